Context: an optimization exercise on an open-source flow, tuned for small area and a short achievable clock period. The choices shown serve that exercise and are no tape-out recipe.
The RTL was checked by simulation tests, not by an equivalence proof against the original design.
The runs stand in the order in which they began. Some may have run side by side, so a run need not build on the results above it, and the first need not be the original design.
Not every run is shown, and edits may drop behaviour that the tests do not exercise.

**flow/run.sh**
```bash
#!/bin/bash
# synth_recipe.tcl (not shown) runs the flow's synth.tcl, then flattens the netlist and writes it again
# the make line also repeats each setting of config.mk as NAME=value (left out here)
make -C /OpenROAD-flow-scripts/flow DESIGN_CONFIG=/design/flow/config.mk WORK_HOME=/design/flow/orfs CLKGATE_MAP_FILE= SYNTH_SCRIPT=/design/flow/synth_recipe.tcl finish
```
**flow/config.mk**
```make
export PLATFORM = sky130hd
export DESIGN_NAME = iir_biquad_mc
export DESIGN_NICKNAME = iir_biquad_mc
export VERILOG_FILES = /design/flow/design.v
export SDC_FILE = /design/flow/constraint.sdc
export NUM_CORES = 4
export LEC_CHECK = 0
export ABC_AREA = 1
export CAP_MARGIN = 20
export CORE_MARGIN = 2
export CORE_UTILIZATION = 40
export SLEW_MARGIN = 20
export SYNTH_HIERARCHICAL = 1
```
**flow/constraint.sdc**
```tcl
create_clock -name core_clock -period 22.0 [get_ports {CLK}]
set_input_delay 4.4000 -clock core_clock [delete_from_list [all_inputs] [get_ports {CLK}]]
set_output_delay 4.4000 -clock core_clock [all_outputs]
set_load 0.01 [all_outputs]
```
**flow/design.v**
```verilog
module iir_biquad_mc #(
  parameter int W    = 14,
  parameter int FRAC = 11,
  parameter int CH   = 4,
  parameter int CHW  = (CH > 1) ? $clog2(CH) : 1
) (
  input  logic           CLK,
  input  logic           RST,
  input  logic [W-1:0]   DIN,
  input  logic           VIN,
  input  logic [CHW-1:0] CH_IN,
  input  logic [W-1:0]   B0,
  input  logic [W-1:0]   B1,
  input  logic [W-1:0]   B2,
  input  logic [W-1:0]   A1,
  input  logic [W-1:0]   A2,
  input  logic           BYPASS,
  input  logic           CLR,
  input  logic [CHW-1:0] CLR_CH,
  output logic [W-1:0]   DOUT,
  output logic           VOUT,
  output logic [CHW-1:0] CH_OUT,
  output logic           SAT,
  input  logic           SAT_CLR
);
  localparam int SW = 2 * W + 1;     
  localparam int HW = SW - FRAC;     
  logic [W-1:0]   w1_st [CH];
  logic [W-1:0]   w2_st [CH];
  logic           vld_q, pend_q;
  logic [CHW-1:0] ch_q;
  logic [HW-1:0]  fbs_q, fbc_q;
  logic           fbcin_q;
  logic [W-1:0]   b0_q, b1_q, b2_q, w1_q, w2_q;
  logic           vout_q, sat_q;
  logic [W-1:0]   dout_q;
  logic [CHW-1:0] ch_out_q;
  logic           clr_hit, fwd;
  logic [W-1:0]   rd_w1, rd_w2;
  logic [HW-1:0]  fb_sh, ff_sh;
  logic           ovf_fb, ovf_ff;
  logic [W-1:0]   w_b, y_v;
  assign clr_hit = CLR && (CLR_CH == CH_IN);
  assign fwd     = pend_q && (ch_q == CH_IN);
  always_comb begin
    rd_w1 = fwd ? w_b : w1_st[CH_IN];
    rd_w2 = fwd ? w1_q : w2_st[CH_IN];
    if (clr_hit) begin
      rd_w1 = '0;
      rd_w2 = '0;
    end
  end
  wire fa_A1_0_one = A1[0] ^ 1'b0;
  wire fa_A1_0_two = (A1[1] & ~A1[0] & ~1'b0) | (~A1[1] & A1[0] & 1'b0);
  wire fa_A1_0_neg = ~A1[1];
  wire fa_A1_0_p0 = ((fa_A1_0_one & rd_w1[0]) | (fa_A1_0_two & 1'b0)) ^ fa_A1_0_neg;
  wire fa_A1_0_p1 = ((fa_A1_0_one & rd_w1[1]) | (fa_A1_0_two & rd_w1[0])) ^ fa_A1_0_neg;
  wire fa_A1_0_p2 = ((fa_A1_0_one & rd_w1[2]) | (fa_A1_0_two & rd_w1[1])) ^ fa_A1_0_neg;
  wire fa_A1_0_p3 = ((fa_A1_0_one & rd_w1[3]) | (fa_A1_0_two & rd_w1[2])) ^ fa_A1_0_neg;
  wire fa_A1_0_p4 = ((fa_A1_0_one & rd_w1[4]) | (fa_A1_0_two & rd_w1[3])) ^ fa_A1_0_neg;
  wire fa_A1_0_p5 = ((fa_A1_0_one & rd_w1[5]) | (fa_A1_0_two & rd_w1[4])) ^ fa_A1_0_neg;
  wire fa_A1_0_p6 = ((fa_A1_0_one & rd_w1[6]) | (fa_A1_0_two & rd_w1[5])) ^ fa_A1_0_neg;
  wire fa_A1_0_p7 = ((fa_A1_0_one & rd_w1[7]) | (fa_A1_0_two & rd_w1[6])) ^ fa_A1_0_neg;
  wire fa_A1_0_p8 = ((fa_A1_0_one & rd_w1[8]) | (fa_A1_0_two & rd_w1[7])) ^ fa_A1_0_neg;
  wire fa_A1_0_p9 = ((fa_A1_0_one & rd_w1[9]) | (fa_A1_0_two & rd_w1[8])) ^ fa_A1_0_neg;
  wire fa_A1_0_p10 = ((fa_A1_0_one & rd_w1[10]) | (fa_A1_0_two & rd_w1[9])) ^ fa_A1_0_neg;
  wire fa_A1_0_p11 = ((fa_A1_0_one & rd_w1[11]) | (fa_A1_0_two & rd_w1[10])) ^ fa_A1_0_neg;
  wire fa_A1_0_p12 = ((fa_A1_0_one & rd_w1[12]) | (fa_A1_0_two & rd_w1[11])) ^ fa_A1_0_neg;
  wire fa_A1_0_p13 = ((fa_A1_0_one & rd_w1[13]) | (fa_A1_0_two & rd_w1[12])) ^ fa_A1_0_neg;
  wire fa_A1_0_p14 = ((fa_A1_0_one & rd_w1[13]) | (fa_A1_0_two & rd_w1[13])) ^ fa_A1_0_neg;
  wire fa_A1_1_one = A1[2] ^ A1[1];
  wire fa_A1_1_two = (A1[3] & ~A1[2] & ~A1[1]) | (~A1[3] & A1[2] & A1[1]);
  wire fa_A1_1_neg = ~A1[3];
  wire fa_A1_1_p0 = ((fa_A1_1_one & rd_w1[0]) | (fa_A1_1_two & 1'b0)) ^ fa_A1_1_neg;
  wire fa_A1_1_p1 = ((fa_A1_1_one & rd_w1[1]) | (fa_A1_1_two & rd_w1[0])) ^ fa_A1_1_neg;
  wire fa_A1_1_p2 = ((fa_A1_1_one & rd_w1[2]) | (fa_A1_1_two & rd_w1[1])) ^ fa_A1_1_neg;
  wire fa_A1_1_p3 = ((fa_A1_1_one & rd_w1[3]) | (fa_A1_1_two & rd_w1[2])) ^ fa_A1_1_neg;
  wire fa_A1_1_p4 = ((fa_A1_1_one & rd_w1[4]) | (fa_A1_1_two & rd_w1[3])) ^ fa_A1_1_neg;
  wire fa_A1_1_p5 = ((fa_A1_1_one & rd_w1[5]) | (fa_A1_1_two & rd_w1[4])) ^ fa_A1_1_neg;
  wire fa_A1_1_p6 = ((fa_A1_1_one & rd_w1[6]) | (fa_A1_1_two & rd_w1[5])) ^ fa_A1_1_neg;
  wire fa_A1_1_p7 = ((fa_A1_1_one & rd_w1[7]) | (fa_A1_1_two & rd_w1[6])) ^ fa_A1_1_neg;
  wire fa_A1_1_p8 = ((fa_A1_1_one & rd_w1[8]) | (fa_A1_1_two & rd_w1[7])) ^ fa_A1_1_neg;
  wire fa_A1_1_p9 = ((fa_A1_1_one & rd_w1[9]) | (fa_A1_1_two & rd_w1[8])) ^ fa_A1_1_neg;
  wire fa_A1_1_p10 = ((fa_A1_1_one & rd_w1[10]) | (fa_A1_1_two & rd_w1[9])) ^ fa_A1_1_neg;
  wire fa_A1_1_p11 = ((fa_A1_1_one & rd_w1[11]) | (fa_A1_1_two & rd_w1[10])) ^ fa_A1_1_neg;
  wire fa_A1_1_p12 = ((fa_A1_1_one & rd_w1[12]) | (fa_A1_1_two & rd_w1[11])) ^ fa_A1_1_neg;
  wire fa_A1_1_p13 = ((fa_A1_1_one & rd_w1[13]) | (fa_A1_1_two & rd_w1[12])) ^ fa_A1_1_neg;
  wire fa_A1_1_p14 = ((fa_A1_1_one & rd_w1[13]) | (fa_A1_1_two & rd_w1[13])) ^ fa_A1_1_neg;
  wire fa_A1_2_one = A1[4] ^ A1[3];
  wire fa_A1_2_two = (A1[5] & ~A1[4] & ~A1[3]) | (~A1[5] & A1[4] & A1[3]);
  wire fa_A1_2_neg = ~A1[5];
  wire fa_A1_2_p0 = ((fa_A1_2_one & rd_w1[0]) | (fa_A1_2_two & 1'b0)) ^ fa_A1_2_neg;
  wire fa_A1_2_p1 = ((fa_A1_2_one & rd_w1[1]) | (fa_A1_2_two & rd_w1[0])) ^ fa_A1_2_neg;
  wire fa_A1_2_p2 = ((fa_A1_2_one & rd_w1[2]) | (fa_A1_2_two & rd_w1[1])) ^ fa_A1_2_neg;
  wire fa_A1_2_p3 = ((fa_A1_2_one & rd_w1[3]) | (fa_A1_2_two & rd_w1[2])) ^ fa_A1_2_neg;
  wire fa_A1_2_p4 = ((fa_A1_2_one & rd_w1[4]) | (fa_A1_2_two & rd_w1[3])) ^ fa_A1_2_neg;
  wire fa_A1_2_p5 = ((fa_A1_2_one & rd_w1[5]) | (fa_A1_2_two & rd_w1[4])) ^ fa_A1_2_neg;
  wire fa_A1_2_p6 = ((fa_A1_2_one & rd_w1[6]) | (fa_A1_2_two & rd_w1[5])) ^ fa_A1_2_neg;
  wire fa_A1_2_p7 = ((fa_A1_2_one & rd_w1[7]) | (fa_A1_2_two & rd_w1[6])) ^ fa_A1_2_neg;
  wire fa_A1_2_p8 = ((fa_A1_2_one & rd_w1[8]) | (fa_A1_2_two & rd_w1[7])) ^ fa_A1_2_neg;
  wire fa_A1_2_p9 = ((fa_A1_2_one & rd_w1[9]) | (fa_A1_2_two & rd_w1[8])) ^ fa_A1_2_neg;
  wire fa_A1_2_p10 = ((fa_A1_2_one & rd_w1[10]) | (fa_A1_2_two & rd_w1[9])) ^ fa_A1_2_neg;
  wire fa_A1_2_p11 = ((fa_A1_2_one & rd_w1[11]) | (fa_A1_2_two & rd_w1[10])) ^ fa_A1_2_neg;
  wire fa_A1_2_p12 = ((fa_A1_2_one & rd_w1[12]) | (fa_A1_2_two & rd_w1[11])) ^ fa_A1_2_neg;
  wire fa_A1_2_p13 = ((fa_A1_2_one & rd_w1[13]) | (fa_A1_2_two & rd_w1[12])) ^ fa_A1_2_neg;
  wire fa_A1_2_p14 = ((fa_A1_2_one & rd_w1[13]) | (fa_A1_2_two & rd_w1[13])) ^ fa_A1_2_neg;
  wire fa_A1_3_one = A1[6] ^ A1[5];
  wire fa_A1_3_two = (A1[7] & ~A1[6] & ~A1[5]) | (~A1[7] & A1[6] & A1[5]);
  wire fa_A1_3_neg = ~A1[7];
  wire fa_A1_3_p0 = ((fa_A1_3_one & rd_w1[0]) | (fa_A1_3_two & 1'b0)) ^ fa_A1_3_neg;
  wire fa_A1_3_p1 = ((fa_A1_3_one & rd_w1[1]) | (fa_A1_3_two & rd_w1[0])) ^ fa_A1_3_neg;
  wire fa_A1_3_p2 = ((fa_A1_3_one & rd_w1[2]) | (fa_A1_3_two & rd_w1[1])) ^ fa_A1_3_neg;
  wire fa_A1_3_p3 = ((fa_A1_3_one & rd_w1[3]) | (fa_A1_3_two & rd_w1[2])) ^ fa_A1_3_neg;
  wire fa_A1_3_p4 = ((fa_A1_3_one & rd_w1[4]) | (fa_A1_3_two & rd_w1[3])) ^ fa_A1_3_neg;
  wire fa_A1_3_p5 = ((fa_A1_3_one & rd_w1[5]) | (fa_A1_3_two & rd_w1[4])) ^ fa_A1_3_neg;
  wire fa_A1_3_p6 = ((fa_A1_3_one & rd_w1[6]) | (fa_A1_3_two & rd_w1[5])) ^ fa_A1_3_neg;
  wire fa_A1_3_p7 = ((fa_A1_3_one & rd_w1[7]) | (fa_A1_3_two & rd_w1[6])) ^ fa_A1_3_neg;
  wire fa_A1_3_p8 = ((fa_A1_3_one & rd_w1[8]) | (fa_A1_3_two & rd_w1[7])) ^ fa_A1_3_neg;
  wire fa_A1_3_p9 = ((fa_A1_3_one & rd_w1[9]) | (fa_A1_3_two & rd_w1[8])) ^ fa_A1_3_neg;
  wire fa_A1_3_p10 = ((fa_A1_3_one & rd_w1[10]) | (fa_A1_3_two & rd_w1[9])) ^ fa_A1_3_neg;
  wire fa_A1_3_p11 = ((fa_A1_3_one & rd_w1[11]) | (fa_A1_3_two & rd_w1[10])) ^ fa_A1_3_neg;
  wire fa_A1_3_p12 = ((fa_A1_3_one & rd_w1[12]) | (fa_A1_3_two & rd_w1[11])) ^ fa_A1_3_neg;
  wire fa_A1_3_p13 = ((fa_A1_3_one & rd_w1[13]) | (fa_A1_3_two & rd_w1[12])) ^ fa_A1_3_neg;
  wire fa_A1_3_p14 = ((fa_A1_3_one & rd_w1[13]) | (fa_A1_3_two & rd_w1[13])) ^ fa_A1_3_neg;
  wire fa_A1_4_one = A1[8] ^ A1[7];
  wire fa_A1_4_two = (A1[9] & ~A1[8] & ~A1[7]) | (~A1[9] & A1[8] & A1[7]);
  wire fa_A1_4_neg = ~A1[9];
  wire fa_A1_4_p0 = ((fa_A1_4_one & rd_w1[0]) | (fa_A1_4_two & 1'b0)) ^ fa_A1_4_neg;
  wire fa_A1_4_p1 = ((fa_A1_4_one & rd_w1[1]) | (fa_A1_4_two & rd_w1[0])) ^ fa_A1_4_neg;
  wire fa_A1_4_p2 = ((fa_A1_4_one & rd_w1[2]) | (fa_A1_4_two & rd_w1[1])) ^ fa_A1_4_neg;
  wire fa_A1_4_p3 = ((fa_A1_4_one & rd_w1[3]) | (fa_A1_4_two & rd_w1[2])) ^ fa_A1_4_neg;
  wire fa_A1_4_p4 = ((fa_A1_4_one & rd_w1[4]) | (fa_A1_4_two & rd_w1[3])) ^ fa_A1_4_neg;
  wire fa_A1_4_p5 = ((fa_A1_4_one & rd_w1[5]) | (fa_A1_4_two & rd_w1[4])) ^ fa_A1_4_neg;
  wire fa_A1_4_p6 = ((fa_A1_4_one & rd_w1[6]) | (fa_A1_4_two & rd_w1[5])) ^ fa_A1_4_neg;
  wire fa_A1_4_p7 = ((fa_A1_4_one & rd_w1[7]) | (fa_A1_4_two & rd_w1[6])) ^ fa_A1_4_neg;
  wire fa_A1_4_p8 = ((fa_A1_4_one & rd_w1[8]) | (fa_A1_4_two & rd_w1[7])) ^ fa_A1_4_neg;
  wire fa_A1_4_p9 = ((fa_A1_4_one & rd_w1[9]) | (fa_A1_4_two & rd_w1[8])) ^ fa_A1_4_neg;
  wire fa_A1_4_p10 = ((fa_A1_4_one & rd_w1[10]) | (fa_A1_4_two & rd_w1[9])) ^ fa_A1_4_neg;
  wire fa_A1_4_p11 = ((fa_A1_4_one & rd_w1[11]) | (fa_A1_4_two & rd_w1[10])) ^ fa_A1_4_neg;
  wire fa_A1_4_p12 = ((fa_A1_4_one & rd_w1[12]) | (fa_A1_4_two & rd_w1[11])) ^ fa_A1_4_neg;
  wire fa_A1_4_p13 = ((fa_A1_4_one & rd_w1[13]) | (fa_A1_4_two & rd_w1[12])) ^ fa_A1_4_neg;
  wire fa_A1_4_p14 = ((fa_A1_4_one & rd_w1[13]) | (fa_A1_4_two & rd_w1[13])) ^ fa_A1_4_neg;
  wire fa_A1_5_one = A1[10] ^ A1[9];
  wire fa_A1_5_two = (A1[11] & ~A1[10] & ~A1[9]) | (~A1[11] & A1[10] & A1[9]);
  wire fa_A1_5_neg = ~A1[11];
  wire fa_A1_5_p0 = ((fa_A1_5_one & rd_w1[0]) | (fa_A1_5_two & 1'b0)) ^ fa_A1_5_neg;
  wire fa_A1_5_p1 = ((fa_A1_5_one & rd_w1[1]) | (fa_A1_5_two & rd_w1[0])) ^ fa_A1_5_neg;
  wire fa_A1_5_p2 = ((fa_A1_5_one & rd_w1[2]) | (fa_A1_5_two & rd_w1[1])) ^ fa_A1_5_neg;
  wire fa_A1_5_p3 = ((fa_A1_5_one & rd_w1[3]) | (fa_A1_5_two & rd_w1[2])) ^ fa_A1_5_neg;
  wire fa_A1_5_p4 = ((fa_A1_5_one & rd_w1[4]) | (fa_A1_5_two & rd_w1[3])) ^ fa_A1_5_neg;
  wire fa_A1_5_p5 = ((fa_A1_5_one & rd_w1[5]) | (fa_A1_5_two & rd_w1[4])) ^ fa_A1_5_neg;
  wire fa_A1_5_p6 = ((fa_A1_5_one & rd_w1[6]) | (fa_A1_5_two & rd_w1[5])) ^ fa_A1_5_neg;
  wire fa_A1_5_p7 = ((fa_A1_5_one & rd_w1[7]) | (fa_A1_5_two & rd_w1[6])) ^ fa_A1_5_neg;
  wire fa_A1_5_p8 = ((fa_A1_5_one & rd_w1[8]) | (fa_A1_5_two & rd_w1[7])) ^ fa_A1_5_neg;
  wire fa_A1_5_p9 = ((fa_A1_5_one & rd_w1[9]) | (fa_A1_5_two & rd_w1[8])) ^ fa_A1_5_neg;
  wire fa_A1_5_p10 = ((fa_A1_5_one & rd_w1[10]) | (fa_A1_5_two & rd_w1[9])) ^ fa_A1_5_neg;
  wire fa_A1_5_p11 = ((fa_A1_5_one & rd_w1[11]) | (fa_A1_5_two & rd_w1[10])) ^ fa_A1_5_neg;
  wire fa_A1_5_p12 = ((fa_A1_5_one & rd_w1[12]) | (fa_A1_5_two & rd_w1[11])) ^ fa_A1_5_neg;
  wire fa_A1_5_p13 = ((fa_A1_5_one & rd_w1[13]) | (fa_A1_5_two & rd_w1[12])) ^ fa_A1_5_neg;
  wire fa_A1_5_p14 = ((fa_A1_5_one & rd_w1[13]) | (fa_A1_5_two & rd_w1[13])) ^ fa_A1_5_neg;
  wire fa_A1_6_one = A1[12] ^ A1[11];
  wire fa_A1_6_two = (A1[13] & ~A1[12] & ~A1[11]) | (~A1[13] & A1[12] & A1[11]);
  wire fa_A1_6_neg = ~A1[13];
  wire fa_A1_6_p0 = ((fa_A1_6_one & rd_w1[0]) | (fa_A1_6_two & 1'b0)) ^ fa_A1_6_neg;
  wire fa_A1_6_p1 = ((fa_A1_6_one & rd_w1[1]) | (fa_A1_6_two & rd_w1[0])) ^ fa_A1_6_neg;
  wire fa_A1_6_p2 = ((fa_A1_6_one & rd_w1[2]) | (fa_A1_6_two & rd_w1[1])) ^ fa_A1_6_neg;
  wire fa_A1_6_p3 = ((fa_A1_6_one & rd_w1[3]) | (fa_A1_6_two & rd_w1[2])) ^ fa_A1_6_neg;
  wire fa_A1_6_p4 = ((fa_A1_6_one & rd_w1[4]) | (fa_A1_6_two & rd_w1[3])) ^ fa_A1_6_neg;
  wire fa_A1_6_p5 = ((fa_A1_6_one & rd_w1[5]) | (fa_A1_6_two & rd_w1[4])) ^ fa_A1_6_neg;
  wire fa_A1_6_p6 = ((fa_A1_6_one & rd_w1[6]) | (fa_A1_6_two & rd_w1[5])) ^ fa_A1_6_neg;
  wire fa_A1_6_p7 = ((fa_A1_6_one & rd_w1[7]) | (fa_A1_6_two & rd_w1[6])) ^ fa_A1_6_neg;
  wire fa_A1_6_p8 = ((fa_A1_6_one & rd_w1[8]) | (fa_A1_6_two & rd_w1[7])) ^ fa_A1_6_neg;
  wire fa_A1_6_p9 = ((fa_A1_6_one & rd_w1[9]) | (fa_A1_6_two & rd_w1[8])) ^ fa_A1_6_neg;
  wire fa_A1_6_p10 = ((fa_A1_6_one & rd_w1[10]) | (fa_A1_6_two & rd_w1[9])) ^ fa_A1_6_neg;
  wire fa_A1_6_p11 = ((fa_A1_6_one & rd_w1[11]) | (fa_A1_6_two & rd_w1[10])) ^ fa_A1_6_neg;
  wire fa_A1_6_p12 = ((fa_A1_6_one & rd_w1[12]) | (fa_A1_6_two & rd_w1[11])) ^ fa_A1_6_neg;
  wire fa_A1_6_p13 = ((fa_A1_6_one & rd_w1[13]) | (fa_A1_6_two & rd_w1[12])) ^ fa_A1_6_neg;
  wire fa_A1_6_p14 = ((fa_A1_6_one & rd_w1[13]) | (fa_A1_6_two & rd_w1[13])) ^ fa_A1_6_neg;
  wire fa_A2_0_one = A2[0] ^ 1'b0;
  wire fa_A2_0_two = (A2[1] & ~A2[0] & ~1'b0) | (~A2[1] & A2[0] & 1'b0);
  wire fa_A2_0_neg = ~A2[1];
  wire fa_A2_0_p0 = ((fa_A2_0_one & rd_w2[0]) | (fa_A2_0_two & 1'b0)) ^ fa_A2_0_neg;
  wire fa_A2_0_p1 = ((fa_A2_0_one & rd_w2[1]) | (fa_A2_0_two & rd_w2[0])) ^ fa_A2_0_neg;
  wire fa_A2_0_p2 = ((fa_A2_0_one & rd_w2[2]) | (fa_A2_0_two & rd_w2[1])) ^ fa_A2_0_neg;
  wire fa_A2_0_p3 = ((fa_A2_0_one & rd_w2[3]) | (fa_A2_0_two & rd_w2[2])) ^ fa_A2_0_neg;
  wire fa_A2_0_p4 = ((fa_A2_0_one & rd_w2[4]) | (fa_A2_0_two & rd_w2[3])) ^ fa_A2_0_neg;
  wire fa_A2_0_p5 = ((fa_A2_0_one & rd_w2[5]) | (fa_A2_0_two & rd_w2[4])) ^ fa_A2_0_neg;
  wire fa_A2_0_p6 = ((fa_A2_0_one & rd_w2[6]) | (fa_A2_0_two & rd_w2[5])) ^ fa_A2_0_neg;
  wire fa_A2_0_p7 = ((fa_A2_0_one & rd_w2[7]) | (fa_A2_0_two & rd_w2[6])) ^ fa_A2_0_neg;
  wire fa_A2_0_p8 = ((fa_A2_0_one & rd_w2[8]) | (fa_A2_0_two & rd_w2[7])) ^ fa_A2_0_neg;
  wire fa_A2_0_p9 = ((fa_A2_0_one & rd_w2[9]) | (fa_A2_0_two & rd_w2[8])) ^ fa_A2_0_neg;
  wire fa_A2_0_p10 = ((fa_A2_0_one & rd_w2[10]) | (fa_A2_0_two & rd_w2[9])) ^ fa_A2_0_neg;
  wire fa_A2_0_p11 = ((fa_A2_0_one & rd_w2[11]) | (fa_A2_0_two & rd_w2[10])) ^ fa_A2_0_neg;
  wire fa_A2_0_p12 = ((fa_A2_0_one & rd_w2[12]) | (fa_A2_0_two & rd_w2[11])) ^ fa_A2_0_neg;
  wire fa_A2_0_p13 = ((fa_A2_0_one & rd_w2[13]) | (fa_A2_0_two & rd_w2[12])) ^ fa_A2_0_neg;
  wire fa_A2_0_p14 = ((fa_A2_0_one & rd_w2[13]) | (fa_A2_0_two & rd_w2[13])) ^ fa_A2_0_neg;
  wire fa_A2_1_one = A2[2] ^ A2[1];
  wire fa_A2_1_two = (A2[3] & ~A2[2] & ~A2[1]) | (~A2[3] & A2[2] & A2[1]);
  wire fa_A2_1_neg = ~A2[3];
  wire fa_A2_1_p0 = ((fa_A2_1_one & rd_w2[0]) | (fa_A2_1_two & 1'b0)) ^ fa_A2_1_neg;
  wire fa_A2_1_p1 = ((fa_A2_1_one & rd_w2[1]) | (fa_A2_1_two & rd_w2[0])) ^ fa_A2_1_neg;
  wire fa_A2_1_p2 = ((fa_A2_1_one & rd_w2[2]) | (fa_A2_1_two & rd_w2[1])) ^ fa_A2_1_neg;
  wire fa_A2_1_p3 = ((fa_A2_1_one & rd_w2[3]) | (fa_A2_1_two & rd_w2[2])) ^ fa_A2_1_neg;
  wire fa_A2_1_p4 = ((fa_A2_1_one & rd_w2[4]) | (fa_A2_1_two & rd_w2[3])) ^ fa_A2_1_neg;
  wire fa_A2_1_p5 = ((fa_A2_1_one & rd_w2[5]) | (fa_A2_1_two & rd_w2[4])) ^ fa_A2_1_neg;
  wire fa_A2_1_p6 = ((fa_A2_1_one & rd_w2[6]) | (fa_A2_1_two & rd_w2[5])) ^ fa_A2_1_neg;
  wire fa_A2_1_p7 = ((fa_A2_1_one & rd_w2[7]) | (fa_A2_1_two & rd_w2[6])) ^ fa_A2_1_neg;
  wire fa_A2_1_p8 = ((fa_A2_1_one & rd_w2[8]) | (fa_A2_1_two & rd_w2[7])) ^ fa_A2_1_neg;
  wire fa_A2_1_p9 = ((fa_A2_1_one & rd_w2[9]) | (fa_A2_1_two & rd_w2[8])) ^ fa_A2_1_neg;
  wire fa_A2_1_p10 = ((fa_A2_1_one & rd_w2[10]) | (fa_A2_1_two & rd_w2[9])) ^ fa_A2_1_neg;
  wire fa_A2_1_p11 = ((fa_A2_1_one & rd_w2[11]) | (fa_A2_1_two & rd_w2[10])) ^ fa_A2_1_neg;
  wire fa_A2_1_p12 = ((fa_A2_1_one & rd_w2[12]) | (fa_A2_1_two & rd_w2[11])) ^ fa_A2_1_neg;
  wire fa_A2_1_p13 = ((fa_A2_1_one & rd_w2[13]) | (fa_A2_1_two & rd_w2[12])) ^ fa_A2_1_neg;
  wire fa_A2_1_p14 = ((fa_A2_1_one & rd_w2[13]) | (fa_A2_1_two & rd_w2[13])) ^ fa_A2_1_neg;
  wire fa_A2_2_one = A2[4] ^ A2[3];
  wire fa_A2_2_two = (A2[5] & ~A2[4] & ~A2[3]) | (~A2[5] & A2[4] & A2[3]);
  wire fa_A2_2_neg = ~A2[5];
  wire fa_A2_2_p0 = ((fa_A2_2_one & rd_w2[0]) | (fa_A2_2_two & 1'b0)) ^ fa_A2_2_neg;
  wire fa_A2_2_p1 = ((fa_A2_2_one & rd_w2[1]) | (fa_A2_2_two & rd_w2[0])) ^ fa_A2_2_neg;
  wire fa_A2_2_p2 = ((fa_A2_2_one & rd_w2[2]) | (fa_A2_2_two & rd_w2[1])) ^ fa_A2_2_neg;
  wire fa_A2_2_p3 = ((fa_A2_2_one & rd_w2[3]) | (fa_A2_2_two & rd_w2[2])) ^ fa_A2_2_neg;
  wire fa_A2_2_p4 = ((fa_A2_2_one & rd_w2[4]) | (fa_A2_2_two & rd_w2[3])) ^ fa_A2_2_neg;
  wire fa_A2_2_p5 = ((fa_A2_2_one & rd_w2[5]) | (fa_A2_2_two & rd_w2[4])) ^ fa_A2_2_neg;
  wire fa_A2_2_p6 = ((fa_A2_2_one & rd_w2[6]) | (fa_A2_2_two & rd_w2[5])) ^ fa_A2_2_neg;
  wire fa_A2_2_p7 = ((fa_A2_2_one & rd_w2[7]) | (fa_A2_2_two & rd_w2[6])) ^ fa_A2_2_neg;
  wire fa_A2_2_p8 = ((fa_A2_2_one & rd_w2[8]) | (fa_A2_2_two & rd_w2[7])) ^ fa_A2_2_neg;
  wire fa_A2_2_p9 = ((fa_A2_2_one & rd_w2[9]) | (fa_A2_2_two & rd_w2[8])) ^ fa_A2_2_neg;
  wire fa_A2_2_p10 = ((fa_A2_2_one & rd_w2[10]) | (fa_A2_2_two & rd_w2[9])) ^ fa_A2_2_neg;
  wire fa_A2_2_p11 = ((fa_A2_2_one & rd_w2[11]) | (fa_A2_2_two & rd_w2[10])) ^ fa_A2_2_neg;
  wire fa_A2_2_p12 = ((fa_A2_2_one & rd_w2[12]) | (fa_A2_2_two & rd_w2[11])) ^ fa_A2_2_neg;
  wire fa_A2_2_p13 = ((fa_A2_2_one & rd_w2[13]) | (fa_A2_2_two & rd_w2[12])) ^ fa_A2_2_neg;
  wire fa_A2_2_p14 = ((fa_A2_2_one & rd_w2[13]) | (fa_A2_2_two & rd_w2[13])) ^ fa_A2_2_neg;
  wire fa_A2_3_one = A2[6] ^ A2[5];
  wire fa_A2_3_two = (A2[7] & ~A2[6] & ~A2[5]) | (~A2[7] & A2[6] & A2[5]);
  wire fa_A2_3_neg = ~A2[7];
  wire fa_A2_3_p0 = ((fa_A2_3_one & rd_w2[0]) | (fa_A2_3_two & 1'b0)) ^ fa_A2_3_neg;
  wire fa_A2_3_p1 = ((fa_A2_3_one & rd_w2[1]) | (fa_A2_3_two & rd_w2[0])) ^ fa_A2_3_neg;
  wire fa_A2_3_p2 = ((fa_A2_3_one & rd_w2[2]) | (fa_A2_3_two & rd_w2[1])) ^ fa_A2_3_neg;
  wire fa_A2_3_p3 = ((fa_A2_3_one & rd_w2[3]) | (fa_A2_3_two & rd_w2[2])) ^ fa_A2_3_neg;
  wire fa_A2_3_p4 = ((fa_A2_3_one & rd_w2[4]) | (fa_A2_3_two & rd_w2[3])) ^ fa_A2_3_neg;
  wire fa_A2_3_p5 = ((fa_A2_3_one & rd_w2[5]) | (fa_A2_3_two & rd_w2[4])) ^ fa_A2_3_neg;
  wire fa_A2_3_p6 = ((fa_A2_3_one & rd_w2[6]) | (fa_A2_3_two & rd_w2[5])) ^ fa_A2_3_neg;
  wire fa_A2_3_p7 = ((fa_A2_3_one & rd_w2[7]) | (fa_A2_3_two & rd_w2[6])) ^ fa_A2_3_neg;
  wire fa_A2_3_p8 = ((fa_A2_3_one & rd_w2[8]) | (fa_A2_3_two & rd_w2[7])) ^ fa_A2_3_neg;
  wire fa_A2_3_p9 = ((fa_A2_3_one & rd_w2[9]) | (fa_A2_3_two & rd_w2[8])) ^ fa_A2_3_neg;
  wire fa_A2_3_p10 = ((fa_A2_3_one & rd_w2[10]) | (fa_A2_3_two & rd_w2[9])) ^ fa_A2_3_neg;
  wire fa_A2_3_p11 = ((fa_A2_3_one & rd_w2[11]) | (fa_A2_3_two & rd_w2[10])) ^ fa_A2_3_neg;
  wire fa_A2_3_p12 = ((fa_A2_3_one & rd_w2[12]) | (fa_A2_3_two & rd_w2[11])) ^ fa_A2_3_neg;
  wire fa_A2_3_p13 = ((fa_A2_3_one & rd_w2[13]) | (fa_A2_3_two & rd_w2[12])) ^ fa_A2_3_neg;
  wire fa_A2_3_p14 = ((fa_A2_3_one & rd_w2[13]) | (fa_A2_3_two & rd_w2[13])) ^ fa_A2_3_neg;
  wire fa_A2_4_one = A2[8] ^ A2[7];
  wire fa_A2_4_two = (A2[9] & ~A2[8] & ~A2[7]) | (~A2[9] & A2[8] & A2[7]);
  wire fa_A2_4_neg = ~A2[9];
  wire fa_A2_4_p0 = ((fa_A2_4_one & rd_w2[0]) | (fa_A2_4_two & 1'b0)) ^ fa_A2_4_neg;
  wire fa_A2_4_p1 = ((fa_A2_4_one & rd_w2[1]) | (fa_A2_4_two & rd_w2[0])) ^ fa_A2_4_neg;
  wire fa_A2_4_p2 = ((fa_A2_4_one & rd_w2[2]) | (fa_A2_4_two & rd_w2[1])) ^ fa_A2_4_neg;
  wire fa_A2_4_p3 = ((fa_A2_4_one & rd_w2[3]) | (fa_A2_4_two & rd_w2[2])) ^ fa_A2_4_neg;
  wire fa_A2_4_p4 = ((fa_A2_4_one & rd_w2[4]) | (fa_A2_4_two & rd_w2[3])) ^ fa_A2_4_neg;
  wire fa_A2_4_p5 = ((fa_A2_4_one & rd_w2[5]) | (fa_A2_4_two & rd_w2[4])) ^ fa_A2_4_neg;
  wire fa_A2_4_p6 = ((fa_A2_4_one & rd_w2[6]) | (fa_A2_4_two & rd_w2[5])) ^ fa_A2_4_neg;
  wire fa_A2_4_p7 = ((fa_A2_4_one & rd_w2[7]) | (fa_A2_4_two & rd_w2[6])) ^ fa_A2_4_neg;
  wire fa_A2_4_p8 = ((fa_A2_4_one & rd_w2[8]) | (fa_A2_4_two & rd_w2[7])) ^ fa_A2_4_neg;
  wire fa_A2_4_p9 = ((fa_A2_4_one & rd_w2[9]) | (fa_A2_4_two & rd_w2[8])) ^ fa_A2_4_neg;
  wire fa_A2_4_p10 = ((fa_A2_4_one & rd_w2[10]) | (fa_A2_4_two & rd_w2[9])) ^ fa_A2_4_neg;
  wire fa_A2_4_p11 = ((fa_A2_4_one & rd_w2[11]) | (fa_A2_4_two & rd_w2[10])) ^ fa_A2_4_neg;
  wire fa_A2_4_p12 = ((fa_A2_4_one & rd_w2[12]) | (fa_A2_4_two & rd_w2[11])) ^ fa_A2_4_neg;
  wire fa_A2_4_p13 = ((fa_A2_4_one & rd_w2[13]) | (fa_A2_4_two & rd_w2[12])) ^ fa_A2_4_neg;
  wire fa_A2_4_p14 = ((fa_A2_4_one & rd_w2[13]) | (fa_A2_4_two & rd_w2[13])) ^ fa_A2_4_neg;
  wire fa_A2_5_one = A2[10] ^ A2[9];
  wire fa_A2_5_two = (A2[11] & ~A2[10] & ~A2[9]) | (~A2[11] & A2[10] & A2[9]);
  wire fa_A2_5_neg = ~A2[11];
  wire fa_A2_5_p0 = ((fa_A2_5_one & rd_w2[0]) | (fa_A2_5_two & 1'b0)) ^ fa_A2_5_neg;
  wire fa_A2_5_p1 = ((fa_A2_5_one & rd_w2[1]) | (fa_A2_5_two & rd_w2[0])) ^ fa_A2_5_neg;
  wire fa_A2_5_p2 = ((fa_A2_5_one & rd_w2[2]) | (fa_A2_5_two & rd_w2[1])) ^ fa_A2_5_neg;
  wire fa_A2_5_p3 = ((fa_A2_5_one & rd_w2[3]) | (fa_A2_5_two & rd_w2[2])) ^ fa_A2_5_neg;
  wire fa_A2_5_p4 = ((fa_A2_5_one & rd_w2[4]) | (fa_A2_5_two & rd_w2[3])) ^ fa_A2_5_neg;
  wire fa_A2_5_p5 = ((fa_A2_5_one & rd_w2[5]) | (fa_A2_5_two & rd_w2[4])) ^ fa_A2_5_neg;
  wire fa_A2_5_p6 = ((fa_A2_5_one & rd_w2[6]) | (fa_A2_5_two & rd_w2[5])) ^ fa_A2_5_neg;
  wire fa_A2_5_p7 = ((fa_A2_5_one & rd_w2[7]) | (fa_A2_5_two & rd_w2[6])) ^ fa_A2_5_neg;
  wire fa_A2_5_p8 = ((fa_A2_5_one & rd_w2[8]) | (fa_A2_5_two & rd_w2[7])) ^ fa_A2_5_neg;
  wire fa_A2_5_p9 = ((fa_A2_5_one & rd_w2[9]) | (fa_A2_5_two & rd_w2[8])) ^ fa_A2_5_neg;
  wire fa_A2_5_p10 = ((fa_A2_5_one & rd_w2[10]) | (fa_A2_5_two & rd_w2[9])) ^ fa_A2_5_neg;
  wire fa_A2_5_p11 = ((fa_A2_5_one & rd_w2[11]) | (fa_A2_5_two & rd_w2[10])) ^ fa_A2_5_neg;
  wire fa_A2_5_p12 = ((fa_A2_5_one & rd_w2[12]) | (fa_A2_5_two & rd_w2[11])) ^ fa_A2_5_neg;
  wire fa_A2_5_p13 = ((fa_A2_5_one & rd_w2[13]) | (fa_A2_5_two & rd_w2[12])) ^ fa_A2_5_neg;
  wire fa_A2_5_p14 = ((fa_A2_5_one & rd_w2[13]) | (fa_A2_5_two & rd_w2[13])) ^ fa_A2_5_neg;
  wire fa_A2_6_one = A2[12] ^ A2[11];
  wire fa_A2_6_two = (A2[13] & ~A2[12] & ~A2[11]) | (~A2[13] & A2[12] & A2[11]);
  wire fa_A2_6_neg = ~A2[13];
  wire fa_A2_6_p0 = ((fa_A2_6_one & rd_w2[0]) | (fa_A2_6_two & 1'b0)) ^ fa_A2_6_neg;
  wire fa_A2_6_p1 = ((fa_A2_6_one & rd_w2[1]) | (fa_A2_6_two & rd_w2[0])) ^ fa_A2_6_neg;
  wire fa_A2_6_p2 = ((fa_A2_6_one & rd_w2[2]) | (fa_A2_6_two & rd_w2[1])) ^ fa_A2_6_neg;
  wire fa_A2_6_p3 = ((fa_A2_6_one & rd_w2[3]) | (fa_A2_6_two & rd_w2[2])) ^ fa_A2_6_neg;
  wire fa_A2_6_p4 = ((fa_A2_6_one & rd_w2[4]) | (fa_A2_6_two & rd_w2[3])) ^ fa_A2_6_neg;
  wire fa_A2_6_p5 = ((fa_A2_6_one & rd_w2[5]) | (fa_A2_6_two & rd_w2[4])) ^ fa_A2_6_neg;
  wire fa_A2_6_p6 = ((fa_A2_6_one & rd_w2[6]) | (fa_A2_6_two & rd_w2[5])) ^ fa_A2_6_neg;
  wire fa_A2_6_p7 = ((fa_A2_6_one & rd_w2[7]) | (fa_A2_6_two & rd_w2[6])) ^ fa_A2_6_neg;
  wire fa_A2_6_p8 = ((fa_A2_6_one & rd_w2[8]) | (fa_A2_6_two & rd_w2[7])) ^ fa_A2_6_neg;
  wire fa_A2_6_p9 = ((fa_A2_6_one & rd_w2[9]) | (fa_A2_6_two & rd_w2[8])) ^ fa_A2_6_neg;
  wire fa_A2_6_p10 = ((fa_A2_6_one & rd_w2[10]) | (fa_A2_6_two & rd_w2[9])) ^ fa_A2_6_neg;
  wire fa_A2_6_p11 = ((fa_A2_6_one & rd_w2[11]) | (fa_A2_6_two & rd_w2[10])) ^ fa_A2_6_neg;
  wire fa_A2_6_p12 = ((fa_A2_6_one & rd_w2[12]) | (fa_A2_6_two & rd_w2[11])) ^ fa_A2_6_neg;
  wire fa_A2_6_p13 = ((fa_A2_6_one & rd_w2[13]) | (fa_A2_6_two & rd_w2[12])) ^ fa_A2_6_neg;
  wire fa_A2_6_p14 = ((fa_A2_6_one & rd_w2[13]) | (fa_A2_6_two & rd_w2[13])) ^ fa_A2_6_neg;
  wire fa_hs0, fa_hc0;
  bq_ha u_fa_ha0 (.a(fa_A1_5_neg), .b(fa_A2_5_neg), .s(fa_hs0), .co(fa_hc0));
  wire fa_hs1, fa_hc1;
  bq_ha u_fa_ha1 (.a(DIN[0]), .b(fa_A1_0_p11), .s(fa_hs1), .co(fa_hc1));
  wire fa_fs0, fa_fc0;
  bq_fa u_fa_fa0 (.a(DIN[1]), .b(fa_A1_6_neg), .c(fa_A2_6_neg), .s(fa_fs0), .co(fa_fc0));
  wire fa_fs1, fa_fc1;
  bq_fa u_fa_fa1 (.a(fa_A1_0_p12), .b(fa_A1_1_p10), .c(fa_A1_2_p8), .s(fa_fs1), .co(fa_fc1));
  wire fa_hs2, fa_hc2;
  bq_ha u_fa_ha2 (.a(fa_A1_3_p6), .b(fa_A1_4_p4), .s(fa_hs2), .co(fa_hc2));
  wire fa_fs2, fa_fc2;
  bq_fa u_fa_fa2 (.a(DIN[2]), .b(fa_A1_0_p13), .c(fa_A1_1_p11), .s(fa_fs2), .co(fa_fc2));
  wire fa_fs3, fa_fc3;
  bq_fa u_fa_fa3 (.a(fa_A1_2_p9), .b(fa_A1_3_p7), .c(fa_A1_4_p5), .s(fa_fs3), .co(fa_fc3));
  wire fa_hs3, fa_hc3;
  bq_ha u_fa_ha3 (.a(fa_A1_5_p3), .b(fa_A1_6_p1), .s(fa_hs3), .co(fa_hc3));
  wire fa_fs4, fa_fc4;
  bq_fa u_fa_fa4 (.a(DIN[3]), .b(fa_A1_1_p12), .c(fa_A1_2_p10), .s(fa_fs4), .co(fa_fc4));
  wire fa_fs5, fa_fc5;
  bq_fa u_fa_fa5 (.a(fa_A1_3_p8), .b(fa_A1_4_p6), .c(fa_A1_5_p4), .s(fa_fs5), .co(fa_fc5));
  wire fa_hs4, fa_hc4;
  bq_ha u_fa_ha4 (.a(fa_A1_6_p2), .b(fa_A2_1_p12), .s(fa_hs4), .co(fa_hc4));
  wire fa_fs6, fa_fc6;
  bq_fa u_fa_fa6 (.a(1'b1), .b(DIN[4]), .c(fa_A1_1_p13), .s(fa_fs6), .co(fa_fc6));
  wire fa_fs7, fa_fc7;
  bq_fa u_fa_fa7 (.a(fa_A1_2_p11), .b(fa_A1_3_p9), .c(fa_A1_4_p7), .s(fa_fs7), .co(fa_fc7));
  wire fa_fs8, fa_fc8;
  bq_fa u_fa_fa8 (.a(1'b1), .b(DIN[5]), .c(fa_A1_2_p12), .s(fa_fs8), .co(fa_fc8));
  wire fa_hs5, fa_hc5;
  bq_ha u_fa_ha5 (.a(fa_A1_3_p10), .b(fa_A1_4_p8), .s(fa_hs5), .co(fa_hc5));
  wire fa_hs6, fa_hc6;
  bq_ha u_fa_ha6 (.a(fa_A1_3_neg), .b(fa_A2_3_neg), .s(fa_hs6), .co(fa_hc6));
  wire fa_fs9, fa_fc9;
  bq_fa u_fa_fa9 (.a(fa_A1_4_neg), .b(fa_A2_4_neg), .c(fa_A1_0_p8), .s(fa_fs9), .co(fa_fc9));
  wire fa_hs7, fa_hc7;
  bq_ha u_fa_ha7 (.a(fa_A1_1_p6), .b(fa_A1_2_p4), .s(fa_hs7), .co(fa_hc7));
  wire fa_fs10, fa_fc10;
  bq_fa u_fa_fa10 (.a(fa_A1_0_p9), .b(fa_A1_1_p7), .c(fa_A1_2_p5), .s(fa_fs10), .co(fa_fc10));
  wire fa_hs8, fa_hc8;
  bq_ha u_fa_ha8 (.a(fa_A1_3_p3), .b(fa_A1_4_p1), .s(fa_hs8), .co(fa_hc8));
  wire fa_fs11, fa_fc11;
  bq_fa u_fa_fa11 (.a(fa_A1_0_p10), .b(fa_A1_1_p8), .c(fa_A1_2_p6), .s(fa_fs11), .co(fa_fc11));
  wire fa_fs12, fa_fc12;
  bq_fa u_fa_fa12 (.a(fa_A1_3_p4), .b(fa_A1_4_p2), .c(fa_A1_5_p0), .s(fa_fs12), .co(fa_fc12));
  wire fa_fs13, fa_fc13;
  bq_fa u_fa_fa13 (.a(fa_A2_0_p10), .b(fa_A2_1_p8), .c(fa_A2_2_p6), .s(fa_fs13), .co(fa_fc13));
  wire fa_fs14, fa_fc14;
  bq_fa u_fa_fa14 (.a(fa_A1_1_p9), .b(fa_A1_2_p7), .c(fa_A1_3_p5), .s(fa_fs14), .co(fa_fc14));
  wire fa_fs15, fa_fc15;
  bq_fa u_fa_fa15 (.a(fa_A1_4_p3), .b(fa_A1_5_p1), .c(fa_A2_0_p11), .s(fa_fs15), .co(fa_fc15));
  wire fa_fs16, fa_fc16;
  bq_fa u_fa_fa16 (.a(fa_A2_1_p9), .b(fa_A2_2_p7), .c(fa_A2_3_p5), .s(fa_fs16), .co(fa_fc16));
  wire fa_hs9, fa_hc9;
  bq_ha u_fa_ha9 (.a(fa_A2_4_p3), .b(fa_A2_5_p1), .s(fa_hs9), .co(fa_hc9));
  wire fa_fs17, fa_fc17;
  bq_fa u_fa_fa17 (.a(fa_A1_5_p2), .b(fa_A1_6_p0), .c(fa_A2_0_p12), .s(fa_fs17), .co(fa_fc17));
  wire fa_fs18, fa_fc18;
  bq_fa u_fa_fa18 (.a(fa_A2_1_p10), .b(fa_A2_2_p8), .c(fa_A2_3_p6), .s(fa_fs18), .co(fa_fc18));
  wire fa_fs19, fa_fc19;
  bq_fa u_fa_fa19 (.a(fa_A2_4_p4), .b(fa_A2_5_p2), .c(fa_A2_6_p0), .s(fa_fs19), .co(fa_fc19));
  wire fa_fs20, fa_fc20;
  bq_fa u_fa_fa20 (.a(fa_fs0), .b(fa_hc1), .c(fa_hs2), .s(fa_fs20), .co(fa_fc20));
  wire fa_fs21, fa_fc21;
  bq_fa u_fa_fa21 (.a(fa_A2_0_p13), .b(fa_A2_1_p11), .c(fa_A2_2_p9), .s(fa_fs21), .co(fa_fc21));
  wire fa_fs22, fa_fc22;
  bq_fa u_fa_fa22 (.a(fa_A2_3_p7), .b(fa_A2_4_p5), .c(fa_A2_5_p3), .s(fa_fs22), .co(fa_fc22));
  wire fa_fs23, fa_fc23;
  bq_fa u_fa_fa23 (.a(fa_A2_6_p1), .b(fa_fc0), .c(fa_hc2), .s(fa_fs23), .co(fa_fc23));
  wire fa_fs24, fa_fc24;
  bq_fa u_fa_fa24 (.a(fa_hs3), .b(fa_fc1), .c(fa_fs2), .s(fa_fs24), .co(fa_fc24));
  wire fa_fs25, fa_fc25;
  bq_fa u_fa_fa25 (.a(fa_A2_2_p10), .b(fa_A2_3_p8), .c(fa_A2_4_p6), .s(fa_fs25), .co(fa_fc25));
  wire fa_fs26, fa_fc26;
  bq_fa u_fa_fa26 (.a(fa_A2_5_p4), .b(fa_A2_6_p2), .c(~fa_A1_0_p14), .s(fa_fs26), .co(fa_fc26));
  wire fa_fs27, fa_fc27;
  bq_fa u_fa_fa27 (.a(~fa_A2_0_p14), .b(fa_hc3), .c(fa_hs4), .s(fa_fs27), .co(fa_fc27));
  wire fa_fs28, fa_fc28;
  bq_fa u_fa_fa28 (.a(fa_fc2), .b(fa_fc3), .c(fa_fs4), .s(fa_fs28), .co(fa_fc28));
  wire fa_fs29, fa_fc29;
  bq_fa u_fa_fa29 (.a(fa_A1_5_p5), .b(fa_A1_6_p3), .c(fa_A2_1_p13), .s(fa_fs29), .co(fa_fc29));
  wire fa_fs30, fa_fc30;
  bq_fa u_fa_fa30 (.a(fa_A2_2_p11), .b(fa_A2_3_p9), .c(fa_A2_4_p7), .s(fa_fs30), .co(fa_fc30));
  wire fa_fs31, fa_fc31;
  bq_fa u_fa_fa31 (.a(fa_A2_5_p5), .b(fa_A2_6_p3), .c(fa_hc4), .s(fa_fs31), .co(fa_fc31));
  wire fa_fs32, fa_fc32;
  bq_fa u_fa_fa32 (.a(fa_fc4), .b(fa_fc5), .c(fa_fs6), .s(fa_fs32), .co(fa_fc32));
  wire fa_fs33, fa_fc33;
  bq_fa u_fa_fa33 (.a(fa_A1_5_p6), .b(fa_A1_6_p4), .c(fa_A2_2_p12), .s(fa_fs33), .co(fa_fc33));
  wire fa_fs34, fa_fc34;
  bq_fa u_fa_fa34 (.a(fa_A2_3_p10), .b(fa_A2_4_p8), .c(fa_A2_5_p6), .s(fa_fs34), .co(fa_fc34));
  wire fa_fs35, fa_fc35;
  bq_fa u_fa_fa35 (.a(fa_A2_6_p4), .b(~fa_A1_1_p14), .c(~fa_A2_1_p14), .s(fa_fs35), .co(fa_fc35));
  wire fa_fs36, fa_fc36;
  bq_fa u_fa_fa36 (.a(fa_hs5), .b(fa_fc6), .c(fa_fc7), .s(fa_fs36), .co(fa_fc36));
  wire fa_fs37, fa_fc37;
  bq_fa u_fa_fa37 (.a(DIN[6]), .b(fa_A1_2_p13), .c(fa_A1_3_p11), .s(fa_fs37), .co(fa_fc37));
  wire fa_fs38, fa_fc38;
  bq_fa u_fa_fa38 (.a(fa_A1_4_p9), .b(fa_A1_5_p7), .c(fa_A1_6_p5), .s(fa_fs38), .co(fa_fc38));
  wire fa_fs39, fa_fc39;
  bq_fa u_fa_fa39 (.a(fa_A2_2_p13), .b(fa_A2_3_p11), .c(fa_A2_4_p9), .s(fa_fs39), .co(fa_fc39));
  wire fa_fs40, fa_fc40;
  bq_fa u_fa_fa40 (.a(fa_A2_5_p7), .b(fa_A2_6_p5), .c(fa_hc5), .s(fa_fs40), .co(fa_fc40));
  wire fa_fs41, fa_fc41;
  bq_fa u_fa_fa41 (.a(1'b1), .b(DIN[7]), .c(fa_A1_3_p12), .s(fa_fs41), .co(fa_fc41));
  wire fa_fs42, fa_fc42;
  bq_fa u_fa_fa42 (.a(fa_A1_4_p10), .b(fa_A1_5_p8), .c(fa_A1_6_p6), .s(fa_fs42), .co(fa_fc42));
  wire fa_fs43, fa_fc43;
  bq_fa u_fa_fa43 (.a(fa_A2_3_p12), .b(fa_A2_4_p10), .c(fa_A2_5_p8), .s(fa_fs43), .co(fa_fc43));
  wire fa_hs10, fa_hc10;
  bq_ha u_fa_ha10 (.a(fa_A2_6_p6), .b(~fa_A1_2_p14), .s(fa_hs10), .co(fa_hc10));
  wire fa_fs44, fa_fc44;
  bq_fa u_fa_fa44 (.a(DIN[8]), .b(fa_A1_3_p13), .c(fa_A1_4_p11), .s(fa_fs44), .co(fa_fc44));
  wire fa_fs45, fa_fc45;
  bq_fa u_fa_fa45 (.a(fa_A1_5_p9), .b(fa_A1_6_p7), .c(fa_A2_3_p13), .s(fa_fs45), .co(fa_fc45));
  wire fa_fs46, fa_fc46;
  bq_fa u_fa_fa46 (.a(1'b1), .b(DIN[9]), .c(fa_A1_4_p12), .s(fa_fs46), .co(fa_fc46));
  wire fa_hs11, fa_hc11;
  bq_ha u_fa_ha11 (.a(fa_A1_5_p10), .b(fa_A1_6_p8), .s(fa_hs11), .co(fa_hc11));
  wire fa_fs47, fa_fc47;
  bq_fa u_fa_fa47 (.a(fa_A1_2_neg), .b(fa_A2_2_neg), .c(fa_A1_0_p4), .s(fa_fs47), .co(fa_fc47));
  wire fa_hs12, fa_hc12;
  bq_ha u_fa_ha12 (.a(fa_A1_0_p5), .b(fa_A1_1_p3), .s(fa_hs12), .co(fa_hc12));
  wire fa_fs48, fa_fc48;
  bq_fa u_fa_fa48 (.a(fa_A1_0_p6), .b(fa_A1_1_p4), .c(fa_A1_2_p2), .s(fa_fs48), .co(fa_fc48));
  wire fa_fs49, fa_fc49;
  bq_fa u_fa_fa49 (.a(fa_A1_3_p0), .b(fa_A2_0_p6), .c(fa_A2_1_p4), .s(fa_fs49), .co(fa_fc49));
  wire fa_fs50, fa_fc50;
  bq_fa u_fa_fa50 (.a(fa_A1_0_p7), .b(fa_A1_1_p5), .c(fa_A1_2_p3), .s(fa_fs50), .co(fa_fc50));
  wire fa_fs51, fa_fc51;
  bq_fa u_fa_fa51 (.a(fa_A1_3_p1), .b(fa_A2_0_p7), .c(fa_A2_1_p5), .s(fa_fs51), .co(fa_fc51));
  wire fa_hs13, fa_hc13;
  bq_ha u_fa_ha13 (.a(fa_A2_2_p3), .b(fa_A2_3_p1), .s(fa_hs13), .co(fa_hc13));
  wire fa_fs52, fa_fc52;
  bq_fa u_fa_fa52 (.a(fa_A1_3_p2), .b(fa_A1_4_p0), .c(fa_A2_0_p8), .s(fa_fs52), .co(fa_fc52));
  wire fa_fs53, fa_fc53;
  bq_fa u_fa_fa53 (.a(fa_A2_1_p6), .b(fa_A2_2_p4), .c(fa_A2_3_p2), .s(fa_fs53), .co(fa_fc53));
  wire fa_fs54, fa_fc54;
  bq_fa u_fa_fa54 (.a(fa_A2_4_p0), .b(fa_hs7), .c(fa_fs9), .s(fa_fs54), .co(fa_fc54));
  wire fa_fs55, fa_fc55;
  bq_fa u_fa_fa55 (.a(fa_A2_0_p9), .b(fa_A2_1_p7), .c(fa_A2_2_p5), .s(fa_fs55), .co(fa_fc55));
  wire fa_fs56, fa_fc56;
  bq_fa u_fa_fa56 (.a(fa_A2_3_p3), .b(fa_A2_4_p1), .c(fa_hc7), .s(fa_fs56), .co(fa_fc56));
  wire fa_fs57, fa_fc57;
  bq_fa u_fa_fa57 (.a(fa_hs8), .b(fa_fc9), .c(fa_fs10), .s(fa_fs57), .co(fa_fc57));
  wire fa_fs58, fa_fc58;
  bq_fa u_fa_fa58 (.a(fa_A2_3_p4), .b(fa_A2_4_p2), .c(fa_A2_5_p0), .s(fa_fs58), .co(fa_fc58));
  wire fa_fs59, fa_fc59;
  bq_fa u_fa_fa59 (.a(fa_hs0), .b(fa_hc8), .c(fa_fc10), .s(fa_fs59), .co(fa_fc59));
  wire fa_fs60, fa_fc60;
  bq_fa u_fa_fa60 (.a(fa_fs11), .b(fa_fs12), .c(fa_fs13), .s(fa_fs60), .co(fa_fc60));
  wire fa_fs61, fa_fc61;
  bq_fa u_fa_fa61 (.a(fa_hc0), .b(fa_hs1), .c(fa_hs9), .s(fa_fs61), .co(fa_fc61));
  wire fa_fs62, fa_fc62;
  bq_fa u_fa_fa62 (.a(fa_fc11), .b(fa_fc12), .c(fa_fc13), .s(fa_fs62), .co(fa_fc62));
  wire fa_fs63, fa_fc63;
  bq_fa u_fa_fa63 (.a(fa_fs14), .b(fa_fs15), .c(fa_fs16), .s(fa_fs63), .co(fa_fc63));
  wire fa_fs64, fa_fc64;
  bq_fa u_fa_fa64 (.a(fa_hc9), .b(fa_fc14), .c(fa_fc15), .s(fa_fs64), .co(fa_fc64));
  wire fa_fs65, fa_fc65;
  bq_fa u_fa_fa65 (.a(fa_fc16), .b(fa_fs1), .c(fa_fs17), .s(fa_fs65), .co(fa_fc65));
  wire fa_fs66, fa_fc66;
  bq_fa u_fa_fa66 (.a(fa_fs18), .b(fa_fs19), .c(fa_fs20), .s(fa_fs66), .co(fa_fc66));
  wire fa_fs67, fa_fc67;
  bq_fa u_fa_fa67 (.a(fa_fc17), .b(fa_fc18), .c(fa_fc19), .s(fa_fs67), .co(fa_fc67));
  wire fa_fs68, fa_fc68;
  bq_fa u_fa_fa68 (.a(fa_fs21), .b(fa_fs22), .c(fa_fs3), .s(fa_fs68), .co(fa_fc68));
  wire fa_fs69, fa_fc69;
  bq_fa u_fa_fa69 (.a(fa_fc20), .b(fa_fs23), .c(fa_fs24), .s(fa_fs69), .co(fa_fc69));
  wire fa_fs70, fa_fc70;
  bq_fa u_fa_fa70 (.a(fa_fc21), .b(fa_fc22), .c(fa_fs25), .s(fa_fs70), .co(fa_fc70));
  wire fa_fs71, fa_fc71;
  bq_fa u_fa_fa71 (.a(fa_fs5), .b(fa_fs26), .c(fa_fc23), .s(fa_fs71), .co(fa_fc71));
  wire fa_fs72, fa_fc72;
  bq_fa u_fa_fa72 (.a(fa_fs27), .b(fa_fc24), .c(fa_fs28), .s(fa_fs72), .co(fa_fc72));
  wire fa_fs73, fa_fc73;
  bq_fa u_fa_fa73 (.a(fa_fc25), .b(fa_fc26), .c(fa_fs29), .s(fa_fs73), .co(fa_fc73));
  wire fa_fs74, fa_fc74;
  bq_fa u_fa_fa74 (.a(fa_fs30), .b(fa_fs7), .c(fa_fc27), .s(fa_fs74), .co(fa_fc74));
  wire fa_fs75, fa_fc75;
  bq_fa u_fa_fa75 (.a(fa_fs31), .b(fa_fc28), .c(fa_fs32), .s(fa_fs75), .co(fa_fc75));
  wire fa_fs76, fa_fc76;
  bq_fa u_fa_fa76 (.a(fa_fc29), .b(fa_fc30), .c(fa_fs33), .s(fa_fs76), .co(fa_fc76));
  wire fa_fs77, fa_fc77;
  bq_fa u_fa_fa77 (.a(fa_fs34), .b(fa_fs8), .c(fa_fs35), .s(fa_fs77), .co(fa_fc77));
  wire fa_fs78, fa_fc78;
  bq_fa u_fa_fa78 (.a(fa_fc31), .b(fa_fc32), .c(fa_fs36), .s(fa_fs78), .co(fa_fc78));
  wire fa_fs79, fa_fc79;
  bq_fa u_fa_fa79 (.a(fa_fc33), .b(fa_fc34), .c(fa_fc8), .s(fa_fs79), .co(fa_fc79));
  wire fa_fs80, fa_fc80;
  bq_fa u_fa_fa80 (.a(fa_fc35), .b(fa_fs37), .c(fa_fs38), .s(fa_fs80), .co(fa_fc80));
  wire fa_fs81, fa_fc81;
  bq_fa u_fa_fa81 (.a(fa_fs39), .b(fa_fs40), .c(fa_fc36), .s(fa_fs81), .co(fa_fc81));
  wire fa_fs82, fa_fc82;
  bq_fa u_fa_fa82 (.a(~fa_A2_2_p14), .b(fa_hs10), .c(fa_fc37), .s(fa_fs82), .co(fa_fc82));
  wire fa_fs83, fa_fc83;
  bq_fa u_fa_fa83 (.a(fa_fc38), .b(fa_fc39), .c(fa_fs41), .s(fa_fs83), .co(fa_fc83));
  wire fa_fs84, fa_fc84;
  bq_fa u_fa_fa84 (.a(fa_fs42), .b(fa_fs43), .c(fa_fc40), .s(fa_fs84), .co(fa_fc84));
  wire fa_fs85, fa_fc85;
  bq_fa u_fa_fa85 (.a(fa_A2_4_p11), .b(fa_A2_5_p9), .c(fa_A2_6_p7), .s(fa_fs85), .co(fa_fc85));
  wire fa_fs86, fa_fc86;
  bq_fa u_fa_fa86 (.a(fa_hc10), .b(fa_fc41), .c(fa_fc42), .s(fa_fs86), .co(fa_fc86));
  wire fa_fs87, fa_fc87;
  bq_fa u_fa_fa87 (.a(fa_fc43), .b(fa_fs44), .c(fa_fs45), .s(fa_fs87), .co(fa_fc87));
  wire fa_fs88, fa_fc88;
  bq_fa u_fa_fa88 (.a(fa_A2_4_p12), .b(fa_A2_5_p10), .c(fa_A2_6_p8), .s(fa_fs88), .co(fa_fc88));
  wire fa_fs89, fa_fc89;
  bq_fa u_fa_fa89 (.a(~fa_A1_3_p14), .b(~fa_A2_3_p14), .c(fa_hs11), .s(fa_fs89), .co(fa_fc89));
  wire fa_fs90, fa_fc90;
  bq_fa u_fa_fa90 (.a(fa_fc44), .b(fa_fc45), .c(fa_fs46), .s(fa_fs90), .co(fa_fc90));
  wire fa_fs91, fa_fc91;
  bq_fa u_fa_fa91 (.a(DIN[10]), .b(fa_A1_4_p13), .c(fa_A1_5_p11), .s(fa_fs91), .co(fa_fc91));
  wire fa_fs92, fa_fc92;
  bq_fa u_fa_fa92 (.a(fa_A1_6_p9), .b(fa_A2_4_p13), .c(fa_A2_5_p11), .s(fa_fs92), .co(fa_fc92));
  wire fa_fs93, fa_fc93;
  bq_fa u_fa_fa93 (.a(fa_A2_6_p9), .b(fa_hc11), .c(fa_fc46), .s(fa_fs93), .co(fa_fc93));
  wire fa_fs94, fa_fc94;
  bq_fa u_fa_fa94 (.a(1'b1), .b(DIN[11]), .c(fa_A1_5_p12), .s(fa_fs94), .co(fa_fc94));
  wire fa_fs95, fa_fc95;
  bq_fa u_fa_fa95 (.a(fa_A1_6_p10), .b(fa_A2_5_p12), .c(fa_A2_6_p10), .s(fa_fs95), .co(fa_fc95));
  wire fa_hs14, fa_hc14;
  bq_ha u_fa_ha14 (.a(~fa_A1_4_p14), .b(~fa_A2_4_p14), .s(fa_hs14), .co(fa_hc14));
  wire fa_fs96, fa_fc96;
  bq_fa u_fa_fa96 (.a(DIN[12]), .b(fa_A1_5_p13), .c(fa_A1_6_p11), .s(fa_fs96), .co(fa_fc96));
  wire fa_fs97, fa_fc97;
  bq_fa u_fa_fa97 (.a(fa_A1_1_neg), .b(fa_A2_1_neg), .c(fa_A1_0_p2), .s(fa_fs97), .co(fa_fc97));
  wire fa_hs15, fa_hc15;
  bq_ha u_fa_ha15 (.a(fa_A1_0_p3), .b(fa_A1_1_p1), .s(fa_hs15), .co(fa_hc15));
  wire fa_fs98, fa_fc98;
  bq_fa u_fa_fa98 (.a(fa_A1_1_p2), .b(fa_A1_2_p0), .c(fa_A2_0_p4), .s(fa_fs98), .co(fa_fc98));
  wire fa_hs16, fa_hc16;
  bq_ha u_fa_ha16 (.a(fa_A2_1_p2), .b(fa_A2_2_p0), .s(fa_hs16), .co(fa_hc16));
  wire fa_fs99, fa_fc99;
  bq_fa u_fa_fa99 (.a(fa_A1_2_p1), .b(fa_A2_0_p5), .c(fa_A2_1_p3), .s(fa_fs99), .co(fa_fc99));
  wire fa_fs100, fa_fc100;
  bq_fa u_fa_fa100 (.a(fa_A2_2_p1), .b(fa_hs12), .c(fa_fc47), .s(fa_fs100), .co(fa_fc100));
  wire fa_fs101, fa_fc101;
  bq_fa u_fa_fa101 (.a(fa_A2_2_p2), .b(fa_A2_3_p0), .c(fa_hs6), .s(fa_fs101), .co(fa_fc101));
  wire fa_fs102, fa_fc102;
  bq_fa u_fa_fa102 (.a(fa_hc12), .b(fa_fs48), .c(fa_fs49), .s(fa_fs102), .co(fa_fc102));
  wire fa_fs103, fa_fc103;
  bq_fa u_fa_fa103 (.a(fa_hc6), .b(fa_hs13), .c(fa_fc48), .s(fa_fs103), .co(fa_fc103));
  wire fa_fs104, fa_fc104;
  bq_fa u_fa_fa104 (.a(fa_fc49), .b(fa_fs50), .c(fa_fs51), .s(fa_fs104), .co(fa_fc104));
  wire fa_fs105, fa_fc105;
  bq_fa u_fa_fa105 (.a(fa_hc13), .b(fa_fc50), .c(fa_fc51), .s(fa_fs105), .co(fa_fc105));
  wire fa_fs106, fa_fc106;
  bq_fa u_fa_fa106 (.a(fa_fs52), .b(fa_fs53), .c(fa_fs54), .s(fa_fs106), .co(fa_fc106));
  wire fa_fs107, fa_fc107;
  bq_fa u_fa_fa107 (.a(fa_fc52), .b(fa_fc53), .c(fa_fs55), .s(fa_fs107), .co(fa_fc107));
  wire fa_fs108, fa_fc108;
  bq_fa u_fa_fa108 (.a(fa_fs56), .b(fa_fc54), .c(fa_fs57), .s(fa_fs108), .co(fa_fc108));
  wire fa_fs109, fa_fc109;
  bq_fa u_fa_fa109 (.a(fa_fc55), .b(fa_fs58), .c(fa_fc56), .s(fa_fs109), .co(fa_fc109));
  wire fa_fs110, fa_fc110;
  bq_fa u_fa_fa110 (.a(fa_fc57), .b(fa_fs59), .c(fa_fs60), .s(fa_fs110), .co(fa_fc110));
  wire fa_fs111, fa_fc111;
  bq_fa u_fa_fa111 (.a(fa_fc58), .b(fa_fs61), .c(fa_fc59), .s(fa_fs111), .co(fa_fc111));
  wire fa_fs112, fa_fc112;
  bq_fa u_fa_fa112 (.a(fa_fc60), .b(fa_fs62), .c(fa_fs63), .s(fa_fs112), .co(fa_fc112));
  wire fa_fs113, fa_fc113;
  bq_fa u_fa_fa113 (.a(fa_fc61), .b(fa_fc62), .c(fa_fc63), .s(fa_fs113), .co(fa_fc113));
  wire fa_fs114, fa_fc114;
  bq_fa u_fa_fa114 (.a(fa_fs64), .b(fa_fs65), .c(fa_fs66), .s(fa_fs114), .co(fa_fc114));
  wire fa_fs115, fa_fc115;
  bq_fa u_fa_fa115 (.a(fa_fc64), .b(fa_fc65), .c(fa_fs67), .s(fa_fs115), .co(fa_fc115));
  wire fa_fs116, fa_fc116;
  bq_fa u_fa_fa116 (.a(fa_fs68), .b(fa_fc66), .c(fa_fs69), .s(fa_fs116), .co(fa_fc116));
  wire fa_fs117, fa_fc117;
  bq_fa u_fa_fa117 (.a(fa_fc67), .b(fa_fc68), .c(fa_fs70), .s(fa_fs117), .co(fa_fc117));
  wire fa_fs118, fa_fc118;
  bq_fa u_fa_fa118 (.a(fa_fs71), .b(fa_fc69), .c(fa_fs72), .s(fa_fs118), .co(fa_fc118));
  wire fa_fs119, fa_fc119;
  bq_fa u_fa_fa119 (.a(fa_fc70), .b(fa_fs73), .c(fa_fc71), .s(fa_fs119), .co(fa_fc119));
  wire fa_fs120, fa_fc120;
  bq_fa u_fa_fa120 (.a(fa_fs74), .b(fa_fc72), .c(fa_fs75), .s(fa_fs120), .co(fa_fc120));
  wire fa_fs121, fa_fc121;
  bq_fa u_fa_fa121 (.a(fa_fc73), .b(fa_fs76), .c(fa_fs77), .s(fa_fs121), .co(fa_fc121));
  wire fa_fs122, fa_fc122;
  bq_fa u_fa_fa122 (.a(fa_fc74), .b(fa_fc75), .c(fa_fs78), .s(fa_fs122), .co(fa_fc122));
  wire fa_fs123, fa_fc123;
  bq_fa u_fa_fa123 (.a(fa_fc76), .b(fa_fs79), .c(fa_fs80), .s(fa_fs123), .co(fa_fc123));
  wire fa_fs124, fa_fc124;
  bq_fa u_fa_fa124 (.a(fa_fc77), .b(fa_fc78), .c(fa_fs81), .s(fa_fs124), .co(fa_fc124));
  wire fa_fs125, fa_fc125;
  bq_fa u_fa_fa125 (.a(fa_fc79), .b(fa_fc80), .c(fa_fs82), .s(fa_fs125), .co(fa_fc125));
  wire fa_fs126, fa_fc126;
  bq_fa u_fa_fa126 (.a(fa_fs83), .b(fa_fs84), .c(fa_fc81), .s(fa_fs126), .co(fa_fc126));
  wire fa_fs127, fa_fc127;
  bq_fa u_fa_fa127 (.a(fa_fs85), .b(fa_fc82), .c(fa_fc83), .s(fa_fs127), .co(fa_fc127));
  wire fa_fs128, fa_fc128;
  bq_fa u_fa_fa128 (.a(fa_fs86), .b(fa_fs87), .c(fa_fc84), .s(fa_fs128), .co(fa_fc128));
  wire fa_fs129, fa_fc129;
  bq_fa u_fa_fa129 (.a(fa_fc85), .b(fa_fs88), .c(fa_fs89), .s(fa_fs129), .co(fa_fc129));
  wire fa_fs130, fa_fc130;
  bq_fa u_fa_fa130 (.a(fa_fc86), .b(fa_fc87), .c(fa_fs90), .s(fa_fs130), .co(fa_fc130));
  wire fa_fs131, fa_fc131;
  bq_fa u_fa_fa131 (.a(fa_fc88), .b(fa_fs91), .c(fa_fs92), .s(fa_fs131), .co(fa_fc131));
  wire fa_fs132, fa_fc132;
  bq_fa u_fa_fa132 (.a(fa_fc89), .b(fa_fc90), .c(fa_fs93), .s(fa_fs132), .co(fa_fc132));
  wire fa_fs133, fa_fc133;
  bq_fa u_fa_fa133 (.a(fa_hs14), .b(fa_fc91), .c(fa_fc92), .s(fa_fs133), .co(fa_fc133));
  wire fa_fs134, fa_fc134;
  bq_fa u_fa_fa134 (.a(fa_fs94), .b(fa_fs95), .c(fa_fc93), .s(fa_fs134), .co(fa_fc134));
  wire fa_fs135, fa_fc135;
  bq_fa u_fa_fa135 (.a(fa_A2_5_p13), .b(fa_A2_6_p11), .c(fa_hc14), .s(fa_fs135), .co(fa_fc135));
  wire fa_fs136, fa_fc136;
  bq_fa u_fa_fa136 (.a(fa_fc94), .b(fa_fc95), .c(fa_fs96), .s(fa_fs136), .co(fa_fc136));
  wire fa_fs137, fa_fc137;
  bq_fa u_fa_fa137 (.a(~DIN[13]), .b(fa_A1_6_p12), .c(fa_A2_6_p12), .s(fa_fs137), .co(fa_fc137));
  wire fa_fs138, fa_fc138;
  bq_fa u_fa_fa138 (.a(~fa_A1_5_p14), .b(~fa_A2_5_p14), .c(fa_fc96), .s(fa_fs138), .co(fa_fc138));
  wire fa_hs17, fa_hc17;
  bq_ha u_fa_ha17 (.a(fa_A1_0_neg), .b(fa_A2_0_neg), .s(fa_hs17), .co(fa_hc17));
  wire fa_hs18, fa_hc18;
  bq_ha u_fa_ha18 (.a(fa_A1_1_p0), .b(fa_A2_0_p2), .s(fa_hs18), .co(fa_hc18));
  wire fa_fs139, fa_fc139;
  bq_fa u_fa_fa139 (.a(fa_A2_0_p3), .b(fa_A2_1_p1), .c(fa_hs15), .s(fa_fs139), .co(fa_fc139));
  wire fa_fs140, fa_fc140;
  bq_fa u_fa_fa140 (.a(fa_hc15), .b(fa_hs16), .c(fa_fs47), .s(fa_fs140), .co(fa_fc140));
  wire fa_fs141, fa_fc141;
  bq_fa u_fa_fa141 (.a(fa_hc16), .b(fa_fc98), .c(fa_fs99), .s(fa_fs141), .co(fa_fc141));
  wire fa_fs142, fa_fc142;
  bq_fa u_fa_fa142 (.a(fa_fc99), .b(fa_fs101), .c(fa_fc100), .s(fa_fs142), .co(fa_fc142));
  wire fa_fs143, fa_fc143;
  bq_fa u_fa_fa143 (.a(fa_fc101), .b(fa_fc102), .c(fa_fs103), .s(fa_fs143), .co(fa_fc143));
  wire fa_fs144, fa_fc144;
  bq_fa u_fa_fa144 (.a(fa_fc103), .b(fa_fc104), .c(fa_fs105), .s(fa_fs144), .co(fa_fc144));
  wire fa_fs145, fa_fc145;
  bq_fa u_fa_fa145 (.a(fa_fc105), .b(fa_fs107), .c(fa_fc106), .s(fa_fs145), .co(fa_fc145));
  wire fa_fs146, fa_fc146;
  bq_fa u_fa_fa146 (.a(fa_fc107), .b(fa_fs109), .c(fa_fc108), .s(fa_fs146), .co(fa_fc146));
  wire fa_fs147, fa_fc147;
  bq_fa u_fa_fa147 (.a(fa_fc109), .b(fa_fs111), .c(fa_fc110), .s(fa_fs147), .co(fa_fc147));
  wire fa_fs148, fa_fc148;
  bq_fa u_fa_fa148 (.a(fa_fc111), .b(fa_fc112), .c(fa_fs113), .s(fa_fs148), .co(fa_fc148));
  wire fa_fs149, fa_fc149;
  bq_fa u_fa_fa149 (.a(fa_fc113), .b(fa_fs115), .c(fa_fc114), .s(fa_fs149), .co(fa_fc149));
  wire fa_fs150, fa_fc150;
  bq_fa u_fa_fa150 (.a(fa_fc115), .b(fa_fs117), .c(fa_fc116), .s(fa_fs150), .co(fa_fc150));
  wire fa_fs151, fa_fc151;
  bq_fa u_fa_fa151 (.a(fa_fc117), .b(fa_fs119), .c(fa_fc118), .s(fa_fs151), .co(fa_fc151));
  wire fa_fs152, fa_fc152;
  bq_fa u_fa_fa152 (.a(fa_fs121), .b(fa_fc119), .c(fa_fc120), .s(fa_fs152), .co(fa_fc152));
  wire fa_fs153, fa_fc153;
  bq_fa u_fa_fa153 (.a(fa_fc121), .b(fa_fs123), .c(fa_fc122), .s(fa_fs153), .co(fa_fc153));
  wire fa_fs154, fa_fc154;
  bq_fa u_fa_fa154 (.a(fa_fc123), .b(fa_fs125), .c(fa_fc124), .s(fa_fs154), .co(fa_fc154));
  wire fa_fs155, fa_fc155;
  bq_fa u_fa_fa155 (.a(fa_fc125), .b(fa_fs127), .c(fa_fs128), .s(fa_fs155), .co(fa_fc155));
  wire fa_fs156, fa_fc156;
  bq_fa u_fa_fa156 (.a(fa_fs129), .b(fa_fc127), .c(fa_fs130), .s(fa_fs156), .co(fa_fc156));
  wire fa_fs157, fa_fc157;
  bq_fa u_fa_fa157 (.a(fa_fs131), .b(fa_fc129), .c(fa_fc130), .s(fa_fs157), .co(fa_fc157));
  wire fa_fs158, fa_fc158;
  bq_fa u_fa_fa158 (.a(fa_fc131), .b(fa_fs133), .c(fa_fc132), .s(fa_fs158), .co(fa_fc158));
  wire fa_fs159, fa_fc159;
  bq_fa u_fa_fa159 (.a(fa_fs135), .b(fa_fc133), .c(fa_fs136), .s(fa_fs159), .co(fa_fc159));
  wire fa_fs160, fa_fc160;
  bq_fa u_fa_fa160 (.a(fa_fs137), .b(fa_fc135), .c(fa_fc136), .s(fa_fs160), .co(fa_fc160));
  wire fa_fs161, fa_fc161;
  bq_fa u_fa_fa161 (.a(fa_A1_6_p13), .b(fa_A2_6_p13), .c(fa_fc137), .s(fa_fs161), .co(fa_fc161));
  wire fa_hs19, fa_hc19;
  bq_ha u_fa_ha19 (.a(1'b1), .b(~fa_A1_6_p14), .s(fa_hs19), .co(fa_hc19));
  wire fa_hs20, fa_hc20;
  bq_ha u_fa_ha20 (.a(fa_A1_0_p0), .b(fa_A2_0_p0), .s(fa_hs20), .co(fa_hc20));
  wire fa_fs162, fa_fc162;
  bq_fa u_fa_fa162 (.a(fa_A1_0_p1), .b(fa_A2_0_p1), .c(fa_hc17), .s(fa_fs162), .co(fa_fc162));
  wire fa_fs163, fa_fc163;
  bq_fa u_fa_fa163 (.a(fa_A2_1_p0), .b(fa_hs18), .c(fa_fs97), .s(fa_fs163), .co(fa_fc163));
  wire fa_fs164, fa_fc164;
  bq_fa u_fa_fa164 (.a(fa_hc18), .b(fa_fc97), .c(fa_fs139), .s(fa_fs164), .co(fa_fc164));
  wire fa_fs165, fa_fc165;
  bq_fa u_fa_fa165 (.a(fa_fs98), .b(fa_fc139), .c(fa_fs140), .s(fa_fs165), .co(fa_fc165));
  wire fa_fs166, fa_fc166;
  bq_fa u_fa_fa166 (.a(fa_fc140), .b(fa_fs100), .c(fa_fs141), .s(fa_fs166), .co(fa_fc166));
  wire fa_fs167, fa_fc167;
  bq_fa u_fa_fa167 (.a(fa_fc141), .b(fa_fs102), .c(fa_fs142), .s(fa_fs167), .co(fa_fc167));
  wire fa_fs168, fa_fc168;
  bq_fa u_fa_fa168 (.a(fa_fs104), .b(fa_fc142), .c(fa_fs143), .s(fa_fs168), .co(fa_fc168));
  wire fa_fs169, fa_fc169;
  bq_fa u_fa_fa169 (.a(fa_fc143), .b(fa_fs144), .c(fa_fs106), .s(fa_fs169), .co(fa_fc169));
  wire fa_fs170, fa_fc170;
  bq_fa u_fa_fa170 (.a(fa_fc144), .b(fa_fs108), .c(fa_fs145), .s(fa_fs170), .co(fa_fc170));
  wire fa_fs171, fa_fc171;
  bq_fa u_fa_fa171 (.a(fa_fs110), .b(fa_fc145), .c(fa_fs146), .s(fa_fs171), .co(fa_fc171));
  wire fa_fs172, fa_fc172;
  bq_fa u_fa_fa172 (.a(fa_fs112), .b(fa_fc146), .c(fa_fs147), .s(fa_fs172), .co(fa_fc172));
  wire fa_fs173, fa_fc173;
  bq_fa u_fa_fa173 (.a(fa_fs114), .b(fa_fc147), .c(fa_fs148), .s(fa_fs173), .co(fa_fc173));
  wire fa_fs174, fa_fc174;
  bq_fa u_fa_fa174 (.a(fa_fc148), .b(fa_fs116), .c(fa_fs149), .s(fa_fs174), .co(fa_fc174));
  wire fa_fs175, fa_fc175;
  bq_fa u_fa_fa175 (.a(fa_fs118), .b(fa_fc149), .c(fa_fs150), .s(fa_fs175), .co(fa_fc175));
  wire fa_fs176, fa_fc176;
  bq_fa u_fa_fa176 (.a(fa_fs120), .b(fa_fc150), .c(fa_fs151), .s(fa_fs176), .co(fa_fc176));
  wire fa_fs177, fa_fc177;
  bq_fa u_fa_fa177 (.a(fa_fs122), .b(fa_fc151), .c(fa_fs152), .s(fa_fs177), .co(fa_fc177));
  wire fa_fs178, fa_fc178;
  bq_fa u_fa_fa178 (.a(fa_fs124), .b(fa_fc152), .c(fa_fs153), .s(fa_fs178), .co(fa_fc178));
  wire fa_fs179, fa_fc179;
  bq_fa u_fa_fa179 (.a(fa_fs126), .b(fa_fc153), .c(fa_fs154), .s(fa_fs179), .co(fa_fc179));
  wire fa_fs180, fa_fc180;
  bq_fa u_fa_fa180 (.a(fa_fc126), .b(fa_fs155), .c(fa_fc154), .s(fa_fs180), .co(fa_fc180));
  wire fa_fs181, fa_fc181;
  bq_fa u_fa_fa181 (.a(fa_fc128), .b(fa_fs156), .c(fa_fc155), .s(fa_fs181), .co(fa_fc181));
  wire fa_fs182, fa_fc182;
  bq_fa u_fa_fa182 (.a(fa_fs132), .b(fa_fc156), .c(fa_fs157), .s(fa_fs182), .co(fa_fc182));
  wire fa_fs183, fa_fc183;
  bq_fa u_fa_fa183 (.a(fa_fs134), .b(fa_fc157), .c(fa_fs158), .s(fa_fs183), .co(fa_fc183));
  wire fa_fs184, fa_fc184;
  bq_fa u_fa_fa184 (.a(fa_fc134), .b(fa_fs159), .c(fa_fc158), .s(fa_fs184), .co(fa_fc184));
  wire fa_fs185, fa_fc185;
  bq_fa u_fa_fa185 (.a(fa_fs138), .b(fa_fc159), .c(fa_fs160), .s(fa_fs185), .co(fa_fc185));
  wire fa_fs186, fa_fc186;
  bq_fa u_fa_fa186 (.a(fa_fc138), .b(fa_fs161), .c(fa_fc160), .s(fa_fs186), .co(fa_fc186));
  wire fa_fs187, fa_fc187;
  bq_fa u_fa_fa187 (.a(~fa_A2_6_p14), .b(fa_hs19), .c(fa_fc161), .s(fa_fs187), .co(fa_fc187));
  wire [28:0] fa_x = {1'b1, fa_hc19, fa_fs187, fa_fc185, fa_fs185, fa_fc183, fa_fc182, fa_fs182, fa_fs181, fa_fc179, fa_fc178, fa_fc177, fa_fc176, fa_fc175, fa_fc174, fa_fc173, fa_fc172, fa_fc171, fa_fc170, fa_fc169, fa_fc168, fa_fc167, fa_fc166, fa_fc165, fa_fc164, fa_fc163, fa_fc162, fa_hc20, fa_hs17};
  wire [28:0] fa_y = {1'b0, fa_fc187, fa_fc186, fa_fs186, fa_fc184, fa_fs184, fa_fs183, fa_fc181, fa_fc180, fa_fs180, fa_fs179, fa_fs178, fa_fs177, fa_fs176, fa_fs175, fa_fs174, fa_fs173, fa_fs172, fa_fs171, fa_fs170, fa_fs169, fa_fs168, fa_fs167, fa_fs166, fa_fs165, fa_fs164, fa_fs163, fa_fs162, fa_hs20};
  wire fb_b1_q_0_one = b1_q[0] ^ 1'b0;
  wire fb_b1_q_0_two = (b1_q[1] & ~b1_q[0] & ~1'b0) | (~b1_q[1] & b1_q[0] & 1'b0);
  wire fb_b1_q_0_neg = b1_q[1];
  wire fb_b1_q_0_p0 = ((fb_b1_q_0_one & w1_q[0]) | (fb_b1_q_0_two & 1'b0)) ^ fb_b1_q_0_neg;
  wire fb_b1_q_0_p1 = ((fb_b1_q_0_one & w1_q[1]) | (fb_b1_q_0_two & w1_q[0])) ^ fb_b1_q_0_neg;
  wire fb_b1_q_0_p2 = ((fb_b1_q_0_one & w1_q[2]) | (fb_b1_q_0_two & w1_q[1])) ^ fb_b1_q_0_neg;
  wire fb_b1_q_0_p3 = ((fb_b1_q_0_one & w1_q[3]) | (fb_b1_q_0_two & w1_q[2])) ^ fb_b1_q_0_neg;
  wire fb_b1_q_0_p4 = ((fb_b1_q_0_one & w1_q[4]) | (fb_b1_q_0_two & w1_q[3])) ^ fb_b1_q_0_neg;
  wire fb_b1_q_0_p5 = ((fb_b1_q_0_one & w1_q[5]) | (fb_b1_q_0_two & w1_q[4])) ^ fb_b1_q_0_neg;
  wire fb_b1_q_0_p6 = ((fb_b1_q_0_one & w1_q[6]) | (fb_b1_q_0_two & w1_q[5])) ^ fb_b1_q_0_neg;
  wire fb_b1_q_0_p7 = ((fb_b1_q_0_one & w1_q[7]) | (fb_b1_q_0_two & w1_q[6])) ^ fb_b1_q_0_neg;
  wire fb_b1_q_0_p8 = ((fb_b1_q_0_one & w1_q[8]) | (fb_b1_q_0_two & w1_q[7])) ^ fb_b1_q_0_neg;
  wire fb_b1_q_0_p9 = ((fb_b1_q_0_one & w1_q[9]) | (fb_b1_q_0_two & w1_q[8])) ^ fb_b1_q_0_neg;
  wire fb_b1_q_0_p10 = ((fb_b1_q_0_one & w1_q[10]) | (fb_b1_q_0_two & w1_q[9])) ^ fb_b1_q_0_neg;
  wire fb_b1_q_0_p11 = ((fb_b1_q_0_one & w1_q[11]) | (fb_b1_q_0_two & w1_q[10])) ^ fb_b1_q_0_neg;
  wire fb_b1_q_0_p12 = ((fb_b1_q_0_one & w1_q[12]) | (fb_b1_q_0_two & w1_q[11])) ^ fb_b1_q_0_neg;
  wire fb_b1_q_0_p13 = ((fb_b1_q_0_one & w1_q[13]) | (fb_b1_q_0_two & w1_q[12])) ^ fb_b1_q_0_neg;
  wire fb_b1_q_0_p14 = ((fb_b1_q_0_one & w1_q[13]) | (fb_b1_q_0_two & w1_q[13])) ^ fb_b1_q_0_neg;
  wire fb_b1_q_1_one = b1_q[2] ^ b1_q[1];
  wire fb_b1_q_1_two = (b1_q[3] & ~b1_q[2] & ~b1_q[1]) | (~b1_q[3] & b1_q[2] & b1_q[1]);
  wire fb_b1_q_1_neg = b1_q[3];
  wire fb_b1_q_1_p0 = ((fb_b1_q_1_one & w1_q[0]) | (fb_b1_q_1_two & 1'b0)) ^ fb_b1_q_1_neg;
  wire fb_b1_q_1_p1 = ((fb_b1_q_1_one & w1_q[1]) | (fb_b1_q_1_two & w1_q[0])) ^ fb_b1_q_1_neg;
  wire fb_b1_q_1_p2 = ((fb_b1_q_1_one & w1_q[2]) | (fb_b1_q_1_two & w1_q[1])) ^ fb_b1_q_1_neg;
  wire fb_b1_q_1_p3 = ((fb_b1_q_1_one & w1_q[3]) | (fb_b1_q_1_two & w1_q[2])) ^ fb_b1_q_1_neg;
  wire fb_b1_q_1_p4 = ((fb_b1_q_1_one & w1_q[4]) | (fb_b1_q_1_two & w1_q[3])) ^ fb_b1_q_1_neg;
  wire fb_b1_q_1_p5 = ((fb_b1_q_1_one & w1_q[5]) | (fb_b1_q_1_two & w1_q[4])) ^ fb_b1_q_1_neg;
  wire fb_b1_q_1_p6 = ((fb_b1_q_1_one & w1_q[6]) | (fb_b1_q_1_two & w1_q[5])) ^ fb_b1_q_1_neg;
  wire fb_b1_q_1_p7 = ((fb_b1_q_1_one & w1_q[7]) | (fb_b1_q_1_two & w1_q[6])) ^ fb_b1_q_1_neg;
  wire fb_b1_q_1_p8 = ((fb_b1_q_1_one & w1_q[8]) | (fb_b1_q_1_two & w1_q[7])) ^ fb_b1_q_1_neg;
  wire fb_b1_q_1_p9 = ((fb_b1_q_1_one & w1_q[9]) | (fb_b1_q_1_two & w1_q[8])) ^ fb_b1_q_1_neg;
  wire fb_b1_q_1_p10 = ((fb_b1_q_1_one & w1_q[10]) | (fb_b1_q_1_two & w1_q[9])) ^ fb_b1_q_1_neg;
  wire fb_b1_q_1_p11 = ((fb_b1_q_1_one & w1_q[11]) | (fb_b1_q_1_two & w1_q[10])) ^ fb_b1_q_1_neg;
  wire fb_b1_q_1_p12 = ((fb_b1_q_1_one & w1_q[12]) | (fb_b1_q_1_two & w1_q[11])) ^ fb_b1_q_1_neg;
  wire fb_b1_q_1_p13 = ((fb_b1_q_1_one & w1_q[13]) | (fb_b1_q_1_two & w1_q[12])) ^ fb_b1_q_1_neg;
  wire fb_b1_q_1_p14 = ((fb_b1_q_1_one & w1_q[13]) | (fb_b1_q_1_two & w1_q[13])) ^ fb_b1_q_1_neg;
  wire fb_b1_q_2_one = b1_q[4] ^ b1_q[3];
  wire fb_b1_q_2_two = (b1_q[5] & ~b1_q[4] & ~b1_q[3]) | (~b1_q[5] & b1_q[4] & b1_q[3]);
  wire fb_b1_q_2_neg = b1_q[5];
  wire fb_b1_q_2_p0 = ((fb_b1_q_2_one & w1_q[0]) | (fb_b1_q_2_two & 1'b0)) ^ fb_b1_q_2_neg;
  wire fb_b1_q_2_p1 = ((fb_b1_q_2_one & w1_q[1]) | (fb_b1_q_2_two & w1_q[0])) ^ fb_b1_q_2_neg;
  wire fb_b1_q_2_p2 = ((fb_b1_q_2_one & w1_q[2]) | (fb_b1_q_2_two & w1_q[1])) ^ fb_b1_q_2_neg;
  wire fb_b1_q_2_p3 = ((fb_b1_q_2_one & w1_q[3]) | (fb_b1_q_2_two & w1_q[2])) ^ fb_b1_q_2_neg;
  wire fb_b1_q_2_p4 = ((fb_b1_q_2_one & w1_q[4]) | (fb_b1_q_2_two & w1_q[3])) ^ fb_b1_q_2_neg;
  wire fb_b1_q_2_p5 = ((fb_b1_q_2_one & w1_q[5]) | (fb_b1_q_2_two & w1_q[4])) ^ fb_b1_q_2_neg;
  wire fb_b1_q_2_p6 = ((fb_b1_q_2_one & w1_q[6]) | (fb_b1_q_2_two & w1_q[5])) ^ fb_b1_q_2_neg;
  wire fb_b1_q_2_p7 = ((fb_b1_q_2_one & w1_q[7]) | (fb_b1_q_2_two & w1_q[6])) ^ fb_b1_q_2_neg;
  wire fb_b1_q_2_p8 = ((fb_b1_q_2_one & w1_q[8]) | (fb_b1_q_2_two & w1_q[7])) ^ fb_b1_q_2_neg;
  wire fb_b1_q_2_p9 = ((fb_b1_q_2_one & w1_q[9]) | (fb_b1_q_2_two & w1_q[8])) ^ fb_b1_q_2_neg;
  wire fb_b1_q_2_p10 = ((fb_b1_q_2_one & w1_q[10]) | (fb_b1_q_2_two & w1_q[9])) ^ fb_b1_q_2_neg;
  wire fb_b1_q_2_p11 = ((fb_b1_q_2_one & w1_q[11]) | (fb_b1_q_2_two & w1_q[10])) ^ fb_b1_q_2_neg;
  wire fb_b1_q_2_p12 = ((fb_b1_q_2_one & w1_q[12]) | (fb_b1_q_2_two & w1_q[11])) ^ fb_b1_q_2_neg;
  wire fb_b1_q_2_p13 = ((fb_b1_q_2_one & w1_q[13]) | (fb_b1_q_2_two & w1_q[12])) ^ fb_b1_q_2_neg;
  wire fb_b1_q_2_p14 = ((fb_b1_q_2_one & w1_q[13]) | (fb_b1_q_2_two & w1_q[13])) ^ fb_b1_q_2_neg;
  wire fb_b1_q_3_one = b1_q[6] ^ b1_q[5];
  wire fb_b1_q_3_two = (b1_q[7] & ~b1_q[6] & ~b1_q[5]) | (~b1_q[7] & b1_q[6] & b1_q[5]);
  wire fb_b1_q_3_neg = b1_q[7];
  wire fb_b1_q_3_p0 = ((fb_b1_q_3_one & w1_q[0]) | (fb_b1_q_3_two & 1'b0)) ^ fb_b1_q_3_neg;
  wire fb_b1_q_3_p1 = ((fb_b1_q_3_one & w1_q[1]) | (fb_b1_q_3_two & w1_q[0])) ^ fb_b1_q_3_neg;
  wire fb_b1_q_3_p2 = ((fb_b1_q_3_one & w1_q[2]) | (fb_b1_q_3_two & w1_q[1])) ^ fb_b1_q_3_neg;
  wire fb_b1_q_3_p3 = ((fb_b1_q_3_one & w1_q[3]) | (fb_b1_q_3_two & w1_q[2])) ^ fb_b1_q_3_neg;
  wire fb_b1_q_3_p4 = ((fb_b1_q_3_one & w1_q[4]) | (fb_b1_q_3_two & w1_q[3])) ^ fb_b1_q_3_neg;
  wire fb_b1_q_3_p5 = ((fb_b1_q_3_one & w1_q[5]) | (fb_b1_q_3_two & w1_q[4])) ^ fb_b1_q_3_neg;
  wire fb_b1_q_3_p6 = ((fb_b1_q_3_one & w1_q[6]) | (fb_b1_q_3_two & w1_q[5])) ^ fb_b1_q_3_neg;
  wire fb_b1_q_3_p7 = ((fb_b1_q_3_one & w1_q[7]) | (fb_b1_q_3_two & w1_q[6])) ^ fb_b1_q_3_neg;
  wire fb_b1_q_3_p8 = ((fb_b1_q_3_one & w1_q[8]) | (fb_b1_q_3_two & w1_q[7])) ^ fb_b1_q_3_neg;
  wire fb_b1_q_3_p9 = ((fb_b1_q_3_one & w1_q[9]) | (fb_b1_q_3_two & w1_q[8])) ^ fb_b1_q_3_neg;
  wire fb_b1_q_3_p10 = ((fb_b1_q_3_one & w1_q[10]) | (fb_b1_q_3_two & w1_q[9])) ^ fb_b1_q_3_neg;
  wire fb_b1_q_3_p11 = ((fb_b1_q_3_one & w1_q[11]) | (fb_b1_q_3_two & w1_q[10])) ^ fb_b1_q_3_neg;
  wire fb_b1_q_3_p12 = ((fb_b1_q_3_one & w1_q[12]) | (fb_b1_q_3_two & w1_q[11])) ^ fb_b1_q_3_neg;
  wire fb_b1_q_3_p13 = ((fb_b1_q_3_one & w1_q[13]) | (fb_b1_q_3_two & w1_q[12])) ^ fb_b1_q_3_neg;
  wire fb_b1_q_3_p14 = ((fb_b1_q_3_one & w1_q[13]) | (fb_b1_q_3_two & w1_q[13])) ^ fb_b1_q_3_neg;
  wire fb_b1_q_4_one = b1_q[8] ^ b1_q[7];
  wire fb_b1_q_4_two = (b1_q[9] & ~b1_q[8] & ~b1_q[7]) | (~b1_q[9] & b1_q[8] & b1_q[7]);
  wire fb_b1_q_4_neg = b1_q[9];
  wire fb_b1_q_4_p0 = ((fb_b1_q_4_one & w1_q[0]) | (fb_b1_q_4_two & 1'b0)) ^ fb_b1_q_4_neg;
  wire fb_b1_q_4_p1 = ((fb_b1_q_4_one & w1_q[1]) | (fb_b1_q_4_two & w1_q[0])) ^ fb_b1_q_4_neg;
  wire fb_b1_q_4_p2 = ((fb_b1_q_4_one & w1_q[2]) | (fb_b1_q_4_two & w1_q[1])) ^ fb_b1_q_4_neg;
  wire fb_b1_q_4_p3 = ((fb_b1_q_4_one & w1_q[3]) | (fb_b1_q_4_two & w1_q[2])) ^ fb_b1_q_4_neg;
  wire fb_b1_q_4_p4 = ((fb_b1_q_4_one & w1_q[4]) | (fb_b1_q_4_two & w1_q[3])) ^ fb_b1_q_4_neg;
  wire fb_b1_q_4_p5 = ((fb_b1_q_4_one & w1_q[5]) | (fb_b1_q_4_two & w1_q[4])) ^ fb_b1_q_4_neg;
  wire fb_b1_q_4_p6 = ((fb_b1_q_4_one & w1_q[6]) | (fb_b1_q_4_two & w1_q[5])) ^ fb_b1_q_4_neg;
  wire fb_b1_q_4_p7 = ((fb_b1_q_4_one & w1_q[7]) | (fb_b1_q_4_two & w1_q[6])) ^ fb_b1_q_4_neg;
  wire fb_b1_q_4_p8 = ((fb_b1_q_4_one & w1_q[8]) | (fb_b1_q_4_two & w1_q[7])) ^ fb_b1_q_4_neg;
  wire fb_b1_q_4_p9 = ((fb_b1_q_4_one & w1_q[9]) | (fb_b1_q_4_two & w1_q[8])) ^ fb_b1_q_4_neg;
  wire fb_b1_q_4_p10 = ((fb_b1_q_4_one & w1_q[10]) | (fb_b1_q_4_two & w1_q[9])) ^ fb_b1_q_4_neg;
  wire fb_b1_q_4_p11 = ((fb_b1_q_4_one & w1_q[11]) | (fb_b1_q_4_two & w1_q[10])) ^ fb_b1_q_4_neg;
  wire fb_b1_q_4_p12 = ((fb_b1_q_4_one & w1_q[12]) | (fb_b1_q_4_two & w1_q[11])) ^ fb_b1_q_4_neg;
  wire fb_b1_q_4_p13 = ((fb_b1_q_4_one & w1_q[13]) | (fb_b1_q_4_two & w1_q[12])) ^ fb_b1_q_4_neg;
  wire fb_b1_q_4_p14 = ((fb_b1_q_4_one & w1_q[13]) | (fb_b1_q_4_two & w1_q[13])) ^ fb_b1_q_4_neg;
  wire fb_b1_q_5_one = b1_q[10] ^ b1_q[9];
  wire fb_b1_q_5_two = (b1_q[11] & ~b1_q[10] & ~b1_q[9]) | (~b1_q[11] & b1_q[10] & b1_q[9]);
  wire fb_b1_q_5_neg = b1_q[11];
  wire fb_b1_q_5_p0 = ((fb_b1_q_5_one & w1_q[0]) | (fb_b1_q_5_two & 1'b0)) ^ fb_b1_q_5_neg;
  wire fb_b1_q_5_p1 = ((fb_b1_q_5_one & w1_q[1]) | (fb_b1_q_5_two & w1_q[0])) ^ fb_b1_q_5_neg;
  wire fb_b1_q_5_p2 = ((fb_b1_q_5_one & w1_q[2]) | (fb_b1_q_5_two & w1_q[1])) ^ fb_b1_q_5_neg;
  wire fb_b1_q_5_p3 = ((fb_b1_q_5_one & w1_q[3]) | (fb_b1_q_5_two & w1_q[2])) ^ fb_b1_q_5_neg;
  wire fb_b1_q_5_p4 = ((fb_b1_q_5_one & w1_q[4]) | (fb_b1_q_5_two & w1_q[3])) ^ fb_b1_q_5_neg;
  wire fb_b1_q_5_p5 = ((fb_b1_q_5_one & w1_q[5]) | (fb_b1_q_5_two & w1_q[4])) ^ fb_b1_q_5_neg;
  wire fb_b1_q_5_p6 = ((fb_b1_q_5_one & w1_q[6]) | (fb_b1_q_5_two & w1_q[5])) ^ fb_b1_q_5_neg;
  wire fb_b1_q_5_p7 = ((fb_b1_q_5_one & w1_q[7]) | (fb_b1_q_5_two & w1_q[6])) ^ fb_b1_q_5_neg;
  wire fb_b1_q_5_p8 = ((fb_b1_q_5_one & w1_q[8]) | (fb_b1_q_5_two & w1_q[7])) ^ fb_b1_q_5_neg;
  wire fb_b1_q_5_p9 = ((fb_b1_q_5_one & w1_q[9]) | (fb_b1_q_5_two & w1_q[8])) ^ fb_b1_q_5_neg;
  wire fb_b1_q_5_p10 = ((fb_b1_q_5_one & w1_q[10]) | (fb_b1_q_5_two & w1_q[9])) ^ fb_b1_q_5_neg;
  wire fb_b1_q_5_p11 = ((fb_b1_q_5_one & w1_q[11]) | (fb_b1_q_5_two & w1_q[10])) ^ fb_b1_q_5_neg;
  wire fb_b1_q_5_p12 = ((fb_b1_q_5_one & w1_q[12]) | (fb_b1_q_5_two & w1_q[11])) ^ fb_b1_q_5_neg;
  wire fb_b1_q_5_p13 = ((fb_b1_q_5_one & w1_q[13]) | (fb_b1_q_5_two & w1_q[12])) ^ fb_b1_q_5_neg;
  wire fb_b1_q_5_p14 = ((fb_b1_q_5_one & w1_q[13]) | (fb_b1_q_5_two & w1_q[13])) ^ fb_b1_q_5_neg;
  wire fb_b1_q_6_one = b1_q[12] ^ b1_q[11];
  wire fb_b1_q_6_two = (b1_q[13] & ~b1_q[12] & ~b1_q[11]) | (~b1_q[13] & b1_q[12] & b1_q[11]);
  wire fb_b1_q_6_neg = b1_q[13];
  wire fb_b1_q_6_p0 = ((fb_b1_q_6_one & w1_q[0]) | (fb_b1_q_6_two & 1'b0)) ^ fb_b1_q_6_neg;
  wire fb_b1_q_6_p1 = ((fb_b1_q_6_one & w1_q[1]) | (fb_b1_q_6_two & w1_q[0])) ^ fb_b1_q_6_neg;
  wire fb_b1_q_6_p2 = ((fb_b1_q_6_one & w1_q[2]) | (fb_b1_q_6_two & w1_q[1])) ^ fb_b1_q_6_neg;
  wire fb_b1_q_6_p3 = ((fb_b1_q_6_one & w1_q[3]) | (fb_b1_q_6_two & w1_q[2])) ^ fb_b1_q_6_neg;
  wire fb_b1_q_6_p4 = ((fb_b1_q_6_one & w1_q[4]) | (fb_b1_q_6_two & w1_q[3])) ^ fb_b1_q_6_neg;
  wire fb_b1_q_6_p5 = ((fb_b1_q_6_one & w1_q[5]) | (fb_b1_q_6_two & w1_q[4])) ^ fb_b1_q_6_neg;
  wire fb_b1_q_6_p6 = ((fb_b1_q_6_one & w1_q[6]) | (fb_b1_q_6_two & w1_q[5])) ^ fb_b1_q_6_neg;
  wire fb_b1_q_6_p7 = ((fb_b1_q_6_one & w1_q[7]) | (fb_b1_q_6_two & w1_q[6])) ^ fb_b1_q_6_neg;
  wire fb_b1_q_6_p8 = ((fb_b1_q_6_one & w1_q[8]) | (fb_b1_q_6_two & w1_q[7])) ^ fb_b1_q_6_neg;
  wire fb_b1_q_6_p9 = ((fb_b1_q_6_one & w1_q[9]) | (fb_b1_q_6_two & w1_q[8])) ^ fb_b1_q_6_neg;
  wire fb_b1_q_6_p10 = ((fb_b1_q_6_one & w1_q[10]) | (fb_b1_q_6_two & w1_q[9])) ^ fb_b1_q_6_neg;
  wire fb_b1_q_6_p11 = ((fb_b1_q_6_one & w1_q[11]) | (fb_b1_q_6_two & w1_q[10])) ^ fb_b1_q_6_neg;
  wire fb_b1_q_6_p12 = ((fb_b1_q_6_one & w1_q[12]) | (fb_b1_q_6_two & w1_q[11])) ^ fb_b1_q_6_neg;
  wire fb_b1_q_6_p13 = ((fb_b1_q_6_one & w1_q[13]) | (fb_b1_q_6_two & w1_q[12])) ^ fb_b1_q_6_neg;
  wire fb_b1_q_6_p14 = ((fb_b1_q_6_one & w1_q[13]) | (fb_b1_q_6_two & w1_q[13])) ^ fb_b1_q_6_neg;
  wire fb_b2_q_0_one = b2_q[0] ^ 1'b0;
  wire fb_b2_q_0_two = (b2_q[1] & ~b2_q[0] & ~1'b0) | (~b2_q[1] & b2_q[0] & 1'b0);
  wire fb_b2_q_0_neg = b2_q[1];
  wire fb_b2_q_0_p0 = ((fb_b2_q_0_one & w2_q[0]) | (fb_b2_q_0_two & 1'b0)) ^ fb_b2_q_0_neg;
  wire fb_b2_q_0_p1 = ((fb_b2_q_0_one & w2_q[1]) | (fb_b2_q_0_two & w2_q[0])) ^ fb_b2_q_0_neg;
  wire fb_b2_q_0_p2 = ((fb_b2_q_0_one & w2_q[2]) | (fb_b2_q_0_two & w2_q[1])) ^ fb_b2_q_0_neg;
  wire fb_b2_q_0_p3 = ((fb_b2_q_0_one & w2_q[3]) | (fb_b2_q_0_two & w2_q[2])) ^ fb_b2_q_0_neg;
  wire fb_b2_q_0_p4 = ((fb_b2_q_0_one & w2_q[4]) | (fb_b2_q_0_two & w2_q[3])) ^ fb_b2_q_0_neg;
  wire fb_b2_q_0_p5 = ((fb_b2_q_0_one & w2_q[5]) | (fb_b2_q_0_two & w2_q[4])) ^ fb_b2_q_0_neg;
  wire fb_b2_q_0_p6 = ((fb_b2_q_0_one & w2_q[6]) | (fb_b2_q_0_two & w2_q[5])) ^ fb_b2_q_0_neg;
  wire fb_b2_q_0_p7 = ((fb_b2_q_0_one & w2_q[7]) | (fb_b2_q_0_two & w2_q[6])) ^ fb_b2_q_0_neg;
  wire fb_b2_q_0_p8 = ((fb_b2_q_0_one & w2_q[8]) | (fb_b2_q_0_two & w2_q[7])) ^ fb_b2_q_0_neg;
  wire fb_b2_q_0_p9 = ((fb_b2_q_0_one & w2_q[9]) | (fb_b2_q_0_two & w2_q[8])) ^ fb_b2_q_0_neg;
  wire fb_b2_q_0_p10 = ((fb_b2_q_0_one & w2_q[10]) | (fb_b2_q_0_two & w2_q[9])) ^ fb_b2_q_0_neg;
  wire fb_b2_q_0_p11 = ((fb_b2_q_0_one & w2_q[11]) | (fb_b2_q_0_two & w2_q[10])) ^ fb_b2_q_0_neg;
  wire fb_b2_q_0_p12 = ((fb_b2_q_0_one & w2_q[12]) | (fb_b2_q_0_two & w2_q[11])) ^ fb_b2_q_0_neg;
  wire fb_b2_q_0_p13 = ((fb_b2_q_0_one & w2_q[13]) | (fb_b2_q_0_two & w2_q[12])) ^ fb_b2_q_0_neg;
  wire fb_b2_q_0_p14 = ((fb_b2_q_0_one & w2_q[13]) | (fb_b2_q_0_two & w2_q[13])) ^ fb_b2_q_0_neg;
  wire fb_b2_q_1_one = b2_q[2] ^ b2_q[1];
  wire fb_b2_q_1_two = (b2_q[3] & ~b2_q[2] & ~b2_q[1]) | (~b2_q[3] & b2_q[2] & b2_q[1]);
  wire fb_b2_q_1_neg = b2_q[3];
  wire fb_b2_q_1_p0 = ((fb_b2_q_1_one & w2_q[0]) | (fb_b2_q_1_two & 1'b0)) ^ fb_b2_q_1_neg;
  wire fb_b2_q_1_p1 = ((fb_b2_q_1_one & w2_q[1]) | (fb_b2_q_1_two & w2_q[0])) ^ fb_b2_q_1_neg;
  wire fb_b2_q_1_p2 = ((fb_b2_q_1_one & w2_q[2]) | (fb_b2_q_1_two & w2_q[1])) ^ fb_b2_q_1_neg;
  wire fb_b2_q_1_p3 = ((fb_b2_q_1_one & w2_q[3]) | (fb_b2_q_1_two & w2_q[2])) ^ fb_b2_q_1_neg;
  wire fb_b2_q_1_p4 = ((fb_b2_q_1_one & w2_q[4]) | (fb_b2_q_1_two & w2_q[3])) ^ fb_b2_q_1_neg;
  wire fb_b2_q_1_p5 = ((fb_b2_q_1_one & w2_q[5]) | (fb_b2_q_1_two & w2_q[4])) ^ fb_b2_q_1_neg;
  wire fb_b2_q_1_p6 = ((fb_b2_q_1_one & w2_q[6]) | (fb_b2_q_1_two & w2_q[5])) ^ fb_b2_q_1_neg;
  wire fb_b2_q_1_p7 = ((fb_b2_q_1_one & w2_q[7]) | (fb_b2_q_1_two & w2_q[6])) ^ fb_b2_q_1_neg;
  wire fb_b2_q_1_p8 = ((fb_b2_q_1_one & w2_q[8]) | (fb_b2_q_1_two & w2_q[7])) ^ fb_b2_q_1_neg;
  wire fb_b2_q_1_p9 = ((fb_b2_q_1_one & w2_q[9]) | (fb_b2_q_1_two & w2_q[8])) ^ fb_b2_q_1_neg;
  wire fb_b2_q_1_p10 = ((fb_b2_q_1_one & w2_q[10]) | (fb_b2_q_1_two & w2_q[9])) ^ fb_b2_q_1_neg;
  wire fb_b2_q_1_p11 = ((fb_b2_q_1_one & w2_q[11]) | (fb_b2_q_1_two & w2_q[10])) ^ fb_b2_q_1_neg;
  wire fb_b2_q_1_p12 = ((fb_b2_q_1_one & w2_q[12]) | (fb_b2_q_1_two & w2_q[11])) ^ fb_b2_q_1_neg;
  wire fb_b2_q_1_p13 = ((fb_b2_q_1_one & w2_q[13]) | (fb_b2_q_1_two & w2_q[12])) ^ fb_b2_q_1_neg;
  wire fb_b2_q_1_p14 = ((fb_b2_q_1_one & w2_q[13]) | (fb_b2_q_1_two & w2_q[13])) ^ fb_b2_q_1_neg;
  wire fb_b2_q_2_one = b2_q[4] ^ b2_q[3];
  wire fb_b2_q_2_two = (b2_q[5] & ~b2_q[4] & ~b2_q[3]) | (~b2_q[5] & b2_q[4] & b2_q[3]);
  wire fb_b2_q_2_neg = b2_q[5];
  wire fb_b2_q_2_p0 = ((fb_b2_q_2_one & w2_q[0]) | (fb_b2_q_2_two & 1'b0)) ^ fb_b2_q_2_neg;
  wire fb_b2_q_2_p1 = ((fb_b2_q_2_one & w2_q[1]) | (fb_b2_q_2_two & w2_q[0])) ^ fb_b2_q_2_neg;
  wire fb_b2_q_2_p2 = ((fb_b2_q_2_one & w2_q[2]) | (fb_b2_q_2_two & w2_q[1])) ^ fb_b2_q_2_neg;
  wire fb_b2_q_2_p3 = ((fb_b2_q_2_one & w2_q[3]) | (fb_b2_q_2_two & w2_q[2])) ^ fb_b2_q_2_neg;
  wire fb_b2_q_2_p4 = ((fb_b2_q_2_one & w2_q[4]) | (fb_b2_q_2_two & w2_q[3])) ^ fb_b2_q_2_neg;
  wire fb_b2_q_2_p5 = ((fb_b2_q_2_one & w2_q[5]) | (fb_b2_q_2_two & w2_q[4])) ^ fb_b2_q_2_neg;
  wire fb_b2_q_2_p6 = ((fb_b2_q_2_one & w2_q[6]) | (fb_b2_q_2_two & w2_q[5])) ^ fb_b2_q_2_neg;
  wire fb_b2_q_2_p7 = ((fb_b2_q_2_one & w2_q[7]) | (fb_b2_q_2_two & w2_q[6])) ^ fb_b2_q_2_neg;
  wire fb_b2_q_2_p8 = ((fb_b2_q_2_one & w2_q[8]) | (fb_b2_q_2_two & w2_q[7])) ^ fb_b2_q_2_neg;
  wire fb_b2_q_2_p9 = ((fb_b2_q_2_one & w2_q[9]) | (fb_b2_q_2_two & w2_q[8])) ^ fb_b2_q_2_neg;
  wire fb_b2_q_2_p10 = ((fb_b2_q_2_one & w2_q[10]) | (fb_b2_q_2_two & w2_q[9])) ^ fb_b2_q_2_neg;
  wire fb_b2_q_2_p11 = ((fb_b2_q_2_one & w2_q[11]) | (fb_b2_q_2_two & w2_q[10])) ^ fb_b2_q_2_neg;
  wire fb_b2_q_2_p12 = ((fb_b2_q_2_one & w2_q[12]) | (fb_b2_q_2_two & w2_q[11])) ^ fb_b2_q_2_neg;
  wire fb_b2_q_2_p13 = ((fb_b2_q_2_one & w2_q[13]) | (fb_b2_q_2_two & w2_q[12])) ^ fb_b2_q_2_neg;
  wire fb_b2_q_2_p14 = ((fb_b2_q_2_one & w2_q[13]) | (fb_b2_q_2_two & w2_q[13])) ^ fb_b2_q_2_neg;
  wire fb_b2_q_3_one = b2_q[6] ^ b2_q[5];
  wire fb_b2_q_3_two = (b2_q[7] & ~b2_q[6] & ~b2_q[5]) | (~b2_q[7] & b2_q[6] & b2_q[5]);
  wire fb_b2_q_3_neg = b2_q[7];
  wire fb_b2_q_3_p0 = ((fb_b2_q_3_one & w2_q[0]) | (fb_b2_q_3_two & 1'b0)) ^ fb_b2_q_3_neg;
  wire fb_b2_q_3_p1 = ((fb_b2_q_3_one & w2_q[1]) | (fb_b2_q_3_two & w2_q[0])) ^ fb_b2_q_3_neg;
  wire fb_b2_q_3_p2 = ((fb_b2_q_3_one & w2_q[2]) | (fb_b2_q_3_two & w2_q[1])) ^ fb_b2_q_3_neg;
  wire fb_b2_q_3_p3 = ((fb_b2_q_3_one & w2_q[3]) | (fb_b2_q_3_two & w2_q[2])) ^ fb_b2_q_3_neg;
  wire fb_b2_q_3_p4 = ((fb_b2_q_3_one & w2_q[4]) | (fb_b2_q_3_two & w2_q[3])) ^ fb_b2_q_3_neg;
  wire fb_b2_q_3_p5 = ((fb_b2_q_3_one & w2_q[5]) | (fb_b2_q_3_two & w2_q[4])) ^ fb_b2_q_3_neg;
  wire fb_b2_q_3_p6 = ((fb_b2_q_3_one & w2_q[6]) | (fb_b2_q_3_two & w2_q[5])) ^ fb_b2_q_3_neg;
  wire fb_b2_q_3_p7 = ((fb_b2_q_3_one & w2_q[7]) | (fb_b2_q_3_two & w2_q[6])) ^ fb_b2_q_3_neg;
  wire fb_b2_q_3_p8 = ((fb_b2_q_3_one & w2_q[8]) | (fb_b2_q_3_two & w2_q[7])) ^ fb_b2_q_3_neg;
  wire fb_b2_q_3_p9 = ((fb_b2_q_3_one & w2_q[9]) | (fb_b2_q_3_two & w2_q[8])) ^ fb_b2_q_3_neg;
  wire fb_b2_q_3_p10 = ((fb_b2_q_3_one & w2_q[10]) | (fb_b2_q_3_two & w2_q[9])) ^ fb_b2_q_3_neg;
  wire fb_b2_q_3_p11 = ((fb_b2_q_3_one & w2_q[11]) | (fb_b2_q_3_two & w2_q[10])) ^ fb_b2_q_3_neg;
  wire fb_b2_q_3_p12 = ((fb_b2_q_3_one & w2_q[12]) | (fb_b2_q_3_two & w2_q[11])) ^ fb_b2_q_3_neg;
  wire fb_b2_q_3_p13 = ((fb_b2_q_3_one & w2_q[13]) | (fb_b2_q_3_two & w2_q[12])) ^ fb_b2_q_3_neg;
  wire fb_b2_q_3_p14 = ((fb_b2_q_3_one & w2_q[13]) | (fb_b2_q_3_two & w2_q[13])) ^ fb_b2_q_3_neg;
  wire fb_b2_q_4_one = b2_q[8] ^ b2_q[7];
  wire fb_b2_q_4_two = (b2_q[9] & ~b2_q[8] & ~b2_q[7]) | (~b2_q[9] & b2_q[8] & b2_q[7]);
  wire fb_b2_q_4_neg = b2_q[9];
  wire fb_b2_q_4_p0 = ((fb_b2_q_4_one & w2_q[0]) | (fb_b2_q_4_two & 1'b0)) ^ fb_b2_q_4_neg;
  wire fb_b2_q_4_p1 = ((fb_b2_q_4_one & w2_q[1]) | (fb_b2_q_4_two & w2_q[0])) ^ fb_b2_q_4_neg;
  wire fb_b2_q_4_p2 = ((fb_b2_q_4_one & w2_q[2]) | (fb_b2_q_4_two & w2_q[1])) ^ fb_b2_q_4_neg;
  wire fb_b2_q_4_p3 = ((fb_b2_q_4_one & w2_q[3]) | (fb_b2_q_4_two & w2_q[2])) ^ fb_b2_q_4_neg;
  wire fb_b2_q_4_p4 = ((fb_b2_q_4_one & w2_q[4]) | (fb_b2_q_4_two & w2_q[3])) ^ fb_b2_q_4_neg;
  wire fb_b2_q_4_p5 = ((fb_b2_q_4_one & w2_q[5]) | (fb_b2_q_4_two & w2_q[4])) ^ fb_b2_q_4_neg;
  wire fb_b2_q_4_p6 = ((fb_b2_q_4_one & w2_q[6]) | (fb_b2_q_4_two & w2_q[5])) ^ fb_b2_q_4_neg;
  wire fb_b2_q_4_p7 = ((fb_b2_q_4_one & w2_q[7]) | (fb_b2_q_4_two & w2_q[6])) ^ fb_b2_q_4_neg;
  wire fb_b2_q_4_p8 = ((fb_b2_q_4_one & w2_q[8]) | (fb_b2_q_4_two & w2_q[7])) ^ fb_b2_q_4_neg;
  wire fb_b2_q_4_p9 = ((fb_b2_q_4_one & w2_q[9]) | (fb_b2_q_4_two & w2_q[8])) ^ fb_b2_q_4_neg;
  wire fb_b2_q_4_p10 = ((fb_b2_q_4_one & w2_q[10]) | (fb_b2_q_4_two & w2_q[9])) ^ fb_b2_q_4_neg;
  wire fb_b2_q_4_p11 = ((fb_b2_q_4_one & w2_q[11]) | (fb_b2_q_4_two & w2_q[10])) ^ fb_b2_q_4_neg;
  wire fb_b2_q_4_p12 = ((fb_b2_q_4_one & w2_q[12]) | (fb_b2_q_4_two & w2_q[11])) ^ fb_b2_q_4_neg;
  wire fb_b2_q_4_p13 = ((fb_b2_q_4_one & w2_q[13]) | (fb_b2_q_4_two & w2_q[12])) ^ fb_b2_q_4_neg;
  wire fb_b2_q_4_p14 = ((fb_b2_q_4_one & w2_q[13]) | (fb_b2_q_4_two & w2_q[13])) ^ fb_b2_q_4_neg;
  wire fb_b2_q_5_one = b2_q[10] ^ b2_q[9];
  wire fb_b2_q_5_two = (b2_q[11] & ~b2_q[10] & ~b2_q[9]) | (~b2_q[11] & b2_q[10] & b2_q[9]);
  wire fb_b2_q_5_neg = b2_q[11];
  wire fb_b2_q_5_p0 = ((fb_b2_q_5_one & w2_q[0]) | (fb_b2_q_5_two & 1'b0)) ^ fb_b2_q_5_neg;
  wire fb_b2_q_5_p1 = ((fb_b2_q_5_one & w2_q[1]) | (fb_b2_q_5_two & w2_q[0])) ^ fb_b2_q_5_neg;
  wire fb_b2_q_5_p2 = ((fb_b2_q_5_one & w2_q[2]) | (fb_b2_q_5_two & w2_q[1])) ^ fb_b2_q_5_neg;
  wire fb_b2_q_5_p3 = ((fb_b2_q_5_one & w2_q[3]) | (fb_b2_q_5_two & w2_q[2])) ^ fb_b2_q_5_neg;
  wire fb_b2_q_5_p4 = ((fb_b2_q_5_one & w2_q[4]) | (fb_b2_q_5_two & w2_q[3])) ^ fb_b2_q_5_neg;
  wire fb_b2_q_5_p5 = ((fb_b2_q_5_one & w2_q[5]) | (fb_b2_q_5_two & w2_q[4])) ^ fb_b2_q_5_neg;
  wire fb_b2_q_5_p6 = ((fb_b2_q_5_one & w2_q[6]) | (fb_b2_q_5_two & w2_q[5])) ^ fb_b2_q_5_neg;
  wire fb_b2_q_5_p7 = ((fb_b2_q_5_one & w2_q[7]) | (fb_b2_q_5_two & w2_q[6])) ^ fb_b2_q_5_neg;
  wire fb_b2_q_5_p8 = ((fb_b2_q_5_one & w2_q[8]) | (fb_b2_q_5_two & w2_q[7])) ^ fb_b2_q_5_neg;
  wire fb_b2_q_5_p9 = ((fb_b2_q_5_one & w2_q[9]) | (fb_b2_q_5_two & w2_q[8])) ^ fb_b2_q_5_neg;
  wire fb_b2_q_5_p10 = ((fb_b2_q_5_one & w2_q[10]) | (fb_b2_q_5_two & w2_q[9])) ^ fb_b2_q_5_neg;
  wire fb_b2_q_5_p11 = ((fb_b2_q_5_one & w2_q[11]) | (fb_b2_q_5_two & w2_q[10])) ^ fb_b2_q_5_neg;
  wire fb_b2_q_5_p12 = ((fb_b2_q_5_one & w2_q[12]) | (fb_b2_q_5_two & w2_q[11])) ^ fb_b2_q_5_neg;
  wire fb_b2_q_5_p13 = ((fb_b2_q_5_one & w2_q[13]) | (fb_b2_q_5_two & w2_q[12])) ^ fb_b2_q_5_neg;
  wire fb_b2_q_5_p14 = ((fb_b2_q_5_one & w2_q[13]) | (fb_b2_q_5_two & w2_q[13])) ^ fb_b2_q_5_neg;
  wire fb_b2_q_6_one = b2_q[12] ^ b2_q[11];
  wire fb_b2_q_6_two = (b2_q[13] & ~b2_q[12] & ~b2_q[11]) | (~b2_q[13] & b2_q[12] & b2_q[11]);
  wire fb_b2_q_6_neg = b2_q[13];
  wire fb_b2_q_6_p0 = ((fb_b2_q_6_one & w2_q[0]) | (fb_b2_q_6_two & 1'b0)) ^ fb_b2_q_6_neg;
  wire fb_b2_q_6_p1 = ((fb_b2_q_6_one & w2_q[1]) | (fb_b2_q_6_two & w2_q[0])) ^ fb_b2_q_6_neg;
  wire fb_b2_q_6_p2 = ((fb_b2_q_6_one & w2_q[2]) | (fb_b2_q_6_two & w2_q[1])) ^ fb_b2_q_6_neg;
  wire fb_b2_q_6_p3 = ((fb_b2_q_6_one & w2_q[3]) | (fb_b2_q_6_two & w2_q[2])) ^ fb_b2_q_6_neg;
  wire fb_b2_q_6_p4 = ((fb_b2_q_6_one & w2_q[4]) | (fb_b2_q_6_two & w2_q[3])) ^ fb_b2_q_6_neg;
  wire fb_b2_q_6_p5 = ((fb_b2_q_6_one & w2_q[5]) | (fb_b2_q_6_two & w2_q[4])) ^ fb_b2_q_6_neg;
  wire fb_b2_q_6_p6 = ((fb_b2_q_6_one & w2_q[6]) | (fb_b2_q_6_two & w2_q[5])) ^ fb_b2_q_6_neg;
  wire fb_b2_q_6_p7 = ((fb_b2_q_6_one & w2_q[7]) | (fb_b2_q_6_two & w2_q[6])) ^ fb_b2_q_6_neg;
  wire fb_b2_q_6_p8 = ((fb_b2_q_6_one & w2_q[8]) | (fb_b2_q_6_two & w2_q[7])) ^ fb_b2_q_6_neg;
  wire fb_b2_q_6_p9 = ((fb_b2_q_6_one & w2_q[9]) | (fb_b2_q_6_two & w2_q[8])) ^ fb_b2_q_6_neg;
  wire fb_b2_q_6_p10 = ((fb_b2_q_6_one & w2_q[10]) | (fb_b2_q_6_two & w2_q[9])) ^ fb_b2_q_6_neg;
  wire fb_b2_q_6_p11 = ((fb_b2_q_6_one & w2_q[11]) | (fb_b2_q_6_two & w2_q[10])) ^ fb_b2_q_6_neg;
  wire fb_b2_q_6_p12 = ((fb_b2_q_6_one & w2_q[12]) | (fb_b2_q_6_two & w2_q[11])) ^ fb_b2_q_6_neg;
  wire fb_b2_q_6_p13 = ((fb_b2_q_6_one & w2_q[13]) | (fb_b2_q_6_two & w2_q[12])) ^ fb_b2_q_6_neg;
  wire fb_b2_q_6_p14 = ((fb_b2_q_6_one & w2_q[13]) | (fb_b2_q_6_two & w2_q[13])) ^ fb_b2_q_6_neg;
  wire fb_b0_q_0_one = b0_q[0] ^ 1'b0;
  wire fb_b0_q_0_two = (b0_q[1] & ~b0_q[0] & ~1'b0) | (~b0_q[1] & b0_q[0] & 1'b0);
  wire fb_b0_q_0_neg = b0_q[1];
  wire fb_b0_q_0_p0 = ((fb_b0_q_0_one & w_b[0]) | (fb_b0_q_0_two & 1'b0)) ^ fb_b0_q_0_neg;
  wire fb_b0_q_0_p1 = ((fb_b0_q_0_one & w_b[1]) | (fb_b0_q_0_two & w_b[0])) ^ fb_b0_q_0_neg;
  wire fb_b0_q_0_p2 = ((fb_b0_q_0_one & w_b[2]) | (fb_b0_q_0_two & w_b[1])) ^ fb_b0_q_0_neg;
  wire fb_b0_q_0_p3 = ((fb_b0_q_0_one & w_b[3]) | (fb_b0_q_0_two & w_b[2])) ^ fb_b0_q_0_neg;
  wire fb_b0_q_0_p4 = ((fb_b0_q_0_one & w_b[4]) | (fb_b0_q_0_two & w_b[3])) ^ fb_b0_q_0_neg;
  wire fb_b0_q_0_p5 = ((fb_b0_q_0_one & w_b[5]) | (fb_b0_q_0_two & w_b[4])) ^ fb_b0_q_0_neg;
  wire fb_b0_q_0_p6 = ((fb_b0_q_0_one & w_b[6]) | (fb_b0_q_0_two & w_b[5])) ^ fb_b0_q_0_neg;
  wire fb_b0_q_0_p7 = ((fb_b0_q_0_one & w_b[7]) | (fb_b0_q_0_two & w_b[6])) ^ fb_b0_q_0_neg;
  wire fb_b0_q_0_p8 = ((fb_b0_q_0_one & w_b[8]) | (fb_b0_q_0_two & w_b[7])) ^ fb_b0_q_0_neg;
  wire fb_b0_q_0_p9 = ((fb_b0_q_0_one & w_b[9]) | (fb_b0_q_0_two & w_b[8])) ^ fb_b0_q_0_neg;
  wire fb_b0_q_0_p10 = ((fb_b0_q_0_one & w_b[10]) | (fb_b0_q_0_two & w_b[9])) ^ fb_b0_q_0_neg;
  wire fb_b0_q_0_p11 = ((fb_b0_q_0_one & w_b[11]) | (fb_b0_q_0_two & w_b[10])) ^ fb_b0_q_0_neg;
  wire fb_b0_q_0_p12 = ((fb_b0_q_0_one & w_b[12]) | (fb_b0_q_0_two & w_b[11])) ^ fb_b0_q_0_neg;
  wire fb_b0_q_0_p13 = ((fb_b0_q_0_one & w_b[13]) | (fb_b0_q_0_two & w_b[12])) ^ fb_b0_q_0_neg;
  wire fb_b0_q_0_p14 = ((fb_b0_q_0_one & w_b[13]) | (fb_b0_q_0_two & w_b[13])) ^ fb_b0_q_0_neg;
  wire fb_b0_q_1_one = b0_q[2] ^ b0_q[1];
  wire fb_b0_q_1_two = (b0_q[3] & ~b0_q[2] & ~b0_q[1]) | (~b0_q[3] & b0_q[2] & b0_q[1]);
  wire fb_b0_q_1_neg = b0_q[3];
  wire fb_b0_q_1_p0 = ((fb_b0_q_1_one & w_b[0]) | (fb_b0_q_1_two & 1'b0)) ^ fb_b0_q_1_neg;
  wire fb_b0_q_1_p1 = ((fb_b0_q_1_one & w_b[1]) | (fb_b0_q_1_two & w_b[0])) ^ fb_b0_q_1_neg;
  wire fb_b0_q_1_p2 = ((fb_b0_q_1_one & w_b[2]) | (fb_b0_q_1_two & w_b[1])) ^ fb_b0_q_1_neg;
  wire fb_b0_q_1_p3 = ((fb_b0_q_1_one & w_b[3]) | (fb_b0_q_1_two & w_b[2])) ^ fb_b0_q_1_neg;
  wire fb_b0_q_1_p4 = ((fb_b0_q_1_one & w_b[4]) | (fb_b0_q_1_two & w_b[3])) ^ fb_b0_q_1_neg;
  wire fb_b0_q_1_p5 = ((fb_b0_q_1_one & w_b[5]) | (fb_b0_q_1_two & w_b[4])) ^ fb_b0_q_1_neg;
  wire fb_b0_q_1_p6 = ((fb_b0_q_1_one & w_b[6]) | (fb_b0_q_1_two & w_b[5])) ^ fb_b0_q_1_neg;
  wire fb_b0_q_1_p7 = ((fb_b0_q_1_one & w_b[7]) | (fb_b0_q_1_two & w_b[6])) ^ fb_b0_q_1_neg;
  wire fb_b0_q_1_p8 = ((fb_b0_q_1_one & w_b[8]) | (fb_b0_q_1_two & w_b[7])) ^ fb_b0_q_1_neg;
  wire fb_b0_q_1_p9 = ((fb_b0_q_1_one & w_b[9]) | (fb_b0_q_1_two & w_b[8])) ^ fb_b0_q_1_neg;
  wire fb_b0_q_1_p10 = ((fb_b0_q_1_one & w_b[10]) | (fb_b0_q_1_two & w_b[9])) ^ fb_b0_q_1_neg;
  wire fb_b0_q_1_p11 = ((fb_b0_q_1_one & w_b[11]) | (fb_b0_q_1_two & w_b[10])) ^ fb_b0_q_1_neg;
  wire fb_b0_q_1_p12 = ((fb_b0_q_1_one & w_b[12]) | (fb_b0_q_1_two & w_b[11])) ^ fb_b0_q_1_neg;
  wire fb_b0_q_1_p13 = ((fb_b0_q_1_one & w_b[13]) | (fb_b0_q_1_two & w_b[12])) ^ fb_b0_q_1_neg;
  wire fb_b0_q_1_p14 = ((fb_b0_q_1_one & w_b[13]) | (fb_b0_q_1_two & w_b[13])) ^ fb_b0_q_1_neg;
  wire fb_b0_q_2_one = b0_q[4] ^ b0_q[3];
  wire fb_b0_q_2_two = (b0_q[5] & ~b0_q[4] & ~b0_q[3]) | (~b0_q[5] & b0_q[4] & b0_q[3]);
  wire fb_b0_q_2_neg = b0_q[5];
  wire fb_b0_q_2_p0 = ((fb_b0_q_2_one & w_b[0]) | (fb_b0_q_2_two & 1'b0)) ^ fb_b0_q_2_neg;
  wire fb_b0_q_2_p1 = ((fb_b0_q_2_one & w_b[1]) | (fb_b0_q_2_two & w_b[0])) ^ fb_b0_q_2_neg;
  wire fb_b0_q_2_p2 = ((fb_b0_q_2_one & w_b[2]) | (fb_b0_q_2_two & w_b[1])) ^ fb_b0_q_2_neg;
  wire fb_b0_q_2_p3 = ((fb_b0_q_2_one & w_b[3]) | (fb_b0_q_2_two & w_b[2])) ^ fb_b0_q_2_neg;
  wire fb_b0_q_2_p4 = ((fb_b0_q_2_one & w_b[4]) | (fb_b0_q_2_two & w_b[3])) ^ fb_b0_q_2_neg;
  wire fb_b0_q_2_p5 = ((fb_b0_q_2_one & w_b[5]) | (fb_b0_q_2_two & w_b[4])) ^ fb_b0_q_2_neg;
  wire fb_b0_q_2_p6 = ((fb_b0_q_2_one & w_b[6]) | (fb_b0_q_2_two & w_b[5])) ^ fb_b0_q_2_neg;
  wire fb_b0_q_2_p7 = ((fb_b0_q_2_one & w_b[7]) | (fb_b0_q_2_two & w_b[6])) ^ fb_b0_q_2_neg;
  wire fb_b0_q_2_p8 = ((fb_b0_q_2_one & w_b[8]) | (fb_b0_q_2_two & w_b[7])) ^ fb_b0_q_2_neg;
  wire fb_b0_q_2_p9 = ((fb_b0_q_2_one & w_b[9]) | (fb_b0_q_2_two & w_b[8])) ^ fb_b0_q_2_neg;
  wire fb_b0_q_2_p10 = ((fb_b0_q_2_one & w_b[10]) | (fb_b0_q_2_two & w_b[9])) ^ fb_b0_q_2_neg;
  wire fb_b0_q_2_p11 = ((fb_b0_q_2_one & w_b[11]) | (fb_b0_q_2_two & w_b[10])) ^ fb_b0_q_2_neg;
  wire fb_b0_q_2_p12 = ((fb_b0_q_2_one & w_b[12]) | (fb_b0_q_2_two & w_b[11])) ^ fb_b0_q_2_neg;
  wire fb_b0_q_2_p13 = ((fb_b0_q_2_one & w_b[13]) | (fb_b0_q_2_two & w_b[12])) ^ fb_b0_q_2_neg;
  wire fb_b0_q_2_p14 = ((fb_b0_q_2_one & w_b[13]) | (fb_b0_q_2_two & w_b[13])) ^ fb_b0_q_2_neg;
  wire fb_b0_q_3_one = b0_q[6] ^ b0_q[5];
  wire fb_b0_q_3_two = (b0_q[7] & ~b0_q[6] & ~b0_q[5]) | (~b0_q[7] & b0_q[6] & b0_q[5]);
  wire fb_b0_q_3_neg = b0_q[7];
  wire fb_b0_q_3_p0 = ((fb_b0_q_3_one & w_b[0]) | (fb_b0_q_3_two & 1'b0)) ^ fb_b0_q_3_neg;
  wire fb_b0_q_3_p1 = ((fb_b0_q_3_one & w_b[1]) | (fb_b0_q_3_two & w_b[0])) ^ fb_b0_q_3_neg;
  wire fb_b0_q_3_p2 = ((fb_b0_q_3_one & w_b[2]) | (fb_b0_q_3_two & w_b[1])) ^ fb_b0_q_3_neg;
  wire fb_b0_q_3_p3 = ((fb_b0_q_3_one & w_b[3]) | (fb_b0_q_3_two & w_b[2])) ^ fb_b0_q_3_neg;
  wire fb_b0_q_3_p4 = ((fb_b0_q_3_one & w_b[4]) | (fb_b0_q_3_two & w_b[3])) ^ fb_b0_q_3_neg;
  wire fb_b0_q_3_p5 = ((fb_b0_q_3_one & w_b[5]) | (fb_b0_q_3_two & w_b[4])) ^ fb_b0_q_3_neg;
  wire fb_b0_q_3_p6 = ((fb_b0_q_3_one & w_b[6]) | (fb_b0_q_3_two & w_b[5])) ^ fb_b0_q_3_neg;
  wire fb_b0_q_3_p7 = ((fb_b0_q_3_one & w_b[7]) | (fb_b0_q_3_two & w_b[6])) ^ fb_b0_q_3_neg;
  wire fb_b0_q_3_p8 = ((fb_b0_q_3_one & w_b[8]) | (fb_b0_q_3_two & w_b[7])) ^ fb_b0_q_3_neg;
  wire fb_b0_q_3_p9 = ((fb_b0_q_3_one & w_b[9]) | (fb_b0_q_3_two & w_b[8])) ^ fb_b0_q_3_neg;
  wire fb_b0_q_3_p10 = ((fb_b0_q_3_one & w_b[10]) | (fb_b0_q_3_two & w_b[9])) ^ fb_b0_q_3_neg;
  wire fb_b0_q_3_p11 = ((fb_b0_q_3_one & w_b[11]) | (fb_b0_q_3_two & w_b[10])) ^ fb_b0_q_3_neg;
  wire fb_b0_q_3_p12 = ((fb_b0_q_3_one & w_b[12]) | (fb_b0_q_3_two & w_b[11])) ^ fb_b0_q_3_neg;
  wire fb_b0_q_3_p13 = ((fb_b0_q_3_one & w_b[13]) | (fb_b0_q_3_two & w_b[12])) ^ fb_b0_q_3_neg;
  wire fb_b0_q_3_p14 = ((fb_b0_q_3_one & w_b[13]) | (fb_b0_q_3_two & w_b[13])) ^ fb_b0_q_3_neg;
  wire fb_b0_q_4_one = b0_q[8] ^ b0_q[7];
  wire fb_b0_q_4_two = (b0_q[9] & ~b0_q[8] & ~b0_q[7]) | (~b0_q[9] & b0_q[8] & b0_q[7]);
  wire fb_b0_q_4_neg = b0_q[9];
  wire fb_b0_q_4_p0 = ((fb_b0_q_4_one & w_b[0]) | (fb_b0_q_4_two & 1'b0)) ^ fb_b0_q_4_neg;
  wire fb_b0_q_4_p1 = ((fb_b0_q_4_one & w_b[1]) | (fb_b0_q_4_two & w_b[0])) ^ fb_b0_q_4_neg;
  wire fb_b0_q_4_p2 = ((fb_b0_q_4_one & w_b[2]) | (fb_b0_q_4_two & w_b[1])) ^ fb_b0_q_4_neg;
  wire fb_b0_q_4_p3 = ((fb_b0_q_4_one & w_b[3]) | (fb_b0_q_4_two & w_b[2])) ^ fb_b0_q_4_neg;
  wire fb_b0_q_4_p4 = ((fb_b0_q_4_one & w_b[4]) | (fb_b0_q_4_two & w_b[3])) ^ fb_b0_q_4_neg;
  wire fb_b0_q_4_p5 = ((fb_b0_q_4_one & w_b[5]) | (fb_b0_q_4_two & w_b[4])) ^ fb_b0_q_4_neg;
  wire fb_b0_q_4_p6 = ((fb_b0_q_4_one & w_b[6]) | (fb_b0_q_4_two & w_b[5])) ^ fb_b0_q_4_neg;
  wire fb_b0_q_4_p7 = ((fb_b0_q_4_one & w_b[7]) | (fb_b0_q_4_two & w_b[6])) ^ fb_b0_q_4_neg;
  wire fb_b0_q_4_p8 = ((fb_b0_q_4_one & w_b[8]) | (fb_b0_q_4_two & w_b[7])) ^ fb_b0_q_4_neg;
  wire fb_b0_q_4_p9 = ((fb_b0_q_4_one & w_b[9]) | (fb_b0_q_4_two & w_b[8])) ^ fb_b0_q_4_neg;
  wire fb_b0_q_4_p10 = ((fb_b0_q_4_one & w_b[10]) | (fb_b0_q_4_two & w_b[9])) ^ fb_b0_q_4_neg;
  wire fb_b0_q_4_p11 = ((fb_b0_q_4_one & w_b[11]) | (fb_b0_q_4_two & w_b[10])) ^ fb_b0_q_4_neg;
  wire fb_b0_q_4_p12 = ((fb_b0_q_4_one & w_b[12]) | (fb_b0_q_4_two & w_b[11])) ^ fb_b0_q_4_neg;
  wire fb_b0_q_4_p13 = ((fb_b0_q_4_one & w_b[13]) | (fb_b0_q_4_two & w_b[12])) ^ fb_b0_q_4_neg;
  wire fb_b0_q_4_p14 = ((fb_b0_q_4_one & w_b[13]) | (fb_b0_q_4_two & w_b[13])) ^ fb_b0_q_4_neg;
  wire fb_b0_q_5_one = b0_q[10] ^ b0_q[9];
  wire fb_b0_q_5_two = (b0_q[11] & ~b0_q[10] & ~b0_q[9]) | (~b0_q[11] & b0_q[10] & b0_q[9]);
  wire fb_b0_q_5_neg = b0_q[11];
  wire fb_b0_q_5_p0 = ((fb_b0_q_5_one & w_b[0]) | (fb_b0_q_5_two & 1'b0)) ^ fb_b0_q_5_neg;
  wire fb_b0_q_5_p1 = ((fb_b0_q_5_one & w_b[1]) | (fb_b0_q_5_two & w_b[0])) ^ fb_b0_q_5_neg;
  wire fb_b0_q_5_p2 = ((fb_b0_q_5_one & w_b[2]) | (fb_b0_q_5_two & w_b[1])) ^ fb_b0_q_5_neg;
  wire fb_b0_q_5_p3 = ((fb_b0_q_5_one & w_b[3]) | (fb_b0_q_5_two & w_b[2])) ^ fb_b0_q_5_neg;
  wire fb_b0_q_5_p4 = ((fb_b0_q_5_one & w_b[4]) | (fb_b0_q_5_two & w_b[3])) ^ fb_b0_q_5_neg;
  wire fb_b0_q_5_p5 = ((fb_b0_q_5_one & w_b[5]) | (fb_b0_q_5_two & w_b[4])) ^ fb_b0_q_5_neg;
  wire fb_b0_q_5_p6 = ((fb_b0_q_5_one & w_b[6]) | (fb_b0_q_5_two & w_b[5])) ^ fb_b0_q_5_neg;
  wire fb_b0_q_5_p7 = ((fb_b0_q_5_one & w_b[7]) | (fb_b0_q_5_two & w_b[6])) ^ fb_b0_q_5_neg;
  wire fb_b0_q_5_p8 = ((fb_b0_q_5_one & w_b[8]) | (fb_b0_q_5_two & w_b[7])) ^ fb_b0_q_5_neg;
  wire fb_b0_q_5_p9 = ((fb_b0_q_5_one & w_b[9]) | (fb_b0_q_5_two & w_b[8])) ^ fb_b0_q_5_neg;
  wire fb_b0_q_5_p10 = ((fb_b0_q_5_one & w_b[10]) | (fb_b0_q_5_two & w_b[9])) ^ fb_b0_q_5_neg;
  wire fb_b0_q_5_p11 = ((fb_b0_q_5_one & w_b[11]) | (fb_b0_q_5_two & w_b[10])) ^ fb_b0_q_5_neg;
  wire fb_b0_q_5_p12 = ((fb_b0_q_5_one & w_b[12]) | (fb_b0_q_5_two & w_b[11])) ^ fb_b0_q_5_neg;
  wire fb_b0_q_5_p13 = ((fb_b0_q_5_one & w_b[13]) | (fb_b0_q_5_two & w_b[12])) ^ fb_b0_q_5_neg;
  wire fb_b0_q_5_p14 = ((fb_b0_q_5_one & w_b[13]) | (fb_b0_q_5_two & w_b[13])) ^ fb_b0_q_5_neg;
  wire fb_b0_q_6_one = b0_q[12] ^ b0_q[11];
  wire fb_b0_q_6_two = (b0_q[13] & ~b0_q[12] & ~b0_q[11]) | (~b0_q[13] & b0_q[12] & b0_q[11]);
  wire fb_b0_q_6_neg = b0_q[13];
  wire fb_b0_q_6_p0 = ((fb_b0_q_6_one & w_b[0]) | (fb_b0_q_6_two & 1'b0)) ^ fb_b0_q_6_neg;
  wire fb_b0_q_6_p1 = ((fb_b0_q_6_one & w_b[1]) | (fb_b0_q_6_two & w_b[0])) ^ fb_b0_q_6_neg;
  wire fb_b0_q_6_p2 = ((fb_b0_q_6_one & w_b[2]) | (fb_b0_q_6_two & w_b[1])) ^ fb_b0_q_6_neg;
  wire fb_b0_q_6_p3 = ((fb_b0_q_6_one & w_b[3]) | (fb_b0_q_6_two & w_b[2])) ^ fb_b0_q_6_neg;
  wire fb_b0_q_6_p4 = ((fb_b0_q_6_one & w_b[4]) | (fb_b0_q_6_two & w_b[3])) ^ fb_b0_q_6_neg;
  wire fb_b0_q_6_p5 = ((fb_b0_q_6_one & w_b[5]) | (fb_b0_q_6_two & w_b[4])) ^ fb_b0_q_6_neg;
  wire fb_b0_q_6_p6 = ((fb_b0_q_6_one & w_b[6]) | (fb_b0_q_6_two & w_b[5])) ^ fb_b0_q_6_neg;
  wire fb_b0_q_6_p7 = ((fb_b0_q_6_one & w_b[7]) | (fb_b0_q_6_two & w_b[6])) ^ fb_b0_q_6_neg;
  wire fb_b0_q_6_p8 = ((fb_b0_q_6_one & w_b[8]) | (fb_b0_q_6_two & w_b[7])) ^ fb_b0_q_6_neg;
  wire fb_b0_q_6_p9 = ((fb_b0_q_6_one & w_b[9]) | (fb_b0_q_6_two & w_b[8])) ^ fb_b0_q_6_neg;
  wire fb_b0_q_6_p10 = ((fb_b0_q_6_one & w_b[10]) | (fb_b0_q_6_two & w_b[9])) ^ fb_b0_q_6_neg;
  wire fb_b0_q_6_p11 = ((fb_b0_q_6_one & w_b[11]) | (fb_b0_q_6_two & w_b[10])) ^ fb_b0_q_6_neg;
  wire fb_b0_q_6_p12 = ((fb_b0_q_6_one & w_b[12]) | (fb_b0_q_6_two & w_b[11])) ^ fb_b0_q_6_neg;
  wire fb_b0_q_6_p13 = ((fb_b0_q_6_one & w_b[13]) | (fb_b0_q_6_two & w_b[12])) ^ fb_b0_q_6_neg;
  wire fb_b0_q_6_p14 = ((fb_b0_q_6_one & w_b[13]) | (fb_b0_q_6_two & w_b[13])) ^ fb_b0_q_6_neg;
  wire fb_hs0, fb_hc0;
  bq_ha u_fb_ha0 (.a(fb_b1_q_5_neg), .b(fb_b2_q_5_neg), .s(fb_hs0), .co(fb_hc0));
  wire fb_fs0, fb_fc0;
  bq_fa u_fb_fa0 (.a(fb_b1_q_6_neg), .b(fb_b2_q_6_neg), .c(fb_b1_q_0_p12), .s(fb_fs0), .co(fb_fc0));
  wire fb_hs1, fb_hc1;
  bq_ha u_fb_ha1 (.a(fb_b1_q_1_p10), .b(fb_b1_q_2_p8), .s(fb_hs1), .co(fb_hc1));
  wire fb_fs1, fb_fc1;
  bq_fa u_fb_fa1 (.a(fb_b1_q_0_p13), .b(fb_b1_q_1_p11), .c(fb_b1_q_2_p9), .s(fb_fs1), .co(fb_fc1));
  wire fb_hs2, fb_hc2;
  bq_ha u_fb_ha2 (.a(fb_b1_q_3_p7), .b(fb_b1_q_4_p5), .s(fb_hs2), .co(fb_hc2));
  wire fb_fs2, fb_fc2;
  bq_fa u_fb_fa2 (.a(1'b1), .b(fb_b1_q_1_p12), .c(fb_b1_q_2_p10), .s(fb_fs2), .co(fb_fc2));
  wire fb_fs3, fb_fc3;
  bq_fa u_fb_fa3 (.a(fb_b1_q_3_p8), .b(fb_b1_q_4_p6), .c(fb_b1_q_5_p4), .s(fb_fs3), .co(fb_fc3));
  wire fb_hs3, fb_hc3;
  bq_ha u_fb_ha3 (.a(fb_b1_q_1_p13), .b(fb_b1_q_2_p11), .s(fb_hs3), .co(fb_hc3));
  wire fb_hs4, fb_hc4;
  bq_ha u_fb_ha4 (.a(fb_b1_q_3_neg), .b(fb_b2_q_3_neg), .s(fb_hs4), .co(fb_hc4));
  wire fb_fs4, fb_fc4;
  bq_fa u_fb_fa4 (.a(fb_b1_q_4_neg), .b(fb_b2_q_4_neg), .c(fb_b1_q_0_p8), .s(fb_fs4), .co(fb_fc4));
  wire fb_hs5, fb_hc5;
  bq_ha u_fb_ha5 (.a(fb_b1_q_1_p6), .b(fb_b1_q_2_p4), .s(fb_hs5), .co(fb_hc5));
  wire fb_fs5, fb_fc5;
  bq_fa u_fb_fa5 (.a(fb_b1_q_0_p9), .b(fb_b1_q_1_p7), .c(fb_b1_q_2_p5), .s(fb_fs5), .co(fb_fc5));
  wire fb_hs6, fb_hc6;
  bq_ha u_fb_ha6 (.a(fb_b1_q_3_p3), .b(fb_b1_q_4_p1), .s(fb_hs6), .co(fb_hc6));
  wire fb_fs6, fb_fc6;
  bq_fa u_fb_fa6 (.a(fb_b1_q_0_p10), .b(fb_b1_q_1_p8), .c(fb_b1_q_2_p6), .s(fb_fs6), .co(fb_fc6));
  wire fb_fs7, fb_fc7;
  bq_fa u_fb_fa7 (.a(fb_b1_q_3_p4), .b(fb_b1_q_4_p2), .c(fb_b1_q_5_p0), .s(fb_fs7), .co(fb_fc7));
  wire fb_fs8, fb_fc8;
  bq_fa u_fb_fa8 (.a(fb_b2_q_0_p10), .b(fb_b2_q_1_p8), .c(fb_b2_q_2_p6), .s(fb_fs8), .co(fb_fc8));
  wire fb_fs9, fb_fc9;
  bq_fa u_fb_fa9 (.a(fb_b1_q_0_p11), .b(fb_b1_q_1_p9), .c(fb_b1_q_2_p7), .s(fb_fs9), .co(fb_fc9));
  wire fb_fs10, fb_fc10;
  bq_fa u_fb_fa10 (.a(fb_b1_q_3_p5), .b(fb_b1_q_4_p3), .c(fb_b1_q_5_p1), .s(fb_fs10), .co(fb_fc10));
  wire fb_fs11, fb_fc11;
  bq_fa u_fb_fa11 (.a(fb_b2_q_0_p11), .b(fb_b2_q_1_p9), .c(fb_b2_q_2_p7), .s(fb_fs11), .co(fb_fc11));
  wire fb_hs7, fb_hc7;
  bq_ha u_fb_ha7 (.a(fb_b2_q_3_p5), .b(fb_b2_q_4_p3), .s(fb_hs7), .co(fb_hc7));
  wire fb_fs12, fb_fc12;
  bq_fa u_fb_fa12 (.a(fb_b1_q_3_p6), .b(fb_b1_q_4_p4), .c(fb_b1_q_5_p2), .s(fb_fs12), .co(fb_fc12));
  wire fb_fs13, fb_fc13;
  bq_fa u_fb_fa13 (.a(fb_b1_q_6_p0), .b(fb_b2_q_0_p12), .c(fb_b2_q_1_p10), .s(fb_fs13), .co(fb_fc13));
  wire fb_fs14, fb_fc14;
  bq_fa u_fb_fa14 (.a(fb_b2_q_2_p8), .b(fb_b2_q_3_p6), .c(fb_b2_q_4_p4), .s(fb_fs14), .co(fb_fc14));
  wire fb_fs15, fb_fc15;
  bq_fa u_fb_fa15 (.a(fb_b2_q_5_p2), .b(fb_b2_q_6_p0), .c(fb_hs1), .s(fb_fs15), .co(fb_fc15));
  wire fb_fs16, fb_fc16;
  bq_fa u_fb_fa16 (.a(fb_b1_q_5_p3), .b(fb_b1_q_6_p1), .c(fb_b2_q_0_p13), .s(fb_fs16), .co(fb_fc16));
  wire fb_fs17, fb_fc17;
  bq_fa u_fb_fa17 (.a(fb_b2_q_1_p11), .b(fb_b2_q_2_p9), .c(fb_b2_q_3_p7), .s(fb_fs17), .co(fb_fc17));
  wire fb_fs18, fb_fc18;
  bq_fa u_fb_fa18 (.a(fb_b2_q_4_p5), .b(fb_b2_q_5_p3), .c(fb_b2_q_6_p1), .s(fb_fs18), .co(fb_fc18));
  wire fb_fs19, fb_fc19;
  bq_fa u_fb_fa19 (.a(fb_hc1), .b(fb_hs2), .c(fb_fc0), .s(fb_fs19), .co(fb_fc19));
  wire fb_fs20, fb_fc20;
  bq_fa u_fb_fa20 (.a(fb_b1_q_6_p2), .b(fb_b2_q_1_p12), .c(fb_b2_q_2_p10), .s(fb_fs20), .co(fb_fc20));
  wire fb_fs21, fb_fc21;
  bq_fa u_fb_fa21 (.a(fb_b2_q_3_p8), .b(fb_b2_q_4_p6), .c(fb_b2_q_5_p4), .s(fb_fs21), .co(fb_fc21));
  wire fb_fs22, fb_fc22;
  bq_fa u_fb_fa22 (.a(fb_b2_q_6_p2), .b(~fb_b1_q_0_p14), .c(~fb_b2_q_0_p14), .s(fb_fs22), .co(fb_fc22));
  wire fb_fs23, fb_fc23;
  bq_fa u_fb_fa23 (.a(fb_hc2), .b(fb_fc1), .c(fb_fs2), .s(fb_fs23), .co(fb_fc23));
  wire fb_fs24, fb_fc24;
  bq_fa u_fb_fa24 (.a(fb_b1_q_3_p9), .b(fb_b1_q_4_p7), .c(fb_b1_q_5_p5), .s(fb_fs24), .co(fb_fc24));
  wire fb_fs25, fb_fc25;
  bq_fa u_fb_fa25 (.a(fb_b1_q_6_p3), .b(fb_b2_q_1_p13), .c(fb_b2_q_2_p11), .s(fb_fs25), .co(fb_fc25));
  wire fb_fs26, fb_fc26;
  bq_fa u_fb_fa26 (.a(fb_b2_q_3_p9), .b(fb_b2_q_4_p7), .c(fb_b2_q_5_p5), .s(fb_fs26), .co(fb_fc26));
  wire fb_fs27, fb_fc27;
  bq_fa u_fb_fa27 (.a(fb_b2_q_6_p3), .b(fb_hs3), .c(fb_fc2), .s(fb_fs27), .co(fb_fc27));
  wire fb_fs28, fb_fc28;
  bq_fa u_fb_fa28 (.a(fb_b1_q_2_p12), .b(fb_b1_q_3_p10), .c(fb_b1_q_4_p8), .s(fb_fs28), .co(fb_fc28));
  wire fb_fs29, fb_fc29;
  bq_fa u_fb_fa29 (.a(fb_b1_q_5_p6), .b(fb_b1_q_6_p4), .c(fb_b2_q_2_p12), .s(fb_fs29), .co(fb_fc29));
  wire fb_fs30, fb_fc30;
  bq_fa u_fb_fa30 (.a(fb_b2_q_3_p10), .b(fb_b2_q_4_p8), .c(fb_b2_q_5_p6), .s(fb_fs30), .co(fb_fc30));
  wire fb_fs31, fb_fc31;
  bq_fa u_fb_fa31 (.a(fb_b2_q_6_p4), .b(~fb_b1_q_1_p14), .c(~fb_b2_q_1_p14), .s(fb_fs31), .co(fb_fc31));
  wire fb_fs32, fb_fc32;
  bq_fa u_fb_fa32 (.a(fb_b1_q_2_p13), .b(fb_b1_q_3_p11), .c(fb_b1_q_4_p9), .s(fb_fs32), .co(fb_fc32));
  wire fb_fs33, fb_fc33;
  bq_fa u_fb_fa33 (.a(fb_b1_q_5_p7), .b(fb_b1_q_6_p5), .c(fb_b2_q_2_p13), .s(fb_fs33), .co(fb_fc33));
  wire fb_hs8, fb_hc8;
  bq_ha u_fb_ha8 (.a(fb_b2_q_3_p11), .b(fb_b2_q_4_p9), .s(fb_hs8), .co(fb_hc8));
  wire fb_fs34, fb_fc34;
  bq_fa u_fb_fa34 (.a(fb_b1_q_3_p12), .b(fb_b1_q_4_p10), .c(fb_b1_q_5_p8), .s(fb_fs34), .co(fb_fc34));
  wire fb_fs35, fb_fc35;
  bq_fa u_fb_fa35 (.a(fb_b1_q_6_p6), .b(fb_b2_q_3_p12), .c(fb_b2_q_4_p10), .s(fb_fs35), .co(fb_fc35));
  wire fb_hs9, fb_hc9;
  bq_ha u_fb_ha9 (.a(fb_b1_q_3_p13), .b(fb_b1_q_4_p11), .s(fb_hs9), .co(fb_hc9));
  wire fb_fs36, fb_fc36;
  bq_fa u_fb_fa36 (.a(fb_b1_q_2_neg), .b(fb_b2_q_2_neg), .c(fb_b1_q_0_p4), .s(fb_fs36), .co(fb_fc36));
  wire fb_hs10, fb_hc10;
  bq_ha u_fb_ha10 (.a(fb_b1_q_0_p5), .b(fb_b1_q_1_p3), .s(fb_hs10), .co(fb_hc10));
  wire fb_fs37, fb_fc37;
  bq_fa u_fb_fa37 (.a(fb_b1_q_0_p6), .b(fb_b1_q_1_p4), .c(fb_b1_q_2_p2), .s(fb_fs37), .co(fb_fc37));
  wire fb_fs38, fb_fc38;
  bq_fa u_fb_fa38 (.a(fb_b1_q_3_p0), .b(fb_b2_q_0_p6), .c(fb_b2_q_1_p4), .s(fb_fs38), .co(fb_fc38));
  wire fb_fs39, fb_fc39;
  bq_fa u_fb_fa39 (.a(fb_b1_q_0_p7), .b(fb_b1_q_1_p5), .c(fb_b1_q_2_p3), .s(fb_fs39), .co(fb_fc39));
  wire fb_fs40, fb_fc40;
  bq_fa u_fb_fa40 (.a(fb_b1_q_3_p1), .b(fb_b2_q_0_p7), .c(fb_b2_q_1_p5), .s(fb_fs40), .co(fb_fc40));
  wire fb_hs11, fb_hc11;
  bq_ha u_fb_ha11 (.a(fb_b2_q_2_p3), .b(fb_b2_q_3_p1), .s(fb_hs11), .co(fb_hc11));
  wire fb_fs41, fb_fc41;
  bq_fa u_fb_fa41 (.a(fb_b1_q_3_p2), .b(fb_b1_q_4_p0), .c(fb_b2_q_0_p8), .s(fb_fs41), .co(fb_fc41));
  wire fb_fs42, fb_fc42;
  bq_fa u_fb_fa42 (.a(fb_b2_q_1_p6), .b(fb_b2_q_2_p4), .c(fb_b2_q_3_p2), .s(fb_fs42), .co(fb_fc42));
  wire fb_fs43, fb_fc43;
  bq_fa u_fb_fa43 (.a(fb_b2_q_4_p0), .b(fb_hs5), .c(fb_fs4), .s(fb_fs43), .co(fb_fc43));
  wire fb_fs44, fb_fc44;
  bq_fa u_fb_fa44 (.a(fb_b2_q_0_p9), .b(fb_b2_q_1_p7), .c(fb_b2_q_2_p5), .s(fb_fs44), .co(fb_fc44));
  wire fb_fs45, fb_fc45;
  bq_fa u_fb_fa45 (.a(fb_b2_q_3_p3), .b(fb_b2_q_4_p1), .c(fb_hc5), .s(fb_fs45), .co(fb_fc45));
  wire fb_fs46, fb_fc46;
  bq_fa u_fb_fa46 (.a(fb_hs6), .b(fb_fc4), .c(fb_fs5), .s(fb_fs46), .co(fb_fc46));
  wire fb_fs47, fb_fc47;
  bq_fa u_fb_fa47 (.a(fb_b2_q_3_p4), .b(fb_b2_q_4_p2), .c(fb_b2_q_5_p0), .s(fb_fs47), .co(fb_fc47));
  wire fb_fs48, fb_fc48;
  bq_fa u_fb_fa48 (.a(fb_hs0), .b(fb_hc6), .c(fb_fc5), .s(fb_fs48), .co(fb_fc48));
  wire fb_fs49, fb_fc49;
  bq_fa u_fb_fa49 (.a(fb_fs6), .b(fb_fs7), .c(fb_fs8), .s(fb_fs49), .co(fb_fc49));
  wire fb_fs50, fb_fc50;
  bq_fa u_fb_fa50 (.a(fb_b2_q_5_p1), .b(fb_hc0), .c(fb_hs7), .s(fb_fs50), .co(fb_fc50));
  wire fb_fs51, fb_fc51;
  bq_fa u_fb_fa51 (.a(fb_fc6), .b(fb_fc7), .c(fb_fc8), .s(fb_fs51), .co(fb_fc51));
  wire fb_fs52, fb_fc52;
  bq_fa u_fb_fa52 (.a(fb_fs10), .b(fb_fs11), .c(fb_fs9), .s(fb_fs52), .co(fb_fc52));
  wire fb_fs53, fb_fc53;
  bq_fa u_fb_fa53 (.a(fb_hc7), .b(fb_fc10), .c(fb_fc11), .s(fb_fs53), .co(fb_fc53));
  wire fb_fs54, fb_fc54;
  bq_fa u_fb_fa54 (.a(fb_fc9), .b(fb_fs0), .c(fb_fs12), .s(fb_fs54), .co(fb_fc54));
  wire fb_fs55, fb_fc55;
  bq_fa u_fb_fa55 (.a(fb_fs13), .b(fb_fs14), .c(fb_fs15), .s(fb_fs55), .co(fb_fc55));
  wire fb_fs56, fb_fc56;
  bq_fa u_fb_fa56 (.a(fb_fc12), .b(fb_fc13), .c(fb_fc14), .s(fb_fs56), .co(fb_fc56));
  wire fb_fs57, fb_fc57;
  bq_fa u_fb_fa57 (.a(fb_fs1), .b(fb_fs16), .c(fb_fs17), .s(fb_fs57), .co(fb_fc57));
  wire fb_fs58, fb_fc58;
  bq_fa u_fb_fa58 (.a(fb_fs18), .b(fb_fc15), .c(fb_fs19), .s(fb_fs58), .co(fb_fc58));
  wire fb_fs59, fb_fc59;
  bq_fa u_fb_fa59 (.a(fb_fc16), .b(fb_fc17), .c(fb_fc18), .s(fb_fs59), .co(fb_fc59));
  wire fb_fs60, fb_fc60;
  bq_fa u_fb_fa60 (.a(fb_fs20), .b(fb_fs21), .c(fb_fs3), .s(fb_fs60), .co(fb_fc60));
  wire fb_fs61, fb_fc61;
  bq_fa u_fb_fa61 (.a(fb_fs22), .b(fb_fc19), .c(fb_fs23), .s(fb_fs61), .co(fb_fc61));
  wire fb_fs62, fb_fc62;
  bq_fa u_fb_fa62 (.a(fb_fc20), .b(fb_fc21), .c(fb_fc3), .s(fb_fs62), .co(fb_fc62));
  wire fb_fs63, fb_fc63;
  bq_fa u_fb_fa63 (.a(fb_fc22), .b(fb_fs24), .c(fb_fs25), .s(fb_fs63), .co(fb_fc63));
  wire fb_fs64, fb_fc64;
  bq_fa u_fb_fa64 (.a(fb_fs26), .b(fb_fc23), .c(fb_fs27), .s(fb_fs64), .co(fb_fc64));
  wire fb_fs65, fb_fc65;
  bq_fa u_fb_fa65 (.a(fb_hc3), .b(fb_fc24), .c(fb_fc25), .s(fb_fs65), .co(fb_fc65));
  wire fb_fs66, fb_fc66;
  bq_fa u_fb_fa66 (.a(fb_fc26), .b(fb_fs28), .c(fb_fs29), .s(fb_fs66), .co(fb_fc66));
  wire fb_fs67, fb_fc67;
  bq_fa u_fb_fa67 (.a(fb_fs30), .b(fb_fs31), .c(fb_fc27), .s(fb_fs67), .co(fb_fc67));
  wire fb_fs68, fb_fc68;
  bq_fa u_fb_fa68 (.a(fb_b2_q_5_p7), .b(fb_b2_q_6_p5), .c(fb_hs8), .s(fb_fs68), .co(fb_fc68));
  wire fb_fs69, fb_fc69;
  bq_fa u_fb_fa69 (.a(fb_fc28), .b(fb_fc29), .c(fb_fc30), .s(fb_fs69), .co(fb_fc69));
  wire fb_fs70, fb_fc70;
  bq_fa u_fb_fa70 (.a(fb_fc31), .b(fb_fs32), .c(fb_fs33), .s(fb_fs70), .co(fb_fc70));
  wire fb_fs71, fb_fc71;
  bq_fa u_fb_fa71 (.a(fb_b2_q_5_p8), .b(fb_b2_q_6_p6), .c(~fb_b1_q_2_p14), .s(fb_fs71), .co(fb_fc71));
  wire fb_fs72, fb_fc72;
  bq_fa u_fb_fa72 (.a(~fb_b2_q_2_p14), .b(fb_hc8), .c(fb_fc32), .s(fb_fs72), .co(fb_fc72));
  wire fb_fs73, fb_fc73;
  bq_fa u_fb_fa73 (.a(fb_fc33), .b(fb_fs34), .c(fb_fs35), .s(fb_fs73), .co(fb_fc73));
  wire fb_fs74, fb_fc74;
  bq_fa u_fb_fa74 (.a(fb_b1_q_5_p9), .b(fb_b1_q_6_p7), .c(fb_b2_q_3_p13), .s(fb_fs74), .co(fb_fc74));
  wire fb_fs75, fb_fc75;
  bq_fa u_fb_fa75 (.a(fb_b2_q_4_p11), .b(fb_b2_q_5_p9), .c(fb_b2_q_6_p7), .s(fb_fs75), .co(fb_fc75));
  wire fb_fs76, fb_fc76;
  bq_fa u_fb_fa76 (.a(fb_hs9), .b(fb_fc34), .c(fb_fc35), .s(fb_fs76), .co(fb_fc76));
  wire fb_fs77, fb_fc77;
  bq_fa u_fb_fa77 (.a(fb_b1_q_4_p12), .b(fb_b1_q_5_p10), .c(fb_b1_q_6_p8), .s(fb_fs77), .co(fb_fc77));
  wire fb_fs78, fb_fc78;
  bq_fa u_fb_fa78 (.a(fb_b2_q_4_p12), .b(fb_b2_q_5_p10), .c(fb_b2_q_6_p8), .s(fb_fs78), .co(fb_fc78));
  wire fb_fs79, fb_fc79;
  bq_fa u_fb_fa79 (.a(~fb_b1_q_3_p14), .b(~fb_b2_q_3_p14), .c(fb_hc9), .s(fb_fs79), .co(fb_fc79));
  wire fb_fs80, fb_fc80;
  bq_fa u_fb_fa80 (.a(fb_b1_q_4_p13), .b(fb_b1_q_5_p11), .c(fb_b1_q_6_p9), .s(fb_fs80), .co(fb_fc80));
  wire fb_hs12, fb_hc12;
  bq_ha u_fb_ha12 (.a(fb_b2_q_4_p13), .b(fb_b2_q_5_p11), .s(fb_hs12), .co(fb_hc12));
  wire fb_fs81, fb_fc81;
  bq_fa u_fb_fa81 (.a(fb_b1_q_5_p12), .b(fb_b1_q_6_p10), .c(fb_b2_q_5_p12), .s(fb_fs81), .co(fb_fc81));
  wire fb_fs82, fb_fc82;
  bq_fa u_fb_fa82 (.a(fb_b1_q_1_neg), .b(fb_b2_q_1_neg), .c(fb_b1_q_0_p2), .s(fb_fs82), .co(fb_fc82));
  wire fb_hs13, fb_hc13;
  bq_ha u_fb_ha13 (.a(fb_b1_q_0_p3), .b(fb_b1_q_1_p1), .s(fb_hs13), .co(fb_hc13));
  wire fb_fs83, fb_fc83;
  bq_fa u_fb_fa83 (.a(fb_b1_q_1_p2), .b(fb_b1_q_2_p0), .c(fb_b2_q_0_p4), .s(fb_fs83), .co(fb_fc83));
  wire fb_hs14, fb_hc14;
  bq_ha u_fb_ha14 (.a(fb_b2_q_1_p2), .b(fb_b2_q_2_p0), .s(fb_hs14), .co(fb_hc14));
  wire fb_fs84, fb_fc84;
  bq_fa u_fb_fa84 (.a(fb_b1_q_2_p1), .b(fb_b2_q_0_p5), .c(fb_b2_q_1_p3), .s(fb_fs84), .co(fb_fc84));
  wire fb_fs85, fb_fc85;
  bq_fa u_fb_fa85 (.a(fb_b2_q_2_p1), .b(fb_hs10), .c(fb_fc36), .s(fb_fs85), .co(fb_fc85));
  wire fb_fs86, fb_fc86;
  bq_fa u_fb_fa86 (.a(fb_b2_q_2_p2), .b(fb_b2_q_3_p0), .c(fb_hs4), .s(fb_fs86), .co(fb_fc86));
  wire fb_fs87, fb_fc87;
  bq_fa u_fb_fa87 (.a(fb_hc10), .b(fb_fs37), .c(fb_fs38), .s(fb_fs87), .co(fb_fc87));
  wire fb_fs88, fb_fc88;
  bq_fa u_fb_fa88 (.a(fb_hc4), .b(fb_hs11), .c(fb_fc37), .s(fb_fs88), .co(fb_fc88));
  wire fb_fs89, fb_fc89;
  bq_fa u_fb_fa89 (.a(fb_fc38), .b(fb_fs39), .c(fb_fs40), .s(fb_fs89), .co(fb_fc89));
  wire fb_fs90, fb_fc90;
  bq_fa u_fb_fa90 (.a(fb_hc11), .b(fb_fc39), .c(fb_fc40), .s(fb_fs90), .co(fb_fc90));
  wire fb_fs91, fb_fc91;
  bq_fa u_fb_fa91 (.a(fb_fs41), .b(fb_fs42), .c(fb_fs43), .s(fb_fs91), .co(fb_fc91));
  wire fb_fs92, fb_fc92;
  bq_fa u_fb_fa92 (.a(fb_fc41), .b(fb_fc42), .c(fb_fs44), .s(fb_fs92), .co(fb_fc92));
  wire fb_fs93, fb_fc93;
  bq_fa u_fb_fa93 (.a(fb_fs45), .b(fb_fc43), .c(fb_fs46), .s(fb_fs93), .co(fb_fc93));
  wire fb_fs94, fb_fc94;
  bq_fa u_fb_fa94 (.a(fb_fc44), .b(fb_fs47), .c(fb_fc45), .s(fb_fs94), .co(fb_fc94));
  wire fb_fs95, fb_fc95;
  bq_fa u_fb_fa95 (.a(fb_fc46), .b(fb_fs48), .c(fb_fs49), .s(fb_fs95), .co(fb_fc95));
  wire fb_fs96, fb_fc96;
  bq_fa u_fb_fa96 (.a(fb_fc47), .b(fb_fs50), .c(fb_fc48), .s(fb_fs96), .co(fb_fc96));
  wire fb_fs97, fb_fc97;
  bq_fa u_fb_fa97 (.a(fb_fc49), .b(fb_fs51), .c(fb_fs52), .s(fb_fs97), .co(fb_fc97));
  wire fb_fs98, fb_fc98;
  bq_fa u_fb_fa98 (.a(fb_fc50), .b(fb_fc51), .c(fb_fc52), .s(fb_fs98), .co(fb_fc98));
  wire fb_fs99, fb_fc99;
  bq_fa u_fb_fa99 (.a(fb_fs53), .b(fb_fs54), .c(fb_fs55), .s(fb_fs99), .co(fb_fc99));
  wire fb_fs100, fb_fc100;
  bq_fa u_fb_fa100 (.a(fb_fc53), .b(fb_fc54), .c(fb_fs56), .s(fb_fs100), .co(fb_fc100));
  wire fb_fs101, fb_fc101;
  bq_fa u_fb_fa101 (.a(fb_fs57), .b(fb_fc55), .c(fb_fs58), .s(fb_fs101), .co(fb_fc101));
  wire fb_fs102, fb_fc102;
  bq_fa u_fb_fa102 (.a(fb_fc56), .b(fb_fc57), .c(fb_fs59), .s(fb_fs102), .co(fb_fc102));
  wire fb_fs103, fb_fc103;
  bq_fa u_fb_fa103 (.a(fb_fs60), .b(fb_fc58), .c(fb_fs61), .s(fb_fs103), .co(fb_fc103));
  wire fb_fs104, fb_fc104;
  bq_fa u_fb_fa104 (.a(fb_fc59), .b(fb_fc60), .c(fb_fs62), .s(fb_fs104), .co(fb_fc104));
  wire fb_fs105, fb_fc105;
  bq_fa u_fb_fa105 (.a(fb_fs63), .b(fb_fc61), .c(fb_fs64), .s(fb_fs105), .co(fb_fc105));
  wire fb_fs106, fb_fc106;
  bq_fa u_fb_fa106 (.a(fb_fc62), .b(fb_fc63), .c(fb_fs65), .s(fb_fs106), .co(fb_fc106));
  wire fb_fs107, fb_fc107;
  bq_fa u_fb_fa107 (.a(fb_fs66), .b(fb_fc64), .c(fb_fs67), .s(fb_fs107), .co(fb_fc107));
  wire fb_fs108, fb_fc108;
  bq_fa u_fb_fa108 (.a(fb_fs68), .b(fb_fc65), .c(fb_fc66), .s(fb_fs108), .co(fb_fc108));
  wire fb_fs109, fb_fc109;
  bq_fa u_fb_fa109 (.a(fb_fs69), .b(fb_fs70), .c(fb_fc67), .s(fb_fs109), .co(fb_fc109));
  wire fb_fs110, fb_fc110;
  bq_fa u_fb_fa110 (.a(fb_fs71), .b(fb_fc68), .c(fb_fc69), .s(fb_fs110), .co(fb_fc110));
  wire fb_fs111, fb_fc111;
  bq_fa u_fb_fa111 (.a(fb_fc70), .b(fb_fs72), .c(fb_fs73), .s(fb_fs111), .co(fb_fc111));
  wire fb_fs112, fb_fc112;
  bq_fa u_fb_fa112 (.a(fb_fc71), .b(fb_fs74), .c(fb_fs75), .s(fb_fs112), .co(fb_fc112));
  wire fb_fs113, fb_fc113;
  bq_fa u_fb_fa113 (.a(fb_fc72), .b(fb_fc73), .c(fb_fs76), .s(fb_fs113), .co(fb_fc113));
  wire fb_fs114, fb_fc114;
  bq_fa u_fb_fa114 (.a(fb_fc74), .b(fb_fc75), .c(fb_fs77), .s(fb_fs114), .co(fb_fc114));
  wire fb_fs115, fb_fc115;
  bq_fa u_fb_fa115 (.a(fb_fs78), .b(fb_fs79), .c(fb_fc76), .s(fb_fs115), .co(fb_fc115));
  wire fb_fs116, fb_fc116;
  bq_fa u_fb_fa116 (.a(fb_b2_q_6_p9), .b(fb_hs12), .c(fb_fc77), .s(fb_fs116), .co(fb_fc116));
  wire fb_fs117, fb_fc117;
  bq_fa u_fb_fa117 (.a(fb_fc78), .b(fb_fs80), .c(fb_fc79), .s(fb_fs117), .co(fb_fc117));
  wire fb_fs118, fb_fc118;
  bq_fa u_fb_fa118 (.a(fb_b2_q_6_p10), .b(~fb_b1_q_4_p14), .c(~fb_b2_q_4_p14), .s(fb_fs118), .co(fb_fc118));
  wire fb_fs119, fb_fc119;
  bq_fa u_fb_fa119 (.a(fb_hc12), .b(fb_fc80), .c(fb_fs81), .s(fb_fs119), .co(fb_fc119));
  wire fb_fs120, fb_fc120;
  bq_fa u_fb_fa120 (.a(fb_b1_q_5_p13), .b(fb_b1_q_6_p11), .c(fb_b2_q_5_p13), .s(fb_fs120), .co(fb_fc120));
  wire fb_hs15, fb_hc15;
  bq_ha u_fb_ha15 (.a(fb_b2_q_6_p11), .b(fb_fc81), .s(fb_hs15), .co(fb_hc15));
  wire fb_fs121, fb_fc121;
  bq_fa u_fb_fa121 (.a(fb_b1_q_6_p12), .b(fb_b2_q_6_p12), .c(~fb_b1_q_5_p14), .s(fb_fs121), .co(fb_fc121));
  wire fb_hs16, fb_hc16;
  bq_ha u_fb_ha16 (.a(fb_b1_q_0_neg), .b(fb_b2_q_0_neg), .s(fb_hs16), .co(fb_hc16));
  wire fb_hs17, fb_hc17;
  bq_ha u_fb_ha17 (.a(fb_b1_q_1_p0), .b(fb_b2_q_0_p2), .s(fb_hs17), .co(fb_hc17));
  wire fb_fs122, fb_fc122;
  bq_fa u_fb_fa122 (.a(fb_b2_q_0_p3), .b(fb_b2_q_1_p1), .c(fb_hs13), .s(fb_fs122), .co(fb_fc122));
  wire fb_fs123, fb_fc123;
  bq_fa u_fb_fa123 (.a(fb_hc13), .b(fb_hs14), .c(fb_fs36), .s(fb_fs123), .co(fb_fc123));
  wire fb_fs124, fb_fc124;
  bq_fa u_fb_fa124 (.a(fb_hc14), .b(fb_fc83), .c(fb_fs84), .s(fb_fs124), .co(fb_fc124));
  wire fb_fs125, fb_fc125;
  bq_fa u_fb_fa125 (.a(fb_fc84), .b(fb_fs86), .c(fb_fc85), .s(fb_fs125), .co(fb_fc125));
  wire fb_fs126, fb_fc126;
  bq_fa u_fb_fa126 (.a(fb_fc86), .b(fb_fc87), .c(fb_fs88), .s(fb_fs126), .co(fb_fc126));
  wire fb_fs127, fb_fc127;
  bq_fa u_fb_fa127 (.a(fb_fc88), .b(fb_fc89), .c(fb_fs90), .s(fb_fs127), .co(fb_fc127));
  wire fb_fs128, fb_fc128;
  bq_fa u_fb_fa128 (.a(fb_fc90), .b(fb_fs92), .c(fb_fc91), .s(fb_fs128), .co(fb_fc128));
  wire fb_fs129, fb_fc129;
  bq_fa u_fb_fa129 (.a(fb_fc92), .b(fb_fs94), .c(fb_fc93), .s(fb_fs129), .co(fb_fc129));
  wire fb_fs130, fb_fc130;
  bq_fa u_fb_fa130 (.a(fb_fc94), .b(fb_fs96), .c(fb_fc95), .s(fb_fs130), .co(fb_fc130));
  wire fb_fs131, fb_fc131;
  bq_fa u_fb_fa131 (.a(fb_fc96), .b(fb_fc97), .c(fb_fs98), .s(fb_fs131), .co(fb_fc131));
  wire fb_fs132, fb_fc132;
  bq_fa u_fb_fa132 (.a(fb_fc98), .b(fb_fs100), .c(fb_fc99), .s(fb_fs132), .co(fb_fc132));
  wire fb_fs133, fb_fc133;
  bq_fa u_fb_fa133 (.a(fb_fc100), .b(fb_fs102), .c(fb_fc101), .s(fb_fs133), .co(fb_fc133));
  wire fb_fs134, fb_fc134;
  bq_fa u_fb_fa134 (.a(fb_fc102), .b(fb_fs104), .c(fb_fc103), .s(fb_fs134), .co(fb_fc134));
  wire fb_fs135, fb_fc135;
  bq_fa u_fb_fa135 (.a(fb_fc104), .b(fb_fs106), .c(fb_fc105), .s(fb_fs135), .co(fb_fc135));
  wire fb_fs136, fb_fc136;
  bq_fa u_fb_fa136 (.a(fb_fc106), .b(fb_fs108), .c(fb_fc107), .s(fb_fs136), .co(fb_fc136));
  wire fb_fs137, fb_fc137;
  bq_fa u_fb_fa137 (.a(fb_fc108), .b(fb_fs110), .c(fb_fs111), .s(fb_fs137), .co(fb_fc137));
  wire fb_fs138, fb_fc138;
  bq_fa u_fb_fa138 (.a(fb_fs112), .b(fb_fc110), .c(fb_fc111), .s(fb_fs138), .co(fb_fc138));
  wire fb_fs139, fb_fc139;
  bq_fa u_fb_fa139 (.a(fb_fc112), .b(fb_fs114), .c(fb_fc113), .s(fb_fs139), .co(fb_fc139));
  wire fb_fs140, fb_fc140;
  bq_fa u_fb_fa140 (.a(fb_fc114), .b(fb_fs116), .c(fb_fs117), .s(fb_fs140), .co(fb_fc140));
  wire fb_fs141, fb_fc141;
  bq_fa u_fb_fa141 (.a(fb_fs118), .b(fb_fc116), .c(fb_fs119), .s(fb_fs141), .co(fb_fc141));
  wire fb_fs142, fb_fc142;
  bq_fa u_fb_fa142 (.a(fb_fc118), .b(fb_fs120), .c(fb_hs15), .s(fb_fs142), .co(fb_fc142));
  wire fb_fs143, fb_fc143;
  bq_fa u_fb_fa143 (.a(~fb_b2_q_5_p14), .b(fb_fc120), .c(fb_fs121), .s(fb_fs143), .co(fb_fc143));
  wire fb_hs18, fb_hc18;
  bq_ha u_fb_ha18 (.a(fb_b1_q_6_p13), .b(fb_b2_q_6_p13), .s(fb_hs18), .co(fb_hc18));
  wire fb_hs19, fb_hc19;
  bq_ha u_fb_ha19 (.a(fb_b1_q_0_p0), .b(fb_b2_q_0_p0), .s(fb_hs19), .co(fb_hc19));
  wire fb_fs144, fb_fc144;
  bq_fa u_fb_fa144 (.a(fb_b1_q_0_p1), .b(fb_b2_q_0_p1), .c(fb_hc16), .s(fb_fs144), .co(fb_fc144));
  wire fb_fs145, fb_fc145;
  bq_fa u_fb_fa145 (.a(fb_b2_q_1_p0), .b(fb_hs17), .c(fb_fs82), .s(fb_fs145), .co(fb_fc145));
  wire fb_fs146, fb_fc146;
  bq_fa u_fb_fa146 (.a(fb_hc17), .b(fb_fc82), .c(fb_fs122), .s(fb_fs146), .co(fb_fc146));
  wire fb_fs147, fb_fc147;
  bq_fa u_fb_fa147 (.a(fb_fs83), .b(fb_fc122), .c(fb_fs123), .s(fb_fs147), .co(fb_fc147));
  wire fb_fs148, fb_fc148;
  bq_fa u_fb_fa148 (.a(fb_fc123), .b(fb_fs85), .c(fb_fs124), .s(fb_fs148), .co(fb_fc148));
  wire fb_fs149, fb_fc149;
  bq_fa u_fb_fa149 (.a(fb_fc124), .b(fb_fs87), .c(fb_fs125), .s(fb_fs149), .co(fb_fc149));
  wire fb_fs150, fb_fc150;
  bq_fa u_fb_fa150 (.a(fb_fs89), .b(fb_fc125), .c(fb_fs126), .s(fb_fs150), .co(fb_fc150));
  wire fb_fs151, fb_fc151;
  bq_fa u_fb_fa151 (.a(fb_fc126), .b(fb_fs127), .c(fb_fs91), .s(fb_fs151), .co(fb_fc151));
  wire fb_fs152, fb_fc152;
  bq_fa u_fb_fa152 (.a(fb_fc127), .b(fb_fs93), .c(fb_fs128), .s(fb_fs152), .co(fb_fc152));
  wire fb_fs153, fb_fc153;
  bq_fa u_fb_fa153 (.a(fb_fs95), .b(fb_fc128), .c(fb_fs129), .s(fb_fs153), .co(fb_fc153));
  wire fb_fs154, fb_fc154;
  bq_fa u_fb_fa154 (.a(fb_fs97), .b(fb_fc129), .c(fb_fs130), .s(fb_fs154), .co(fb_fc154));
  wire fb_fs155, fb_fc155;
  bq_fa u_fb_fa155 (.a(fb_fs99), .b(fb_fc130), .c(fb_fs131), .s(fb_fs155), .co(fb_fc155));
  wire fb_fs156, fb_fc156;
  bq_fa u_fb_fa156 (.a(fb_fc131), .b(fb_fs101), .c(fb_fs132), .s(fb_fs156), .co(fb_fc156));
  wire fb_fs157, fb_fc157;
  bq_fa u_fb_fa157 (.a(fb_fs103), .b(fb_fc132), .c(fb_fs133), .s(fb_fs157), .co(fb_fc157));
  wire fb_fs158, fb_fc158;
  bq_fa u_fb_fa158 (.a(fb_fs105), .b(fb_fc133), .c(fb_fs134), .s(fb_fs158), .co(fb_fc158));
  wire fb_fs159, fb_fc159;
  bq_fa u_fb_fa159 (.a(fb_fs107), .b(fb_fc134), .c(fb_fs135), .s(fb_fs159), .co(fb_fc159));
  wire fb_fs160, fb_fc160;
  bq_fa u_fb_fa160 (.a(fb_fs109), .b(fb_fc135), .c(fb_fs136), .s(fb_fs160), .co(fb_fc160));
  wire fb_fs161, fb_fc161;
  bq_fa u_fb_fa161 (.a(fb_fc109), .b(fb_fs137), .c(fb_fc136), .s(fb_fs161), .co(fb_fc161));
  wire fb_fs162, fb_fc162;
  bq_fa u_fb_fa162 (.a(fb_fs113), .b(fb_fc137), .c(fb_fs138), .s(fb_fs162), .co(fb_fc162));
  wire fb_fs163, fb_fc163;
  bq_fa u_fb_fa163 (.a(fb_fs115), .b(fb_fc138), .c(fb_fs139), .s(fb_fs163), .co(fb_fc163));
  wire fb_fs164, fb_fc164;
  bq_fa u_fb_fa164 (.a(fb_fc115), .b(fb_fs140), .c(fb_fc139), .s(fb_fs164), .co(fb_fc164));
  wire fb_fs165, fb_fc165;
  bq_fa u_fb_fa165 (.a(fb_fc117), .b(fb_fs141), .c(fb_fc140), .s(fb_fs165), .co(fb_fc165));
  wire fb_fs166, fb_fc166;
  bq_fa u_fb_fa166 (.a(fb_fc119), .b(fb_fs142), .c(fb_fc141), .s(fb_fs166), .co(fb_fc166));
  wire fb_fs167, fb_fc167;
  bq_fa u_fb_fa167 (.a(fb_hc15), .b(fb_fs143), .c(fb_fc142), .s(fb_fs167), .co(fb_fc167));
  wire fb_fs168, fb_fc168;
  bq_fa u_fb_fa168 (.a(fb_hs18), .b(fb_fc121), .c(fb_fc143), .s(fb_fs168), .co(fb_fc168));
  wire fb_fs169, fb_fc169;
  bq_fa u_fb_fa169 (.a(~fb_b1_q_6_p14), .b(~fb_b2_q_6_p14), .c(fb_hc18), .s(fb_fs169), .co(fb_fc169));
  wire fb_hs20, fb_hc20;
  bq_ha u_fb_ha20 (.a(fb_b0_q_6_neg), .b(fb_b0_q_0_p12), .s(fb_hs20), .co(fb_hc20));
  wire fb_hs21, fb_hc21;
  bq_ha u_fb_ha21 (.a(fb_b0_q_0_p13), .b(fb_b0_q_1_p11), .s(fb_hs21), .co(fb_hc21));
  wire fb_hs22, fb_hc22;
  bq_ha u_fb_ha22 (.a(fb_b0_q_1_p12), .b(fb_b0_q_2_p10), .s(fb_hs22), .co(fb_hc22));
  wire fb_hs23, fb_hc23;
  bq_ha u_fb_ha23 (.a(fb_fc148), .b(fb_b0_q_3_neg), .s(fb_hs23), .co(fb_hc23));
  wire fb_hs24, fb_hc24;
  bq_ha u_fb_ha24 (.a(fb_fc149), .b(fb_fs150), .s(fb_hs24), .co(fb_hc24));
  wire fb_fs170, fb_fc170;
  bq_fa u_fb_fa170 (.a(fb_b0_q_4_neg), .b(fb_fc150), .c(fb_b0_q_0_p8), .s(fb_fs170), .co(fb_fc170));
  wire fb_hs25, fb_hc25;
  bq_ha u_fb_ha25 (.a(fb_b0_q_1_p6), .b(fb_b0_q_2_p4), .s(fb_hs25), .co(fb_hc25));
  wire fb_fs171, fb_fc171;
  bq_fa u_fb_fa171 (.a(fb_fc151), .b(fb_b0_q_0_p9), .c(fb_b0_q_1_p7), .s(fb_fs171), .co(fb_fc171));
  wire fb_hs26, fb_hc26;
  bq_ha u_fb_ha26 (.a(fb_b0_q_2_p5), .b(fb_b0_q_3_p3), .s(fb_hs26), .co(fb_hc26));
  wire fb_fs172, fb_fc172;
  bq_fa u_fb_fa172 (.a(fb_b0_q_5_neg), .b(fb_b0_q_0_p10), .c(fb_b0_q_1_p8), .s(fb_fs172), .co(fb_fc172));
  wire fb_fs173, fb_fc173;
  bq_fa u_fb_fa173 (.a(fb_b0_q_2_p6), .b(fb_b0_q_3_p4), .c(fb_b0_q_4_p2), .s(fb_fs173), .co(fb_fc173));
  wire fb_hs27, fb_hc27;
  bq_ha u_fb_ha27 (.a(fb_b0_q_5_p0), .b(fb_fc152), .s(fb_hs27), .co(fb_hc27));
  wire fb_fs174, fb_fc174;
  bq_fa u_fb_fa174 (.a(fb_b0_q_0_p11), .b(fb_b0_q_1_p9), .c(fb_b0_q_2_p7), .s(fb_fs174), .co(fb_fc174));
  wire fb_fs175, fb_fc175;
  bq_fa u_fb_fa175 (.a(fb_b0_q_3_p5), .b(fb_b0_q_4_p3), .c(fb_b0_q_5_p1), .s(fb_fs175), .co(fb_fc175));
  wire fb_hs28, fb_hc28;
  bq_ha u_fb_ha28 (.a(fb_fc153), .b(fb_fs154), .s(fb_hs28), .co(fb_hc28));
  wire fb_fs176, fb_fc176;
  bq_fa u_fb_fa176 (.a(fb_b0_q_1_p10), .b(fb_b0_q_2_p8), .c(fb_b0_q_3_p6), .s(fb_fs176), .co(fb_fc176));
  wire fb_fs177, fb_fc177;
  bq_fa u_fb_fa177 (.a(fb_b0_q_4_p4), .b(fb_b0_q_5_p2), .c(fb_b0_q_6_p0), .s(fb_fs177), .co(fb_fc177));
  wire fb_fs178, fb_fc178;
  bq_fa u_fb_fa178 (.a(fb_hs20), .b(fb_fc154), .c(fb_fs155), .s(fb_fs178), .co(fb_fc178));
  wire fb_fs179, fb_fc179;
  bq_fa u_fb_fa179 (.a(fb_b0_q_2_p9), .b(fb_b0_q_3_p7), .c(fb_b0_q_4_p5), .s(fb_fs179), .co(fb_fc179));
  wire fb_fs180, fb_fc180;
  bq_fa u_fb_fa180 (.a(fb_b0_q_5_p3), .b(fb_b0_q_6_p1), .c(fb_hc20), .s(fb_fs180), .co(fb_fc180));
  wire fb_fs181, fb_fc181;
  bq_fa u_fb_fa181 (.a(fb_hs21), .b(fb_fc155), .c(fb_fs156), .s(fb_fs181), .co(fb_fc181));
  wire fb_fs182, fb_fc182;
  bq_fa u_fb_fa182 (.a(fb_b0_q_3_p8), .b(fb_b0_q_4_p6), .c(fb_b0_q_5_p4), .s(fb_fs182), .co(fb_fc182));
  wire fb_fs183, fb_fc183;
  bq_fa u_fb_fa183 (.a(fb_b0_q_6_p2), .b(~fb_b0_q_0_p14), .c(fb_hc21), .s(fb_fs183), .co(fb_fc183));
  wire fb_fs184, fb_fc184;
  bq_fa u_fb_fa184 (.a(fb_hs22), .b(fb_fc156), .c(fb_fs157), .s(fb_fs184), .co(fb_fc184));
  wire fb_fs185, fb_fc185;
  bq_fa u_fb_fa185 (.a(fb_b0_q_1_p13), .b(fb_b0_q_2_p11), .c(fb_b0_q_3_p9), .s(fb_fs185), .co(fb_fc185));
  wire fb_fs186, fb_fc186;
  bq_fa u_fb_fa186 (.a(fb_b0_q_4_p7), .b(fb_b0_q_5_p5), .c(fb_b0_q_6_p3), .s(fb_fs186), .co(fb_fc186));
  wire fb_fs187, fb_fc187;
  bq_fa u_fb_fa187 (.a(fb_hc22), .b(fb_fc157), .c(fb_fs158), .s(fb_fs187), .co(fb_fc187));
  wire fb_fs188, fb_fc188;
  bq_fa u_fb_fa188 (.a(fb_b0_q_2_p12), .b(fb_b0_q_3_p10), .c(fb_b0_q_4_p8), .s(fb_fs188), .co(fb_fc188));
  wire fb_fs189, fb_fc189;
  bq_fa u_fb_fa189 (.a(fb_b0_q_5_p6), .b(fb_b0_q_6_p4), .c(~fb_b0_q_1_p14), .s(fb_fs189), .co(fb_fc189));
  wire fb_hs29, fb_hc29;
  bq_ha u_fb_ha29 (.a(fb_fc158), .b(fb_fs159), .s(fb_hs29), .co(fb_hc29));
  wire fb_fs190, fb_fc190;
  bq_fa u_fb_fa190 (.a(fb_b0_q_2_p13), .b(fb_b0_q_3_p11), .c(fb_b0_q_4_p9), .s(fb_fs190), .co(fb_fc190));
  wire fb_fs191, fb_fc191;
  bq_fa u_fb_fa191 (.a(fb_b0_q_5_p7), .b(fb_b0_q_6_p5), .c(fb_fc159), .s(fb_fs191), .co(fb_fc191));
  wire fb_fs192, fb_fc192;
  bq_fa u_fb_fa192 (.a(fb_b0_q_3_p12), .b(fb_b0_q_4_p10), .c(fb_b0_q_5_p8), .s(fb_fs192), .co(fb_fc192));
  wire fb_hs30, fb_hc30;
  bq_ha u_fb_ha30 (.a(fb_b0_q_6_p6), .b(~fb_b0_q_2_p14), .s(fb_hs30), .co(fb_hc30));
  wire fb_fs193, fb_fc193;
  bq_fa u_fb_fa193 (.a(fb_b0_q_3_p13), .b(fb_b0_q_4_p11), .c(fb_b0_q_5_p9), .s(fb_fs193), .co(fb_fc193));
  wire fb_hs31, fb_hc31;
  bq_ha u_fb_ha31 (.a(fb_b0_q_4_p12), .b(fb_b0_q_5_p10), .s(fb_hs31), .co(fb_hc31));
  wire fb_hs32, fb_hc32;
  bq_ha u_fb_ha32 (.a(fb_fc144), .b(fb_fs145), .s(fb_hs32), .co(fb_hc32));
  wire fb_hs33, fb_hc33;
  bq_ha u_fb_ha33 (.a(fb_fc145), .b(fb_fs146), .s(fb_hs33), .co(fb_hc33));
  wire fb_fs194, fb_fc194;
  bq_fa u_fb_fa194 (.a(fb_fc146), .b(fb_fs147), .c(fb_b0_q_2_neg), .s(fb_fs194), .co(fb_fc194));
  wire fb_hs34, fb_hc34;
  bq_ha u_fb_ha34 (.a(fb_b0_q_0_p4), .b(fb_b0_q_1_p2), .s(fb_hs34), .co(fb_hc34));
  wire fb_fs195, fb_fc195;
  bq_fa u_fb_fa195 (.a(fb_fc147), .b(fb_fs148), .c(fb_b0_q_0_p5), .s(fb_fs195), .co(fb_fc195));
  wire fb_hs35, fb_hc35;
  bq_ha u_fb_ha35 (.a(fb_b0_q_1_p3), .b(fb_b0_q_2_p1), .s(fb_hs35), .co(fb_hc35));
  wire fb_fs196, fb_fc196;
  bq_fa u_fb_fa196 (.a(fb_fs149), .b(fb_b0_q_0_p6), .c(fb_b0_q_1_p4), .s(fb_fs196), .co(fb_fc196));
  wire fb_fs197, fb_fc197;
  bq_fa u_fb_fa197 (.a(fb_b0_q_2_p2), .b(fb_b0_q_3_p0), .c(fb_hs23), .s(fb_fs197), .co(fb_fc197));
  wire fb_fs198, fb_fc198;
  bq_fa u_fb_fa198 (.a(fb_b0_q_0_p7), .b(fb_b0_q_1_p5), .c(fb_b0_q_2_p3), .s(fb_fs198), .co(fb_fc198));
  wire fb_fs199, fb_fc199;
  bq_fa u_fb_fa199 (.a(fb_b0_q_3_p1), .b(fb_hc23), .c(fb_hs24), .s(fb_fs199), .co(fb_fc199));
  wire fb_fs200, fb_fc200;
  bq_fa u_fb_fa200 (.a(fb_b0_q_3_p2), .b(fb_b0_q_4_p0), .c(fb_fs151), .s(fb_fs200), .co(fb_fc200));
  wire fb_fs201, fb_fc201;
  bq_fa u_fb_fa201 (.a(fb_hc24), .b(fb_hs25), .c(fb_fs170), .s(fb_fs201), .co(fb_fc201));
  wire fb_fs202, fb_fc202;
  bq_fa u_fb_fa202 (.a(fb_b0_q_4_p1), .b(fb_hc25), .c(fb_hs26), .s(fb_fs202), .co(fb_fc202));
  wire fb_fs203, fb_fc203;
  bq_fa u_fb_fa203 (.a(fb_fc170), .b(fb_fs152), .c(fb_fs171), .s(fb_fs203), .co(fb_fc203));
  wire fb_fs204, fb_fc204;
  bq_fa u_fb_fa204 (.a(fb_hc26), .b(fb_fc171), .c(fb_fs153), .s(fb_fs204), .co(fb_fc204));
  wire fb_fs205, fb_fc205;
  bq_fa u_fb_fa205 (.a(fb_fs172), .b(fb_fs173), .c(fb_hs27), .s(fb_fs205), .co(fb_fc205));
  wire fb_fs206, fb_fc206;
  bq_fa u_fb_fa206 (.a(fb_fc172), .b(fb_fc173), .c(fb_fs174), .s(fb_fs206), .co(fb_fc206));
  wire fb_fs207, fb_fc207;
  bq_fa u_fb_fa207 (.a(fb_fs175), .b(fb_hc27), .c(fb_hs28), .s(fb_fs207), .co(fb_fc207));
  wire fb_fs208, fb_fc208;
  bq_fa u_fb_fa208 (.a(fb_fc174), .b(fb_fc175), .c(fb_fs176), .s(fb_fs208), .co(fb_fc208));
  wire fb_fs209, fb_fc209;
  bq_fa u_fb_fa209 (.a(fb_fs177), .b(fb_hc28), .c(fb_fs178), .s(fb_fs209), .co(fb_fc209));
  wire fb_fs210, fb_fc210;
  bq_fa u_fb_fa210 (.a(fb_fc176), .b(fb_fc177), .c(fb_fs179), .s(fb_fs210), .co(fb_fc210));
  wire fb_fs211, fb_fc211;
  bq_fa u_fb_fa211 (.a(fb_fs180), .b(fb_fc178), .c(fb_fs181), .s(fb_fs211), .co(fb_fc211));
  wire fb_fs212, fb_fc212;
  bq_fa u_fb_fa212 (.a(fb_fc179), .b(fb_fs182), .c(fb_fc180), .s(fb_fs212), .co(fb_fc212));
  wire fb_fs213, fb_fc213;
  bq_fa u_fb_fa213 (.a(fb_fs183), .b(fb_fc181), .c(fb_fs184), .s(fb_fs213), .co(fb_fc213));
  wire fb_fs214, fb_fc214;
  bq_fa u_fb_fa214 (.a(fb_fc182), .b(fb_fs185), .c(fb_fs186), .s(fb_fs214), .co(fb_fc214));
  wire fb_fs215, fb_fc215;
  bq_fa u_fb_fa215 (.a(fb_fc183), .b(fb_fc184), .c(fb_fs187), .s(fb_fs215), .co(fb_fc215));
  wire fb_fs216, fb_fc216;
  bq_fa u_fb_fa216 (.a(fb_fc185), .b(fb_fc186), .c(fb_fs188), .s(fb_fs216), .co(fb_fc216));
  wire fb_fs217, fb_fc217;
  bq_fa u_fb_fa217 (.a(fb_fs189), .b(fb_hs29), .c(fb_fc187), .s(fb_fs217), .co(fb_fc217));
  wire fb_fs218, fb_fc218;
  bq_fa u_fb_fa218 (.a(fb_fc188), .b(fb_fc189), .c(fb_fs190), .s(fb_fs218), .co(fb_fc218));
  wire fb_fs219, fb_fc219;
  bq_fa u_fb_fa219 (.a(fb_fs160), .b(fb_hc29), .c(fb_fs191), .s(fb_fs219), .co(fb_fc219));
  wire fb_fs220, fb_fc220;
  bq_fa u_fb_fa220 (.a(fb_hs30), .b(fb_fc190), .c(fb_fs192), .s(fb_fs220), .co(fb_fc220));
  wire fb_fs221, fb_fc221;
  bq_fa u_fb_fa221 (.a(fb_fc160), .b(fb_fs161), .c(fb_fc191), .s(fb_fs221), .co(fb_fc221));
  wire fb_fs222, fb_fc222;
  bq_fa u_fb_fa222 (.a(fb_b0_q_6_p7), .b(fb_hc30), .c(fb_fc192), .s(fb_fs222), .co(fb_fc222));
  wire fb_fs223, fb_fc223;
  bq_fa u_fb_fa223 (.a(fb_fs162), .b(fb_fs193), .c(fb_fc161), .s(fb_fs223), .co(fb_fc223));
  wire fb_fs224, fb_fc224;
  bq_fa u_fb_fa224 (.a(fb_b0_q_6_p8), .b(~fb_b0_q_3_p14), .c(fb_hs31), .s(fb_fs224), .co(fb_fc224));
  wire fb_fs225, fb_fc225;
  bq_fa u_fb_fa225 (.a(fb_fc162), .b(fb_fs163), .c(fb_fc193), .s(fb_fs225), .co(fb_fc225));
  wire fb_fs226, fb_fc226;
  bq_fa u_fb_fa226 (.a(fb_b0_q_4_p13), .b(fb_b0_q_5_p11), .c(fb_b0_q_6_p9), .s(fb_fs226), .co(fb_fc226));
  wire fb_fs227, fb_fc227;
  bq_fa u_fb_fa227 (.a(fb_hc31), .b(fb_fc163), .c(fb_fs164), .s(fb_fs227), .co(fb_fc227));
  wire fb_fs228, fb_fc228;
  bq_fa u_fb_fa228 (.a(fb_b0_q_5_p12), .b(fb_b0_q_6_p10), .c(~fb_b0_q_4_p14), .s(fb_fs228), .co(fb_fc228));
  wire fb_hs36, fb_hc36;
  bq_ha u_fb_ha36 (.a(fb_fs165), .b(fb_fc164), .s(fb_hs36), .co(fb_hc36));
  wire fb_fs229, fb_fc229;
  bq_fa u_fb_fa229 (.a(fb_fs166), .b(fb_b0_q_5_p13), .c(fb_b0_q_6_p11), .s(fb_fs229), .co(fb_fc229));
  wire fb_hs37, fb_hc37;
  bq_ha u_fb_ha37 (.a(fb_fs167), .b(fb_fc166), .s(fb_hs37), .co(fb_hc37));
  wire fb_hs38, fb_hc38;
  bq_ha u_fb_ha38 (.a(fb_hs16), .b(fb_hs19), .s(fb_hs38), .co(fb_hc38));
  wire fb_hs39, fb_hc39;
  bq_ha u_fb_ha39 (.a(fb_hc19), .b(fb_fs144), .s(fb_hs39), .co(fb_hc39));
  wire fb_fs230, fb_fc230;
  bq_fa u_fb_fa230 (.a(fb_hs32), .b(fb_b0_q_1_neg), .c(fb_b0_q_0_p2), .s(fb_fs230), .co(fb_fc230));
  wire fb_fs231, fb_fc231;
  bq_fa u_fb_fa231 (.a(fb_hc32), .b(fb_hs33), .c(fb_b0_q_0_p3), .s(fb_fs231), .co(fb_fc231));
  wire fb_fs232, fb_fc232;
  bq_fa u_fb_fa232 (.a(fb_hc33), .b(fb_b0_q_2_p0), .c(fb_fs194), .s(fb_fs232), .co(fb_fc232));
  wire fb_fs233, fb_fc233;
  bq_fa u_fb_fa233 (.a(fb_fc194), .b(fb_hc34), .c(fb_hs35), .s(fb_fs233), .co(fb_fc233));
  wire fb_fs234, fb_fc234;
  bq_fa u_fb_fa234 (.a(fb_hc35), .b(fb_fc195), .c(fb_fs196), .s(fb_fs234), .co(fb_fc234));
  wire fb_fs235, fb_fc235;
  bq_fa u_fb_fa235 (.a(fb_fc196), .b(fb_fs198), .c(fb_fc197), .s(fb_fs235), .co(fb_fc235));
  wire fb_fs236, fb_fc236;
  bq_fa u_fb_fa236 (.a(fb_fc198), .b(fb_fs200), .c(fb_fc199), .s(fb_fs236), .co(fb_fc236));
  wire fb_fs237, fb_fc237;
  bq_fa u_fb_fa237 (.a(fb_fc200), .b(fb_fs202), .c(fb_fc201), .s(fb_fs237), .co(fb_fc237));
  wire fb_fs238, fb_fc238;
  bq_fa u_fb_fa238 (.a(fb_fc202), .b(fb_fc203), .c(fb_fs204), .s(fb_fs238), .co(fb_fc238));
  wire fb_fs239, fb_fc239;
  bq_fa u_fb_fa239 (.a(fb_fc204), .b(fb_fs206), .c(fb_fc205), .s(fb_fs239), .co(fb_fc239));
  wire fb_fs240, fb_fc240;
  bq_fa u_fb_fa240 (.a(fb_fc206), .b(fb_fs208), .c(fb_fc207), .s(fb_fs240), .co(fb_fc240));
  wire fb_fs241, fb_fc241;
  bq_fa u_fb_fa241 (.a(fb_fc208), .b(fb_fs210), .c(fb_fc209), .s(fb_fs241), .co(fb_fc241));
  wire fb_fs242, fb_fc242;
  bq_fa u_fb_fa242 (.a(fb_fc210), .b(fb_fs212), .c(fb_fc211), .s(fb_fs242), .co(fb_fc242));
  wire fb_fs243, fb_fc243;
  bq_fa u_fb_fa243 (.a(fb_fs214), .b(fb_fc212), .c(fb_fc213), .s(fb_fs243), .co(fb_fc243));
  wire fb_fs244, fb_fc244;
  bq_fa u_fb_fa244 (.a(fb_fc214), .b(fb_fs216), .c(fb_fs217), .s(fb_fs244), .co(fb_fc244));
  wire fb_fs245, fb_fc245;
  bq_fa u_fb_fa245 (.a(fb_fc216), .b(fb_fs218), .c(fb_fc217), .s(fb_fs245), .co(fb_fc245));
  wire fb_fs246, fb_fc246;
  bq_fa u_fb_fa246 (.a(fb_fc218), .b(fb_fs220), .c(fb_fc219), .s(fb_fs246), .co(fb_fc246));
  wire fb_fs247, fb_fc247;
  bq_fa u_fb_fa247 (.a(fb_fc220), .b(fb_fs222), .c(fb_fs223), .s(fb_fs247), .co(fb_fc247));
  wire fb_fs248, fb_fc248;
  bq_fa u_fb_fa248 (.a(fb_fs224), .b(fb_fc222), .c(fb_fs225), .s(fb_fs248), .co(fb_fc248));
  wire fb_fs249, fb_fc249;
  bq_fa u_fb_fa249 (.a(fb_fs226), .b(fb_fc224), .c(fb_fs227), .s(fb_fs249), .co(fb_fc249));
  wire fb_fs250, fb_fc250;
  bq_fa u_fb_fa250 (.a(fb_fc226), .b(fb_fs228), .c(fb_hs36), .s(fb_fs250), .co(fb_fc250));
  wire fb_fs251, fb_fc251;
  bq_fa u_fb_fa251 (.a(fb_fc165), .b(fb_fc228), .c(fb_fs229), .s(fb_fs251), .co(fb_fc251));
  wire fb_fs252, fb_fc252;
  bq_fa u_fb_fa252 (.a(fb_b0_q_6_p12), .b(~fb_b0_q_5_p14), .c(fb_hs37), .s(fb_fs252), .co(fb_fc252));
  wire fb_fs253, fb_fc253;
  bq_fa u_fb_fa253 (.a(fb_fs168), .b(fb_fc167), .c(fb_b0_q_6_p13), .s(fb_fs253), .co(fb_fc253));
  wire fb_hs40, fb_hc40;
  bq_ha u_fb_ha40 (.a(fb_fs169), .b(fb_fc168), .s(fb_hs40), .co(fb_hc40));
  wire fb_hs41, fb_hc41;
  bq_ha u_fb_ha41 (.a(fb_hs38), .b(fb_b0_q_0_neg), .s(fb_hs41), .co(fb_hc41));
  wire fb_fs254, fb_fc254;
  bq_fa u_fb_fa254 (.a(fb_hc38), .b(fb_hs39), .c(fb_b0_q_0_p1), .s(fb_fs254), .co(fb_fc254));
  wire fb_fs255, fb_fc255;
  bq_fa u_fb_fa255 (.a(fb_hc39), .b(fb_b0_q_1_p0), .c(fb_fs230), .s(fb_fs255), .co(fb_fc255));
  wire fb_fs256, fb_fc256;
  bq_fa u_fb_fa256 (.a(fb_b0_q_1_p1), .b(fb_fc230), .c(fb_fs231), .s(fb_fs256), .co(fb_fc256));
  wire fb_fs257, fb_fc257;
  bq_fa u_fb_fa257 (.a(fb_hs34), .b(fb_fc231), .c(fb_fs232), .s(fb_fs257), .co(fb_fc257));
  wire fb_fs258, fb_fc258;
  bq_fa u_fb_fa258 (.a(fb_fs195), .b(fb_fc232), .c(fb_fs233), .s(fb_fs258), .co(fb_fc258));
  wire fb_fs259, fb_fc259;
  bq_fa u_fb_fa259 (.a(fb_fs197), .b(fb_fc233), .c(fb_fs234), .s(fb_fs259), .co(fb_fc259));
  wire fb_fs260, fb_fc260;
  bq_fa u_fb_fa260 (.a(fb_fs199), .b(fb_fc234), .c(fb_fs235), .s(fb_fs260), .co(fb_fc260));
  wire fb_fs261, fb_fc261;
  bq_fa u_fb_fa261 (.a(fb_fc235), .b(fb_fs201), .c(fb_fs236), .s(fb_fs261), .co(fb_fc261));
  wire fb_fs262, fb_fc262;
  bq_fa u_fb_fa262 (.a(fb_fs203), .b(fb_fc236), .c(fb_fs237), .s(fb_fs262), .co(fb_fc262));
  wire fb_fs263, fb_fc263;
  bq_fa u_fb_fa263 (.a(fb_fs205), .b(fb_fc237), .c(fb_fs238), .s(fb_fs263), .co(fb_fc263));
  wire fb_fs264, fb_fc264;
  bq_fa u_fb_fa264 (.a(fb_fs207), .b(fb_fc238), .c(fb_fs239), .s(fb_fs264), .co(fb_fc264));
  wire fb_fs265, fb_fc265;
  bq_fa u_fb_fa265 (.a(fb_fs209), .b(fb_fc239), .c(fb_fs240), .s(fb_fs265), .co(fb_fc265));
  wire fb_fs266, fb_fc266;
  bq_fa u_fb_fa266 (.a(fb_fc240), .b(fb_fs211), .c(fb_fs241), .s(fb_fs266), .co(fb_fc266));
  wire fb_fs267, fb_fc267;
  bq_fa u_fb_fa267 (.a(fb_fc241), .b(fb_fs213), .c(fb_fs242), .s(fb_fs267), .co(fb_fc267));
  wire fb_fs268, fb_fc268;
  bq_fa u_fb_fa268 (.a(fb_fs215), .b(fb_fc242), .c(fb_fs243), .s(fb_fs268), .co(fb_fc268));
  wire fb_fs269, fb_fc269;
  bq_fa u_fb_fa269 (.a(fb_fc215), .b(fb_fc243), .c(fb_fs244), .s(fb_fs269), .co(fb_fc269));
  wire fb_fs270, fb_fc270;
  bq_fa u_fb_fa270 (.a(fb_fs219), .b(fb_fc244), .c(fb_fs245), .s(fb_fs270), .co(fb_fc270));
  wire fb_fs271, fb_fc271;
  bq_fa u_fb_fa271 (.a(fb_fs221), .b(fb_fc245), .c(fb_fs246), .s(fb_fs271), .co(fb_fc271));
  wire fb_fs272, fb_fc272;
  bq_fa u_fb_fa272 (.a(fb_fc221), .b(fb_fs247), .c(fb_fc246), .s(fb_fs272), .co(fb_fc272));
  wire fb_fs273, fb_fc273;
  bq_fa u_fb_fa273 (.a(fb_fc223), .b(fb_fs248), .c(fb_fc247), .s(fb_fs273), .co(fb_fc273));
  wire fb_fs274, fb_fc274;
  bq_fa u_fb_fa274 (.a(fb_fc225), .b(fb_fs249), .c(fb_fc248), .s(fb_fs274), .co(fb_fc274));
  wire fb_fs275, fb_fc275;
  bq_fa u_fb_fa275 (.a(fb_fc227), .b(fb_fs250), .c(fb_fc249), .s(fb_fs275), .co(fb_fc275));
  wire fb_fs276, fb_fc276;
  bq_fa u_fb_fa276 (.a(fb_hc36), .b(fb_fs251), .c(fb_fc250), .s(fb_fs276), .co(fb_fc276));
  wire fb_fs277, fb_fc277;
  bq_fa u_fb_fa277 (.a(fb_fc229), .b(fb_fs252), .c(fb_fc251), .s(fb_fs277), .co(fb_fc277));
  wire fb_fs278, fb_fc278;
  bq_fa u_fb_fa278 (.a(fb_hc37), .b(fb_fs253), .c(fb_fc252), .s(fb_fs278), .co(fb_fc278));
  wire fb_fs279, fb_fc279;
  bq_fa u_fb_fa279 (.a(fb_hs40), .b(~fb_b0_q_6_p14), .c(fb_fc253), .s(fb_fs279), .co(fb_fc279));
  wire fb_hs42, fb_hc42;
  bq_ha u_fb_ha42 (.a(fb_fc169), .b(fb_hc40), .s(fb_hs42), .co(fb_hc42));
  wire [28:0] fb_x = {1'b1, fb_hs42, fb_fs279, fb_fs278, fb_fs277, fb_fs276, fb_fs275, fb_fs274, fb_fs273, fb_fc271, fb_fc270, fb_fc269, fb_fc268, fb_fc267, fb_fc266, fb_fc265, fb_fc264, fb_fc263, fb_fc262, fb_fc261, fb_fc260, fb_fc259, fb_fc258, fb_fc257, fb_fc256, fb_fc255, fb_fc254, fb_hc41, fb_b0_q_0_p0};
  wire [28:0] fb_y = {fb_hc42, fb_fc279, fb_fc278, fb_fc277, fb_fc276, fb_fc275, fb_fc274, fb_fc273, fb_fc272, fb_fs272, fb_fs271, fb_fs270, fb_fs269, fb_fs268, fb_fs267, fb_fs266, fb_fs265, fb_fs264, fb_fs263, fb_fs262, fb_fs261, fb_fs260, fb_fs259, fb_fs258, fb_fs257, fb_fs256, fb_fs255, fb_fs254, fb_hs41};
  wire [FRAC:0] fa_low = {1'b0, fa_x[FRAC-1:0]} + {1'b0, fa_y[FRAC-1:0]};
  wire [HW:0] fb_sum = {fbs_q, fbcin_q} + {fbc_q, fbcin_q};
  assign fb_sh  = fb_sum[HW:1];
  assign ovf_fb = !((&fb_sh[HW-1:W-1]) || !(|fb_sh[HW-1:W-1]));
  assign w_b    = ovf_fb ? (fb_sh[HW-1] ? {1'b1, {(W-1){1'b0}}} : {1'b0, {(W-1){1'b1}}}) : fb_sh[W-1:0];
  wire [SW-1:0] ff = fb_x + fb_y;
  assign ff_sh  = ff[SW-1:FRAC];
  assign ovf_ff = !((&ff_sh[HW-1:W-1]) || !(|ff_sh[HW-1:W-1]));
  assign y_v    = ovf_ff ? (ff_sh[HW-1] ? {1'b1, {(W-1){1'b0}}} : {1'b0, {(W-1){1'b1}}}) : ff_sh[W-1:0];
  always_ff @(posedge CLK) begin
    ch_q    <= CH_IN;
    fbs_q   <= fa_x[SW-1:FRAC];
    fbc_q   <= fa_y[SW-1:FRAC];
    fbcin_q <= fa_low[FRAC];
    b0_q    <= BYPASS ? '0 : B0;
    b1_q    <= BYPASS ? W'(2 ** FRAC) : B1;
    b2_q    <= BYPASS ? '0 : B2;
    w1_q    <= BYPASS ? DIN : rd_w1;
    w2_q    <= rd_w2;
    if (RST) begin
      for (int c = 0; c < CH; c++) begin
        w1_st[c] <= '0;
        w2_st[c] <= '0;
      end
      vld_q    <= 1'b0;
      pend_q   <= 1'b0;
      vout_q   <= 1'b0;
      dout_q   <= '0;
      ch_out_q <= '0;
      sat_q    <= 1'b0;
    end else begin
      for (int c = 0; c < CH; c++) begin
        if (CLR && (CLR_CH == CHW'(c))) begin
          w1_st[c] <= '0;
          w2_st[c] <= '0;
        end else if (pend_q && (ch_q == CHW'(c))) begin
          w1_st[c] <= w_b;
          w2_st[c] <= w1_q;
        end
      end
      vld_q    <= VIN;
      pend_q   <= VIN && !BYPASS;
      vout_q   <= vld_q;
      if (vld_q) begin
        dout_q   <= y_v;
        ch_out_q <= ch_q;
      end
      sat_q <= (sat_q && !SAT_CLR) || (pend_q && ovf_fb) || (vld_q && ovf_ff);
    end
  end
  assign DOUT   = dout_q;
  assign VOUT   = vout_q;
  assign CH_OUT = ch_out_q;
  assign SAT    = sat_q;
endmodule
module bq_fa (input logic a, input logic b, input logic c, output logic s, output logic co);
  assign s  = a ^ b ^ c;
  assign co = (a & b) | (a & c) | (b & c);
endmodule
module bq_ha (input logic a, input logic b, output logic s, output logic co);
  assign s  = a ^ b;
  assign co = a & b;
endmodule
```
==> key figures, run 1 <==
Global route
  • Largest net degree at the start of global routing: 72
  • Vias in the first global route: between 20k and 30k
  • Met3 global-route usage: under 10%
  • Global-route wire length before repair: ~160 mm
  • Grt peak-use layer: met2
  • Grt ovf: 0
  • Total track usage: 25.56%
  • Initial antenna violation count: 0
  • M2 GR Usage: between 40% and 50%
  • GR Util met1: between 30% and 40%

Final layout
  • Layout cell share with drive strength beyond 1: approximately 5.1%
  • Multi-input gate area: between 0.02 and 0.025 sq mm
  • Storage element area: approximately 0.0048 sq mm
  • Nets: between 4k and 5k
  • Filler cells: 7,557
  • Layout area overhead: 9.243%
  • Antenna Cells: 0

Timing
  • # setup viols final: 0
  • Fin Setup TNS: 0 ps
  • Minimum clock period: 9992 ps
  • Worst Clk Skew: approximately 30 ps
  • Pins Over Slew Limit: 0
  • RSZ-0062 raised after global routing: false
  • Worst slew margin: between 20 and 30%
  • Final Cycle Share: 45.42%
  • Fin. Hold Viols: 0
  • Worst-margin pin slew: 1097 ps
  • FMAX: around 100 MHz

Yosys
  • Sequential cell area fraction in the yosys report: between 10% and 20%
  • Mux cell area share after synthesis: 0%
  • Post-synth EDFFs: 0
  • Largest family of logic cells by synthesized area: adder cells
  • Yosys cell types: 50
  • Adder-cell share of the synthesized area: 35.23%
  • Post-synth ARST share: 0%
  • YS warnings: 9
  • Post-Syn Area: 0.03084 sq mm
  • FF+latch count, synth: about 240
  • Post-synthesis simple-gate area fraction: between 8 and 9%
  • Syn Area/Cell: 8.667 sq um
  • Ys flop type: dfxtp_1
  • Post-synthesis compound-gate area fraction: 18.88%
  • XOR/XNOR Fraction of Synth Area: 14.91%
  • Synthesized instance count: 3,558

Setup path
  • R2R Path End: dout_q[0]
  • Worst setup EP type: flip-flop
  • Worst R2R Path Depth: 28
  • Critical Path End: fbc_q[4]
  • R2r setup slk: 12,820 ps
  • WP data required: 22,470 ps
  • CP arrival: 10,460 ps
  • Crit. Startpoint: CH_IN[0]
  • Worst Path Class, Setup: input pin to flip-flop
  • CP startpoint kind: input pin
  • Max FO, Critical Path: 15
  • Worst r2r src: b1_q[1]

Clocking
  • Clock sink count: ~240
  • CTS Buf Count: 31
  • Clk slew on worst S/H paths: about 60 ps
  • Root Buffer: clkbuf_16
  • Post_cts resized: 0
  • Skew-Pair Late Insertion Delay: just over 600 ps
  • H-tree depth: 1
  • CTS max path bufs: 3
  • # Post-CTS Setup Buffers: 0
  • Hold_buf cts: 0
  • CTS tree: built

Floorplan
  • Die X: 281.7 um
  • Floorplan core area: 0.07608 sq mm
  • Chip height: 281.7 um
  • Initial Util: 40.54%
  • Core Rows: 101
  • I/O pins: 112
  • Die area: roughly 0.08 sq mm

Run
  • Max Cap Violations: 0

Routing
  • Post-DR vias/cell: 5.783
  • Routed len/inst: 22.47 um
  • DR iter-0 viols: ~2.6k
  • DRT Wirelength: roughly 100 mm
  • Total number of vias: 26.28k
  • # DRC: 0
  • Routed Antenna Nets: 0
  • Drt first pass iters: 6

Placement
  • Number of port buffers: ~110
  • Final RePlAce weighted congestion: between 0.9 and 1
  • Hpwl dp: 75.44 mm

Status
  • Outcome: finished clean

Worst hold path
  • Hold Crit Class: flip-flop to flip-flop
==> synthesized netlist by cell type (14+ instances only) <==
| library cell | n | area share, % |
|---|---|---|
| o21ai_0 | 218 | 3.5 |
| dfxtp_1 | 239 | 16 |
| a21oi_1 | 245 | 4.0 |
| buf_1 | 68 | 0.83 |
| clkinv_1 | 14 | 0.17 |
| nor2_1 | 182 | 2.2 |
| inv_1 | 249 | 3.0 |
| clkbuf_1 | 181 | 2.2 |
| nand3_1 | 40 | 0.65 |
| inv_2 | 20 | 0.24 |
| nand2_2 | 22 | 0.45 |
| nand2_1 | 384 | 4.7 |
| ha_1 | 118 | 4.8 |
| a211oi_1 | 15 | 0.37 |
| fa_1 | 469 | 30 |
| xor2_1 | 502 | 14 |
| o22ai_1 | 435 | 8.8 |
| xnor2_1 | 23 | 0.65 |
==> worst max-delay path: stages <==
cell and delay [ps]:
clkdlybuf4s50_1 670, nand2_1 490, inv_1 610, nand2_1 100, nand2_1 90, a21oi_1 40, nand3_1 90, nand3_1 640
o22ai_1 460, xor2_1 150, fa_1 420, fa_1 540, fa_1 430, fa_1 400, fa_1 510, fa_1 410
==> modules after synthesis (local to each module, per instance) <==
module,flops+latches,times used,area [sq um],cells inside
bq_ha,0,64,12.51,1
bq_fa,0,468,20.02,1
iir_biquad_mc,239,1,20670,3026
==> registers in the layout, indices dropped and copies added (netlist names), 14 cells and up <==
name / cells
b0_q: 14
w1_q: 14
b2_q: 14
b1_q: 14
dout_q: 14
fbs_q: 17
w1_st: 56
fbc_q: 17
w2_st: 56
w2_q: 14
==> layout make-up <==
class / count / area share (%)
multi-input combinational: 2781 / 71.39
sequential: 239 / 14.21
timing repair buffer: 155 / 4.264
tap: 1030 / 3.825
inverter: 283 / 3.153
clock buffer: 39 / 2.481
clock inverter: 17 / 0.6797
==> worst min-delay path by stage <==
stage / from / to / depth (start not counted)
floorplan: w2_st[3][0] / w2_st[3][0] / 2
global placement: w2_st[3][0] / w2_st[3][0] / 2
detailed placement: w2_st[3][0] / w2_st[3][0] / 2
CTS: w2_st[3][0] / w2_st[3][0] / 2
global route: w2_st[3][13] / w2_st[3][13] / 2
finish: w2_st[3][8] / w2_st[3][8] / 2
==> cell families after synthesis <==
group,after synthesis
buffers and inverters,544
and+or+nand+nor,662
adders and majority gates,587
AOI/OAI and AO/OA,1000
other,1
xor gates and xnor gates,525
DFF,239
==> through the flow <==
step / area (sq um) / utilization, % / std cells / setup WS (ps) / hold slack [ps]
after CTS: 33670 / 44.26 / 4544 / 12100 / 458.7
after floorplan: 30860 / - / 3564 / 12970 / 429.5
after detailed placement: 32610 / 42.86 / 4488 / 11470 / 450.2
after global placement: 32610 / 42.86 / 4488 / 11580 / 442.5
after global routing: 33690 / 44.28 / 4544 / 11750 / 483.0
final: 33690 / 44.28 / 4544 / 12010 / 460.3
==> per-layer routing <==
layer  wire [um]  up-vias
li1            -    11816
met1       40110    12888
met2       48680     1287
met3        7514      286
met4        5804        0
met5           0        -
==> placed cells by master, fill, tap and decap left out, types with 7 or more instances in the layout <==
cell / netlist / final
o2111ai_1: 13 / 13
a211oi_1: 15 / 15
buf_4: 0 / 44
ha_1: 118 / 118
clkdlybuf4s50_1: 0 / 110
nand3_1: 40 / 40
inv_2: 20 / 20
a21oi_1: 245 / 241
conb_1: 1 / 7
clkinv_1: 14 / 14
a31oi_1: 13 / 13
nand2_1: 384 / 384
nor3_1: 11 / 7
o21ai_1: 10 / 10
o21ai_0: 218 / 218
fa_1: 469 / 469
xor2_1: 502 / 502
a21oi_2: 12 / 16
xnor2_1: 23 / 23
nand2_2: 22 / 22
dfxtp_1: 239 / 237
inv_1: 249 / 249
o22ai_1: 435 / 435
clkbuf_16: 0 / 31
nor2_1: 182 / 179
Power of run 1 is left out: the tool's default activity adds up to more than one toggle a clock period on the data nets, which glitch-free logic cannot reach.
==> run 2: changes to the inputs <==
==> flow/flow/run.sh (new file) <==
#!/bin/bash
# The standard layout (standard.sh: the standard synthesis, floorplan, placement, CTS and
# routing), with repair_timing asked for a larger setup slack margin so that it sizes the
# critical paths, and only the worst path repaired (no TNS repair) to keep the area down.
# The make output goes to flow_make.log; ORFS writes each step's log under orfs/logs/.
set -euo pipefail
bash standard.sh SETUP_SLACK_MARGIN=15 TNS_END_PERCENT=0 finish > flow_make.log 2>&1
==> flow/standard.sh (new file) <==
#!/bin/bash
# synth_recipe.tcl (not shown) runs the flow's synth.tcl, then flattens the netlist and writes it again
# the make line also repeats each setting of config.mk as NAME=value (left out here)
make -C /OpenROAD-flow-scripts/flow DESIGN_CONFIG=/design/flow/config.mk WORK_HOME=/design/flow/orfs CLKGATE_MAP_FILE= SYNTH_SCRIPT=/design/flow/synth_recipe.tcl "${@:-finish}"
removed: flow/run.sh
==> run 2 against run 1 <==
Worst hold slack improved by 2.3 ps; area after synthesis did not move; clock-buffer cell count shrank 5; via count increased by 3.9%; design area up 7.2%; register-to-register slack improved by 1100 ps; die area did not move; clock skew down 11 ps; wire length grew 5.6%; final cell count rose by 3.3%; global-route usage up 1.4 points; critical endpoint is now fbc_q[5].
==> key figures, run 2 <==
Yosys
  • Top post-synthesis cells by area: fa_1 (30%), dfxtp_1 (16%), xor2_1 (14%), o22ai_1 (8.8%), ha_1 (4.8%)
  • Syn Area/Cell: 8.667 sq um
  • Synthesized instance count: 3,558
  • Yosys top cell area share: 30.45%
  • Ys flop type: dfxtp_1
  • Post-synth EDFFs: 0
  • YS warnings: 9
  • Commonest cells in the netlist: xor2_1 (502), fa_1 (469), o22ai_1 (435)
  • Yosys cell types: 50
  • FF+latch count, synth: 239
  • Most instantiated library cell after synthesis: xor2_1
  • Post-synth ARST share: 0%
  • Post-Syn Area: 0.03084 sq mm
  • Sequential cell area fraction in the yosys report: 15.52%
  • Cell taking the most area after synthesis: fa_1

Clocking
  • CTS max path bufs: 3
  • H-tree depth: 1
  • Clock sink count: 239
  • Root Buffer: clkbuf_16
  • CTS Buf Count: 29
  • Skew-Pair Late Insertion Delay: roughly 600 ps
  • Clk slew on worst S/H paths: 70 ps
  • Hold_buf cts: 0
  • CTS tree: built

Setup path
  • Worst r2r src: w1_q[6]
  • Worst R2R Path Depth: 27
  • Max FO, Critical Path: 8
  • Worst setup EP type: flip-flop
  • R2R Path End: dout_q[0]
  • CP arrival: 8770 ps
  • R2r setup slk: 13,900 ps
  • Worst Path Class, Setup: input pin to flip-flop
  • WP data required: 22,470 ps
  • CP startpoint kind: input pin

Placement
  • Hpwl dp: 75.23 mm
  • Dpl cell area: 0.03270 sq mm
  • Final RePlAce weighted congestion: 0.9202
  • Number of port buffers: roughly 110

Global route
  • Vias in the first global route: around 27k
  • Largest net degree at the start of global routing: 72
  • Initial antenna violation count: 0
  • Grt ovf: 0
  • Total track usage: 26.95%
  • Global-route wire length before repair: 163.6 mm

Final layout
  • Final instance area: between 0.03 and 0.04 sq mm
  • Most common cell after layout, fill and taps aside: xor2_1
  • Layout cell share with drive strength beyond 1: 12.88%
  • Finished Core Util: 47.48%
  • Largest regs: w1_st (56), w2_st (56)
  • Most frequent cells in the layout: xor2_1 (498), fa_1 (456), o22ai_1 (427), nand2_1 (354), dfxtp_1 (237)
  • Antenna Cells: 0
  • Layout area overhead: 17.14%
  • Nets: 4,323

Routing
  • Routed Antenna Nets: 0
  • Total number of vias: 27.30k
  • Drt first pass iters: 8
  • Post-DR vias/cell: 5.816
  • DR iter-0 viols: 2,655
  • # DRC: 0
  • DRT Wirelength: between 100 and 150 mm
  • Routed len/inst: 22.98 um

Timing
  • RSZ-0062 raised after global routing: true
  • Worst slew margin: 27.31%
  • FMAX: 120.4 MHz
  • # setup viols final: 0
  • Fin Setup TNS: 0 ps
  • Worst-margin pin slew: approximately 1100 ps
  • Final Cycle Share: 37.76%
  • Minimum clock period: between 8000 and 9000 ps
  • Pins Over Slew Limit: 0
  • Fin. Hold Viols: 0
  • Worst Clk Skew: 18.37 ps

Floorplan
  • I/O pins: about 110
  • Initial Util: 40.54%
  • Core Rows: 101
  • Die X: 281.7 um
  • Die area: 0.07933 sq mm
  • Chip height: 281.7 um
  • Floorplan core area: 0.07608 sq mm

Status
  • Outcome: finished clean

Worst hold path
  • Hold path start: w2_st[3][7]
  • Hold Crit Class: flip-flop to flip-flop
  • Hold Crit Endpoint: w2_st[3][7]
  • Hold path depth: 2

Run
  • Max Cap Violations: 0
-- run 2: metrics by stage --
| stage | instances | hold WS, ps | worst slack, ps |
|---|---|---|---|
| after floorplan | 3564 | 429.5 | 13420 |
| after global placement | 4491 | 443.7 | 11600 |
| after detailed placement | 4491 | 448.0 | 11500 |
| after CTS | 4676 | 456.9 | 13770 |
| after global routing | 4694 | 474.4 | 13590 |
| final | 4694 | 462.6 | 13690 |
-- run 2: cell type report --
| type | instances | area, sq um |
|---|---|---|
| Multi-Input combinational cell | 2785 | 24710 |
| Sequential cell | 239 | 4790 |
| Fill cell | 7336 | 39950 |
| Clock inverter | 19 | 235.2 |
| Tap cell | 1030 | 1289 |
| Timing Repair Buffer | 302 | 3128 |
| Timing Repair inverter | 2 | 13.76 |
| Inverter | 283 | 1176 |
| Clock buffer | 34 | 784.5 |
-- run 2: layer usage --
layer	track usage [%]	share of wire (%)
met1	34.22	38
met5	0	0
met4	13.90	6.2
met3	3.969	7.7
met2	44.61	48
-- run 2: worst max path at each step --
stage / from / end / slack, ps / depth (start not counted)
after floorplan: CH_IN[0] / fbc_q[4] / 13420 / 17
after global placement: CH_IN[1] / fbcin_q / 11600 / 19
after detailed placement: CH_IN[1] / fbcin_q / 11500 / 19
after CTS: CH_IN[0] / fbc_q[4] / 13770 / 18
after global routing: CH_IN[1] / fbcin_q / 13590 / 20
final: CH_IN[1] / fbc_q[5] / 13690 / 17
-- run 2: cells by family (layout without fill, tap and decap cells) --
family | Yosys count | count (layout) | synth area share (%)
flip-flops | 239 | 239 | 15.52
XOR/XNOR | 525 | 525 | 14.91
adder cells (fa/ha/maj) | 587 | 587 | 35.23
AND/OR/NAND/NOR | 662 | 666 | 8.735
buffers and inverters | 544 | 640 | 6.711
other | 1 | 7 | 0.01216
AO/OA/AOI/OAI | 1000 | 1000 | 18.88
-- run 2: worst max-delay path: stages --
cell,delay [ps]
buf_16,120
clkinvlp_4,120
buf_4,170
nor2_4,190
buf_4,170
buf_4,170
nand2_1,90
o2111ai_2,120
nand2_4,110
buf_12,160
a21oi_1,140
xor2_1,310
fa_1,490
fa_1,610
fa_1,450
fa_1,520
fa_1,420
-- run 2: timing repair --
item | CTS | global route
gates cloned | 7 | 3
setup buffers | 125 | 15
pin swaps | 49 | 34
endpoints found under the setup margin | 50 | 49
resized for setup | 189 | 70
-- run 2: modules after synthesis (local to each module, per instance) --
module         area, sq um  times used
bq_fa                20.02         468
bq_ha                12.51          64
iir_biquad_mc        20670           1
Power of run 2 is left out for the same reason.
==> run 3: changes to the inputs <==
--- a/flow/flow/run.sh
+++ b/flow/flow/run.sh
@@ -4,4 +4,4 @@
 # critical paths, and only the worst path repaired (no TNS repair) to keep the area down.
 # The make output goes to flow_make.log; ORFS writes each step's log under orfs/logs/.
 set -euo pipefail
-bash standard.sh SETUP_SLACK_MARGIN=15 TNS_END_PERCENT=0 finish > flow_make.log 2>&1
+bash standard.sh SETUP_SLACK_MARGIN=16 TNS_END_PERCENT=0 finish > flow_make.log 2>&1
==> run 3 against run 2 <==
Critical endpoint unchanged; utilization is the same; critical path type unchanged; clock-buffer cell count is the same; register-to-register slack is essentially flat; via count is the same; maximum frequency is the same; setup slack is the same; first-iteration DRC count is the same; sequential share of layout area is the same; final cell count is the same; design area is the same; area after synthesis is the same.
==> key figures, run 3 <==
Global route
  • Largest net degree at the start of global routing: 72
  • Total track usage: between 20% and 30%
  • Initial antenna violation count: 0
  • Grt ovf: 0
  • Vias in the first global route: 27.06k
  • Global-route wire length before repair: 163.6 mm

Routing
  • # DRC: 0
  • Routed len/inst: around 23 um
  • Drt first pass iters: 8
  • Routed Antenna Nets: 0
  • Total number of vias: 27.30k
  • Post-DR vias/cell: slightly below 6
  • DRT Wirelength: 107.9 mm
  • DR iter-0 viols: 2,655

Setup path
  • WP data required: roughly 22,000 ps
  • R2R Path End: dout_q[0]
  • Worst Path Class, Setup: input pin to flip-flop
  • Worst setup EP type: flip-flop
  • R2r setup slk: 13,900 ps
  • Crit. Startpoint: CH_IN[1]
  • Worst R2R Path Depth: 27
  • CP startpoint kind: input pin
  • Max FO, Critical Path: 8
  • Critical Path End: fbc_q[5]
  • Worst r2r src: w1_q[6]
  • CP arrival: 8770 ps

Timing
  • Minimum clock period: 8307 ps
  • Fin Setup TNS: 0 ps
  • Final Cycle Share: 37.76%
  • Worst Clk Skew: between 15 and 20 ps
  • Fin. Hold Viols: 0
  • # setup viols final: 0
  • Worst-margin pin slew: 1088 ps
  • Post-route setup slack: 13,690 ps
  • RSZ-0062 raised after global routing: true
  • Pins Over Slew Limit: 0
  • Worst slew margin: 27.31%
  • FMAX: 120.4 MHz

Yosys
  • Yosys cell types: 50
  • Commonest cells in the netlist: xor2_1 (502), fa_1 (469), o22ai_1 (435)
  • Yosys top cell area share: 30.45%
  • Post-synth EDFFs: 0
  • Top post-synthesis cells by area: fa_1 (30%), dfxtp_1 (16%), xor2_1 (14%), o22ai_1 (8.8%), ha_1 (4.8%)
  • Cell taking the most area after synthesis: fa_1
  • FF+latch count, synth: 239
  • Most instantiated library cell after synthesis: xor2_1
  • Post-synth ARST share: 0%
  • Syn Area/Cell: 8.667 sq um
  • Ys flop type: dfxtp_1
  • Synthesized instance count: 3,558
  • Sequential cell area fraction in the yosys report: 15.52%
  • Post-Syn Area: 0.03084 sq mm
  • YS warnings: 9

Placement
  • Final RePlAce weighted congestion: 0.9202
  • Dpl ws: ~11,000 ps
  • Number of port buffers: 111
  • Dpl cell area: 0.03270 sq mm
  • Hpwl dp: around 75 mm
  • DP Cell Count: around 4.5k

Final layout
  • Most frequent cells in the layout: xor2_1 (498), fa_1 (456), o22ai_1 (427), nand2_1 (354), dfxtp_1 (237)
  • Layout area overhead: 17.14%
  • Post-Layout Cell Count: 4,694
  • Antenna Cells: 0
  • Layout cell share with drive strength beyond 1: 12.88%
  • Nets: 4,323
  • Largest regs: w1_st (56), w2_st (56)
  • Final instance area: ~0.036 sq mm
  • Most common cell after layout, fill and taps aside: xor2_1

Clocking
  • CTS max path bufs: 3
  • Clock sink count: 239
  • Skew-Pair Late Insertion Delay: 600 ps
  • CTS Buf Count: 29
  • Clk slew on worst S/H paths: 70 ps
  • CTS tree: built
  • H-tree depth: 1
  • Hold_buf cts: 0
  • Root Buffer: clkbuf_16

Floorplan
  • Die X: around 280 um
  • Initial Util: 40.54%
  • Die area: 0.07933 sq mm
  • I/O pins: around 110
  • Chip height: 281.7 um
  • Floorplan core area: 0.07608 sq mm
  • Core Rows: 101

Worst hold path
  • Hold Crit Class: flip-flop to flip-flop

Status
  • Outcome: finished clean

Run
  • Max Cap Violations: 0
-- run 3: cell counts in the layout (fill, tap and decap cells not counted) --
Identical to the previous run, type by type.
-- run 3: cells by family (layout without fill, tap and decap cells) --
group	count (synthesis)	count (layout)	synth area share, %
AO/OA/AOI/OAI	1000	1000	18.88
AND/OR/NAND/NOR	662	666	8.735
adder cells (fa/ha/maj)	587	587	35.23
buffers and inverters	544	640	6.711
XOR/XNOR	525	525	14.91
flip-flops	239	239	15.52
other	1	7	0.01216
-- run 3: per-layer routing --
layer  vias up  global-route usage, %  routed length (um)  part of all wire, %
li1      12143                      -                   -                    -
met1     13385                  34.22               41480                   38
met5         -                      0                   0                    0
met3       365                  3.969                8350                  7.7
met2      1405                  44.61               51360                   48
met4         0                  13.90                6687                  6.2
-- run 3: repair_timing --
item	4_1_cts	5_1_grt
endpoints found under the setup margin	186	161
gates cloned	7	3
setup buffers	125	15
resized for setup	189	70
pin swaps	49	34
-- run 3: cell type report --
cell class	count	area [sq um]
clock buffers	34	784.5
clock inverters	19	235.2
fillers	7336	39950
inverters	283	1176
multi-input cells	2785	24710
flip-flops and latches	239	4790
well taps	1030	1289
repair buffers	302	3128
repair inverters	2	13.76
-- run 3: how the worst min path moves through the flow --
| stage | depth (start not counted) | slack (ps) | startpoint | to |
|---|---|---|---|---|
| 2_1_floorplan | 2 | 430 | w2_st[3][0] | w2_st[3][0] |
| 3_3_place_gp | 2 | 440 | w2_st[3][9] | w2_st[3][9] |
| 3_5_place_dp | 2 | 450 | w2_st[3][9] | w2_st[3][9] |
| 4_1_cts | 2 | 460 | w2_st[3][9] | w2_st[3][9] |
| 5_1_grt | 2 | 470 | w2_st[3][9] | w2_st[3][9] |
| 6_report | 2 | 460 | w2_st[3][7] | w2_st[3][7] |
-- run 3: through the flow --
stage / utilization, % / hold WS, ps
5_1_grt: 47.48 / 474.4
3_3_place_gp: 42.99 / 443.7
3_5_place_dp: 42.99 / 448.0
6_report: 47.48 / 462.6
4_1_cts: 46.87 / 456.9
2_1_floorplan: - / 429.5
-- run 3: modules after synthesis (local to each module, per instance) --
module / flops+latches / cells inside
bq_ha: 0 / 1
bq_fa: 0 / 1
iir_biquad_mc: 239 / 3026
-- run 3: critical path, stage by stage --
cell,delay [ps]
buf_16,120
clkinvlp_4,120
buf_4,170
nor2_4,190
buf_4,170
buf_4,170
nand2_1,90
o2111ai_2,120
nand2_4,110
buf_12,160
a21oi_1,140
xor2_1,310
fa_1,490
fa_1,610
fa_1,450
fa_1,520
fa_1,420
Power of run 3 is left out for the same reason.
==> run 4: changes to the inputs <==
--- a/flow/flow/run.sh
+++ b/flow/flow/run.sh
@@ -4,4 +4,4 @@
 # critical paths, and only the worst path repaired (no TNS repair) to keep the area down.
 # The make output goes to flow_make.log; ORFS writes each step's log under orfs/logs/.
 set -euo pipefail
-bash standard.sh SETUP_SLACK_MARGIN=16 TNS_END_PERCENT=0 finish > flow_make.log 2>&1
+bash standard.sh SETUP_SLACK_MARGIN=14 TNS_END_PERCENT=0 finish > flow_make.log 2>&1
==> run 4 against run 3 <==
Still clean on timing, DRC and antenna; worst hold slack did not move; clock-buffer cell count did not move; setup slack did not move.
==> key figures, run 4 <==
Status
  • Outcome: finished clean

Setup path
  • CP startpoint kind: input pin
  • Critical Path End: fbc_q[5]
  • CP arrival: 8770 ps
  • Crit. Startpoint: CH_IN[1]
  • Worst Path Class, Setup: input pin to flip-flop
  • WP data required: 22,470 ps
  • Max FO, Critical Path: 8
  • R2r setup slk: approximately 14,000 ps
  • Worst r2r src: w1_q[6]
  • Worst setup EP type: flip-flop
  • Worst R2R Path Depth: 27
  • R2R Path End: dout_q[0]

Global route
  • Largest net degree at the start of global routing: 72
  • Vias in the first global route: 27.06k
  • Global-route wire length before repair: 163.6 mm
  • Grt ovf: 0
  • Total track usage: 26.95%
  • Initial antenna violation count: 0

Routing
  • DRT Wirelength: 107.9 mm
  • Post-DR vias/cell: 5.816
  • Total number of vias: 27.30k
  • Drt first pass iters: 8
  • DR iter-0 viols: about 2.7k
  • # DRC: 0
  • Routed len/inst: 22.98 um
  • Routed Antenna Nets: 0

Timing
  • Worst-margin pin slew: 1088 ps
  • Final Cycle Share: 37.76%
  • Minimum clock period: 8307 ps
  • Pins Over Slew Limit: 0
  • Fin Setup TNS: 0 ps
  • FMAX: 120.4 MHz
  • Final hold slack: around 460 ps
  • RSZ-0062 raised after global routing: true
  • # setup viols final: 0
  • Fin. Hold Viols: 0
  • Worst slew margin: 27.31%
  • Worst Clk Skew: 18.37 ps

Yosys
  • Most instantiated library cell after synthesis: xor2_1
  • Synthesized instance count: 3,558
  • Cell taking the most area after synthesis: fa_1
  • Commonest cells in the netlist: xor2_1 (502), fa_1 (469), o22ai_1 (435)
  • Post-synth EDFFs: 0
  • Top post-synthesis cells by area: fa_1 (30%), dfxtp_1 (16%), xor2_1 (14%), o22ai_1 (8.8%), ha_1 (4.8%)
  • Post-Syn Area: 0.03084 sq mm
  • Sequential cell area fraction in the yosys report: 15.52%
  • YS warnings: 9
  • FF+latch count, synth: 239
  • Yosys top cell area share: between 30% and 40%
  • Yosys cell types: 50
  • Post-synth ARST share: 0%
  • Ys flop type: dfxtp_1
  • Syn Area/Cell: 8.667 sq um

Clocking
  • Skew-Pair Late Insertion Delay: 600 ps
  • H-tree depth: 1
  • CTS max path bufs: 3
  • Clock sink count: roughly 240
  • CTS Buf Count: 29
  • CTS tree: built
  • Root Buffer: clkbuf_16
  • Clk slew on worst S/H paths: roughly 70 ps

Final layout
  • Layout cell share with drive strength beyond 1: 12.88%
  • Most common cell after layout, fill and taps aside: xor2_1
  • Largest regs: w1_st (56), w2_st (56)
  • Nets: 4,323
  • Antenna Cells: 0
  • Post-Layout Cell Count: 4,694
  • Layout area overhead: 17.14%
  • Most frequent cells in the layout: xor2_1 (498), fa_1 (456), o22ai_1 (427), nand2_1 (354), dfxtp_1 (237)
  • Multi-input gate area: ~0.025 sq mm
  • Storage element area: 0.004790 sq mm
  • Filler cells: between 7k and 8k

Worst hold path
  • Hold Crit Class: flip-flop to flip-flop

Floorplan
  • Die X: 281.7 um
  • Die area: 0.07933 sq mm
  • Core Rows: 101
  • Floorplan core area: 0.07608 sq mm
  • Initial Util: 40.54%
  • I/O pins: 112
  • Chip height: 281.7 um

Placement
  • Hpwl dp: between 70 and 80 mm
  • Final RePlAce weighted congestion: approximately 0.92
  • DP Cell Count: about 4.5k
  • Number of port buffers: roughly 110

Run
  • Max Cap Violations: 0
run 4: cell counts after synthesis:
No cell type changed its count.
run 4: how the worst min path moves through the flow:
stage / start / endpoint / slack, ps / cells after the start
floorplan: w2_st[3][0] / w2_st[3][0] / 430 / 2
global placement: w2_st[3][9] / w2_st[3][9] / 440 / 2
detailed placement: w2_st[3][9] / w2_st[3][9] / 450 / 2
CTS: w2_st[3][9] / w2_st[3][9] / 460 / 2
global route: w2_st[3][9] / w2_st[3][9] / 470 / 2
finish: w2_st[3][7] / w2_st[3][7] / 460 / 2
run 4: worst max-delay path, stage by stage:
cell and delay (ps):
buf_16 120, clkinvlp_4 120, buf_4 170, nor2_4 190, buf_4 170, buf_4 170, nand2_1 90, o2111ai_2 120
nand2_4 110, buf_12 160, a21oi_1 140, xor2_1 310, fa_1 490, fa_1 610, fa_1 450, fa_1 520
fa_1 420
run 4: cell type report:
cell class / count / area share, %
timing repair inverter: 2 / 0.03810
inverter: 283 / 3.256
tap: 1030 / 3.568
sequential: 239 / 13.26
timing repair buffer: 302 / 8.659
clock inverter: 19 / 0.6512
clock buffer: 34 / 2.172
multi-input combinational: 2785 / 68.40
run 4: Yosys stat by module (local to each module, per instance):
| module | flops+latches | copies in the design |
|---|---|---|
| bq_ha | 0 | 64 |
| bq_fa | 0 | 468 |
| iir_biquad_mc | 239 | 1 |
run 4: logic make-up (layout without fill, tap and decap cells):
group           Yosys count  count (layout)  synth area share (%)
compound gates         1000            1000                 18.88
simple gates            662             666                 8.735
fa+ha+maj               587             587                 35.23
buf+inv                 544             640                 6.711
xor+xnor                525             525                 14.91
flops                   239             239                 15.52
other cells               1               7               0.01216
run 4: per-layer routing:
metal / track usage, % / share of wire [%] / up-vias
met3: 3.969 / 7.7 / 365
met1: 34.22 / 38 / 13385
met4: 13.90 / 6.2 / 0
li1: - / - / 12143
met5: 0 / 0 / -
met2: 44.61 / 48 / 1405
run 4: timing repair:
item | CTS | global route
setup buffers | 125 | 15
endpoints found under the setup margin | 49 | 43
pin swaps | 49 | 34
hold buffers | 0 | 0
cloned | 7 | 3
resized for setup | 189 | 70
run 4: per-stage QoR:
stage	instance area, sq um	worst slack [ps]	utilization [%]
CTS	35650	13770	46.87
floorplan	31040	13420	-
global route	36120	13590	47.48
finish	36120	13690	47.48
global placement	32700	11600	42.99
detailed placement	32700	11500	42.99
Power of run 4 is left out for the same reason.
==> run 5: changes to the inputs <==
==> flow/flow/run.sh (replaced) <==
#!/bin/bash
# The standard layout (standard.sh: the standard synthesis, floorplan, placement, CTS and
# routing) with two changes to how it is made:
#  - repair_timing is asked for a larger setup slack margin, so that it sizes the critical
#    paths; only the worst path is repaired (no TNS repair) to keep the area down;
#  - the port buffers are buf_2 cells instead of the delay cells buffer_ports picks by default.
# The make output goes to flow_make.log; ORFS writes each step's log under orfs/logs/.
set -euo pipefail
bash standard.sh SETUP_SLACK_MARGIN=15 TNS_END_PERCENT=0 \
  'BUFFER_PORTS_ARGS=-buffer_cell sky130_fd_sc_hd__buf_2' finish > flow_make.log 2>&1
--- a/flow/config.mk
+++ b/flow/config.mk
@@ -9,5 +9,6 @@
 export CAP_MARGIN = 20
 export CORE_MARGIN = 2
 export CORE_UTILIZATION = 40
+export CTS_BUF_LIST = sky130_fd_sc_hd__clkbuf_8
 export SLEW_MARGIN = 20
 export SYNTH_HIERARCHICAL = 1
==> run 5 against run 4 <==
Still clean; first-iteration DRC count rose by 2.6%; clock skew rose by 6.3 ps; setup slack got worse by 79 ps; area after synthesis did not move; via count fell by 1.1%; utilization fell by 2.0 points; sequential share of layout area rose by 0.59 points; final cell count fell by 1.1%; wire length fell by 1.1%; synthesized cell count did not move; critical path depth fell by 1.
==> key figures, run 5 <==
Floorplan
  • Core Rows: 101
  • Initial Util: slightly above 40%
  • Die X: 281.7 um
  • Die area: ~0.08 sq mm
  • Chip height: about 280 um
  • I/O pins: 112
  • Floorplan core area: 0.07608 sq mm

Yosys
  • Syn Area/Cell: 8.667 sq um
  • Post-synth ARST share: 0%
  • Most instantiated library cell after synthesis: xor2_1
  • Ys flop type: dfxtp_1
  • Post-Syn Area: 0.03084 sq mm
  • Yosys top cell area share: 30.45%
  • FF+latch count, synth: 239
  • Cell taking the most area after synthesis: fa_1
  • Commonest cells in the netlist: xor2_1 (502), fa_1 (469), o22ai_1 (435)
  • Synthesized instance count: about 3.6k
  • YS warnings: 9
  • Sequential cell area fraction in the yosys report: 15.52%
  • Yosys cell types: 50
  • Post-synth EDFFs: 0
  • Top post-synthesis cells by area: fa_1 (30%), dfxtp_1 (16%), xor2_1 (14%), o22ai_1 (8.8%), ha_1 (4.8%)

Final layout
  • Post-Layout Cell Count: between 4k and 5k
  • Storage element area: roughly 0.0048 sq mm
  • Layout area overhead: 12.12%
  • Multi-input gate area: 0.02467 sq mm
  • Largest regs: w1_st (56), w2_st (56)
  • Layout cell share with drive strength beyond 1: 13.68%
  • Nets: between 4k and 5k
  • Filler cells: 7,455
  • Most common cell after layout, fill and taps aside: xor2_1
  • Most frequent cells in the layout: xor2_1 (498), fa_1 (459), o22ai_1 (423), nand2_1 (348), inv_1 (255)
  • Finished Core Util: 45.45%

Clocking
  • CTS tree: built
  • H-tree depth: 2
  • Hold_buf cts: 0
  • Clk slew on worst S/H paths: about 60 ps
  • Skew-Pair Late Insertion Delay: between 600 and 700 ps
  • CTS max path bufs: 3
  • CTS Buf Count: 44
  • Root Buffer: clkbuf_8
  • Clock sink count: 239

Routing
  • Total number of vias: 27.00k
  • Drt first pass iters: 6
  • DR iter-0 viols: 2,723
  • # DRC: 0
  • Routed len/inst: 22.98 um
  • Post-DR vias/cell: 5.815
  • Routed Antenna Nets: 0
  • DRT Wirelength: 106.7 mm

Timing
  • Minimum clock period: between 8000 and 9000 ps
  • # setup viols final: 0
  • Worst slew margin: 24.74%
  • Fin. Hold Viols: 0
  • FMAX: about 120 MHz
  • Worst Clk Skew: 24.68 ps
  • Worst-margin pin slew: around 1100 ps
  • Final Cycle Share: 38.12%
  • Final hold slack: approximately 460 ps
  • RSZ-0062 raised after global routing: true
  • Fin Setup TNS: 0 ps
  • Pins Over Slew Limit: 0

Status
  • Outcome: finished clean

Global route
  • Grt ovf: 0
  • Vias in the first global route: 26.97k
  • Largest net degree at the start of global routing: slightly above 70
  • Total track usage: 26.61%
  • Global-route wire length before repair: 161.0 mm
  • Initial antenna violation count: 2

Worst hold path
  • Hold Crit Class: flip-flop to flip-flop
  • Hold path start: w2_st[3][13]

Setup path
  • Worst setup EP type: flip-flop
  • Crit. Startpoint: CH_IN[1]
  • WP data required: 22,490 ps
  • CP startpoint kind: input pin
  • CP arrival: 8880 ps
  • Worst Path Class, Setup: input pin to flip-flop
  • Worst r2r src: w1_q[12]
  • Max FO, Critical Path: 9

Placement
  • Final RePlAce weighted congestion: 0.9271
  • Number of port buffers: between 100 and 150
  • DP Cell Count: 4,492
  • Hpwl dp: 75.71 mm

Run
  • Max Cap Violations: 0
-- run 5: cell types whose count changed in the layout (fill, tap and decap cells not counted), sizes merged --
| cell | before | now |
|---|---|---|
| clkdlybuf4s50 | 100 | 0 |
| buf | 194 | 224 |
| clkbuf | 35 | 53 |
| inv | 261 | 278 |
| clkinvlp | 26 | 11 |
| dlygate4sd2 | 5 | 0 |
| clkinv | 13 | 17 |
| clkdlybuf4s15 | 1 | 0 |
| diode | 0 | 1 |
| nand2 | 409 | 408 |
| nand3 | 43 | 44 |
-- run 5: repair_timing --
action | 4_1_cts | 5_1_grt
setup buffers | 46 | 19
resized for setup | 107 | 83
pin swaps | 14 | 20
cloned | 5 | 3
setup endpoints to repair | 49 | 49
-- run 5: through the flow --
| stage | instance area [sq um] | setup slack [ps] |
|---|---|---|
| finish | 34580 | 13610 |
| global route | 34580 | 13510 |
| CTS | 33990 | 13720 |
| detailed placement | 32160 | 12220 |
| global placement | 32160 | 12210 |
| floorplan | 31040 | 13420 |
-- run 5: path summary, 6_finish.rpt --
kind                                     end  slack, ps  depth (start not counted)
worst max-delay path                fbc_q[8]      13610                         16
worst min-delay path            w2_st[3][13]        460                          2
worst max register to register     dout_q[0]      13830                         28
worst min register to register  w2_st[3][13]        460                          2
-- run 5: layout make-up --
| type | count | share of cell area (%) |
|---|---|---|
| clock inverters | 25 | 0.6586 |
| flip-flops and latches | 239 | 13.85 |
| repair buffers | 226 | 5.063 |
| well taps | 1030 | 3.727 |
| diodes | 1 | 0.007237 |
| repair inverters | 2 | 0.03619 |
| inverters | 283 | 3.246 |
| clock buffers | 52 | 2.070 |
| multi-input cells | 2785 | 71.34 |
-- run 5: logic make-up (layout without fill, tap and decap cells) --
kind of cell / count (synthesis) / after routing / synth area share (%)
AO/OA/AOI/OAI: 1000 / 1000 / 18.88
XOR/XNOR: 525 / 525 / 14.91
buffers and inverters: 544 / 588 / 6.711
other: 1 / 8 / 0.01216
flip-flops: 239 / 239 / 15.52
adder cells (fa/ha/maj): 587 / 587 / 35.23
AND/OR/NAND/NOR: 662 / 666 / 8.735
-- run 5: modules after synthesis (local to each module, per instance) --
module	flip-flops and latches	area [sq um]	copies in the design	cells inside
bq_fa	0	20.02	468	1
bq_ha	0	12.51	64	1
iir_biquad_mc	239	20670	1	3026
-- run 5: critical path, stage by stage --
cell        delay (ps)
buf_12             140
clkinvlp_4         150
buf_12             150
nor2_4             270
nand2_1            120
a41oi_2            250
o21ai_2             90
buf_6              160
buf_4              160
o22ai_1            130
xor2_1             350
fa_1               500
fa_1               510
fa_1               530
fa_1               440
fa_1               490
-- run 5: routing by layer --
| metal | GRT usage (%) | vias up | routed length [um] |
|---|---|---|---|
| met5 | 0 | - | 0 |
| met4 | 14.62 | 0 | 6531 |
| met3 | 4.458 | 314 | 8537 |
| met2 | 43.26 | 1409 | 50300 |
| met1 | 33.77 | 13258 | 41330 |
| li1 | - | 12019 | - |
Power of run 5 is left out for the same reason.
==> run 6: changes to the inputs <==
--- a/flow/design.v
+++ b/flow/design.v
@@ -29,16 +29,15 @@
   logic [W-1:0]   w2_st [CH];
   logic           vld_q, pend_q;
   logic [CHW-1:0] ch_q;
-  logic [HW-1:0]  fbs_q, fbc_q;
-  logic           fbcin_q;
+  logic [81:0]  fbr_q;
   logic [W-1:0]   b0_q, b1_q, b2_q, w1_q, w2_q;
-  logic           vout_q, sat_q;
-  logic [W-1:0]   dout_q;
+  logic           vout_q, satr_q;
+  logic [HW-1:0]  ffsh_q;
   logic [CHW-1:0] ch_out_q;
   logic           clr_hit, fwd;
   logic [W-1:0]   rd_w1, rd_w2;
   logic [HW-1:0]  fb_sh, ff_sh;
-  logic           ovf_fb, ovf_ff;
+  logic           ovf_fb, ovf_ff, sat_o;
   logic [W-1:0]   w_b, y_v;
   assign clr_hit = CLR && (CLR_CH == CH_IN);
   assign fwd     = pend_q && (ch_q == CH_IN);
@@ -666,62 +665,62 @@
   bq_fa u_fa_fa161 (.a(fa_A1_6_p13), .b(fa_A2_6_p13), .c(fa_fc137), .s(fa_fs161), .co(fa_fc161));
   wire fa_hs19, fa_hc19;
   bq_ha u_fa_ha19 (.a(1'b1), .b(~fa_A1_6_p14), .s(fa_hs19), .co(fa_hc19));
-  wire fa_hs20, fa_hc20;
-  bq_ha u_fa_ha20 (.a(fa_A1_0_p0), .b(fa_A2_0_p0), .s(fa_hs20), .co(fa_hc20));
-  wire fa_fs162, fa_fc162;
-  bq_fa u_fa_fa162 (.a(fa_A1_0_p1), .b(fa_A2_0_p1), .c(fa_hc17), .s(fa_fs162), .co(fa_fc162));
-  wire fa_fs163, fa_fc163;
-  bq_fa u_fa_fa163 (.a(fa_A2_1_p0), .b(fa_hs18), .c(fa_fs97), .s(fa_fs163), .co(fa_fc163));
-  wire fa_fs164, fa_fc164;
-  bq_fa u_fa_fa164 (.a(fa_hc18), .b(fa_fc97), .c(fa_fs139), .s(fa_fs164), .co(fa_fc164));
-  wire fa_fs165, fa_fc165;
-  bq_fa u_fa_fa165 (.a(fa_fs98), .b(fa_fc139), .c(fa_fs140), .s(fa_fs165), .co(fa_fc165));
-  wire fa_fs166, fa_fc166;
-  bq_fa u_fa_fa166 (.a(fa_fc140), .b(fa_fs100), .c(fa_fs141), .s(fa_fs166), .co(fa_fc166));
-  wire fa_fs167, fa_fc167;
-  bq_fa u_fa_fa167 (.a(fa_fc141), .b(fa_fs102), .c(fa_fs142), .s(fa_fs167), .co(fa_fc167));
-  wire fa_fs168, fa_fc168;
-  bq_fa u_fa_fa168 (.a(fa_fs104), .b(fa_fc142), .c(fa_fs143), .s(fa_fs168), .co(fa_fc168));
-  wire fa_fs169, fa_fc169;
-  bq_fa u_fa_fa169 (.a(fa_fc143), .b(fa_fs144), .c(fa_fs106), .s(fa_fs169), .co(fa_fc169));
-  wire fa_fs170, fa_fc170;
-  bq_fa u_fa_fa170 (.a(fa_fc144), .b(fa_fs108), .c(fa_fs145), .s(fa_fs170), .co(fa_fc170));
-  wire fa_fs171, fa_fc171;
-  bq_fa u_fa_fa171 (.a(fa_fs110), .b(fa_fc145), .c(fa_fs146), .s(fa_fs171), .co(fa_fc171));
-  wire fa_fs172, fa_fc172;
-  bq_fa u_fa_fa172 (.a(fa_fs112), .b(fa_fc146), .c(fa_fs147), .s(fa_fs172), .co(fa_fc172));
-  wire fa_fs173, fa_fc173;
-  bq_fa u_fa_fa173 (.a(fa_fs114), .b(fa_fc147), .c(fa_fs148), .s(fa_fs173), .co(fa_fc173));
-  wire fa_fs174, fa_fc174;
-  bq_fa u_fa_fa174 (.a(fa_fc148), .b(fa_fs116), .c(fa_fs149), .s(fa_fs174), .co(fa_fc174));
-  wire fa_fs175, fa_fc175;
-  bq_fa u_fa_fa175 (.a(fa_fs118), .b(fa_fc149), .c(fa_fs150), .s(fa_fs175), .co(fa_fc175));
-  wire fa_fs176, fa_fc176;
-  bq_fa u_fa_fa176 (.a(fa_fs120), .b(fa_fc150), .c(fa_fs151), .s(fa_fs176), .co(fa_fc176));
-  wire fa_fs177, fa_fc177;
-  bq_fa u_fa_fa177 (.a(fa_fs122), .b(fa_fc151), .c(fa_fs152), .s(fa_fs177), .co(fa_fc177));
-  wire fa_fs178, fa_fc178;
-  bq_fa u_fa_fa178 (.a(fa_fs124), .b(fa_fc152), .c(fa_fs153), .s(fa_fs178), .co(fa_fc178));
-  wire fa_fs179, fa_fc179;
-  bq_fa u_fa_fa179 (.a(fa_fs126), .b(fa_fc153), .c(fa_fs154), .s(fa_fs179), .co(fa_fc179));
-  wire fa_fs180, fa_fc180;
-  bq_fa u_fa_fa180 (.a(fa_fc126), .b(fa_fs155), .c(fa_fc154), .s(fa_fs180), .co(fa_fc180));
-  wire fa_fs181, fa_fc181;
-  bq_fa u_fa_fa181 (.a(fa_fc128), .b(fa_fs156), .c(fa_fc155), .s(fa_fs181), .co(fa_fc181));
-  wire fa_fs182, fa_fc182;
-  bq_fa u_fa_fa182 (.a(fa_fs132), .b(fa_fc156), .c(fa_fs157), .s(fa_fs182), .co(fa_fc182));
-  wire fa_fs183, fa_fc183;
-  bq_fa u_fa_fa183 (.a(fa_fs134), .b(fa_fc157), .c(fa_fs158), .s(fa_fs183), .co(fa_fc183));
-  wire fa_fs184, fa_fc184;
-  bq_fa u_fa_fa184 (.a(fa_fc134), .b(fa_fs159), .c(fa_fc158), .s(fa_fs184), .co(fa_fc184));
-  wire fa_fs185, fa_fc185;
-  bq_fa u_fa_fa185 (.a(fa_fs138), .b(fa_fc159), .c(fa_fs160), .s(fa_fs185), .co(fa_fc185));
-  wire fa_fs186, fa_fc186;
-  bq_fa u_fa_fa186 (.a(fa_fc138), .b(fa_fs161), .c(fa_fc160), .s(fa_fs186), .co(fa_fc186));
-  wire fa_fs187, fa_fc187;
-  bq_fa u_fa_fa187 (.a(~fa_A2_6_p14), .b(fa_hs19), .c(fa_fc161), .s(fa_fs187), .co(fa_fc187));
-  wire [28:0] fa_x = {1'b1, fa_hc19, fa_fs187, fa_fc185, fa_fs185, fa_fc183, fa_fc182, fa_fs182, fa_fs181, fa_fc179, fa_fc178, fa_fc177, fa_fc176, fa_fc175, fa_fc174, fa_fc173, fa_fc172, fa_fc171, fa_fc170, fa_fc169, fa_fc168, fa_fc167, fa_fc166, fa_fc165, fa_fc164, fa_fc163, fa_fc162, fa_hc20, fa_hs17};
-  wire [28:0] fa_y = {1'b0, fa_fc187, fa_fc186, fa_fs186, fa_fc184, fa_fs184, fa_fs183, fa_fc181, fa_fc180, fa_fs180, fa_fs179, fa_fs178, fa_fs177, fa_fs176, fa_fs175, fa_fs174, fa_fs173, fa_fs172, fa_fs171, fa_fs170, fa_fs169, fa_fs168, fa_fs167, fa_fs166, fa_fs165, fa_fs164, fa_fs163, fa_fs162, fa_hs20};
+  wire fr_hs0, fr_hc0;
+  bq_ha u_fr_ha0 (.a(fbr_q[0]), .b(fbr_q[1]), .s(fr_hs0), .co(fr_hc0));
+  wire fr_fs0, fr_fc0;
+  bq_fa u_fr_fa0 (.a(fbr_q[3]), .b(fbr_q[4]), .c(fbr_q[5]), .s(fr_fs0), .co(fr_fc0));
+  wire fr_fs1, fr_fc1;
+  bq_fa u_fr_fa1 (.a(fbr_q[6]), .b(fbr_q[7]), .c(fbr_q[8]), .s(fr_fs1), .co(fr_fc1));
+  wire fr_fs2, fr_fc2;
+  bq_fa u_fr_fa2 (.a(fbr_q[10]), .b(fbr_q[11]), .c(fbr_q[9]), .s(fr_fs2), .co(fr_fc2));
+  wire fr_fs3, fr_fc3;
+  bq_fa u_fr_fa3 (.a(fbr_q[12]), .b(fbr_q[13]), .c(fbr_q[14]), .s(fr_fs3), .co(fr_fc3));
+  wire fr_fs4, fr_fc4;
+  bq_fa u_fr_fa4 (.a(fbr_q[15]), .b(fbr_q[16]), .c(fbr_q[17]), .s(fr_fs4), .co(fr_fc4));
+  wire fr_fs5, fr_fc5;
+  bq_fa u_fr_fa5 (.a(fbr_q[18]), .b(fbr_q[19]), .c(fbr_q[20]), .s(fr_fs5), .co(fr_fc5));
+  wire fr_fs6, fr_fc6;
+  bq_fa u_fr_fa6 (.a(fbr_q[21]), .b(fbr_q[22]), .c(fbr_q[23]), .s(fr_fs6), .co(fr_fc6));
+  wire fr_fs7, fr_fc7;
+  bq_fa u_fr_fa7 (.a(fbr_q[24]), .b(fbr_q[25]), .c(fbr_q[26]), .s(fr_fs7), .co(fr_fc7));
+  wire fr_fs8, fr_fc8;
+  bq_fa u_fr_fa8 (.a(fbr_q[27]), .b(fbr_q[28]), .c(fbr_q[29]), .s(fr_fs8), .co(fr_fc8));
+  wire fr_fs9, fr_fc9;
+  bq_fa u_fr_fa9 (.a(fbr_q[30]), .b(fbr_q[31]), .c(fbr_q[32]), .s(fr_fs9), .co(fr_fc9));
+  wire fr_fs10, fr_fc10;
+  bq_fa u_fr_fa10 (.a(fbr_q[33]), .b(fbr_q[34]), .c(fbr_q[35]), .s(fr_fs10), .co(fr_fc10));
+  wire fr_fs11, fr_fc11;
+  bq_fa u_fr_fa11 (.a(fbr_q[36]), .b(fbr_q[37]), .c(fbr_q[38]), .s(fr_fs11), .co(fr_fc11));
+  wire fr_fs12, fr_fc12;
+  bq_fa u_fr_fa12 (.a(fbr_q[39]), .b(fbr_q[40]), .c(fbr_q[41]), .s(fr_fs12), .co(fr_fc12));
+  wire fr_fs13, fr_fc13;
+  bq_fa u_fr_fa13 (.a(fbr_q[42]), .b(fbr_q[43]), .c(fbr_q[44]), .s(fr_fs13), .co(fr_fc13));
+  wire fr_fs14, fr_fc14;
+  bq_fa u_fr_fa14 (.a(fbr_q[45]), .b(fbr_q[46]), .c(fbr_q[47]), .s(fr_fs14), .co(fr_fc14));
+  wire fr_fs15, fr_fc15;
+  bq_fa u_fr_fa15 (.a(fbr_q[48]), .b(fbr_q[49]), .c(fbr_q[50]), .s(fr_fs15), .co(fr_fc15));
+  wire fr_fs16, fr_fc16;
+  bq_fa u_fr_fa16 (.a(fbr_q[51]), .b(fbr_q[52]), .c(fbr_q[53]), .s(fr_fs16), .co(fr_fc16));
+  wire fr_fs17, fr_fc17;
+  bq_fa u_fr_fa17 (.a(fbr_q[54]), .b(fbr_q[55]), .c(fbr_q[56]), .s(fr_fs17), .co(fr_fc17));
+  wire fr_fs18, fr_fc18;
+  bq_fa u_fr_fa18 (.a(fbr_q[57]), .b(fbr_q[58]), .c(fbr_q[59]), .s(fr_fs18), .co(fr_fc18));
+  wire fr_fs19, fr_fc19;
+  bq_fa u_fr_fa19 (.a(fbr_q[60]), .b(fbr_q[61]), .c(fbr_q[62]), .s(fr_fs19), .co(fr_fc19));
+  wire fr_fs20, fr_fc20;
+  bq_fa u_fr_fa20 (.a(fbr_q[63]), .b(fbr_q[64]), .c(fbr_q[65]), .s(fr_fs20), .co(fr_fc20));
+  wire fr_fs21, fr_fc21;
+  bq_fa u_fr_fa21 (.a(fbr_q[66]), .b(fbr_q[67]), .c(fbr_q[68]), .s(fr_fs21), .co(fr_fc21));
+  wire fr_fs22, fr_fc22;
+  bq_fa u_fr_fa22 (.a(fbr_q[69]), .b(fbr_q[70]), .c(fbr_q[71]), .s(fr_fs22), .co(fr_fc22));
+  wire fr_fs23, fr_fc23;
+  bq_fa u_fr_fa23 (.a(fbr_q[72]), .b(fbr_q[73]), .c(fbr_q[74]), .s(fr_fs23), .co(fr_fc23));
+  wire fr_fs24, fr_fc24;
+  bq_fa u_fr_fa24 (.a(fbr_q[75]), .b(fbr_q[76]), .c(fbr_q[77]), .s(fr_fs24), .co(fr_fc24));
+  wire fr_fs25, fr_fc25;
+  bq_fa u_fr_fa25 (.a(fbr_q[78]), .b(fbr_q[79]), .c(fbr_q[80]), .s(fr_fs25), .co(fr_fc25));
+  wire [28:0] fr_x = {1'b1, fbr_q[81], fr_fc24, fr_fc23, fr_fc22, fr_fc21, fr_fc20, fr_fc19, fr_fc18, fr_fc17, fr_fc16, fr_fc15, fr_fc14, fr_fc13, fr_fc12, fr_fc11, fr_fc10, fr_fc9, fr_fc8, fr_fc7, fr_fc6, fr_fc5, fr_fc4, fr_fc3, fr_fc2, fr_fc1, fr_fc0, fr_hc0, fbr_q[2]};
+  wire [28:0] fr_y = {1'b0, fr_fc25, fr_fs25, fr_fs24, fr_fs23, fr_fs22, fr_fs21, fr_fs20, fr_fs19, fr_fs18, fr_fs17, fr_fs16, fr_fs15, fr_fs14, fr_fs13, fr_fs12, fr_fs11, fr_fs10, fr_fs9, fr_fs8, fr_fs7, fr_fs6, fr_fs5, fr_fs4, fr_fs3, fr_fs2, fr_fs1, fr_fs0, fr_hs0};
   wire fb_b1_q_0_one = b1_q[0] ^ 1'b0;
   wire fb_b1_q_0_two = (b1_q[1] & ~b1_q[0] & ~1'b0) | (~b1_q[1] & b1_q[0] & 1'b0);
   wire fb_b1_q_0_neg = b1_q[1];
@@ -1748,20 +1747,99 @@
   bq_ha u_fb_ha42 (.a(fb_fc169), .b(fb_hc40), .s(fb_hs42), .co(fb_hc42));
   wire [28:0] fb_x = {1'b1, fb_hs42, fb_fs279, fb_fs278, fb_fs277, fb_fs276, fb_fs275, fb_fs274, fb_fs273, fb_fc271, fb_fc270, fb_fc269, fb_fc268, fb_fc267, fb_fc266, fb_fc265, fb_fc264, fb_fc263, fb_fc262, fb_fc261, fb_fc260, fb_fc259, fb_fc258, fb_fc257, fb_fc256, fb_fc255, fb_fc254, fb_hc41, fb_b0_q_0_p0};
   wire [28:0] fb_y = {fb_hc42, fb_fc279, fb_fc278, fb_fc277, fb_fc276, fb_fc275, fb_fc274, fb_fc273, fb_fc272, fb_fs272, fb_fs271, fb_fs270, fb_fs269, fb_fs268, fb_fs267, fb_fs266, fb_fs265, fb_fs264, fb_fs263, fb_fs262, fb_fs261, fb_fs260, fb_fs259, fb_fs258, fb_fs257, fb_fs256, fb_fs255, fb_fs254, fb_hs41};
-  wire [FRAC:0] fa_low = {1'b0, fa_x[FRAC-1:0]} + {1'b0, fa_y[FRAC-1:0]};
-  wire [HW:0] fb_sum = {fbs_q, fbcin_q} + {fbc_q, fbcin_q};
-  assign fb_sh  = fb_sum[HW:1];
+  wire [SW-1:0] fb_sum = fr_x + fr_y;
+  assign fb_sh  = fb_sum[SW-1:FRAC];
   assign ovf_fb = !((&fb_sh[HW-1:W-1]) || !(|fb_sh[HW-1:W-1]));
   assign w_b    = ovf_fb ? (fb_sh[HW-1] ? {1'b1, {(W-1){1'b0}}} : {1'b0, {(W-1){1'b1}}}) : fb_sh[W-1:0];
   wire [SW-1:0] ff = fb_x + fb_y;
-  assign ff_sh  = ff[SW-1:FRAC];
+  assign ff_sh  = ffsh_q;
   assign ovf_ff = !((&ff_sh[HW-1:W-1]) || !(|ff_sh[HW-1:W-1]));
   assign y_v    = ovf_ff ? (ff_sh[HW-1] ? {1'b1, {(W-1){1'b0}}} : {1'b0, {(W-1){1'b1}}}) : ff_sh[W-1:0];
+  assign sat_o = satr_q || (vout_q && ovf_ff);
   always_ff @(posedge CLK) begin
     ch_q    <= CH_IN;
-    fbs_q   <= fa_x[SW-1:FRAC];
-    fbc_q   <= fa_y[SW-1:FRAC];
-    fbcin_q <= fa_low[FRAC];
+    fbr_q[0] <= fa_A1_0_p0;
+    fbr_q[1] <= fa_A2_0_p0;
+    fbr_q[2] <= fa_hs17;
+    fbr_q[3] <= fa_A1_0_p1;
+    fbr_q[4] <= fa_A2_0_p1;
+    fbr_q[5] <= fa_hc17;
+    fbr_q[6] <= fa_A2_1_p0;
+    fbr_q[7] <= fa_hs18;
+    fbr_q[8] <= fa_fs97;
+    fbr_q[9] <= fa_hc18;
+    fbr_q[10] <= fa_fc97;
+    fbr_q[11] <= fa_fs139;
+    fbr_q[12] <= fa_fs98;
+    fbr_q[13] <= fa_fc139;
+    fbr_q[14] <= fa_fs140;
+    fbr_q[15] <= fa_fc140;
+    fbr_q[16] <= fa_fs100;
+    fbr_q[17] <= fa_fs141;
+    fbr_q[18] <= fa_fc141;
+    fbr_q[19] <= fa_fs102;
+    fbr_q[20] <= fa_fs142;
+    fbr_q[21] <= fa_fs104;
+    fbr_q[22] <= fa_fc142;
+    fbr_q[23] <= fa_fs143;
+    fbr_q[24] <= fa_fc143;
+    fbr_q[25] <= fa_fs144;
+    fbr_q[26] <= fa_fs106;
+    fbr_q[27] <= fa_fc144;
+    fbr_q[28] <= fa_fs108;
+    fbr_q[29] <= fa_fs145;
+    fbr_q[30] <= fa_fs110;
+    fbr_q[31] <= fa_fc145;
+    fbr_q[32] <= fa_fs146;
+    fbr_q[33] <= fa_fs112;
+    fbr_q[34] <= fa_fc146;
+    fbr_q[35] <= fa_fs147;
+    fbr_q[36] <= fa_fs114;
+    fbr_q[37] <= fa_fc147;
+    fbr_q[38] <= fa_fs148;
+    fbr_q[39] <= fa_fc148;
+    fbr_q[40] <= fa_fs116;
+    fbr_q[41] <= fa_fs149;
+    fbr_q[42] <= fa_fs118;
+    fbr_q[43] <= fa_fc149;
+    fbr_q[44] <= fa_fs150;
+    fbr_q[45] <= fa_fs120;
+    fbr_q[46] <= fa_fc150;
+    fbr_q[47] <= fa_fs151;
+    fbr_q[48] <= fa_fs122;
+    fbr_q[49] <= fa_fc151;
+    fbr_q[50] <= fa_fs152;
+    fbr_q[51] <= fa_fs124;
+    fbr_q[52] <= fa_fc152;
+    fbr_q[53] <= fa_fs153;
+    fbr_q[54] <= fa_fs126;
+    fbr_q[55] <= fa_fc153;
+    fbr_q[56] <= fa_fs154;
+    fbr_q[57] <= fa_fc126;
+    fbr_q[58] <= fa_fs155;
+    fbr_q[59] <= fa_fc154;
+    fbr_q[60] <= fa_fc128;
+    fbr_q[61] <= fa_fs156;
+    fbr_q[62] <= fa_fc155;
+    fbr_q[63] <= fa_fs132;
+    fbr_q[64] <= fa_fc156;
+    fbr_q[65] <= fa_fs157;
+    fbr_q[66] <= fa_fs134;
+    fbr_q[67] <= fa_fc157;
+    fbr_q[68] <= fa_fs158;
+    fbr_q[69] <= fa_fc134;
+    fbr_q[70] <= fa_fs159;
+    fbr_q[71] <= fa_fc158;
+    fbr_q[72] <= fa_fs138;
+    fbr_q[73] <= fa_fc159;
+    fbr_q[74] <= fa_fs160;
+    fbr_q[75] <= fa_fc138;
+    fbr_q[76] <= fa_fs161;
+    fbr_q[77] <= fa_fc160;
+    fbr_q[78] <= ~fa_A2_6_p14;
+    fbr_q[79] <= fa_hs19;
+    fbr_q[80] <= fa_fc161;
+    fbr_q[81] <= fa_hc19;
     b0_q    <= BYPASS ? '0 : B0;
     b1_q    <= BYPASS ? W'(2 ** FRAC) : B1;
     b2_q    <= BYPASS ? '0 : B2;
@@ -1775,9 +1853,9 @@
       vld_q    <= 1'b0;
       pend_q   <= 1'b0;
       vout_q   <= 1'b0;
-      dout_q   <= '0;
+      ffsh_q   <= '0;
       ch_out_q <= '0;
-      sat_q    <= 1'b0;
+      satr_q   <= 1'b0;
     end else begin
       for (int c = 0; c < CH; c++) begin
         if (CLR && (CLR_CH == CHW'(c))) begin
@@ -1792,16 +1870,16 @@
       pend_q   <= VIN && !BYPASS;
       vout_q   <= vld_q;
       if (vld_q) begin
-        dout_q   <= y_v;
+        ffsh_q   <= ff[SW-1:FRAC];
         ch_out_q <= ch_q;
       end
-      sat_q <= (sat_q && !SAT_CLR) || (pend_q && ovf_fb) || (vld_q && ovf_ff);
+      satr_q <= (sat_o && !SAT_CLR) || (pend_q && ovf_fb);
     end
   end
-  assign DOUT   = dout_q;
+  assign DOUT   = y_v;
   assign VOUT   = vout_q;
   assign CH_OUT = ch_out_q;
-  assign SAT    = sat_q;
+  assign SAT    = sat_o;
 endmodule
 module bq_fa (input logic a, input logic b, input logic c, output logic s, output logic co);
   assign s  = a ^ b ^ c;
==> run 6 against run 5 <==
Still clean on timing, DRC and antenna; non-clock buffer count up 14; setup slack better by 620 ps; register-to-register slack improved by 590 ps; worst hold slack improved by 6.9 ps; clock-buffer cell count is 8 higher; maximum frequency increased by 7.9%; area after synthesis grew 5.6%; via count is 5.9% higher.
==> key figures, run 6 <==
Status
  • Outcome: finished clean

Setup path
  • Max FO, Critical Path: 8
  • Worst Path Class, Setup: input pin to flip-flop
  • Crit. Startpoint: CH_IN[1]
  • Critical Path End: fbr_q[32]
  • R2r setup slk: ~14,000 ps
  • CP startpoint kind: input pin
  • Worst R2R Path Depth: 25
  • CP arrival: approximately 8300 ps
  • R2R Path End: ffsh_q[14]
  • Worst r2r src: b1_q[3]
  • WP data required: between 20,000 and 25,000 ps
  • Worst setup EP type: flip-flop

Global route
  • Vias in the first global route: 27.79k
  • Global-route wire length before repair: 172.4 mm
  • Initial antenna violation count: 3
  • Total track usage: 27.07%
  • Grt ovf: 0
  • Largest net degree at the start of global routing: 72

Routing
  • Routed Antenna Nets: 0
  • DRT Wirelength: 115.9 mm
  • # DRC: 0
  • DR iter-0 viols: 3,243
  • Drt first pass iters: 7
  • Post-DR vias/cell: between 5 and 6
  • Routed len/inst: 23.57 um
  • Total number of vias: about 29k

Final layout
  • Storage element area: 0.005813 sq mm
  • Most common cell after layout, fill and taps aside: xor2_1
  • Most frequent cells in the layout: xor2_1 (496), fa_1 (457), o22ai_1 (425), nand2_1 (410), inv_1 (305)
  • Multi-input gate area: between 0.02 and 0.03 sq mm
  • Layout area overhead: 12.32%
  • Nets: 4,505
  • Max reg flops: 82
  • Largest regs: fbr_q (82), w1_st (56), w2_st (56)
  • Layout cell share with drive strength beyond 1: 13.71%
  • Filler cells: 7,861
  • Largest Register: fbr_q

Clocking
  • CTS Buf Count: 53
  • CTS tree: built
  • CTS max path bufs: 3
  • H-tree depth: 2
  • Clock sink count: 290
  • Root Buffer: clkbuf_8
  • Hold_buf cts: 0
  • Clk slew on worst S/H paths: 60 ps
  • Skew-Pair Late Insertion Delay: roughly 730 ps

Timing
  • Fin. Hold Viols: 0
  • Worst-margin pin slew: 1112 ps
  • # setup viols final: 0
  • Worst Clk Skew: 111.3 ps
  • Fin Setup TNS: 0 ps
  • Pins Over Slew Limit: 0
  • RSZ-0062 raised after global routing: true
  • Worst slew margin: 25.74%
  • Final Cycle Share: 35.31%
  • FMAX: 128.7 MHz
  • Minimum clock period: 7768 ps

Yosys
  • Most instantiated library cell after synthesis: xor2_1
  • Ys flop type: dfxtp_1
  • Yosys top cell area share: 28.77%
  • Post-synthesis simple-gate area fraction: 9.756%
  • XOR/XNOR Fraction of Synth Area: between 10% and 20%
  • Top post-synthesis cells by area: fa_1 (29%), dfxtp_1 (18%), xor2_1 (13%), o22ai_1 (8.3%), nand2_1 (5.2%)
  • Adder-cell share of the synthesized area: 33.31%
  • Commonest cells in the netlist: xor2_1 (497), fa_1 (468), nand2_1 (447)
  • YS warnings: 9
  • Yosys cell types: 57
  • Post-synth ARST share: 0%
  • Mux cell area share after synthesis: 0%
  • Synthesized instance count: between 3k and 4k
  • Post-synthesis compound-gate area fraction: roughly 18%
  • Cell taking the most area after synthesis: fa_1
  • Post-synth EDFFs: 0
  • Largest family of logic cells by synthesized area: adder cells
  • Syn Area/Cell: 8.605 sq um
  • Sequential cell area fraction in the yosys report: 17.83%
  • Post-Syn Area: 0.03256 sq mm
  • FF+latch count, synth: 290

Floorplan
  • Initial Util: between 40% and 50%
  • Die area: 0.08370 sq mm
  • I/O pins: 112
  • Floorplan core area: 0.08055 sq mm
  • Core Rows: 104
  • Die X: 289.3 um
  • Chip height: 289.3 um

Worst hold path
  • Hold Crit Class: flip-flop to flip-flop

Run
  • Max Cap Violations: 0

Placement
  • Number of port buffers: 111
  • Hpwl dp: 83.77 mm
  • Final RePlAce weighted congestion: slightly below 1
[run 6: layout make-up]
type / count / share of cell area [%]
repair inverters: 2 / 0.04789
flip-flops and latches: 290 / 15.89
multi-input cells: 2904 / 69.02
inverters: 334 / 3.623
diodes: 1 / 0.006842
clock buffers: 60 / 2.258
clock inverters: 28 / 0.6363
well taps: 1060 / 3.626
repair buffers: 240 / 4.885
[run 6: cell families (layout without fill, tap and decap cells)]
group           count (synthesis)  count (layout)
fa+ha+maj                     586             586
other cells                     1               8
buf+inv                       600             664
flops                         290             290
simple gates                  782             786
xor+xnor                      514             514
compound gates               1011            1011
[run 6: stage by stage]
stage	cells	hold slack (ps)	utilization [%]	setup WS [ps]	area, sq um
after CTS	4868	458.5	44.14	14240	35560
after global placement	4741	444.7	41.99	12690	33820
after floorplan	3790	424.3	-	13860	32690
final	4919	462.2	45.41	14230	36570
after global routing	4919	484.7	45.41	14150	36570
after detailed placement	4741	448.3	41.99	12650	33820
[run 6: worst max-delay path, cell delays in order]
cell and delay, ps:
buf_12 130, buf_12 120, xnor2_4 230, nand2_8 150, inv_12 110, buf_12 100, a21oi_1 40, a41oi_2 270
o21ai_4 110, buf_4 170, clkbuf_16 170, o22ai_1 200, xor2_1 250, fa_1 460, fa_1 500, fa_1 410
fa_1 430
[run 6: what timing repair did]
action | CTS | global route
gates cloned | 5 | 4
endpoints found under the setup margin | 88 | 79
setup buffers | 34 | 46
hold endpoints to repair | 0 | 0
gates resized for setup | 95 | 133
pin swaps | 18 | 34
[run 6: worst min-delay path by stage]
stage / start / end / slack (ps) / depth (start not counted)
2_1_floorplan: w2_st[2][4] / w2_st[2][4] / 420 / 2
3_3_place_gp: w2_st[3][5] / w2_st[3][5] / 440 / 2
3_5_place_dp: w2_st[3][5] / w2_st[3][5] / 450 / 2
4_1_cts: w2_st[3][3] / w2_st[3][3] / 460 / 2
5_1_grt: w2_st[3][3] / w2_st[3][3] / 480 / 2
6_report: w2_st[3][1] / w2_st[3][1] / 460 / 2
[run 6: modules after synthesis (local to each module, per instance)]
| module | cells | times used | cell area (sq um) | flip-flops and latches |
|---|---|---|---|---|
| iir_biquad_mc | 3252 | 1 | 22390 | 290 |
| bq_fa | 1 | 468 | 20.02 | 0 |
| bq_ha | 1 | 64 | 12.51 | 0 |
[run 6: metal layers]
metal	GRT usage, %	vias to the layer above	share of wire (%)
li1	-	12688	-
met1	36.72	13981	41
met2	42.16	1612	45
met3	6.559	299	11
met4	9.420	2	3.8
met5	0	-	0.014
Power of run 6 is left out for the same reason.
==> run 7: changes to the inputs <==
--- a/flow/design.v
+++ b/flow/design.v
@@ -1289,464 +1289,454 @@
   bq_ha u_fb_ha12 (.a(fb_b2_q_4_p13), .b(fb_b2_q_5_p11), .s(fb_hs12), .co(fb_hc12));
   wire fb_fs81, fb_fc81;
   bq_fa u_fb_fa81 (.a(fb_b1_q_5_p12), .b(fb_b1_q_6_p10), .c(fb_b2_q_5_p12), .s(fb_fs81), .co(fb_fc81));
-  wire fb_fs82, fb_fc82;
-  bq_fa u_fb_fa82 (.a(fb_b1_q_1_neg), .b(fb_b2_q_1_neg), .c(fb_b1_q_0_p2), .s(fb_fs82), .co(fb_fc82));
   wire fb_hs13, fb_hc13;
-  bq_ha u_fb_ha13 (.a(fb_b1_q_0_p3), .b(fb_b1_q_1_p1), .s(fb_hs13), .co(fb_hc13));
-  wire fb_fs83, fb_fc83;
-  bq_fa u_fb_fa83 (.a(fb_b1_q_1_p2), .b(fb_b1_q_2_p0), .c(fb_b2_q_0_p4), .s(fb_fs83), .co(fb_fc83));
+  bq_ha u_fb_ha13 (.a(fb_fc50), .b(fb_fc51), .s(fb_hs13), .co(fb_hc13));
   wire fb_hs14, fb_hc14;
-  bq_ha u_fb_ha14 (.a(fb_b2_q_1_p2), .b(fb_b2_q_2_p0), .s(fb_hs14), .co(fb_hc14));
+  bq_ha u_fb_ha14 (.a(fb_fc53), .b(fb_fc54), .s(fb_hs14), .co(fb_hc14));
+  wire fb_hs15, fb_hc15;
+  bq_ha u_fb_ha15 (.a(fb_fc56), .b(fb_fc57), .s(fb_hs15), .co(fb_hc15));
+  wire fb_hs16, fb_hc16;
+  bq_ha u_fb_ha16 (.a(fb_b1_q_1_p2), .b(fb_b1_q_2_p0), .s(fb_hs16), .co(fb_hc16));
+  wire fb_hs17, fb_hc17;
+  bq_ha u_fb_ha17 (.a(fb_b1_q_2_p1), .b(fb_b2_q_0_p5), .s(fb_hs17), .co(fb_hc17));
+  wire fb_fs82, fb_fc82;
+  bq_fa u_fb_fa82 (.a(fb_b2_q_2_p2), .b(fb_b2_q_3_p0), .c(fb_hs4), .s(fb_fs82), .co(fb_fc82));
+  wire fb_hs18, fb_hc18;
+  bq_ha u_fb_ha18 (.a(fb_hc10), .b(fb_fs37), .s(fb_hs18), .co(fb_hc18));
+  wire fb_fs83, fb_fc83;
+  bq_fa u_fb_fa83 (.a(fb_hc4), .b(fb_hs11), .c(fb_fc37), .s(fb_fs83), .co(fb_fc83));
+  wire fb_hs19, fb_hc19;
+  bq_ha u_fb_ha19 (.a(fb_fc38), .b(fb_fs39), .s(fb_hs19), .co(fb_hc19));
   wire fb_fs84, fb_fc84;
-  bq_fa u_fb_fa84 (.a(fb_b1_q_2_p1), .b(fb_b2_q_0_p5), .c(fb_b2_q_1_p3), .s(fb_fs84), .co(fb_fc84));
+  bq_fa u_fb_fa84 (.a(fb_hc11), .b(fb_fc39), .c(fb_fc40), .s(fb_fs84), .co(fb_fc84));
   wire fb_fs85, fb_fc85;
-  bq_fa u_fb_fa85 (.a(fb_b2_q_2_p1), .b(fb_hs10), .c(fb_fc36), .s(fb_fs85), .co(fb_fc85));
+  bq_fa u_fb_fa85 (.a(fb_fs41), .b(fb_fs42), .c(fb_fs43), .s(fb_fs85), .co(fb_fc85));
+  wire fb_hs20, fb_hc20;
+  bq_ha u_fb_ha20 (.a(fb_b0_q_4_neg), .b(fb_b0_q_0_p8), .s(fb_hs20), .co(fb_hc20));
   wire fb_fs86, fb_fc86;
-  bq_fa u_fb_fa86 (.a(fb_b2_q_2_p2), .b(fb_b2_q_3_p0), .c(fb_hs4), .s(fb_fs86), .co(fb_fc86));
+  bq_fa u_fb_fa86 (.a(fb_fc41), .b(fb_fc42), .c(fb_fs44), .s(fb_fs86), .co(fb_fc86));
   wire fb_fs87, fb_fc87;
-  bq_fa u_fb_fa87 (.a(fb_hc10), .b(fb_fs37), .c(fb_fs38), .s(fb_fs87), .co(fb_fc87));
+  bq_fa u_fb_fa87 (.a(fb_fs45), .b(fb_fc43), .c(fb_fs46), .s(fb_fs87), .co(fb_fc87));
+  wire fb_hs21, fb_hc21;
+  bq_ha u_fb_ha21 (.a(fb_b0_q_0_p9), .b(fb_b0_q_1_p7), .s(fb_hs21), .co(fb_hc21));
   wire fb_fs88, fb_fc88;
-  bq_fa u_fb_fa88 (.a(fb_hc4), .b(fb_hs11), .c(fb_fc37), .s(fb_fs88), .co(fb_fc88));
+  bq_fa u_fb_fa88 (.a(fb_fc44), .b(fb_fs47), .c(fb_fc45), .s(fb_fs88), .co(fb_fc88));
   wire fb_fs89, fb_fc89;
-  bq_fa u_fb_fa89 (.a(fb_fc38), .b(fb_fs39), .c(fb_fs40), .s(fb_fs89), .co(fb_fc89));
+  bq_fa u_fb_fa89 (.a(fb_fc46), .b(fb_fs48), .c(fb_fs49), .s(fb_fs89), .co(fb_fc89));
   wire fb_fs90, fb_fc90;
-  bq_fa u_fb_fa90 (.a(fb_hc11), .b(fb_fc39), .c(fb_fc40), .s(fb_fs90), .co(fb_fc90));
+  bq_fa u_fb_fa90 (.a(fb_b0_q_5_neg), .b(fb_b0_q_0_p10), .c(fb_b0_q_1_p8), .s(fb_fs90), .co(fb_fc90));
+  wire fb_hs22, fb_hc22;
+  bq_ha u_fb_ha22 (.a(fb_b0_q_2_p6), .b(fb_b0_q_3_p4), .s(fb_hs22), .co(fb_hc22));
   wire fb_fs91, fb_fc91;
-  bq_fa u_fb_fa91 (.a(fb_fs41), .b(fb_fs42), .c(fb_fs43), .s(fb_fs91), .co(fb_fc91));
+  bq_fa u_fb_fa91 (.a(fb_fc47), .b(fb_fs50), .c(fb_fc48), .s(fb_fs91), .co(fb_fc91));
   wire fb_fs92, fb_fc92;
-  bq_fa u_fb_fa92 (.a(fb_fc41), .b(fb_fc42), .c(fb_fs44), .s(fb_fs92), .co(fb_fc92));
+  bq_fa u_fb_fa92 (.a(fb_fc49), .b(fb_fs51), .c(fb_fs52), .s(fb_fs92), .co(fb_fc92));
   wire fb_fs93, fb_fc93;
-  bq_fa u_fb_fa93 (.a(fb_fs45), .b(fb_fc43), .c(fb_fs46), .s(fb_fs93), .co(fb_fc93));
+  bq_fa u_fb_fa93 (.a(fb_b0_q_0_p11), .b(fb_b0_q_1_p9), .c(fb_b0_q_2_p7), .s(fb_fs93), .co(fb_fc93));
+  wire fb_hs23, fb_hc23;
+  bq_ha u_fb_ha23 (.a(fb_b0_q_3_p5), .b(fb_b0_q_4_p3), .s(fb_hs23), .co(fb_hc23));
   wire fb_fs94, fb_fc94;
-  bq_fa u_fb_fa94 (.a(fb_fc44), .b(fb_fs47), .c(fb_fc45), .s(fb_fs94), .co(fb_fc94));
+  bq_fa u_fb_fa94 (.a(fb_fc52), .b(fb_fs53), .c(fb_fs54), .s(fb_fs94), .co(fb_fc94));
   wire fb_fs95, fb_fc95;
-  bq_fa u_fb_fa95 (.a(fb_fc46), .b(fb_fs48), .c(fb_fs49), .s(fb_fs95), .co(fb_fc95));
+  bq_fa u_fb_fa95 (.a(fb_hs13), .b(fb_fs55), .c(fb_b0_q_6_neg), .s(fb_fs95), .co(fb_fc95));
   wire fb_fs96, fb_fc96;
-  bq_fa u_fb_fa96 (.a(fb_fc47), .b(fb_fs50), .c(fb_fc48), .s(fb_fs96), .co(fb_fc96));
+  bq_fa u_fb_fa96 (.a(fb_b0_q_0_p12), .b(fb_b0_q_1_p10), .c(fb_b0_q_2_p8), .s(fb_fs96), .co(fb_fc96));
   wire fb_fs97, fb_fc97;
-  bq_fa u_fb_fa97 (.a(fb_fc49), .b(fb_fs51), .c(fb_fs52), .s(fb_fs97), .co(fb_fc97));
+  bq_fa u_fb_fa97 (.a(fb_b0_q_3_p6), .b(fb_b0_q_4_p4), .c(fb_b0_q_5_p2), .s(fb_fs97), .co(fb_fc97));
   wire fb_fs98, fb_fc98;
-  bq_fa u_fb_fa98 (.a(fb_fc50), .b(fb_fc51), .c(fb_fc52), .s(fb_fs98), .co(fb_fc98));
+  bq_fa u_fb_fa98 (.a(fb_fs56), .b(fb_fs57), .c(fb_hc13), .s(fb_fs98), .co(fb_fc98));
   wire fb_fs99, fb_fc99;
-  bq_fa u_fb_fa99 (.a(fb_fs53), .b(fb_fs54), .c(fb_fs55), .s(fb_fs99), .co(fb_fc99));
+  bq_fa u_fb_fa99 (.a(fb_hs14), .b(fb_fc55), .c(fb_fs58), .s(fb_fs99), .co(fb_fc99));
   wire fb_fs100, fb_fc100;
-  bq_fa u_fb_fa100 (.a(fb_fc53), .b(fb_fc54), .c(fb_fs56), .s(fb_fs100), .co(fb_fc100));
+  bq_fa u_fb_fa100 (.a(fb_b0_q_0_p13), .b(fb_b0_q_1_p11), .c(fb_b0_q_2_p9), .s(fb_fs100), .co(fb_fc100));
   wire fb_fs101, fb_fc101;
-  bq_fa u_fb_fa101 (.a(fb_fs57), .b(fb_fc55), .c(fb_fs58), .s(fb_fs101), .co(fb_fc101));
+  bq_fa u_fb_fa101 (.a(fb_b0_q_3_p7), .b(fb_b0_q_4_p5), .c(fb_b0_q_5_p3), .s(fb_fs101), .co(fb_fc101));
   wire fb_fs102, fb_fc102;
-  bq_fa u_fb_fa102 (.a(fb_fc56), .b(fb_fc57), .c(fb_fs59), .s(fb_fs102), .co(fb_fc102));
+  bq_fa u_fb_fa102 (.a(fb_fs59), .b(fb_fs60), .c(fb_hc14), .s(fb_fs102), .co(fb_fc102));
   wire fb_fs103, fb_fc103;
-  bq_fa u_fb_fa103 (.a(fb_fs60), .b(fb_fc58), .c(fb_fs61), .s(fb_fs103), .co(fb_fc103));
+  bq_fa u_fb_fa103 (.a(fb_hs15), .b(fb_fc58), .c(fb_fs61), .s(fb_fs103), .co(fb_fc103));
   wire fb_fs104, fb_fc104;
-  bq_fa u_fb_fa104 (.a(fb_fc59), .b(fb_fc60), .c(fb_fs62), .s(fb_fs104), .co(fb_fc104));
+  bq_fa u_fb_fa104 (.a(fb_b0_q_1_p12), .b(fb_b0_q_2_p10), .c(fb_b0_q_3_p8), .s(fb_fs104), .co(fb_fc104));
   wire fb_fs105, fb_fc105;
-  bq_fa u_fb_fa105 (.a(fb_fs63), .b(fb_fc61), .c(fb_fs64), .s(fb_fs105), .co(fb_fc105));
+  bq_fa u_fb_fa105 (.a(fb_b0_q_4_p6), .b(fb_b0_q_5_p4), .c(fb_b0_q_6_p2), .s(fb_fs105), .co(fb_fc105));
   wire fb_fs106, fb_fc106;
-  bq_fa u_fb_fa106 (.a(fb_fc62), .b(fb_fc63), .c(fb_fs65), .s(fb_fs106), .co(fb_fc106));
+  bq_fa u_fb_fa106 (.a(fb_fc59), .b(fb_fc60), .c(fb_fs62), .s(fb_fs106), .co(fb_fc106));
   wire fb_fs107, fb_fc107;
-  bq_fa u_fb_fa107 (.a(fb_fs66), .b(fb_fc64), .c(fb_fs67), .s(fb_fs107), .co(fb_fc107));
+  bq_fa u_fb_fa107 (.a(fb_fs63), .b(fb_hc15), .c(fb_fc61), .s(fb_fs107), .co(fb_fc107));
   wire fb_fs108, fb_fc108;
-  bq_fa u_fb_fa108 (.a(fb_fs68), .b(fb_fc65), .c(fb_fc66), .s(fb_fs108), .co(fb_fc108));
+  bq_fa u_fb_fa108 (.a(fb_fs64), .b(fb_b0_q_1_p13), .c(fb_b0_q_2_p11), .s(fb_fs108), .co(fb_fc108));
   wire fb_fs109, fb_fc109;
-  bq_fa u_fb_fa109 (.a(fb_fs69), .b(fb_fs70), .c(fb_fc67), .s(fb_fs109), .co(fb_fc109));
+  bq_fa u_fb_fa109 (.a(fb_b0_q_3_p9), .b(fb_b0_q_4_p7), .c(fb_b0_q_5_p5), .s(fb_fs109), .co(fb_fc109));
   wire fb_fs110, fb_fc110;
-  bq_fa u_fb_fa110 (.a(fb_fs71), .b(fb_fc68), .c(fb_fc69), .s(fb_fs110), .co(fb_fc110));
+  bq_fa u_fb_fa110 (.a(fb_fc62), .b(fb_fc63), .c(fb_fs65), .s(fb_fs110), .co(fb_fc110));
   wire fb_fs111, fb_fc111;
-  bq_fa u_fb_fa111 (.a(fb_fc70), .b(fb_fs72), .c(fb_fs73), .s(fb_fs111), .co(fb_fc111));
+  bq_fa u_fb_fa111 (.a(fb_fs66), .b(fb_fc64), .c(fb_fs67), .s(fb_fs111), .co(fb_fc111));
   wire fb_fs112, fb_fc112;
-  bq_fa u_fb_fa112 (.a(fb_fc71), .b(fb_fs74), .c(fb_fs75), .s(fb_fs112), .co(fb_fc112));
+  bq_fa u_fb_fa112 (.a(fb_b0_q_2_p12), .b(fb_b0_q_3_p10), .c(fb_b0_q_4_p8), .s(fb_fs112), .co(fb_fc112));
+  wire fb_hs24, fb_hc24;
+  bq_ha u_fb_ha24 (.a(fb_b0_q_5_p6), .b(fb_b0_q_6_p4), .s(fb_hs24), .co(fb_hc24));
   wire fb_fs113, fb_fc113;
-  bq_fa u_fb_fa113 (.a(fb_fc72), .b(fb_fc73), .c(fb_fs76), .s(fb_fs113), .co(fb_fc113));
+  bq_fa u_fb_fa113 (.a(fb_fs68), .b(fb_fc65), .c(fb_fc66), .s(fb_fs113), .co(fb_fc113));
   wire fb_fs114, fb_fc114;
-  bq_fa u_fb_fa114 (.a(fb_fc74), .b(fb_fc75), .c(fb_fs77), .s(fb_fs114), .co(fb_fc114));
+  bq_fa u_fb_fa114 (.a(fb_fs69), .b(fb_fs70), .c(fb_fc67), .s(fb_fs114), .co(fb_fc114));
   wire fb_fs115, fb_fc115;
-  bq_fa u_fb_fa115 (.a(fb_fs78), .b(fb_fs79), .c(fb_fc76), .s(fb_fs115), .co(fb_fc115));
+  bq_fa u_fb_fa115 (.a(fb_b0_q_2_p13), .b(fb_b0_q_3_p11), .c(fb_b0_q_4_p9), .s(fb_fs115), .co(fb_fc115));
   wire fb_fs116, fb_fc116;
-  bq_fa u_fb_fa116 (.a(fb_b2_q_6_p9), .b(fb_hs12), .c(fb_fc77), .s(fb_fs116), .co(fb_fc116));
+  bq_fa u_fb_fa116 (.a(fb_fs71), .b(fb_fc68), .c(fb_fc69), .s(fb_fs116), .co(fb_fc116));
   wire fb_fs117, fb_fc117;
-  bq_fa u_fb_fa117 (.a(fb_fc78), .b(fb_fs80), .c(fb_fc79), .s(fb_fs117), .co(fb_fc117));
+  bq_fa u_fb_fa117 (.a(fb_fc70), .b(fb_fs72), .c(fb_fs73), .s(fb_fs117), .co(fb_fc117));
+  wire fb_hs25, fb_hc25;
+  bq_ha u_fb_ha25 (.a(fb_b0_q_3_p12), .b(fb_b0_q_4_p10), .s(fb_hs25), .co(fb_hc25));
   wire fb_fs118, fb_fc118;
-  bq_fa u_fb_fa118 (.a(fb_b2_q_6_p10), .b(~fb_b1_q_4_p14), .c(~fb_b2_q_4_p14), .s(fb_fs118), .co(fb_fc118));
+  bq_fa u_fb_fa118 (.a(fb_fc71), .b(fb_fs74), .c(fb_fs75), .s(fb_fs118), .co(fb_fc118));
   wire fb_fs119, fb_fc119;
-  bq_fa u_fb_fa119 (.a(fb_hc12), .b(fb_fc80), .c(fb_fs81), .s(fb_fs119), .co(fb_fc119));
+  bq_fa u_fb_fa119 (.a(fb_fc72), .b(fb_fc73), .c(fb_fs76), .s(fb_fs119), .co(fb_fc119));
   wire fb_fs120, fb_fc120;
-  bq_fa u_fb_fa120 (.a(fb_b1_q_5_p13), .b(fb_b1_q_6_p11), .c(fb_b2_q_5_p13), .s(fb_fs120), .co(fb_fc120));
-  wire fb_hs15, fb_hc15;
-  bq_ha u_fb_ha15 (.a(fb_b2_q_6_p11), .b(fb_fc81), .s(fb_hs15), .co(fb_hc15));
+  bq_fa u_fb_fa120 (.a(fb_fc74), .b(fb_fc75), .c(fb_fs77), .s(fb_fs120), .co(fb_fc120));
+  wire fb_hs26, fb_hc26;
+  bq_ha u_fb_ha26 (.a(fb_fs78), .b(fb_fs79), .s(fb_hs26), .co(fb_hc26));
   wire fb_fs121, fb_fc121;
-  bq_fa u_fb_fa121 (.a(fb_b1_q_6_p12), .b(fb_b2_q_6_p12), .c(~fb_b1_q_5_p14), .s(fb_fs121), .co(fb_fc121));
-  wire fb_hs16, fb_hc16;
-  bq_ha u_fb_ha16 (.a(fb_b1_q_0_neg), .b(fb_b2_q_0_neg), .s(fb_hs16), .co(fb_hc16));
-  wire fb_hs17, fb_hc17;
-  bq_ha u_fb_ha17 (.a(fb_b1_q_1_p0), .b(fb_b2_q_0_p2), .s(fb_hs17), .co(fb_hc17));
+  bq_fa u_fb_fa121 (.a(fb_b2_q_6_p9), .b(fb_hs12), .c(fb_fc77), .s(fb_fs121), .co(fb_fc121));
+  wire fb_hs27, fb_hc27;
+  bq_ha u_fb_ha27 (.a(fb_b2_q_6_p10), .b(~fb_b1_q_4_p14), .s(fb_hs27), .co(fb_hc27));
   wire fb_fs122, fb_fc122;
-  bq_fa u_fb_fa122 (.a(fb_b2_q_0_p3), .b(fb_b2_q_1_p1), .c(fb_hs13), .s(fb_fs122), .co(fb_fc122));
+  bq_fa u_fb_fa122 (.a(fb_b1_q_1_neg), .b(fb_b2_q_1_neg), .c(fb_b1_q_0_p2), .s(fb_fs122), .co(fb_fc122));
+  wire fb_hs28, fb_hc28;
+  bq_ha u_fb_ha28 (.a(fb_b1_q_1_p0), .b(fb_b2_q_0_p2), .s(fb_hs28), .co(fb_hc28));
   wire fb_fs123, fb_fc123;
-  bq_fa u_fb_fa123 (.a(fb_hc13), .b(fb_hs14), .c(fb_fs36), .s(fb_fs123), .co(fb_fc123));
+  bq_fa u_fb_fa123 (.a(fb_b1_q_0_p3), .b(fb_b1_q_1_p1), .c(fb_b2_q_0_p3), .s(fb_fs123), .co(fb_fc123));
   wire fb_fs124, fb_fc124;
-  bq_fa u_fb_fa124 (.a(fb_hc14), .b(fb_fc83), .c(fb_fs84), .s(fb_fs124), .co(fb_fc124));
+  bq_fa u_fb_fa124 (.a(fb_b2_q_0_p4), .b(fb_b2_q_1_p2), .c(fb_b2_q_2_p0), .s(fb_fs124), .co(fb_fc124));
   wire fb_fs125, fb_fc125;
-  bq_fa u_fb_fa125 (.a(fb_fc84), .b(fb_fs86), .c(fb_fc85), .s(fb_fs125), .co(fb_fc125));
+  bq_fa u_fb_fa125 (.a(fb_hs16), .b(fb_fs36), .c(fb_b0_q_2_neg), .s(fb_fs125), .co(fb_fc125));
   wire fb_fs126, fb_fc126;
-  bq_fa u_fb_fa126 (.a(fb_fc86), .b(fb_fc87), .c(fb_fs88), .s(fb_fs126), .co(fb_fc126));
+  bq_fa u_fb_fa126 (.a(fb_b2_q_1_p3), .b(fb_b2_q_2_p1), .c(fb_hc16), .s(fb_fs126), .co(fb_fc126));
   wire fb_fs127, fb_fc127;
-  bq_fa u_fb_fa127 (.a(fb_fc88), .b(fb_fc89), .c(fb_fs90), .s(fb_fs127), .co(fb_fc127));
+  bq_fa u_fb_fa127 (.a(fb_hs10), .b(fb_hs17), .c(fb_fc36), .s(fb_fs127), .co(fb_fc127));
+  wire fb_hs29, fb_hc29;
+  bq_ha u_fb_ha29 (.a(fb_b0_q_0_p5), .b(fb_b0_q_1_p3), .s(fb_hs29), .co(fb_hc29));
   wire fb_fs128, fb_fc128;
-  bq_fa u_fb_fa128 (.a(fb_fc90), .b(fb_fs92), .c(fb_fc91), .s(fb_fs128), .co(fb_fc128));
+  bq_fa u_fb_fa128 (.a(fb_hc17), .b(fb_fs38), .c(fb_fs82), .s(fb_fs128), .co(fb_fc128));
   wire fb_fs129, fb_fc129;
-  bq_fa u_fb_fa129 (.a(fb_fc92), .b(fb_fs94), .c(fb_fc93), .s(fb_fs129), .co(fb_fc129));
+  bq_fa u_fb_fa129 (.a(fb_hs18), .b(fb_b0_q_3_neg), .c(fb_b0_q_0_p6), .s(fb_fs129), .co(fb_fc129));
   wire fb_fs130, fb_fc130;
-  bq_fa u_fb_fa130 (.a(fb_fc94), .b(fb_fs96), .c(fb_fc95), .s(fb_fs130), .co(fb_fc130));
+  bq_fa u_fb_fa130 (.a(fb_b0_q_1_p4), .b(fb_b0_q_2_p2), .c(fb_b0_q_3_p0), .s(fb_fs130), .co(fb_fc130));
   wire fb_fs131, fb_fc131;
-  bq_fa u_fb_fa131 (.a(fb_fc96), .b(fb_fc97), .c(fb_fs98), .s(fb_fs131), .co(fb_fc131));
+  bq_fa u_fb_fa131 (.a(fb_fs40), .b(fb_fc82), .c(fb_hc18), .s(fb_fs131), .co(fb_fc131));
   wire fb_fs132, fb_fc132;
-  bq_fa u_fb_fa132 (.a(fb_fc98), .b(fb_fs100), .c(fb_fc99), .s(fb_fs132), .co(fb_fc132));
+  bq_fa u_fb_fa132 (.a(fb_hs19), .b(fb_fs83), .c(fb_b0_q_0_p7), .s(fb_fs132), .co(fb_fc132));
   wire fb_fs133, fb_fc133;
-  bq_fa u_fb_fa133 (.a(fb_fc100), .b(fb_fs102), .c(fb_fc101), .s(fb_fs133), .co(fb_fc133));
+  bq_fa u_fb_fa133 (.a(fb_b0_q_1_p5), .b(fb_b0_q_2_p3), .c(fb_b0_q_3_p1), .s(fb_fs133), .co(fb_fc133));
   wire fb_fs134, fb_fc134;
-  bq_fa u_fb_fa134 (.a(fb_fc102), .b(fb_fs104), .c(fb_fc103), .s(fb_fs134), .co(fb_fc134));
+  bq_fa u_fb_fa134 (.a(fb_hc19), .b(fb_fc83), .c(fb_fs84), .s(fb_fs134), .co(fb_fc134));
   wire fb_fs135, fb_fc135;
-  bq_fa u_fb_fa135 (.a(fb_fc104), .b(fb_fs106), .c(fb_fc105), .s(fb_fs135), .co(fb_fc135));
+  bq_fa u_fb_fa135 (.a(fb_fs85), .b(fb_b0_q_1_p6), .c(fb_b0_q_2_p4), .s(fb_fs135), .co(fb_fc135));
   wire fb_fs136, fb_fc136;
-  bq_fa u_fb_fa136 (.a(fb_fc106), .b(fb_fs108), .c(fb_fc107), .s(fb_fs136), .co(fb_fc136));
+  bq_fa u_fb_fa136 (.a(fb_b0_q_3_p2), .b(fb_b0_q_4_p0), .c(fb_hs20), .s(fb_fs136), .co(fb_fc136));
   wire fb_fs137, fb_fc137;
-  bq_fa u_fb_fa137 (.a(fb_fc108), .b(fb_fs110), .c(fb_fs111), .s(fb_fs137), .co(fb_fc137));
+  bq_fa u_fb_fa137 (.a(fb_fc84), .b(fb_fs86), .c(fb_fc85), .s(fb_fs137), .co(fb_fc137));
   wire fb_fs138, fb_fc138;
-  bq_fa u_fb_fa138 (.a(fb_fs112), .b(fb_fc110), .c(fb_fc111), .s(fb_fs138), .co(fb_fc138));
+  bq_fa u_fb_fa138 (.a(fb_fs87), .b(fb_b0_q_2_p5), .c(fb_b0_q_3_p3), .s(fb_fs138), .co(fb_fc138));
   wire fb_fs139, fb_fc139;
-  bq_fa u_fb_fa139 (.a(fb_fc112), .b(fb_fs114), .c(fb_fc113), .s(fb_fs139), .co(fb_fc139));
+  bq_fa u_fb_fa139 (.a(fb_b0_q_4_p1), .b(fb_hc20), .c(fb_hs21), .s(fb_fs139), .co(fb_fc139));
   wire fb_fs140, fb_fc140;
-  bq_fa u_fb_fa140 (.a(fb_fc114), .b(fb_fs116), .c(fb_fs117), .s(fb_fs140), .co(fb_fc140));
+  bq_fa u_fb_fa140 (.a(fb_fc86), .b(fb_fs88), .c(fb_fc87), .s(fb_fs140), .co(fb_fc140));
   wire fb_fs141, fb_fc141;
-  bq_fa u_fb_fa141 (.a(fb_fs118), .b(fb_fc116), .c(fb_fs119), .s(fb_fs141), .co(fb_fc141));
+  bq_fa u_fb_fa141 (.a(fb_fs89), .b(fb_b0_q_4_p2), .c(fb_b0_q_5_p0), .s(fb_fs141), .co(fb_fc141));
   wire fb_fs142, fb_fc142;
-  bq_fa u_fb_fa142 (.a(fb_fc118), .b(fb_fs120), .c(fb_hs15), .s(fb_fs142), .co(fb_fc142));
+  bq_fa u_fb_fa142 (.a(fb_hc21), .b(fb_hs22), .c(fb_fs90), .s(fb_fs142), .co(fb_fc142));
   wire fb_fs143, fb_fc143;
-  bq_fa u_fb_fa143 (.a(~fb_b2_q_5_p14), .b(fb_fc120), .c(fb_fs121), .s(fb_fs143), .co(fb_fc143));
-  wire fb_hs18, fb_hc18;
-  bq_ha u_fb_ha18 (.a(fb_b1_q_6_p13), .b(fb_b2_q_6_p13), .s(fb_hs18), .co(fb_hc18));
-  wire fb_hs19, fb_hc19;
-  bq_ha u_fb_ha19 (.a(fb_b1_q_0_p0), .b(fb_b2_q_0_p0), .s(fb_hs19), .co(fb_hc19));
+  bq_fa u_fb_fa143 (.a(fb_fc88), .b(fb_fs91), .c(fb_fc89), .s(fb_fs143), .co(fb_fc143));
   wire fb_fs144, fb_fc144;
-  bq_fa u_fb_fa144 (.a(fb_b1_q_0_p1), .b(fb_b2_q_0_p1), .c(fb_hc16), .s(fb_fs144), .co(fb_fc144));
+  bq_fa u_fb_fa144 (.a(fb_fs92), .b(fb_b0_q_5_p1), .c(fb_hc22), .s(fb_fs144), .co(fb_fc144));
   wire fb_fs145, fb_fc145;
-  bq_fa u_fb_fa145 (.a(fb_b2_q_1_p0), .b(fb_hs17), .c(fb_fs82), .s(fb_fs145), .co(fb_fc145));
+  bq_fa u_fb_fa145 (.a(fb_hs23), .b(fb_fc90), .c(fb_fs93), .s(fb_fs145), .co(fb_fc145));
   wire fb_fs146, fb_fc146;
-  bq_fa u_fb_fa146 (.a(fb_hc17), .b(fb_fc82), .c(fb_fs122), .s(fb_fs146), .co(fb_fc146));
+  bq_fa u_fb_fa146 (.a(fb_fc91), .b(fb_fc92), .c(fb_fs94), .s(fb_fs146), .co(fb_fc146));
   wire fb_fs147, fb_fc147;
-  bq_fa u_fb_fa147 (.a(fb_fs83), .b(fb_fc122), .c(fb_fs123), .s(fb_fs147), .co(fb_fc147));
+  bq_fa u_fb_fa147 (.a(fb_b0_q_6_p0), .b(fb_fs95), .c(fb_hc23), .s(fb_fs147), .co(fb_fc147));
   wire fb_fs148, fb_fc148;
-  bq_fa u_fb_fa148 (.a(fb_fc123), .b(fb_fs85), .c(fb_fs124), .s(fb_fs148), .co(fb_fc148));
+  bq_fa u_fb_fa148 (.a(fb_fc93), .b(fb_fs96), .c(fb_fs97), .s(fb_fs148), .co(fb_fc148));
   wire fb_fs149, fb_fc149;
-  bq_fa u_fb_fa149 (.a(fb_fc124), .b(fb_fs87), .c(fb_fs125), .s(fb_fs149), .co(fb_fc149));
+  bq_fa u_fb_fa149 (.a(fb_fc94), .b(fb_fs98), .c(fb_fs99), .s(fb_fs149), .co(fb_fc149));
   wire fb_fs150, fb_fc150;
-  bq_fa u_fb_fa150 (.a(fb_fs89), .b(fb_fc125), .c(fb_fs126), .s(fb_fs150), .co(fb_fc150));
+  bq_fa u_fb_fa150 (.a(fb_b0_q_6_p1), .b(fb_fc95), .c(fb_fc96), .s(fb_fs150), .co(fb_fc150));
   wire fb_fs151, fb_fc151;
-  bq_fa u_fb_fa151 (.a(fb_fc126), .b(fb_fs127), .c(fb_fs91), .s(fb_fs151), .co(fb_fc151));
+  bq_fa u_fb_fa151 (.a(fb_fc97), .b(fb_fs100), .c(fb_fs101), .s(fb_fs151), .co(fb_fc151));
   wire fb_fs152, fb_fc152;
-  bq_fa u_fb_fa152 (.a(fb_fc127), .b(fb_fs93), .c(fb_fs128), .s(fb_fs152), .co(fb_fc152));
+  bq_fa u_fb_fa152 (.a(fb_fc98), .b(fb_fs102), .c(fb_fc99), .s(fb_fs152), .co(fb_fc152));
   wire fb_fs153, fb_fc153;
-  bq_fa u_fb_fa153 (.a(fb_fs95), .b(fb_fc128), .c(fb_fs129), .s(fb_fs153), .co(fb_fc153));
+  bq_fa u_fb_fa153 (.a(fb_fs103), .b(~fb_b0_q_0_p14), .c(fb_fc100), .s(fb_fs153), .co(fb_fc153));
   wire fb_fs154, fb_fc154;
-  bq_fa u_fb_fa154 (.a(fb_fs97), .b(fb_fc129), .c(fb_fs130), .s(fb_fs154), .co(fb_fc154));
+  bq_fa u_fb_fa154 (.a(fb_fc101), .b(fb_fs104), .c(fb_fs105), .s(fb_fs154), .co(fb_fc154));
   wire fb_fs155, fb_fc155;
-  bq_fa u_fb_fa155 (.a(fb_fs99), .b(fb_fc130), .c(fb_fs131), .s(fb_fs155), .co(fb_fc155));
+  bq_fa u_fb_fa155 (.a(fb_fs106), .b(fb_fc102), .c(fb_fc103), .s(fb_fs155), .co(fb_fc155));
   wire fb_fs156, fb_fc156;
-  bq_fa u_fb_fa156 (.a(fb_fc131), .b(fb_fs101), .c(fb_fs132), .s(fb_fs156), .co(fb_fc156));
+  bq_fa u_fb_fa156 (.a(fb_fs107), .b(fb_b0_q_6_p3), .c(fb_fc104), .s(fb_fs156), .co(fb_fc156));
   wire fb_fs157, fb_fc157;
-  bq_fa u_fb_fa157 (.a(fb_fs103), .b(fb_fc132), .c(fb_fs133), .s(fb_fs157), .co(fb_fc157));
+  bq_fa u_fb_fa157 (.a(fb_fc105), .b(fb_fs108), .c(fb_fs109), .s(fb_fs157), .co(fb_fc157));
   wire fb_fs158, fb_fc158;
-  bq_fa u_fb_fa158 (.a(fb_fs105), .b(fb_fc133), .c(fb_fs134), .s(fb_fs158), .co(fb_fc158));
+  bq_fa u_fb_fa158 (.a(fb_fc106), .b(fb_fs110), .c(fb_fc107), .s(fb_fs158), .co(fb_fc158));
   wire fb_fs159, fb_fc159;
-  bq_fa u_fb_fa159 (.a(fb_fs107), .b(fb_fc134), .c(fb_fs135), .s(fb_fs159), .co(fb_fc159));
+  bq_fa u_fb_fa159 (.a(fb_fs111), .b(~fb_b0_q_1_p14), .c(fb_hs24), .s(fb_fs159), .co(fb_fc159));
   wire fb_fs160, fb_fc160;
-  bq_fa u_fb_fa160 (.a(fb_fs109), .b(fb_fc135), .c(fb_fs136), .s(fb_fs160), .co(fb_fc160));
+  bq_fa u_fb_fa160 (.a(fb_fc108), .b(fb_fc109), .c(fb_fs112), .s(fb_fs160), .co(fb_fc160));
   wire fb_fs161, fb_fc161;
-  bq_fa u_fb_fa161 (.a(fb_fc109), .b(fb_fs137), .c(fb_fc136), .s(fb_fs161), .co(fb_fc161));
+  bq_fa u_fb_fa161 (.a(fb_fc110), .b(fb_fs113), .c(fb_fc111), .s(fb_fs161), .co(fb_fc161));
   wire fb_fs162, fb_fc162;
-  bq_fa u_fb_fa162 (.a(fb_fs113), .b(fb_fc137), .c(fb_fs138), .s(fb_fs162), .co(fb_fc162));
+  bq_fa u_fb_fa162 (.a(fb_fs114), .b(fb_b0_q_5_p7), .c(fb_b0_q_6_p5), .s(fb_fs162), .co(fb_fc162));
   wire fb_fs163, fb_fc163;
-  bq_fa u_fb_fa163 (.a(fb_fs115), .b(fb_fc138), .c(fb_fs139), .s(fb_fs163), .co(fb_fc163));
+  bq_fa u_fb_fa163 (.a(fb_hc24), .b(fb_fc112), .c(fb_fs115), .s(fb_fs163), .co(fb_fc163));
   wire fb_fs164, fb_fc164;
-  bq_fa u_fb_fa164 (.a(fb_fc115), .b(fb_fs140), .c(fb_fc139), .s(fb_fs164), .co(fb_fc164));
+  bq_fa u_fb_fa164 (.a(fb_fc113), .b(fb_fs116), .c(fb_fs117), .s(fb_fs164), .co(fb_fc164));
   wire fb_fs165, fb_fc165;
-  bq_fa u_fb_fa165 (.a(fb_fc117), .b(fb_fs141), .c(fb_fc140), .s(fb_fs165), .co(fb_fc165));
+  bq_fa u_fb_fa165 (.a(fb_fc114), .b(fb_b0_q_5_p8), .c(fb_b0_q_6_p6), .s(fb_fs165), .co(fb_fc165));
   wire fb_fs166, fb_fc166;
-  bq_fa u_fb_fa166 (.a(fb_fc119), .b(fb_fs142), .c(fb_fc141), .s(fb_fs166), .co(fb_fc166));
+  bq_fa u_fb_fa166 (.a(~fb_b0_q_2_p14), .b(fb_hs25), .c(fb_fc115), .s(fb_fs166), .co(fb_fc166));
   wire fb_fs167, fb_fc167;
-  bq_fa u_fb_fa167 (.a(fb_hc15), .b(fb_fs143), .c(fb_fc142), .s(fb_fs167), .co(fb_fc167));
+  bq_fa u_fb_fa167 (.a(fb_fs118), .b(fb_fc116), .c(fb_fc117), .s(fb_fs167), .co(fb_fc167));
   wire fb_fs168, fb_fc168;
-  bq_fa u_fb_fa168 (.a(fb_hs18), .b(fb_fc121), .c(fb_fc143), .s(fb_fs168), .co(fb_fc168));
+  bq_fa u_fb_fa168 (.a(fb_fs119), .b(fb_b0_q_3_p13), .c(fb_b0_q_4_p11), .s(fb_fs168), .co(fb_fc168));
   wire fb_fs169, fb_fc169;
-  bq_fa u_fb_fa169 (.a(~fb_b1_q_6_p14), .b(~fb_b2_q_6_p14), .c(fb_hc18), .s(fb_fs169), .co(fb_fc169));
-  wire fb_hs20, fb_hc20;
-  bq_ha u_fb_ha20 (.a(fb_b0_q_6_neg), .b(fb_b0_q_0_p12), .s(fb_hs20), .co(fb_hc20));
-  wire fb_hs21, fb_hc21;
-  bq_ha u_fb_ha21 (.a(fb_b0_q_0_p13), .b(fb_b0_q_1_p11), .s(fb_hs21), .co(fb_hc21));
-  wire fb_hs22, fb_hc22;
-  bq_ha u_fb_ha22 (.a(fb_b0_q_1_p12), .b(fb_b0_q_2_p10), .s(fb_hs22), .co(fb_hc22));
-  wire fb_hs23, fb_hc23;
-  bq_ha u_fb_ha23 (.a(fb_fc148), .b(fb_b0_q_3_neg), .s(fb_hs23), .co(fb_hc23));
-  wire fb_hs24, fb_hc24;
-  bq_ha u_fb_ha24 (.a(fb_fc149), .b(fb_fs150), .s(fb_hs24), .co(fb_hc24));
+  bq_fa u_fb_fa169 (.a(fb_b0_q_5_p9), .b(fb_b0_q_6_p7), .c(fb_hc25), .s(fb_fs169), .co(fb_fc169));
   wire fb_fs170, fb_fc170;
-  bq_fa u_fb_fa170 (.a(fb_b0_q_4_neg), .b(fb_fc150), .c(fb_b0_q_0_p8), .s(fb_fs170), .co(fb_fc170));
-  wire fb_hs25, fb_hc25;
-  bq_ha u_fb_ha25 (.a(fb_b0_q_1_p6), .b(fb_b0_q_2_p4), .s(fb_hs25), .co(fb_hc25));
+  bq_fa u_fb_fa170 (.a(fb_fc76), .b(fb_fc118), .c(fb_fs120), .s(fb_fs170), .co(fb_fc170));
   wire fb_fs171, fb_fc171;
-  bq_fa u_fb_fa171 (.a(fb_fc151), .b(fb_b0_q_0_p9), .c(fb_b0_q_1_p7), .s(fb_fs171), .co(fb_fc171));
-  wire fb_hs26, fb_hc26;
-  bq_ha u_fb_ha26 (.a(fb_b0_q_2_p5), .b(fb_b0_q_3_p3), .s(fb_hs26), .co(fb_hc26));
+  bq_fa u_fb_fa171 (.a(fb_hs26), .b(fb_fc119), .c(fb_b0_q_4_p12), .s(fb_fs171), .co(fb_fc171));
   wire fb_fs172, fb_fc172;
-  bq_fa u_fb_fa172 (.a(fb_b0_q_5_neg), .b(fb_b0_q_0_p10), .c(fb_b0_q_1_p8), .s(fb_fs172), .co(fb_fc172));
+  bq_fa u_fb_fa172 (.a(fb_b0_q_5_p10), .b(fb_b0_q_6_p8), .c(~fb_b0_q_3_p14), .s(fb_fs172), .co(fb_fc172));
   wire fb_fs173, fb_fc173;
-  bq_fa u_fb_fa173 (.a(fb_b0_q_2_p6), .b(fb_b0_q_3_p4), .c(fb_b0_q_4_p2), .s(fb_fs173), .co(fb_fc173));
-  wire fb_hs27, fb_hc27;
-  bq_ha u_fb_ha27 (.a(fb_b0_q_5_p0), .b(fb_fc152), .s(fb_hs27), .co(fb_hc27));
+  bq_fa u_fb_fa173 (.a(fb_fc78), .b(fb_fs80), .c(fb_fc79), .s(fb_fs173), .co(fb_fc173));
   wire fb_fs174, fb_fc174;
-  bq_fa u_fb_fa174 (.a(fb_b0_q_0_p11), .b(fb_b0_q_1_p9), .c(fb_b0_q_2_p7), .s(fb_fs174), .co(fb_fc174));
+  bq_fa u_fb_fa174 (.a(fb_fc120), .b(fb_fs121), .c(fb_hc26), .s(fb_fs174), .co(fb_fc174));
   wire fb_fs175, fb_fc175;
-  bq_fa u_fb_fa175 (.a(fb_b0_q_3_p5), .b(fb_b0_q_4_p3), .c(fb_b0_q_5_p1), .s(fb_fs175), .co(fb_fc175));
-  wire fb_hs28, fb_hc28;
-  bq_ha u_fb_ha28 (.a(fb_fc153), .b(fb_fs154), .s(fb_hs28), .co(fb_hc28));
+  bq_fa u_fb_fa175 (.a(fb_b0_q_4_p13), .b(fb_b0_q_5_p11), .c(fb_b0_q_6_p9), .s(fb_fs175), .co(fb_fc175));
   wire fb_fs176, fb_fc176;
-  bq_fa u_fb_fa176 (.a(fb_b0_q_1_p10), .b(fb_b0_q_2_p8), .c(fb_b0_q_3_p6), .s(fb_fs176), .co(fb_fc176));
+  bq_fa u_fb_fa176 (.a(~fb_b2_q_4_p14), .b(fb_hc12), .c(fb_hs27), .s(fb_fs176), .co(fb_fc176));
   wire fb_fs177, fb_fc177;
-  bq_fa u_fb_fa177 (.a(fb_b0_q_4_p4), .b(fb_b0_q_5_p2), .c(fb_b0_q_6_p0), .s(fb_fs177), .co(fb_fc177));
+  bq_fa u_fb_fa177 (.a(fb_fc80), .b(fb_fs81), .c(fb_fc121), .s(fb_fs177), .co(fb_fc177));
   wire fb_fs178, fb_fc178;
-  bq_fa u_fb_fa178 (.a(fb_hs20), .b(fb_fc154), .c(fb_fs155), .s(fb_fs178), .co(fb_fc178));
+  bq_fa u_fb_fa178 (.a(fb_b0_q_5_p12), .b(fb_b0_q_6_p10), .c(~fb_b0_q_4_p14), .s(fb_fs178), .co(fb_fc178));
   wire fb_fs179, fb_fc179;
-  bq_fa u_fb_fa179 (.a(fb_b0_q_2_p9), .b(fb_b0_q_3_p7), .c(fb_b0_q_4_p5), .s(fb_fs179), .co(fb_fc179));
+  bq_fa u_fb_fa179 (.a(fb_b1_q_5_p13), .b(fb_b1_q_6_p11), .c(fb_b2_q_5_p13), .s(fb_fs179), .co(fb_fc179));
   wire fb_fs180, fb_fc180;
-  bq_fa u_fb_fa180 (.a(fb_b0_q_5_p3), .b(fb_b0_q_6_p1), .c(fb_hc20), .s(fb_fs180), .co(fb_fc180));
+  bq_fa u_fb_fa180 (.a(fb_b2_q_6_p11), .b(fb_hc27), .c(fb_fc81), .s(fb_fs180), .co(fb_fc180));
+  wire fb_hs30, fb_hc30;
+  bq_ha u_fb_ha30 (.a(fb_b0_q_5_p13), .b(fb_b0_q_6_p11), .s(fb_hs30), .co(fb_hc30));
   wire fb_fs181, fb_fc181;
-  bq_fa u_fb_fa181 (.a(fb_hs21), .b(fb_fc155), .c(fb_fs156), .s(fb_fs181), .co(fb_fc181));
+  bq_fa u_fb_fa181 (.a(fb_b1_q_6_p12), .b(fb_b2_q_6_p12), .c(~fb_b1_q_5_p14), .s(fb_fs181), .co(fb_fc181));
+  wire fb_hs31, fb_hc31;
+  bq_ha u_fb_ha31 (.a(~fb_b2_q_5_p14), .b(fb_b0_q_6_p12), .s(fb_hs31), .co(fb_hc31));
   wire fb_fs182, fb_fc182;
-  bq_fa u_fb_fa182 (.a(fb_b0_q_3_p8), .b(fb_b0_q_4_p6), .c(fb_b0_q_5_p4), .s(fb_fs182), .co(fb_fc182));
+  bq_fa u_fb_fa182 (.a(fb_b1_q_0_neg), .b(fb_b2_q_0_neg), .c(fb_b1_q_0_p0), .s(fb_fs182), .co(fb_fc182));
   wire fb_fs183, fb_fc183;
-  bq_fa u_fb_fa183 (.a(fb_b0_q_6_p2), .b(~fb_b0_q_0_p14), .c(fb_hc21), .s(fb_fs183), .co(fb_fc183));
+  bq_fa u_fb_fa183 (.a(fb_b2_q_1_p0), .b(fb_hs28), .c(fb_fs122), .s(fb_fs183), .co(fb_fc183));
   wire fb_fs184, fb_fc184;
-  bq_fa u_fb_fa184 (.a(fb_hs22), .b(fb_fc156), .c(fb_fs157), .s(fb_fs184), .co(fb_fc184));
+  bq_fa u_fb_fa184 (.a(fb_b2_q_1_p1), .b(fb_hc28), .c(fb_fc122), .s(fb_fs184), .co(fb_fc184));
+  wire fb_hs32, fb_hc32;
+  bq_ha u_fb_ha32 (.a(fb_fs123), .b(fb_b0_q_0_p3), .s(fb_hs32), .co(fb_hc32));
   wire fb_fs185, fb_fc185;
-  bq_fa u_fb_fa185 (.a(fb_b0_q_1_p13), .b(fb_b0_q_2_p11), .c(fb_b0_q_3_p9), .s(fb_fs185), .co(fb_fc185));
+  bq_fa u_fb_fa185 (.a(fb_fc123), .b(fb_fs124), .c(fb_b0_q_0_p4), .s(fb_fs185), .co(fb_fc185));
   wire fb_fs186, fb_fc186;
-  bq_fa u_fb_fa186 (.a(fb_b0_q_4_p7), .b(fb_b0_q_5_p5), .c(fb_b0_q_6_p3), .s(fb_fs186), .co(fb_fc186));
+  bq_fa u_fb_fa186 (.a(fb_b0_q_1_p2), .b(fb_b0_q_2_p0), .c(fb_fs125), .s(fb_fs186), .co(fb_fc186));
   wire fb_fs187, fb_fc187;
-  bq_fa u_fb_fa187 (.a(fb_hc22), .b(fb_fc157), .c(fb_fs158), .s(fb_fs187), .co(fb_fc187));
+  bq_fa u_fb_fa187 (.a(fb_fc124), .b(fb_fs126), .c(fb_fs127), .s(fb_fs187), .co(fb_fc187));
   wire fb_fs188, fb_fc188;
-  bq_fa u_fb_fa188 (.a(fb_b0_q_2_p12), .b(fb_b0_q_3_p10), .c(fb_b0_q_4_p8), .s(fb_fs188), .co(fb_fc188));
+  bq_fa u_fb_fa188 (.a(fb_b0_q_2_p1), .b(fb_fc125), .c(fb_hs29), .s(fb_fs188), .co(fb_fc188));
   wire fb_fs189, fb_fc189;
-  bq_fa u_fb_fa189 (.a(fb_b0_q_5_p6), .b(fb_b0_q_6_p4), .c(~fb_b0_q_1_p14), .s(fb_fs189), .co(fb_fc189));
-  wire fb_hs29, fb_hc29;
-  bq_ha u_fb_ha29 (.a(fb_fc158), .b(fb_fs159), .s(fb_hs29), .co(fb_hc29));
+  bq_fa u_fb_fa189 (.a(fb_fc126), .b(fb_fc127), .c(fb_fs128), .s(fb_fs189), .co(fb_fc189));
   wire fb_fs190, fb_fc190;
-  bq_fa u_fb_fa190 (.a(fb_b0_q_2_p13), .b(fb_b0_q_3_p11), .c(fb_b0_q_4_p9), .s(fb_fs190), .co(fb_fc190));
+  bq_fa u_fb_fa190 (.a(fb_hc29), .b(fb_fs129), .c(fb_fs130), .s(fb_fs190), .co(fb_fc190));
   wire fb_fs191, fb_fc191;
-  bq_fa u_fb_fa191 (.a(fb_b0_q_5_p7), .b(fb_b0_q_6_p5), .c(fb_fc159), .s(fb_fs191), .co(fb_fc191));
+  bq_fa u_fb_fa191 (.a(fb_fc128), .b(fb_fs131), .c(fb_fc129), .s(fb_fs191), .co(fb_fc191));
   wire fb_fs192, fb_fc192;
-  bq_fa u_fb_fa192 (.a(fb_b0_q_3_p12), .b(fb_b0_q_4_p10), .c(fb_b0_q_5_p8), .s(fb_fs192), .co(fb_fc192));
-  wire fb_hs30, fb_hc30;
-  bq_ha u_fb_ha30 (.a(fb_b0_q_6_p6), .b(~fb_b0_q_2_p14), .s(fb_hs30), .co(fb_hc30));
+  bq_fa u_fb_fa192 (.a(fb_fc130), .b(fb_fs132), .c(fb_fs133), .s(fb_fs192), .co(fb_fc192));
   wire fb_fs193, fb_fc193;
-  bq_fa u_fb_fa193 (.a(fb_b0_q_3_p13), .b(fb_b0_q_4_p11), .c(fb_b0_q_5_p9), .s(fb_fs193), .co(fb_fc193));
-  wire fb_hs31, fb_hc31;
-  bq_ha u_fb_ha31 (.a(fb_b0_q_4_p12), .b(fb_b0_q_5_p10), .s(fb_hs31), .co(fb_hc31));
-  wire fb_hs32, fb_hc32;
-  bq_ha u_fb_ha32 (.a(fb_fc144), .b(fb_fs145), .s(fb_hs32), .co(fb_hc32));
-  wire fb_hs33, fb_hc33;
-  bq_ha u_fb_ha33 (.a(fb_fc145), .b(fb_fs146), .s(fb_hs33), .co(fb_hc33));
+  bq_fa u_fb_fa193 (.a(fb_fc131), .b(fb_fs134), .c(fb_fc132), .s(fb_fs193), .co(fb_fc193));
   wire fb_fs194, fb_fc194;
-  bq_fa u_fb_fa194 (.a(fb_fc146), .b(fb_fs147), .c(fb_b0_q_2_neg), .s(fb_fs194), .co(fb_fc194));
-  wire fb_hs34, fb_hc34;
-  bq_ha u_fb_ha34 (.a(fb_b0_q_0_p4), .b(fb_b0_q_1_p2), .s(fb_hs34), .co(fb_hc34));
+  bq_fa u_fb_fa194 (.a(fb_fc133), .b(fb_fs135), .c(fb_fs136), .s(fb_fs194), .co(fb_fc194));
   wire fb_fs195, fb_fc195;
-  bq_fa u_fb_fa195 (.a(fb_fc147), .b(fb_fs148), .c(fb_b0_q_0_p5), .s(fb_fs195), .co(fb_fc195));
-  wire fb_hs35, fb_hc35;
-  bq_ha u_fb_ha35 (.a(fb_b0_q_1_p3), .b(fb_b0_q_2_p1), .s(fb_hs35), .co(fb_hc35));
+  bq_fa u_fb_fa195 (.a(fb_fc134), .b(fb_fs137), .c(fb_fc135), .s(fb_fs195), .co(fb_fc195));
   wire fb_fs196, fb_fc196;
-  bq_fa u_fb_fa196 (.a(fb_fs149), .b(fb_b0_q_0_p6), .c(fb_b0_q_1_p4), .s(fb_fs196), .co(fb_fc196));
+  bq_fa u_fb_fa196 (.a(fb_fs138), .b(fb_fc136), .c(fb_fs139), .s(fb_fs196), .co(fb_fc196));
   wire fb_fs197, fb_fc197;
-  bq_fa u_fb_fa197 (.a(fb_b0_q_2_p2), .b(fb_b0_q_3_p0), .c(fb_hs23), .s(fb_fs197), .co(fb_fc197));
+  bq_fa u_fb_fa197 (.a(fb_fc137), .b(fb_fs140), .c(fb_fc138), .s(fb_fs197), .co(fb_fc197));
   wire fb_fs198, fb_fc198;
-  bq_fa u_fb_fa198 (.a(fb_b0_q_0_p7), .b(fb_b0_q_1_p5), .c(fb_b0_q_2_p3), .s(fb_fs198), .co(fb_fc198));
+  bq_fa u_fb_fa198 (.a(fb_fs141), .b(fb_fc139), .c(fb_fs142), .s(fb_fs198), .co(fb_fc198));
   wire fb_fs199, fb_fc199;
-  bq_fa u_fb_fa199 (.a(fb_b0_q_3_p1), .b(fb_hc23), .c(fb_hs24), .s(fb_fs199), .co(fb_fc199));
+  bq_fa u_fb_fa199 (.a(fb_fc140), .b(fb_fs143), .c(fb_fc141), .s(fb_fs199), .co(fb_fc199));
   wire fb_fs200, fb_fc200;
-  bq_fa u_fb_fa200 (.a(fb_b0_q_3_p2), .b(fb_b0_q_4_p0), .c(fb_fs151), .s(fb_fs200), .co(fb_fc200));
+  bq_fa u_fb_fa200 (.a(fb_fs144), .b(fb_fc142), .c(fb_fs145), .s(fb_fs200), .co(fb_fc200));
   wire fb_fs201, fb_fc201;
-  bq_fa u_fb_fa201 (.a(fb_hc24), .b(fb_hs25), .c(fb_fs170), .s(fb_fs201), .co(fb_fc201));
+  bq_fa u_fb_fa201 (.a(fb_fc143), .b(fb_fs146), .c(fb_fc144), .s(fb_fs201), .co(fb_fc201));
   wire fb_fs202, fb_fc202;
-  bq_fa u_fb_fa202 (.a(fb_b0_q_4_p1), .b(fb_hc25), .c(fb_hs26), .s(fb_fs202), .co(fb_fc202));
+  bq_fa u_fb_fa202 (.a(fb_fs147), .b(fb_fc145), .c(fb_fs148), .s(fb_fs202), .co(fb_fc202));
   wire fb_fs203, fb_fc203;
-  bq_fa u_fb_fa203 (.a(fb_fc170), .b(fb_fs152), .c(fb_fs171), .s(fb_fs203), .co(fb_fc203));
+  bq_fa u_fb_fa203 (.a(fb_fc146), .b(fb_fs149), .c(fb_fc147), .s(fb_fs203), .co(fb_fc203));
   wire fb_fs204, fb_fc204;
-  bq_fa u_fb_fa204 (.a(fb_hc26), .b(fb_fc171), .c(fb_fs153), .s(fb_fs204), .co(fb_fc204));
+  bq_fa u_fb_fa204 (.a(fb_fc148), .b(fb_fs150), .c(fb_fs151), .s(fb_fs204), .co(fb_fc204));
   wire fb_fs205, fb_fc205;
-  bq_fa u_fb_fa205 (.a(fb_fs172), .b(fb_fs173), .c(fb_hs27), .s(fb_fs205), .co(fb_fc205));
+  bq_fa u_fb_fa205 (.a(fb_fc149), .b(fb_fs152), .c(fb_fc150), .s(fb_fs205), .co(fb_fc205));
   wire fb_fs206, fb_fc206;
-  bq_fa u_fb_fa206 (.a(fb_fc172), .b(fb_fc173), .c(fb_fs174), .s(fb_fs206), .co(fb_fc206));
+  bq_fa u_fb_fa206 (.a(fb_fc151), .b(fb_fs153), .c(fb_fs154), .s(fb_fs206), .co(fb_fc206));
   wire fb_fs207, fb_fc207;
-  bq_fa u_fb_fa207 (.a(fb_fs175), .b(fb_hc27), .c(fb_hs28), .s(fb_fs207), .co(fb_fc207));
+  bq_fa u_fb_fa207 (.a(fb_fc152), .b(fb_fs155), .c(fb_fc153), .s(fb_fs207), .co(fb_fc207));
   wire fb_fs208, fb_fc208;
-  bq_fa u_fb_fa208 (.a(fb_fc174), .b(fb_fc175), .c(fb_fs176), .s(fb_fs208), .co(fb_fc208));
+  bq_fa u_fb_fa208 (.a(fb_fc154), .b(fb_fs156), .c(fb_fs157), .s(fb_fs208), .co(fb_fc208));
   wire fb_fs209, fb_fc209;
-  bq_fa u_fb_fa209 (.a(fb_fs177), .b(fb_hc28), .c(fb_fs178), .s(fb_fs209), .co(fb_fc209));
+  bq_fa u_fb_fa209 (.a(fb_fc155), .b(fb_fs158), .c(fb_fs159), .s(fb_fs209), .co(fb_fc209));
   wire fb_fs210, fb_fc210;
-  bq_fa u_fb_fa210 (.a(fb_fc176), .b(fb_fc177), .c(fb_fs179), .s(fb_fs210), .co(fb_fc210));
+  bq_fa u_fb_fa210 (.a(fb_fc156), .b(fb_fc157), .c(fb_fs160), .s(fb_fs210), .co(fb_fc210));
   wire fb_fs211, fb_fc211;
-  bq_fa u_fb_fa211 (.a(fb_fs180), .b(fb_fc178), .c(fb_fs181), .s(fb_fs211), .co(fb_fc211));
+  bq_fa u_fb_fa211 (.a(fb_fc158), .b(fb_fs161), .c(fb_fs162), .s(fb_fs211), .co(fb_fc211));
   wire fb_fs212, fb_fc212;
-  bq_fa u_fb_fa212 (.a(fb_fc179), .b(fb_fs182), .c(fb_fc180), .s(fb_fs212), .co(fb_fc212));
+  bq_fa u_fb_fa212 (.a(fb_fc159), .b(fb_fc160), .c(fb_fs163), .s(fb_fs212), .co(fb_fc212));
   wire fb_fs213, fb_fc213;
-  bq_fa u_fb_fa213 (.a(fb_fs183), .b(fb_fc181), .c(fb_fs184), .s(fb_fs213), .co(fb_fc213));
+  bq_fa u_fb_fa213 (.a(fb_fs164), .b(fb_fc161), .c(fb_fc162), .s(fb_fs213), .co(fb_fc213));
   wire fb_fs214, fb_fc214;
-  bq_fa u_fb_fa214 (.a(fb_fc182), .b(fb_fs185), .c(fb_fs186), .s(fb_fs214), .co(fb_fc214));
+  bq_fa u_fb_fa214 (.a(fb_fs165), .b(fb_fc163), .c(fb_fs166), .s(fb_fs214), .co(fb_fc214));
   wire fb_fs215, fb_fc215;
-  bq_fa u_fb_fa215 (.a(fb_fc183), .b(fb_fc184), .c(fb_fs187), .s(fb_fs215), .co(fb_fc215));
+  bq_fa u_fb_fa215 (.a(fb_fc164), .b(fb_fs167), .c(fb_fc165), .s(fb_fs215), .co(fb_fc215));
   wire fb_fs216, fb_fc216;
-  bq_fa u_fb_fa216 (.a(fb_fc185), .b(fb_fc186), .c(fb_fs188), .s(fb_fs216), .co(fb_fc216));
+  bq_fa u_fb_fa216 (.a(fb_fs168), .b(fb_fs169), .c(fb_fc166), .s(fb_fs216), .co(fb_fc216));
   wire fb_fs217, fb_fc217;
-  bq_fa u_fb_fa217 (.a(fb_fs189), .b(fb_hs29), .c(fb_fc187), .s(fb_fs217), .co(fb_fc217));
+  bq_fa u_fb_fa217 (.a(fb_fs170), .b(fb_fc167), .c(fb_fc168), .s(fb_fs217), .co(fb_fc217));
   wire fb_fs218, fb_fc218;
-  bq_fa u_fb_fa218 (.a(fb_fc188), .b(fb_fc189), .c(fb_fs190), .s(fb_fs218), .co(fb_fc218));
+  bq_fa u_fb_fa218 (.a(fb_fs171), .b(fb_fs172), .c(fb_fc169), .s(fb_fs218), .co(fb_fc218));
   wire fb_fs219, fb_fc219;
-  bq_fa u_fb_fa219 (.a(fb_fs160), .b(fb_hc29), .c(fb_fs191), .s(fb_fs219), .co(fb_fc219));
+  bq_fa u_fb_fa219 (.a(fb_fs173), .b(fb_fc170), .c(fb_fs174), .s(fb_fs219), .co(fb_fc219));
   wire fb_fs220, fb_fc220;
-  bq_fa u_fb_fa220 (.a(fb_hs30), .b(fb_fc190), .c(fb_fs192), .s(fb_fs220), .co(fb_fc220));
+  bq_fa u_fb_fa220 (.a(fb_fc171), .b(fb_fc172), .c(fb_fs175), .s(fb_fs220), .co(fb_fc220));
   wire fb_fs221, fb_fc221;
-  bq_fa u_fb_fa221 (.a(fb_fc160), .b(fb_fs161), .c(fb_fc191), .s(fb_fs221), .co(fb_fc221));
+  bq_fa u_fb_fa221 (.a(fb_fs176), .b(fb_fc173), .c(fb_fs177), .s(fb_fs221), .co(fb_fc221));
   wire fb_fs222, fb_fc222;
-  bq_fa u_fb_fa222 (.a(fb_b0_q_6_p7), .b(fb_hc30), .c(fb_fc192), .s(fb_fs222), .co(fb_fc222));
+  bq_fa u_fb_fa222 (.a(fb_fc174), .b(fb_fc175), .c(fb_fs178), .s(fb_fs222), .co(fb_fc222));
   wire fb_fs223, fb_fc223;
-  bq_fa u_fb_fa223 (.a(fb_fs162), .b(fb_fs193), .c(fb_fc161), .s(fb_fs223), .co(fb_fc223));
+  bq_fa u_fb_fa223 (.a(fb_fs179), .b(fb_fc176), .c(fb_fs180), .s(fb_fs223), .co(fb_fc223));
   wire fb_fs224, fb_fc224;
-  bq_fa u_fb_fa224 (.a(fb_b0_q_6_p8), .b(~fb_b0_q_3_p14), .c(fb_hs31), .s(fb_fs224), .co(fb_fc224));
+  bq_fa u_fb_fa224 (.a(fb_fc177), .b(fb_hs30), .c(fb_fc178), .s(fb_fs224), .co(fb_fc224));
   wire fb_fs225, fb_fc225;
-  bq_fa u_fb_fa225 (.a(fb_fc162), .b(fb_fs163), .c(fb_fc193), .s(fb_fs225), .co(fb_fc225));
+  bq_fa u_fb_fa225 (.a(fb_fc179), .b(fb_fs181), .c(fb_fc180), .s(fb_fs225), .co(fb_fc225));
   wire fb_fs226, fb_fc226;
-  bq_fa u_fb_fa226 (.a(fb_b0_q_4_p13), .b(fb_b0_q_5_p11), .c(fb_b0_q_6_p9), .s(fb_fs226), .co(fb_fc226));
+  bq_fa u_fb_fa226 (.a(~fb_b0_q_5_p14), .b(fb_hc30), .c(fb_hs31), .s(fb_fs226), .co(fb_fc226));
   wire fb_fs227, fb_fc227;
-  bq_fa u_fb_fa227 (.a(fb_hc31), .b(fb_fc163), .c(fb_fs164), .s(fb_fs227), .co(fb_fc227));
+  bq_fa u_fb_fa227 (.a(fb_b1_q_6_p13), .b(fb_b2_q_6_p13), .c(fb_fc181), .s(fb_fs227), .co(fb_fc227));
+  wire fb_hs33, fb_hc33;
+  bq_ha u_fb_ha33 (.a(fb_b0_q_6_p13), .b(fb_hc31), .s(fb_hs33), .co(fb_hc33));
+  wire fb_hs34, fb_hc34;
+  bq_ha u_fb_ha34 (.a(~fb_b1_q_6_p14), .b(~fb_b2_q_6_p14), .s(fb_hs34), .co(fb_hc34));
+  wire fb_hs35, fb_hc35;
+  bq_ha u_fb_ha35 (.a(fb_b2_q_0_p0), .b(fb_fs182), .s(fb_hs35), .co(fb_hc35));
   wire fb_fs228, fb_fc228;
-  bq_fa u_fb_fa228 (.a(fb_b0_q_5_p12), .b(fb_b0_q_6_p10), .c(~fb_b0_q_4_p14), .s(fb_fs228), .co(fb_fc228));
-  wire fb_hs36, fb_hc36;
-  bq_ha u_fb_ha36 (.a(fb_fs165), .b(fb_fc164), .s(fb_hs36), .co(fb_hc36));
+  bq_fa u_fb_fa228 (.a(fb_b1_q_0_p1), .b(fb_b2_q_0_p1), .c(fb_fc182), .s(fb_fs228), .co(fb_fc228));
   wire fb_fs229, fb_fc229;
-  bq_fa u_fb_fa229 (.a(fb_fs166), .b(fb_b0_q_5_p13), .c(fb_b0_q_6_p11), .s(fb_fs229), .co(fb_fc229));
-  wire fb_hs37, fb_hc37;
-  bq_ha u_fb_ha37 (.a(fb_fs167), .b(fb_fc166), .s(fb_hs37), .co(fb_hc37));
-  wire fb_hs38, fb_hc38;
-  bq_ha u_fb_ha38 (.a(fb_hs16), .b(fb_hs19), .s(fb_hs38), .co(fb_hc38));
-  wire fb_hs39, fb_hc39;
-  bq_ha u_fb_ha39 (.a(fb_hc19), .b(fb_fs144), .s(fb_hs39), .co(fb_hc39));
+  bq_fa u_fb_fa229 (.a(fb_fs183), .b(fb_b0_q_1_neg), .c(fb_b0_q_0_p2), .s(fb_fs229), .co(fb_fc229));
   wire fb_fs230, fb_fc230;
-  bq_fa u_fb_fa230 (.a(fb_hs32), .b(fb_b0_q_1_neg), .c(fb_b0_q_0_p2), .s(fb_fs230), .co(fb_fc230));
+  bq_fa u_fb_fa230 (.a(fb_fc183), .b(fb_fs184), .c(fb_b0_q_1_p1), .s(fb_fs230), .co(fb_fc230));
   wire fb_fs231, fb_fc231;
-  bq_fa u_fb_fa231 (.a(fb_hc32), .b(fb_hs33), .c(fb_b0_q_0_p3), .s(fb_fs231), .co(fb_fc231));
+  bq_fa u_fb_fa231 (.a(fb_fc184), .b(fb_hc32), .c(fb_fs185), .s(fb_fs231), .co(fb_fc231));
   wire fb_fs232, fb_fc232;
-  bq_fa u_fb_fa232 (.a(fb_hc33), .b(fb_b0_q_2_p0), .c(fb_fs194), .s(fb_fs232), .co(fb_fc232));
+  bq_fa u_fb_fa232 (.a(fb_fs187), .b(fb_fc185), .c(fb_fc186), .s(fb_fs232), .co(fb_fc232));
   wire fb_fs233, fb_fc233;
-  bq_fa u_fb_fa233 (.a(fb_fc194), .b(fb_hc34), .c(fb_hs35), .s(fb_fs233), .co(fb_fc233));
+  bq_fa u_fb_fa233 (.a(fb_fc187), .b(fb_fs189), .c(fb_fc188), .s(fb_fs233), .co(fb_fc233));
   wire fb_fs234, fb_fc234;
-  bq_fa u_fb_fa234 (.a(fb_hc35), .b(fb_fc195), .c(fb_fs196), .s(fb_fs234), .co(fb_fc234));
+  bq_fa u_fb_fa234 (.a(fb_fc189), .b(fb_fc190), .c(fb_fs191), .s(fb_fs234), .co(fb_fc234));
   wire fb_fs235, fb_fc235;
-  bq_fa u_fb_fa235 (.a(fb_fc196), .b(fb_fs198), .c(fb_fc197), .s(fb_fs235), .co(fb_fc235));
+  bq_fa u_fb_fa235 (.a(fb_fc191), .b(fb_fc192), .c(fb_fs193), .s(fb_fs235), .co(fb_fc235));
   wire fb_fs236, fb_fc236;
-  bq_fa u_fb_fa236 (.a(fb_fc198), .b(fb_fs200), .c(fb_fc199), .s(fb_fs236), .co(fb_fc236));
+  bq_fa u_fb_fa236 (.a(fb_fc193), .b(fb_fs195), .c(fb_fc194), .s(fb_fs236), .co(fb_fc236));
   wire fb_fs237, fb_fc237;
-  bq_fa u_fb_fa237 (.a(fb_fc200), .b(fb_fs202), .c(fb_fc201), .s(fb_fs237), .co(fb_fc237));
+  bq_fa u_fb_fa237 (.a(fb_fc195), .b(fb_fs197), .c(fb_fc196), .s(fb_fs237), .co(fb_fc237));
   wire fb_fs238, fb_fc238;
-  bq_fa u_fb_fa238 (.a(fb_fc202), .b(fb_fc203), .c(fb_fs204), .s(fb_fs238), .co(fb_fc238));
+  bq_fa u_fb_fa238 (.a(fb_fc197), .b(fb_fs199), .c(fb_fc198), .s(fb_fs238), .co(fb_fc238));
   wire fb_fs239, fb_fc239;
-  bq_fa u_fb_fa239 (.a(fb_fc204), .b(fb_fs206), .c(fb_fc205), .s(fb_fs239), .co(fb_fc239));
+  bq_fa u_fb_fa239 (.a(fb_fc199), .b(fb_fs201), .c(fb_fc200), .s(fb_fs239), .co(fb_fc239));
   wire fb_fs240, fb_fc240;
-  bq_fa u_fb_fa240 (.a(fb_fc206), .b(fb_fs208), .c(fb_fc207), .s(fb_fs240), .co(fb_fc240));
+  bq_fa u_fb_fa240 (.a(fb_fc201), .b(fb_fs203), .c(fb_fc202), .s(fb_fs240), .co(fb_fc240));
   wire fb_fs241, fb_fc241;
-  bq_fa u_fb_fa241 (.a(fb_fc208), .b(fb_fs210), .c(fb_fc209), .s(fb_fs241), .co(fb_fc241));
+  bq_fa u_fb_fa241 (.a(fb_fc203), .b(fb_fs205), .c(fb_fc204), .s(fb_fs241), .co(fb_fc241));
   wire fb_fs242, fb_fc242;
-  bq_fa u_fb_fa242 (.a(fb_fc210), .b(fb_fs212), .c(fb_fc211), .s(fb_fs242), .co(fb_fc242));
+  bq_fa u_fb_fa242 (.a(fb_fc205), .b(fb_fs207), .c(fb_fc206), .s(fb_fs242), .co(fb_fc242));
   wire fb_fs243, fb_fc243;
-  bq_fa u_fb_fa243 (.a(fb_fs214), .b(fb_fc212), .c(fb_fc213), .s(fb_fs243), .co(fb_fc243));
+  bq_fa u_fb_fa243 (.a(fb_fc207), .b(fb_fs209), .c(fb_fc208), .s(fb_fs243), .co(fb_fc243));
   wire fb_fs244, fb_fc244;
-  bq_fa u_fb_fa244 (.a(fb_fc214), .b(fb_fs216), .c(fb_fs217), .s(fb_fs244), .co(fb_fc244));
+  bq_fa u_fb_fa244 (.a(fb_fs211), .b(fb_fc209), .c(fb_fc210), .s(fb_fs244), .co(fb_fc244));
   wire fb_fs245, fb_fc245;
-  bq_fa u_fb_fa245 (.a(fb_fc216), .b(fb_fs218), .c(fb_fc217), .s(fb_fs245), .co(fb_fc245));
+  bq_fa u_fb_fa245 (.a(fb_fc211), .b(fb_fs213), .c(fb_fc212), .s(fb_fs245), .co(fb_fc245));
   wire fb_fs246, fb_fc246;
-  bq_fa u_fb_fa246 (.a(fb_fc218), .b(fb_fs220), .c(fb_fc219), .s(fb_fs246), .co(fb_fc246));
+  bq_fa u_fb_fa246 (.a(fb_fc213), .b(fb_fs215), .c(fb_fc214), .s(fb_fs246), .co(fb_fc246));
   wire fb_fs247, fb_fc247;
-  bq_fa u_fb_fa247 (.a(fb_fc220), .b(fb_fs222), .c(fb_fs223), .s(fb_fs247), .co(fb_fc247));
+  bq_fa u_fb_fa247 (.a(fb_fc215), .b(fb_fs217), .c(fb_fs218), .s(fb_fs247), .co(fb_fc247));
   wire fb_fs248, fb_fc248;
-  bq_fa u_fb_fa248 (.a(fb_fs224), .b(fb_fc222), .c(fb_fs225), .s(fb_fs248), .co(fb_fc248));
+  bq_fa u_fb_fa248 (.a(fb_fs219), .b(fb_fc217), .c(fb_fs220), .s(fb_fs248), .co(fb_fc248));
   wire fb_fs249, fb_fc249;
-  bq_fa u_fb_fa249 (.a(fb_fs226), .b(fb_fc224), .c(fb_fs227), .s(fb_fs249), .co(fb_fc249));
+  bq_fa u_fb_fa249 (.a(fb_fs221), .b(fb_fc219), .c(fb_fc220), .s(fb_fs249), .co(fb_fc249));
   wire fb_fs250, fb_fc250;
-  bq_fa u_fb_fa250 (.a(fb_fc226), .b(fb_fs228), .c(fb_hs36), .s(fb_fs250), .co(fb_fc250));
+  bq_fa u_fb_fa250 (.a(fb_fs223), .b(fb_fc221), .c(fb_fc222), .s(fb_fs250), .co(fb_fc250));
   wire fb_fs251, fb_fc251;
-  bq_fa u_fb_fa251 (.a(fb_fc165), .b(fb_fc228), .c(fb_fs229), .s(fb_fs251), .co(fb_fc251));
+  bq_fa u_fb_fa251 (.a(fb_fc223), .b(fb_fs225), .c(fb_fs226), .s(fb_fs251), .co(fb_fc251));
   wire fb_fs252, fb_fc252;
-  bq_fa u_fb_fa252 (.a(fb_b0_q_6_p12), .b(~fb_b0_q_5_p14), .c(fb_hs37), .s(fb_fs252), .co(fb_fc252));
+  bq_fa u_fb_fa252 (.a(fb_fs227), .b(fb_fc225), .c(fb_hs33), .s(fb_fs252), .co(fb_fc252));
   wire fb_fs253, fb_fc253;
-  bq_fa u_fb_fa253 (.a(fb_fs168), .b(fb_fc167), .c(fb_b0_q_6_p13), .s(fb_fs253), .co(fb_fc253));
-  wire fb_hs40, fb_hc40;
-  bq_ha u_fb_ha40 (.a(fb_fs169), .b(fb_fc168), .s(fb_hs40), .co(fb_hc40));
-  wire fb_hs41, fb_hc41;
-  bq_ha u_fb_ha41 (.a(fb_hs38), .b(fb_b0_q_0_neg), .s(fb_hs41), .co(fb_hc41));
+  bq_fa u_fb_fa253 (.a(fb_hs34), .b(fb_fc227), .c(~fb_b0_q_6_p14), .s(fb_fs253), .co(fb_fc253));
+  wire fb_hs36, fb_hc36;
+  bq_ha u_fb_ha36 (.a(fb_hs35), .b(fb_b0_q_0_neg), .s(fb_hs36), .co(fb_hc36));
   wire fb_fs254, fb_fc254;
-  bq_fa u_fb_fa254 (.a(fb_hc38), .b(fb_hs39), .c(fb_b0_q_0_p1), .s(fb_fs254), .co(fb_fc254));
+  bq_fa u_fb_fa254 (.a(fb_hc35), .b(fb_fs228), .c(fb_b0_q_0_p1), .s(fb_fs254), .co(fb_fc254));
   wire fb_fs255, fb_fc255;
-  bq_fa u_fb_fa255 (.a(fb_hc39), .b(fb_b0_q_1_p0), .c(fb_fs230), .s(fb_fs255), .co(fb_fc255));
+  bq_fa u_fb_fa255 (.a(fb_fc228), .b(fb_b0_q_1_p0), .c(fb_fs229), .s(fb_fs255), .co(fb_fc255));
   wire fb_fs256, fb_fc256;
-  bq_fa u_fb_fa256 (.a(fb_b0_q_1_p1), .b(fb_fc230), .c(fb_fs231), .s(fb_fs256), .co(fb_fc256));
+  bq_fa u_fb_fa256 (.a(fb_hs32), .b(fb_fc229), .c(fb_fs230), .s(fb_fs256), .co(fb_fc256));
   wire fb_fs257, fb_fc257;
-  bq_fa u_fb_fa257 (.a(fb_hs34), .b(fb_fc231), .c(fb_fs232), .s(fb_fs257), .co(fb_fc257));
+  bq_fa u_fb_fa257 (.a(fb_fc230), .b(fb_fs186), .c(fb_fs231), .s(fb_fs257), .co(fb_fc257));
   wire fb_fs258, fb_fc258;
-  bq_fa u_fb_fa258 (.a(fb_fs195), .b(fb_fc232), .c(fb_fs233), .s(fb_fs258), .co(fb_fc258));
+  bq_fa u_fb_fa258 (.a(fb_fs188), .b(fb_fc231), .c(fb_fs232), .s(fb_fs258), .co(fb_fc258));
   wire fb_fs259, fb_fc259;
-  bq_fa u_fb_fa259 (.a(fb_fs197), .b(fb_fc233), .c(fb_fs234), .s(fb_fs259), .co(fb_fc259));
+  bq_fa u_fb_fa259 (.a(fb_fs190), .b(fb_fc232), .c(fb_fs233), .s(fb_fs259), .co(fb_fc259));
   wire fb_fs260, fb_fc260;
-  bq_fa u_fb_fa260 (.a(fb_fs199), .b(fb_fc234), .c(fb_fs235), .s(fb_fs260), .co(fb_fc260));
+  bq_fa u_fb_fa260 (.a(fb_fs192), .b(fb_fc233), .c(fb_fs234), .s(fb_fs260), .co(fb_fc260));
   wire fb_fs261, fb_fc261;
-  bq_fa u_fb_fa261 (.a(fb_fc235), .b(fb_fs201), .c(fb_fs236), .s(fb_fs261), .co(fb_fc261));
+  bq_fa u_fb_fa261 (.a(fb_fs194), .b(fb_fc234), .c(fb_fs235), .s(fb_fs261), .co(fb_fc261));
   wire fb_fs262, fb_fc262;
-  bq_fa u_fb_fa262 (.a(fb_fs203), .b(fb_fc236), .c(fb_fs237), .s(fb_fs262), .co(fb_fc262));
+  bq_fa u_fb_fa262 (.a(fb_fs196), .b(fb_fc235), .c(fb_fs236), .s(fb_fs262), .co(fb_fc262));
   wire fb_fs263, fb_fc263;
-  bq_fa u_fb_fa263 (.a(fb_fs205), .b(fb_fc237), .c(fb_fs238), .s(fb_fs263), .co(fb_fc263));
+  bq_fa u_fb_fa263 (.a(fb_fs198), .b(fb_fc236), .c(fb_fs237), .s(fb_fs263), .co(fb_fc263));
   wire fb_fs264, fb_fc264;
-  bq_fa u_fb_fa264 (.a(fb_fs207), .b(fb_fc238), .c(fb_fs239), .s(fb_fs264), .co(fb_fc264));
+  bq_fa u_fb_fa264 (.a(fb_fs200), .b(fb_fc237), .c(fb_fs238), .s(fb_fs264), .co(fb_fc264));
   wire fb_fs265, fb_fc265;
-  bq_fa u_fb_fa265 (.a(fb_fs209), .b(fb_fc239), .c(fb_fs240), .s(fb_fs265), .co(fb_fc265));
+  bq_fa u_fb_fa265 (.a(fb_fs202), .b(fb_fc238), .c(fb_fs239), .s(fb_fs265), .co(fb_fc265));
   wire fb_fs266, fb_fc266;
-  bq_fa u_fb_fa266 (.a(fb_fc240), .b(fb_fs211), .c(fb_fs241), .s(fb_fs266), .co(fb_fc266));
+  bq_fa u_fb_fa266 (.a(fb_fs204), .b(fb_fc239), .c(fb_fs240), .s(fb_fs266), .co(fb_fc266));
   wire fb_fs267, fb_fc267;
-  bq_fa u_fb_fa267 (.a(fb_fc241), .b(fb_fs213), .c(fb_fs242), .s(fb_fs267), .co(fb_fc267));
+  bq_fa u_fb_fa267 (.a(fb_fs206), .b(fb_fc240), .c(fb_fs241), .s(fb_fs267), .co(fb_fc267));
   wire fb_fs268, fb_fc268;
-  bq_fa u_fb_fa268 (.a(fb_fs215), .b(fb_fc242), .c(fb_fs243), .s(fb_fs268), .co(fb_fc268));
+  bq_fa u_fb_fa268 (.a(fb_fs208), .b(fb_fc241), .c(fb_fs242), .s(fb_fs268), .co(fb_fc268));
   wire fb_fs269, fb_fc269;
-  bq_fa u_fb_fa269 (.a(fb_fc215), .b(fb_fc243), .c(fb_fs244), .s(fb_fs269), .co(fb_fc269));
+  bq_fa u_fb_fa269 (.a(fb_fs210), .b(fb_fc242), .c(fb_fs243), .s(fb_fs269), .co(fb_fc269));
   wire fb_fs270, fb_fc270;
-  bq_fa u_fb_fa270 (.a(fb_fs219), .b(fb_fc244), .c(fb_fs245), .s(fb_fs270), .co(fb_fc270));
+  bq_fa u_fb_fa270 (.a(fb_fs212), .b(fb_fc243), .c(fb_fs244), .s(fb_fs270), .co(fb_fc270));
   wire fb_fs271, fb_fc271;
-  bq_fa u_fb_fa271 (.a(fb_fs221), .b(fb_fc245), .c(fb_fs246), .s(fb_fs271), .co(fb_fc271));
+  bq_fa u_fb_fa271 (.a(fb_fs214), .b(fb_fc244), .c(fb_fs245), .s(fb_fs271), .co(fb_fc271));
   wire fb_fs272, fb_fc272;
-  bq_fa u_fb_fa272 (.a(fb_fc221), .b(fb_fs247), .c(fb_fc246), .s(fb_fs272), .co(fb_fc272));
+  bq_fa u_fb_fa272 (.a(fb_fs216), .b(fb_fs246), .c(fb_fc245), .s(fb_fs272), .co(fb_fc272));
   wire fb_fs273, fb_fc273;
-  bq_fa u_fb_fa273 (.a(fb_fc223), .b(fb_fs248), .c(fb_fc247), .s(fb_fs273), .co(fb_fc273));
+  bq_fa u_fb_fa273 (.a(fb_fc216), .b(fb_fs247), .c(fb_fc246), .s(fb_fs273), .co(fb_fc273));
   wire fb_fs274, fb_fc274;
-  bq_fa u_fb_fa274 (.a(fb_fc225), .b(fb_fs249), .c(fb_fc248), .s(fb_fs274), .co(fb_fc274));
+  bq_fa u_fb_fa274 (.a(fb_fc218), .b(fb_fs248), .c(fb_fc247), .s(fb_fs274), .co(fb_fc274));
   wire fb_fs275, fb_fc275;
-  bq_fa u_fb_fa275 (.a(fb_fc227), .b(fb_fs250), .c(fb_fc249), .s(fb_fs275), .co(fb_fc275));
+  bq_fa u_fb_fa275 (.a(fb_fs222), .b(fb_fc248), .c(fb_fs249), .s(fb_fs275), .co(fb_fc275));
   wire fb_fs276, fb_fc276;
-  bq_fa u_fb_fa276 (.a(fb_hc36), .b(fb_fs251), .c(fb_fc250), .s(fb_fs276), .co(fb_fc276));
+  bq_fa u_fb_fa276 (.a(fb_fs224), .b(fb_fc249), .c(fb_fs250), .s(fb_fs276), .co(fb_fc276));
   wire fb_fs277, fb_fc277;
-  bq_fa u_fb_fa277 (.a(fb_fc229), .b(fb_fs252), .c(fb_fc251), .s(fb_fs277), .co(fb_fc277));
+  bq_fa u_fb_fa277 (.a(fb_fc224), .b(fb_fs251), .c(fb_fc250), .s(fb_fs277), .co(fb_fc277));
   wire fb_fs278, fb_fc278;
-  bq_fa u_fb_fa278 (.a(fb_hc37), .b(fb_fs253), .c(fb_fc252), .s(fb_fs278), .co(fb_fc278));
+  bq_fa u_fb_fa278 (.a(fb_fc226), .b(fb_fs252), .c(fb_fc251), .s(fb_fs278), .co(fb_fc278));
   wire fb_fs279, fb_fc279;
-  bq_fa u_fb_fa279 (.a(fb_hs40), .b(~fb_b0_q_6_p14), .c(fb_fc253), .s(fb_fs279), .co(fb_fc279));
-  wire fb_hs42, fb_hc42;
-  bq_ha u_fb_ha42 (.a(fb_fc169), .b(fb_hc40), .s(fb_hs42), .co(fb_hc42));
-  wire [28:0] fb_x = {1'b1, fb_hs42, fb_fs279, fb_fs278, fb_fs277, fb_fs276, fb_fs275, fb_fs274, fb_fs273, fb_fc271, fb_fc270, fb_fc269, fb_fc268, fb_fc267, fb_fc266, fb_fc265, fb_fc264, fb_fc263, fb_fc262, fb_fc261, fb_fc260, fb_fc259, fb_fc258, fb_fc257, fb_fc256, fb_fc255, fb_fc254, fb_hc41, fb_b0_q_0_p0};
-  wire [28:0] fb_y = {fb_hc42, fb_fc279, fb_fc278, fb_fc277, fb_fc276, fb_fc275, fb_fc274, fb_fc273, fb_fc272, fb_fs272, fb_fs271, fb_fs270, fb_fs269, fb_fs268, fb_fs267, fb_fs266, fb_fs265, fb_fs264, fb_fs263, fb_fs262, fb_fs261, fb_fs260, fb_fs259, fb_fs258, fb_fs257, fb_fs256, fb_fs255, fb_fs254, fb_hs41};
+  bq_fa u_fb_fa279 (.a(fb_fs253), .b(fb_hc33), .c(fb_fc252), .s(fb_fs279), .co(fb_fc279));
+  wire fb_hs37, fb_hc37;
+  bq_ha u_fb_ha37 (.a(fb_hc34), .b(fb_fc253), .s(fb_hs37), .co(fb_hc37));
+  wire [28:0] fb_x = {1'b1, fb_hs37, fb_fs279, fb_fs278, fb_fs277, fb_fc275, fb_fs275, fb_fs274, fb_fs273, fb_fc271, fb_fc270, fb_fc269, fb_fc268, fb_fc267, fb_fc266, fb_fc265, fb_fc264, fb_fc263, fb_fc262, fb_fc261, fb_fc260, fb_fc259, fb_fc258, fb_fc257, fb_fc256, fb_fc255, fb_fc254, fb_hc36, fb_b0_q_0_p0};
+  wire [28:0] fb_y = {fb_hc37, fb_fc279, fb_fc278, fb_fc277, fb_fc276, fb_fs276, fb_fc274, fb_fc273, fb_fc272, fb_fs272, fb_fs271, fb_fs270, fb_fs269, fb_fs268, fb_fs267, fb_fs266, fb_fs265, fb_fs264, fb_fs263, fb_fs262, fb_fs261, fb_fs260, fb_fs259, fb_fs258, fb_fs257, fb_fs256, fb_fs255, fb_fs254, fb_hs36};
   wire [SW-1:0] fb_sum = fr_x + fr_y;
   assign fb_sh  = fb_sum[SW-1:FRAC];
   assign ovf_fb = !((&fb_sh[HW-1:W-1]) || !(|fb_sh[HW-1:W-1]));
==> run 7 against run 6 <==
Still clean on timing, DRC and antenna; first-iteration DRC count fell by 1.9%; sequential share of layout area decreased by 0.14 points; worst hold slack worse by 3.9 ps; register-to-register slack improved by 250 ps; area after synthesis fell by 0.19%; highest routed layer unchanged.
==> key figures, run 7 <==
Floorplan
  • Die area: 0.08354 sq mm
  • Die X: 289.0 um
  • Floorplan core area: 0.08055 sq mm
  • Initial Util: around two fifths
  • Chip height: 289.0 um
  • I/O pins: roughly 110
  • Core Rows: 104

Routing
  • Routed len/inst: 24.26 um
  • DR iter-0 viols: about 3.2k
  • Routed Antenna Nets: 0
  • DRT Wirelength: 119.6 mm
  • Drt first pass iters: 6
  • Post-DR vias/cell: approximately 6
  • Total number of vias: 28.77k
  • # DRC: 0

Yosys
  • Cell taking the most area after synthesis: fa_1
  • Synthesized instance count: 3,779
  • YS warnings: 9
  • Post-synth EDFFs: 0
  • Yosys top cell area share: 28.83%
  • Post-Syn Area: around 0.032 sq mm
  • Syn Area/Cell: 8.600 sq um
  • Yosys cell types: 57
  • Most instantiated library cell after synthesis: xor2_1
  • FF+latch count, synth: 290
  • Ys flop type: dfxtp_1
  • Commonest cells in the netlist: xor2_1 (497), fa_1 (468), nand2_1 (447)
  • Sequential cell area fraction in the yosys report: 17.86%
  • Top post-synthesis cells by area: fa_1 (29%), dfxtp_1 (18%), xor2_1 (13%), o22ai_1 (8.3%), nand2_1 (5.2%)
  • Post-synth ARST share: 0%

Setup path
  • Worst path slowest cell: fa_1
  • CP arrival: 8260 ps
  • Worst setup EP type: flip-flop
  • CP cell instances: buf_16 -> o21ai_1 -> a21oi_2 -> nand2_4 -> inv_12 -> buf_12 -> a21oi_1 -> a41oi_2 -> o21ai_4 -> buf_12 -> o22ai_1 -> xor2_1 -> ha_1 -> fa_1 -> fa_1 -> fa_1 -> fa_1
  • WP data required: 22,620 ps
  • Max incr delay on CP: 520 ps
  • Worst R2R Path Depth: 19
  • Worst Path Class, Setup: input pin to flip-flop
  • CP startpoint kind: input pin
  • Max FO, Critical Path: 13
  • Most frequent CP cell: fa_1

Final layout
  • Finished Core Util: between 40% and 50%
  • Max reg flops: 82
  • Layout cell share with drive strength beyond 1: 14.02%
  • Most common cell after layout, fill and taps aside: xor2_1
  • Most frequent cells in the layout: xor2_1 (494), fa_1 (447), o22ai_1 (425), nand2_1 (424), inv_1 (299)
  • Layout area overhead: 13.45%
  • Nets: 4,495
  • Post-Layout Cell Count: 4,928
  • Filler cells: 7,775
  • Largest regs: fbr_q (82), w1_st (56), w2_st (56)
  • Largest Register: fbr_q

Placement
  • Hpwl dp: 87.02 mm
  • DP Cell Count: 4,736
  • Number of port buffers: 111
  • Final RePlAce weighted congestion: 0.9475

Status
  • Outcome: finished clean

Global route
  • M2 GR Usage: 40.92%
  • Grt ovf: 0
  • Initial antenna violation count: 3
  • Global-route wire length before repair: between 150 and 200 mm
  • Vias in the first global route: 27.72k
  • Total track usage: 28.14%
  • Met3 global-route usage: 8.512%
  • GR Util met1: 40.16%
  • Largest net degree at the start of global routing: between 70 and 80
  • Grt peak-use layer: met2

Timing
  • FMAX: 131.0 MHz
  • Worst slew margin: 26.22%
  • Final hold slack: ~460 ps
  • Pins Over Slew Limit: 0
  • Worst-margin pin slew: between 1000 and 1500 ps
  • Fin Setup TNS: 0 ps
  • # setup viols final: 0
  • RSZ-0062 raised after global routing: true
  • Final Cycle Share: a little over a third
  • Minimum clock period: 7632 ps
  • Fin. Hold Viols: 0
  • Worst Clk Skew: 79.52 ps

Run
  • Max Cap Violations: 0

Worst hold path
  • Hold path depth: 2
  • Hold Crit Class: flip-flop to flip-flop

Clocking
  • H-tree depth: 2
  • CTS tree: built
  • CTS Buf Count: 55
  • Clock sink count: 290
  • Skew-Pair Late Insertion Delay: 750 ps
  • CTS max path bufs: 3
  • Clk slew on worst S/H paths: 60 ps
  • Root Buffer: clkbuf_8
-- run 7: cell types whose count changed after synthesis, sizes merged --
| cell | previous run | this run |
|---|---|---|
| clkbuf | 168 | 167 |
| ha | 118 | 113 |
| buf | 98 | 99 |
-- run 7: through the flow --
stage	setup slack (ps)	cell area [sq um]
after CTS	14450	36200
final	14370	36870
after detailed placement	12450	33760
after global placement	12490	33760
after floorplan	13860	32620
after global routing	14290	36870
-- run 7: cells by family (layout without fill, tap and decap cells) --
group | Yosys count | count (layout) | share of synthesized area, %
and+or+nand+nor | 782 | 788 | 9.775
other | 1 | 10 | 0.01154
AOI/OAI and AO/OA | 1011 | 1011 | 18.22
adders and majority gates | 581 | 581 | 33.18
buffers and inverters | 600 | 674 | 7.099
DFF | 290 | 290 | 17.86
xor gates and xnor gates | 514 | 514 | 13.85
-- run 7: per-module statistics from Yosys, one instance, submodules excluded --
| module | flip-flops and latches | cells inside | cell area, sq um |
|---|---|---|---|
| bq_ha | 0 | 1 | 12.51 |
| iir_biquad_mc | 290 | 3252 | 22390 |
| bq_fa | 0 | 1 | 20.02 |
-- run 7: final cells by class --
cell class | instances | area (sq um) | share of cell area [%]
sequential | 290 | 5809 | 15.76
multi-input combinational | 2901 | 25300 | 68.61
clock buffer | 70 | 963.4 | 2.613
tap | 1060 | 1326 | 3.597
inverter | 334 | 1297 | 3.519
timing repair buffer | 237 | 1797 | 4.873
clock inverter | 32 | 364.1 | 0.9875
timing repair inverter | 1 | 8.758 | 0.02375
antenna | 3 | 7.507 | 0.02036
-- run 7: metal layers --
layer  up-vias  wire (um)
li1      12695          -
met2      1752      50040
met3       241      15050
met1     14081      50670
met5         -         15
met4         2       3805
-- run 7: worst max-delay path: cells and delay by family --
family | cells | cell delay [ps]
simple gates | 1 | 180
fa+ha+maj | 5 | 2140
xor+xnor | 1 | 180
compound gates | 6 | 790
buf+inv | 4 | 530
-- run 7: final timing paths --
path / from / endpoint / slack (ps)
worst min-delay path: w2_st[2][4] / w2_st[2][4] / 460
worst min register to register: w2_st[2][4] / w2_st[2][4] / 460
worst max register to register: w1_q[12] / ffsh_q[14] / 14670
worst max-delay path: CH_IN[0] / fbr_q[41] / 14370
-- run 7: repair_timing --
| item | CTS | global route |
|---|---|---|
| endpoints found under the hold margin | 0 | 0 |
| hold buffers | 0 | 0 |
| pin swaps | 21 | 24 |
| setup endpoints to repair | 88 | 71 |
| gates resized for setup | 100 | 113 |
| cloned | 5 | 3 |
| setup buffers | 64 | 15 |
Power of run 7 is left out for the same reason.
==> run 8: changes to the inputs <==
--- a/flow/config.mk
+++ b/flow/config.mk
@@ -8,7 +8,7 @@
 export ABC_AREA = 1
 export CAP_MARGIN = 20
 export CORE_MARGIN = 2
-export CORE_UTILIZATION = 40
+export CORE_UTILIZATION = 60
 export CTS_BUF_LIST = sky130_fd_sc_hd__clkbuf_8
 export SLEW_MARGIN = 20
 export SYNTH_HIERARCHICAL = 1
==> run 8 against run 7 <==
Register-to-register slack got worse by 200 ps; worst hold slack improved by 5.1 ps; clock skew fell by 52 ps; wire length rose by 2.9%.
==> key figures, run 8 <==
Placement
  • DP Cell Count: approximately 4.4k
  • Final RePlAce weighted congestion: 1.015
  • Number of port buffers: 111
  • Hpwl dp: 87.88 mm

Timing
  • Minimum clock period: 7801 ps
  • Final hold slack: 463.5 ps
  • Worst slew margin: around 34%
  • Final Cycle Share: 35.46%
  • Pins Over Slew Limit: 0
  • # setup viols final: 0
  • Worst-margin pin slew: 972.7 ps
  • RSZ-0062 raised after global routing: true
  • Fin Setup TNS: 0 ps
  • Worst Clk Skew: about 28 ps
  • FMAX: 128.2 MHz
  • Fin. Hold Viols: 0

Routing
  • Post-DR vias/cell: between 6 and 7
  • # DRC: 0
  • Routed Antenna Nets: 0
  • Routed len/inst: 26.90 um
  • Drt first pass iters: 8
  • Total number of vias: about 30k
  • DRT Wirelength: 123.0 mm
  • DR iter-0 viols: 3,819

Yosys
  • Yosys top cell area share: 28.83%
  • Yosys cell types: 57
  • Post-synthesis compound-gate area fraction: 18.22%
  • FF+latch count, synth: 290
  • Mux cell area share after synthesis: 0%
  • YS warnings: 9
  • Top post-synthesis cells by area: fa_1 (29%), dfxtp_1 (18%), xor2_1 (13%), o22ai_1 (8.3%), nand2_1 (5.2%)
  • Syn Area/Cell: 8.600 sq um
  • Post-synthesis simple-gate area fraction: about a tenth
  • Synthesized instance count: ~3.8k
  • Post-synth EDFFs: 0
  • Most instantiated library cell after synthesis: xor2_1
  • Post-Syn Area: 0.03250 sq mm
  • Commonest cells in the netlist: xor2_1 (497), fa_1 (468), nand2_1 (447)
  • Largest family of logic cells by synthesized area: adder cells
  • XOR/XNOR Fraction of Synth Area: 13.85%
  • Post-synth ARST share: 0%
  • Ys flop type: dfxtp_1
  • Adder-cell share of the synthesized area: 33.18%
  • Cell taking the most area after synthesis: fa_1
  • Sequential cell area fraction in the yosys report: 17.86%

Setup path
  • R2r setup slk: 14,470 ps
  • CP arrival: ~8400 ps
  • Max incr delay on CP: 510 ps
  • Max FO, Critical Path: 14
  • Worst path slowest cell: fa_1
  • CP cell instances: buf_16 -> clkinvlp_4 -> buf_4 -> nor2_4 -> buf_4 -> buf_4 -> nand2_1 -> o2111ai_1 -> nand2_4 -> o22ai_1 -> xor2_1 -> fa_1 -> fa_1 -> fa_1 -> fa_1
  • Worst setup EP type: flip-flop
  • R2R Path End: ffsh_q[11]
  • CP startpoint kind: input pin
  • Worst R2R Path Depth: 33
  • WP data required: 22,560 ps
  • Worst Path Class, Setup: input pin to flip-flop
  • Most frequent CP cell: fa_1
  • Worst r2r src: fbr_q[57]

Floorplan
  • Die area: 0.05604 sq mm
  • Core Rows: 85
  • Die X: 236.7 um
  • Initial Util: 60.51%
  • Chip height: 236.7 um
  • I/O pins: 112
  • Floorplan core area: 0.05371 sq mm

Final layout
  • Post-Layout Cell Count: 4,573
  • Largest Register: fbr_q
  • Layout area overhead: 12.23%
  • Filler cells: about 4.3k
  • Nets: 4,510
  • Largest regs: fbr_q (82), w1_st (56), w2_st (56)
  • Most frequent cells in the layout: xor2_1 (494), fa_1 (447), nand2_1 (424), o22ai_1 (422), inv_1 (311)
  • Most common cell after layout, fill and taps aside: xor2_1
  • Layout cell share with drive strength beyond 1: 14.27%
  • Max reg flops: 82

Worst hold path
  • Hold path start: w2_st[3][0]
  • Hold Crit Class: flip-flop to flip-flop
  • Hold path depth: 2
  • Hold Crit Endpoint: w2_st[3][0]

Clocking
  • Clock sink count: 290
  • CTS Buf Count: 52
  • H-tree depth: 2
  • Hold_buf cts: 0
  • Skew-Pair Late Insertion Delay: 680 ps
  • CTS tree: built
  • CTS max path bufs: 3
  • Root Buffer: clkbuf_8
  • Clk slew on worst S/H paths: 60 ps

Global route
  • Vias in the first global route: 29.92k
  • Initial antenna violation count: 2
  • Grt ovf: 0
  • Largest net degree at the start of global routing: 72
  • Total track usage: between 40% and 50%
  • Global-route wire length before repair: roughly 180 mm

Status
  • Outcome: finished clean

Run
  • Max Cap Violations: 0
## run 8: modules after synthesis, one instance, submodules excluded
module	flops+latches	cells inside	times used	area (sq um)
bq_fa	0	1	468	20.02
iir_biquad_mc	290	3252	1	22390
bq_ha	0	1	59	12.51
## run 8: how the worst max path moves through the flow
stage / startpoint / to / cells past startpoint
6_report: CH_IN[1] / fbr_q[41] / 15
5_1_grt: CH_IN[1] / fbr_q[50] / 15
4_1_cts: CH_IN[0] / fbr_q[44] / 15
3_5_place_dp: CH_IN[1] / fbr_q[50] / 13
3_3_place_gp: CH_IN[0] / fbr_q[47] / 15
2_1_floorplan: CH_IN[0] / fbr_q[44] / 17
## run 8: worst max-delay path, delay by kind of cell
family	cells	cell delay [ps]
AOI/OAI and AO/OA	2	420
xor gates and xnor gates	1	270
adders and majority gates	4	1860
buffers and inverters	5	820
and+or+nand+nor	3	580
## run 8: layout make-up
cell class                      count  area, sq um  share of cell area [%]
Inverter                          334         1291                   3.540
Multi-Input combinational cell   2899        25320                   69.41
Tap cell                          696        870.8                   2.388
Clock buffer                       63        867.1                   2.377
Clock inverter                     32        327.8                  0.8988
Antenna cell                        1        2.502                0.006861
Timing Repair inverter              2        25.02                 0.06861
Sequential cell                   290         5811                   15.93
Timing Repair Buffer              256         1962                   5.379
## run 8: logic make-up after synthesis
family                     after synthesis
AOI/OAI and AO/OA                     1011
buffers and inverters                  600
other                                    1
and+or+nand+nor                        782
adders and majority gates              581
xor gates and xnor gates               514
DFF                                    290
## run 8: metrics by stage
stage / instance area [sq um] / worst slack (ps) / util (%)
floorplan: 32620 / 13860 / -
global placement: 33230 / 12700 / 61.88
detailed placement: 33230 / 12600 / 61.88
CTS: 35620 / 14390 / 66.32
global route: 36470 / 14160 / 67.91
finish: 36470 / 14200 / 67.91
## run 8: routing by layer
layer | GRT usage (%) | wire length [um] | up-vias
met5 | 0 | 0 | -
met4 | 32.30 | 11370 | 0
met3 | 11.28 | 14080 | 628
met2 | 66.91 | 55040 | 2222
met1 | 51.44 | 42540 | 14491
li1 | - | - | 12710
## run 8: repair_timing
action,CTS,global route
setup buffers,74,32
setup endpoints to repair,90,77
cloned,5,3
gates resized for setup,104,111
pin swaps,26,38
Power of run 8 is left out for the same reason.

-- separate check: timing with driven ports --
In the flow no input, the clock included, has a driving cell. The finished layouts below were timed again as built, in two steps.
Step 1 sets driving cells, clkbuf_16 on the clock port and buf_2 on the other inputs (assumed; they add their load-dependent delay and slew).
Step 2 adds t to the input delays and takes it off the output delays; t is the mean of the earliest and latest rising clock arrival at the registers after step 1. Input paths then give back, and output paths get back, about the clock's delay inside the block.
Three values: ideal ports, drivers, drivers and shift; two values: the first two.
run | shift t [ns] | setup slack, ns | worst slew at a driven data input, ns
run 1 | 0.659 | 12.008 / 12.045 / 11.386 | 0.05
run 2 | 0.651 | 13.693 / 13.604 / 12.952 | 0.21
run 3 | 0.651 | 13.693 / 13.604 / 12.952 | 0.21
run 4 | 0.651 | 13.693 / 13.604 / 12.952 | 0.21
run 5 | 0.690 | 13.614 / 13.612 / 12.922 | 0.07
run 6 | 0.735 | 14.232 / 14.073 / 13.338 | 0.24
run 7 | 0.774 | 14.368 / 14.370 / 13.596 | 0.09
run 8 | 0.735 | 14.199 / 14.084 / 13.349 | 0.18
After both steps every run listed still meets setup and hold. For run 6, which loses most, drivers alone change the setup slack by -0.159 ns; drivers and shift together by -0.894 ns.
